This is an optimization exercise on Yosys and OpenROAD, whose aim is small area and few clock cycles, not a production implementation. At most, simulation tests tie the RTL to the original design; equivalence was not proved. Order is by start time. A run may have started before the one above it ended, and the first run may already hold edits. Not every run is shown, and edits may drop behaviour that the tests do not exercise. Only the layout flow was run in runs 18, 19 and 24; the RTL was not checked for function there.

## flow/run.sh

```bash
#!/bin/bash
# synth_recipe.tcl (not shown) runs the flow's synth.tcl, then flattens the netlist and writes it again
# the make line also repeats each setting of config.mk as NAME=value (left out here)
make -C /OpenROAD-flow-scripts/flow DESIGN_CONFIG=/design/flow/config.mk WORK_HOME=/design/flow/orfs CLKGATE_MAP_FILE= SYNTH_SCRIPT=/design/flow/synth_recipe.tcl finish
```

## flow/design.v

```verilog
`default_nettype none
module marching_squares_top (
    input  wire        clk,
    input  wire        rst_n,
    input  wire        cell_valid,
    output wire        cell_stall,
    input  wire [79:0] cell_word,
    output wire        seg_valid,
    input  wire        seg_stall,
    output wire [36:0] seg,
    input  wire        psel,
    input  wire        penable,
    input  wire        pwrite,
    input  wire [3:0]  paddr,
    input  wire [31:0] pwdata,
    output wire [31:0] prdata,
    output wire        pready
);
    marching_squares_cell_segments u_core (
        .clk        (clk),
        .rst_n      (rst_n),
        .cell_valid (cell_valid),
        .cell_stall (cell_stall),
        .cell_word  (cell_word),
        .seg_valid  (seg_valid),
        .seg_stall  (seg_stall),
        .seg        (seg),
        .psel       (psel),
        .penable    (penable),
        .pwrite     (pwrite),
        .paddr      (paddr),
        .pwdata     (pwdata),
        .prdata     (prdata),
        .pready     (pready)
    );
endmodule
`default_nettype wire

`default_nettype none
package mscs_pkg;
    localparam int MAX_COLUMNS = 256;
    localparam int MAX_ROWS    = 256;
    localparam int SAMPLE_BITS = 16;
    localparam int COORD_BITS  = 8;
    localparam int COUNT_BITS  = 9;
    localparam int INDEX_BITS  = 17;
    localparam int ADDR_BITS   = 4;
    localparam int DATA_BITS   = 32;
    localparam logic [1:0] REG_THRESHOLD = 2'd0;
    localparam logic [1:0] REG_COLUMNS   = 2'd1;
    localparam logic [1:0] REG_ROWS      = 2'd2;
    typedef struct packed {
        logic [COORD_BITS-1:0]         cell_x;
        logic [COORD_BITS-1:0]         cell_y;
        logic signed [SAMPLE_BITS-1:0] top_left;
        logic signed [SAMPLE_BITS-1:0] top_right;
        logic signed [SAMPLE_BITS-1:0] bottom_right;
        logic signed [SAMPLE_BITS-1:0] bottom_left;
    } cell_t;
    typedef struct packed {
        logic                  first_is_vertex;
        logic [INDEX_BITS-1:0] first_index;
        logic                  second_is_vertex;
        logic [INDEX_BITS-1:0] second_index;
        logic                  last_of_cell;
    } segment_t;
    typedef struct packed {
        logic                  is_vertex;
        logic [INDEX_BITS-1:0] index;
    } endpoint_t;
    typedef struct packed {
        logic [1:0] count;
        segment_t   first;
        segment_t   second;
    } seg_pair_t;
endpackage
`default_nettype wire
`default_nettype none
module mscs_seg_calc (
    input  wire logic [mscs_pkg::COUNT_BITS-1:0]         cols,
    input  wire logic [mscs_pkg::COUNT_BITS-1:0]         rows,
    input  wire logic signed [mscs_pkg::SAMPLE_BITS-1:0] threshold,
    input  wire mscs_pkg::cell_t                         cell_word,
    output mscs_pkg::seg_pair_t                          pair
);
    typedef mscs_pkg::endpoint_t endpoint_t;
    typedef mscs_pkg::segment_t  segment_t;
    localparam int IW = mscs_pkg::INDEX_BITS;
    localparam int SW = mscs_pkg::SAMPLE_BITS;
    localparam logic [3:0] CODE_BL      = 4'd1;
    localparam logic [3:0] CODE_BR      = 4'd2;
    localparam logic [3:0] CODE_BR_BL   = 4'd3;
    localparam logic [3:0] CODE_TR      = 4'd4;
    localparam logic [3:0] SADDLE_TR_BL = 4'd5;
    localparam logic [3:0] CODE_TR_BR   = 4'd6;
    localparam logic [3:0] CODE_NOT_TL  = 4'd7;
    localparam logic [3:0] CODE_TL      = 4'd8;
    localparam logic [3:0] CODE_TL_BL   = 4'd9;
    localparam logic [3:0] SADDLE_TL_BR = 4'd10;
    localparam logic [3:0] CODE_NOT_TR  = 4'd11;
    localparam logic [3:0] CODE_TL_TR   = 4'd12;
    localparam logic [3:0] CODE_NOT_BR  = 4'd13;
    localparam logic [3:0] CODE_NOT_BL  = 4'd14;
    function automatic endpoint_t edge_key(
        input logic [IW-1:0] edge_idx,
        input logic          a_on,
        input logic          b_on,
        input logic [IW-1:0] va,
        input logic [IW-1:0] vb
    );
        mscs_pkg::endpoint_t k;
        k.is_vertex = a_on ^ b_on;
        if (a_on && !b_on)
            k.index = va;
        else if (b_on && !a_on)
            k.index = vb;
        else
            k.index = edge_idx;
        edge_key = k;
    endfunction
    function automatic segment_t make_seg(
        input mscs_pkg::endpoint_t p,
        input mscs_pkg::endpoint_t q,
        input logic                last
    );
        mscs_pkg::segment_t s;
        s.first_is_vertex  = p.is_vertex;
        s.first_index      = p.index;
        s.second_is_vertex = q.is_vertex;
        s.second_index     = q.index;
        s.last_of_cell     = last;
        make_seg = s;
    endfunction
    logic [9:0]          x_end;
    logic [9:0]          y_end;
    logic                in_grid;
    logic [3:0]          code;
    logic [7:0]          cols_m1;
    logic [IW-1:0]       horiz;
    logic [IW-1:0]       vtl;
    logic [IW-1:0]       vtr;
    logic [IW-1:0]       vbl;
    logic [IW-1:0]       vbr;
    logic [IW-1:0]       h_top;
    logic [IW-1:0]       h_bot;
    logic                on_tl;
    logic                on_tr;
    logic                on_br;
    logic                on_bl;
    logic signed [SW+1:0] corner_sum;
    logic signed [SW+1:0] thr4;
    logic                high;
    mscs_pkg::endpoint_t top_ep;
    mscs_pkg::endpoint_t right_ep;
    mscs_pkg::endpoint_t bottom_ep;
    mscs_pkg::endpoint_t left_ep;
    assign x_end   = {2'b00, cell_word.cell_x} + 10'd2;
    assign y_end   = {2'b00, cell_word.cell_y} + 10'd2;
    assign in_grid = (x_end <= {1'b0, cols}) && (y_end <= {1'b0, rows});
    assign code = {cell_word.top_left >= threshold, cell_word.top_right >= threshold,
                   cell_word.bottom_right >= threshold,
                   cell_word.bottom_left >= threshold};
    assign cols_m1 = 8'(cols - 9'd1);
    assign horiz   = IW'(rows) * IW'(cols_m1);
    assign vtl     = IW'(cell_word.cell_y) * IW'(cols) + IW'(cell_word.cell_x);
    assign vtr     = vtl + IW'(1);
    assign vbl     = vtl + IW'(cols);
    assign vbr     = vbl + IW'(1);
    assign h_top   = IW'(cell_word.cell_y) * IW'(cols_m1) + IW'(cell_word.cell_x);
    assign h_bot   = h_top + IW'(cols_m1);
    assign on_tl = cell_word.top_left == threshold;
    assign on_tr = cell_word.top_right == threshold;
    assign on_br = cell_word.bottom_right == threshold;
    assign on_bl = cell_word.bottom_left == threshold;
    assign top_ep    = edge_key(h_top, on_tl, on_tr, vtl, vtr);
    assign right_ep  = edge_key(horiz + vtr, on_tr, on_br, vtr, vbr);
    assign bottom_ep = edge_key(h_bot, on_bl, on_br, vbl, vbr);
    assign left_ep   = edge_key(horiz + vtl, on_tl, on_bl, vtl, vbl);
    assign corner_sum = (SW+2)'(cell_word.top_left) + (SW+2)'(cell_word.top_right)
                      + (SW+2)'(cell_word.bottom_right) + (SW+2)'(cell_word.bottom_left);
    assign thr4       = {threshold, 2'b00};
    assign high       = corner_sum >= thr4;
    always_comb
    begin
        pair.count  = 2'd1;
        pair.first  = make_seg(left_ep, bottom_ep, 1'b1);
        pair.second = make_seg(top_ep, right_ep, 1'b1);
        case (code)
            CODE_BL, CODE_NOT_BL:
            begin
                pair.first = make_seg(left_ep, bottom_ep, 1'b1);
            end
            CODE_BR, CODE_NOT_BR:
            begin
                pair.first = make_seg(bottom_ep, right_ep, 1'b1);
            end
            CODE_BR_BL, CODE_TL_TR:
            begin
                pair.first = make_seg(left_ep, right_ep, 1'b1);
            end
            CODE_TR, CODE_NOT_TR:
            begin
                pair.first = make_seg(top_ep, right_ep, 1'b1);
            end
            CODE_TR_BR, CODE_TL_BL:
            begin
                pair.first = make_seg(top_ep, bottom_ep, 1'b1);
            end
            CODE_NOT_TL, CODE_TL:
            begin
                pair.first = make_seg(left_ep, top_ep, 1'b1);
            end
            SADDLE_TR_BL, SADDLE_TL_BR:
            begin
                pair.count = 2'd2;
                if (high == (code == SADDLE_TR_BL))
                begin
                    pair.first  = make_seg(left_ep, top_ep, 1'b0);
                    pair.second = make_seg(bottom_ep, right_ep, 1'b1);
                end
                else
                begin
                    pair.first  = make_seg(left_ep, bottom_ep, 1'b0);
                    pair.second = make_seg(top_ep, right_ep, 1'b1);
                end
            end
            default:
            begin
                pair.count = 2'd0;
            end
        endcase
        if (!in_grid)
            pair.count = 2'd0;
    end
endmodule
`default_nettype wire
`default_nettype none
module marching_squares_cell_segments (
    input  wire logic                            clk,
    input  wire logic                            rst_n,
    input  wire logic                            cell_valid,
    output logic                                 cell_stall,
    input  wire mscs_pkg::cell_t                 cell_word,
    output logic                                 seg_valid,
    input  wire logic                            seg_stall,
    output mscs_pkg::segment_t                   seg,
    input  wire logic                            psel,
    input  wire logic                            penable,
    input  wire logic                            pwrite,
    input  wire logic [mscs_pkg::ADDR_BITS-1:0]  paddr,
    input  wire logic [mscs_pkg::DATA_BITS-1:0]  pwdata,
    output logic [mscs_pkg::DATA_BITS-1:0]       prdata,
    output logic                                 pready
);
    localparam int CW = mscs_pkg::COUNT_BITS;
    localparam int SW = mscs_pkg::SAMPLE_BITS;
    function automatic logic [CW-1:0] clamp_count(
        input logic [CW-1:0] v,
        input logic [CW-1:0] maxv
    );
        logic [CW-1:0] r;
        if (v < CW'(2))
            r = CW'(2);
        else if (v > maxv)
            r = maxv;
        else
            r = v;
        clamp_count = r;
    endfunction
    logic signed [SW-1:0] thr_reg;
    logic [CW-1:0]        cols_raw_reg;
    logic [CW-1:0]        rows_raw_reg;
    logic [CW-1:0]        cols_reg;
    logic [CW-1:0]        rows_reg;
    logic                 cfg_wr;
    logic                 s1_valid_reg;
    logic                 s1_valid_next;
    mscs_pkg::cell_t      s1_cell_reg;
    mscs_pkg::seg_pair_t  pair;
    logic                 in_take;
    logic                 out_free;
    logic                 s1_move;
    logic                 seg_valid_reg;
    logic                 seg_valid_next;
    mscs_pkg::segment_t   seg_reg;
    mscs_pkg::segment_t   seg_next;
    logic                 spare_valid_reg;
    logic                 spare_valid_next;
    mscs_pkg::segment_t   spare_reg;
    mscs_pkg::segment_t   spare_next;
    assign pready = 1'b1;
    assign cfg_wr = psel && penable && pwrite;
    always_ff @(posedge clk or negedge rst_n)
    begin
        if (!rst_n)
        begin
            thr_reg      <= '0;
            cols_raw_reg <= CW'(mscs_pkg::MAX_COLUMNS);
            rows_raw_reg <= CW'(mscs_pkg::MAX_ROWS);
            cols_reg     <= CW'(mscs_pkg::MAX_COLUMNS);
            rows_reg     <= CW'(mscs_pkg::MAX_ROWS);
        end
        else if (cfg_wr)
        begin
            unique case (paddr[3:2])
                mscs_pkg::REG_THRESHOLD:
                begin
                    thr_reg <= pwdata[SW-1:0];
                end
                mscs_pkg::REG_COLUMNS:
                begin
                    cols_raw_reg <= pwdata[CW-1:0];
                    cols_reg     <= clamp_count(pwdata[CW-1:0],
                                                CW'(mscs_pkg::MAX_COLUMNS));
                end
                mscs_pkg::REG_ROWS:
                begin
                    rows_raw_reg <= pwdata[CW-1:0];
                    rows_reg     <= clamp_count(pwdata[CW-1:0],
                                                CW'(mscs_pkg::MAX_ROWS));
                end
                default:
                begin
                end
            endcase
        end
    end
    always_comb
    begin
        unique case (paddr[3:2])
            mscs_pkg::REG_THRESHOLD: prdata = mscs_pkg::DATA_BITS'(unsigned'(thr_reg));
            mscs_pkg::REG_COLUMNS:   prdata = mscs_pkg::DATA_BITS'(cols_raw_reg);
            mscs_pkg::REG_ROWS:      prdata = mscs_pkg::DATA_BITS'(rows_raw_reg);
            default:                 prdata = '0;
        endcase
    end
    mscs_seg_calc u_calc (
        .cols      (cols_reg),
        .rows      (rows_reg),
        .threshold (thr_reg),
        .cell_word (s1_cell_reg),
        .pair      (pair)
    );
    assign out_free   = !seg_valid_reg || !seg_stall;
    assign s1_move    = s1_valid_reg &&
                        ((pair.count == 2'd0) || (!spare_valid_reg && out_free));
    assign cell_stall = s1_valid_reg && !s1_move;
    assign in_take    = cell_valid && !cell_stall;
    assign s1_valid_next = in_take || (s1_valid_reg && !s1_move);
    always_comb
    begin
        seg_valid_next   = seg_valid_reg;
        seg_next         = seg_reg;
        spare_valid_next = spare_valid_reg;
        spare_next       = spare_reg;
        if (spare_valid_reg && out_free)
        begin
            seg_valid_next   = 1'b1;
            seg_next         = spare_reg;
            spare_valid_next = 1'b0;
        end
        else if (s1_move && (pair.count != 2'd0))
        begin
            seg_valid_next = 1'b1;
            seg_next       = pair.first;
            if (pair.count == 2'd2)
            begin
                spare_valid_next = 1'b1;
                spare_next       = pair.second;
            end
        end
        else if (out_free)
        begin
            seg_valid_next = 1'b0;
        end
    end
    always_ff @(posedge clk or negedge rst_n)
    begin
        if (!rst_n)
        begin
            s1_valid_reg    <= 1'b0;
            seg_valid_reg   <= 1'b0;
            spare_valid_reg <= 1'b0;
        end
        else
        begin
            s1_valid_reg    <= s1_valid_next;
            seg_valid_reg   <= seg_valid_next;
            spare_valid_reg <= spare_valid_next;
        end
    end
    always_ff @(posedge clk)
    begin
        if (in_take)
            s1_cell_reg <= cell_word;
        seg_reg   <= seg_next;
        spare_reg <= spare_next;
    end
    assign seg_valid = seg_valid_reg;
    assign seg       = seg_reg;
endmodule
`default_nettype wire
```

## flow/config.mk

```make
export PLATFORM = sky130hd
export DESIGN_NAME = marching_squares_top
export DESIGN_NICKNAME = marching_squares_top
export VERILOG_FILES = /design/flow/design.v
export SDC_FILE = /design/flow/constraint.sdc
export NUM_CORES = 4
export LEC_CHECK = 0
export CAP_MARGIN = 20
export CORE_MARGIN = 2
export CORE_UTILIZATION = 40
export SLEW_MARGIN = 20
```

## flow/constraint.sdc

```tcl
create_clock -name core_clock -period 9.0 [get_ports {clk}]
set_input_delay 1.8000 -clock core_clock [delete_from_list [all_inputs] [get_ports {clk}]]
set_output_delay 1.8000 -clock core_clock [all_outputs]
set_load 0.01 [all_outputs]
```

==> results of run 1 <==
[worst max-delay path, cell delays in order (launching register included)]
cell	delay, ns
sky130_fd_sc_hd__dfrtp_1	0.60
sky130_fd_sc_hd__nor3_1	0.40
sky130_fd_sc_hd__nand3_1	0.14
sky130_fd_sc_hd__xnor2_1	0.67
sky130_fd_sc_hd__inv_1	0.31
sky130_fd_sc_hd__buf_4	0.27
sky130_fd_sc_hd__and2_1	0.17
sky130_fd_sc_hd__fa_1	0.47
sky130_fd_sc_hd__inv_1	0.05
sky130_fd_sc_hd__fa_1	0.54
sky130_fd_sc_hd__inv_1	0.06
sky130_fd_sc_hd__fa_1	0.53
sky130_fd_sc_hd__inv_1	0.06
sky130_fd_sc_hd__fa_1	0.53
sky130_fd_sc_hd__inv_1	0.04
sky130_fd_sc_hd__ha_1	0.34
sky130_fd_sc_hd__and3_1	0.17
sky130_fd_sc_hd__a221oi_1	0.61
sky130_fd_sc_hd__o2111ai_1	0.23
sky130_fd_sc_hd__a32oi_1	0.23
sky130_fd_sc_hd__and4b_1	0.27
sky130_fd_sc_hd__and3_1	0.21
sky130_fd_sc_hd__nand3_1	0.10
sky130_fd_sc_hd__xnor2_1	0.23
sky130_fd_sc_hd__a22oi_1	0.20
sky130_fd_sc_hd__o311ai_1	0.17
sky130_fd_sc_hd__a221oi_1	0.37
sky130_fd_sc_hd__a21oi_1	0.12
[cell usage after synthesis (all sizes together), types with 5 or more instances]
cell type  number
inv           329
ha            292
nand2         244
nor2          193
fa            173
edfxtp        153
a21oi         149
o21ai         132
xnor2          99
clkbuf         83
and2           82
nor3           58
dfrtp          51
nand3          51
mux2           37
xor2           37
a21o           35
nand4          34
o21a           34
a211oi         28
mux2i          26
a31oi          25
buf            25
and3           21
nor2b          20
a222oi         18
o211ai         18
nand2b         17
a22oi          16
o21bai         12
nor4           11
a221oi         10
o22ai          10
or3            10
nand3b          8
o2111ai         8
a211o           7
o31ai           7
or2             7
o221ai          6
nor3b           5
o31a            5
[how the worst max path moves through the flow]
stage | startpoint | end | slack (ns)
after floorplan | u_core.s1_cell_reg[67] | u_core.seg_reg[17] | 1.81
after global placement | u_core.cols_reg[2] | u_core.seg_reg[34] | 0.87
after detailed placement | u_core.cols_reg[2] | u_core.seg_reg[17] | 0.76
after CTS | u_core.cols_reg[2] | u_core.seg_reg[17] | 0.78
after global routing | u_core.cols_reg[2] | u_core.seg_reg[16] | 0.22
final | u_core.cols_reg[2] | u_core.seg_reg[34] | 0.64
[kinds of logic after synthesis]
kind of cell             count (synthesis)
AND/OR/NAND/NOR                        778
AO/OA/AOI/OAI                          552
adder cells (fa/ha/maj)                466
buffers and inverters                  440
flip-flops                             208
XOR/XNOR                               136
multiplexers                            63
other                                    2
[metal layers]
metal	vias to the layer above	GRT usage
li1	9425	-
met1	9586	0.293
met2	551	0.388
met3	115	0.0237
met4	0	0.0800
met5	-	0
[layout make-up]
| cell class | instances | area (sq um) | area share |
|---|---|---|---|
| clock inverters | 14 | 141 | 0.00515 |
| diodes | 1 | 2.50 | 0.0000912 |
| well taps | 782 | 978 | 0.0357 |
| clock buffers | 32 | 682 | 0.0248 |
| inverters | 332 | 1250 | 0.0455 |
| multi-input cells | 2012 | 16500 | 0.603 |
| flip-flops and latches | 208 | 5980 | 0.218 |
| repair buffers | 193 | 1870 | 0.0681 |
[cells in the final DEF (no fill, tap or decap), types with 16 or more instances in the layout]
cell / instances
sky130_fd_sc_hd__buf_4: 32
sky130_fd_sc_hd__nand4_1: 33
sky130_fd_sc_hd__a211oi_1: 26
sky130_fd_sc_hd__conb_1: 17
sky130_fd_sc_hd__dfrtp_1: 51
sky130_fd_sc_hd__a31oi_1: 25
sky130_fd_sc_hd__a21o_1: 35
sky130_fd_sc_hd__xnor2_1: 89
sky130_fd_sc_hd__nor2b_1: 18
sky130_fd_sc_hd__o21a_1: 34
sky130_fd_sc_hd__o21ai_0: 121
sky130_fd_sc_hd__nand3_1: 51
sky130_fd_sc_hd__xor2_1: 37
sky130_fd_sc_hd__a22oi_1: 16
sky130_fd_sc_hd__nor3_1: 54
sky130_fd_sc_hd__fa_1: 173
sky130_fd_sc_hd__and2_1: 82
sky130_fd_sc_hd__a222oi_1: 18
sky130_fd_sc_hd__nand2_1: 241
sky130_fd_sc_hd__and3_1: 21
sky130_fd_sc_hd__ha_1: 292
sky130_fd_sc_hd__a21oi_1: 145
sky130_fd_sc_hd__mux2i_1: 25
sky130_fd_sc_hd__clkbuf_16: 25
sky130_fd_sc_hd__inv_1: 324
sky130_fd_sc_hd__mux2_2: 36
sky130_fd_sc_hd__o211ai_1: 18
sky130_fd_sc_hd__clkdlybuf4s50_1: 158
sky130_fd_sc_hd__edfxtp_1: 153
sky130_fd_sc_hd__nand2b_1: 17
sky130_fd_sc_hd__nor2_1: 191
[metrics by stage]
stage	hold slack [ns]	utilization	instances	cell area, sq um	setup WS (ns)
3_3_place_gp	0.478	0.443	3525	26600	0.866
6_report	0.486	0.457	3574	27400	0.638
3_5_place_dp	0.482	0.443	3525	26600	0.762
2_1_floorplan	0.450	-	2660	24200	1.81
5_1_grt	0.516	0.457	3573	27400	0.219
4_1_cts	0.498	0.456	3571	27400	0.779
==> summary.md, run 1 <==
| Metric | Value |
|---|---|
| Final Hold Vio Count | 0 |
| Number of buffers inserted by port buffering | 159 |
| Largest register FFs | 80 |
| Metal3 WL | 3110 microns |
| Maximum operating frequency | 120 MHz |
| Number of failing setup endpoints in the final timing report | 0 |
| Routed wirelength normalized by instance count | 19.9 microns |
| Largest cells by area after synthesis | sky130_fd_sc_hd__edfxtp_1, sky130_fd_sc_hd__ha_1, sky130_fd_sc_hd__fa_1 |
| Clock tree from TritonCTS | done |
| CTS max path bufs | 3 |
| Die width | 250 microns |
| Max Fanout on Critical Path | 13 |
| Unique cell type count in the Yosys netlist | 96 |
| Top routing layer used | met4 |
| Clock net sink count | 208 |
| Wire length after detailed routing | 71,200 microns |
| Relative max-transition margin | 0.274 |
| # Post-CTS Setup Buffers | 0 |
| Antenna Violating Nets Remaining | 0 |
| Wire length on met2 | 34,300 microns |
| Ratio of cells with drive above 1 in the final layout | 0.0613 |
| Avg Synthesized Cell Area | 9.13 sq um |
| Reg-to-Reg Start | u_core.cols_reg[2] |
| Mean number of vias per cell | 5.51 |
| Number of I/O pins | 195 |
| Number of global-route vias before repair | 20,000 |
| Max-Cap Viols | 0 |
| Fraction of the mapped netlist area in compound gates | 0.149 |
| Total count of max-transition violations in the final report | 0 |
| Post-synth top area cell | sky130_fd_sc_hd__edfxtp_1 |
| Hold Path Cell Cnt | 2 |
| Area of the die | 62,400 sq um |
| Sequential share of the synthesized area | 0.247 |
| Number of synthesized flops with an enable pin | 153 |
| Result of the run | complete, no violations |
| Critical path launch point type | flop |
| Clock Root Buffer | sky130_fd_sc_hd__clkbuf_16 |
| Share of synthesized cell area in full adder, half adder and majority cells | 0.295 |
| Share of the clock period used by the worst path | 0.929 |
| Critical path capture point type | flop |
| Register-to-Register Setup Slack | 0.64 ns |
| Main combinational cell family by area after synthesis | adder cells |
| Synthesized-area fraction occupied by xor and xnor cells | 0.0538 |
| Crit path kind | reg2reg |
| Worst slew pin tran | 1.09 ns |
| Worst Reg2Reg Path Length in Cells | 27 |
| Number of nets in the final layout | 3,360 |
| Required time of the critical path | 9.30 ns |
| Clock insertion delay at the later pin of the skew report | 0.56 ns |
| DRC errors left | 0 |
| Count of TritonRoute iterations in the first routing pass | 7 |
| Reg-to-reg critical path endpoint | u_core.seg_reg[34] |
| Effective utilization at floorplan | 0.403 |
| Number of buffers inserted during clock tree synthesis | 25 |
| Antenna violations before repair | 1 |
| Fin Setup TNS | 0 ns |
| P&R area growth vs syn | 13.6% |
| Post-synthesis async set-or-reset flop share | 0.264 |
| Arrival time at the worst endpoint | 8.66 ns |
| Half-perimeter wire length after placement | 57,200 microns |
| Netlist area before placement | 24,200 sq um |
| Metal-1 WL | 31,100 microns |
| CTS HTree Levels | 1 |
| Mux share of post-synthesis cell area | 0.0280 |
| Flip-flop cell with the highest count after synthesis | sky130_fd_sc_hd__edfxtp_1 |
| Global-route total usage across every layer | 0.225 |
| Leftover overflow at the end of global routing | 0 |
| Resize count post-CTS | 0 |
| Setup Skew | 0.0295 ns |
| Core area | 60,000 sq um |
| Fraction of the mapped netlist area in simple logic gates | 0.155 |
| Yosys warning count | 2 |
| Seq cells post-synth | 208 |
| Min cycle time layout | 8.36 ns |
| Post-CTS Hold Fix Bufs | 0 |
| Post-synth top area share | 0.190 |
| Routability cong. | 0.953 |
| Hold WC Path Type | reg2reg |
| End point of the worst hold path | u_core.cols_raw_reg[8] |
| Detailed-route via count | 19,700 |
| Wire length of the first global-routing pass | 111,000 microns |
| Hold Path Origin | u_core.cols_raw_reg[8] |
| Setup repair after global routing missed its margin | false |
| Maximum number of pins on one net before global-route repair | 81 |
| Count of mapped cells out of synthesis | 2,645 |
| Initial detailed-routing violation count | 1,219 |
| Register clock-pin slew on the reported worst setup and hold paths | 0.06 ns |
| Fillers | 5,776 |
| FP Rows | 90 |
| Die height | 250 microns |
Testbench counts, summed over its fixed seeds: cycles 10,645.
Power of run 1 is not shown: default switching activity piles up to over one toggle a cycle in this logic, so the estimate is an artifact.
==> run 2, diff against run 1 <==
==> flow/design.v (replaced) <==
`default_nettype none
module marching_squares_top (
    input  wire        clk,
    input  wire        rst_n,
    input  wire        cell_valid,
    output wire        cell_stall,
    input  wire [79:0] cell_word,
    output wire        seg_valid,
    input  wire        seg_stall,
    output wire [36:0] seg,
    input  wire        psel,
    input  wire        penable,
    input  wire        pwrite,
    input  wire [3:0]  paddr,
    input  wire [31:0] pwdata,
    output wire [31:0] prdata,
    output wire        pready
);
    marching_squares_cell_segments u_core (
        .clk        (clk),
        .rst_n      (rst_n),
        .cell_valid (cell_valid),
        .cell_stall (cell_stall),
        .cell_word  (cell_word),
        .seg_valid  (seg_valid),
        .seg_stall  (seg_stall),
        .seg        (seg),
        .psel       (psel),
        .penable    (penable),
        .pwrite     (pwrite),
        .paddr      (paddr),
        .pwdata     (pwdata),
        .prdata     (prdata),
        .pready     (pready)
    );
endmodule
`default_nettype wire

`default_nettype none
package mscs_pkg;
    localparam int MAX_COLUMNS = 256;
    localparam int MAX_ROWS    = 256;
    localparam int SAMPLE_BITS = 16;
    localparam int COORD_BITS  = 8;
    localparam int COUNT_BITS  = 9;
    localparam int INDEX_BITS  = 17;
    localparam int ADDR_BITS   = 4;
    localparam int DATA_BITS   = 32;
    localparam logic [1:0] REG_THRESHOLD = 2'd0;
    localparam logic [1:0] REG_COLUMNS   = 2'd1;
    localparam logic [1:0] REG_ROWS      = 2'd2;
    typedef struct packed {
        logic [COORD_BITS-1:0]         cell_x;
        logic [COORD_BITS-1:0]         cell_y;
        logic signed [SAMPLE_BITS-1:0] top_left;
        logic signed [SAMPLE_BITS-1:0] top_right;
        logic signed [SAMPLE_BITS-1:0] bottom_right;
        logic signed [SAMPLE_BITS-1:0] bottom_left;
    } cell_t;
    typedef struct packed {
        logic                  first_is_vertex;
        logic [INDEX_BITS-1:0] first_index;
        logic                  second_is_vertex;
        logic [INDEX_BITS-1:0] second_index;
        logic                  last_of_cell;
    } segment_t;
    typedef struct packed {
        logic                  is_vertex;
        logic [INDEX_BITS-1:0] index;
    } endpoint_t;
    typedef struct packed {
        logic [1:0] count;
        segment_t   first;
        segment_t   second;
    } seg_pair_t;
endpackage
`default_nettype wire
`default_nettype none
module mscs_seg_calc (
    input  wire logic [mscs_pkg::COUNT_BITS-1:0]  cols,       
    input  wire logic [mscs_pkg::INDEX_BITS-1:0]  horiz,      
    input  wire logic [7:0]                       ma,         
    input  wire logic [8:0]                       mb,         
    input  wire logic [7:0]                       mc,         
    input  wire logic                             hmode,      
    input  wire logic [3:0]                       on,         
    input  wire logic [1:0]                       pe,         
    input  wire logic [1:0]                       qe,         
    input  wire logic                             last,
    output mscs_pkg::segment_t                    seg
);
    localparam int IW = mscs_pkg::INDEX_BITS;
    localparam logic [1:0] E_TOP    = 2'd0;
    localparam logic [1:0] E_RIGHT  = 2'd1;
    localparam logic [1:0] E_BOTTOM = 2'd2;
    localparam logic [1:0] E_LEFT   = 2'd3;
    function automatic logic [4:0] ep_ctl(input logic [1:0] e, input logic [3:0] o);
        logic ta, tb;
        logic v;
        logic [2:0] sel;
        logic cin;
        case (e)
            E_TOP:    begin ta = o[3]; tb = o[2]; end
            E_RIGHT:  begin ta = o[2]; tb = o[1]; end
            E_BOTTOM: begin ta = o[0]; tb = o[1]; end
            default:  begin ta = o[3]; tb = o[0]; end
        endcase
        v = ta ^ tb;
        case (e)
            E_TOP:    begin sel = v ? 3'd0 : 3'd3; cin = v ? tb : 1'b1; end
            E_RIGHT:  begin sel = v ? (tb ? 3'd1 : 3'd0) : 3'd2; cin = 1'b1; end
            E_BOTTOM: begin sel = v ? 3'd1 : 3'd4; cin = v & tb; end
            default:  begin sel = v ? (tb ? 3'd1 : 3'd0) : 3'd2; cin = 1'b0; end
        endcase
        ep_ctl = {v, sel, cin};
    endfunction
    function automatic logic [IW-1:0] offs(input logic [2:0] s, input logic [IW-1:0] c,
                                           input logic [IW-1:0] h, input logic [IW-1:0] n,
                                           input logic [IW-1:0] cn);
        case (s)
            3'd1:    offs = c;
            3'd2:    offs = h;
            3'd3:    offs = n;
            3'd4:    offs = cn;
            default: offs = '0;
        endcase
    endfunction
    function automatic logic [IW-1:0] c_minus_y1(input logic [8:0] c, input logic [7:0] y);
        logic [IW-1:0] a, b, s;
        logic          k;
        a = {8'h00, c};
        b = {9'h1ff, ~y};
        k = 1'b0;
        for (int i = 0; i < IW; i++)
        begin
            s[i] = a[i] ^ b[i] ^ k;
            k    = (a[i] & b[i]) | (a[i] & k) | (b[i] & k);
        end
        c_minus_y1 = s;
    endfunction
    logic [4:0]    pc, qc;
    logic [2:0]    psel;
    logic          pcin;
    logic [IW-1:0] ny, cny, cz;
    logic [IW-1:0] po, qo;
    assign pc   = ep_ctl(pe, on);
    assign qc   = ep_ctl(qe, on);
    assign psel = hmode ? 3'd4 : pc[3:1];
    assign pcin = hmode ? 1'b0 : pc[0];
    assign ny   = {9'h1ff, ~ma};
    assign cz   = {8'h00, cols};
    assign cny  = c_minus_y1(cols, ma);
    assign po   = offs(psel, cz, horiz, ny, cny);
    assign qo   = offs(qc[3:1], cz, horiz, ny, cny);
    mscs_idx u_idx (
        .a    (ma),
        .b    (mb),
        .c    (mc),
        .po   (po),
        .pcin (pcin),
        .qo   (qo),
        .qcin (qc[0]),
        .pi   (seg.first_index),
        .qi   (seg.second_index)
    );
    assign seg.first_is_vertex  = pc[4];
    assign seg.second_is_vertex = qc[4];
    assign seg.last_of_cell     = last;
endmodule
module mscs_idx (
    input  wire logic [7:0]  a,
    input  wire logic [8:0]  b,
    input  wire logic [7:0]  c,
    input  wire logic [16:0] po,
    input  wire logic        pcin,
    input  wire logic [16:0] qo,
    input  wire logic        qcin,
    output logic [16:0]      pi,
    output logic [16:0]      qi
);
    wire [8:0] pp0 = b & {9{a[0]}};
    wire [8:0] pp1 = b & {9{a[1]}};
    wire [8:0] pp2 = b & {9{a[2]}};
    wire [8:0] pp3 = b & {9{a[3]}};
    wire [8:0] pp4 = b & {9{a[4]}};
    wire [8:0] pp5 = b & {9{a[5]}};
    wire [8:0] pp6 = b & {9{a[6]}};
    wire [8:0] pp7 = b & {9{a[7]}};
    wire t1;
    wire t2;
    wire t3;
    wire t4;
    wire t5;
    wire t6;
    wire t7;
    wire t8;
    wire t9;
    wire t10;
    wire t11;
    wire t12;
    wire t13;
    wire t14;
    wire t15;
    wire t16;
    wire t17;
    wire t18;
    wire t19;
    wire t20;
    wire t21;
    wire t22;
    wire t23;
    wire t24;
    wire t25;
    wire t26;
    wire t27;
    wire t28;
    wire t29;
    wire t30;
    wire t31;
    wire t32;
    wire t33;
    wire t34;
    wire t35;
    wire t36;
    wire t37;
    wire t38;
    wire t39;
    wire t40;
    wire t41;
    wire t42;
    wire t43;
    wire t44;
    wire t45;
    wire t46;
    wire t47;
    wire t48;
    wire t49;
    wire t50;
    wire t51;
    wire t52;
    wire t53;
    wire t54;
    wire t55;
    wire t56;
    wire t57;
    wire t58;
    wire t59;
    wire t60;
    wire t61;
    wire t62;
    wire t63;
    wire t64;
    wire t65;
    wire t66;
    wire t67;
    wire t68;
    wire t69;
    wire t70;
    wire t71;
    wire t72;
    wire t73;
    wire t74;
    wire t75;
    wire t76;
    wire t77;
    wire t78;
    wire t79;
    wire t80;
    wire t81;
    wire t82;
    wire t83;
    wire t84;
    wire t85;
    wire t86;
    wire t87;
    wire t88;
    wire t89;
    wire t90;
    wire t91;
    wire t92;
    wire t93;
    wire t94;
    wire t95;
    wire t96;
    wire t97;
    wire t98;
    wire t99;
    wire t100;
    wire t101;
    wire t102;
    wire t103;
    wire t104;
    wire t105;
    wire t106;
    wire t107;
    wire t108;
    wire t109;
    wire t110;
    wire t111;
    wire t112;
    wire t113;
    wire t114;
    wire t115;
    wire t116;
    wire t117;
    wire t118;
    wire t119;
    wire t120;
    wire t121;
    wire t122;
    wire t123;
    wire t124;
    wire t125;
    wire t126;
    wire t127;
    wire t128;
    wire t129;
    wire t130;
    wire t131;
    wire t132;
    wire t133;
    wire t134;
    wire t135;
    wire t136;
    wire t137;
    wire t138;
    wire t139;
    wire t140;
    wire t141;
    wire t142;
    wire t143;
    wire t144;
    wire t145;
    wire t146;
    wire t147;
    wire t148;
    wire t149;
    wire t150;
    wire t151;
    wire t152;
    wire t153;
    wire t154;
    wire t155;
    wire t156;
    wire t157;
    wire t158;
    wire t159;
    wire t160;
    wire t161;
    wire t162;
    wire t163;
    wire t164;
    wire t165;
    wire t166;
    wire t167;
    wire t168;
    wire t169;
    wire t170;
    wire t171;
    wire t172;
    wire t173;
    wire t174;
    wire t175;
    wire t176;
    wire t177;
    wire t178;
    wire t179;
    wire t180;
    wire t181;
    wire t182;
    wire t183;
    wire t184;
    wire t185;
    wire t186;
    wire t187;
    wire t188;
    wire t189;
    wire t190;
    wire t191;
    wire t192;
    wire t193;
    wire t194;
    wire t195;
    wire t196;
    wire t197;
    wire t198;
    wire t199;
    wire t200;
    wire t201;
    wire t202;
    wire t203;
    wire t204;
    wire t205;
    wire t206;
    wire t207;
    wire t208;
    wire t209;
    wire t210;
    wire t211;
    wire t212;
    wire t213;
    wire t214;
    wire t215;
    wire t216;
    wire t217;
    wire t218;
    wire t219;
    wire t220;
    wire t221;
    wire t222;
    wire t223;
    wire t224;
    wire t225;
    wire t226;
    wire t227;
    wire t228;
    wire t229;
    wire t230;
    wire t231;
    wire t232;
    wire t233;
    wire t234;
    wire t235;
    wire t236;
    wire t237;
    wire t238;
    wire t239;
    wire t240;
    wire t241;
    wire t242;
    wire t243;
    wire t244;
    wire t245;
    wire t246;
    wire t247;
    wire t248;
    wire t249;
    wire t250;
    wire t251;
    wire t252;
    wire t253;
    wire t254;
    wire t255;
    wire t256;
    wire t257;
    wire t258;
    wire t259;
    wire t260;
    wire t261;
    wire t262;
    wire t263;
    wire t264;
    wire t265;
    wire t266;
    wire t267;
    wire t268;
    wire t269;
    wire t270;
    wire t271;
    wire t272;
    wire t273;
    wire t274;
    wire t275;
    wire t276;
    wire t277;
    wire t278;
    wire t279;
    wire t280;
    wire t281;
    wire t282;
    wire t283;
    wire t284;
    wire t285;
    wire t286;
    wire t287;
    wire t288;
    wire t289;
    wire t290;
    wire t291;
    wire t292;
    wire t293;
    wire t294;
    wire t295;
    wire t296;
    wire t297;
    wire t298;
    wire t299;
    wire t300;
    wire t301;
    wire t302;
    wire t303;
    wire t304;
    wire t305;
    wire t306;
    wire t307;
    wire t308;
    wire t309;
    wire t310;
    wire t311;
    wire t312;
    assign t1 = pp0[5] ^ pp1[4];
    assign t2 = pp0[5] & pp1[4];
    assign t3 = pp0[6] ^ pp1[5] ^ pp2[4];
    assign t4 = (pp0[6] & pp1[5]) | (pp0[6] & pp2[4]) | (pp1[5] & pp2[4]);
    assign t5 = pp3[3] ^ pp4[2];
    assign t6 = pp3[3] & pp4[2];
    assign t7 = pp0[7] ^ pp1[6] ^ pp2[5];
    assign t8 = (pp0[7] & pp1[6]) | (pp0[7] & pp2[5]) | (pp1[6] & pp2[5]);
    assign t9 = pp3[4] ^ pp4[3] ^ pp5[2];
    assign t10 = (pp3[4] & pp4[3]) | (pp3[4] & pp5[2]) | (pp4[3] & pp5[2]);
    assign t11 = pp6[1] ^ pp7[0];
    assign t12 = pp6[1] & pp7[0];
    assign t13 = pp0[8] ^ pp1[7] ^ pp2[6];
    assign t14 = (pp0[8] & pp1[7]) | (pp0[8] & pp2[6]) | (pp1[7] & pp2[6]);
    assign t15 = pp3[5] ^ pp4[4] ^ pp5[3];
    assign t16 = (pp3[5] & pp4[4]) | (pp3[5] & pp5[3]) | (pp4[4] & pp5[3]);
    assign t17 = pp6[2] ^ pp7[1];
    assign t18 = pp6[2] & pp7[1];
    assign t19 = pp1[8] ^ pp2[7] ^ pp3[6];
    assign t20 = (pp1[8] & pp2[7]) | (pp1[8] & pp3[6]) | (pp2[7] & pp3[6]);
    assign t21 = pp4[5] ^ pp5[4] ^ pp6[3];
    assign t22 = (pp4[5] & pp5[4]) | (pp4[5] & pp6[3]) | (pp5[4] & pp6[3]);
    assign t23 = pp2[8] ^ pp3[7] ^ pp4[6];
    assign t24 = (pp2[8] & pp3[7]) | (pp2[8] & pp4[6]) | (pp3[7] & pp4[6]);
    assign t25 = pp0[3] ^ pp1[2];
    assign t26 = pp0[3] & pp1[2];
    assign t27 = pp0[4] ^ pp1[3] ^ pp2[2];
    assign t28 = (pp0[4] & pp1[3]) | (pp0[4] & pp2[2]) | (pp1[3] & pp2[2]);
    assign t29 = pp3[1] ^ pp4[0];
    assign t30 = pp3[1] & pp4[0];
    assign t31 = t1 ^ pp2[3] ^ pp3[2];
    assign t32 = (t1 & pp2[3]) | (t1 & pp3[2]) | (pp2[3] & pp3[2]);
    assign t33 = pp4[1] ^ pp5[0] ^ c[5];
    assign t34 = (pp4[1] & pp5[0]) | (pp4[1] & c[5]) | (pp5[0] & c[5]);
    assign t35 = t2 ^ t3 ^ t5;
    assign t36 = (t2 & t3) | (t2 & t5) | (t3 & t5);
    assign t37 = pp5[1] ^ pp6[0] ^ c[6];
    assign t38 = (pp5[1] & pp6[0]) | (pp5[1] & c[6]) | (pp6[0] & c[6]);
    assign t39 = t4 ^ t6 ^ t7;
    assign t40 = (t4 & t6) | (t4 & t7) | (t6 & t7);
    assign t41 = t9 ^ t11 ^ c[7];
    assign t42 = (t9 & t11) | (t9 & c[7]) | (t11 & c[7]);
    assign t43 = t8 ^ t10 ^ t12;
    assign t44 = (t8 & t10) | (t8 & t12) | (t10 & t12);
    assign t45 = t13 ^ t15 ^ t17;
    assign t46 = (t13 & t15) | (t13 & t17) | (t15 & t17);
    assign t47 = t14 ^ t16 ^ t18;
    assign t48 = (t14 & t16) | (t14 & t18) | (t16 & t18);
    assign t49 = t19 ^ t21 ^ pp7[2];
    assign t50 = (t19 & t21) | (t19 & pp7[2]) | (t21 & pp7[2]);
    assign t51 = t20 ^ t22 ^ t23;
    assign t52 = (t20 & t22) | (t20 & t23) | (t22 & t23);
    assign t53 = pp5[5] ^ pp6[4] ^ pp7[3];
    assign t54 = (pp5[5] & pp6[4]) | (pp5[5] & pp7[3]) | (pp6[4] & pp7[3]);
    assign t55 = t24 ^ pp3[8] ^ pp4[7];
    assign t56 = (t24 & pp3[8]) | (t24 & pp4[7]) | (pp3[8] & pp4[7]);
    assign t57 = pp5[6] ^ pp6[5] ^ pp7[4];
    assign t58 = (pp5[6] & pp6[5]) | (pp5[6] & pp7[4]) | (pp6[5] & pp7[4]);
    assign t59 = pp4[8] ^ pp5[7] ^ pp6[6];
    assign t60 = (pp4[8] & pp5[7]) | (pp4[8] & pp6[6]) | (pp5[7] & pp6[6]);
    assign t61 = pp0[2] ^ pp1[1];
    assign t62 = pp0[2] & pp1[1];
    assign t63 = t25 ^ pp2[1] ^ pp3[0];
    assign t64 = (t25 & pp2[1]) | (t25 & pp3[0]) | (pp2[1] & pp3[0]);
    assign t65 = t26 ^ t27 ^ t29;
    assign t66 = (t26 & t27) | (t26 & t29) | (t27 & t29);
    assign t67 = t28 ^ t30 ^ t31;
    assign t68 = (t28 & t30) | (t28 & t31) | (t30 & t31);
    assign t69 = t32 ^ t34 ^ t35;
    assign t70 = (t32 & t34) | (t32 & t35) | (t34 & t35);
    assign t71 = t36 ^ t38 ^ t39;
    assign t72 = (t36 & t38) | (t36 & t39) | (t38 & t39);
    assign t73 = t40 ^ t42 ^ t43;
    assign t74 = (t40 & t42) | (t40 & t43) | (t42 & t43);
    assign t75 = t44 ^ t46 ^ t47;
    assign t76 = (t44 & t46) | (t44 & t47) | (t46 & t47);
    assign t77 = t48 ^ t50 ^ t51;
    assign t78 = (t48 & t50) | (t48 & t51) | (t50 & t51);
    assign t79 = t52 ^ t54 ^ t55;
    assign t80 = (t52 & t54) | (t52 & t55) | (t54 & t55);
    assign t81 = t56 ^ t58 ^ t59;
    assign t82 = (t56 & t58) | (t56 & t59) | (t58 & t59);
    assign t83 = t60 ^ pp5[8] ^ pp6[7];
    assign t84 = (t60 & pp5[8]) | (t60 & pp6[7]) | (pp5[8] & pp6[7]);
    assign t85 = pp0[1] ^ pp1[0];
    assign t86 = pp0[1] & pp1[0];
    assign t87 = t61 ^ pp2[0] ^ c[2];
    assign t88 = (t61 & pp2[0]) | (t61 & c[2]) | (pp2[0] & c[2]);
    assign t89 = t62 ^ t63 ^ c[3];
    assign t90 = (t62 & t63) | (t62 & c[3]) | (t63 & c[3]);
    assign t91 = t64 ^ t65 ^ c[4];
    assign t92 = (t64 & t65) | (t64 & c[4]) | (t65 & c[4]);
    assign t93 = t66 ^ t67 ^ t33;
    assign t94 = (t66 & t67) | (t66 & t33) | (t67 & t33);
    assign t95 = t68 ^ t69 ^ t37;
    assign t96 = (t68 & t69) | (t68 & t37) | (t69 & t37);
    assign t97 = t70 ^ t71 ^ t41;
    assign t98 = (t70 & t71) | (t70 & t41) | (t71 & t41);
    assign t99 = t72 ^ t73 ^ t45;
    assign t100 = (t72 & t73) | (t72 & t45) | (t73 & t45);
    assign t101 = t74 ^ t75 ^ t49;
    assign t102 = (t74 & t75) | (t74 & t49) | (t75 & t49);
    assign t103 = t76 ^ t77 ^ t53;
    assign t104 = (t76 & t77) | (t76 & t53) | (t77 & t53);
    assign t105 = t78 ^ t79 ^ t57;
    assign t106 = (t78 & t79) | (t78 & t57) | (t79 & t57);
    assign t107 = t80 ^ t81 ^ pp7[5];
    assign t108 = (t80 & t81) | (t80 & pp7[5]) | (t81 & pp7[5]);
    assign t109 = t82 ^ t83 ^ pp7[6];
    assign t110 = (t82 & t83) | (t82 & pp7[6]) | (t83 & pp7[6]);
    assign t111 = t84 ^ pp6[8] ^ pp7[7];
    assign t112 = (t84 & pp6[8]) | (t84 & pp7[7]) | (pp6[8] & pp7[7]);
    assign t113 = pp0[0] ^ c[0];
    assign t114 = pp0[0] & c[0];
    assign t115 = t85 ^ c[1] ^ po[1];
    assign t116 = (t85 & c[1]) | (t85 & po[1]) | (c[1] & po[1]);
    assign t117 = t86 ^ t87 ^ po[2];
    assign t118 = (t86 & t87) | (t86 & po[2]) | (t87 & po[2]);
    assign t119 = t88 ^ t89 ^ po[3];
    assign t120 = (t88 & t89) | (t88 & po[3]) | (t89 & po[3]);
    assign t121 = t90 ^ t91 ^ po[4];
    assign t122 = (t90 & t91) | (t90 & po[4]) | (t91 & po[4]);
    assign t123 = t92 ^ t93 ^ po[5];
    assign t124 = (t92 & t93) | (t92 & po[5]) | (t93 & po[5]);
    assign t125 = t94 ^ t95 ^ po[6];
    assign t126 = (t94 & t95) | (t94 & po[6]) | (t95 & po[6]);
    assign t127 = t96 ^ t97 ^ po[7];
    assign t128 = (t96 & t97) | (t96 & po[7]) | (t97 & po[7]);
    assign t129 = t98 ^ t99 ^ po[8];
    assign t130 = (t98 & t99) | (t98 & po[8]) | (t99 & po[8]);
    assign t131 = t100 ^ t101 ^ po[9];
    assign t132 = (t100 & t101) | (t100 & po[9]) | (t101 & po[9]);
    assign t133 = t102 ^ t103 ^ po[10];
    assign t134 = (t102 & t103) | (t102 & po[10]) | (t103 & po[10]);
    assign t135 = t104 ^ t105 ^ po[11];
    assign t136 = (t104 & t105) | (t104 & po[11]) | (t105 & po[11]);
    assign t137 = t106 ^ t107 ^ po[12];
    assign t138 = (t106 & t107) | (t106 & po[12]) | (t107 & po[12]);
    assign t139 = t108 ^ t109 ^ po[13];
    assign t140 = (t108 & t109) | (t108 & po[13]) | (t109 & po[13]);
    assign t141 = t110 ^ t111 ^ po[14];
    assign t142 = (t110 & t111) | (t110 & po[14]) | (t111 & po[14]);
    assign t143 = t112 ^ pp7[8] ^ po[15];
    assign t144 = (t112 & pp7[8]) | (t112 & po[15]) | (pp7[8] & po[15]);
    assign t145 = t113 ^ po[0] ^ pcin;
    assign t146 = (t113 & po[0]) | (t113 & pcin) | (po[0] & pcin);
    assign t147 = t114 ^ t115 ^ t146;
    assign t148 = (t114 & t115) | (t114 & t146) | (t115 & t146);
    assign t149 = t116 ^ t117 ^ t148;
    assign t150 = (t116 & t117) | (t116 & t148) | (t117 & t148);
    assign t151 = t118 ^ t119 ^ t150;
    assign t152 = (t118 & t119) | (t118 & t150) | (t119 & t150);
    assign t153 = t120 ^ t121 ^ t152;
    assign t154 = (t120 & t121) | (t120 & t152) | (t121 & t152);
    assign t155 = t122 ^ t123 ^ t154;
    assign t156 = (t122 & t123) | (t122 & t154) | (t123 & t154);
    assign t157 = t124 ^ t125 ^ 1'b0;
    assign t158 = (t124 & t125) | (t124 & 1'b0) | (t125 & 1'b0);
    assign t159 = t126 ^ t127 ^ t158;
    assign t160 = (t126 & t127) | (t126 & t158) | (t127 & t158);
    assign t161 = t128 ^ t129 ^ t160;
    assign t162 = (t128 & t129) | (t128 & t160) | (t129 & t160);
    assign t163 = t130 ^ t131 ^ t162;
    assign t164 = (t130 & t131) | (t130 & t162) | (t131 & t162);
    assign t165 = t132 ^ t133 ^ t164;
    assign t166 = (t132 & t133) | (t132 & t164) | (t133 & t164);
    assign t167 = t134 ^ t135 ^ t166;
    assign t168 = (t134 & t135) | (t134 & t166) | (t135 & t166);
    assign t169 = t124 ^ t125 ^ 1'b1;
    assign t170 = (t124 & t125) | (t124 & 1'b1) | (t125 & 1'b1);
    assign t171 = t126 ^ t127 ^ t170;
    assign t172 = (t126 & t127) | (t126 & t170) | (t127 & t170);
    assign t173 = t128 ^ t129 ^ t172;
    assign t174 = (t128 & t129) | (t128 & t172) | (t129 & t172);
    assign t175 = t130 ^ t131 ^ t174;
    assign t176 = (t130 & t131) | (t130 & t174) | (t131 & t174);
    assign t177 = t132 ^ t133 ^ t176;
    assign t178 = (t132 & t133) | (t132 & t176) | (t133 & t176);
    assign t179 = t134 ^ t135 ^ t178;
    assign t180 = (t134 & t135) | (t134 & t178) | (t135 & t178);
    assign t181 = t156 ? t169 : t157;
    assign t182 = t156 ? t171 : t159;
    assign t183 = t156 ? t173 : t161;
    assign t184 = t156 ? t175 : t163;
    assign t185 = t156 ? t177 : t165;
    assign t186 = t156 ? t179 : t167;
    assign t187 = t156 ? t180 : t168;
    assign t188 = t136 ^ t137 ^ 1'b0;
    assign t189 = (t136 & t137) | (t136 & 1'b0) | (t137 & 1'b0);
    assign t190 = t138 ^ t139 ^ t189;
    assign t191 = (t138 & t139) | (t138 & t189) | (t139 & t189);
    assign t192 = t140 ^ t141 ^ t191;
    assign t193 = (t140 & t141) | (t140 & t191) | (t141 & t191);
    assign t194 = t142 ^ t143 ^ t193;
    assign t195 = (t142 & t143) | (t142 & t193) | (t143 & t193);
    assign t196 = t144 ^ po[16] ^ t195;
    assign t197 = (t144 & po[16]) | (t144 & t195) | (po[16] & t195);
    assign t198 = t136 ^ t137 ^ 1'b1;
    assign t199 = (t136 & t137) | (t136 & 1'b1) | (t137 & 1'b1);
    assign t200 = t138 ^ t139 ^ t199;
    assign t201 = (t138 & t139) | (t138 & t199) | (t139 & t199);
    assign t202 = t140 ^ t141 ^ t201;
    assign t203 = (t140 & t141) | (t140 & t201) | (t141 & t201);
    assign t204 = t142 ^ t143 ^ t203;
    assign t205 = (t142 & t143) | (t142 & t203) | (t143 & t203);
    assign t206 = t144 ^ po[16] ^ t205;
    assign t207 = (t144 & po[16]) | (t144 & t205) | (po[16] & t205);
    assign t208 = t187 ? t198 : t188;
    assign t209 = t187 ? t200 : t190;
    assign t210 = t187 ? t202 : t192;
    assign t211 = t187 ? t204 : t194;
    assign t212 = t187 ? t206 : t196;
    assign t213 = pp0[0] ^ c[0];
    assign t214 = pp0[0] & c[0];
    assign t215 = t85 ^ c[1] ^ qo[1];
    assign t216 = (t85 & c[1]) | (t85 & qo[1]) | (c[1] & qo[1]);
    assign t217 = t86 ^ t87 ^ qo[2];
    assign t218 = (t86 & t87) | (t86 & qo[2]) | (t87 & qo[2]);
    assign t219 = t88 ^ t89 ^ qo[3];
    assign t220 = (t88 & t89) | (t88 & qo[3]) | (t89 & qo[3]);
    assign t221 = t90 ^ t91 ^ qo[4];
    assign t222 = (t90 & t91) | (t90 & qo[4]) | (t91 & qo[4]);
    assign t223 = t92 ^ t93 ^ qo[5];
    assign t224 = (t92 & t93) | (t92 & qo[5]) | (t93 & qo[5]);
    assign t225 = t94 ^ t95 ^ qo[6];
    assign t226 = (t94 & t95) | (t94 & qo[6]) | (t95 & qo[6]);
    assign t227 = t96 ^ t97 ^ qo[7];
    assign t228 = (t96 & t97) | (t96 & qo[7]) | (t97 & qo[7]);
    assign t229 = t98 ^ t99 ^ qo[8];
    assign t230 = (t98 & t99) | (t98 & qo[8]) | (t99 & qo[8]);
    assign t231 = t100 ^ t101 ^ qo[9];
    assign t232 = (t100 & t101) | (t100 & qo[9]) | (t101 & qo[9]);
    assign t233 = t102 ^ t103 ^ qo[10];
    assign t234 = (t102 & t103) | (t102 & qo[10]) | (t103 & qo[10]);
    assign t235 = t104 ^ t105 ^ qo[11];
    assign t236 = (t104 & t105) | (t104 & qo[11]) | (t105 & qo[11]);
    assign t237 = t106 ^ t107 ^ qo[12];
    assign t238 = (t106 & t107) | (t106 & qo[12]) | (t107 & qo[12]);
    assign t239 = t108 ^ t109 ^ qo[13];
    assign t240 = (t108 & t109) | (t108 & qo[13]) | (t109 & qo[13]);
    assign t241 = t110 ^ t111 ^ qo[14];
    assign t242 = (t110 & t111) | (t110 & qo[14]) | (t111 & qo[14]);
    assign t243 = t112 ^ pp7[8] ^ qo[15];
    assign t244 = (t112 & pp7[8]) | (t112 & qo[15]) | (pp7[8] & qo[15]);
    assign t245 = t213 ^ qo[0] ^ qcin;
    assign t246 = (t213 & qo[0]) | (t213 & qcin) | (qo[0] & qcin);
    assign t247 = t214 ^ t215 ^ t246;
    assign t248 = (t214 & t215) | (t214 & t246) | (t215 & t246);
    assign t249 = t216 ^ t217 ^ t248;
    assign t250 = (t216 & t217) | (t216 & t248) | (t217 & t248);
    assign t251 = t218 ^ t219 ^ t250;
    assign t252 = (t218 & t219) | (t218 & t250) | (t219 & t250);
    assign t253 = t220 ^ t221 ^ t252;
    assign t254 = (t220 & t221) | (t220 & t252) | (t221 & t252);
    assign t255 = t222 ^ t223 ^ t254;
    assign t256 = (t222 & t223) | (t222 & t254) | (t223 & t254);
    assign t257 = t224 ^ t225 ^ 1'b0;
    assign t258 = (t224 & t225) | (t224 & 1'b0) | (t225 & 1'b0);
    assign t259 = t226 ^ t227 ^ t258;
    assign t260 = (t226 & t227) | (t226 & t258) | (t227 & t258);
    assign t261 = t228 ^ t229 ^ t260;
    assign t262 = (t228 & t229) | (t228 & t260) | (t229 & t260);
    assign t263 = t230 ^ t231 ^ t262;
    assign t264 = (t230 & t231) | (t230 & t262) | (t231 & t262);
    assign t265 = t232 ^ t233 ^ t264;
    assign t266 = (t232 & t233) | (t232 & t264) | (t233 & t264);
    assign t267 = t234 ^ t235 ^ t266;
    assign t268 = (t234 & t235) | (t234 & t266) | (t235 & t266);
    assign t269 = t224 ^ t225 ^ 1'b1;
    assign t270 = (t224 & t225) | (t224 & 1'b1) | (t225 & 1'b1);
    assign t271 = t226 ^ t227 ^ t270;
    assign t272 = (t226 & t227) | (t226 & t270) | (t227 & t270);
    assign t273 = t228 ^ t229 ^ t272;
    assign t274 = (t228 & t229) | (t228 & t272) | (t229 & t272);
    assign t275 = t230 ^ t231 ^ t274;
    assign t276 = (t230 & t231) | (t230 & t274) | (t231 & t274);
    assign t277 = t232 ^ t233 ^ t276;
    assign t278 = (t232 & t233) | (t232 & t276) | (t233 & t276);
    assign t279 = t234 ^ t235 ^ t278;
    assign t280 = (t234 & t235) | (t234 & t278) | (t235 & t278);
    assign t281 = t256 ? t269 : t257;
    assign t282 = t256 ? t271 : t259;
    assign t283 = t256 ? t273 : t261;
    assign t284 = t256 ? t275 : t263;
    assign t285 = t256 ? t277 : t265;
    assign t286 = t256 ? t279 : t267;
    assign t287 = t256 ? t280 : t268;
    assign t288 = t236 ^ t237 ^ 1'b0;
    assign t289 = (t236 & t237) | (t236 & 1'b0) | (t237 & 1'b0);
    assign t290 = t238 ^ t239 ^ t289;
    assign t291 = (t238 & t239) | (t238 & t289) | (t239 & t289);
    assign t292 = t240 ^ t241 ^ t291;
    assign t293 = (t240 & t241) | (t240 & t291) | (t241 & t291);
    assign t294 = t242 ^ t243 ^ t293;
    assign t295 = (t242 & t243) | (t242 & t293) | (t243 & t293);
    assign t296 = t244 ^ qo[16] ^ t295;
    assign t297 = (t244 & qo[16]) | (t244 & t295) | (qo[16] & t295);
    assign t298 = t236 ^ t237 ^ 1'b1;
    assign t299 = (t236 & t237) | (t236 & 1'b1) | (t237 & 1'b1);
    assign t300 = t238 ^ t239 ^ t299;
    assign t301 = (t238 & t239) | (t238 & t299) | (t239 & t299);
    assign t302 = t240 ^ t241 ^ t301;
    assign t303 = (t240 & t241) | (t240 & t301) | (t241 & t301);
    assign t304 = t242 ^ t243 ^ t303;
    assign t305 = (t242 & t243) | (t242 & t303) | (t243 & t303);
    assign t306 = t244 ^ qo[16] ^ t305;
    assign t307 = (t244 & qo[16]) | (t244 & t305) | (qo[16] & t305);
    assign t308 = t287 ? t298 : t288;
    assign t309 = t287 ? t300 : t290;
    assign t310 = t287 ? t302 : t292;
    assign t311 = t287 ? t304 : t294;
    assign t312 = t287 ? t306 : t296;
    assign pi = {t212, t211, t210, t209, t208, t186, t185, t184, t183, t182, t181, t155, t153, t151, t149, t147, t145};
    assign qi = {t312, t311, t310, t309, t308, t286, t285, t284, t283, t282, t281, t255, t253, t251, t249, t247, t245};
endmodule
`default_nettype wire
`default_nettype none
module marching_squares_cell_segments (
    input  wire logic                            clk,
    input  wire logic                            rst_n,
    input  wire logic                            cell_valid,
    output logic                                 cell_stall,
    input  wire mscs_pkg::cell_t                 cell_word,
    output logic                                 seg_valid,
    input  wire logic                            seg_stall,
    output mscs_pkg::segment_t                   seg,
    input  wire logic                            psel,
    input  wire logic                            penable,
    input  wire logic                            pwrite,
    input  wire logic [mscs_pkg::ADDR_BITS-1:0]  paddr,
    input  wire logic [mscs_pkg::DATA_BITS-1:0]  pwdata,
    output logic [mscs_pkg::DATA_BITS-1:0]       prdata,
    output logic                                 pready
);
    localparam int CW = mscs_pkg::COUNT_BITS;
    localparam int SW = mscs_pkg::SAMPLE_BITS;
    localparam int IW = mscs_pkg::INDEX_BITS;
    localparam logic [1:0] E_TOP    = 2'd0;
    localparam logic [1:0] E_RIGHT  = 2'd1;
    localparam logic [1:0] E_BOTTOM = 2'd2;
    localparam logic [1:0] E_LEFT   = 2'd3;
    function automatic logic ge16(input logic [15:0] a, input logic [15:0] t);
        logic c;
        c = 1'b1;
        for (int i = 0; i < 16; i++)
            c = t[i] ? a[i] : c;
        ge16 = c;
    endfunction
    function automatic logic ge8(input logic [7:0] a, input logic [7:0] b);
        logic c;
        c = 1'b1;
        for (int i = 0; i < 8; i++)
            c = (a[i] & ~b[i]) | ((a[i] | ~b[i]) & c);
        ge8 = c;
    endfunction
    function automatic logic [7:0] sub8(input logic [7:0] v, input logic [7:0] k);
        logic [7:0] d;
        logic       b;
        b = 1'b0;
        for (int i = 0; i < 8; i++)
        begin
            d[i] = v[i] ^ k[i] ^ b;
            b    = (~v[i] & k[i]) | (~v[i] & b) | (k[i] & b);
        end
        sub8 = d;
    endfunction
    function automatic logic [7:0] clamp_minus(input logic [CW-1:0] v, input logic lo,
                                               input logic hi, input logic [7:0] k);
        if (lo)
            clamp_minus = 8'd2 - k;
        else if (hi)
            clamp_minus = 8'd0 - k;
        else
            clamp_minus = sub8(v[7:0], k);
    endfunction
    logic [SW-1:0]        thr_reg;
    logic [CW-1:0]        cols_raw_reg;
    logic [CW-1:0]        rows_raw_reg;
    logic                 cols_lo_reg, cols_hi_reg;
    logic                 rows_lo_reg, rows_hi_reg;
    logic [IW-1:0]        horiz_reg;
    logic [CW-1:0]        cols_c;
    logic [7:0]           cols_m2;
    logic [7:0]           rows_m1;
    logic [7:0]           rows_m2;
    logic [7:0]           wr_rows_m1;
    logic                 wd_lo, wd_hi;
    logic                 cfg_wr;
    logic                 wr_rows;
    assign pready  = 1'b1;
    assign cfg_wr  = psel && penable && pwrite;
    assign wr_rows = cfg_wr && (paddr[3:2] == mscs_pkg::REG_ROWS);
    assign wd_lo   = pwdata[8:1] == 8'd0;
    assign wd_hi   = pwdata[8] && (pwdata[7:0] != 8'd0);
    assign cols_c  = cols_lo_reg ? CW'(2) : (cols_hi_reg ? CW'(256) : cols_raw_reg);
    assign cols_m2 = clamp_minus(cols_raw_reg, cols_lo_reg, cols_hi_reg, 8'd2);
    assign rows_m1 = clamp_minus(rows_raw_reg, rows_lo_reg, rows_hi_reg, 8'd1);
    assign rows_m2 = clamp_minus(rows_raw_reg, rows_lo_reg, rows_hi_reg, 8'd2);
    assign wr_rows_m1 = clamp_minus(pwdata[CW-1:0], wd_lo, wd_hi, 8'd1);
    always_ff @(posedge clk or negedge rst_n)
    begin
        if (!rst_n)
        begin
            thr_reg      <= '0;
            cols_raw_reg <= CW'(mscs_pkg::MAX_COLUMNS);
            rows_raw_reg <= CW'(mscs_pkg::MAX_ROWS);
            cols_lo_reg  <= 1'b0;
            cols_hi_reg  <= 1'b0;
            rows_lo_reg  <= 1'b0;
            rows_hi_reg  <= 1'b0;
        end
        else if (cfg_wr)
        begin
            unique case (paddr[3:2])
                mscs_pkg::REG_THRESHOLD:
                begin
                    thr_reg <= pwdata[SW-1:0];
                end
                mscs_pkg::REG_COLUMNS:
                begin
                    cols_raw_reg <= pwdata[CW-1:0];
                    cols_lo_reg  <= wd_lo;
                    cols_hi_reg  <= wd_hi;
                end
                mscs_pkg::REG_ROWS:
                begin
                    rows_raw_reg <= pwdata[CW-1:0];
                    rows_lo_reg  <= wd_lo;
                    rows_hi_reg  <= wd_hi;
                end
                default:
                begin
                end
            endcase
        end
    end
    always_comb
    begin
        unique case (paddr[3:2])
            mscs_pkg::REG_THRESHOLD: prdata = mscs_pkg::DATA_BITS'(thr_reg);
            mscs_pkg::REG_COLUMNS:   prdata = mscs_pkg::DATA_BITS'(cols_raw_reg);
            mscs_pkg::REG_ROWS:      prdata = mscs_pkg::DATA_BITS'(rows_raw_reg);
            default:                 prdata = '0;
        endcase
    end
    logic [SW-1:0] u_tl, u_tr, u_br, u_bl, u_thr;
    logic [3:0]    code;
    logic [3:0]    on_cell;
    logic          high;
    logic          in_grid;
    logic          flip;
    logic          has_seg;
    logic          saddle;
    logic [1:0]    pe_cell;
    logic [1:0]    qe_cell;
    assign u_tl  = cell_word.top_left     ^ 16'h8000;
    assign u_tr  = cell_word.top_right    ^ 16'h8000;
    assign u_br  = cell_word.bottom_right ^ 16'h8000;
    assign u_bl  = cell_word.bottom_left  ^ 16'h8000;
    assign u_thr = thr_reg ^ 16'h8000;
    logic [SW-1:0] t_tl, t_tr, t_br, t_bl;
    assign t_tl    = cell_word.top_left     ^ thr_reg;
    assign t_tr    = cell_word.top_right    ^ thr_reg;
    assign t_br    = cell_word.bottom_right ^ thr_reg;
    assign t_bl    = cell_word.bottom_left  ^ thr_reg;
    assign code    = {ge16(u_tl, t_tl), ge16(u_tr, t_tr), ge16(u_br, t_br), ge16(u_bl, t_bl)};
    assign on_cell = {t_tl == '0, t_tr == '0, t_br == '0, t_bl == '0};
    logic [18:0] s1, c1, s2, c2, s3, c3, nt;
    logic        hc;
    assign nt = {1'b0, ~u_thr, 2'b11};
    assign s1 = {3'b000, u_tl ^ u_tr ^ u_br};
    assign c1 = {2'b00, (u_tl & u_tr) | (u_tl & u_br) | (u_tr & u_br), 1'b0};
    assign s2 = s1 ^ c1 ^ {3'b000, u_bl};
    assign c2 = {(s1[17:0] & c1[17:0]) | (s1[17:0] & {2'b00, u_bl}) | (c1[17:0] & {2'b00, u_bl}), 1'b0};
    assign s3 = s2 ^ c2 ^ nt;
    assign c3 = {(s2[17:0] & c2[17:0]) | (s2[17:0] & nt[17:0]) | (c2[17:0] & nt[17:0]), 1'b0};
    always_comb
    begin
        hc = 1'b1;
        for (int i = 0; i < 18; i++)
            hc = (s3[i] & c3[i]) | (s3[i] & hc) | (c3[i] & hc);
        high = s3[18] ^ c3[18] ^ hc;
    end
    assign in_grid = ge8(cols_m2, cell_word.cell_x) && ge8(rows_m2, cell_word.cell_y);
    assign saddle  = (code == 4'd5) || (code == 4'd10);
    assign has_seg = in_grid && (code != 4'd0) && (code != 4'd15);
    assign flip    = high != (code == 4'd5);
    always_comb
    begin
        case (code)
            4'd1, 4'd14: begin pe_cell = E_LEFT;   qe_cell = E_BOTTOM; end
            4'd2, 4'd13: begin pe_cell = E_BOTTOM; qe_cell = E_RIGHT;  end
            4'd3, 4'd12: begin pe_cell = E_LEFT;   qe_cell = E_RIGHT;  end
            4'd4, 4'd11: begin pe_cell = E_TOP;    qe_cell = E_RIGHT;  end
            4'd6, 4'd9:  begin pe_cell = E_TOP;    qe_cell = E_BOTTOM; end
            4'd7, 4'd8:  begin pe_cell = E_LEFT;   qe_cell = E_TOP;    end
            default:     begin pe_cell = E_LEFT;   qe_cell = flip ? E_BOTTOM : E_TOP; end
        endcase
    end
    logic          d_valid_reg;
    logic [7:0]    d_x_reg;
    logic [7:0]    d_y_reg;
    logic [3:0]    d_on_reg;
    logic [1:0]    d_pe_reg;
    logic [1:0]    d_qe_reg;
    logic          d_pend_reg;      
    logic          d_top2_reg;      
    logic deliver;
    logic free;
    logic load;
    assign deliver    = d_valid_reg && !seg_stall;
    assign free       = !d_valid_reg || (deliver && !d_pend_reg);
    assign cell_stall = !free;
    assign load       = cell_valid && has_seg && free;
    always_ff @(posedge clk or negedge rst_n)
    begin
        if (!rst_n)
            d_valid_reg <= 1'b0;
        else if (free)
            d_valid_reg <= cell_valid && has_seg;
    end
    always_ff @(posedge clk)
    begin
        if (load)
        begin
            d_x_reg <= cell_word.cell_x;
            d_y_reg <= cell_word.cell_y;
        end
        else if (free)
        begin
            d_x_reg <= 8'd0;
            d_y_reg <= wr_rows ? wr_rows_m1 : rows_m1;
        end
    end
    always_ff @(posedge clk)
    begin
        if (load)
        begin
            d_on_reg   <= on_cell;
            d_pe_reg   <= pe_cell;
            d_qe_reg   <= qe_cell;
            d_pend_reg <= saddle;
            d_top2_reg <= flip;
        end
        else if (deliver && d_pend_reg)
        begin
            d_pe_reg   <= d_top2_reg ? E_TOP : E_BOTTOM;
            d_qe_reg   <= E_RIGHT;
            d_pend_reg <= 1'b0;
        end
    end
    mscs_seg_calc u_calc (
        .cols   (cols_c),
        .horiz  (horiz_reg),
        .ma     (d_y_reg),
        .mb     (cols_c),
        .mc     (d_x_reg),
        .hmode  (!d_valid_reg),
        .on     (d_on_reg),
        .pe     (d_pe_reg),
        .qe     (d_qe_reg),
        .last   (!d_pend_reg),
        .seg    (seg)
    );
    always_ff @(posedge clk)
    begin
        if (!d_valid_reg)
            horiz_reg <= seg.first_index;
    end
    assign seg_valid = d_valid_reg;
endmodule
`default_nettype wire
==> run 2 against run 1 <==
Net effect:
- setup slack worse by 0.29 ns
- cell area down 48%
- die area down 50%
- synthesized cell count down 50%
- utilization up 2.6 points
- still clean
- routed wire length down 51%
==> summary.md, run 2 <==
| Metric | Value |
|---|---|
| P&R area growth vs syn | 19.3% |
| Post-synth top area cell | sky130_fd_sc_hd__fa_1 |
| Effective utilization at floorplan | 0.405 (+0.00203) |
| Maximum operating frequency | 116 MHz (-3.3%) |
| Maximum number of pins on one net before global-route repair | 40 (-51%) |
| Leftover overflow at the end of global routing | 0 (unchanged) |
| Post-synthesis async set-or-reset flop share | 0.476 (+0.211) |
| Netlist area before placement | 12,000 sq um (-51%) |
| Flip-flop cell with the highest count after synthesis | sky130_fd_sc_hd__edfxtp_1 |
| End point of the worst hold path | u_core.cols_raw_reg[8] |
| CTS max path bufs | 2 (-1) |
| Hold Path Cell Cnt | 2 (unchanged) |
| Fin Setup TNS | 0 ns (unchanged) |
| Yosys warning count | 2 (unchanged) |
| Number of I/O pins | 195 (unchanged) |
| Max-Cap Viols | 0 (unchanged) |
| Routability cong. | 0.945 (-0.84%) |
| Multi-input logic area | 8530 sq um (-48%) |
| Required time of the critical path | 7.20 ns (-2.10 ns) |
| Post-synth top area share | 0.239 (+0.0492) |
| DRC errors left | 0 (unchanged) |
| Count of TritonRoute iterations in the first routing pass | 7 (unchanged) |
| CTS HTree Levels | 3 (+2) |
| Most common cell after layout, fill and taps aside | sky130_fd_sc_hd__inv_1 |
| Number of global-route vias before repair | 10,400 (-48%) |
| Largest register FFs | 17 (-79%) |
| Min cycle time layout | 8.65 ns (+0.289 ns) |
| Worst Reg2Reg Path Length in Cells | 25 (-7.4%) |
| Clock insertion delay at the later pin of the skew report | 0.36 ns (-0.20 ns) |
| Commonest cells after routing, fill and taps aside | sky130_fd_sc_hd__inv_1, sky130_fd_sc_hd__clkdlybuf4s50_1, sky130_fd_sc_hd__fa_1, sky130_fd_sc_hd__nand2_1, sky130_fd_sc_hd__ha_1 |
| Register clock-pin slew on the reported worst setup and hold paths | 0.06 ns (about the same) |
| Count of mapped cells out of synthesis | 1,326 (-50%) |
| Most common library cells after synthesis | sky130_fd_sc_hd__inv_1, sky130_fd_sc_hd__fa_1, sky130_fd_sc_hd__nand2_1 |
| Number of buffers inserted during clock tree synthesis | 9 (-64%) |
| Initial detailed-routing violation count | 839 (-31%) |
| Hold WC Path Type | reg2reg |
| Wire length after detailed routing | 34,900 microns (-51%) |
| Unique cell type count in the Yosys netlist | 91 (-5.2%) |
| Hold Path Origin | u_core.cols_raw_reg[8] |
| Final Hold Vio Count | 0 (unchanged) |
| Core area | 29,600 sq um (-51%) |
| Mean number of vias per cell | 5.40 (-2.0%) |
| ANT cells | 0 (-1) |
| Fillers | 2,836 (-51%) |
| Die width | 177 microns (-29%) |
| Routed wirelength normalized by instance count | 18.7 microns (-6.2%) |
| Avg Synthesized Cell Area | 9.02 sq um (-1.3%) |
| Result of the run | complete, no violations |
| Global-route total usage across every layer | 0.233 (+0.00838) |
| Register-to-Register Setup Slack | 2.48 ns (+1.84 ns) |
| Relative max-transition margin | 0.311 (+0.0372) |
| Slowest CP cell | sky130_fd_sc_hd__fa_1 |
| Largest cells by area after synthesis | sky130_fd_sc_hd__fa_1, sky130_fd_sc_hd__edfxtp_1, sky130_fd_sc_hd__ha_1 |
| Antenna Violating Nets Remaining | 0 (unchanged) |
| Antenna violations before repair | 0 (-1) |
| Die height | 177 microns (-29%) |
| Largest incremental delay on the critical path | 0.48 ns (-0.19 ns) |
| Number of failing setup endpoints in the final timing report | 0 (unchanged) |
| Sequential share of the synthesized area | 0.190 (-0.0575) |
| Most instantiated library cell after synthesis | sky130_fd_sc_hd__inv_1 |
| Number of buffers inserted by port buffering | 159 (unchanged) |
| Wire length of the first global-routing pass | 56,700 microns (-49%) |
| Clock Root Buffer | sky130_fd_sc_hd__clkbuf_16 |
| Sequential cell area | 2270 sq um (-62%) |
| Dpl cells | 1,846 (-48%) |
| Total count of max-transition violations in the final report | 0 (unchanged) |
| Critical path capture point type | output port |
| Clock tree from TritonCTS | done |
| Ratio of cells with drive above 1 in the final layout | 0.0859 (+0.0246) |
| Reg-to-reg critical path endpoint | u_core.horiz_reg[16] |
| Detailed-route via count | 10,100 (-49%) |
| Final hold slack | 0.477 ns (-0.00922 ns) |
| Clock net sink count | 82 (-61%) |
| Area of the die | 31,300 sq um (-50%) |
| Post-CTS Hold Fix Bufs | 0 (unchanged) |
| Seq cells post-synth | 82 (-61%) |
| Number of nets in the final layout | 1,821 (-46%) |
| Crit path kind | reg2out |
| FP Rows | 63 (-30%) |
| Critical path launch point type | flop |
| Share of the clock period used by the worst path | 0.961 (+0.0321) |
| Worst slew pin tran | 1.03 ns (-0.0590 ns) |
| Cell occurring most often along the worst timing path | sky130_fd_sc_hd__fa_2 |
| Final Instance Count excl. Fillers | 1,869 (-48%) |
| Max Fanout on Critical Path | 3 (-10) |
| Reg-to-Reg Start | u_core.d_pe_reg[0] |
| Arrival time at the worst endpoint | 6.85 ns (-1.81 ns) |
| Half-perimeter wire length after placement | 29,500 microns (-48%) |
| Number of synthesized flops with an enable pin | 43 (-72%) |
| Setup Skew | 0.00833 ns (-0.0211 ns) |
-- run 2: cell families (layout without fill, tap and decap cells) --
| logic type | Yosys count | count (layout) | synth area share |
|---|---|---|---|
| flops | 82 | 82 | 0.190 |
| simple gates | 378 | 378 | 0.159 |
| mux | 24 | 24 | 0.0234 |
| buf+inv | 298 | 436 | 0.112 |
| xor+xnor | 34 | 34 | 0.0249 |
| fa+ha+maj | 231 | 231 | 0.330 |
| other cells | 2 | 17 | 0.000628 |
| compound gates | 277 | 277 | 0.160 |
-- run 2: layer usage --
metal | up-vias | part of all wire | GRT usage
met4 | 0 | 0.020 | 0.0579
li1 | 4702 | - | -
met2 | 358 | 0.47 | 0.382
met3 | 45 | 0.054 | 0.0320
met1 | 4979 | 0.46 | 0.327
met5 | - | 0 | 0
-- run 2: cell type report --
class	count	share of cell area
multi-input combinational	961	0.598
sequential	82	0.159
timing repair buffer	200	0.132
inverter	220	0.0579
tap	390	0.0342
clock buffer	12	0.0166
clock inverter	4	0.00202
-- run 2: worst max-delay path, delay by kind of cell (launching register included) --
kind	cells	cell delay (ns)
adder cells (fa/ha/maj)	8	2.97
AO/OA/AOI/OAI	10	1.80
AND/OR/NAND/NOR	4	0.82
flip-flops	1	0.38
buffers and inverters	3	0.30
XOR/XNOR	1	0.21
-- run 2: per-stage QoR --
stage	area [sq um]	utilization	setup slack (ns)
floorplan	12000	-	0.537
global placement	13900	0.469	-0.0391
detailed placement	13900	0.469	-0.129
CTS	14200	0.479	-0.0274
global route	14300	0.483	-0.0378
finish	14300	0.483	0.349
-- run 2: what timing repair did --
action,4_1_cts,5_1_grt
setup buffers,1,6
setup endpoints to repair,7,12
endpoints found under the hold margin,0,0
gates resized for setup,16,28
cloned,0,0
pin swaps,3,6
-- run 2: how the worst max path moves through the flow --
stage / start / endpoint / cells past startpoint
6_report: u_core.d_pe_reg[0] / seg[35] / 26
5_1_grt: u_core.d_pe_reg[0] / seg[35] / 26
4_1_cts: u_core.d_pe_reg[0] / seg[35] / 25
3_5_place_dp: u_core.d_pe_reg[0] / seg[35] / 26
3_3_place_gp: u_core.d_pe_reg[0] / seg[35] / 26
2_1_floorplan: u_core.d_pe_reg[0] / seg[35] / 26
Testbench counts for the RTL of run 2, summed over its fixed seeds: cycles 10,639.
Power of run 2 is left out for the same reason.
==> run 3, diff against run 2 <==
==> flow/flow/run.sh (new file) <==
#!/bin/bash
set -uo pipefail
export BUFFER_PORTS_ARGS="-buffer_cell sky130_fd_sc_hd__buf_1"
export CTS_ARGS="-sink_clustering_enable -repair_clock_nets -buf_list sky130_fd_sc_hd__clkbuf_8 -root_buf sky130_fd_sc_hd__clkbuf_8 -dont_use_dummy_load -sink_clustering_size 30"
bash standard.sh > standard.log 2>&1
==> flow/standard.sh (new file) <==
#!/bin/bash
# synth_recipe.tcl (not shown) runs the flow's synth.tcl, then flattens the netlist and writes it again
# the make line also repeats each setting of config.mk as NAME=value (left out here)
make -C /OpenROAD-flow-scripts/flow DESIGN_CONFIG=/design/flow/config.mk WORK_HOME=/design/flow/orfs CLKGATE_MAP_FILE= SYNTH_SCRIPT=/design/flow/synth_recipe.tcl "${@:-finish}"
removed: flow/run.sh
==> run 3 against run 2 <==
Net effect:
- setup slack lost 0.050 ns
- routed wire length shrank 3.7%
- cell count shrank 1.1%
- critical path type unchanged
- largest cell class unchanged
==> summary.md, run 3 <==
| Metric | Value |
|---|---|
| Worst slew pin tran | 0.893 ns (-0.137 ns) |
| Post-synthesis async set-or-reset flop share | 0.476 (unchanged) |
| Number of failing setup endpoints in the final timing report | 0 (unchanged) |
| Maximum number of pins on one net before global-route repair | 40 (unchanged) |
| Critical path capture point type | output port |
| Count of TritonRoute iterations in the first routing pass | 8 (+1) |
| Largest cells by area after synthesis | sky130_fd_sc_hd__fa_1, sky130_fd_sc_hd__edfxtp_1, sky130_fd_sc_hd__ha_1 |
| CP Launch Point | u_core.d_pe_reg[1] |
| Number of global-route vias before repair | 9,795 (-5.7%) |
| Max-Cap Viols | 0 (unchanged) |
| Netlist area before placement | 12,000 sq um (unchanged) |
| Most common cell after layout, fill and taps aside | sky130_fd_sc_hd__inv_1 |
| Register clock-pin slew on the reported worst setup and hold paths | 0.10 ns (+0.04 ns) |
| Antenna violations before repair | 3 (+3) |
| Top routing layer used | met5 |
| Final standard cell area without fillers | 13,000 sq um (-8.7%) |
| Wire length on met2 | 15,600 microns (-4.1%) |
| Clock tree from TritonCTS | done |
| Reg-to-Reg Start | u_core.d_pe_reg[1] |
| Required time of the critical path | 7.20 ns (about the same) |
| Setup repair after global routing missed its margin | true |
| Clock Root Buffer | sky130_fd_sc_hd__clkbuf_8 |
| Metal-1 WL | 15,500 microns (-3.7%) |
| Leftover overflow at the end of global routing | 0 (unchanged) |
| Number of nets in the final layout | 1,806 (-0.82%) |
| FP Rows | 63 (unchanged) |
| Effective utilization at floorplan | 0.405 (unchanged) |
| Antenna Violating Nets Remaining | 0 (unchanged) |
| Seq cells post-synth | 82 (unchanged) |
| Maximum operating frequency | 115 MHz (-0.57%) |
| Unique cell type count in the Yosys netlist | 91 (unchanged) |
| Result of the run | complete, no violations |
| Metal3 WL | 1840 microns (-2.5%) |
| Ratio of cells with drive above 1 in the final layout | 0.0707 (-0.0152) |
| Relative max-transition margin | 0.405 (+0.0937) |
| Post-CTS Hold Fix Bufs | 0 (unchanged) |
| Initial detailed-routing violation count | 684 (-18%) |
| Clock insertion delay at the later pin of the skew report | 0.38 ns (+0.02 ns) |
| Commonest cells after routing, fill and taps aside | sky130_fd_sc_hd__inv_1, sky130_fd_sc_hd__buf_1, sky130_fd_sc_hd__fa_1, sky130_fd_sc_hd__nand2_1, sky130_fd_sc_hd__ha_1 |
| Mean number of vias per cell | 5.34 (-1.0%) |
| Hold Path Origin | u_core.cols_raw_reg[8] |
| Yosys warning count | 2 (unchanged) |
| CTS HTree Levels | 3 (unchanged) |
| Routability cong. | 0.917 (-3.0%) |
| Area of the die | 31,300 sq um (unchanged) |
| Number of I/O pins | 195 (unchanged) |
| Setup Skew | 0.0211 ns (+0.0128 ns) |
| Avg Synthesized Cell Area | 9.02 sq um (unchanged) |
| Post-synth top area cell | sky130_fd_sc_hd__fa_1 |
| Critical path launch point type | flop |
| Half-perimeter wire length after placement | 28,300 microns (-4.0%) |
| Most instantiated library cell after synthesis | sky130_fd_sc_hd__inv_1 |
| Wire length after detailed routing | 33,600 microns (-3.7%) |
| Arrival time at the worst endpoint | 6.90 ns (+0.05 ns) |
| Largest register FFs | 17 (unchanged) |
| Die height | 177 microns (unchanged) |
| Number of buffers inserted during clock tree synthesis | 9 (unchanged) |
| Core area | 29,600 sq um (unchanged) |
| Number of synthesized flops with an enable pin | 43 (unchanged) |
| Clock net sink count | 82 (unchanged) |
| Min cycle time layout | 8.70 ns (+0.0496 ns) |
| Post-place instance area | 12,800 sq um (-7.7%) |
| Hold WC Path Type | reg2reg |
| Final Hold Vio Count | 0 (unchanged) |
| Die width | 177 microns (unchanged) |
| Count of mapped cells out of synthesis | 1,326 (unchanged) |
| Flip-flop cell with the highest count after synthesis | sky130_fd_sc_hd__edfxtp_1 |
| Most common library cells after synthesis | sky130_fd_sc_hd__inv_1, sky130_fd_sc_hd__fa_1, sky130_fd_sc_hd__nand2_1 |
| Post-synth top area share | 0.239 (unchanged) |
| Sequential share of the synthesized area | 0.190 (unchanged) |
| Fillers | 2,972 (+4.8%) |
| Global-route total usage across every layer | 0.220 (-0.0139) |
| Routed wirelength normalized by instance count | 18.2 microns (-2.7%) |
| Number of buffers inserted by port buffering | 159 (unchanged) |
| CTS max path bufs | 2 (unchanged) |
| Total count of max-transition violations in the final report | 0 (unchanged) |
| Detailed-route via count | 9,874 (-2.1%) |
| Crit path kind | reg2out |
| P&R area growth vs syn | 8.95% |
| DRC errors left | 0 (unchanged) |
| Max Fanout on Critical Path | 4 (+1) |
| Wire length of the first global-routing pass | 53,100 microns (-6.3%) |
| Share of the clock period used by the worst path | 0.967 (+0.00551) |
run 3: worst max-delay path, stage by stage (launching register included):
cell	delay (ns)
sky130_fd_sc_hd__edfxtp_1	0.43
sky130_fd_sc_hd__inv_1	0.10
sky130_fd_sc_hd__ha_2	0.29
sky130_fd_sc_hd__a22oi_1	0.16
sky130_fd_sc_hd__o21ai_1	0.10
sky130_fd_sc_hd__ha_1	0.31
sky130_fd_sc_hd__inv_1	0.05
sky130_fd_sc_hd__or3_1	0.37
sky130_fd_sc_hd__o21bai_2	0.24
sky130_fd_sc_hd__o21ai_2	0.15
sky130_fd_sc_hd__a221oi_2	0.06
sky130_fd_sc_hd__fa_1	0.49
sky130_fd_sc_hd__fa_2	0.38
sky130_fd_sc_hd__fa_1	0.40
sky130_fd_sc_hd__fa_2	0.36
sky130_fd_sc_hd__fa_2	0.36
sky130_fd_sc_hd__fa_2	0.38
sky130_fd_sc_hd__nand2b_4	0.16
sky130_fd_sc_hd__a31o_2	0.25
sky130_fd_sc_hd__a21o_4	0.22
sky130_fd_sc_hd__a21o_1	0.17
sky130_fd_sc_hd__a2111o_1	0.47
sky130_fd_sc_hd__a21oi_2	0.19
sky130_fd_sc_hd__o21bai_1	0.11
sky130_fd_sc_hd__xnor2_1	0.18
sky130_fd_sc_hd__buf_2	0.16
run 3: cell families (layout without fill, tap and decap cells):
kind of cell | count (synthesis) | in the layout | synth area share
other | 2 | 19 | 0.000628
muxes | 24 | 24 | 0.0234
DFF | 82 | 82 | 0.190
xor gates and xnor gates | 34 | 34 | 0.0249
AOI/OAI and AO/OA | 277 | 277 | 0.160
adders and majority gates | 231 | 231 | 0.330
buffers and inverters | 298 | 414 | 0.112
and+or+nand+nor | 378 | 378 | 0.159
run 3: through the flow:
| step | TNS (ns) | hold WS [ns] | util | instances | worst slack (ns) |
|---|---|---|---|---|---|
| final | 0 | 0.503 | 0.441 | 1849 | 0.299 |
| after global routing | -0.0277 | 0.543 | 0.441 | 1848 | -0.0277 |
| after global placement | 0 | 0.476 | 0.432 | 1834 | 0.382 |
| after CTS | 0 | 0.505 | 0.438 | 1845 | 0.0215 |
| after detailed placement | 0 | 0.490 | 0.432 | 1834 | 0.207 |
| after floorplan | 0 | 0.446 | - | 1341 | 0.537 |
run 3: cell type report:
class                           instances  area, sq um  area share
Multi-Input combinational cell        961         8520       0.654
Sequential cell                        82         2270       0.174
Inverter                              220          826      0.0634
Timing Repair Buffer                  185          800      0.0614
Tap cell                              390          488      0.0375
Clock buffer                            9          124     0.00951
Antenna cell                            2         5.00    0.000384
run 3: path summary, 6_finish.rpt:
path                                                to  slack (ns)  depth (start not counted)
worst max-delay path                           seg[35]        0.30                         25
worst min-delay path            u_core.cols_raw_reg[8]        0.50                          2
worst max register to register    u_core.horiz_reg[16]        2.29                         25
worst min register to register  u_core.cols_raw_reg[8]        0.50                          2
max in group asynchronous       u_core.cols_raw_reg[6]        6.88                          1
min in group asynchronous       u_core.rows_raw_reg[2]        1.53                          1
run 3: layer usage:
| layer | track usage | up-vias |
|---|---|---|
| li1 | - | 4665 |
| met1 | 0.307 | 4828 |
| met2 | 0.356 | 339 |
| met3 | 0.0324 | 40 |
| met4 | 0.0585 | 2 |
| met5 | 0 | - |
run 3: repair_timing:
action / CTS / global route
pin swaps: 2 / 5
setup buffers: 2 / 2
setup endpoints to repair: 2 / 7
resized for setup: 4 / 23
endpoints found under the hold margin: 0 / 0
Power of run 3 is left out for the same reason.
==> run 4, diff against run 3 <==
--- a/flow/design.v
+++ b/flow/design.v
@@ -877,26 +877,35 @@
     logic [CW-1:0]        cols_raw_reg;
     logic [CW-1:0]        rows_raw_reg;
     logic                 cols_lo_reg, cols_hi_reg;
-    logic                 rows_lo_reg, rows_hi_reg;
+    logic                 rows_lo, rows_hi;
     logic [IW-1:0]        horiz_reg;
     logic [CW-1:0]        cols_c;
     logic [7:0]           cols_m2;
     logic [7:0]           rows_m1;
     logic [7:0]           rows_m2;
-    logic [7:0]           wr_rows_m1;
     logic                 wd_lo, wd_hi;
     logic                 cfg_wr;
-    logic                 wr_rows;
+    logic                 grid_wr;
+    logic                 grid_wr_reg;
     assign pready  = 1'b1;
     assign cfg_wr  = psel && penable && pwrite;
-    assign wr_rows = cfg_wr && (paddr[3:2] == mscs_pkg::REG_ROWS);
+    assign grid_wr = cfg_wr && ((paddr[3:2] == mscs_pkg::REG_COLUMNS) ||
+                                (paddr[3:2] == mscs_pkg::REG_ROWS));
     assign wd_lo   = pwdata[8:1] == 8'd0;
     assign wd_hi   = pwdata[8] && (pwdata[7:0] != 8'd0);
+    assign rows_lo = rows_raw_reg[8:1] == 8'd0;
+    assign rows_hi = rows_raw_reg[8] && (rows_raw_reg[7:0] != 8'd0);
     assign cols_c  = cols_lo_reg ? CW'(2) : (cols_hi_reg ? CW'(256) : cols_raw_reg);
     assign cols_m2 = clamp_minus(cols_raw_reg, cols_lo_reg, cols_hi_reg, 8'd2);
-    assign rows_m1 = clamp_minus(rows_raw_reg, rows_lo_reg, rows_hi_reg, 8'd1);
-    assign rows_m2 = clamp_minus(rows_raw_reg, rows_lo_reg, rows_hi_reg, 8'd2);
-    assign wr_rows_m1 = clamp_minus(pwdata[CW-1:0], wd_lo, wd_hi, 8'd1);
+    assign rows_m1 = clamp_minus(rows_raw_reg, rows_lo, rows_hi, 8'd1);
+    assign rows_m2 = clamp_minus(rows_raw_reg, rows_lo, rows_hi, 8'd2);
+    always_ff @(posedge clk or negedge rst_n)
+    begin
+        if (!rst_n)
+            grid_wr_reg <= 1'b0;
+        else
+            grid_wr_reg <= grid_wr;
+    end
     always_ff @(posedge clk or negedge rst_n)
     begin
         if (!rst_n)
@@ -906,8 +915,6 @@
             rows_raw_reg <= CW'(mscs_pkg::MAX_ROWS);
             cols_lo_reg  <= 1'b0;
             cols_hi_reg  <= 1'b0;
-            rows_lo_reg  <= 1'b0;
-            rows_hi_reg  <= 1'b0;
         end
         else if (cfg_wr)
         begin
@@ -925,8 +932,6 @@
                 mscs_pkg::REG_ROWS:
                 begin
                     rows_raw_reg <= pwdata[CW-1:0];
-                    rows_lo_reg  <= wd_lo;
-                    rows_hi_reg  <= wd_hi;
                 end
                 default:
                 begin
@@ -1010,14 +1015,14 @@
     logic load;
     assign deliver    = d_valid_reg && !seg_stall;
     assign free       = !d_valid_reg || (deliver && !d_pend_reg);
-    assign cell_stall = !free;
-    assign load       = cell_valid && has_seg && free;
+    assign cell_stall = !free || grid_wr_reg;
+    assign load       = cell_valid && has_seg && !cell_stall;
     always_ff @(posedge clk or negedge rst_n)
     begin
         if (!rst_n)
             d_valid_reg <= 1'b0;
         else if (free)
-            d_valid_reg <= cell_valid && has_seg;
+            d_valid_reg <= load;
     end
     always_ff @(posedge clk)
     begin
@@ -1029,7 +1034,7 @@
         else if (free)
         begin
             d_x_reg <= 8'd0;
-            d_y_reg <= wr_rows ? wr_rows_m1 : rows_m1;
+            d_y_reg <= rows_m1;
         end
     end
     always_ff @(posedge clk)
==> run 4 against run 3 <==
Net effect:
- still clean
- utilization rose by 0.19 points
- critical path depth fell by 1
- cell count is 1.6% lower
- flip-flop and latch count fell by 1
- critical path type unchanged
- largest cell class unchanged
- highest routed layer unchanged
==> summary.md, run 4 <==
| Metric | Value |
|---|---|
| Clock insertion delay at the later pin of the skew report | 0.39 ns (about the same) |
| Largest register FFs | 17 (unchanged) |
| Initial detailed-routing violation count | 689 (+0.73%) |
| Netlist area before placement | 12,000 sq um (about the same) |
| Wire length of the first global-routing pass | 54,600 microns (+2.8%) |
| Most common library cells after synthesis | sky130_fd_sc_hd__inv_1, sky130_fd_sc_hd__fa_1, sky130_fd_sc_hd__nor2_1 |
| Post-CTS Hold Fix Bufs | 0 (unchanged) |
| Core area | 29,600 sq um (unchanged) |
| Clock Root Buffer | sky130_fd_sc_hd__clkbuf_8 |
| Ratio of cells with drive above 1 in the final layout | 0.0897 (+0.0190) |
| Multi-input logic area | 8590 sq um (+0.91%) |
| Relative max-transition margin | 0.367 (-0.0382) |
| Clock tree from TritonCTS | done |
| Detailed-route via count | 9,984 (+1.1%) |
| Effective utilization at floorplan | 0.405 (about the same) |
| Most instantiated library cell after synthesis | sky130_fd_sc_hd__inv_1 |
| Min cycle time layout | 8.64 ns (-0.0571 ns) |
| Maximum operating frequency | 116 MHz (+0.66%) |
| Die width | 177 microns (about the same) |
| Number of failing setup endpoints in the final timing report | 0 (unchanged) |
| Largest cells by area after synthesis | sky130_fd_sc_hd__fa_1, sky130_fd_sc_hd__edfxtp_1, sky130_fd_sc_hd__ha_1 |
| Seq cells post-synth | 81 (-1.2%) |
| Leftover overflow at the end of global routing | 0 (unchanged) |
| Setup Skew | 0.0277 ns (+0.00653 ns) |
| FP Rows | 63 (unchanged) |
| Hold WC Path Type | reg2reg |
| Fillers | 3,002 (+1.0%) |
| Flip-flop cell with the highest count after synthesis | sky130_fd_sc_hd__edfxtp_1 |
| Register clock-pin slew on the reported worst setup and hold paths | 0.07 ns (-0.03 ns) |
| Most common cell after layout, fill and taps aside | sky130_fd_sc_hd__inv_1 |
| Number of nets in the final layout | 1,774 (-1.8%) |
| Sequential cell area | 2240 sq um (-1.1%) |
| Worst Reg2Reg Path Length in Cells | 23 (-8.0%) |
| Number of buffers inserted by port buffering | 159 (unchanged) |
| Number of global-route vias before repair | 10,200 (+3.7%) |
| Antenna Violating Nets Remaining | 0 (unchanged) |
| Pre-CTS WS | 0.165 ns (-0.0421 ns) |
| Total count of max-transition violations in the final report | 0 (unchanged) |
| Share of the clock period used by the worst path | 0.960 (-0.00634) |
| Number of buffers inserted during clock tree synthesis | 9 (unchanged) |
| Number of synthesized flops with an enable pin | 43 (unchanged) |
| Number of I/O pins | 195 (unchanged) |
| Global-route total usage across every layer | 0.225 (+0.00515) |
| P&R area growth vs syn | 9.36% |
| Post-synthesis async set-or-reset flop share | 0.469 (-0.00647) |
| Fin Setup TNS | 0 ns (unchanged) |
| Max Fanout on Critical Path | 4 (unchanged) |
| Result of the run | complete, no violations |
| Area of the die | 31,300 sq um (about the same) |
| Count of mapped cells out of synthesis | 1,298 (-2.1%) |
| Crit path kind | reg2out |
| Clock net sink count | 81 (-1.2%) |
| Routed wirelength normalized by instance count | 18.8 microns (+3.3%) |
| Die height | 177 microns (about the same) |
| CTS max path bufs | 2 (unchanged) |
| DRC errors left | 0 (unchanged) |
| Half-perimeter wire length after placement | 28,500 microns (+0.50%) |
| Critical path capture point type | output port |
| Sequential share of the synthesized area | 0.188 (-0.00219) |
| Commonest cells after routing, fill and taps aside | sky130_fd_sc_hd__inv_1, sky130_fd_sc_hd__buf_1, sky130_fd_sc_hd__fa_1, sky130_fd_sc_hd__nor2_1, sky130_fd_sc_hd__ha_1 |
| Maximum number of pins on one net before global-route repair | 39 (-2.5%) |
| Routability cong. | 0.994 (+8.5%) |
| Post-synth top area share | 0.239 (about the same) |
| Post-synth top area cell | sky130_fd_sc_hd__fa_1 |
| Count of TritonRoute iterations in the first routing pass | 5 (-3) |
| Hold Path Cell Cnt | 1 (-1) |
| Antenna violations before repair | 4 (+1) |
| Worst setup slack after layout | 0.356 ns (+0.0571 ns) |
| Max-Cap Viols | 0 (unchanged) |
| Final hold slack | 0.570 ns (+0.0661 ns) |
| Critical path launch point type | flop |
| Worst slew pin tran | 0.950 ns (+0.0573 ns) |
| Final cell utilization of the core | 0.443 (+0.00190) |
| Final Hold Vio Count | 0 (unchanged) |
| Required time of the critical path | 7.20 ns (about the same) |
| Avg Synthesized Cell Area | 9.22 sq um (+2.2%) |
| Mean number of vias per cell | 5.49 (+2.8%) |
| Arrival time at the worst endpoint | 6.84 ns (-0.06 ns) |
| CTS HTree Levels | 3 (unchanged) |
| Yosys warning count | 2 (unchanged) |
| Unique cell type count in the Yosys netlist | 81 (-11%) |
| Wire length after detailed routing | 34,200 microns (+1.7%) |
[run 4: cell count changes after synthesis, sizes merged, moves of 9 or more]
cell	before	now
nand2	120	66
o21ai	74	36
mux2	11	42
nor2	77	93
a21oi	35	50
and2	12	25
mux2i	13	1
inv	217	208
nand2b	42	33
[run 4: cells by family after synthesis]
group	after synthesis	synth area share
xor gates and xnor gates	36	0.0264
DFF	81	0.188
buffers and inverters	295	0.110
and+or+nand+nor	347	0.148
other	2	0.000628
adders and majority gates	230	0.329
muxes	43	0.0404
AOI/OAI and AO/OA	264	0.159
[run 4: metrics by stage]
step | cells | area (sq um)
4_1_cts | 1815 | 13000
6_report | 1819 | 13100
2_1_floorplan | 1313 | 12000
3_3_place_gp | 1804 | 12800
5_1_grt | 1819 | 13100
3_5_place_dp | 1804 | 12800
[run 4: metal layers]
| metal | global-route usage | wire, microns | up-vias |
|---|---|---|---|
| li1 | - | - | 4635 |
| met1 | 0.311 | 15500 | 4932 |
| met2 | 0.354 | 15600 | 362 |
| met3 | 0.0460 | 2290 | 51 |
| met4 | 0.0671 | 754 | 4 |
| met5 | 0 | 23 | - |
[run 4: layout make-up]
type / instances / share of cell area
well taps: 390 / 0.0373
diodes: 2 / 0.000382
flip-flops and latches: 81 / 0.172
clock buffers: 9 / 0.00947
repair buffers: 190 / 0.0643
multi-input cells: 937 / 0.657
inverters: 210 / 0.0602
[run 4: repair_timing]
item                       4_1_cts  5_1_grt
setup endpoints to repair        7        8
resized for setup                8       27
setup buffers                    2        2
pin swaps                        0        3
[run 4: path summary, 6_finish.rpt]
check	start	end	slack, ns
max	u_core.d_pe_reg[0]	seg[34]	0.36
min	u_core.rows_raw_reg[5]	u_core.rows_raw_reg[5]	0.57
max reg2reg	u_core.d_pe_reg[0]	u_core.horiz_reg[16]	2.42
min reg2reg	u_core.rows_raw_reg[5]	u_core.rows_raw_reg[5]	0.57
max in group asynchronous	rst_n	u_core.d_valid_reg	6.85
min in group asynchronous	rst_n	u_core.rows_raw_reg[6]	1.54
[run 4: worst max-delay path: stages, from the launching register on]
cell and delay (ns):
sky130_fd_sc_hd__edfxtp_1 0.42, sky130_fd_sc_hd__inv_1 0.10, sky130_fd_sc_hd__ha_1 0.26, sky130_fd_sc_hd__a22oi_1 0.17
sky130_fd_sc_hd__o21ai_1 0.10, sky130_fd_sc_hd__ha_1 0.35, sky130_fd_sc_hd__buf_4 0.15, sky130_fd_sc_hd__nor3_1 0.05
sky130_fd_sc_hd__buf_4 0.15, sky130_fd_sc_hd__a221oi_2 0.30, sky130_fd_sc_hd__fa_1 0.49, sky130_fd_sc_hd__fa_1 0.43
sky130_fd_sc_hd__fa_1 0.40, sky130_fd_sc_hd__fa_1 0.40, sky130_fd_sc_hd__fa_1 0.41, sky130_fd_sc_hd__fa_2 0.39
sky130_fd_sc_hd__nand2b_1 0.20, sky130_fd_sc_hd__a31o_2 0.28, sky130_fd_sc_hd__a21oi_4 0.15, sky130_fd_sc_hd__o21ai_2 0.11
sky130_fd_sc_hd__and3_1 0.16, sky130_fd_sc_hd__or4_4 0.53, sky130_fd_sc_hd__a21oi_2 0.16, sky130_fd_sc_hd__xnor2_1 0.15
sky130_fd_sc_hd__clkbuf_2 0.16
Testbench counts for the RTL of run 4, summed over its fixed seeds: cycles 10,644.
Power of run 4 is left out for the same reason.
==> run 5, diff against run 4 <==
==> flow/flow/run.sh (replaced) <==
#!/bin/bash
# The standard layout with three changes:
#  - synthesis maps logic with flow/abc_area.script, ORFS's speed script without
#    its blanket buffering and up-sizing (timing is repaired later in the flow);
#    everything else in synthesis, registers included, is the standard script
#  - plain buf_1 cells as the port buffers
#  - a clock tree of clkbuf_8 cells, larger sink clusters, no dummy loads
set -uo pipefail
W=$(pwd)
sed "s#^source \$::env(SCRIPTS_DIR)/synth_preamble.tcl\$#source \$::env(SCRIPTS_DIR)/synth_preamble.tcl\nset abc_args [lreplace \$abc_args 1 1 $W/flow/abc_area.script]#" \
    "$FLOW_HOME/scripts/synth.tcl" > "$W/my_synth_core.tcl"
sed "s#source \$::env(SCRIPTS_DIR)/synth.tcl#source $W/my_synth_core.tcl#" synth_recipe.tcl > "$W/my_synth.tcl"
sed "s#SYNTH_SCRIPT=[^ ]*#SYNTH_SCRIPT=$W/my_synth.tcl#" standard.sh > "$W/my_standard.sh"
export BUFFER_PORTS_ARGS="-buffer_cell sky130_fd_sc_hd__buf_1"
export CTS_ARGS="-sink_clustering_enable -repair_clock_nets -buf_list sky130_fd_sc_hd__clkbuf_8 -root_buf sky130_fd_sc_hd__clkbuf_8 -dont_use_dummy_load -sink_clustering_size 30"
bash "$W/my_standard.sh" > standard.log 2>&1
==> flow/flow/abc_area.script (new file) <==
&get -n
&st
&dch
&nf
&st
&syn2
&if -g -K 6
&synch2
&nf
&st
&syn2
&if -g -K 6
&synch2
&nf
&st
&syn2
&if -g -K 6
&synch2
&nf
&st
&syn2
&if -g -K 6
&synch2
&nf
&st
&syn2
&if -g -K 6
&synch2
&nf
&put
topo
stime -c
dnsize -c
==> run 5 against run 4 <==
Net effect:
- area after synthesis down 1.3%
- worst hold slack better by 0.0073 ns
- still clean
- synthesized cell count down 2.5%
- sequential share of layout area down 0.16 points
- flip-flop and latch count unchanged
==> summary.md, run 5 <==
| Metric | Value |
|---|---|
| DRC errors left | 0 (unchanged) |
| Register clock-pin slew on the reported worst setup and hold paths | 0.11 ns (+0.04 ns) |
| Hold Path Origin | u_core.rows_raw_reg[2] |
| Half-perimeter wire length after placement | 29,000 microns (+1.9%) |
| Die height | 176 microns (-0.66%) |
| Area of the die | 30,900 sq um (-1.3%) |
| Seq cells post-synth | 81 (unchanged) |
| Number of buffers inserted by port buffering | 159 (unchanged) |
| P&R area growth vs syn | 12.0% |
| Cell occurring most often along the worst timing path | sky130_fd_sc_hd__buf_4 |
| Critical path's top delay family | adder cells |
| CTS HTree Levels | 3 (unchanged) |
| Yosys warning count | 2 (unchanged) |
| Count of mapped cells out of synthesis | 1,265 (-2.5%) |
| Initial detailed-routing violation count | 722 (+4.8%) |
| Largest cells by area after synthesis | sky130_fd_sc_hd__fa_1, sky130_fd_sc_hd__edfxtp_1, sky130_fd_sc_hd__ha_1 |
| Wire length of the first global-routing pass | 54,900 microns (+0.57%) |
| Flip-flop cell with the highest count after synthesis | sky130_fd_sc_hd__edfxtp_1 |
| Count of TritonRoute iterations in the first routing pass | 6 (+1) |
| Critical path capture point type | output port |
| Number of nets in the final layout | 1,795 (+1.2%) |
| Most common cell after layout, fill and taps aside | sky130_fd_sc_hd__clkinv_1 |
| Clock tree from TritonCTS | done |
| Number of global-route vias before repair | 10,100 (-0.46%) |
| Unique cell type count in the Yosys netlist | 69 (-15%) |
| Register-to-Register Setup Slack | 2.38 ns (-0.04 ns) |
| Max-Cap Viols | 0 (unchanged) |
| Clock net sink count | 81 (unchanged) |
| Routability cong. | 1.01 (+1.3%) |
| Most common library cells after synthesis | sky130_fd_sc_hd__clkinv_1, sky130_fd_sc_hd__fa_1, sky130_fd_sc_hd__nor2_1 |
| Sequential share of the synthesized area | 0.190 (+0.00255) |
| Required time of the critical path | 7.20 ns (about the same) |
| Number of failing setup endpoints in the final timing report | 0 (unchanged) |
| Critical path launch point type | flop |
| Mean number of vias per cell | 5.51 (+0.39%) |
| Slowest CP cell | sky130_fd_sc_hd__or4_4 |
| Arrival time at the worst endpoint | 6.88 ns (+0.04 ns) |
| Most instantiated library cell after synthesis | sky130_fd_sc_hd__clkinv_1 |
| CTS max path bufs | 2 (unchanged) |
| Post-synth top area share | 0.243 (+0.00325) |
| Crit path kind | reg2out |
| Fillers | 2,891 (-3.7%) |
| Total count of max-transition violations in the final report | 0 (unchanged) |
| Detailed-route via count | 10,100 (+1.1%) |
| Routed wirelength normalized by instance count | 19.1 microns (+2.0%) |
| Final hold slack | 0.577 ns (+0.00731 ns) |
| Share of the clock period used by the worst path | 0.964 (+0.00400) |
| Effective utilization at floorplan | 0.409 (+0.00430) |
| Number of buffers inserted during clock tree synthesis | 9 (unchanged) |
| Clock insertion delay at the later pin of the skew report | 0.39 ns (about the same) |
| Post-CTS Hold Fix Bufs | 0 (unchanged) |
| Min cycle time layout | 8.68 ns (+0.0360 ns) |
| Post-synth top area cell | sky130_fd_sc_hd__fa_1 |
| Reg-to-Reg Start | u_core.d_pe_reg[0] |
| FP Rows | 62 (-1.6%) |
| Setup Skew | 0.0340 ns (+0.00635 ns) |
| Maximum operating frequency | 115 MHz (-0.41%) |
| Die width | 176 microns (-0.66%) |
| Largest register FFs | 17 (unchanged) |
| Leftover overflow at the end of global routing | 0 (unchanged) |
| Result of the run | complete, no violations |
| Number of synthesized flops with an enable pin | 43 (unchanged) |
| Avg Synthesized Cell Area | 9.33 sq um (+1.2%) |
| Global-route total usage across every layer | 0.231 (+0.00595) |
| Clock Root Buffer | sky130_fd_sc_hd__clkbuf_8 |
| Antenna violations before repair | 0 (-4) |
| ANT cells | 0 (-2) |
| Worst slew pin tran | 1.02 ns (+0.0677 ns) |
| Maximum number of pins on one net before global-route repair | 39 (unchanged) |
| Hold WC Path Type | reg2reg |
| Fin Setup TNS | 0 ns (unchanged) |
| Core area | 28,900 sq um (-2.4%) |
| CP Launch Point | u_core.d_pe_reg[0] |
| Ratio of cells with drive above 1 in the final layout | 0.0691 (-0.0206) |
| Max Fanout on Critical Path | 4 (unchanged) |
| Largest incremental delay on the critical path | 0.53 ns (about the same) |
| Number of I/O pins | 195 (unchanged) |
| Worst Path Buf+Inv | 5 (+1) |
| Relative max-transition margin | 0.304 (-0.0627) |
| Post-synthesis async set-or-reset flop share | 0.469 (unchanged) |
| Antenna Violating Nets Remaining | 0 (unchanged) |
| Commonest cells after routing, fill and taps aside | sky130_fd_sc_hd__clkinv_1, sky130_fd_sc_hd__buf_1, sky130_fd_sc_hd__fa_1, sky130_fd_sc_hd__nor2_1, sky130_fd_sc_hd__ha_1 |
| Wire length after detailed routing | 35,100 microns (+2.7%) |
| Netlist area before placement | 11,800 sq um (-1.3%) |
| Final Hold Vio Count | 0 (unchanged) |
-- run 5: cell count changes after synthesis, sizes merged --
cell,delta
buf,-10
clkbuf,-23
clkinv,+208
inv,-208
nand4bb,+1
or4bb,-1
-- run 5: worst paths after layout --
check	to	depth (start not counted)
min reg2reg	u_core.rows_raw_reg[2]	1
max	seg[33]	26
max in group asynchronous	u_core.cols_hi_reg	1
min in group asynchronous	u_core.thr_reg[13]	1
min	u_core.rows_raw_reg[2]	1
max reg2reg	u_core.horiz_reg[16]	25
-- run 5: area by class of cell --
| class | count | area [sq um] | share of cell area |
|---|---|---|---|
| tap | 384 | 480 | 0.0363 |
| inverter | 210 | 788 | 0.0596 |
| sequential | 81 | 2250 | 0.170 |
| multi-input combinational | 937 | 8590 | 0.650 |
| timing repair buffer | 211 | 993 | 0.0752 |
| clock buffer | 9 | 124 | 0.00937 |
-- run 5: timing repair --
item / 4_1_cts / 5_1_grt
setup buffers: 0 / 6
resized for setup: 13 / 30
pin swaps: 0 / 6
endpoints found under the setup margin: 7 / 8
-- run 5: stage by stage --
stage          utilization  std cells  cell area [sq um]  setup WS (ns)
2_1_floorplan            -       1280              11900          0.160
3_3_place_gp         0.447       1817              12900         0.0978
3_5_place_dp         0.447       1817              12900        -0.0323
4_1_cts              0.453       1826              13100        0.00422
5_1_grt              0.458       1832              13200        -0.0176
6_report             0.458       1832              13200          0.320
-- run 5: cell families after synthesis --
kind of cell | count (synthesis) | share of synthesized area
and+or+nand+nor | 347 | 0.150
AOI/OAI and AO/OA | 264 | 0.159
adders and majority gates | 230 | 0.333
buffers and inverters | 262 | 0.0998
xor gates and xnor gates | 36 | 0.0267
other | 2 | 0.000636
DFF | 81 | 0.190
muxes | 43 | 0.0409
-- run 5: layer usage --
layer	track usage	share of wire
met1	0.299	0.43
met2	0.401	0.49
met3	0.0329	0.058
met4	0.0671	0.024
met5	0	0
Power of run 5 is left out for the same reason.
==> run 6, diff against run 5 <==
==> flow/flow/run.sh (replaced) <==
#!/bin/bash
set -uo pipefail
export BUFFER_PORTS_ARGS="-buffer_cell sky130_fd_sc_hd__buf_1"
export CTS_ARGS="-sink_clustering_enable -repair_clock_nets -buf_list sky130_fd_sc_hd__clkbuf_8 -root_buf sky130_fd_sc_hd__clkbuf_8 -dont_use_dummy_load -sink_clustering_size 30"
export REMOVE_ABC_BUFFERS=1
bash standard.sh > standard.log 2>&1
removed: flow/flow/abc_area.script
==> run 6 against run 5 <==
Net effect:
- still clean on timing, DRC and antenna
- cell count is 0.71% lower
- synthesized cell count is 2.6% higher
- count of clock-buffer cells in the layout stayed put
- via count is 2.2% lower
- setup slack worse by 0.026 ns
- clock skew is 0.0030 ns higher
- register-to-register slack worse by 0.03 ns
- critical path depth is 2 lower
- die area is 1.3% higher
- area after synthesis is 1.4% higher
- routed wire length is 3.6% lower
- utilization is 1.5 points lower
- largest cell class unchanged
==> summary.md, run 6 <==
| Metric | Value |
|---|---|
| Reg-to-Reg Start | u_core.d_pe_reg[0] |
| Critical path launch point type | flop |
| Routability cong. | 0.932 (-7.5%) |
| Number of buffers inserted by port buffering | 159 (unchanged) |
| Leftover overflow at the end of global routing | 0 (unchanged) |
| Setup Skew | 0.0370 ns (+0.00297 ns) |
| CP Launch Point | u_core.d_pe_reg[0] |
| FP Rows | 63 (+1.6%) |
| Min cycle time layout | 8.71 ns (+0.0258 ns) |
| Ratio of cells with drive above 1 in the final layout | 0.0889 (+0.0199) |
| Most instantiated library cell after synthesis | sky130_fd_sc_hd__inv_1 |
| Largest register FFs | 17 (unchanged) |
| Worst slew pin tran | 1.32 ns (+0.306 ns) |
| Flip-flop cell with the highest count after synthesis | sky130_fd_sc_hd__edfxtp_1 |
| Clock tree from TritonCTS | done |
| Hold WC Path Type | reg2reg |
| Maximum operating frequency | 115 MHz (-0.30%) |
| Global-route total usage across every layer | 0.221 (-0.00913) |
| Effective utilization at floorplan | 0.405 (-0.00430) |
| DRC errors left | 0 (unchanged) |
| Total count of max-transition violations in the final report | 0 (unchanged) |
| Die width | 177 microns (+0.66%) |
| Antenna violations before repair | 2 (+2) |
| Clock insertion delay at the later pin of the skew report | 0.39 ns (about the same) |
| CTS HTree Levels | 3 (unchanged) |
| Largest cells by area after synthesis | sky130_fd_sc_hd__fa_1, sky130_fd_sc_hd__edfxtp_1, sky130_fd_sc_hd__ha_1 |
| Wire length of the first global-routing pass | 54,000 microns (-1.6%) |
| Number of I/O pins | 195 (unchanged) |
| Number of failing setup endpoints in the final timing report | 0 (unchanged) |
| Relative max-transition margin | 0.0946 (-0.210) |
| Most common library cells after synthesis | sky130_fd_sc_hd__inv_1, sky130_fd_sc_hd__fa_1, sky130_fd_sc_hd__nor2_1 |
| Post-synth top area share | 0.239 (-0.00325) |
| Die height | 177 microns (+0.66%) |
| Setup repair after global routing missed its margin | false |
| Avg Synthesized Cell Area | 9.22 sq um (-1.2%) |
| Commonest cells after routing, fill and taps aside | sky130_fd_sc_hd__inv_1, sky130_fd_sc_hd__buf_1, sky130_fd_sc_hd__fa_1, sky130_fd_sc_hd__nor2_1, sky130_fd_sc_hd__ha_1 |
| Fin Setup TNS | 0 ns (unchanged) |
| Netlist area before placement | 12,000 sq um (+1.4%) |
| Post-synth top area cell | sky130_fd_sc_hd__fa_1 |
| Register clock-pin slew on the reported worst setup and hold paths | 0.09 ns (-0.02 ns) |
| Clock Root Buffer | sky130_fd_sc_hd__clkbuf_8 |
| Final standard cell area without fillers | 13,100 sq um (-0.88%) |
| Mean number of vias per cell | 5.43 (-1.5%) |
| Worst Reg2Reg Path Length in Cells | 23 (-8.0%) |
| Final hold slack | 0.570 ns (-0.00681 ns) |
| Count of mapped cells out of synthesis | 1,298 (+2.6%) |
| Half-perimeter wire length after placement | 28,300 microns (-2.4%) |
| End point of the worst hold path | u_core.rows_raw_reg[5] |
| Final Hold Vio Count | 0 (unchanged) |
| P&R area growth vs syn | 9.51% |
| Number of nets in the final layout | 1,775 (-1.1%) |
| Yosys warning count | 2 (unchanged) |
| Unique cell type count in the Yosys netlist | 81 (+17%) |
| Critical path capture point type | output port |
| Post-synthesis async set-or-reset flop share | 0.469 (unchanged) |
| Area of the die | 31,300 sq um (+1.3%) |
| Max Fanout on Critical Path | 4 (unchanged) |
| Number of buffers inserted during clock tree synthesis | 9 (unchanged) |
| Max-Cap Viols | 0 (unchanged) |
| Number of synthesized flops with an enable pin | 43 (unchanged) |
| Post-CTS Hold Fix Bufs | 0 (unchanged) |
| Initial detailed-routing violation count | 757 (+4.8%) |
| CTS max path bufs | 2 (unchanged) |
| Required time of the critical path | 7.20 ns (about the same) |
| Hold Path Origin | u_core.rows_raw_reg[5] |
| Hold Path Cell Cnt | 1 (unchanged) |
| Reg-to-reg critical path endpoint | u_core.horiz_reg[16] |
| Clock net sink count | 81 (unchanged) |
| Antenna Violating Nets Remaining | 0 (unchanged) |
| Detailed-route via count | 9,872 (-2.2%) |
| Worst setup slack after layout | 0.294 ns (-0.0258 ns) |
| Register-to-Register Setup Slack | 2.35 ns (-0.03 ns) |
| Sequential share of the synthesized area | 0.188 (-0.00255) |
| Most common cell after layout, fill and taps aside | sky130_fd_sc_hd__inv_1 |
| Core area | 29,600 sq um (+2.4%) |
| Seq cells post-synth | 81 (unchanged) |
| Wire length after detailed routing | 33,800 microns (-3.6%) |
| Post-place instance area | 12,800 sq um (-1.1%) |
| Maximum number of pins on one net before global-route repair | 39 (unchanged) |
| Share of the clock period used by the worst path | 0.967 (+0.00286) |
| Crit path kind | reg2out |
| Number of global-route vias before repair | 10,100 (-0.45%) |
| Pre-CTS WS | 0.0717 ns (+0.104 ns) |
| Result of the run | complete, no violations |
| Arrival time at the worst endpoint | 6.91 ns (+0.03 ns) |
| Routed wirelength normalized by instance count | 18.6 microns (-3.0%) |
| Count of TritonRoute iterations in the first routing pass | 6 (unchanged) |
## run 6: cell count changes in the layout (fill, tap and decap cells not counted), sizes merged
| cell | previous run | this run |
|---|---|---|
| inv | 2 | 208 |
| or4bb | 0 | 1 |
| clkinv | 208 | 2 |
| diode | 0 | 1 |
| nand4bb | 1 | 0 |
| buf | 209 | 189 |
## run 6: kinds of logic after synthesis
| family | Yosys count | share of synthesized area |
|---|---|---|
| xor+xnor | 36 | 0.0264 |
| buf+inv | 295 | 0.110 |
| mux | 43 | 0.0404 |
| fa+ha+maj | 230 | 0.329 |
| simple gates | 347 | 0.148 |
| compound gates | 264 | 0.159 |
| flops | 81 | 0.188 |
| other cells | 2 | 0.000628 |
## run 6: repair_timing
| action | in CTS | in global routing |
|---|---|---|
| setup buffers | 0 | 8 |
| gates resized for setup | 9 | 25 |
| endpoints found under the setup margin | 4 | 8 |
| pin swaps | 0 | 8 |
## run 6: worst max-delay path by stage
stage,to,slack (ns),cells past startpoint
after floorplan,seg[35],0.25,23
after detailed placement,seg[35],0.07,23
after global routing,seg[34],0.003,24
final,seg[34],0.29,24
after CTS,seg[34],0.004,24
after global placement,seg[34],0.20,24
## run 6: layout make-up
class	instances	area, sq um
fill	2941	16500
multi-input combinational	937	8610
sequential	81	2240
timing repair buffer	191	848
inverter	210	788
tap	390	488
clock buffer	9	124
antenna	1	2.50
## run 6: through the flow
step | std cells | util
after floorplan | 1228 | -
after global placement | 1801 | 0.432
after detailed placement | 1801 | 0.432
after CTS | 1810 | 0.438
after global routing | 1818 | 0.443
final | 1819 | 0.443
## run 6: per-layer routing
layer,up-vias,global-route usage,share of wire
met1,4822,0.307,0.45
met5,-,0,0.00038
met2,383,0.364,0.47
met3,36,0.0380,0.068
met4,2,0.0472,0.014
li1,4629,-,-
## run 6: critical path: stages, from the launching register on
cell                       delay [ns]
sky130_fd_sc_hd__edfxtp_1        0.44
sky130_fd_sc_hd__inv_2           0.13
sky130_fd_sc_hd__ha_4            0.22
sky130_fd_sc_hd__a22oi_2         0.15
sky130_fd_sc_hd__o21ai_1         0.10
sky130_fd_sc_hd__ha_1            0.35
sky130_fd_sc_hd__buf_4           0.16
sky130_fd_sc_hd__nor3_1          0.33
sky130_fd_sc_hd__buf_4           0.20
sky130_fd_sc_hd__a221oi_1        0.09
sky130_fd_sc_hd__fa_1            0.44
sky130_fd_sc_hd__fa_1            0.40
sky130_fd_sc_hd__fa_2            0.36
sky130_fd_sc_hd__fa_1            0.40
sky130_fd_sc_hd__fa_1            0.40
sky130_fd_sc_hd__fa_2            0.38
sky130_fd_sc_hd__nand2b_1        0.19
sky130_fd_sc_hd__a31o_2          0.28
sky130_fd_sc_hd__a21oi_4         0.19
sky130_fd_sc_hd__o21ai_2         0.10
sky130_fd_sc_hd__and3_1          0.15
sky130_fd_sc_hd__or4_4           0.60
sky130_fd_sc_hd__a21oi_2         0.16
sky130_fd_sc_hd__xnor2_1         0.14
sky130_fd_sc_hd__clkbuf_2        0.16
Power of run 6 is left out for the same reason.
==> run 7, diff against run 6 <==
==> flow/flow/run.sh (replaced) <==
#!/bin/bash
set -uo pipefail
export BUFFER_PORTS_ARGS="-buffer_cell sky130_fd_sc_hd__buf_1"
export CTS_ARGS="-sink_clustering_enable -repair_clock_nets -buf_list sky130_fd_sc_hd__clkbuf_8 -root_buf sky130_fd_sc_hd__clkbuf_8 -dont_use_dummy_load -sink_clustering_size 30"
bash standard.sh > standard.log 2>&1
--- a/flow/config.mk
+++ b/flow/config.mk
@@ -5,6 +5,7 @@
 export SDC_FILE = /design/flow/constraint.sdc
 export NUM_CORES = 4
 export LEC_CHECK = 0
+export ABC_AREA = 1
 export CAP_MARGIN = 20
 export CORE_MARGIN = 2
 export CORE_UTILIZATION = 40
==> run 7 against run 6 <==
Net effect:
- largest cell class unchanged
- count of clock-buffer cells in the layout is the same
- clock skew decreased by 0.0068 ns
- still clean
- critical endpoint is now seg[35]
- cell count rose by 13%
- highest routed layer unchanged
- register-to-register slack improved by 0.07 ns
- flip-flop and latch count unchanged
- synthesized cell count grew 18%
- sequential share of layout area grew 0.25 points
- via count is 2.4% higher
==> summary.md, run 7 <==
| Metric | Value |
|---|---|
| Seq cells post-synth | 81 (unchanged) |
| Number of failing setup endpoints in the final timing report | 0 (unchanged) |
| Number of buffers inserted during clock tree synthesis | 9 (unchanged) |
| Share of synthesized cell area in full adder, half adder and majority cells | 0.327 (-0.00198) |
| Final Hold Vio Count | 0 (unchanged) |
| Maximum operating frequency | 116 MHz (+0.79%) |
| Required time of the critical path | 7.20 ns (about the same) |
| Number of synthesized flops with an enable pin | 43 (unchanged) |
| Register-to-Register Setup Slack | 2.42 ns (+0.07 ns) |
| Fraction of the mapped netlist area in compound gates | 0.123 (-0.0354) |
| Post-place instance area | 12,500 sq um (-1.9%) |
| Effective utilization at floorplan | 0.409 (+0.00386) |
| Half-perimeter wire length after placement | 26,700 microns (-5.6%) |
| Initial detailed-routing violation count | 504 (-33%) |
| Worst slew pin tran | 1.04 ns (-0.288 ns) |
| Crit path kind | reg2out |
| Clock insertion delay at the later pin of the skew report | 0.39 ns (about the same) |
| Area of the die | 30,900 sq um (-1.4%) |
| Most common cell after layout, fill and taps aside | sky130_fd_sc_hd__inv_1 |
| Setup Skew | 0.0302 ns (-0.00681 ns) |
| Critical path launch point type | flop |
| Result of the run | complete, no violations |
| Post-synth top area share | 0.243 (+0.00350) |
| Hold WC Path Type | reg2reg |
| CTS HTree Levels | 3 (unchanged) |
| Detailed-route via count | 10,100 (+2.4%) |
| Number of nets in the final layout | 2,014 (+13%) |
| Fraction of the mapped netlist area in simple logic gates | 0.176 (+0.0277) |
| Largest cells by area after synthesis | sky130_fd_sc_hd__fa_1, sky130_fd_sc_hd__inv_1, sky130_fd_sc_hd__edfxtp_1 |
| Final cell utilization of the core | 0.447 (+0.00423) |
| Count of TritonRoute iterations in the first routing pass | 5 (-1) |
| Max Fanout on Critical Path | 5 (+1) |
| Ratio of cells with drive above 1 in the final layout | 0.0708 (-0.0181) |
| DRC errors left | 0 (unchanged) |
| Synthesized-area fraction occupied by xor and xnor cells | 0.0201 (-0.00630) |
| Critical path capture point type | output port |
| Relative max-transition margin | 0.308 (+0.213) |
| Most instantiated library cell after synthesis | sky130_fd_sc_hd__inv_1 |
| Post-synthesis async set-or-reset flop share | 0.469 (unchanged) |
| Die height | 176 microns (-0.71%) |
| Count of mapped cells out of synthesis | 1,529 (+18%) |
| Share of the clock period used by the worst path | 0.960 (-0.00754) |
| Antenna Violating Nets Remaining | 0 (unchanged) |
| Sequential share of the synthesized area | 0.190 (+0.00275) |
| Wire length after detailed routing | 31,800 microns (-5.9%) |
| Post-synth top area cell | sky130_fd_sc_hd__fa_1 |
| Number of buffers inserted by port buffering | 159 (unchanged) |
| Clock tree from TritonCTS | done |
| Post-CTS Hold Fix Bufs | 0 (unchanged) |
| Total count of max-transition violations in the final report | 0 (unchanged) |
| Clock net sink count | 81 (unchanged) |
| Slowest CP cell | sky130_fd_sc_hd__fa_1 |
| Avg Synthesized Cell Area | 7.71 sq um (-16%) |
| Arrival time at the worst endpoint | 6.84 ns (-0.07 ns) |
| Register clock-pin slew on the reported worst setup and hold paths | 0.10 ns (about the same) |
| Number of global-route vias before repair | 10,300 (+2.5%) |
| Largest incremental delay on the critical path | 0.43 ns (-0.17 ns) |
| Yosys warning count | 2 (unchanged) |
| Unique cell type count in the Yosys netlist | 53 (-35%) |
| Final standard cell area without fillers | 12,900 sq um (-1.4%) |
| Min cycle time layout | 8.64 ns (-0.0679 ns) |
| Routability cong. | 0.926 (-0.69%) |
| Max-Cap Viols | 0 (unchanged) |
| Mux share of post-synthesis cell area | 0 (-0.0404) |
| Commonest cells after routing, fill and taps aside | sky130_fd_sc_hd__inv_1, sky130_fd_sc_hd__nand2_1, sky130_fd_sc_hd__buf_1, sky130_fd_sc_hd__fa_1, sky130_fd_sc_hd__nor2_1 |
| Flip-flop cell with the highest count after synthesis | sky130_fd_sc_hd__edfxtp_1 |
| Global-route total usage across every layer | 0.216 (-0.00559) |
| CTS max path bufs | 2 (unchanged) |
| Antenna violations before repair | 3 (+1) |
| Netlist area before placement | 11,800 sq um (-1.4%) |
| Pre-CTS WS | -0.0282 ns (-0.0998 ns) |
| FP Rows | 62 (-1.6%) |
| Core area | 28,900 sq um (-2.4%) |
| P&R area growth vs syn | 9.51% (about the same) |
| Largest register FFs | 17 (unchanged) |
| Clock Root Buffer | sky130_fd_sc_hd__clkbuf_8 |
| Most common library cells after synthesis | sky130_fd_sc_hd__inv_1, sky130_fd_sc_hd__nand2_1, sky130_fd_sc_hd__fa_1 |
| Mean number of vias per cell | 4.92 (-9.3%) |
| Leftover overflow at the end of global routing | 0 (unchanged) |
| Wire length of the first global-routing pass | 51,900 microns (-4.0%) |
| Routed wirelength normalized by instance count | 15.5 microns (-17%) |
| Number of I/O pins | 195 (unchanged) |
| Worst setup slack after layout | 0.362 ns (+0.0679 ns) |
| Die width | 176 microns (-0.71%) |
| Maximum number of pins on one net before global-route repair | 39 (unchanged) |
| Main combinational cell family by area after synthesis | adder cells |
run 7: cell types whose count changed in the layout (fill, tap and decap cells not counted), moves of 17 or more:
cell                       change
sky130_fd_sc_hd__and2_1       -24
sky130_fd_sc_hd__o21ai_0      +42
sky130_fd_sc_hd__a21o_1       -19
sky130_fd_sc_hd__inv_1       +152
sky130_fd_sc_hd__nand2b_1     -33
sky130_fd_sc_hd__o22ai_1      +22
sky130_fd_sc_hd__nor2b_1      -23
sky130_fd_sc_hd__nand3_1      +23
sky130_fd_sc_hd__mux2_2       -42
sky130_fd_sc_hd__and3_1       -24
sky130_fd_sc_hd__nor2_1       +17
sky130_fd_sc_hd__nand2_1     +246
run 7: critical path: cells and delay by family (launching register included):
kind | cells | cell delay [ns]
AOI/OAI and AO/OA | 12 | 1.58
xor gates and xnor gates | 1 | 0.21
adders and majority gates | 8 | 2.72
buffers and inverters | 7 | 0.75
DFF | 1 | 0.42
and+or+nand+nor | 9 | 0.73
run 7: stage by stage:
step | hold slack, ns | TNS (ns) | instances
6_report | 0.518 | 0 | 2053
5_1_grt | 0.560 | -0.0496 | 2051
4_1_cts | 0.522 | -0.00824 | 2039
3_5_place_dp | 0.504 | -0.0282 | 2028
3_3_place_gp | 0.492 | 0 | 2028
2_1_floorplan | 0.474 | 0 | 1544
run 7: final cells by class:
type | count | area, sq um
fill | 2984 | 15900
multi-input combinational | 1010 | 7820
sequential | 81 | 2240
inverter | 379 | 1420
timing repair buffer | 188 | 822
tap | 384 | 480
clock buffer | 9 | 124
antenna | 2 | 5.00
run 7: layer usage:
| layer | vias to the layer above | wire [microns] | track usage |
|---|---|---|---|
| met4 | 2 | 1020 | 0.0771 |
| met2 | 361 | 14800 | 0.358 |
| met1 | 4747 | 13700 | 0.277 |
| li1 | 4944 | - | - |
| met5 | - | 11 | 0 |
| met3 | 53 | 2240 | 0.0498 |
run 7: cells by family after synthesis:
| family | after synthesis |
|---|---|
| simple gates | 506 |
| buf+inv | 453 |
| compound gates | 238 |
| fa+ha+maj | 222 |
| flops | 81 |
| xor+xnor | 27 |
| other cells | 2 |
run 7: path summary, 6_finish.rpt:
kind	from	endpoint	cells after the start
setup reg to reg	u_core.d_pe_reg[0]	u_core.horiz_reg[16]	37
setup / recovery	u_core.d_pe_reg[0]	seg[35]	37
hold / removal	u_core.cols_raw_reg[5]	u_core.cols_raw_reg[5]	2
max in group asynchronous	rst_n	u_core.d_valid_reg	1
min in group asynchronous	rst_n	u_core.rows_raw_reg[7]	1
hold reg to reg	u_core.cols_raw_reg[5]	u_core.cols_raw_reg[5]	2
run 7: repair_timing:
action,in CTS,in global routing
setup buffers,2,12
pin swaps,2,13
setup endpoints to repair,7,10
gates resized for setup,10,33
Power of run 7 is not shown: the default activity estimate is doubtful for this run.
==> run 8, diff against run 7 <==
==> flow/flow/run.sh (replaced) <==
#!/bin/bash
# The standard layout with three changes:
#  - synthesis maps logic with flow/abc_area.script (area-oriented mapping);
#    timing is repaired later in the flow by OpenROAD;
#    everything else in synthesis, registers included, is the standard script
#  - plain buf_1 cells as the port buffers
#  - a clock tree of clkbuf_8 cells, larger sink clusters, no dummy loads
set -uo pipefail
W=$(pwd)
sed "s#^source \$::env(SCRIPTS_DIR)/synth_preamble.tcl\$#source \$::env(SCRIPTS_DIR)/synth_preamble.tcl\nset abc_args [lreplace \$abc_args 1 1 $W/flow/abc_area.script]#" \
    "$FLOW_HOME/scripts/synth.tcl" > "$W/my_synth_core.tcl"
sed "s#source \$::env(SCRIPTS_DIR)/synth.tcl#source $W/my_synth_core.tcl#" synth_recipe.tcl > "$W/my_synth.tcl"
sed "s#SYNTH_SCRIPT=[^ ]*#SYNTH_SCRIPT=$W/my_synth.tcl#" standard.sh > "$W/my_standard.sh"
export BUFFER_PORTS_ARGS="-buffer_cell sky130_fd_sc_hd__buf_1"
export CTS_ARGS="-sink_clustering_enable -repair_clock_nets -buf_list sky130_fd_sc_hd__clkbuf_8 -root_buf sky130_fd_sc_hd__clkbuf_8 -dont_use_dummy_load -sink_clustering_size 30"
bash "$W/my_standard.sh" > standard.log 2>&1
==> flow/flow/abc_area.script (new file) <==
strash
dch
amap
topo
stime -c
--- a/flow/config.mk
+++ b/flow/config.mk
@@ -5,7 +5,6 @@
 export SDC_FILE = /design/flow/constraint.sdc
 export NUM_CORES = 4
 export LEC_CHECK = 0
-export ABC_AREA = 1
 export CAP_MARGIN = 20
 export CORE_MARGIN = 2
 export CORE_UTILIZATION = 40
==> run 8 against run 7 <==
Net effect:
- now fails the layout checks on negative setup slack
- flip-flop and latch count is the same
- utilization grew 3.2 points
- non-clock buffer count grew 61
- routed wire length grew 1.6%
- worst hold slack lost 0.022 ns
- clock skew grew 0.0079 ns
- die area shrank 7.6%
- setup slack lost 0.57 ns
- count of clock-buffer cells in the layout is the same
- critical path depth grew 4
- critical path type unchanged
==> summary.md, run 8 <==
| Metric | Value |
|---|---|
| Antenna violations before repair | 0 (-3) |
| Max Fanout on Critical Path | 6 (+1) |
| Critical path launch point type | flop |
| CP Launch Point | u_core.d_pe_reg[0] |
| Mean number of vias per cell | 5.30 (+7.7%) |
| Most common cell after layout, fill and taps aside | sky130_fd_sc_hd__clkinv_1 |
| Most congested layer reported by global routing | met2 |
| Hold WC Path Type | reg2reg |
| P&R area growth vs syn | 18.2% |
| Number of global-route vias before repair | 9,881 (-4.2%) |
| Setup repair after global routing missed its margin | true |
| ANT cells | 0 (-2) |
| Commonest cells after routing, fill and taps aside | sky130_fd_sc_hd__clkinv_1, sky130_fd_sc_hd__nor2_1, sky130_fd_sc_hd__buf_1, sky130_fd_sc_hd__fa_1, sky130_fd_sc_hd__nand2_1 |
| Hold Path Origin | u_core.cols_raw_reg[8] |
| Area of the die | 28,500 sq um (-7.6%) |
| Antenna Violating Nets Remaining | 0 (unchanged) |
| Fillers | 2,683 (-10%) |
| Leftover overflow at the end of global routing | 0 (unchanged) |
| Result of the run | finished with violations |
| Count of TritonRoute iterations in the first routing pass | 5 (unchanged) |
| Sequential share of the synthesized area | 0.206 (+0.0161) |
| Number of failing setup endpoints in the final timing report | 4 (+4) |
| Final Hold Vio Count | 0 (unchanged) |
| Largest register FFs | 17 (unchanged) |
| Avg Synthesized Cell Area | 8.49 sq um (+10%) |
| Setup Skew | 0.0380 ns (+0.00786 ns) |
| Total count of max-transition violations in the final report | 0 (unchanged) |
| Clock net sink count | 81 (unchanged) |
| Sequential cell area | 2250 sq um (about the same) |
| Relative max-transition margin | 0.289 (-0.0189) |
| Seq cells post-synth | 81 (unchanged) |
| Number of I/O pins | 195 (unchanged) |
| Wire length after detailed routing | 32,300 microns (+1.6%) |
| Maximum number of pins on one net before global-route repair | 39 (unchanged) |
| Post-synth top area cell | sky130_fd_sc_hd__fa_1 |
| Flip-flop cell with the highest count after synthesis | sky130_fd_sc_hd__edfxtp_1 |
| Reg-to-Reg Start | u_core.d_pe_reg[0] |
| Multi-input logic area | 7720 sq um (-1.3%) |
| Worst setup slack after layout | -0.211 ns (-0.573 ns) |
| Final hold slack | 0.496 ns (-0.0219 ns) |
| Count of mapped cells out of synthesis | 1,281 (-16%) |
| Clock insertion delay at the later pin of the skew report | 0.39 ns (about the same) |
| Most common library cells after synthesis | sky130_fd_sc_hd__clkinv_1, sky130_fd_sc_hd__nor2_1, sky130_fd_sc_hd__fa_1 |
| Largest incremental delay on the critical path | 0.42 ns (about the same) |
| CTS HTree Levels | 3 (unchanged) |
| Maximum operating frequency | 109 MHz (-6.2%) |
| Clock tree from TritonCTS | done |
| Initial detailed-routing violation count | 440 (-13%) |
| Worst slew pin tran | 1.05 ns (+0.0170 ns) |
| Required time of the critical path | 7.20 ns (about the same) |
| Netlist area before placement | 10,900 sq um (-7.8%) |
| Yosys warning count | 2 (unchanged) |
| Routed wirelength normalized by instance count | 17.5 microns (+13%) |
| Effective utilization at floorplan | 0.406 (-0.00295) |
| Post-CTS Hold Fix Bufs | 0 (unchanged) |
| Die height | 169 microns (-3.9%) |
| Share of the clock period used by the worst path | 1.02 (+0.0637) |
| Cell occurring most often along the worst timing path | sky130_fd_sc_hd__buf_4 |
| Number of nets in the final layout | 1,849 (-8.2%) |
| Met3 Resource Use GR | 0.0372 (-0.0126) |
| FP Rows | 60 (-3.2%) |
| Post-synth top area share | 0.263 (+0.0205) |
| Slowest CP cell | sky130_fd_sc_hd__fa_2 |
| Global-route met1 utilization | 0.289 (+0.0119) |
| Number of buffers inserted by port buffering | 159 (unchanged) |
| Ratio of cells with drive above 1 in the final layout | 0.128 (+0.0577) |
| Crit path kind | reg2out |
| Half-perimeter wire length after placement | 26,100 microns (-2.3%) |
| Wire length of the first global-routing pass | 51,400 microns (-0.88%) |
| Core area | 26,800 sq um (-7.1%) |
| Routability cong. | 0.937 (+1.2%) |
| CTS max path bufs | 2 (unchanged) |
| Arrival time at the worst endpoint | 7.41 ns (+0.57 ns) |
| Clock Root Buffer | sky130_fd_sc_hd__clkbuf_8 |
| Min cycle time layout | 9.21 ns (+0.573 ns) |
| Critical path capture point type | output port |
| Final cell utilization of the core | 0.479 (+0.0319) |
| Fin Setup TNS | -0.445 ns (-0.445 ns) |
| Max-Cap Viols | 0 (unchanged) |
| Detailed-route via count | 9,774 (-3.3%) |
| Number of buffers inserted during clock tree synthesis | 9 (unchanged) |
| DRC errors left | 0 (unchanged) |
| Failed Checks | negative setup slack |
| Post-synthesis async set-or-reset flop share | 0.469 (unchanged) |
| Number of synthesized flops with an enable pin | 43 (unchanged) |
| Unique cell type count in the Yosys netlist | 42 (-21%) |
| Register clock-pin slew on the reported worst setup and hold paths | 0.08 ns (-0.02 ns) |
| Most instantiated library cell after synthesis | sky130_fd_sc_hd__clkinv_1 |
| Largest cells by area after synthesis | sky130_fd_sc_hd__fa_1, sky130_fd_sc_hd__edfxtp_1, sky130_fd_sc_hd__clkinv_1 |
| Die width | 169 microns (-3.9%) |
| Global-route total usage across every layer | 0.230 (+0.0142) |
| Grt met2 use | 0.406 (+0.0483) |
## run 8: changes by cell type in the layout (fill, tap and decap cells not counted), moves of 11 or more
| cell | change |
|---|---|
| sky130_fd_sc_hd__inv_1 | -359 |
| sky130_fd_sc_hd__buf_4 | +53 |
| sky130_fd_sc_hd__o22ai_1 | +32 |
| sky130_fd_sc_hd__xnor2_1 | -12 |
| sky130_fd_sc_hd__nand3_1 | -33 |
| sky130_fd_sc_hd__a21oi_1 | -29 |
| sky130_fd_sc_hd__clkinv_1 | +254 |
| sky130_fd_sc_hd__nand2_1 | -206 |
| sky130_fd_sc_hd__nor2_2 | +11 |
| sky130_fd_sc_hd__o21ai_1 | -17 |
| sky130_fd_sc_hd__inv_2 | -12 |
| sky130_fd_sc_hd__nor2_1 | +71 |
| sky130_fd_sc_hd__xor2_1 | -15 |
| sky130_fd_sc_hd__o221ai_1 | +11 |
## run 8: critical path: cells and delay by family (launching register included)
family,cells,cell delay (ns)
fa+ha+maj,8,2.78
buf+inv,17,1.94
compound gates,8,1.21
simple gates,8,0.68
flops,1,0.39
## run 8: logic make-up (layout without fill, tap and decap cells)
kind of cell / Yosys count / in the layout / synth area share
other: 2 / 17 / 0.000691
DFF: 81 / 81 / 0.206
buffers and inverters: 320 / 526 / 0.128
AOI/OAI and AO/OA: 286 / 286 / 0.168
and+or+nand+nor: 370 / 370 / 0.142
adders and majority gates: 222 / 222 / 0.354
## run 8: metal layers
metal | part of all wire | routed length (microns)
met4 | 0.030 | 968
met2 | 0.50 | 16100
met5 | 0 | 0
met3 | 0.059 | 1910
met1 | 0.41 | 13300
## run 8: layout make-up
class,instances,area share
clock buffer,9,0.00964
sequential,81,0.175
tap,341,0.0332
inverter,268,0.0791
timing repair buffer,249,0.103
multi-input combinational,895,0.601
## run 8: final timing paths
path	end	slack, ns	cells past startpoint
min reg2reg	u_core.cols_raw_reg[8]	0.50	2
min in group asynchronous	u_core.thr_reg[3]	1.51	1
max reg2reg	u_core.horiz_reg[15]	1.80	42
min	u_core.cols_raw_reg[8]	0.50	2
max	seg[30]	-0.21	41
max in group asynchronous	u_core.cols_lo_reg	6.83	1
## run 8: stage by stage
step | area [sq um] | std cells | setup slack [ns]
floorplan | 10900 | 1296 | 0.0240
global placement | 12000 | 1804 | -0.255
detailed placement | 12000 | 1804 | -0.359
CTS | 12600 | 1836 | -0.321
global route | 12800 | 1843 | -0.532
finish | 12800 | 1843 | -0.211
## run 8: timing repair
item | in CTS | in global routing
pin swaps | 37 | 37
endpoints found under the setup margin | 10 | 10
gates resized for setup | 70 | 63
setup buffers | 25 | 10
Power of run 8 is not shown: default switching activity piles up to over one toggle a cycle in this logic, so the estimate is an artifact.
==> run 9, diff against run 8 <==
==> flow/flow/abc_area.script (replaced) <==
&get -n
&st
&syn2
&dch
&nf -a
&put
topo
stime -c
==> run 9 against run 8 <==
Net effect:
- routed wire length fell by 2.4%
- first-iteration DRC count is 16% higher
- via count fell by 5.2%
- largest cell class unchanged
- sequential share of layout area rose by 0.14 points
- synthesized cell count down 9.3%
- global-route usage decreased by 0.63 points
- clock skew down 0.018 ns
- area after synthesis up 0.81%
- the run now finishes clean
- register-to-register slack better by 0.56 ns
- flip-flop and latch count is the same
- cell count down 6.7%
- setup slack improved by 0.48 ns
==> summary.md, run 9 <==
| Metric | Value |
|---|---|
| Result of the run | complete, no violations |
| Setup repair after global routing missed its margin | true |
| CTS max path bufs | 2 (unchanged) |
| Final standard cell area without fillers | 12,700 sq um (-0.84%) |
| Routability cong. | 0.937 (about the same) |
| Required time of the critical path | 7.20 ns (about the same) |
| Most common library cells after synthesis | sky130_fd_sc_hd__clkinv_1, sky130_fd_sc_hd__fa_1, sky130_fd_sc_hd__nor2_1 |
| Number of failing setup endpoints in the final timing report | 0 (-4) |
| Clock Root Buffer | sky130_fd_sc_hd__clkbuf_8 |
| Fin Setup TNS | 0 ns (+0.445 ns) |
| Die height | 170 microns (+0.39%) |
| Max-Cap Viols | 0 (unchanged) |
| DRC errors left | 0 (unchanged) |
| Number of I/O pins | 195 (unchanged) |
| Clock insertion delay at the later pin of the skew report | 0.38 ns (about the same) |
| Number of buffers inserted by port buffering | 159 (unchanged) |
| Core area | 27,000 sq um (+0.56%) |
| Count of mapped cells out of synthesis | 1,162 (-9.3%) |
| Setup Skew | 0.0200 ns (-0.0181 ns) |
| Arrival time at the worst endpoint | 6.93 ns (-0.48 ns) |
| Post-synth top area cell | sky130_fd_sc_hd__fa_1 |
| Post-place instance area | 12,200 sq um (+1.5%) |
| Leftover overflow at the end of global routing | 0 (unchanged) |
| Reg-to-reg critical path endpoint | u_core.horiz_reg[15] |
| Routed wirelength normalized by instance count | 18.3 microns (+4.6%) |
| Antenna Violating Nets Remaining | 0 (unchanged) |
| FP Rows | 60 (unchanged) |
| Initial detailed-routing violation count | 510 (+16%) |
| Wire length of the first global-routing pass | 49,900 microns (-3.0%) |
| Clock net sink count | 81 (unchanged) |
| Wire length after detailed routing | 31,500 microns (-2.4%) |
| Crit path kind | reg2out |
| Largest cells by area after synthesis | sky130_fd_sc_hd__fa_1, sky130_fd_sc_hd__edfxtp_1, sky130_fd_sc_hd__ha_1 |
| Slowest CP cell | sky130_fd_sc_hd__fa_1 |
| Die width | 170 microns (+0.39%) |
| Global-route total usage across every layer | 0.224 (-0.00629) |
| Unique cell type count in the Yosys netlist | 53 (+26%) |
| Min cycle time layout | 8.73 ns (-0.476 ns) |
| Relative max-transition margin | 0.317 (+0.0277) |
| Final cell utilization of the core | 0.473 (-0.00666) |
| Hold WC Path Type | reg2reg |
| Effective utilization at floorplan | 0.407 (+0.000990) |
| Netlist area before placement | 11,000 sq um (+0.81%) |
| Number of synthesized flops with an enable pin | 43 (unchanged) |
| Maximum operating frequency | 114 MHz (+5.5%) |
| Area of the die | 28,700 sq um (+0.79%) |
| Number of global-route vias before repair | 9,538 (-3.5%) |
| Worst slew pin tran | 1.02 ns (-0.0302 ns) |
| Largest register FFs | 17 (unchanged) |
| Seq cells post-synth | 81 (unchanged) |
| Number of nets in the final layout | 1,725 (-6.7%) |
| Avg Synthesized Cell Area | 9.43 sq um (+11%) |
| Most common cell after layout, fill and taps aside | sky130_fd_sc_hd__clkinv_1 |
| Reg-to-Reg Start | u_core.d_pe_reg[0] |
| Register clock-pin slew on the reported worst setup and hold paths | 0.10 ns (+0.02 ns) |
| Post-synthesis async set-or-reset flop share | 0.469 (unchanged) |
| Hold Path Origin | u_core.cols_raw_reg[1] |
| Worst Reg2Reg Path Length in Cells | 28 (-33%) |
| CTS HTree Levels | 3 (unchanged) |
| Cell occurring most often along the worst timing path | sky130_fd_sc_hd__fa_2 |
| Post-synth top area share | 0.261 (-0.00210) |
| Antenna violations before repair | 1 (+1) |
| Count of TritonRoute iterations in the first routing pass | 6 (+1) |
| Critical path capture point type | output port |
| Clock tree from TritonCTS | done |
| P&R area growth vs syn | 16.2% |
| Half-perimeter wire length after placement | 25,900 microns (-0.79%) |
| Flip-flop cell with the highest count after synthesis | sky130_fd_sc_hd__edfxtp_1 |
| CP Launch Point | u_core.d_pe_reg[0] |
| Number of buffers inserted during clock tree synthesis | 9 (unchanged) |
| Most instantiated library cell after synthesis | sky130_fd_sc_hd__clkinv_1 |
| Register-to-Register Setup Slack | 2.36 ns (+0.56 ns) |
| Final Hold Vio Count | 0 (unchanged) |
| Detailed-route via count | 9,269 (-5.2%) |
| Ratio of cells with drive above 1 in the final layout | 0.122 (-0.00658) |
| Commonest cells after routing, fill and taps aside | sky130_fd_sc_hd__clkinv_1, sky130_fd_sc_hd__buf_1, sky130_fd_sc_hd__fa_1, sky130_fd_sc_hd__nor2_1, sky130_fd_sc_hd__buf_4 |
| Critical path launch point type | flop |
| Total count of max-transition violations in the final report | 0 (unchanged) |
| Max Fanout on Critical Path | 4 (-2) |
| Critical path endpoint | seg[35] |
| Maximum number of pins on one net before global-route repair | 39 (unchanged) |
| Share of the clock period used by the worst path | 0.971 (-0.0529) |
| Sequential share of the synthesized area | 0.205 (-0.00165) |
| Largest incremental delay on the critical path | 0.45 ns (+0.03 ns) |
| Yosys warning count | 2 (unchanged) |
| Mean number of vias per cell | 5.39 (+1.6%) |
-- run 9: cell count changes after synthesis, moves of 12 or more --
cell / previous run / this run
sky130_fd_sc_hd__a21o_1: 0 / 18
sky130_fd_sc_hd__a21oi_1: 27 / 61
sky130_fd_sc_hd__a31oi_1: 13 / 1
sky130_fd_sc_hd__and2_0: 0 / 15
sky130_fd_sc_hd__and3_1: 0 / 24
sky130_fd_sc_hd__clkinv_1: 268 / 205
sky130_fd_sc_hd__mux2_1: 0 / 14
sky130_fd_sc_hd__nand2_1: 112 / 58
sky130_fd_sc_hd__nor2_1: 199 / 101
sky130_fd_sc_hd__o21ai_0: 89 / 41
sky130_fd_sc_hd__o22a_1: 6 / 22
sky130_fd_sc_hd__o22ai_1: 70 / 21
sky130_fd_sc_hd__xnor2_1: 0 / 19
-- run 9: kinds of logic (layout without fill, tap and decap cells) --
kind of cell	Yosys count	after routing	share of synthesized area
simple gates	275	275	0.120
fa+ha+maj	230	230	0.359
xor+xnor	29	29	0.0232
buf+inv	257	458	0.106
mux	17	17	0.0171
other cells	2	18	0.000685
compound gates	271	271	0.170
flops	81	81	0.205
-- run 9: worst max-delay path, delay by kind of cell, from the launching register on --
kind                       cells  cell delay, ns
AOI/OAI and AO/OA             11            1.60
xor gates and xnor gates       1            0.13
adders and majority gates      8            2.95
buffers and inverters          3            0.41
DFF                            1            0.37
muxes                          1            0.27
and+or+nand+nor                5            0.82
-- run 9: cell type report --
type                       count  area [sq um]
inverter                     205           773
clock buffer                   9           124
sequential                    81          2240
timing repair buffer         244          1250
fill                        2650         14200
tap                          341           427
antenna                        1          2.50
multi-input combinational    839          7920
-- run 9: what timing repair did --
action | CTS | global route
hold buffers | 0 | 0
endpoints found under the setup margin | 8 | 7
setup buffers | 5 | 10
pin swaps | 14 | 44
resized for setup | 29 | 62
-- run 9: how the worst min path moves through the flow --
stage	endpoint	slack, ns	cells after the start
after floorplan	u_core.cols_raw_reg[0]	0.51	1
after global placement	u_core.cols_raw_reg[1]	0.57	2
after detailed placement	u_core.cols_raw_reg[1]	0.57	2
after CTS	u_core.cols_raw_reg[1]	0.58	2
after global routing	u_core.cols_raw_reg[1]	0.62	2
final	u_core.cols_raw_reg[1]	0.58	2
-- run 9: stage by stage --
step / setup WS [ns] / hold WS (ns) / std cells
detailed placement: -0.0823 / 0.569 / 1695
finish: 0.265 / 0.585 / 1720
CTS: 0.00455 / 0.585 / 1709
floorplan: -0.0286 / 0.507 / 1177
global route: -0.0624 / 0.619 / 1719
global placement: 0.0333 / 0.572 / 1695
-- run 9: routing by layer --
layer  track usage  part of all wire
met3        0.0278             0.054
met1         0.291              0.42
met2         0.385              0.49
met5             0                 0
met4        0.0803             0.030
Power of run 9 is left out for the same reason.
==> run 10, diff against run 9 <==
==> flow/flow/run.sh (replaced) <==
#!/bin/bash
# The standard layout with these changes:
#  - synthesis: the standard script (same registers, names and cell types), but
#    the design's modules are kept apart until after technology mapping; the
#    index adder tree (mscs_idx), which holds the critical path, is mapped with
#    ORFS's speed script and every other module with flow/abc_area.script, an
#    area-oriented mapping; the yosys pre-mapping abc pass is skipped; the
#    netlist is flattened and renamed as in the standard synthesis
#  - plain buf_1 cells as the port buffers
#  - a clock tree of clkbuf_8 cells, larger sink clusters, no dummy loads
set -uo pipefail
W=$(pwd)
sed -e "s#^source \$::env(SCRIPTS_DIR)/synth_preamble.tcl\$#source \$::env(SCRIPTS_DIR)/synth_preamble.tcl\nset abc_area_args [lreplace \$abc_args 1 1 $W/flow/abc_area.script]#" \
    -e "s#^  log_cmd abc {\*}\$abc_args\$#  log_cmd abc {*}\$abc_args mscs_idx\n  log_cmd abc {*}\$abc_area_args marching_squares_top marching_squares_cell_segments mscs_seg_calc#" \
    "$FLOW_HOME/scripts/synth.tcl" > "$W/my_synth_core.tcl"
sed -e "s#source \$::env(SCRIPTS_DIR)/synth.tcl#source $W/my_synth_core.tcl#" \
    -e "s#yosys synth -nofsm -noshare#yosys synth -nofsm -noshare -noabc#" \
    synth_recipe.tcl > "$W/my_synth.tcl"
sed "s#SYNTH_SCRIPT=[^ ]*#SYNTH_SCRIPT=$W/my_synth.tcl#" standard.sh > "$W/my_standard.sh"
SYNTH_HIERARCHICAL=1 SYNTH_MINIMUM_KEEP_SIZE=0 bash "$W/my_standard.sh" synth > synth.log 2>&1
export BUFFER_PORTS_ARGS="-buffer_cell sky130_fd_sc_hd__buf_1"
export CTS_ARGS="-sink_clustering_enable -repair_clock_nets -buf_list sky130_fd_sc_hd__clkbuf_8 -root_buf sky130_fd_sc_hd__clkbuf_8 -dont_use_dummy_load -sink_clustering_size 30"
bash "$W/my_standard.sh" > standard.log 2>&1
==> flow/flow/abc_area.script (replaced) <==
strash
&get -n
&fraig -x
&put
scorr
dc2
dch -f
amap
topo
stime -c
==> run 10 against run 9 <==
Net effect:
- critical endpoint unchanged
- die area is 0.47% higher
- largest cell class unchanged
- still clean on timing, DRC and antenna
- cell count shrank 2.1%
- critical path depth fell by 5
- worst hold slack got worse by 0.053 ns
- register-to-register slack better by 0.06 ns
- via count fell by 0.49%
- non-clock buffer count decreased by 56
- routed wire length is 2.1% lower
- highest routed layer unchanged
- global-route usage down 0.45 points
==> summary.md, run 10 <==
| Metric | Value |
|---|---|
| Unique cell type count in the Yosys netlist | 60 (+13%) |
| Effective utilization at floorplan | 0.407 (+0.000815) |
| Commonest cells after routing, fill and taps aside | sky130_fd_sc_hd__buf_1, sky130_fd_sc_hd__clkinv_1, sky130_fd_sc_hd__fa_1, sky130_fd_sc_hd__nor2_1, sky130_fd_sc_hd__and2_1 |
| Antenna Violating Nets Remaining | 0 (unchanged) |
| Max Fanout on Critical Path | 9 (+5) |
| Maximum number of pins on one net before global-route repair | 39 (unchanged) |
| Share of the clock period used by the worst path | 0.963 (-0.00762) |
| Register clock-pin slew on the reported worst setup and hold paths | 0.12 ns (+0.02 ns) |
| Number of global-route vias before repair | 9,390 (-1.6%) |
| P&R area growth vs syn | 10.3% |
| Max-Cap Viols | 0 (unchanged) |
| Wire length of the first global-routing pass | 49,600 microns (-0.62%) |
| Routability cong. | 0.916 (-2.3%) |
| Min cycle time layout | 8.67 ns (-0.0686 ns) |
| CTS HTree Levels | 3 (unchanged) |
| Post-synth top area cell | sky130_fd_sc_hd__fa_1 |
| Initial detailed-routing violation count | 584 (+15%) |
| Area of the die | 28,900 sq um (+0.47%) |
| Final Instance Count excl. Fillers | 1,684 (-2.1%) |
| Slowest CP cell | sky130_fd_sc_hd__fa_1 |
| Largest incremental delay on the critical path | 0.51 ns (+0.06 ns) |
| Number of buffers inserted during clock tree synthesis | 9 (unchanged) |
| Avg Synthesized Cell Area | 9.31 sq um (-1.3%) |
| Yosys warning count | 8 (+6) |
| Required time of the critical path | 7.20 ns (about the same) |
| Clock insertion delay at the later pin of the skew report | 0.39 ns (about the same) |
| FP Rows | 60 (unchanged) |
| Count of TritonRoute iterations in the first routing pass | 5 (-1) |
| Number of synthesized flops with an enable pin | 43 (unchanged) |
| Worst slew pin tran | 0.963 ns (-0.0595 ns) |
| Clock Root Buffer | sky130_fd_sc_hd__clkbuf_8 |
| Maximum operating frequency | 115 MHz (+0.79%) |
| Setup Skew | 0.0406 ns (+0.0206 ns) |
| Number of buffers inserted by port buffering | 159 (unchanged) |
| Critical path launch point type | flop |
| Fin Setup TNS | 0 ns (unchanged) |
| Seq cells post-synth | 81 (unchanged) |
| Total count of max-transition violations in the final report | 0 (unchanged) |
| Count of mapped cells out of synthesis | 1,183 (+1.8%) |
| Routed wirelength normalized by instance count | 18.3 microns (about the same) |
| Detailed-route via count | 9,224 (-0.49%) |
| Leftover overflow at the end of global routing | 0 (unchanged) |
| Flip-flop cell with the highest count after synthesis | sky130_fd_sc_hd__edfxtp_1 |
| Clock net sink count | 81 (unchanged) |
| Arrival time at the worst endpoint | 6.87 ns (-0.06 ns) |
| CTS max path bufs | 2 (unchanged) |
| Global-route total usage across every layer | 0.219 (-0.00450) |
| Ratio of cells with drive above 1 in the final layout | 0.0529 (-0.0690) |
| Final cell utilization of the core | 0.449 (-0.0233) |
| Post-CTS Hold Fix Bufs | 0 (unchanged) |
| Relative max-transition margin | 0.358 (+0.0413) |
| Crit-path cells | clkinv_1 -> ha_1 -> a22oi_1 -> nand2_1 -> o21ai_0 -> ha_1 -> o21a_1 -> or3_4 -> nor2_1 -> nor2_1 -> o21ai_0 -> fa_1 -> fa_1 -> fa_1 -> fa_1 -> fa_1 -> fa_1 -> and2_1 -> o311ai_4 -> a211oi_4 -> buf_12 -> mux2_1 -> nand3_1 -> buf_1 |
| Cell occurring most often along the worst timing path | sky130_fd_sc_hd__fa_1 |
| Wire length after detailed routing | 30,900 microns (-2.1%) |
| Critical path capture point type | output port |
| Sequential share of the synthesized area | 0.204 (-0.000977) |
| Largest cells by area after synthesis | sky130_fd_sc_hd__fa_1, sky130_fd_sc_hd__edfxtp_1, sky130_fd_sc_hd__dfrtp_1 |
| Largest register FFs | 17 (unchanged) |
| Post-synth top area share | 0.260 (-0.00125) |
| Most common library cells after synthesis | sky130_fd_sc_hd__clkinv_1, sky130_fd_sc_hd__fa_1, sky130_fd_sc_hd__nor2_1 |
| Half-perimeter wire length after placement | 25,200 microns (-2.5%) |
| Clock tree from TritonCTS | done |
| Crit path kind | reg2out |
| Die height | 170 microns (+0.23%) |
| Antenna violations before repair | 2 (+1) |
| Post-synthesis async set-or-reset flop share | 0.469 (unchanged) |
| Result of the run | complete, no violations |
| Netlist area before placement | 11,000 sq um (+0.48%) |
| Final Hold Vio Count | 0 (unchanged) |
| Most instantiated library cell after synthesis | sky130_fd_sc_hd__clkinv_1 |
| Core area | 27,000 sq um (+0.28%) |
| Mean number of vias per cell | 5.48 (+1.6%) |
| Die width | 170 microns (+0.23%) |
| Worst setup slack after layout | 0.334 ns (+0.0686 ns) |
| Dpl cells | 1,664 (-1.8%) |
| Pre-CTS WS | 0.331 ns (+0.413 ns) |
| DRC errors left | 0 (unchanged) |
| Number of nets in the final layout | 1,678 (-2.7%) |
| Number of I/O pins | 195 (unchanged) |
| Hold WC Path Type | reg2reg |
| Number of failing setup endpoints in the final timing report | 0 (unchanged) |
| Most common cell after layout, fill and taps aside | sky130_fd_sc_hd__buf_1 |
-- run 10: changes by cell type in the layout (fill, tap and decap cells not counted), moves of 14 or more --
cell	before	now
sky130_fd_sc_hd__a21oi_1	54	32
sky130_fd_sc_hd__a31oi_1	1	16
sky130_fd_sc_hd__and2_0	15	0
sky130_fd_sc_hd__and2_1	0	73
sky130_fd_sc_hd__and3_1	23	0
sky130_fd_sc_hd__buf_4	84	27
sky130_fd_sc_hd__clkinv_1	200	149
sky130_fd_sc_hd__fa_1	128	142
sky130_fd_sc_hd__fa_2	15	1
sky130_fd_sc_hd__inv_1	0	14
sky130_fd_sc_hd__nand2_1	55	72
sky130_fd_sc_hd__o21ai_0	27	54
sky130_fd_sc_hd__o22ai_1	20	70
sky130_fd_sc_hd__or2_0	5	21
-- run 10: layer usage --
layer / GRT usage / up-vias / part of all wire
met1: 0.305 / 4556 / 0.46
met3: 0.0344 / 35 / 0.056
met4: 0.0591 / 0 / 0.020
li1: - / 4356 / -
met2: 0.358 / 277 / 0.46
met5: 0 / - / 0
-- run 10: Yosys stat by module (local to each module, per instance), a selection --
module,area (sq um),flip-flops and latches,copies in the design
mscs_seg_calc,1110,0,1
mscs_idx,3730,0,1
marching_squares_cell_segments,6170,81,1
-- run 10: worst max-delay path, delay by kind of cell, from the launching register on --
kind,cells,cell delay [ns]
AND/OR/NAND/NOR,6,1.02
multiplexers,1,0.31
AO/OA/AOI/OAI,6,1.13
adder cells (fa/ha/maj),8,3.22
buffers and inverters,3,0.41
flip-flops,1,0.39
-- run 10: through the flow --
step | area (sq um) | hold WS (ns)
5_1_grt | 12100 | 0.552
3_5_place_dp | 11800 | 0.523
4_1_cts | 12000 | 0.539
2_1_floorplan | 11100 | 0.478
3_3_place_gp | 11800 | 0.525
6_report | 12100 | 0.532
-- run 10: cell families after synthesis --
kind of cell	Yosys count	synth area share
flip-flops	81	0.204
buffers and inverters	219	0.0930
other	2	0.000682
multiplexers	10	0.00932
AO/OA/AOI/OAI	292	0.183
adder cells (fa/ha/maj)	212	0.338
XOR/XNOR	22	0.0175
AND/OR/NAND/NOR	345	0.154
-- run 10: what timing repair did --
item,in CTS,in global routing
cloned,0,0
setup buffers,4,5
pin swaps,2,5
gates resized for setup,0,29
endpoints found under the setup margin,7,13
hold endpoints to repair,0,0
-- run 10: final timing paths --
path / start / depth (start not counted) / slack (ns) / to
min in group asynchronous: rst_n / 1 / 1.55 / u_core.rows_raw_reg[7]
worst min-delay path: u_core.rows_raw_reg[8] / 2 / 0.53 / u_core.rows_raw_reg[8]
worst min register to register: u_core.rows_raw_reg[8] / 2 / 0.53 / u_core.rows_raw_reg[8]
worst max register to register: u_core.d_pe_reg[0] / 24 / 2.42 / u_core.horiz_reg[15]
worst max-delay path: u_core.d_pe_reg[0] / 24 / 0.33 / seg[35]
max in group asynchronous: rst_n / 1 / 6.81 / u_core.cols_hi_reg
-- run 10: layout make-up --
cell class | instances | area, sq um
multi-input cells | 898 | 7880
diodes | 2 | 5.00
flip-flops and latches | 81 | 2240
repair buffers | 188 | 843
fillers | 2725 | 14900
inverters | 165 | 623
clock buffers | 9 | 124
well taps | 341 | 427
Power of run 10 is left out for the same reason.
==> run 11, diff against run 10 <==
--- a/flow/design.v
+++ b/flow/design.v
@@ -882,7 +882,6 @@
     logic [CW-1:0]        cols_c;
     logic [7:0]           cols_m2;
     logic [7:0]           rows_m1;
-    logic [7:0]           rows_m2;
     logic                 wd_lo, wd_hi;
     logic                 cfg_wr;
     logic                 grid_wr;
@@ -898,7 +897,6 @@
     assign cols_c  = cols_lo_reg ? CW'(2) : (cols_hi_reg ? CW'(256) : cols_raw_reg);
     assign cols_m2 = clamp_minus(cols_raw_reg, cols_lo_reg, cols_hi_reg, 8'd2);
     assign rows_m1 = clamp_minus(rows_raw_reg, rows_lo, rows_hi, 8'd1);
-    assign rows_m2 = clamp_minus(rows_raw_reg, rows_lo, rows_hi, 8'd2);
     always_ff @(posedge clk or negedge rst_n)
     begin
         if (!rst_n)
@@ -986,7 +984,7 @@
             hc = (s3[i] & c3[i]) | (s3[i] & hc) | (c3[i] & hc);
         high = s3[18] ^ c3[18] ^ hc;
     end
-    assign in_grid = ge8(cols_m2, cell_word.cell_x) && ge8(rows_m2, cell_word.cell_y);
+    assign in_grid = ge8(cols_m2, cell_word.cell_x) && !ge8(cell_word.cell_y, rows_m1);
     assign saddle  = (code == 4'd5) || (code == 4'd10);
     assign has_seg = in_grid && (code != 4'd0) && (code != 4'd15);
     assign flip    = high != (code == 4'd5);
--- a/flow/flow/run.sh
+++ b/flow/flow/run.sh
@@ -20,4 +20,5 @@
 SYNTH_HIERARCHICAL=1 SYNTH_MINIMUM_KEEP_SIZE=0 bash "$W/my_standard.sh" synth > synth.log 2>&1
 export BUFFER_PORTS_ARGS="-buffer_cell sky130_fd_sc_hd__buf_1"
 export CTS_ARGS="-sink_clustering_enable -repair_clock_nets -buf_list sky130_fd_sc_hd__clkbuf_8 -root_buf sky130_fd_sc_hd__clkbuf_8 -dont_use_dummy_load -sink_clustering_size 30"
+export REMOVE_ABC_BUFFERS=1
 bash "$W/my_standard.sh" > standard.log 2>&1
==> run 11 against run 10 <==
Net effect:
- still clean
- register-to-register slack worse by 0.02 ns
- die area decreased by 2.6%
- maximum frequency down 0.27%
- area after synthesis down 2.7%
- worst hold slack improved by 0.016 ns
- global-route usage fell by 0.73 points
- non-clock buffer count up 5
- sequential share of layout area increased by 0.40 points
- first-iteration DRC count is 8.6% lower
- cell count decreased by 2.0%
==> summary.md, run 11 <==
| Metric | Value |
|---|---|
| Largest cells by area after synthesis | sky130_fd_sc_hd__fa_1, sky130_fd_sc_hd__edfxtp_1, sky130_fd_sc_hd__dfrtp_1 |
| Maximum operating frequency | 115 MHz (-0.27%) |
| Hold Path Origin | u_core.rows_raw_reg[8] |
| Dpl cells | 1,629 (-2.1%) |
| Wire length of the first global-routing pass | 47,000 microns (-5.1%) |
| Routability cong. | 0.941 (+2.7%) |
| Die height | 168 microns (-1.3%) |
| Number of I/O pins | 195 (unchanged) |
| Number of buffers inserted by port buffering | 159 (unchanged) |
| Leftover overflow at the end of global routing | 0 (unchanged) |
| Post-CTS Hold Fix Bufs | 0 (unchanged) |
| P&R area growth vs syn | 11.0% |
| Arrival time at the worst endpoint | 6.89 ns (+0.02 ns) |
| Yosys warning count | 8 (unchanged) |
| Routed wirelength normalized by instance count | 17.9 microns (-2.3%) |
| Required time of the critical path | 7.20 ns (about the same) |
| Number of failing setup endpoints in the final timing report | 0 (unchanged) |
| Register clock-pin slew on the reported worst setup and hold paths | 0.11 ns (about the same) |
| Final Instance Count excl. Fillers | 1,650 (-2.0%) |
| Cell occurring most often along the worst timing path | sky130_fd_sc_hd__fa_1 |
| Slowest CP cell | sky130_fd_sc_hd__fa_1 |
| Largest register FFs | 17 (unchanged) |
| Largest incremental delay on the critical path | 0.51 ns (about the same) |
| Antenna violations before repair | 0 (-2) |
| Clock tree from TritonCTS | done |
| Wire length after detailed routing | 29,600 microns (-4.3%) |
| Min cycle time layout | 8.69 ns (+0.0236 ns) |
| End point of the worst hold path | u_core.rows_raw_reg[8] |
| Setup repair after global routing missed its margin | true |
| Hold WC Path Type | reg2reg |
| Count of TritonRoute iterations in the first routing pass | 6 (+1) |
| Number of global-route vias before repair | 8,941 (-4.8%) |
| Max Fanout on Critical Path | 7 (-2) |
| Register-to-Register Setup Slack | 2.40 ns (-0.02 ns) |
| Crit path kind | reg2out |
| CTS HTree Levels | 3 (unchanged) |
| Number of synthesized flops with an enable pin | 43 (unchanged) |
| Clock insertion delay at the later pin of the skew report | 0.39 ns (about the same) |
| ANT cells | 0 (-2) |
| Relative max-transition margin | 0.372 (+0.0138) |
| Netlist area before placement | 10,700 sq um (-2.7%) |
| FP Rows | 59 (-1.7%) |
| Seq cells post-synth | 81 (unchanged) |
| Reg-to-Reg Start | u_core.cols_hi_reg |
| Antenna Violating Nets Remaining | 0 (unchanged) |
| Most common cell after layout, fill and taps aside | sky130_fd_sc_hd__buf_1 |
| Core area | 26,200 sq um (-3.0%) |
| Detailed-route via count | 9,007 (-2.4%) |
| Count of mapped cells out of synthesis | 1,152 (-2.6%) |
| Worst Reg2Reg Path Length in Cells | 25 (+4.2%) |
| Ratio of cells with drive above 1 in the final layout | 0.0707 (+0.0178) |
| Half-perimeter wire length after placement | 24,200 microns (-3.9%) |
| Initial detailed-routing violation count | 534 (-8.6%) |
| Post-synth top area cell | sky130_fd_sc_hd__fa_1 |
| Clock Root Buffer | sky130_fd_sc_hd__clkbuf_8 |
| Commonest cells after routing, fill and taps aside | sky130_fd_sc_hd__buf_1, sky130_fd_sc_hd__fa_1, sky130_fd_sc_hd__clkinv_1, sky130_fd_sc_hd__nor2_1, sky130_fd_sc_hd__nand2_1 |
| Setup Skew | 0.0314 ns (-0.00919 ns) |
| Reg-to-reg critical path endpoint | u_core.horiz_reg[14] |
| Mean number of vias per cell | 5.46 (-0.34%) |
| Maximum number of pins on one net before global-route repair | 39 (unchanged) |
| Most common library cells after synthesis | sky130_fd_sc_hd__clkinv_1, sky130_fd_sc_hd__fa_1, sky130_fd_sc_hd__nor2_1 |
| Hold Path Cell Cnt | 2 (unchanged) |
| Post-synthesis async set-or-reset flop share | 0.469 (unchanged) |
| Most instantiated library cell after synthesis | sky130_fd_sc_hd__clkinv_1 |
| Post-synth top area share | 0.267 (+0.00710) |
| Unique cell type count in the Yosys netlist | 59 (-1.7%) |
| Final Hold Vio Count | 0 (unchanged) |
| Die width | 168 microns (-1.3%) |
| Effective utilization at floorplan | 0.409 (+0.00157) |
| Worst slew pin tran | 0.942 ns (-0.0207 ns) |
| Sequential share of the synthesized area | 0.209 (+0.00557) |
| DRC errors left | 0 (unchanged) |
| Total count of max-transition violations in the final report | 0 (unchanged) |
| Critical path capture point type | output port |
| Flip-flop cell with the highest count after synthesis | sky130_fd_sc_hd__edfxtp_1 |
| Clock net sink count | 81 (unchanged) |
| Global-route total usage across every layer | 0.212 (-0.00730) |
| Share of the clock period used by the worst path | 0.966 (+0.00262) |
| Area of the die | 28,100 sq um (-2.6%) |
| Result of the run | complete, no violations |
| Number of buffers inserted during clock tree synthesis | 9 (unchanged) |
| Max-Cap Viols | 0 (unchanged) |
| CTS max path bufs | 2 (unchanged) |
| Avg Synthesized Cell Area | 9.31 sq um (about the same) |
| Number of nets in the final layout | 1,646 (-1.9%) |
| Critical path launch point type | flop |
==> run 11: changes by cell type after synthesis, moves of 7 or more <==
cell / change
sky130_fd_sc_hd__o22a_1: -8
sky130_fd_sc_hd__nor2_1: -11
sky130_fd_sc_hd__o21ai_0: +17
sky130_fd_sc_hd__a21oi_1: -9
sky130_fd_sc_hd__or2_0: -12
sky130_fd_sc_hd__clkinv_1: -7
sky130_fd_sc_hd__nand2_1: +8
==> run 11: cell type report <==
class	instances	area, sq um
Timing Repair Buffer	193	860
Multi-Input combinational cell	876	7660
Clock buffer	9	124
Inverter	156	591
Tap cell	335	419
Sequential cell	81	2250
Fill cell	2586	14300
==> run 11: worst max-delay path by stage <==
stage                                   from       to  slack (ns)  depth (start not counted)
after global placement    u_core.d_pe_reg[0]  seg[33]        0.25                         27
after detailed placement  u_core.d_pe_reg[0]  seg[33]        0.14                         27
after floorplan           u_core.d_pe_reg[0]  seg[33]        0.53                         27
after CTS                 u_core.d_pe_reg[0]  seg[34]       0.006                         28
after global routing      u_core.d_pe_reg[1]  seg[34]       -0.04                         29
final                     u_core.cols_hi_reg  seg[34]        0.31                         25
==> run 11: timing repair <==
action	CTS	global route
setup buffers	3	9
endpoints found under the setup margin	5	12
resized for setup	8	30
endpoints found under the hold margin	0	0
pin swaps	2	10
==> run 11: layer usage <==
layer / share of wire / wire length, microns / up-vias / GRT usage
li1: - / - / 4253 / -
met1: 0.46 / 13500 / 4396 / 0.300
met2: 0.47 / 13900 / 333 / 0.350
met3: 0.062 / 1820 / 25 / 0.0303
met4: 0.011 / 312 / 0 / 0.0405
met5: 0 / 0 / - / 0
==> run 11: kinds of logic after synthesis <==
| logic type | count (synthesis) | synth area share |
|---|---|---|
| AO/OA/AOI/OAI | 291 | 0.181 |
| XOR/XNOR | 23 | 0.0188 |
| adder cells (fa/ha/maj) | 206 | 0.341 |
| buffers and inverters | 210 | 0.0924 |
| flip-flops | 81 | 0.209 |
| multiplexers | 6 | 0.00560 |
| other | 2 | 0.000701 |
| AND/OR/NAND/NOR | 333 | 0.151 |
==> run 11: worst max-delay path: cells and delay by family, from the launching register on <==
kind | cells | cell delay [ns]
flops | 1 | 0.43
buf+inv | 5 | 0.75
mux | 1 | 0.23
xor+xnor | 1 | 0.22
compound gates | 6 | 1.02
fa+ha+maj | 10 | 3.62
simple gates | 2 | 0.21
==> run 11: metrics by stage <==
step | utilization | setup TNS (ns) | hold WS, ns | area, sq um | setup slack, ns
floorplan | - | 0 | 0.478 | 10400 | 0.528
global placement | 0.441 | 0 | 0.516 | 11600 | 0.247
detailed placement | 0.441 | 0 | 0.523 | 11600 | 0.135
CTS | 0.447 | 0 | 0.539 | 11700 | 0.00622
global route | 0.454 | -0.0501 | 0.573 | 11900 | -0.0356
finish | 0.454 | 0 | 0.548 | 11900 | 0.310
==> run 11: modules after synthesis (local to each module, per instance), excerpt <==
| module | copies in the design | cells inside | area, sq um | flops+latches |
|---|---|---|---|---|
| mscs_idx | 1 | 332 | 3630 | 0 |
| marching_squares_cell_segments | 1 | 646 | 6010 | 81 |
| mscs_seg_calc | 1 | 174 | 1070 | 0 |
Testbench counts for the RTL of run 11, summed over its fixed seeds: cycles 10,644.
Power of run 11 is left out for the same reason.
==> run 12, diff against run 11 <==
--- a/flow/flow/run.sh
+++ b/flow/flow/run.sh
@@ -17,8 +17,7 @@
     -e "s#yosys synth -nofsm -noshare#yosys synth -nofsm -noshare -noabc#" \
     synth_recipe.tcl > "$W/my_synth.tcl"
 sed "s#SYNTH_SCRIPT=[^ ]*#SYNTH_SCRIPT=$W/my_synth.tcl#" standard.sh > "$W/my_standard.sh"
-SYNTH_HIERARCHICAL=1 SYNTH_MINIMUM_KEEP_SIZE=0 bash "$W/my_standard.sh" synth > synth.log 2>&1
+SYNTH_HIERARCHICAL=1 SYNTH_MINIMUM_KEEP_SIZE=0 SYNTH_INSBUF=0 bash "$W/my_standard.sh" synth > synth.log 2>&1
 export BUFFER_PORTS_ARGS="-buffer_cell sky130_fd_sc_hd__buf_1"
 export CTS_ARGS="-sink_clustering_enable -repair_clock_nets -buf_list sky130_fd_sc_hd__clkbuf_8 -root_buf sky130_fd_sc_hd__clkbuf_8 -dont_use_dummy_load -sink_clustering_size 30"
-export REMOVE_ABC_BUFFERS=1
 bash "$W/my_standard.sh" > standard.log 2>&1
==> run 12 against run 11 <==
Net effect:
- global-route usage grew 0.99 points
- register-to-register slack gained 0.03 ns
- first-iteration DRC count grew 3.0%
- cell area shrank 0.54%
- utilization grew 1.5 points
- flip-flop and latch count is the same
- area after synthesis shrank 3.8%
- critical path type unchanged
==> summary.md, run 12 <==
| Metric | Value |
|---|---|
| Flip-flop cell with the highest count after synthesis | sky130_fd_sc_hd__edfxtp_1 |
| Wire length after detailed routing | 29,300 microns (-0.94%) |
| FP Rows | 58 (-1.7%) |
| Clock Root Buffer | sky130_fd_sc_hd__clkbuf_8 |
| Most instantiated library cell after synthesis | sky130_fd_sc_hd__clkinv_1 |
| Half-perimeter wire length after placement | 24,300 microns (+0.40%) |
| DRC errors left | 0 (unchanged) |
| Antenna Violating Nets Remaining | 0 (unchanged) |
| Largest register FFs | 17 (unchanged) |
| Ratio of cells with drive above 1 in the final layout | 0.0625 (-0.00817) |
| Register clock-pin slew on the reported worst setup and hold paths | 0.09 ns (-0.02 ns) |
| Worst slew pin tran | 0.937 ns (-0.00545 ns) |
| Max-Cap Viols | 0 (unchanged) |
| Slowest CP cell | sky130_fd_sc_hd__fa_1 |
| Post-synth top area share | 0.278 (+0.0105) |
| Clock net sink count | 81 (unchanged) |
| Mean number of vias per cell | 5.41 (-0.90%) |
| Number of I/O pins | 195 (unchanged) |
| Maximum number of pins on one net before global-route repair | 39 (unchanged) |
| Sequential share of the synthesized area | 0.218 (+0.00823) |
| Count of mapped cells out of synthesis | 1,098 (-4.7%) |
| Critical path launch point type | flop |
| Largest incremental delay on the critical path | 0.54 ns (+0.03 ns) |
| Initial detailed-routing violation count | 550 (+3.0%) |
| Arrival time at the worst endpoint | 6.88 ns (about the same) |
| Post-synthesis async set-or-reset flop share | 0.469 (unchanged) |
| Netlist area before placement | 10,300 sq um (-3.8%) |
| Number of failing setup endpoints in the final timing report | 0 (unchanged) |
| Commonest cells after routing, fill and taps aside | sky130_fd_sc_hd__buf_1, sky130_fd_sc_hd__fa_1, sky130_fd_sc_hd__clkinv_1, sky130_fd_sc_hd__nor2_1, sky130_fd_sc_hd__nand2_1 |
| Die width | 165 microns (-1.9%) |
| Largest cells by area after synthesis | sky130_fd_sc_hd__fa_1, sky130_fd_sc_hd__edfxtp_1, sky130_fd_sc_hd__dfrtp_1 |
| Die height | 165 microns (-1.9%) |
| ANT cells | 0 (unchanged) |
| Post-synth top area cell | sky130_fd_sc_hd__fa_1 |
| Crit path kind | reg2out |
| Most common cell after layout, fill and taps aside | sky130_fd_sc_hd__buf_1 |
| Clock insertion delay at the later pin of the skew report | 0.38 ns (about the same) |
| Number of buffers inserted during clock tree synthesis | 9 (unchanged) |
| Area of the die | 27,100 sq um (-3.7%) |
| P&R area growth vs syn | 14.7% |
| Hold WC Path Type | reg2reg |
| Global-route total usage across every layer | 0.222 (+0.00994) |
| Wire length of the first global-routing pass | 46,600 microns (-0.88%) |
| Fillers | 2,503 (-3.2%) |
| Worst Reg2Reg Path Length in Cells | 29 (+16%) |
| Effective utilization at floorplan | 0.408 (-0.000629) |
| CTS max path bufs | 2 (unchanged) |
| Avg Synthesized Cell Area | 9.39 sq um (+0.95%) |
| Setup Skew | 0.0169 ns (-0.0145 ns) |
| CTS HTree Levels | 3 (unchanged) |
| Number of buffers inserted by port buffering | 159 (unchanged) |
| Unique cell type count in the Yosys netlist | 58 (-1.7%) |
| Number of synthesized flops with an enable pin | 43 (unchanged) |
| Number of global-route vias before repair | 8,841 (-1.1%) |
| Seq cells post-synth | 81 (unchanged) |
| Routability cong. | 0.947 (+0.66%) |
| Final hold slack | 0.548 ns (-0.000285 ns) |
| Share of the clock period used by the worst path | 0.964 (-0.00115) |
| Critical path capture point type | output port |
| Result of the run | complete, no violations |
| Required time of the critical path | 7.20 ns (about the same) |
| Clock tree from TritonCTS | done |
| Number of nets in the final layout | 1,642 (-0.24%) |
| Min cycle time layout | 8.68 ns (-0.0103 ns) |
| Hold Path Cell Cnt | 1 (-1) |
| Leftover overflow at the end of global routing | 0 (unchanged) |
| Yosys warning count | 8 (unchanged) |
| Core area | 25,300 sq um (-3.6%) |
| Antenna violations before repair | 0 (unchanged) |
| Final Hold Vio Count | 0 (unchanged) |
| Relative max-transition margin | 0.375 (+0.00363) |
| Maximum operating frequency | 115 MHz (+0.12%) |
| Total count of max-transition violations in the final report | 0 (unchanged) |
| Cell occurring most often along the worst timing path | sky130_fd_sc_hd__fa_1 |
| Count of TritonRoute iterations in the first routing pass | 6 (unchanged) |
| Most common library cells after synthesis | sky130_fd_sc_hd__clkinv_1, sky130_fd_sc_hd__fa_1, sky130_fd_sc_hd__nor2_1 |
| Max Fanout on Critical Path | 7 (unchanged) |
| Routed wirelength normalized by instance count | 17.8 microns (-0.40%) |
| Detailed-route via count | 8,877 (-1.4%) |
==> run 12: modules after synthesis (local to each module, per instance), a selection <==
module	cells inside	area, sq um	times used
marching_squares_cell_segments	629	5890	1
mscs_idx	298	3380	1
mscs_seg_calc	171	1050	1
==> run 12: cell type report <==
| class | count | area [sq um] | area share |
|---|---|---|---|
| clock buffer | 9 | 124 | 0.0105 |
| multi-input combinational | 876 | 7630 | 0.645 |
| sequential | 81 | 2240 | 0.190 |
| timing repair buffer | 189 | 831 | 0.0702 |
| inverter | 156 | 587 | 0.0496 |
| tap | 330 | 413 | 0.0349 |
==> run 12: critical path: cells and delay by family, from the launching register on <==
family                   cells  cell delay [ns]
buffers and inverters        4             0.51
flip-flops                   1             0.44
XOR/XNOR                     1             0.14
AND/OR/NAND/NOR              2             0.27
AO/OA/AOI/OAI                7             1.04
adder cells (fa/ha/maj)     10             3.81
multiplexers                 1             0.28
==> run 12: cell families (layout without fill, tap and decap cells) <==
| group | count (synthesis) | after routing | share of synthesized area |
|---|---|---|---|
| adder cells (fa/ha/maj) | 206 | 206 | 0.354 |
| XOR/XNOR | 23 | 23 | 0.0195 |
| buffers and inverters | 156 | 354 | 0.0568 |
| AO/OA/AOI/OAI | 291 | 291 | 0.189 |
| other | 2 | 17 | 0.000728 |
| AND/OR/NAND/NOR | 333 | 333 | 0.157 |
| flip-flops | 81 | 81 | 0.218 |
| multiplexers | 6 | 6 | 0.00582 |
==> run 12: routing by layer <==
| layer | share of wire | up-vias | wire length, microns | track usage |
|---|---|---|---|---|
| met1 | 0.46 | 4318 | 13500 | 0.313 |
| met5 | 0 | - | 0 | 0 |
| met4 | 0.015 | 0 | 432 | 0.0435 |
| met2 | 0.46 | 292 | 13500 | 0.358 |
| li1 | - | 4242 | - | - |
| met3 | 0.063 | 25 | 1850 | 0.0439 |
==> run 12: timing repair <==
action / 4_1_cts / 5_1_grt
hold buffers: 0 / 0
setup buffers: 3 / 5
gates cloned: 0 / 0
endpoints found under the setup margin: 4 / 11
pin swaps: 1 / 7
gates resized for setup: 8 / 25
==> run 12: stage by stage <==
stage / std cells / cell area, sq um / TNS [ns] / setup WS (ns) / util
5_1_grt: 1641 / 11800 / -0.0621 / -0.0242 / 0.468
4_1_cts: 1636 / 11700 / 0 / 0.00364 / 0.464
2_1_floorplan: 1113 / 10400 / 0 / 0.528 / -
3_5_place_dp: 1624 / 11500 / 0 / 0.203 / 0.457
6_report: 1641 / 11800 / 0 / 0.321 / 0.468
3_3_place_gp: 1624 / 11500 / 0 / 0.277 / 0.457
==> run 12: worst paths after layout <==
path / start / endpoint / slack, ns
min in group asynchronous: rst_n / u_core.rows_raw_reg[7] / 1.54
setup / recovery: u_core.cols_lo_reg / seg[17] / 0.32
max in group asynchronous: rst_n / u_core.d_valid_reg / 6.84
setup reg to reg: u_core.d_pe_reg[1] / u_core.horiz_reg[15] / 2.43
hold reg to reg: u_core.cols_raw_reg[8] / u_core.cols_raw_reg[8] / 0.55
hold / removal: u_core.cols_raw_reg[8] / u_core.cols_raw_reg[8] / 0.55
Power of run 12 is left out for the same reason.
==> run 13, diff against run 12 <==
--- a/flow/flow/run.sh
+++ b/flow/flow/run.sh
@@ -4,8 +4,11 @@
 #    the design's modules are kept apart until after technology mapping; the
 #    index adder tree (mscs_idx), which holds the critical path, is mapped with
 #    ORFS's speed script and every other module with flow/abc_area.script, an
-#    area-oriented mapping; the yosys pre-mapping abc pass is skipped; the
-#    netlist is flattened and renamed as in the standard synthesis
+#    area-oriented mapping; the yosys pre-mapping abc pass is skipped. After
+#    flattening, the index datapath's internal wire names are dropped so that
+#    its outputs drive the output ports directly, buffers are inserted only for
+#    outputs that share a net (as the standard synthesis does), and the netlist
+#    is renamed as in the standard synthesis
 #  - plain buf_1 cells as the port buffers
 #  - a clock tree of clkbuf_8 cells, larger sink clusters, no dummy loads
 set -uo pipefail
@@ -15,6 +18,7 @@
     "$FLOW_HOME/scripts/synth.tcl" > "$W/my_synth_core.tcl"
 sed -e "s#source \$::env(SCRIPTS_DIR)/synth.tcl#source $W/my_synth_core.tcl#" \
     -e "s#yosys synth -nofsm -noshare#yosys synth -nofsm -noshare -noabc#" \
+    -e "s#^opt_clean -purge\$#rename -hide w:u_core.u_calc.*\nopt_clean -purge\ninsbuf -buf {*}\$::env(MIN_BUF_CELL_AND_PORTS)#" \
     synth_recipe.tcl > "$W/my_synth.tcl"
 sed "s#SYNTH_SCRIPT=[^ ]*#SYNTH_SCRIPT=$W/my_synth.tcl#" standard.sh > "$W/my_standard.sh"
 SYNTH_HIERARCHICAL=1 SYNTH_MINIMUM_KEEP_SIZE=0 SYNTH_INSBUF=0 bash "$W/my_standard.sh" synth > synth.log 2>&1
==> run 13 against run 12 <==
Net effect:
- the run now fails in synthesis
==> summary.md, run 13 <==
| Metric | Value |
|---|---|
| Last stage reached | synthesis |
| Err | ERROR: TCL interpreter returned an error: can't rename "-hide": command doesn't exist |
| Yosys warning count | 2 (-6) |
| Result of the run | aborted with a tool error |
==> run 14, diff against run 13 <==
--- a/flow/flow/run.sh
+++ b/flow/flow/run.sh
@@ -9,6 +9,7 @@
 #    its outputs drive the output ports directly, buffers are inserted only for
 #    outputs that share a net (as the standard synthesis does), and the netlist
 #    is renamed as in the standard synthesis
+#  - synthesis buffers removed before placement (timing is repaired after)
 #  - plain buf_1 cells as the port buffers
 #  - a clock tree of clkbuf_8 cells, larger sink clusters, no dummy loads
 set -uo pipefail
@@ -18,10 +19,11 @@
     "$FLOW_HOME/scripts/synth.tcl" > "$W/my_synth_core.tcl"
 sed -e "s#source \$::env(SCRIPTS_DIR)/synth.tcl#source $W/my_synth_core.tcl#" \
     -e "s#yosys synth -nofsm -noshare#yosys synth -nofsm -noshare -noabc#" \
-    -e "s#^opt_clean -purge\$#rename -hide w:u_core.u_calc.*\nopt_clean -purge\ninsbuf -buf {*}\$::env(MIN_BUF_CELL_AND_PORTS)#" \
+    -e "s#^opt_clean -purge\$#yosys rename -hide w:u_core.u_calc.*\nopt_clean -purge\ninsbuf -buf {*}\$::env(MIN_BUF_CELL_AND_PORTS)#" \
     synth_recipe.tcl > "$W/my_synth.tcl"
 sed "s#SYNTH_SCRIPT=[^ ]*#SYNTH_SCRIPT=$W/my_synth.tcl#" standard.sh > "$W/my_standard.sh"
 SYNTH_HIERARCHICAL=1 SYNTH_MINIMUM_KEEP_SIZE=0 SYNTH_INSBUF=0 bash "$W/my_standard.sh" synth > synth.log 2>&1
 export BUFFER_PORTS_ARGS="-buffer_cell sky130_fd_sc_hd__buf_1"
 export CTS_ARGS="-sink_clustering_enable -repair_clock_nets -buf_list sky130_fd_sc_hd__clkbuf_8 -root_buf sky130_fd_sc_hd__clkbuf_8 -dont_use_dummy_load -sink_clustering_size 30"
+export REMOVE_ABC_BUFFERS=1
 bash "$W/my_standard.sh" > standard.log 2>&1
==> run 14 against run 13 <==
Net effect:
- now clean on timing, DRC and antenna
==> summary.md, run 14 <==
| Metric | Value |
|---|---|
| Result of the run | complete, no violations |
| Min cycle time layout | 8.69 ns |
| Fin Setup TNS | 0 ns |
| Maximum number of pins on one net before global-route repair | 39 |
| Required time of the critical path | 7.20 ns |
| Routability cong. | 0.932 |
| Count of TritonRoute iterations in the first routing pass | 6 |
| Commonest cells after routing, fill and taps aside | sky130_fd_sc_hd__buf_1, sky130_fd_sc_hd__fa_1, sky130_fd_sc_hd__clkinv_1, sky130_fd_sc_hd__nor2_1, sky130_fd_sc_hd__nand2_1 |
| Largest register FFs | 17 |
| Netlist area before placement | 10,400 sq um |
| Detailed-route via count | 9,001 |
| Mean number of vias per cell | 5.46 |
| Setup Skew | 0.0414 ns |
| Clock tree from TritonCTS | done |
| Post-CTS Hold Fix Bufs | 0 |
| Number of I/O pins | 195 |
| Avg Synthesized Cell Area | 9.37 sq um |
| Clock insertion delay at the later pin of the skew report | 0.40 ns |
| Yosys warning count | 8 (+6) |
| Number of buffers inserted during clock tree synthesis | 9 |
| CTS max path bufs | 2 |
| Clock net sink count | 81 |
| CTS HTree Levels | 3 |
| Worst slew pin tran | 1.09 ns |
| Total count of max-transition violations in the final report | 0 |
| Core area | 25,800 sq um |
| Count of mapped cells out of synthesis | 1,113 |
| Relative max-transition margin | 0.252 |
| Final hold slack | 0.544 ns |
| Effective utilization at floorplan | 0.404 |
| Leftover overflow at the end of global routing | 0 |
| Number of failing setup endpoints in the final timing report | 0 |
| Number of buffers inserted by port buffering | 159 |
| Critical path capture point type | output port |
| Wire length of the first global-routing pass | 46,600 microns |
| Hold WC Path Type | reg2reg |
| Half-perimeter wire length after placement | 24,300 microns |
| DRC errors left | 0 |
| Max-Cap Viols | 0 |
| P&R area growth vs syn | 13.9% |
| FP Rows | 59 |
| Die width | 165 microns |
| Clock Root Buffer | sky130_fd_sc_hd__clkbuf_8 |
| Arrival time at the worst endpoint | 6.89 ns |
| Antenna Violating Nets Remaining | 0 |
| Final Hold Vio Count | 0 |
| Final cell utilization of the core | 0.460 |
| Initial detailed-routing violation count | 562 |
| Maximum operating frequency | 115 MHz |
| Fillers | 2,577 |
| Wire length after detailed routing | 29,400 microns |
| Share of the clock period used by the worst path | 0.966 |
| Die height | 165 microns |
| Antenna violations before repair | 0 |
| Number of global-route vias before repair | 8,787 |
| Ratio of cells with drive above 1 in the final layout | 0.0701 |
| Most common cell after layout, fill and taps aside | sky130_fd_sc_hd__buf_1 |
| Area of the die | 27,400 sq um |
| Crit path kind | reg2out |
| Number of nets in the final layout | 1,643 |
| Global-route total usage across every layer | 0.220 |
| Critical path launch point type | flop |
| Routed wirelength normalized by instance count | 17.8 microns |
| Max Fanout on Critical Path | 7 |
| Register clock-pin slew on the reported worst setup and hold paths | 0.12 ns |
## run 14: layer usage
layer	GRT usage	share of wire	up-vias
met4	0.0553	0.013	0
met3	0.0337	0.060	23
li1	-	-	4254
met1	0.314	0.46	4408
met5	0	0	-
met2	0.351	0.47	316
## run 14: area by class of cell
| type | count | area (sq um) | share of cell area |
|---|---|---|---|
| Tap cell | 335 | 419 | 0.0353 |
| Inverter | 156 | 591 | 0.0497 |
| Timing Repair Buffer | 190 | 837 | 0.0705 |
| Antenna cell | 1 | 2.50 | 0.000211 |
| Clock buffer | 9 | 124 | 0.0104 |
| Sequential cell | 81 | 2250 | 0.189 |
| Multi-Input combinational cell | 876 | 7660 | 0.645 |
## run 14: final timing paths
kind | from | slack, ns | to | cells past startpoint
max | u_core.cols_hi_reg | 0.31 | seg[17] | 25
min | u_core.rows_raw_reg[8] | 0.54 | u_core.rows_raw_reg[8] | 2
max reg2reg | u_core.cols_hi_reg | 2.47 | u_core.horiz_reg[16] | 24
min reg2reg | u_core.rows_raw_reg[8] | 0.54 | u_core.rows_raw_reg[8] | 2
max in group asynchronous | rst_n | 6.81 | u_core.cols_hi_reg | 1
min in group asynchronous | rst_n | 1.52 | u_core.rows_raw_reg[6] | 1
## run 14: timing repair
action,CTS,global route
pin swaps,1,5
setup endpoints to repair,5,11
setup buffers,2,7
endpoints found under the hold margin,0,0
resized for setup,8,29
## run 14: metrics by stage
step	std cells	setup WS [ns]	cell area (sq um)
global route	1647	-0.0293	11900
global placement	1629	0.291	11600
detailed placement	1629	0.154	11600
floorplan	1113	0.528	10400
CTS	1640	0.0405	11700
finish	1648	0.309	11900
## run 14: worst max-delay path, stage by stage (launching register included)
cell                         delay [ns]
sky130_fd_sc_hd__dfrtp_2           0.44
sky130_fd_sc_hd__clkinvlp_4        0.14
sky130_fd_sc_hd__nand2_2           0.12
sky130_fd_sc_hd__nor2_4            0.13
sky130_fd_sc_hd__ha_1              0.16
sky130_fd_sc_hd__clkinv_1          0.07
sky130_fd_sc_hd__fa_1              0.39
sky130_fd_sc_hd__fa_1              0.40
sky130_fd_sc_hd__fa_1              0.40
sky130_fd_sc_hd__fa_1              0.40
sky130_fd_sc_hd__fa_1              0.40
sky130_fd_sc_hd__fa_1              0.40
sky130_fd_sc_hd__fa_1              0.37
sky130_fd_sc_hd__ha_1              0.31
sky130_fd_sc_hd__or2_0             0.11
sky130_fd_sc_hd__o2111ai_1         0.18
sky130_fd_sc_hd__fa_1              0.59
sky130_fd_sc_hd__ha_1              0.21
sky130_fd_sc_hd__inv_1             0.08
sky130_fd_sc_hd__o311ai_4          0.12
sky130_fd_sc_hd__a211oi_2          0.23
sky130_fd_sc_hd__buf_4             0.17
sky130_fd_sc_hd__mux2i_2           0.26
sky130_fd_sc_hd__a21oi_1           0.11
sky130_fd_sc_hd__xnor2_1           0.14
sky130_fd_sc_hd__buf_1             0.17
Power of run 14 is left out for the same reason.
==> run 15, diff against run 14 <==
--- a/flow/flow/run.sh
+++ b/flow/flow/run.sh
@@ -9,7 +9,6 @@
 #    its outputs drive the output ports directly, buffers are inserted only for
 #    outputs that share a net (as the standard synthesis does), and the netlist
 #    is renamed as in the standard synthesis
-#  - synthesis buffers removed before placement (timing is repaired after)
 #  - plain buf_1 cells as the port buffers
 #  - a clock tree of clkbuf_8 cells, larger sink clusters, no dummy loads
 set -uo pipefail
@@ -25,5 +24,4 @@
 SYNTH_HIERARCHICAL=1 SYNTH_MINIMUM_KEEP_SIZE=0 SYNTH_INSBUF=0 bash "$W/my_standard.sh" synth > synth.log 2>&1
 export BUFFER_PORTS_ARGS="-buffer_cell sky130_fd_sc_hd__buf_1"
 export CTS_ARGS="-sink_clustering_enable -repair_clock_nets -buf_list sky130_fd_sc_hd__clkbuf_8 -root_buf sky130_fd_sc_hd__clkbuf_8 -dont_use_dummy_load -sink_clustering_size 30"
-export REMOVE_ABC_BUFFERS=1
 bash "$W/my_standard.sh" > standard.log 2>&1
==> run 15 against run 14 <==
Net effect:
- still clean
- routed wire length rose by 0.52%
- maximum frequency rose by 0.38%
- synthesized cell count did not move
- flip-flop and latch count did not move
- die area did not move
- count of clock-buffer cells in the layout did not move
- critical endpoint is now seg[34]
==> summary.md, run 15 <==
| Metric | Value |
|---|---|
| Reg-to-Reg Start | u_core.cols_lo_reg |
| Worst setup slack after layout | 0.342 ns (+0.0328 ns) |
| Min cycle time layout | 8.66 ns (-0.0328 ns) |
| DRC errors left | 0 (unchanged) |
| CTS HTree Levels | 3 (unchanged) |
| Worst Reg2Reg Path Length in Cells | 24 (unchanged) |
| Avg Synthesized Cell Area | 9.37 sq um (unchanged) |
| Initial detailed-routing violation count | 672 (+20%) |
| Relative max-transition margin | 0.253 (+0.00168) |
| Netlist area before placement | 10,400 sq um (unchanged) |
| Ratio of cells with drive above 1 in the final layout | 0.0672 (-0.00295) |
| Critical path capture point type | output port |
| Number of I/O pins | 195 (unchanged) |
| Routability cong. | 0.926 (-0.61%) |
| Routed wirelength normalized by instance count | 17.9 microns (+0.70%) |
| Crit path kind | reg2out |
| Hold Path Cell Cnt | 2 (unchanged) |
| Final hold slack | 0.532 ns (-0.0123 ns) |
| Die width | 165 microns (unchanged) |
| Die height | 165 microns (unchanged) |
| Max Fanout on Critical Path | 7 (unchanged) |
| Maximum number of pins on one net before global-route repair | 39 (unchanged) |
| Number of buffers inserted during clock tree synthesis | 9 (unchanged) |
| Largest register FFs | 17 (unchanged) |
| Reg-to-reg critical path endpoint | u_core.horiz_reg[16] |
| Clock insertion delay at the later pin of the skew report | 0.39 ns (about the same) |
| Share of the clock period used by the worst path | 0.962 (-0.00364) |
| Yosys warning count | 8 (unchanged) |
| Number of global-route vias before repair | 8,792 (+0.057%) |
| Final Hold Vio Count | 0 (unchanged) |
| Antenna violations before repair | 1 (+1) |
| End point of the worst hold path | u_core.rows_raw_reg[8] |
| Number of failing setup endpoints in the final timing report | 0 (unchanged) |
| Antenna Violating Nets Remaining | 0 (unchanged) |
| Count of mapped cells out of synthesis | 1,113 (unchanged) |
| Required time of the critical path | 7.20 ns (about the same) |
| Half-perimeter wire length after placement | 24,300 microns (about the same) |
| Effective utilization at floorplan | 0.404 (unchanged) |
| Hold WC Path Type | reg2reg |
| Maximum operating frequency | 116 MHz (+0.38%) |
| Dpl cells | 1,628 (-0.061%) |
| Pre-CTS WS | 0.260 ns (+0.107 ns) |
| ANT cells | 0 (-1) |
| Wire length after detailed routing | 29,500 microns (+0.52%) |
| Critical path launch point type | flop |
| FP Rows | 59 (unchanged) |
| Worst slew pin tran | 1.09 ns (-0.00245 ns) |
| Most common cell after layout, fill and taps aside | sky130_fd_sc_hd__buf_1 |
| Number of nets in the final layout | 1,641 (-0.12%) |
| Post-CTS Hold Fix Bufs | 0 (unchanged) |
| Max-Cap Viols | 0 (unchanged) |
| P&R area growth vs syn | 13.6% |
| Detailed-route via count | 9,055 (+0.60%) |
| Register-to-Register Setup Slack | 2.52 ns (+0.05 ns) |
| Total count of max-transition violations in the final report | 0 (unchanged) |
| Number of buffers inserted by port buffering | 159 (unchanged) |
| Commonest cells after routing, fill and taps aside | sky130_fd_sc_hd__buf_1, sky130_fd_sc_hd__fa_1, sky130_fd_sc_hd__clkinv_1, sky130_fd_sc_hd__nor2_1, sky130_fd_sc_hd__nand2_1 |
| Area of the die | 27,400 sq um (unchanged) |
| Global-route total usage across every layer | 0.220 (about the same) |
| CP Launch Point | u_core.cols_lo_reg |
| Mean number of vias per cell | 5.50 (+0.78%) |
| Hold Path Origin | u_core.rows_raw_reg[8] |
| Clock net sink count | 81 (unchanged) |
| Setup Skew | 0.0362 ns (-0.00516 ns) |
| Register clock-pin slew on the reported worst setup and hold paths | 0.11 ns (about the same) |
| Clock tree from TritonCTS | done |
| Core area | 25,800 sq um (unchanged) |
| CTS max path bufs | 2 (unchanged) |
| Result of the run | complete, no violations |
| Wire length of the first global-routing pass | 46,400 microns (-0.36%) |
| Count of TritonRoute iterations in the first routing pass | 6 (unchanged) |
| Leftover overflow at the end of global routing | 0 (unchanged) |
| Clock Root Buffer | sky130_fd_sc_hd__clkbuf_8 |
| Final Instance Count excl. Fillers | 1,645 (-0.18%) |
| Arrival time at the worst endpoint | 6.86 ns (-0.03 ns) |
| Fillers | 2,549 (-1.1%) |
[run 15: cell types whose count changed in the layout (fill, tap and decap cells not counted), sizes merged]
cell / before / now
clkinv: 139 / 137
clkinvlp: 1 / 3
buf: 190 / 188
diode: 1 / 0
[run 15: critical path, stage by stage (launching register included)]
cell and delay (ns):
sky130_fd_sc_hd__dfrtp_2 0.46, sky130_fd_sc_hd__clkinvlp_4 0.15, sky130_fd_sc_hd__nand2_4 0.09, sky130_fd_sc_hd__nor2_4 0.12
sky130_fd_sc_hd__ha_1 0.17, sky130_fd_sc_hd__clkinv_1 0.08, sky130_fd_sc_hd__fa_1 0.39, sky130_fd_sc_hd__fa_1 0.40
sky130_fd_sc_hd__fa_1 0.39, sky130_fd_sc_hd__fa_1 0.39, sky130_fd_sc_hd__fa_1 0.40, sky130_fd_sc_hd__fa_1 0.40
sky130_fd_sc_hd__fa_1 0.37, sky130_fd_sc_hd__ha_1 0.29, sky130_fd_sc_hd__o221ai_1 0.30, sky130_fd_sc_hd__fa_1 0.47
sky130_fd_sc_hd__or2_4 0.27, sky130_fd_sc_hd__a21oi_2 0.17, sky130_fd_sc_hd__a21oi_2 0.10, sky130_fd_sc_hd__a2111oi_4 0.29
sky130_fd_sc_hd__buf_6 0.19, sky130_fd_sc_hd__mux2i_2 0.23, sky130_fd_sc_hd__xor2_1 0.19, sky130_fd_sc_hd__buf_2 0.16
[run 15: area by class of cell]
type | instances | area (sq um) | share of cell area
flip-flops and latches | 81 | 2250 | 0.190
inverters | 156 | 597 | 0.0504
clock buffers | 9 | 124 | 0.0105
repair buffers | 188 | 823 | 0.0695
multi-input cells | 876 | 7640 | 0.645
well taps | 335 | 419 | 0.0354
[run 15: metrics by stage]
stage / utilization / cell area (sq um) / setup TNS (ns)
2_1_floorplan: - / 10500 / 0
6_report: 0.458 / 11800 / 0
4_1_cts: 0.453 / 11700 / 0
3_3_place_gp: 0.447 / 11500 / 0
5_1_grt: 0.458 / 11800 / -0.0451
3_5_place_dp: 0.447 / 11500 / 0
[run 15: per-layer routing]
layer | track usage | up-vias | part of all wire
li1 | - | 4241 | -
met1 | 0.318 | 4456 | 0.46
met2 | 0.353 | 326 | 0.46
met3 | 0.0325 | 30 | 0.062
met4 | 0.0447 | 2 | 0.014
met5 | 0 | - | 0.00024
[run 15: worst max path at each step]
stage                     endpoint  slack [ns]  cells past startpoint
after floorplan            seg[33]        0.53                     27
after global placement     seg[33]        0.32                     27
after detailed placement   seg[34]        0.26                     28
after CTS                  seg[34]        0.03                     25
after global routing       seg[17]       -0.05                     26
final                      seg[34]        0.34                     23
[run 15: timing repair]
item	in CTS	in global routing
endpoints found under the hold margin	0	0
pin swaps	1	6
resized for setup	8	30
setup buffers	1	7
setup endpoints to repair	6	13
Power of run 15 is left out for the same reason.
==> run 16, diff against run 15 <==
--- a/flow/flow/run.sh
+++ b/flow/flow/run.sh
@@ -23,5 +23,5 @@
 sed "s#SYNTH_SCRIPT=[^ ]*#SYNTH_SCRIPT=$W/my_synth.tcl#" standard.sh > "$W/my_standard.sh"
 SYNTH_HIERARCHICAL=1 SYNTH_MINIMUM_KEEP_SIZE=0 SYNTH_INSBUF=0 bash "$W/my_standard.sh" synth > synth.log 2>&1
 export BUFFER_PORTS_ARGS="-buffer_cell sky130_fd_sc_hd__buf_1"
-export CTS_ARGS="-sink_clustering_enable -repair_clock_nets -buf_list sky130_fd_sc_hd__clkbuf_8 -root_buf sky130_fd_sc_hd__clkbuf_8 -dont_use_dummy_load -sink_clustering_size 30"
+export CTS_ARGS="-sink_clustering_enable -repair_clock_nets -buf_list sky130_fd_sc_hd__clkbuf_8 -root_buf sky130_fd_sc_hd__clkbuf_8 -dont_use_dummy_load -sink_clustering_size 30 -sink_clustering_max_diameter 300"
 bash "$W/my_standard.sh" > standard.log 2>&1
==> run 16 against run 15 <==
Net effect:
- clock skew unchanged
- sequential share of layout area unchanged
- routed wire length unchanged
- utilization unchanged
- non-clock buffer count unchanged
- setup slack unchanged
- register-to-register slack about the same
- area after synthesis unchanged
- count of clock-buffer cells in the layout unchanged
- cell area unchanged
- synthesized cell count unchanged
- cell count unchanged
- largest cell class unchanged
==> summary.md, run 16 <==
| Metric | Value |
|---|---|
| Result of the run | complete, no violations |
| CTS HTree Levels | 3 (unchanged) |
| Relative max-transition margin | 0.253 (unchanged) |
| Detailed-route via count | 9,055 (unchanged) |
| Area of the die | 27,400 sq um (unchanged) |
| Number of failing setup endpoints in the final timing report | 0 (unchanged) |
| Hold WC Path Type | reg2reg |
| Cell occurring most often along the worst timing path | sky130_fd_sc_hd__fa_1 |
| Min cycle time layout | 8.66 ns (unchanged) |
| Register clock-pin slew on the reported worst setup and hold paths | 0.11 ns (about the same) |
| Wire length after detailed routing | 29,500 microns (unchanged) |
| Clock net sink count | 81 (unchanged) |
| Register-to-Register Setup Slack | 2.52 ns (about the same) |
| Number of buffers inserted by port buffering | 159 (unchanged) |
| Number of nets in the final layout | 1,641 (unchanged) |
| Setup Skew | 0.0362 ns (unchanged) |
| Maximum operating frequency | 116 MHz (unchanged) |
| Dpl cells | 1,628 (unchanged) |
| Leftover overflow at the end of global routing | 0 (unchanged) |
| Clock Root Buffer | sky130_fd_sc_hd__clkbuf_8 |
| Critical path's top delay family | adder cells |
| Largest incremental delay on the critical path | 0.47 ns (about the same) |
| Critical path launch point type | flop |
| Routed wirelength normalized by instance count | 17.9 microns (unchanged) |
| Worst setup slack after layout | 0.342 ns (unchanged) |
| Routability cong. | 0.926 (unchanged) |
| Number of global-route vias before repair | 8,792 (unchanged) |
| Final Instance Count excl. Fillers | 1,645 (unchanged) |
| Fillers | 2,549 (unchanged) |
| Global-route total usage across every layer | 0.220 (unchanged) |
| CTS max path bufs | 2 (unchanged) |
| Max-Cap Viols | 0 (unchanged) |
| Number of buffers inserted during clock tree synthesis | 9 (unchanged) |
| Slowest CP cell | sky130_fd_sc_hd__fa_1 |
| P&R area growth vs syn | 13.6% (unchanged) |
| Commonest cells after routing, fill and taps aside | sky130_fd_sc_hd__buf_1, sky130_fd_sc_hd__fa_1, sky130_fd_sc_hd__clkinv_1, sky130_fd_sc_hd__nor2_1, sky130_fd_sc_hd__nand2_1 |
| Wire length of the first global-routing pass | 46,400 microns (unchanged) |
| Antenna Violating Nets Remaining | 0 (unchanged) |
| Die height | 165 microns (unchanged) |
| Critical path capture point type | output port |
| Arrival time at the worst endpoint | 6.86 ns (about the same) |
| Largest register FFs | 17 (unchanged) |
| ANT cells | 0 (unchanged) |
| Half-perimeter wire length after placement | 24,300 microns (unchanged) |
| Required time of the critical path | 7.20 ns (about the same) |
| Antenna violations before repair | 1 (unchanged) |
| Crit path kind | reg2out |
| DRC errors left | 0 (unchanged) |
| Ratio of cells with drive above 1 in the final layout | 0.0672 (unchanged) |
| Post-CTS Hold Fix Bufs | 0 (unchanged) |
| Yosys warning count | 8 (unchanged) |
| Number of I/O pins | 195 (unchanged) |
| Core area | 25,800 sq um (unchanged) |
| Netlist area before placement | 10,400 sq um (unchanged) |
| Max Fanout on Critical Path | 7 (unchanged) |
| Share of the clock period used by the worst path | 0.962 (unchanged) |
| FP Rows | 59 (unchanged) |
| Count of mapped cells out of synthesis | 1,113 (unchanged) |
| Total count of max-transition violations in the final report | 0 (unchanged) |
| Most common cell after layout, fill and taps aside | sky130_fd_sc_hd__buf_1 |
| Effective utilization at floorplan | 0.404 (unchanged) |
| Clock tree from TritonCTS | done |
| Avg Synthesized Cell Area | 9.37 sq um (unchanged) |
| Count of TritonRoute iterations in the first routing pass | 6 (unchanged) |
| Mean number of vias per cell | 5.50 (unchanged) |
| Initial detailed-routing violation count | 672 (unchanged) |
| Clock insertion delay at the later pin of the skew report | 0.39 ns (about the same) |
| Final hold slack | 0.532 ns (unchanged) |
| Pre-CTS WS | 0.260 ns (unchanged) |
| Die width | 165 microns (unchanged) |
| Worst slew pin tran | 1.09 ns (unchanged) |
| Worst Path Buf+Inv | 4 (unchanged) |
| Crit-path cells | clkinvlp_4 -> nand2_4 -> nor2_4 -> ha_1 -> clkinv_1 -> fa_1 -> fa_1 -> fa_1 -> fa_1 -> fa_1 -> fa_1 -> fa_1 -> ha_1 -> o221ai_1 -> fa_1 -> or2_4 -> a21oi_2 -> a21oi_2 -> a2111oi_4 -> buf_6 -> mux2i_2 -> xor2_1 -> buf_2 |
| Maximum number of pins on one net before global-route repair | 39 (unchanged) |
| Final Hold Vio Count | 0 (unchanged) |
## run 16: cell counts in the layout (fill, tap and decap cells not counted)
No cell type changed its count.
## run 16: stage by stage
step                       util  area (sq um)  TNS (ns)
final                     0.458         11800         0
after global routing      0.458         11800   -0.0451
after CTS                 0.453         11700         0
after detailed placement  0.447         11500         0
after global placement    0.447         11500         0
after floorplan               -         10500         0
## run 16: worst register-to-register path, delay by kind of cell, from the launching register on
| family | cells | cell delay (ns) |
|---|---|---|
| buffers and inverters | 4 | 0.52 |
| AO/OA/AOI/OAI | 4 | 0.76 |
| multiplexers | 1 | 0.13 |
| adder cells (fa/ha/maj) | 10 | 3.63 |
| AND/OR/NAND/NOR | 5 | 0.73 |
| flip-flops | 1 | 0.46 |
## run 16: path summary, 6_finish.rpt
check | depth (start not counted) | to | start
max | 23 | seg[34] | u_core.cols_lo_reg
min in group asynchronous | 1 | u_core.cols_raw_reg[6] | rst_n
max reg2reg | 24 | u_core.horiz_reg[16] | u_core.cols_lo_reg
min | 2 | u_core.rows_raw_reg[8] | u_core.rows_raw_reg[8]
max in group asynchronous | 1 | u_core.cols_lo_reg | rst_n
min reg2reg | 2 | u_core.rows_raw_reg[8] | u_core.rows_raw_reg[8]
## run 16: routing by layer
| metal | track usage | up-vias | routed length [microns] |
|---|---|---|---|
| met5 | 0 | - | 7 |
| met4 | 0.0447 | 2 | 415 |
| met3 | 0.0325 | 30 | 1820 |
| met2 | 0.353 | 326 | 13600 |
| met1 | 0.318 | 4456 | 13700 |
| li1 | - | 4241 | - |
## run 16: repair_timing
| action | CTS | global route |
|---|---|---|
| endpoints found under the setup margin | 6 | 13 |
| hold endpoints to repair | 0 | 0 |
| setup buffers | 1 | 7 |
| gates resized for setup | 8 | 30 |
| cloned | 0 | 0 |
| pin swaps | 1 | 6 |
## run 16: final cells by class
class                      count  area [sq um]  area share
clock buffer                   9           124      0.0105
sequential                    81          2250       0.190
multi-input combinational    876          7640       0.645
tap                          335           419      0.0354
inverter                     156           597      0.0504
timing repair buffer         188           823      0.0695
Power of run 16 is left out for the same reason.
==> run 17, diff against run 16 <==
--- a/flow/flow/run.sh
+++ b/flow/flow/run.sh
@@ -10,7 +10,7 @@
 #    outputs that share a net (as the standard synthesis does), and the netlist
 #    is renamed as in the standard synthesis
 #  - plain buf_1 cells as the port buffers
-#  - a clock tree of clkbuf_8 cells, larger sink clusters, no dummy loads
+#  - a clock tree of a few clkbuf_16 cells (large sink clusters), no dummy loads
 set -uo pipefail
 W=$(pwd)
 sed -e "s#^source \$::env(SCRIPTS_DIR)/synth_preamble.tcl\$#source \$::env(SCRIPTS_DIR)/synth_preamble.tcl\nset abc_area_args [lreplace \$abc_args 1 1 $W/flow/abc_area.script]#" \
@@ -23,5 +23,5 @@
 sed "s#SYNTH_SCRIPT=[^ ]*#SYNTH_SCRIPT=$W/my_synth.tcl#" standard.sh > "$W/my_standard.sh"
 SYNTH_HIERARCHICAL=1 SYNTH_MINIMUM_KEEP_SIZE=0 SYNTH_INSBUF=0 bash "$W/my_standard.sh" synth > synth.log 2>&1
 export BUFFER_PORTS_ARGS="-buffer_cell sky130_fd_sc_hd__buf_1"
-export CTS_ARGS="-sink_clustering_enable -repair_clock_nets -buf_list sky130_fd_sc_hd__clkbuf_8 -root_buf sky130_fd_sc_hd__clkbuf_8 -dont_use_dummy_load -sink_clustering_size 30 -sink_clustering_max_diameter 300"
+export CTS_ARGS="-sink_clustering_enable -repair_clock_nets -buf_list sky130_fd_sc_hd__clkbuf_16 -root_buf sky130_fd_sc_hd__clkbuf_16 -dont_use_dummy_load -sink_clustering_size 45 -sink_clustering_max_diameter 300"
 bash "$W/my_standard.sh" > standard.log 2>&1
==> run 17 against run 16 <==
Net effect:
- still clean on timing, DRC and antenna
- maximum frequency about the same
- first-iteration DRC count is 12% lower
- register-to-register slack got worse by 0.03 ns
- setup slack got worse by 0.0085 ns
- sequential share of layout area decreased by 0.12 points
- via count down 0.56%
- global-route usage is essentially flat
- critical path depth rose by 2
- critical endpoint is now seg[33]
==> summary.md, run 17 <==
| Metric | Value |
|---|---|
| Ratio of cells with drive above 1 in the final layout | 0.0627 (-0.00448) |
| Commonest cells after routing, fill and taps aside | sky130_fd_sc_hd__buf_1, sky130_fd_sc_hd__fa_1, sky130_fd_sc_hd__clkinv_1, sky130_fd_sc_hd__nor2_1, sky130_fd_sc_hd__nand2_1 |
| Number of global-route vias before repair | 8,817 (+0.28%) |
| Avg Synthesized Cell Area | 9.37 sq um (unchanged) |
| Clock net sink count | 81 (unchanged) |
| ANT cells | 0 (unchanged) |
| Slowest CP cell | sky130_fd_sc_hd__fa_1 |
| Initial detailed-routing violation count | 593 (-12%) |
| DRC errors left | 0 (unchanged) |
| Number of buffers inserted during clock tree synthesis | 9 (unchanged) |
| CTS HTree Levels | 3 (unchanged) |
| Setup Skew | 0.0228 ns (-0.0134 ns) |
| Die width | 165 microns (unchanged) |
| Fillers | 2,527 (-0.86%) |
| Netlist area before placement | 10,400 sq um (unchanged) |
| Worst slew pin tran | 1.07 ns (-0.0236 ns) |
| Most common cell after layout, fill and taps aside | sky130_fd_sc_hd__buf_1 |
| Crit path kind | reg2out |
| Result of the run | complete, no violations |
| Half-perimeter wire length after placement | 24,300 microns (unchanged) |
| Critical path capture point type | output port |
| Largest incremental delay on the critical path | 0.51 ns (+0.04 ns) |
| Clock tree from TritonCTS | done |
| Die height | 165 microns (unchanged) |
| Final cell utilization of the core | 0.461 (+0.00281) |
| Number of failing setup endpoints in the final timing report | 0 (unchanged) |
| Wire length after detailed routing | 29,500 microns (about the same) |
| Area of the die | 27,400 sq um (unchanged) |
| Hold WC Path Type | reg2reg |
| Final standard cell area without fillers | 11,900 sq um (+0.61%) |
| Count of mapped cells out of synthesis | 1,113 (unchanged) |
| Antenna violations before repair | 1 (unchanged) |
| Routability cong. | 0.926 (unchanged) |
| Share of the clock period used by the worst path | 0.963 (about the same) |
| Maximum number of pins on one net before global-route repair | 39 (unchanged) |
| Number of nets in the final layout | 1,639 (-0.12%) |
| CTS max path bufs | 2 (unchanged) |
| Detailed-route via count | 9,004 (-0.56%) |
| FP Rows | 59 (unchanged) |
| Required time of the critical path | 7.20 ns (about the same) |
| Largest register FFs | 17 (unchanged) |
| P&R area growth vs syn | 14.3% |
| Leftover overflow at the end of global routing | 0 (unchanged) |
| Sequential cell area | 2250 sq um (unchanged) |
| Routed wirelength normalized by instance count | 18.0 microns (+0.17%) |
| Clock Root Buffer | sky130_fd_sc_hd__clkbuf_16 |
| Core area | 25,800 sq um (unchanged) |
| Wire length of the first global-routing pass | 46,400 microns (about the same) |
| Number of I/O pins | 195 (unchanged) |
| Max-Cap Viols | 0 (unchanged) |
| Global-route total usage across every layer | 0.220 (+0.000429) |
| Arrival time at the worst endpoint | 6.87 ns (about the same) |
| Clock insertion delay at the later pin of the skew report | 0.36 ns (-0.03 ns) |
| Max Fanout on Critical Path | 8 (+1) |
| Register clock-pin slew on the reported worst setup and hold paths | 0.07 ns (-0.04 ns) |
| Yosys warning count | 8 (unchanged) |
| Effective utilization at floorplan | 0.404 (unchanged) |
| Antenna Violating Nets Remaining | 0 (unchanged) |
| Post-place instance area | 11,500 sq um (unchanged) |
| Relative max-transition margin | 0.270 (+0.0161) |
| Total count of max-transition violations in the final report | 0 (unchanged) |
| Number of buffers inserted by port buffering | 159 (unchanged) |
| Maximum operating frequency | 115 MHz (about the same) |
| Count of TritonRoute iterations in the first routing pass | 6 (unchanged) |
| Final Hold Vio Count | 0 (unchanged) |
| Mean number of vias per cell | 5.48 (-0.44%) |
| Final Instance Count excl. Fillers | 1,643 (-0.12%) |
| Critical path launch point type | flop |
| Multi-input logic area | 7630 sq um (about the same) |
| Cell occurring most often along the worst timing path | sky130_fd_sc_hd__fa_1 |
| Min cycle time layout | 8.67 ns (+0.00849 ns) |
| Post-CTS Hold Fix Bufs | 0 (unchanged) |
| Dpl cells | 1,628 (unchanged) |
==> run 17: changes by cell type in the layout (fill, tap and decap cells not counted), sizes merged <==
| cell | before | now |
|---|---|---|
| buf | 188 | 186 |
| clkinvlp | 3 | 2 |
| inv | 16 | 17 |
==> run 17: area by class of cell <==
class | count | share of cell area
Clock buffer | 9 | 0.0189
Multi-Input combinational cell | 876 | 0.640
Timing Repair Buffer | 186 | 0.0676
Tap cell | 335 | 0.0352
Sequential cell | 81 | 0.188
Inverter | 156 | 0.0498
==> run 17: path summary, 6_finish.rpt <==
path,cells past startpoint,end,from,slack (ns)
worst max register to register,24,u_core.horiz_reg[16],u_core.cols_lo_reg,2.49
worst max-delay path,25,seg[33],u_core.cols_lo_reg,0.33
worst min register to register,1,u_core.cols_raw_reg[8],u_core.cols_raw_reg[8],0.54
min in group asynchronous,1,u_core.cols_raw_reg[5],rst_n,1.58
worst min-delay path,1,u_core.cols_raw_reg[8],u_core.cols_raw_reg[8],0.54
max in group asynchronous,1,u_core.cols_lo_reg,rst_n,6.80
==> run 17: stage by stage <==
step / setup WS [ns] / hold WS (ns) / setup TNS (ns)
after floorplan: 0.528 / 0.478 / 0
after global placement: 0.316 / 0.516 / 0
after detailed placement: 0.260 / 0.515 / 0
after CTS: 0.000597 / 0.524 / 0
after global routing: -0.00686 / 0.549 / -0.00686
final: 0.334 / 0.535 / 0
==> run 17: what timing repair did <==
item / 4_1_cts / 5_1_grt
gates resized for setup: 3 / 29
pin swaps: 0 / 6
setup endpoints to repair: 4 / 13
setup buffers: 1 / 5
==> run 17: critical path, delay by kind of cell, from the launching register on <==
family | cells | cell delay [ns]
xor+xnor | 1 | 0.20
flops | 1 | 0.44
buf+inv | 5 | 0.76
mux | 1 | 0.21
compound gates | 6 | 1.03
fa+ha+maj | 10 | 3.64
simple gates | 2 | 0.23
==> run 17: layer usage <==
metal	track usage	wire length (microns)	vias to the layer above
li1	-	-	4245
met3	0.0347	1760	26
met2	0.353	13700	299
met4	0.0502	401	2
met5	0	7	-
met1	0.315	13600	4432
Power of run 17 is left out for the same reason.
==> run 18, diff against run 17 <==
--- a/flow/design.v
+++ b/flow/design.v
@@ -478,26 +478,6 @@
     wire t290;
     wire t291;
     wire t292;
-    wire t293;
-    wire t294;
-    wire t295;
-    wire t296;
-    wire t297;
-    wire t298;
-    wire t299;
-    wire t300;
-    wire t301;
-    wire t302;
-    wire t303;
-    wire t304;
-    wire t305;
-    wire t306;
-    wire t307;
-    wire t308;
-    wire t309;
-    wire t310;
-    wire t311;
-    wire t312;
     assign t1 = pp0[5] ^ pp1[4];
     assign t2 = pp0[5] & pp1[4];
     assign t3 = pp0[6] ^ pp1[5] ^ pp2[4];
@@ -654,108 +634,108 @@
     assign t154 = (t120 & t121) | (t120 & t152) | (t121 & t152);
     assign t155 = t122 ^ t123 ^ t154;
     assign t156 = (t122 & t123) | (t122 & t154) | (t123 & t154);
-    assign t157 = t124 ^ t125 ^ 1'b0;
-    assign t158 = (t124 & t125) | (t124 & 1'b0) | (t125 & 1'b0);
+    assign t157 = t124 ^ t125 ^ t156;
+    assign t158 = (t124 & t125) | (t124 & t156) | (t125 & t156);
     assign t159 = t126 ^ t127 ^ t158;
     assign t160 = (t126 & t127) | (t126 & t158) | (t127 & t158);
     assign t161 = t128 ^ t129 ^ t160;
     assign t162 = (t128 & t129) | (t128 & t160) | (t129 & t160);
-    assign t163 = t130 ^ t131 ^ t162;
-    assign t164 = (t130 & t131) | (t130 & t162) | (t131 & t162);
+    assign t163 = t130 ^ t131 ^ 1'b0;
+    assign t164 = (t130 & t131) | (t130 & 1'b0) | (t131 & 1'b0);
     assign t165 = t132 ^ t133 ^ t164;
     assign t166 = (t132 & t133) | (t132 & t164) | (t133 & t164);
     assign t167 = t134 ^ t135 ^ t166;
     assign t168 = (t134 & t135) | (t134 & t166) | (t135 & t166);
-    assign t169 = t124 ^ t125 ^ 1'b1;
-    assign t170 = (t124 & t125) | (t124 & 1'b1) | (t125 & 1'b1);
-    assign t171 = t126 ^ t127 ^ t170;
-    assign t172 = (t126 & t127) | (t126 & t170) | (t127 & t170);
-    assign t173 = t128 ^ t129 ^ t172;
-    assign t174 = (t128 & t129) | (t128 & t172) | (t129 & t172);
-    assign t175 = t130 ^ t131 ^ t174;
-    assign t176 = (t130 & t131) | (t130 & t174) | (t131 & t174);
-    assign t177 = t132 ^ t133 ^ t176;
-    assign t178 = (t132 & t133) | (t132 & t176) | (t133 & t176);
-    assign t179 = t134 ^ t135 ^ t178;
-    assign t180 = (t134 & t135) | (t134 & t178) | (t135 & t178);
-    assign t181 = t156 ? t169 : t157;
-    assign t182 = t156 ? t171 : t159;
-    assign t183 = t156 ? t173 : t161;
-    assign t184 = t156 ? t175 : t163;
-    assign t185 = t156 ? t177 : t165;
-    assign t186 = t156 ? t179 : t167;
-    assign t187 = t156 ? t180 : t168;
-    assign t188 = t136 ^ t137 ^ 1'b0;
-    assign t189 = (t136 & t137) | (t136 & 1'b0) | (t137 & 1'b0);
-    assign t190 = t138 ^ t139 ^ t189;
-    assign t191 = (t138 & t139) | (t138 & t189) | (t139 & t189);
-    assign t192 = t140 ^ t141 ^ t191;
-    assign t193 = (t140 & t141) | (t140 & t191) | (t141 & t191);
-    assign t194 = t142 ^ t143 ^ t193;
-    assign t195 = (t142 & t143) | (t142 & t193) | (t143 & t193);
-    assign t196 = t144 ^ po[16] ^ t195;
-    assign t197 = (t144 & po[16]) | (t144 & t195) | (po[16] & t195);
-    assign t198 = t136 ^ t137 ^ 1'b1;
-    assign t199 = (t136 & t137) | (t136 & 1'b1) | (t137 & 1'b1);
-    assign t200 = t138 ^ t139 ^ t199;
-    assign t201 = (t138 & t139) | (t138 & t199) | (t139 & t199);
-    assign t202 = t140 ^ t141 ^ t201;
-    assign t203 = (t140 & t141) | (t140 & t201) | (t141 & t201);
-    assign t204 = t142 ^ t143 ^ t203;
-    assign t205 = (t142 & t143) | (t142 & t203) | (t143 & t203);
-    assign t206 = t144 ^ po[16] ^ t205;
-    assign t207 = (t144 & po[16]) | (t144 & t205) | (po[16] & t205);
-    assign t208 = t187 ? t198 : t188;
-    assign t209 = t187 ? t200 : t190;
-    assign t210 = t187 ? t202 : t192;
-    assign t211 = t187 ? t204 : t194;
-    assign t212 = t187 ? t206 : t196;
-    assign t213 = pp0[0] ^ c[0];
-    assign t214 = pp0[0] & c[0];
-    assign t215 = t85 ^ c[1] ^ qo[1];
-    assign t216 = (t85 & c[1]) | (t85 & qo[1]) | (c[1] & qo[1]);
-    assign t217 = t86 ^ t87 ^ qo[2];
-    assign t218 = (t86 & t87) | (t86 & qo[2]) | (t87 & qo[2]);
-    assign t219 = t88 ^ t89 ^ qo[3];
-    assign t220 = (t88 & t89) | (t88 & qo[3]) | (t89 & qo[3]);
-    assign t221 = t90 ^ t91 ^ qo[4];
-    assign t222 = (t90 & t91) | (t90 & qo[4]) | (t91 & qo[4]);
-    assign t223 = t92 ^ t93 ^ qo[5];
-    assign t224 = (t92 & t93) | (t92 & qo[5]) | (t93 & qo[5]);
-    assign t225 = t94 ^ t95 ^ qo[6];
-    assign t226 = (t94 & t95) | (t94 & qo[6]) | (t95 & qo[6]);
-    assign t227 = t96 ^ t97 ^ qo[7];
-    assign t228 = (t96 & t97) | (t96 & qo[7]) | (t97 & qo[7]);
-    assign t229 = t98 ^ t99 ^ qo[8];
-    assign t230 = (t98 & t99) | (t98 & qo[8]) | (t99 & qo[8]);
-    assign t231 = t100 ^ t101 ^ qo[9];
-    assign t232 = (t100 & t101) | (t100 & qo[9]) | (t101 & qo[9]);
-    assign t233 = t102 ^ t103 ^ qo[10];
-    assign t234 = (t102 & t103) | (t102 & qo[10]) | (t103 & qo[10]);
-    assign t235 = t104 ^ t105 ^ qo[11];
-    assign t236 = (t104 & t105) | (t104 & qo[11]) | (t105 & qo[11]);
-    assign t237 = t106 ^ t107 ^ qo[12];
-    assign t238 = (t106 & t107) | (t106 & qo[12]) | (t107 & qo[12]);
-    assign t239 = t108 ^ t109 ^ qo[13];
-    assign t240 = (t108 & t109) | (t108 & qo[13]) | (t109 & qo[13]);
-    assign t241 = t110 ^ t111 ^ qo[14];
-    assign t242 = (t110 & t111) | (t110 & qo[14]) | (t111 & qo[14]);
-    assign t243 = t112 ^ pp7[8] ^ qo[15];
-    assign t244 = (t112 & pp7[8]) | (t112 & qo[15]) | (pp7[8] & qo[15]);
-    assign t245 = t213 ^ qo[0] ^ qcin;
-    assign t246 = (t213 & qo[0]) | (t213 & qcin) | (qo[0] & qcin);
+    assign t169 = t136 ^ t137 ^ t168;
+    assign t170 = (t136 & t137) | (t136 & t168) | (t137 & t168);
+    assign t171 = t138 ^ t139 ^ t170;
+    assign t172 = (t138 & t139) | (t138 & t170) | (t139 & t170);
+    assign t173 = t140 ^ t141 ^ t172;
+    assign t174 = (t140 & t141) | (t140 & t172) | (t141 & t172);
+    assign t175 = t142 ^ t143 ^ t174;
+    assign t176 = (t142 & t143) | (t142 & t174) | (t143 & t174);
+    assign t177 = t144 ^ po[16] ^ t176;
+    assign t178 = (t144 & po[16]) | (t144 & t176) | (po[16] & t176);
+    assign t179 = t130 ^ t131 ^ 1'b1;
+    assign t180 = (t130 & t131) | (t130 & 1'b1) | (t131 & 1'b1);
+    assign t181 = t132 ^ t133 ^ t180;
+    assign t182 = (t132 & t133) | (t132 & t180) | (t133 & t180);
+    assign t183 = t134 ^ t135 ^ t182;
+    assign t184 = (t134 & t135) | (t134 & t182) | (t135 & t182);
+    assign t185 = t136 ^ t137 ^ t184;
+    assign t186 = (t136 & t137) | (t136 & t184) | (t137 & t184);
+    assign t187 = t138 ^ t139 ^ t186;
+    assign t188 = (t138 & t139) | (t138 & t186) | (t139 & t186);
+    assign t189 = t140 ^ t141 ^ t188;
+    assign t190 = (t140 & t141) | (t140 & t188) | (t141 & t188);
+    assign t191 = t142 ^ t143 ^ t190;
+    assign t192 = (t142 & t143) | (t142 & t190) | (t143 & t190);
+    assign t193 = t144 ^ po[16] ^ t192;
+    assign t194 = (t144 & po[16]) | (t144 & t192) | (po[16] & t192);
+    assign t195 = t162 ? t179 : t163;
+    assign t196 = t162 ? t181 : t165;
+    assign t197 = t162 ? t183 : t167;
+    assign t198 = t162 ? t185 : t169;
+    assign t199 = t162 ? t187 : t171;
+    assign t200 = t162 ? t189 : t173;
+    assign t201 = t162 ? t191 : t175;
+    assign t202 = t162 ? t193 : t177;
+    assign t203 = pp0[0] ^ c[0];
+    assign t204 = pp0[0] & c[0];
+    assign t205 = t85 ^ c[1] ^ qo[1];
+    assign t206 = (t85 & c[1]) | (t85 & qo[1]) | (c[1] & qo[1]);
+    assign t207 = t86 ^ t87 ^ qo[2];
+    assign t208 = (t86 & t87) | (t86 & qo[2]) | (t87 & qo[2]);
+    assign t209 = t88 ^ t89 ^ qo[3];
+    assign t210 = (t88 & t89) | (t88 & qo[3]) | (t89 & qo[3]);
+    assign t211 = t90 ^ t91 ^ qo[4];
+    assign t212 = (t90 & t91) | (t90 & qo[4]) | (t91 & qo[4]);
+    assign t213 = t92 ^ t93 ^ qo[5];
+    assign t214 = (t92 & t93) | (t92 & qo[5]) | (t93 & qo[5]);
+    assign t215 = t94 ^ t95 ^ qo[6];
+    assign t216 = (t94 & t95) | (t94 & qo[6]) | (t95 & qo[6]);
+    assign t217 = t96 ^ t97 ^ qo[7];
+    assign t218 = (t96 & t97) | (t96 & qo[7]) | (t97 & qo[7]);
+    assign t219 = t98 ^ t99 ^ qo[8];
+    assign t220 = (t98 & t99) | (t98 & qo[8]) | (t99 & qo[8]);
+    assign t221 = t100 ^ t101 ^ qo[9];
+    assign t222 = (t100 & t101) | (t100 & qo[9]) | (t101 & qo[9]);
+    assign t223 = t102 ^ t103 ^ qo[10];
+    assign t224 = (t102 & t103) | (t102 & qo[10]) | (t103 & qo[10]);
+    assign t225 = t104 ^ t105 ^ qo[11];
+    assign t226 = (t104 & t105) | (t104 & qo[11]) | (t105 & qo[11]);
+    assign t227 = t106 ^ t107 ^ qo[12];
+    assign t228 = (t106 & t107) | (t106 & qo[12]) | (t107 & qo[12]);
+    assign t229 = t108 ^ t109 ^ qo[13];
+    assign t230 = (t108 & t109) | (t108 & qo[13]) | (t109 & qo[13]);
+    assign t231 = t110 ^ t111 ^ qo[14];
+    assign t232 = (t110 & t111) | (t110 & qo[14]) | (t111 & qo[14]);
+    assign t233 = t112 ^ pp7[8] ^ qo[15];
+    assign t234 = (t112 & pp7[8]) | (t112 & qo[15]) | (pp7[8] & qo[15]);
+    assign t235 = t203 ^ qo[0] ^ qcin;
+    assign t236 = (t203 & qo[0]) | (t203 & qcin) | (qo[0] & qcin);
+    assign t237 = t204 ^ t205 ^ t236;
+    assign t238 = (t204 & t205) | (t204 & t236) | (t205 & t236);
+    assign t239 = t206 ^ t207 ^ t238;
+    assign t240 = (t206 & t207) | (t206 & t238) | (t207 & t238);
+    assign t241 = t208 ^ t209 ^ t240;
+    assign t242 = (t208 & t209) | (t208 & t240) | (t209 & t240);
+    assign t243 = t210 ^ t211 ^ t242;
+    assign t244 = (t210 & t211) | (t210 & t242) | (t211 & t242);
+    assign t245 = t212 ^ t213 ^ t244;
+    assign t246 = (t212 & t213) | (t212 & t244) | (t213 & t244);
     assign t247 = t214 ^ t215 ^ t246;
     assign t248 = (t214 & t215) | (t214 & t246) | (t215 & t246);
     assign t249 = t216 ^ t217 ^ t248;
     assign t250 = (t216 & t217) | (t216 & t248) | (t217 & t248);
     assign t251 = t218 ^ t219 ^ t250;
     assign t252 = (t218 & t219) | (t218 & t250) | (t219 & t250);
-    assign t253 = t220 ^ t221 ^ t252;
-    assign t254 = (t220 & t221) | (t220 & t252) | (t221 & t252);
+    assign t253 = t220 ^ t221 ^ 1'b0;
+    assign t254 = (t220 & t221) | (t220 & 1'b0) | (t221 & 1'b0);
     assign t255 = t222 ^ t223 ^ t254;
     assign t256 = (t222 & t223) | (t222 & t254) | (t223 & t254);
-    assign t257 = t224 ^ t225 ^ 1'b0;
-    assign t258 = (t224 & t225) | (t224 & 1'b0) | (t225 & 1'b0);
+    assign t257 = t224 ^ t225 ^ t256;
+    assign t258 = (t224 & t225) | (t224 & t256) | (t225 & t256);
     assign t259 = t226 ^ t227 ^ t258;
     assign t260 = (t226 & t227) | (t226 & t258) | (t227 & t258);
     assign t261 = t228 ^ t229 ^ t260;
@@ -764,54 +744,34 @@
     assign t264 = (t230 & t231) | (t230 & t262) | (t231 & t262);
     assign t265 = t232 ^ t233 ^ t264;
     assign t266 = (t232 & t233) | (t232 & t264) | (t233 & t264);
-    assign t267 = t234 ^ t235 ^ t266;
-    assign t268 = (t234 & t235) | (t234 & t266) | (t235 & t266);
-    assign t269 = t224 ^ t225 ^ 1'b1;
-    assign t270 = (t224 & t225) | (t224 & 1'b1) | (t225 & 1'b1);
-    assign t271 = t226 ^ t227 ^ t270;
-    assign t272 = (t226 & t227) | (t226 & t270) | (t227 & t270);
-    assign t273 = t228 ^ t229 ^ t272;
-    assign t274 = (t228 & t229) | (t228 & t272) | (t229 & t272);
-    assign t275 = t230 ^ t231 ^ t274;
-    assign t276 = (t230 & t231) | (t230 & t274) | (t231 & t274);
-    assign t277 = t232 ^ t233 ^ t276;
-    assign t278 = (t232 & t233) | (t232 & t276) | (t233 & t276);
-    assign t279 = t234 ^ t235 ^ t278;
-    assign t280 = (t234 & t235) | (t234 & t278) | (t235 & t278);
-    assign t281 = t256 ? t269 : t257;
-    assign t282 = t256 ? t271 : t259;
-    assign t283 = t256 ? t273 : t261;
-    assign t284 = t256 ? t275 : t263;
-    assign t285 = t256 ? t277 : t265;
-    assign t286 = t256 ? t279 : t267;
-    assign t287 = t256 ? t280 : t268;
-    assign t288 = t236 ^ t237 ^ 1'b0;
-    assign t289 = (t236 & t237) | (t236 & 1'b0) | (t237 & 1'b0);
-    assign t290 = t238 ^ t239 ^ t289;
-    assign t291 = (t238 & t239) | (t238 & t289) | (t239 & t289);
-    assign t292 = t240 ^ t241 ^ t291;
-    assign t293 = (t240 & t241) | (t240 & t291) | (t241 & t291);
-    assign t294 = t242 ^ t243 ^ t293;
-    assign t295 = (t242 & t243) | (t242 & t293) | (t243 & t293);
-    assign t296 = t244 ^ qo[16] ^ t295;
-    assign t297 = (t244 & qo[16]) | (t244 & t295) | (qo[16] & t295);
-    assign t298 = t236 ^ t237 ^ 1'b1;
-    assign t299 = (t236 & t237) | (t236 & 1'b1) | (t237 & 1'b1);
-    assign t300 = t238 ^ t239 ^ t299;
-    assign t301 = (t238 & t239) | (t238 & t299) | (t239 & t299);
-    assign t302 = t240 ^ t241 ^ t301;
-    assign t303 = (t240 & t241) | (t240 & t301) | (t241 & t301);
-    assign t304 = t242 ^ t243 ^ t303;
-    assign t305 = (t242 & t243) | (t242 & t303) | (t243 & t303);
-    assign t306 = t244 ^ qo[16] ^ t305;
-    assign t307 = (t244 & qo[16]) | (t244 & t305) | (qo[16] & t305);
-    assign t308 = t287 ? t298 : t288;
-    assign t309 = t287 ? t300 : t290;
-    assign t310 = t287 ? t302 : t292;
-    assign t311 = t287 ? t304 : t294;
-    assign t312 = t287 ? t306 : t296;
-    assign pi = {t212, t211, t210, t209, t208, t186, t185, t184, t183, t182, t181, t155, t153, t151, t149, t147, t145};
-    assign qi = {t312, t311, t310, t309, t308, t286, t285, t284, t283, t282, t281, t255, t253, t251, t249, t247, t245};
+    assign t267 = t234 ^ qo[16] ^ t266;
+    assign t268 = (t234 & qo[16]) | (t234 & t266) | (qo[16] & t266);
+    assign t269 = t220 ^ t221 ^ 1'b1;
+    assign t270 = (t220 & t221) | (t220 & 1'b1) | (t221 & 1'b1);
+    assign t271 = t222 ^ t223 ^ t270;
+    assign t272 = (t222 & t223) | (t222 & t270) | (t223 & t270);
+    assign t273 = t224 ^ t225 ^ t272;
+    assign t274 = (t224 & t225) | (t224 & t272) | (t225 & t272);
+    assign t275 = t226 ^ t227 ^ t274;
+    assign t276 = (t226 & t227) | (t226 & t274) | (t227 & t274);
+    assign t277 = t228 ^ t229 ^ t276;
+    assign t278 = (t228 & t229) | (t228 & t276) | (t229 & t276);
+    assign t279 = t230 ^ t231 ^ t278;
+    assign t280 = (t230 & t231) | (t230 & t278) | (t231 & t278);
+    assign t281 = t232 ^ t233 ^ t280;
+    assign t282 = (t232 & t233) | (t232 & t280) | (t233 & t280);
+    assign t283 = t234 ^ qo[16] ^ t282;
+    assign t284 = (t234 & qo[16]) | (t234 & t282) | (qo[16] & t282);
+    assign t285 = t252 ? t269 : t253;
+    assign t286 = t252 ? t271 : t255;
+    assign t287 = t252 ? t273 : t257;
+    assign t288 = t252 ? t275 : t259;
+    assign t289 = t252 ? t277 : t261;
+    assign t290 = t252 ? t279 : t263;
+    assign t291 = t252 ? t281 : t265;
+    assign t292 = t252 ? t283 : t267;
+    assign pi = {t202, t201, t200, t199, t198, t197, t196, t195, t161, t159, t157, t155, t153, t151, t149, t147, t145};
+    assign qi = {t292, t291, t290, t289, t288, t287, t286, t285, t251, t249, t247, t245, t243, t241, t239, t237, t235};
 endmodule
 `default_nettype wire
 `default_nettype none
--- a/flow/flow/run.sh
+++ b/flow/flow/run.sh
@@ -10,7 +10,7 @@
 #    outputs that share a net (as the standard synthesis does), and the netlist
 #    is renamed as in the standard synthesis
 #  - plain buf_1 cells as the port buffers
-#  - a clock tree of a few clkbuf_16 cells (large sink clusters), no dummy loads
+#  - a clock tree of clkbuf_8 cells, larger sink clusters, no dummy loads
 set -uo pipefail
 W=$(pwd)
 sed -e "s#^source \$::env(SCRIPTS_DIR)/synth_preamble.tcl\$#source \$::env(SCRIPTS_DIR)/synth_preamble.tcl\nset abc_area_args [lreplace \$abc_args 1 1 $W/flow/abc_area.script]#" \
@@ -23,5 +23,5 @@
 sed "s#SYNTH_SCRIPT=[^ ]*#SYNTH_SCRIPT=$W/my_synth.tcl#" standard.sh > "$W/my_standard.sh"
 SYNTH_HIERARCHICAL=1 SYNTH_MINIMUM_KEEP_SIZE=0 SYNTH_INSBUF=0 bash "$W/my_standard.sh" synth > synth.log 2>&1
 export BUFFER_PORTS_ARGS="-buffer_cell sky130_fd_sc_hd__buf_1"
-export CTS_ARGS="-sink_clustering_enable -repair_clock_nets -buf_list sky130_fd_sc_hd__clkbuf_16 -root_buf sky130_fd_sc_hd__clkbuf_16 -dont_use_dummy_load -sink_clustering_size 45 -sink_clustering_max_diameter 300"
+export CTS_ARGS="-sink_clustering_enable -repair_clock_nets -buf_list sky130_fd_sc_hd__clkbuf_8 -root_buf sky130_fd_sc_hd__clkbuf_8 -dont_use_dummy_load -sink_clustering_size 30"
 bash "$W/my_standard.sh" > standard.log 2>&1
==> run 18 against run 17 <==
Net effect:
- clock skew is 0.011 ns higher
- non-clock buffer count is 38 higher
- maximum frequency is 3.0% lower
- synthesized cell count is 3.7% lower
- global-route usage is 0.72 points higher
- routed wire length is 0.47% higher
- critical path type unchanged
- largest cell class unchanged
==> summary.md, run 18 <==
| Metric | Value |
|---|---|
| Die height | 164 microns (-0.97%) |
| Leftover overflow at the end of global routing | 0 (unchanged) |
| Largest incremental delay on the critical path | 0.45 ns (-0.06 ns) |
| Routability cong. | 0.951 (+2.7%) |
| Hold WC Path Type | reg2reg |
| Detailed-route via count | 8,925 (-0.88%) |
| Worst Reg2Reg Path Length in Cells | 29 (+21%) |
| Clock net sink count | 81 (unchanged) |
| Number of buffers inserted during clock tree synthesis | 9 (unchanged) |
| Register clock-pin slew on the reported worst setup and hold paths | 0.11 ns (+0.04 ns) |
| P&R area growth vs syn | 18.5% |
| Maximum operating frequency | 112 MHz (-3.0%) |
| CTS HTree Levels | 3 (unchanged) |
| Required time of the critical path | 7.20 ns (about the same) |
| Max-Cap Viols | 0 (unchanged) |
| Yosys warning count | 8 (unchanged) |
| Met3 Resource Use GR | 0.0318 (-0.00290) |
| Worst slew pin tran | 0.802 ns (-0.266 ns) |
| Die width | 164 microns (-0.97%) |
| Multi-input logic area | 7660 sq um (+0.43%) |
| Sequential cell area | 2250 sq um (unchanged) |
| Setup repair after global routing missed its margin | true |
| Hold Path Cell Cnt | 2 (+1) |
| CTS max path bufs | 2 (unchanged) |
| Global-route total usage across every layer | 0.228 (+0.00722) |
| Final Hold Vio Count | 0 (unchanged) |
| Wire length after detailed routing | 29,700 microns (+0.47%) |
| Min cycle time layout | 8.93 ns (+0.267 ns) |
| Slowest CP cell | sky130_fd_sc_hd__fa_1 |
| Number of failing setup endpoints in the final timing report | 0 (unchanged) |
| Number of I/O pins | 195 (unchanged) |
| Global-route met1 utilization | 0.326 (+0.0109) |
| Crit path kind | reg2out |
| Ratio of cells with drive above 1 in the final layout | 0.114 (+0.0515) |
| Final hold slack | 0.533 ns (-0.00196 ns) |
| Wire length of the first global-routing pass | 47,200 microns (+1.7%) |
| DRC errors left | 0 (unchanged) |
| Worst Path Buf+Inv | 5 (unchanged) |
| Relative max-transition margin | 0.452 (+0.182) |
| Most common cell after layout, fill and taps aside | sky130_fd_sc_hd__buf_1 |
| Core area | 25,100 sq um (-2.8%) |
| Arrival time at the worst endpoint | 7.13 ns (+0.26 ns) |
| Largest register FFs | 17 (unchanged) |
| ANT cells | 0 (unchanged) |
| Fillers | 2,489 (-1.5%) |
| Number of nets in the final layout | 1,634 (-0.31%) |
| Critical path's top delay family | adder cells |
| Half-perimeter wire length after placement | 24,600 microns (+1.2%) |
| Number of buffers inserted by port buffering | 159 (unchanged) |
| Antenna Violating Nets Remaining | 0 (unchanged) |
| Result of the run | complete, no violations |
| FP Rows | 58 (-1.7%) |
| Antenna violations before repair | 0 (-1) |
| Effective utilization at floorplan | 0.407 (+0.00353) |
| Grt met2 use | 0.366 (+0.0132) |
| Clock Root Buffer | sky130_fd_sc_hd__clkbuf_8 |
| Critical path launch point type | flop |
| Count of TritonRoute iterations in the first routing pass | 5 (-1) |
| Max Fanout on Critical Path | 3 (-5) |
| Avg Synthesized Cell Area | 9.54 sq um (+1.8%) |
| Post-CTS Hold Fix Bufs | 0 (unchanged) |
| Number of global-route vias before repair | 8,994 (+2.0%) |
| Critical path capture point type | output port |
| Total count of max-transition violations in the final report | 0 (unchanged) |
| Commonest cells after routing, fill and taps aside | sky130_fd_sc_hd__buf_1, sky130_fd_sc_hd__clkinv_1, sky130_fd_sc_hd__fa_1, sky130_fd_sc_hd__nor2_1, sky130_fd_sc_hd__nand2_1 |
| Count of mapped cells out of synthesis | 1,072 (-3.7%) |
| Area of the die | 26,900 sq um (-1.9%) |
| Clock insertion delay at the later pin of the skew report | 0.39 ns (+0.03 ns) |
| Routed wirelength normalized by instance count | 18.1 microns (+0.96%) |
| Mean number of vias per cell | 5.46 (-0.39%) |
| WP depth | 28 (+12%) |
| Maximum number of pins on one net before global-route repair | 39 (unchanged) |
| Netlist area before placement | 10,200 sq um (-2.0%) |
| Share of the clock period used by the worst path | 0.993 (+0.0297) |
| Clock tree from TritonCTS | done |
| Initial detailed-routing violation count | 628 (+5.9%) |
| Most congested layer reported by global routing | met2 |
| Setup Skew | 0.0336 ns (+0.0108 ns) |
| Cell occurring most often along the worst timing path | sky130_fd_sc_hd__fa_2 |
-- run 18: path summary, 6_finish.rpt --
check                                       start                      to  slack [ns]
hold / removal             u_core.rows_raw_reg[8]  u_core.rows_raw_reg[8]        0.53
min in group asynchronous                   rst_n  u_core.rows_raw_reg[6]        1.31
max in group asynchronous                   rst_n  u_core.cols_raw_reg[8]        7.12
setup reg to reg               u_core.d_pe_reg[1]    u_core.horiz_reg[16]        1.95
hold reg to reg            u_core.rows_raw_reg[8]  u_core.rows_raw_reg[8]        0.53
setup / recovery               u_core.d_pe_reg[1]                 seg[35]        0.07
-- run 18: final cells by class --
class,count,area share
Multi-Input combinational cell,847,0.632
Sequential cell,81,0.185
Timing Repair Buffer,224,0.0928
Inverter,144,0.0450
Tap cell,330,0.0341
Clock buffer,9,0.0102
-- run 18: worst min-delay path, stage by stage, from the launching register on --
cell and delay (ns):
sky130_fd_sc_hd__dfstp_2 0.39, sky130_fd_sc_hd__clkinv_1 0.07, sky130_fd_sc_hd__o22ai_1 0.08
-- run 18: through the flow --
step	util	area (sq um)	instances	setup WS (ns)	TNS, ns
3_5_place_dp	0.459	11500	1607	-0.156	-0.406
5_1_grt	0.483	12100	1635	-0.180	-0.576
3_3_place_gp	0.459	11500	1607	-0.137	-0.283
2_1_floorplan	-	10300	1087	0.0945	0
6_report	0.483	12100	1635	0.0661	0
4_1_cts	0.471	11800	1624	0.0128	0
-- run 18: metal layers --
metal	routed length, microns	share of wire	vias up
met4	442	0.015	0
li1	-	-	4190
met2	13800	0.47	303
met3	1510	0.051	25
met1	13900	0.47	4407
met5	0	0	-
-- run 18: timing repair --
action,4_1_cts,5_1_grt
pin swaps,13,39
setup buffers,8,10
setup endpoints to repair,13,11
resized for setup,35,46
hold endpoints to repair,0,0
Power of run 18 is left out for the same reason.
==> run 19, diff against run 18 <==
--- a/flow/design.v
+++ b/flow/design.v
@@ -478,6 +478,20 @@
     wire t290;
     wire t291;
     wire t292;
+    wire t293;
+    wire t294;
+    wire t295;
+    wire t296;
+    wire t297;
+    wire t298;
+    wire t299;
+    wire t300;
+    wire t301;
+    wire t302;
+    wire t303;
+    wire t304;
+    wire t305;
+    wire t306;
     assign t1 = pp0[5] ^ pp1[4];
     assign t2 = pp0[5] & pp1[4];
     assign t3 = pp0[6] ^ pp1[5] ^ pp2[4];
@@ -636,142 +650,156 @@
     assign t156 = (t122 & t123) | (t122 & t154) | (t123 & t154);
     assign t157 = t124 ^ t125 ^ t156;
     assign t158 = (t124 & t125) | (t124 & t156) | (t125 & t156);
-    assign t159 = t126 ^ t127 ^ t158;
-    assign t160 = (t126 & t127) | (t126 & t158) | (t127 & t158);
+    assign t159 = t126 ^ t127 ^ 1'b0;
+    assign t160 = (t126 & t127) | (t126 & 1'b0) | (t127 & 1'b0);
     assign t161 = t128 ^ t129 ^ t160;
     assign t162 = (t128 & t129) | (t128 & t160) | (t129 & t160);
-    assign t163 = t130 ^ t131 ^ 1'b0;
-    assign t164 = (t130 & t131) | (t130 & 1'b0) | (t131 & 1'b0);
+    assign t163 = t130 ^ t131 ^ t162;
+    assign t164 = (t130 & t131) | (t130 & t162) | (t131 & t162);
     assign t165 = t132 ^ t133 ^ t164;
     assign t166 = (t132 & t133) | (t132 & t164) | (t133 & t164);
     assign t167 = t134 ^ t135 ^ t166;
     assign t168 = (t134 & t135) | (t134 & t166) | (t135 & t166);
     assign t169 = t136 ^ t137 ^ t168;
     assign t170 = (t136 & t137) | (t136 & t168) | (t137 & t168);
-    assign t171 = t138 ^ t139 ^ t170;
-    assign t172 = (t138 & t139) | (t138 & t170) | (t139 & t170);
-    assign t173 = t140 ^ t141 ^ t172;
-    assign t174 = (t140 & t141) | (t140 & t172) | (t141 & t172);
-    assign t175 = t142 ^ t143 ^ t174;
-    assign t176 = (t142 & t143) | (t142 & t174) | (t143 & t174);
-    assign t177 = t144 ^ po[16] ^ t176;
-    assign t178 = (t144 & po[16]) | (t144 & t176) | (po[16] & t176);
-    assign t179 = t130 ^ t131 ^ 1'b1;
-    assign t180 = (t130 & t131) | (t130 & 1'b1) | (t131 & 1'b1);
-    assign t181 = t132 ^ t133 ^ t180;
-    assign t182 = (t132 & t133) | (t132 & t180) | (t133 & t180);
-    assign t183 = t134 ^ t135 ^ t182;
-    assign t184 = (t134 & t135) | (t134 & t182) | (t135 & t182);
-    assign t185 = t136 ^ t137 ^ t184;
-    assign t186 = (t136 & t137) | (t136 & t184) | (t137 & t184);
-    assign t187 = t138 ^ t139 ^ t186;
-    assign t188 = (t138 & t139) | (t138 & t186) | (t139 & t186);
-    assign t189 = t140 ^ t141 ^ t188;
-    assign t190 = (t140 & t141) | (t140 & t188) | (t141 & t188);
-    assign t191 = t142 ^ t143 ^ t190;
-    assign t192 = (t142 & t143) | (t142 & t190) | (t143 & t190);
-    assign t193 = t144 ^ po[16] ^ t192;
-    assign t194 = (t144 & po[16]) | (t144 & t192) | (po[16] & t192);
-    assign t195 = t162 ? t179 : t163;
-    assign t196 = t162 ? t181 : t165;
-    assign t197 = t162 ? t183 : t167;
-    assign t198 = t162 ? t185 : t169;
-    assign t199 = t162 ? t187 : t171;
-    assign t200 = t162 ? t189 : t173;
-    assign t201 = t162 ? t191 : t175;
-    assign t202 = t162 ? t193 : t177;
-    assign t203 = pp0[0] ^ c[0];
-    assign t204 = pp0[0] & c[0];
-    assign t205 = t85 ^ c[1] ^ qo[1];
-    assign t206 = (t85 & c[1]) | (t85 & qo[1]) | (c[1] & qo[1]);
-    assign t207 = t86 ^ t87 ^ qo[2];
-    assign t208 = (t86 & t87) | (t86 & qo[2]) | (t87 & qo[2]);
-    assign t209 = t88 ^ t89 ^ qo[3];
-    assign t210 = (t88 & t89) | (t88 & qo[3]) | (t89 & qo[3]);
-    assign t211 = t90 ^ t91 ^ qo[4];
-    assign t212 = (t90 & t91) | (t90 & qo[4]) | (t91 & qo[4]);
-    assign t213 = t92 ^ t93 ^ qo[5];
-    assign t214 = (t92 & t93) | (t92 & qo[5]) | (t93 & qo[5]);
-    assign t215 = t94 ^ t95 ^ qo[6];
-    assign t216 = (t94 & t95) | (t94 & qo[6]) | (t95 & qo[6]);
-    assign t217 = t96 ^ t97 ^ qo[7];
-    assign t218 = (t96 & t97) | (t96 & qo[7]) | (t97 & qo[7]);
-    assign t219 = t98 ^ t99 ^ qo[8];
-    assign t220 = (t98 & t99) | (t98 & qo[8]) | (t99 & qo[8]);
-    assign t221 = t100 ^ t101 ^ qo[9];
-    assign t222 = (t100 & t101) | (t100 & qo[9]) | (t101 & qo[9]);
-    assign t223 = t102 ^ t103 ^ qo[10];
-    assign t224 = (t102 & t103) | (t102 & qo[10]) | (t103 & qo[10]);
-    assign t225 = t104 ^ t105 ^ qo[11];
-    assign t226 = (t104 & t105) | (t104 & qo[11]) | (t105 & qo[11]);
-    assign t227 = t106 ^ t107 ^ qo[12];
-    assign t228 = (t106 & t107) | (t106 & qo[12]) | (t107 & qo[12]);
-    assign t229 = t108 ^ t109 ^ qo[13];
-    assign t230 = (t108 & t109) | (t108 & qo[13]) | (t109 & qo[13]);
-    assign t231 = t110 ^ t111 ^ qo[14];
-    assign t232 = (t110 & t111) | (t110 & qo[14]) | (t111 & qo[14]);
-    assign t233 = t112 ^ pp7[8] ^ qo[15];
-    assign t234 = (t112 & pp7[8]) | (t112 & qo[15]) | (pp7[8] & qo[15]);
-    assign t235 = t203 ^ qo[0] ^ qcin;
-    assign t236 = (t203 & qo[0]) | (t203 & qcin) | (qo[0] & qcin);
-    assign t237 = t204 ^ t205 ^ t236;
-    assign t238 = (t204 & t205) | (t204 & t236) | (t205 & t236);
-    assign t239 = t206 ^ t207 ^ t238;
-    assign t240 = (t206 & t207) | (t206 & t238) | (t207 & t238);
-    assign t241 = t208 ^ t209 ^ t240;
-    assign t242 = (t208 & t209) | (t208 & t240) | (t209 & t240);
-    assign t243 = t210 ^ t211 ^ t242;
-    assign t244 = (t210 & t211) | (t210 & t242) | (t211 & t242);
-    assign t245 = t212 ^ t213 ^ t244;
-    assign t246 = (t212 & t213) | (t212 & t244) | (t213 & t244);
-    assign t247 = t214 ^ t215 ^ t246;
-    assign t248 = (t214 & t215) | (t214 & t246) | (t215 & t246);
-    assign t249 = t216 ^ t217 ^ t248;
-    assign t250 = (t216 & t217) | (t216 & t248) | (t217 & t248);
-    assign t251 = t218 ^ t219 ^ t250;
-    assign t252 = (t218 & t219) | (t218 & t250) | (t219 & t250);
-    assign t253 = t220 ^ t221 ^ 1'b0;
-    assign t254 = (t220 & t221) | (t220 & 1'b0) | (t221 & 1'b0);
-    assign t255 = t222 ^ t223 ^ t254;
-    assign t256 = (t222 & t223) | (t222 & t254) | (t223 & t254);
-    assign t257 = t224 ^ t225 ^ t256;
-    assign t258 = (t224 & t225) | (t224 & t256) | (t225 & t256);
-    assign t259 = t226 ^ t227 ^ t258;
-    assign t260 = (t226 & t227) | (t226 & t258) | (t227 & t258);
-    assign t261 = t228 ^ t229 ^ t260;
-    assign t262 = (t228 & t229) | (t228 & t260) | (t229 & t260);
-    assign t263 = t230 ^ t231 ^ t262;
-    assign t264 = (t230 & t231) | (t230 & t262) | (t231 & t262);
-    assign t265 = t232 ^ t233 ^ t264;
-    assign t266 = (t232 & t233) | (t232 & t264) | (t233 & t264);
-    assign t267 = t234 ^ qo[16] ^ t266;
-    assign t268 = (t234 & qo[16]) | (t234 & t266) | (qo[16] & t266);
-    assign t269 = t220 ^ t221 ^ 1'b1;
-    assign t270 = (t220 & t221) | (t220 & 1'b1) | (t221 & 1'b1);
-    assign t271 = t222 ^ t223 ^ t270;
-    assign t272 = (t222 & t223) | (t222 & t270) | (t223 & t270);
-    assign t273 = t224 ^ t225 ^ t272;
-    assign t274 = (t224 & t225) | (t224 & t272) | (t225 & t272);
-    assign t275 = t226 ^ t227 ^ t274;
-    assign t276 = (t226 & t227) | (t226 & t274) | (t227 & t274);
-    assign t277 = t228 ^ t229 ^ t276;
-    assign t278 = (t228 & t229) | (t228 & t276) | (t229 & t276);
-    assign t279 = t230 ^ t231 ^ t278;
-    assign t280 = (t230 & t231) | (t230 & t278) | (t231 & t278);
-    assign t281 = t232 ^ t233 ^ t280;
-    assign t282 = (t232 & t233) | (t232 & t280) | (t233 & t280);
-    assign t283 = t234 ^ qo[16] ^ t282;
-    assign t284 = (t234 & qo[16]) | (t234 & t282) | (qo[16] & t282);
-    assign t285 = t252 ? t269 : t253;
-    assign t286 = t252 ? t271 : t255;
-    assign t287 = t252 ? t273 : t257;
-    assign t288 = t252 ? t275 : t259;
-    assign t289 = t252 ? t277 : t261;
-    assign t290 = t252 ? t279 : t263;
-    assign t291 = t252 ? t281 : t265;
-    assign t292 = t252 ? t283 : t267;
-    assign pi = {t202, t201, t200, t199, t198, t197, t196, t195, t161, t159, t157, t155, t153, t151, t149, t147, t145};
-    assign qi = {t292, t291, t290, t289, t288, t287, t286, t285, t251, t249, t247, t245, t243, t241, t239, t237, t235};
+    assign t171 = t126 ^ t127 ^ 1'b1;
+    assign t172 = (t126 & t127) | (t126 & 1'b1) | (t127 & 1'b1);
+    assign t173 = t128 ^ t129 ^ t172;
+    assign t174 = (t128 & t129) | (t128 & t172) | (t129 & t172);
+    assign t175 = t130 ^ t131 ^ t174;
+    assign t176 = (t130 & t131) | (t130 & t174) | (t131 & t174);
+    assign t177 = t132 ^ t133 ^ t176;
+    assign t178 = (t132 & t133) | (t132 & t176) | (t133 & t176);
+    assign t179 = t134 ^ t135 ^ t178;
+    assign t180 = (t134 & t135) | (t134 & t178) | (t135 & t178);
+    assign t181 = t136 ^ t137 ^ t180;
+    assign t182 = (t136 & t137) | (t136 & t180) | (t137 & t180);
+    assign t183 = t158 ? t171 : t159;
+    assign t184 = t158 ? t173 : t161;
+    assign t185 = t158 ? t175 : t163;
+    assign t186 = t158 ? t177 : t165;
+    assign t187 = t158 ? t179 : t167;
+    assign t188 = t158 ? t181 : t169;
+    assign t189 = t158 ? t182 : t170;
+    assign t190 = t138 ^ t139 ^ 1'b0;
+    assign t191 = (t138 & t139) | (t138 & 1'b0) | (t139 & 1'b0);
+    assign t192 = t140 ^ t141 ^ t191;
+    assign t193 = (t140 & t141) | (t140 & t191) | (t141 & t191);
+    assign t194 = t142 ^ t143 ^ t193;
+    assign t195 = (t142 & t143) | (t142 & t193) | (t143 & t193);
+    assign t196 = t144 ^ po[16] ^ t195;
+    assign t197 = (t144 & po[16]) | (t144 & t195) | (po[16] & t195);
+    assign t198 = t138 ^ t139 ^ 1'b1;
+    assign t199 = (t138 & t139) | (t138 & 1'b1) | (t139 & 1'b1);
+    assign t200 = t140 ^ t141 ^ t199;
+    assign t201 = (t140 & t141) | (t140 & t199) | (t141 & t199);
+    assign t202 = t142 ^ t143 ^ t201;
+    assign t203 = (t142 & t143) | (t142 & t201) | (t143 & t201);
+    assign t204 = t144 ^ po[16] ^ t203;
+    assign t205 = (t144 & po[16]) | (t144 & t203) | (po[16] & t203);
+    assign t206 = t189 ? t198 : t190;
+    assign t207 = t189 ? t200 : t192;
+    assign t208 = t189 ? t202 : t194;
+    assign t209 = t189 ? t204 : t196;
+    assign t210 = pp0[0] ^ c[0];
+    assign t211 = pp0[0] & c[0];
+    assign t212 = t85 ^ c[1] ^ qo[1];
+    assign t213 = (t85 & c[1]) | (t85 & qo[1]) | (c[1] & qo[1]);
+    assign t214 = t86 ^ t87 ^ qo[2];
+    assign t215 = (t86 & t87) | (t86 & qo[2]) | (t87 & qo[2]);
+    assign t216 = t88 ^ t89 ^ qo[3];
+    assign t217 = (t88 & t89) | (t88 & qo[3]) | (t89 & qo[3]);
+    assign t218 = t90 ^ t91 ^ qo[4];
+    assign t219 = (t90 & t91) | (t90 & qo[4]) | (t91 & qo[4]);
+    assign t220 = t92 ^ t93 ^ qo[5];
+    assign t221 = (t92 & t93) | (t92 & qo[5]) | (t93 & qo[5]);
+    assign t222 = t94 ^ t95 ^ qo[6];
+    assign t223 = (t94 & t95) | (t94 & qo[6]) | (t95 & qo[6]);
+    assign t224 = t96 ^ t97 ^ qo[7];
+    assign t225 = (t96 & t97) | (t96 & qo[7]) | (t97 & qo[7]);
+    assign t226 = t98 ^ t99 ^ qo[8];
+    assign t227 = (t98 & t99) | (t98 & qo[8]) | (t99 & qo[8]);
+    assign t228 = t100 ^ t101 ^ qo[9];
+    assign t229 = (t100 & t101) | (t100 & qo[9]) | (t101 & qo[9]);
+    assign t230 = t102 ^ t103 ^ qo[10];
+    assign t231 = (t102 & t103) | (t102 & qo[10]) | (t103 & qo[10]);
+    assign t232 = t104 ^ t105 ^ qo[11];
+    assign t233 = (t104 & t105) | (t104 & qo[11]) | (t105 & qo[11]);
+    assign t234 = t106 ^ t107 ^ qo[12];
+    assign t235 = (t106 & t107) | (t106 & qo[12]) | (t107 & qo[12]);
+    assign t236 = t108 ^ t109 ^ qo[13];
+    assign t237 = (t108 & t109) | (t108 & qo[13]) | (t109 & qo[13]);
+    assign t238 = t110 ^ t111 ^ qo[14];
+    assign t239 = (t110 & t111) | (t110 & qo[14]) | (t111 & qo[14]);
+    assign t240 = t112 ^ pp7[8] ^ qo[15];
+    assign t241 = (t112 & pp7[8]) | (t112 & qo[15]) | (pp7[8] & qo[15]);
+    assign t242 = t210 ^ qo[0] ^ qcin;
+    assign t243 = (t210 & qo[0]) | (t210 & qcin) | (qo[0] & qcin);
+    assign t244 = t211 ^ t212 ^ t243;
+    assign t245 = (t211 & t212) | (t211 & t243) | (t212 & t243);
+    assign t246 = t213 ^ t214 ^ t245;
+    assign t247 = (t213 & t214) | (t213 & t245) | (t214 & t245);
+    assign t248 = t215 ^ t216 ^ t247;
+    assign t249 = (t215 & t216) | (t215 & t247) | (t216 & t247);
+    assign t250 = t217 ^ t218 ^ t249;
+    assign t251 = (t217 & t218) | (t217 & t249) | (t218 & t249);
+    assign t252 = t219 ^ t220 ^ t251;
+    assign t253 = (t219 & t220) | (t219 & t251) | (t220 & t251);
+    assign t254 = t221 ^ t222 ^ t253;
+    assign t255 = (t221 & t222) | (t221 & t253) | (t222 & t253);
+    assign t256 = t223 ^ t224 ^ 1'b0;
+    assign t257 = (t223 & t224) | (t223 & 1'b0) | (t224 & 1'b0);
+    assign t258 = t225 ^ t226 ^ t257;
+    assign t259 = (t225 & t226) | (t225 & t257) | (t226 & t257);
+    assign t260 = t227 ^ t228 ^ t259;
+    assign t261 = (t227 & t228) | (t227 & t259) | (t228 & t259);
+    assign t262 = t229 ^ t230 ^ t261;
+    assign t263 = (t229 & t230) | (t229 & t261) | (t230 & t261);
+    assign t264 = t231 ^ t232 ^ t263;
+    assign t265 = (t231 & t232) | (t231 & t263) | (t232 & t263);
+    assign t266 = t233 ^ t234 ^ t265;
+    assign t267 = (t233 & t234) | (t233 & t265) | (t234 & t265);
+    assign t268 = t223 ^ t224 ^ 1'b1;
+    assign t269 = (t223 & t224) | (t223 & 1'b1) | (t224 & 1'b1);
+    assign t270 = t225 ^ t226 ^ t269;
+    assign t271 = (t225 & t226) | (t225 & t269) | (t226 & t269);
+    assign t272 = t227 ^ t228 ^ t271;
+    assign t273 = (t227 & t228) | (t227 & t271) | (t228 & t271);
+    assign t274 = t229 ^ t230 ^ t273;
+    assign t275 = (t229 & t230) | (t229 & t273) | (t230 & t273);
+    assign t276 = t231 ^ t232 ^ t275;
+    assign t277 = (t231 & t232) | (t231 & t275) | (t232 & t275);
+    assign t278 = t233 ^ t234 ^ t277;
+    assign t279 = (t233 & t234) | (t233 & t277) | (t234 & t277);
+    assign t280 = t255 ? t268 : t256;
+    assign t281 = t255 ? t270 : t258;
+    assign t282 = t255 ? t272 : t260;
+    assign t283 = t255 ? t274 : t262;
+    assign t284 = t255 ? t276 : t264;
+    assign t285 = t255 ? t278 : t266;
+    assign t286 = t255 ? t279 : t267;
+    assign t287 = t235 ^ t236 ^ 1'b0;
+    assign t288 = (t235 & t236) | (t235 & 1'b0) | (t236 & 1'b0);
+    assign t289 = t237 ^ t238 ^ t288;
+    assign t290 = (t237 & t238) | (t237 & t288) | (t238 & t288);
+    assign t291 = t239 ^ t240 ^ t290;
+    assign t292 = (t239 & t240) | (t239 & t290) | (t240 & t290);
+    assign t293 = t241 ^ qo[16] ^ t292;
+    assign t294 = (t241 & qo[16]) | (t241 & t292) | (qo[16] & t292);
+    assign t295 = t235 ^ t236 ^ 1'b1;
+    assign t296 = (t235 & t236) | (t235 & 1'b1) | (t236 & 1'b1);
+    assign t297 = t237 ^ t238 ^ t296;
+    assign t298 = (t237 & t238) | (t237 & t296) | (t238 & t296);
+    assign t299 = t239 ^ t240 ^ t298;
+    assign t300 = (t239 & t240) | (t239 & t298) | (t240 & t298);
+    assign t301 = t241 ^ qo[16] ^ t300;
+    assign t302 = (t241 & qo[16]) | (t241 & t300) | (qo[16] & t300);
+    assign t303 = t286 ? t295 : t287;
+    assign t304 = t286 ? t297 : t289;
+    assign t305 = t286 ? t299 : t291;
+    assign t306 = t286 ? t301 : t293;
+    assign pi = {t209, t208, t207, t206, t188, t187, t186, t185, t184, t183, t157, t155, t153, t151, t149, t147, t145};
+    assign qi = {t306, t305, t304, t303, t285, t284, t283, t282, t281, t280, t254, t252, t250, t248, t246, t244, t242};
 endmodule
 `default_nettype wire
 `default_nettype none
==> run 19 against run 18 <==
Net effect:
- non-clock buffer count is 21 lower
- cell area is 1.3% lower
- flip-flop and latch count stayed put
- routed wire length is 0.57% higher
- register-to-register slack better by 0.49 ns
- clock skew is 0.0014 ns higher
- highest routed layer unchanged
==> summary.md, run 19 <==
| Metric | Value |
|---|---|
| Number of global-route vias before repair | 9,010 (+0.18%) |
| Global-route total usage across every layer | 0.224 (-0.00349) |
| Total count of max-transition violations in the final report | 0 (unchanged) |
| Grt met2 use | 0.372 (+0.00566) |
| Clock tree from TritonCTS | done |
| Setup Skew | 0.0351 ns (+0.00144 ns) |
| Sequential cell area | 2250 sq um (unchanged) |
| Max Fanout on Critical Path | 3 (unchanged) |
| Wire length of the first global-routing pass | 47,300 microns (+0.19%) |
| Fillers | 2,547 (+2.3%) |
| Met3 Resource Use GR | 0.0305 (-0.00135) |
| Largest incremental delay on the critical path | 0.42 ns (-0.03 ns) |
| Reg-to-Reg Start | u_core.d_pe_reg[0] |
| FP Rows | 59 (+1.7%) |
| Wire length after detailed routing | 29,800 microns (+0.57%) |
| Worst slew pin tran | 0.953 ns (+0.151 ns) |
| Effective utilization at floorplan | 0.403 (-0.00402) |
| Global-route met1 utilization | 0.314 (-0.0117) |
| Antenna Violating Nets Remaining | 0 (unchanged) |
| Most common cell after layout, fill and taps aside | sky130_fd_sc_hd__buf_1 |
| Area of the die | 27,300 sq um (+1.8%) |
| Clock insertion delay at the later pin of the skew report | 0.39 ns (about the same) |
| Worst Reg2Reg Path Length in Cells | 32 (+10%) |
| Fin Setup TNS | 0 ns (unchanged) |
| CP Launch Point | u_core.d_pe_reg[0] |
| P&R area growth vs syn | 14.8% |
| Number of buffers inserted during clock tree synthesis | 9 (unchanged) |
| Clock Root Buffer | sky130_fd_sc_hd__clkbuf_8 |
| Core area | 25,800 sq um (+2.9%) |
| Maximum number of pins on one net before global-route repair | 39 (unchanged) |
| CTS HTree Levels | 3 (unchanged) |
| Share of the clock period used by the worst path | 0.962 (-0.0305) |
| Ratio of cells with drive above 1 in the final layout | 0.0767 (-0.0374) |
| Antenna violations before repair | 1 (+1) |
| Routability cong. | 0.940 (-1.1%) |
| Result of the run | complete, no violations |
| Relative max-transition margin | 0.365 (-0.0867) |
| Die height | 165 microns (+0.92%) |
| Die width | 165 microns (+0.92%) |
| Yosys warning count | 8 (unchanged) |
| Critical path's top delay family | adder cells |
| Hold Path Cell Cnt | 2 (unchanged) |
| Crit path kind | reg2out |
| Hold WC Path Type | reg2reg |
| Worst Path Buf+Inv | 13 (+8) |
| Commonest cells after routing, fill and taps aside | sky130_fd_sc_hd__buf_1, sky130_fd_sc_hd__fa_1, sky130_fd_sc_hd__clkinv_1, sky130_fd_sc_hd__nor2_1, sky130_fd_sc_hd__nand2_1 |
| Routed wirelength normalized by instance count | 18.1 microns (-0.47%) |
| Required time of the critical path | 7.20 ns (about the same) |
| Reg-to-reg critical path endpoint | u_core.horiz_reg[16] |
| Hold Path Origin | u_core.rows_raw_reg[8] |
| Slowest CP cell | sky130_fd_sc_hd__edfxtp_1 |
| Register-to-Register Setup Slack | 2.44 ns (+0.49 ns) |
| Number of I/O pins | 195 (unchanged) |
| Half-perimeter wire length after placement | 24,400 microns (-1.1%) |
| Register clock-pin slew on the reported worst setup and hold paths | 0.10 ns (about the same) |
| Min cycle time layout | 8.66 ns (-0.275 ns) |
| Leftover overflow at the end of global routing | 0 (unchanged) |
| Count of TritonRoute iterations in the first routing pass | 5 (unchanged) |
| Number of buffers inserted by port buffering | 159 (unchanged) |
| Avg Synthesized Cell Area | 9.43 sq um (-1.1%) |
| Critical path capture point type | output port |
| Number of failing setup endpoints in the final timing report | 0 (unchanged) |
| Count of mapped cells out of synthesis | 1,104 (+3.0%) |
| Final Hold Vio Count | 0 (unchanged) |
| Netlist area before placement | 10,400 sq um (+1.9%) |
| Largest register FFs | 17 (unchanged) |
| Max-Cap Viols | 0 (unchanged) |
| DRC errors left | 0 (unchanged) |
| End point of the worst hold path | u_core.rows_raw_reg[8] |
| Arrival time at the worst endpoint | 6.86 ns (-0.27 ns) |
| Multi-input logic area | 7640 sq um (-0.26%) |
| CTS max path bufs | 2 (unchanged) |
| Maximum operating frequency | 115 MHz (+3.2%) |
| Cell occurring most often along the worst timing path | sky130_fd_sc_hd__buf_4 |
| Final hold slack | 0.541 ns (+0.00730 ns) |
| Number of nets in the final layout | 1,647 (+0.80%) |
| Initial detailed-routing violation count | 494 (-21%) |
| Post-CTS Hold Fix Bufs | 0 (unchanged) |
| Clock net sink count | 81 (unchanged) |
| Mean number of vias per cell | 5.46 (+0.10%) |
| Most congested layer reported by global routing | met2 |
| Critical path launch point type | flop |
| Detailed-route via count | 9,027 (+1.1%) |
## run 19: what timing repair did
item	CTS	global route
endpoints found under the setup margin	7	13
pin swaps	7	9
setup buffers	17	6
resized for setup	13	31
## run 19: per-stage QoR
stage / cell area (sq um) / cells / setup WS (ns) / util
CTS: 11800 / 1645 / -0.000118 / 0.458
finish: 12000 / 1652 / 0.341 / 0.463
global placement: 11500 / 1619 / 0.197 / 0.446
detailed placement: 11500 / 1619 / 0.0555 / 0.446
global route: 12000 / 1652 / -0.00245 / 0.463
floorplan: 10500 / 1119 / 0.341 / -
## run 19: tightest hold or removal path, stage by stage, from the launching register on
cell                       delay (ns)
sky130_fd_sc_hd__dfstp_2         0.38
sky130_fd_sc_hd__clkinv_1        0.07
sky130_fd_sc_hd__o22ai_1         0.08
## run 19: worst max-delay path by stage
stage | endpoint | slack [ns] | cells after the start
floorplan | seg[34] | 0.34 | 27
global placement | seg[35] | 0.20 | 29
detailed placement | seg[35] | 0.06 | 29
CTS | seg[35] | -0.0001 | 30
global route | seg[34] | -0.002 | 26
finish | seg[34] | 0.34 | 32
## run 19: layout make-up
| cell class | count | share of cell area |
|---|---|---|
| timing repair buffer | 203 | 0.0781 |
| multi-input combinational | 867 | 0.639 |
| tap | 335 | 0.0351 |
| antenna | 1 | 0.000209 |
| sequential | 81 | 0.188 |
| inverter | 156 | 0.0494 |
| clock buffer | 9 | 0.0104 |
## run 19: per-layer routing
metal	vias up	wire length, microns
li1	4231	-
met1	4511	13700
met2	264	14200
met3	21	1600
met4	0	397
met5	-	0
Power of run 19 is left out for the same reason.
==> run 20, diff against run 19 <==
==> flow/design.v: back to that of run 11 <==
--- a/flow/config.mk
+++ b/flow/config.mk
@@ -7,5 +7,5 @@
 export LEC_CHECK = 0
 export CAP_MARGIN = 20
 export CORE_MARGIN = 2
-export CORE_UTILIZATION = 40
+export CORE_UTILIZATION = 60
 export SLEW_MARGIN = 20
==> run 20 against run 19 <==
Net effect:
- maximum frequency shrank 0.14%
- sequential share of layout area grew 0.31 points
- utilization grew 22 points
- critical path type unchanged
- highest routed layer unchanged
==> summary.md, run 20 <==
| Metric | Value |
|---|---|
| Ratio of cells with drive above 1 in the final layout | 0.0705 (-0.00629) |
| Mean number of vias per cell | 5.92 (+8.4%) |
| Multi-input logic area | 7620 sq um (-0.26%) |
| Final Hold Vio Count | 0 (unchanged) |
| Setup Skew | 0.0454 ns (+0.0104 ns) |
| Commonest cells after routing, fill and taps aside | sky130_fd_sc_hd__buf_1, sky130_fd_sc_hd__clkinv_1, sky130_fd_sc_hd__fa_1, sky130_fd_sc_hd__nor2_1, sky130_fd_sc_hd__nand2_1 |
| Clock tree from TritonCTS | done |
| Leftover overflow at the end of global routing | 0 (unchanged) |
| Number of buffers inserted by port buffering | 159 (unchanged) |
| Sequential cell area | 2250 sq um (unchanged) |
| Post-CTS Hold Fix Bufs | 0 (unchanged) |
| Wire length of the first global-routing pass | 46,000 microns (-2.7%) |
| Clock insertion delay at the later pin of the skew report | 0.39 ns (about the same) |
| Worst slew pin tran | 0.907 ns (-0.0458 ns) |
| Count of TritonRoute iterations in the first routing pass | 5 (unchanged) |
| Avg Synthesized Cell Area | 9.37 sq um (-0.69%) |
| Core area | 17,100 sq um (-34%) |
| Half-perimeter wire length after placement | 23,600 microns (-3.1%) |
| Result of the run | complete, no violations |
| P&R area growth vs syn | 12.8% |
| Area of the die | 18,400 sq um (-33%) |
| Number of buffers inserted during clock tree synthesis | 9 (unchanged) |
| Final Instance Count excl. Fillers | 1,546 (-6.4%) |
| Total count of max-transition violations in the final report | 0 (unchanged) |
| Initial detailed-routing violation count | 553 (+12%) |
| CTS max path bufs | 2 (unchanged) |
| Detailed-route via count | 9,154 (+1.4%) |
| Global-route total usage across every layer | 0.323 (+0.0988) |
| Register clock-pin slew on the reported worst setup and hold paths | 0.09 ns (about the same) |
| Hold WC Path Type | reg2reg |
| CTS HTree Levels | 3 (unchanged) |
| Share of the clock period used by the worst path | 0.964 (+0.00139) |
| Antenna violations before repair | 1 (unchanged) |
| Post-place instance area | 11,400 sq um (-0.76%) |
| Fin Setup TNS | 0 ns (unchanged) |
| Clock net sink count | 81 (unchanged) |
| Routability cong. | 0.966 (+2.8%) |
| Final cell utilization of the core | 0.687 (+0.224) |
| Largest register FFs | 17 (unchanged) |
| Die width | 136 microns (-18%) |
| Relative max-transition margin | 0.396 (+0.0306) |
| Wire length after detailed routing | 28,600 microns (-4.2%) |
| Yosys warning count | 8 (unchanged) |
| Number of nets in the final layout | 1,651 (+0.24%) |
| Max Fanout on Critical Path | 8 (+5) |
| Arrival time at the worst endpoint | 6.87 ns (about the same) |
| Dpl cells | 1,523 (-5.9%) |
| Most common cell after layout, fill and taps aside | sky130_fd_sc_hd__buf_1 |
| Critical path launch point type | flop |
| Crit path kind | reg2out |
| Final standard cell area without fillers | 11,800 sq um (-1.6%) |
| Routed wirelength normalized by instance count | 18.5 microns (+2.3%) |
| Fillers | 1,468 (-42%) |
| Maximum number of pins on one net before global-route repair | 39 (unchanged) |
| Count of mapped cells out of synthesis | 1,113 (+0.82%) |
| FP Rows | 48 (-19%) |
| Effective utilization at floorplan | 0.609 (+0.206) |
| Number of I/O pins | 195 (unchanged) |
| Clock Root Buffer | sky130_fd_sc_hd__clkbuf_8 |
| Required time of the critical path | 7.20 ns (about the same) |
| DRC errors left | 0 (unchanged) |
| Number of failing setup endpoints in the final timing report | 0 (unchanged) |
| Antenna Violating Nets Remaining | 0 (unchanged) |
| Netlist area before placement | 10,400 sq um (+0.12%) |
| Die height | 136 microns (-18%) |
| Max-Cap Viols | 0 (unchanged) |
| Maximum operating frequency | 115 MHz (-0.14%) |
| Min cycle time layout | 8.67 ns (+0.0125 ns) |
| Number of global-route vias before repair | 9,168 (+1.8%) |
| Critical path capture point type | output port |
==> run 20: layout make-up <==
cell class | count | area share
multi-input combinational | 876 | 0.648
timing repair buffer | 198 | 0.0765
sequential | 81 | 0.191
tap | 225 | 0.0239
clock buffer | 9 | 0.0105
antenna | 1 | 0.000213
inverter | 156 | 0.0498
==> run 20: worst max-delay path, stage by stage, from the launching register on <==
cell and delay [ns]:
sky130_fd_sc_hd__dfrtp_1 0.36, sky130_fd_sc_hd__clkinv_1 0.13, sky130_fd_sc_hd__o21ai_2 0.28, sky130_fd_sc_hd__clkinv_1 0.21
sky130_fd_sc_hd__fa_1 0.48, sky130_fd_sc_hd__fa_1 0.39, sky130_fd_sc_hd__fa_1 0.40, sky130_fd_sc_hd__fa_1 0.40
sky130_fd_sc_hd__fa_1 0.39, sky130_fd_sc_hd__fa_1 0.40, sky130_fd_sc_hd__fa_1 0.39, sky130_fd_sc_hd__ha_1 0.22
sky130_fd_sc_hd__a21oi_1 0.13, sky130_fd_sc_hd__buf_4 0.18, sky130_fd_sc_hd__o21ai_0 0.12, sky130_fd_sc_hd__fa_1 0.51
sky130_fd_sc_hd__ha_1 0.22, sky130_fd_sc_hd__o21a_1 0.13, sky130_fd_sc_hd__a2111oi_4 0.36, sky130_fd_sc_hd__buf_6 0.19
sky130_fd_sc_hd__mux2i_1 0.25, sky130_fd_sc_hd__xnor2_1 0.18, sky130_fd_sc_hd__buf_2 0.18
==> run 20: timing repair <==
| action | CTS | global route |
|---|---|---|
| setup buffers | 3 | 10 |
| gates resized for setup | 6 | 28 |
| pin swaps | 2 | 8 |
| setup endpoints to repair | 7 | 11 |
==> run 20: worst paths after layout <==
path,start,endpoint,slack [ns],cells past startpoint
min in group asynchronous,rst_n,u_core.rows_raw_reg[7],1.54,1
max in group asynchronous,rst_n,u_core.cols_lo_reg,6.81,1
setup / recovery,u_core.cols_raw_reg[1],seg[32],0.33,22
hold reg to reg,u_core.d_pend_reg,u_core.d_valid_reg,0.53,2
hold / removal,u_core.d_pend_reg,u_core.d_valid_reg,0.53,2
setup reg to reg,u_core.cols_raw_reg[1],u_core.horiz_reg[14],2.28,23
==> run 20: per-layer routing <==
metal | global-route usage | share of wire
met5 | 0 | 0
met4 | 0.0990 | 0.023
met3 | 0.0563 | 0.069
met2 | 0.545 | 0.49
met1 | 0.428 | 0.42
==> run 20: through the flow <==
stage	hold slack (ns)	worst slack (ns)
2_1_floorplan	0.478	0.528
3_3_place_gp	0.502	0.260
3_5_place_dp	0.515	0.195
4_1_cts	0.536	0.0211
5_1_grt	0.555	-0.0275
6_report	0.532	0.328
Testbench counts for the RTL of run 20, summed over its fixed seeds: cycles 10,644.
Power of run 20 is left out for the same reason.
==> run 21, diff against run 20 <==
--- a/flow/config.mk
+++ b/flow/config.mk
@@ -7,5 +7,6 @@
 export LEC_CHECK = 0
 export CAP_MARGIN = 20
 export CORE_MARGIN = 2
-export CORE_UTILIZATION = 60
+export CORE_UTILIZATION = 40
+export GPL_TIMING_DRIVEN = 0
 export SLEW_MARGIN = 20
==> run 21 against run 20 <==
Net effect:
- still clean
- routed wire length grew 3.3%
- non-clock buffer count is 4 higher
- worst hold slack improved by 0.021 ns
- synthesized cell count did not move
- critical path type unchanged
==> summary.md, run 21 <==
| Metric | Value |
|---|---|
| Result of the run | complete, no violations |
| Setup Skew | 0.0310 ns (-0.0145 ns) |
| Maximum number of pins on one net before global-route repair | 25 (-36%) |
| Routability cong. | 0.932 (-3.6%) |
| Wire length after detailed routing | 29,500 microns (+3.3%) |
| Ratio of cells with drive above 1 in the final layout | 0.0891 (+0.0187) |
| Clock insertion delay at the later pin of the skew report | 0.40 ns (about the same) |
| Crit path kind | reg2out |
| Initial detailed-routing violation count | 531 (-4.0%) |
| Effective utilization at floorplan | 0.404 (-0.206) |
| Avg Synthesized Cell Area | 9.37 sq um (unchanged) |
| Area of the die | 27,400 sq um (+48%) |
| Half-perimeter wire length after placement | 24,000 microns (+1.6%) |
| Total count of max-transition violations in the final report | 0 (unchanged) |
| Clock Root Buffer | sky130_fd_sc_hd__clkbuf_8 |
| Min cycle time layout | 8.67 ns (-0.000855 ns) |
| Leftover overflow at the end of global routing | 0 (unchanged) |
| Clock net sink count | 81 (unchanged) |
| Detailed-route via count | 9,017 (-1.5%) |
| Crit-path cells | clkinvlp_4 -> nand2_2 -> nor2_4 -> ha_1 -> clkinv_1 -> fa_1 -> fa_1 -> fa_2 -> fa_1 -> fa_1 -> fa_1 -> fa_1 -> ha_1 -> a21oi_4 -> o21ai_0 -> fa_1 -> ha_1 -> o21a_1 -> a2111oi_4 -> buf_6 -> mux2i_1 -> xor2_1 -> buf_2 |
| Final Hold Vio Count | 0 (unchanged) |
| Die width | 165 microns (+22%) |
| WP depth | 23 (+4.5%) |
| P&R area growth vs syn | 16.3% |
| DRC errors left | 0 (unchanged) |
| Max-Cap Viols | 0 (unchanged) |
| Die height | 165 microns (+22%) |
| Share of the clock period used by the worst path | 0.963 (about the same) |
| Critical path capture point type | output port |
| Global-route total usage across every layer | 0.222 (-0.101) |
| Hold Path Cell Cnt | 2 (unchanged) |
| Netlist area before placement | 10,400 sq um (unchanged) |
| Multi-input logic area | 7760 sq um (+1.9%) |
| Antenna violations before repair | 0 (-1) |
| Number of nets in the final layout | 1,655 (+0.24%) |
| Hold WC Path Type | reg2reg |
| ANT cells | 0 (-1) |
| Cell occurring most often along the worst timing path | sky130_fd_sc_hd__fa_1 |
| Most common cell after layout, fill and taps aside | sky130_fd_sc_hd__buf_1 |
| Mean number of vias per cell | 5.44 (-8.2%) |
| Largest incremental delay on the critical path | 0.55 ns (+0.04 ns) |
| Count of TritonRoute iterations in the first routing pass | 6 (+1) |
| Relative max-transition margin | 0.216 (-0.179) |
| Fillers | 2,557 (+74%) |
| Core area | 25,800 sq um (+51%) |
| Worst Reg2Reg Path Length in Cells | 23 (unchanged) |
| Worst slew pin tran | 1.15 ns (+0.240 ns) |
| Fin Setup TNS | 0 ns (unchanged) |
| Number of buffers inserted during clock tree synthesis | 9 (unchanged) |
| Antenna Violating Nets Remaining | 0 (unchanged) |
| Critical path launch point type | flop |
| Clock tree from TritonCTS | done |
| Count of mapped cells out of synthesis | 1,113 (unchanged) |
| Critical path's top delay family | adder cells |
| Yosys warning count | 8 (unchanged) |
| Sequential cell area | 2250 sq um (about the same) |
| Arrival time at the worst endpoint | 6.87 ns (about the same) |
| Max Fanout on Critical Path | 7 (-1) |
| Number of global-route vias before repair | 8,863 (-3.3%) |
| CTS HTree Levels | 3 (unchanged) |
| Number of buffers inserted by port buffering | 159 (unchanged) |
| Routed wirelength normalized by instance count | 17.8 microns (-3.8%) |
| Commonest cells after routing, fill and taps aside | sky130_fd_sc_hd__buf_1, sky130_fd_sc_hd__fa_1, sky130_fd_sc_hd__clkinv_1, sky130_fd_sc_hd__nor2_1, sky130_fd_sc_hd__nand2_1 |
| Wire length of the first global-routing pass | 47,100 microns (+2.5%) |
| Maximum operating frequency | 115 MHz (about the same) |
| Worst Path Buf+Inv | 4 (-1) |
| Largest register FFs | 17 (unchanged) |
| CTS max path bufs | 2 (unchanged) |
| FP Rows | 59 (+23%) |
| Number of failing setup endpoints in the final timing report | 0 (unchanged) |
| Required time of the critical path | 7.20 ns (about the same) |
| Number of I/O pins | 195 (unchanged) |
| Register clock-pin slew on the reported worst setup and hold paths | 0.10 ns (about the same) |
| Slowest CP cell | sky130_fd_sc_hd__fa_1 |
-- run 21: changes by cell type in the layout (fill, tap and decap cells not counted), moves of 3 or more --
cell                       change
sky130_fd_sc_hd__o21ai_0       +3
sky130_fd_sc_hd__buf_6         +3
sky130_fd_sc_hd__nor2_2        +4
sky130_fd_sc_hd__nor2_1        -5
sky130_fd_sc_hd__o21ai_1       -5
sky130_fd_sc_hd__clkinv_1      -4
-- run 21: stage by stage --
step | worst slack (ns) | instance area (sq um) | hold slack (ns) | cells | utilization
final | 0.329 | 12100 | 0.553 | 1659 | 0.469
after global routing | -0.0388 | 12100 | 0.571 | 1659 | 0.469
after CTS | 0.0338 | 11900 | 0.549 | 1644 | 0.460
after detailed placement | -0.829 | 11600 | 0.534 | 1626 | 0.448
after global placement | -1.12 | 11500 | 0.527 | 1622 | 0.445
after floorplan | 0.528 | 10500 | 0.478 | 1128 | -
-- run 21: per-layer routing --
| metal | share of wire | wire (microns) | track usage |
|---|---|---|---|
| met3 | 0.063 | 1850 | 0.0360 |
| met5 | 0 | 0 | 0 |
| met2 | 0.47 | 13800 | 0.357 |
| met4 | 0.011 | 331 | 0.0423 |
| met1 | 0.46 | 13500 | 0.320 |
-- run 21: worst paths after layout --
path / slack (ns) / end / from
setup reg to reg: 2.41 / u_core.horiz_reg[14] / u_core.cols_hi_reg
max in group asynchronous: 7.10 / u_core.cols_raw_reg[8] / rst_n
min in group asynchronous: 1.34 / u_core.thr_reg[5] / rst_n
hold reg to reg: 0.55 / u_core.rows_raw_reg[8] / u_core.rows_raw_reg[8]
hold / removal: 0.55 / u_core.rows_raw_reg[8] / u_core.rows_raw_reg[8]
setup / recovery: 0.33 / seg[33] / u_core.cols_hi_reg
-- run 21: what timing repair did --
item / in CTS / in global routing
setup buffers: 9 / 15
endpoints found under the setup margin: 15 / 14
hold buffers: 0 / 0
resized for setup: 25 / 36
pin swaps: 7 / 14
-- run 21: final cells by class --
type / count / share of cell area
flip-flops and latches: 81 / 0.185
multi-input cells: 876 / 0.641
inverters: 156 / 0.0494
well taps: 335 / 0.0346
repair buffers: 187 / 0.0706
plain buffers: 15 / 0.00929
clock buffers: 9 / 0.0102
-- run 21: worst register-to-register path, stage by stage, from the launching register on --
cell and delay [ns]:
sky130_fd_sc_hd__dfrtp_2 0.44, sky130_fd_sc_hd__clkinvlp_4 0.11, sky130_fd_sc_hd__nand2_2 0.12, sky130_fd_sc_hd__nor2_4 0.16, sky130_fd_sc_hd__ha_1 0.17, sky130_fd_sc_hd__clkinv_1 0.07
sky130_fd_sc_hd__fa_1 0.38, sky130_fd_sc_hd__fa_1 0.40, sky130_fd_sc_hd__fa_2 0.36, sky130_fd_sc_hd__fa_1 0.39, sky130_fd_sc_hd__fa_1 0.40, sky130_fd_sc_hd__fa_1 0.39
sky130_fd_sc_hd__fa_1 0.38, sky130_fd_sc_hd__ha_1 0.24, sky130_fd_sc_hd__a21oi_4 0.22, sky130_fd_sc_hd__o21ai_0 0.16, sky130_fd_sc_hd__fa_1 0.55, sky130_fd_sc_hd__ha_1 0.23
sky130_fd_sc_hd__o21a_1 0.13, sky130_fd_sc_hd__a2111oi_4 0.33, sky130_fd_sc_hd__buf_6 0.19, sky130_fd_sc_hd__mux2i_1 0.24, sky130_fd_sc_hd__xor2_1 0.24, sky130_fd_sc_hd__buf_4 0.14
Power of run 21 is left out for the same reason.
==> run 22, diff against run 21 <==
--- a/flow/config.mk
+++ b/flow/config.mk
@@ -7,6 +7,7 @@
 export LEC_CHECK = 0
 export CAP_MARGIN = 20
 export CORE_MARGIN = 2
-export CORE_UTILIZATION = 40
+export CORE_UTILIZATION = 55
+export GPL_ROUTABILITY_DRIVEN = 0
 export GPL_TIMING_DRIVEN = 0
 export SLEW_MARGIN = 20
==> run 22 against run 21 <==
Net effect:
- still clean
- worst hold slack got worse by 0.024 ns
- first-iteration DRC count unchanged
- setup slack got worse by 0.095 ns
- clock skew grew 0.012 ns
- maximum frequency shrank 1.1%
==> summary.md, run 22 <==
| Metric | Value |
|---|---|
| Arrival time at the worst endpoint | 6.97 ns (+0.10 ns) |
| FP Rows | 50 (-15%) |
| ANT cells | 0 (unchanged) |
| Clock Root Buffer | sky130_fd_sc_hd__clkbuf_8 |
| Antenna violations before repair | 0 (unchanged) |
| Final standard cell area without fillers | 11,900 sq um (-1.9%) |
| Avg Synthesized Cell Area | 9.37 sq um (unchanged) |
| Share of the clock period used by the worst path | 0.974 (+0.0106) |
| Number of buffers inserted by port buffering | 159 (unchanged) |
| Global-route total usage across every layer | 0.289 (+0.0663) |
| Dpl cells | 1,526 (-6.2%) |
| Largest register FFs | 17 (unchanged) |
| Number of I/O pins | 195 (unchanged) |
| Critical path's top delay family | adder cells |
| Register clock-pin slew on the reported worst setup and hold paths | 0.12 ns (+0.02 ns) |
| Worst setup slack after layout | 0.234 ns (-0.0954 ns) |
| Worst Path Buf+Inv | 5 (+1) |
| Initial detailed-routing violation count | 531 (unchanged) |
| Antenna Violating Nets Remaining | 0 (unchanged) |
| Final Hold Vio Count | 0 (unchanged) |
| Core area | 18,600 sq um (-28%) |
| Post-CTS Hold Fix Bufs | 0 (unchanged) |
| Worst slew pin tran | 1.23 ns (+0.0870 ns) |
| Die width | 142 microns (-14%) |
| Half-perimeter wire length after placement | 22,700 microns (-5.2%) |
| Wire length of the first global-routing pass | 45,000 microns (-4.5%) |
| Min cycle time layout | 8.77 ns (+0.0954 ns) |
| CTS HTree Levels | 3 (unchanged) |
| Maximum number of pins on one net before global-route repair | 31 (+24%) |
| Crit-path cells | clkinvlp_4 -> nand2_4 -> nor2_4 -> ha_1 -> clkinv_1 -> fa_1 -> fa_1 -> fa_1 -> fa_1 -> fa_1 -> fa_1 -> fa_1 -> ha_1 -> or2_0 -> o2111ai_1 -> fa_2 -> ha_1 -> inv_1 -> o311ai_4 -> a211oi_4 -> mux2i_2 -> buf_4 -> xor2_1 -> clkbuf_2 |
| Most common cell after layout, fill and taps aside | sky130_fd_sc_hd__buf_1 |
| Number of failing setup endpoints in the final timing report | 0 (unchanged) |
| Critical path capture point type | output port |
| P&R area growth vs syn | 14.0% |
| Critical path launch point type | flop |
| Leftover overflow at the end of global routing | 0 (unchanged) |
| Ratio of cells with drive above 1 in the final layout | 0.0804 (-0.00870) |
| Max-Cap Viols | 0 (unchanged) |
| Commonest cells after routing, fill and taps aside | sky130_fd_sc_hd__buf_1, sky130_fd_sc_hd__fa_1, sky130_fd_sc_hd__clkinv_1, sky130_fd_sc_hd__nor2_1, sky130_fd_sc_hd__nand2_1 |
| Number of nets in the final layout | 1,649 (-0.36%) |
| Clock insertion delay at the later pin of the skew report | 0.41 ns (about the same) |
| Die height | 142 microns (-14%) |
| Relative max-transition margin | 0.157 (-0.0595) |
| Wire length after detailed routing | 28,100 microns (-4.7%) |
| Hold WC Path Type | reg2reg |
| Routed wirelength normalized by instance count | 18.1 microns (+1.9%) |
| CTS max path bufs | 2 (unchanged) |
| Clock net sink count | 81 (unchanged) |
| Count of TritonRoute iterations in the first routing pass | 5 (-1) |
| Largest incremental delay on the critical path | 0.55 ns (about the same) |
| Netlist area before placement | 10,400 sq um (unchanged) |
| Number of global-route vias before repair | 8,809 (-0.61%) |
| Fin Setup TNS | 0 ns (unchanged) |
| Post-place instance area | 11,400 sq um (-1.1%) |
| Required time of the critical path | 7.20 ns (about the same) |
| Max Fanout on Critical Path | 7 (unchanged) |
| Yosys warning count | 8 (unchanged) |
| Crit path kind | reg2out |
| Area of the die | 20,100 sq um (-27%) |
| Clock tree from TritonCTS | done |
| Final Instance Count excl. Fillers | 1,552 (-6.4%) |
| DRC errors left | 0 (unchanged) |
| Count of mapped cells out of synthesis | 1,113 (unchanged) |
| Cell occurring most often along the worst timing path | sky130_fd_sc_hd__fa_1 |
| Slowest CP cell | sky130_fd_sc_hd__fa_2 |
| Maximum operating frequency | 114 MHz (-1.1%) |
| Effective utilization at floorplan | 0.559 (+0.156) |
| Setup Skew | 0.0433 ns (+0.0124 ns) |
| Number of buffers inserted during clock tree synthesis | 9 (unchanged) |
| Result of the run | complete, no violations |
| Detailed-route via count | 8,943 (-0.82%) |
| Total count of max-transition violations in the final report | 0 (unchanged) |
| Mean number of vias per cell | 5.76 (+6.0%) |
| Pre-CTS WS | -0.819 ns (+0.00997 ns) |
run 22: layer usage:
metal	part of all wire	GRT usage	up-vias
li1	-	-	4267
met1	0.44	0.396	4326
met2	0.48	0.491	320
met3	0.059	0.0408	30
met4	0.016	0.0653	0
met5	0	0	-
run 22: area by class of cell:
| type | instances | area (sq um) |
|---|---|---|
| clock buffer | 9 | 124 |
| fill | 1667 | 6750 |
| tap | 234 | 293 |
| inverter | 156 | 596 |
| sequential | 81 | 2250 |
| multi-input combinational | 876 | 7710 |
| buffer | 15 | 113 |
| timing repair buffer | 181 | 803 |
run 22: stage by stage:
stage	util	hold WS [ns]
floorplan	-	0.478
global placement	0.610	0.498
detailed placement	0.614	0.508
CTS	0.630	0.527
global route	0.638	0.555
finish	0.638	0.529
run 22: final timing paths:
path / from / endpoint / slack [ns] / cells past startpoint
max reg2reg: u_core.cols_hi_reg / u_core.horiz_reg[16] / 2.34 / 23
min in group asynchronous: rst_n / u_core.thr_reg[15] / 1.28 / 1
max: u_core.cols_hi_reg / seg[16] / 0.23 / 24
max in group asynchronous: rst_n / u_core.cols_raw_reg[8] / 7.18 / 2
min: u_core.rows_raw_reg[8] / u_core.rows_raw_reg[8] / 0.53 / 2
min reg2reg: u_core.rows_raw_reg[8] / u_core.rows_raw_reg[8] / 0.53 / 2
run 22: worst register-to-register path, cell delays in order (launching register included):
cell                         delay, ns
sky130_fd_sc_hd__dfrtp_1          0.43
sky130_fd_sc_hd__clkinvlp_4       0.16
sky130_fd_sc_hd__nand2_4          0.10
sky130_fd_sc_hd__nor2_4           0.16
sky130_fd_sc_hd__ha_1             0.17
sky130_fd_sc_hd__clkinv_1         0.07
sky130_fd_sc_hd__fa_1             0.38
sky130_fd_sc_hd__fa_1             0.40
sky130_fd_sc_hd__fa_1             0.40
sky130_fd_sc_hd__fa_1             0.40
sky130_fd_sc_hd__fa_1             0.39
sky130_fd_sc_hd__fa_1             0.40
sky130_fd_sc_hd__fa_1             0.39
sky130_fd_sc_hd__ha_1             0.25
sky130_fd_sc_hd__a21oi_4          0.26
sky130_fd_sc_hd__o21ai_1          0.14
sky130_fd_sc_hd__fa_1             0.55
sky130_fd_sc_hd__ha_1             0.23
sky130_fd_sc_hd__o21a_1           0.14
sky130_fd_sc_hd__a2111oi_4        0.33
sky130_fd_sc_hd__buf_6            0.18
sky130_fd_sc_hd__buf_4            0.13
sky130_fd_sc_hd__mux2i_1          0.19
sky130_fd_sc_hd__nand4_1          0.14
run 22: what timing repair did:
| action | 4_1_cts | 5_1_grt |
|---|---|---|
| pin swaps | 7 | 11 |
| endpoints found under the setup margin | 15 | 13 |
| setup buffers | 10 | 7 |
| resized for setup | 20 | 31 |
Power of run 22 is left out for the same reason.
==> run 23, diff against run 22 <==
--- a/flow/flow/run.sh
+++ b/flow/flow/run.sh
@@ -2,7 +2,7 @@
 # The standard layout with these changes:
 #  - synthesis: the standard script (same registers, names and cell types), but
 #    the design's modules are kept apart until after technology mapping; the
-#    index adder tree (mscs_idx), which holds the critical path, is mapped with
+#    index datapath (mscs_idx, mscs_seg_calc), which holds the critical path, is mapped with
 #    ORFS's speed script and every other module with flow/abc_area.script, an
 #    area-oriented mapping; the yosys pre-mapping abc pass is skipped. After
 #    flattening, the index datapath's internal wire names are dropped so that
@@ -14,7 +14,7 @@
 set -uo pipefail
 W=$(pwd)
 sed -e "s#^source \$::env(SCRIPTS_DIR)/synth_preamble.tcl\$#source \$::env(SCRIPTS_DIR)/synth_preamble.tcl\nset abc_area_args [lreplace \$abc_args 1 1 $W/flow/abc_area.script]#" \
-    -e "s#^  log_cmd abc {\*}\$abc_args\$#  log_cmd abc {*}\$abc_args mscs_idx\n  log_cmd abc {*}\$abc_area_args marching_squares_top marching_squares_cell_segments mscs_seg_calc#" \
+    -e "s#^  log_cmd abc {\*}\$abc_args\$#  log_cmd abc {*}\$abc_args mscs_idx mscs_seg_calc\n  log_cmd abc {*}\$abc_area_args marching_squares_top marching_squares_cell_segments#" \
     "$FLOW_HOME/scripts/synth.tcl" > "$W/my_synth_core.tcl"
 sed -e "s#source \$::env(SCRIPTS_DIR)/synth.tcl#source $W/my_synth_core.tcl#" \
     -e "s#yosys synth -nofsm -noshare#yosys synth -nofsm -noshare -noabc#" \
--- a/flow/config.mk
+++ b/flow/config.mk
@@ -7,7 +7,5 @@
 export LEC_CHECK = 0
 export CAP_MARGIN = 20
 export CORE_MARGIN = 2
-export CORE_UTILIZATION = 55
-export GPL_ROUTABILITY_DRIVEN = 0
-export GPL_TIMING_DRIVEN = 0
+export CORE_UTILIZATION = 40
 export SLEW_MARGIN = 20
==> run 23 against run 22 <==
Net effect:
- still clean
- critical path depth rose by 2
- maximum frequency rose by 0.89%
- count of clock-buffer cells in the layout did not move
- first-iteration DRC count fell by 3.6%
- global-route usage fell by 6.1 points
==> summary.md, run 23 <==
| Metric | Value |
|---|---|
| Result of the run | complete, no violations |
| Relative max-transition margin | 0.291 (+0.134) |
| Critical path capture point type | output port |
| Number of global-route vias before repair | 9,439 (+7.2%) |
| Number of buffers inserted during clock tree synthesis | 9 (unchanged) |
| Setup repair after global routing missed its margin | false |
| Required time of the critical path | 7.20 ns (about the same) |
| Count of TritonRoute iterations in the first routing pass | 18 (+13) |
| DRC errors left | 0 (unchanged) |
| Clock net sink count | 81 (unchanged) |
| Register clock-pin slew on the reported worst setup and hold paths | 0.10 ns (-0.02 ns) |
| Max-Cap Viols | 0 (unchanged) |
| Netlist area before placement | 10,600 sq um (+2.1%) |
| Arrival time at the worst endpoint | 6.89 ns (-0.08 ns) |
| Yosys warning count | 8 (unchanged) |
| Setup Skew | 0.0213 ns (-0.0221 ns) |
| Effective utilization at floorplan | 0.407 (-0.152) |
| Number of I/O pins | 195 (unchanged) |
| Routed wirelength normalized by instance count | 19.0 microns (+5.0%) |
| Detailed-route via count | 9,230 (+3.2%) |
| Count of mapped cells out of synthesis | 1,126 (+1.2%) |
| Final cell utilization of the core | 0.459 (-0.179) |
| Crit path kind | reg2out |
| Wire length of the first global-routing pass | 50,000 microns (+11%) |
| Die width | 167 microns (+18%) |
| Most common cell after layout, fill and taps aside | sky130_fd_sc_hd__buf_1 |
| Largest incremental delay on the critical path | 0.44 ns (-0.11 ns) |
| Initial detailed-routing violation count | 512 (-3.6%) |
| CTS HTree Levels | 3 (unchanged) |
| FP Rows | 59 (+18%) |
| Routability cong. | 0.950 |
| Number of failing setup endpoints in the final timing report | 0 (unchanged) |
| Number of nets in the final layout | 1,647 (-0.12%) |
| Worst slew pin tran | 1.06 ns (-0.174 ns) |
| Final standard cell area without fillers | 12,000 sq um (+0.94%) |
| Core area | 26,100 sq um (+40%) |
| Post-CTS Hold Fix Bufs | 0 (unchanged) |
| Half-perimeter wire length after placement | 25,600 microns (+12%) |
| Share of the clock period used by the worst path | 0.965 (-0.00864) |
| Fin Setup TNS | 0 ns (unchanged) |
| Cell occurring most often along the worst timing path | sky130_fd_sc_hd__fa_1 |
| Clock tree from TritonCTS | done |
| Max Fanout on Critical Path | 7 (unchanged) |
| Antenna violations before repair | 1 (+1) |
| Critical path launch point type | flop |
| Final Hold Vio Count | 0 (unchanged) |
| Min cycle time layout | 8.69 ns (-0.0777 ns) |
| Clock Root Buffer | sky130_fd_sc_hd__clkbuf_8 |
| Largest register FFs | 17 (unchanged) |
| Hold WC Path Type | reg2reg |
| Leftover overflow at the end of global routing | 0 (unchanged) |
| Maximum operating frequency | 115 MHz (+0.89%) |
| Maximum number of pins on one net before global-route repair | 39 (+26%) |
| Area of the die | 27,900 sq um (+39%) |
| P&R area growth vs syn | 12.7% |
| Slowest CP cell | sky130_fd_sc_hd__fa_1 |
| Commonest cells after routing, fill and taps aside | sky130_fd_sc_hd__buf_1, sky130_fd_sc_hd__fa_1, sky130_fd_sc_hd__clkinv_1, sky130_fd_sc_hd__nand2_1, sky130_fd_sc_hd__nor2_1 |
| Antenna Violating Nets Remaining | 0 (unchanged) |
| Number of buffers inserted by port buffering | 159 (unchanged) |
| Avg Synthesized Cell Area | 9.46 sq um (+0.93%) |
| Global-route total usage across every layer | 0.227 (-0.0613) |
| Die height | 167 microns (+18%) |
| CTS max path bufs | 2 (unchanged) |
| Total count of max-transition violations in the final report | 0 (unchanged) |
| Ratio of cells with drive above 1 in the final layout | 0.0631 (-0.0174) |
| Mean number of vias per cell | 5.59 (-3.0%) |
| Wire length after detailed routing | 31,400 microns (+12%) |
| Post-place instance area | 11,700 sq um (+2.6%) |
| Clock insertion delay at the later pin of the skew report | 0.38 ns (-0.03 ns) |
run 23: critical path, delay by kind of cell, from the launching register on:
| family | cells | cell delay [ns] |
|---|---|---|
| xor+xnor | 1 | 0.21 |
| buf+inv | 4 | 0.50 |
| flops | 1 | 0.40 |
| compound gates | 6 | 0.89 |
| fa+ha+maj | 10 | 3.52 |
| simple gates | 4 | 0.78 |
| mux | 1 | 0.23 |
run 23: cell type report:
cell class	instances	area, sq um
multi-input combinational	895	7830
sequential	81	2240
antenna	1	2.50
timing repair buffer	193	858
tap	335	419
clock buffer	9	124
inverter	138	518
fill	2648	14100
run 23: worst paths after layout:
path,depth (start not counted),slack (ns),to,start
worst min register to register,2,0.52,u_core.rows_raw_reg[8],u_core.rows_raw_reg[8]
worst max-delay path,26,0.31,seg[34],u_core.cols_lo_reg
worst max register to register,25,2.48,u_core.horiz_reg[15],u_core.cols_lo_reg
max in group asynchronous,1,6.81,u_core.thr_reg[2],rst_n
worst min-delay path,2,0.52,u_core.rows_raw_reg[8],u_core.rows_raw_reg[8]
min in group asynchronous,1,1.56,u_core.rows_raw_reg[6],rst_n
run 23: what timing repair did:
action                                  CTS  global route
setup buffers                             1             7
endpoints found under the setup margin    4            10
pin swaps                                 2             5
resized for setup                         6            13
gates cloned                              0             0
run 23: layer usage:
metal	vias to the layer above	GRT usage	share of wire
li1	4291	-	-
met1	4557	0.307	0.43
met2	344	0.387	0.49
met3	38	0.0333	0.064
met4	0	0.0556	0.017
met5	-	0	0
run 23: through the flow:
stage               std cells  hold WS (ns)  worst slack (ns)
global route             1652         0.533           0.00644
CTS                      1644         0.516            0.0235
floorplan                1141         0.478             0.432
global placement         1634         0.501             0.255
detailed placement       1634         0.501             0.210
finish                   1652         0.519             0.311
Power of run 23 is left out for the same reason.
==> run 24, diff against run 23 <==
--- a/flow/design.v
+++ b/flow/design.v
@@ -125,23 +125,11 @@
             default: offs = '0;
         endcase
     endfunction
-    function automatic logic [IW-1:0] c_minus_y1(input logic [8:0] c, input logic [7:0] y);
-        logic [IW-1:0] a, b, s;
-        logic          k;
-        a = {8'h00, c};
-        b = {9'h1ff, ~y};
-        k = 1'b0;
-        for (int i = 0; i < IW; i++)
-        begin
-            s[i] = a[i] ^ b[i] ^ k;
-            k    = (a[i] & b[i]) | (a[i] & k) | (b[i] & k);
-        end
-        c_minus_y1 = s;
-    endfunction
     logic [4:0]    pc, qc;
     logic [2:0]    psel;
     logic          pcin;
     logic [IW-1:0] ny, cny, cz;
+    logic [9:0]    cny10;
     logic [IW-1:0] po, qo;
     assign pc   = ep_ctl(pe, on);
     assign qc   = ep_ctl(qe, on);
@@ -149,7 +137,8 @@
     assign pcin = hmode ? 1'b0 : pc[0];
     assign ny   = {9'h1ff, ~ma};
     assign cz   = {8'h00, cols};
-    assign cny  = c_minus_y1(cols, ma);
+    assign cny10 = {1'b0, cols} + {2'b11, ~ma};
+    assign cny   = {{7{cny10[9]}}, cny10};
     assign po   = offs(psel, cz, horiz, ny, cny);
     assign qo   = offs(qc[3:1], cz, horiz, ny, cny);
     mscs_idx u_idx (
==> run 24 against run 23 <==
Net effect:
- maximum frequency up 1.9%
- cell count up 1.6%
- still clean on timing, DRC and antenna
- non-clock buffer count down 13
- worst hold slack worse by 0.0022 ns
- synthesized cell count up 3.0%
==> summary.md, run 24 <==
| Metric | Value |
|---|---|
| Largest register FFs | 17 (unchanged) |
| Worst slew pin tran | 0.976 ns (-0.0833 ns) |
| Min cycle time layout | 8.52 ns (-0.165 ns) |
| Wire length after detailed routing | 31,500 microns (+0.37%) |
| Commonest cells after routing, fill and taps aside | sky130_fd_sc_hd__buf_1, sky130_fd_sc_hd__fa_1, sky130_fd_sc_hd__nor2_1, sky130_fd_sc_hd__clkinv_1, sky130_fd_sc_hd__nand2_1 |
| ANT cells | 0 (-1) |
| Number of global-route vias before repair | 9,294 (-1.5%) |
| Critical path launch point type | flop |
| Maximum operating frequency | 117 MHz (+1.9%) |
| Fin Setup TNS | 0 ns (unchanged) |
| Most common cell after layout, fill and taps aside | sky130_fd_sc_hd__buf_1 |
| End point of the worst hold path | u_core.cols_raw_reg[8] |
| Die width | 168 microns (+0.60%) |
| Number of nets in the final layout | 1,669 (+1.3%) |
| Setup Skew | 0.0205 ns (-0.000774 ns) |
| Setup repair after global routing missed its margin | false |
| Area of the die | 28,300 sq um (+1.2%) |
| Global-route total usage across every layer | 0.228 (+0.000349) |
| Clock insertion delay at the later pin of the skew report | 0.38 ns (about the same) |
| Hold Path Origin | u_core.cols_raw_reg[8] |
| DRC errors left | 0 (unchanged) |
| Clock Root Buffer | sky130_fd_sc_hd__clkbuf_8 |
| Number of buffers inserted during clock tree synthesis | 9 (unchanged) |
| Max-Cap Viols | 0 (unchanged) |
| Hold Path Cell Cnt | 2 (unchanged) |
| Antenna violations before repair | 0 (-1) |
| Half-perimeter wire length after placement | 26,100 microns (+1.9%) |
| Final hold slack | 0.517 ns (-0.00225 ns) |
| Die height | 168 microns (+0.60%) |
| Initial detailed-routing violation count | 754 (+47%) |
| Ratio of cells with drive above 1 in the final layout | 0.0411 (-0.0220) |
| Number of I/O pins | 195 (unchanged) |
| CTS HTree Levels | 3 (unchanged) |
| Reg-to-Reg Start | u_core.d_pe_reg[0] |
| Routability cong. | 0.913 (-3.9%) |
| Final standard cell area without fillers | 12,000 sq um (about the same) |
| Wire length of the first global-routing pass | 50,400 microns (+0.91%) |
| Critical path capture point type | output port |
| FP Rows | 60 (+1.7%) |
| Result of the run | complete, no violations |
| Clock net sink count | 81 (unchanged) |
| Post-place instance area | 11,800 sq um (+0.85%) |
| Number of buffers inserted by port buffering | 159 (unchanged) |
| Netlist area before placement | 10,800 sq um (+1.2%) |
| Final Hold Vio Count | 0 (unchanged) |
| Arrival time at the worst endpoint | 6.72 ns (-0.17 ns) |
| Maximum number of pins on one net before global-route repair | 39 (unchanged) |
| Reg-to-reg critical path endpoint | u_core.horiz_reg[16] |
| Core area | 26,700 sq um (+2.3%) |
| Worst Reg2Reg Path Length in Cells | 24 (-4.0%) |
| Relative max-transition margin | 0.348 (+0.0568) |
| Detailed-route via count | 9,321 (+0.99%) |
| Avg Synthesized Cell Area | 9.29 sq um (-1.7%) |
| Effective utilization at floorplan | 0.403 (-0.00408) |
| Count of TritonRoute iterations in the first routing pass | 5 (-13) |
| Antenna Violating Nets Remaining | 0 (unchanged) |
| CTS max path bufs | 2 (unchanged) |
| Register-to-Register Setup Slack | 2.66 ns (+0.18 ns) |
| Routed wirelength normalized by instance count | 18.8 microns (-1.2%) |
| Share of the clock period used by the worst path | 0.947 (-0.0183) |
| P&R area growth vs syn | 11.2% |
| Required time of the critical path | 7.20 ns (about the same) |
| Number of failing setup endpoints in the final timing report | 0 (unchanged) |
| Clock tree from TritonCTS | done |
| Hold WC Path Type | reg2reg |
| Final Instance Count excl. Fillers | 1,679 (+1.6%) |
| Yosys warning count | 8 (unchanged) |
| Leftover overflow at the end of global routing | 0 (unchanged) |
| Total count of max-transition violations in the final report | 0 (unchanged) |
| Register clock-pin slew on the reported worst setup and hold paths | 0.08 ns (-0.02 ns) |
| Crit path kind | reg2out |
| Count of mapped cells out of synthesis | 1,160 (+3.0%) |
| Dpl cells | 1,668 (+2.1%) |
| Max Fanout on Critical Path | 10 (+3) |
| Mean number of vias per cell | 5.55 (-0.64%) |
| Post-CTS Hold Fix Bufs | 0 (unchanged) |
## run 24: cell count changes in the layout (fill, tap and decap cells not counted), moves of 6 or more
cell                       delta
sky130_fd_sc_hd__a211oi_1    +11
sky130_fd_sc_hd__a21o_1       -8
sky130_fd_sc_hd__a21oi_1      -9
sky130_fd_sc_hd__a221o_1     +10
sky130_fd_sc_hd__a22o_1       -8
sky130_fd_sc_hd__buf_4       -12
sky130_fd_sc_hd__ha_1         +8
sky130_fd_sc_hd__nand2_1      -9
sky130_fd_sc_hd__nor2_1      +36
sky130_fd_sc_hd__o21ai_0     +15
sky130_fd_sc_hd__o21bai_1     -6
sky130_fd_sc_hd__o221ai_1     -6
sky130_fd_sc_hd__o22ai_1     -10
## run 24: per-layer routing
layer / GRT usage / share of wire
met1: 0.307 / 0.44
met2: 0.397 / 0.49
met3: 0.0244 / 0.046
met4: 0.0513 / 0.016
met5: 0 / 0
## run 24: worst max path at each step
stage                                   from  endpoint  slack [ns]  depth (start not counted)
after global placement    u_core.d_pe_reg[0]   seg[34]        0.68                         24
after CTS                 u_core.d_pe_reg[0]   seg[34]        0.16                         24
after floorplan           u_core.d_pe_reg[0]   seg[33]        0.94                         23
final                     u_core.d_qe_reg[0]   seg[17]        0.48                         22
after global routing      u_core.d_qe_reg[0]   seg[17]        0.01                         22
after detailed placement  u_core.d_pe_reg[0]   seg[34]        0.60                         23
## run 24: layout make-up
cell class | instances | area (sq um)
Clock buffer | 9 | 124
Fill cell | 2644 | 14700
Inverter | 136 | 510
Multi-Input combinational cell | 932 | 7930
Sequential cell | 81 | 2240
Tap cell | 341 | 427
Timing Repair Buffer | 180 | 756
## run 24: stage by stage
stage / utilization / setup WS (ns)
after floorplan: - / 0.941
final: 0.449 / 0.477
after detailed placement: 0.443 / 0.596
after global routing: 0.449 / 0.00953
after CTS: 0.448 / 0.156
after global placement: 0.443 / 0.680
## run 24: critical path, cell delays in order, from the launching register on
cell,delay [ns]
sky130_fd_sc_hd__edfxtp_1,0.42
sky130_fd_sc_hd__inv_1,0.10
sky130_fd_sc_hd__ha_1,0.39
sky130_fd_sc_hd__a22oi_1,0.15
sky130_fd_sc_hd__nand2_1,0.08
sky130_fd_sc_hd__o21ai_0,0.08
sky130_fd_sc_hd__ha_1,0.42
sky130_fd_sc_hd__a211o_1,0.31
sky130_fd_sc_hd__a221oi_1,0.25
sky130_fd_sc_hd__nor2_1,0.10
sky130_fd_sc_hd__fa_1,0.42
sky130_fd_sc_hd__fa_1,0.40
sky130_fd_sc_hd__fa_1,0.40
sky130_fd_sc_hd__fa_1,0.41
sky130_fd_sc_hd__fa_1,0.40
sky130_fd_sc_hd__fa_1,0.46
sky130_fd_sc_hd__and2_1,0.20
sky130_fd_sc_hd__o311ai_2,0.52
sky130_fd_sc_hd__a211oi_4,0.18
sky130_fd_sc_hd__mux2i_1,0.25
sky130_fd_sc_hd__a21oi_1,0.11
sky130_fd_sc_hd__xnor2_1,0.14
sky130_fd_sc_hd__buf_1,0.17
## run 24: repair_timing
action	CTS	global route
gates resized for setup	0	1
hold endpoints to repair	0	0
setup buffers	0	2
setup endpoints to repair	0	5
Power of run 24 is left out for the same reason.
==> run 25, diff against run 24 <==
--- a/flow/design.v
+++ b/flow/design.v
@@ -125,11 +125,23 @@
             default: offs = '0;
         endcase
     endfunction
+    function automatic logic [IW-1:0] c_minus_y1(input logic [8:0] c, input logic [7:0] y);
+        logic [IW-1:0] a, b, s;
+        logic          k;
+        a = {8'h00, c};
+        b = {9'h1ff, ~y};
+        k = 1'b0;
+        for (int i = 0; i < IW; i++)
+        begin
+            s[i] = a[i] ^ b[i] ^ k;
+            k    = (a[i] & b[i]) | (a[i] & k) | (b[i] & k);
+        end
+        c_minus_y1 = s;
+    endfunction
     logic [4:0]    pc, qc;
     logic [2:0]    psel;
     logic          pcin;
     logic [IW-1:0] ny, cny, cz;
-    logic [9:0]    cny10;
     logic [IW-1:0] po, qo;
     assign pc   = ep_ctl(pe, on);
     assign qc   = ep_ctl(qe, on);
@@ -137,8 +149,7 @@
     assign pcin = hmode ? 1'b0 : pc[0];
     assign ny   = {9'h1ff, ~ma};
     assign cz   = {8'h00, cols};
-    assign cny10 = {1'b0, cols} + {2'b11, ~ma};
-    assign cny   = {{7{cny10[9]}}, cny10};
+    assign cny  = c_minus_y1(cols, ma);
     assign po   = offs(psel, cz, horiz, ny, cny);
     assign qo   = offs(qc[3:1], cz, horiz, ny, cny);
     mscs_idx u_idx (
--- a/flow/flow/run.sh
+++ b/flow/flow/run.sh
@@ -2,7 +2,7 @@
 # The standard layout with these changes:
 #  - synthesis: the standard script (same registers, names and cell types), but
 #    the design's modules are kept apart until after technology mapping; the
-#    index datapath (mscs_idx, mscs_seg_calc), which holds the critical path, is mapped with
+#    index adder tree (mscs_idx), which holds the critical path, is mapped with
 #    ORFS's speed script and every other module with flow/abc_area.script, an
 #    area-oriented mapping; the yosys pre-mapping abc pass is skipped. After
 #    flattening, the index datapath's internal wire names are dropped so that
@@ -14,7 +14,7 @@
 set -uo pipefail
 W=$(pwd)
 sed -e "s#^source \$::env(SCRIPTS_DIR)/synth_preamble.tcl\$#source \$::env(SCRIPTS_DIR)/synth_preamble.tcl\nset abc_area_args [lreplace \$abc_args 1 1 $W/flow/abc_area.script]#" \
-    -e "s#^  log_cmd abc {\*}\$abc_args\$#  log_cmd abc {*}\$abc_args mscs_idx mscs_seg_calc\n  log_cmd abc {*}\$abc_area_args marching_squares_top marching_squares_cell_segments#" \
+    -e "s#^  log_cmd abc {\*}\$abc_args\$#  log_cmd abc {*}\$abc_args mscs_idx\n  log_cmd abc {*}\$abc_area_args marching_squares_top marching_squares_cell_segments mscs_seg_calc#" \
     "$FLOW_HOME/scripts/synth.tcl" > "$W/my_synth_core.tcl"
 sed -e "s#source \$::env(SCRIPTS_DIR)/synth.tcl#source $W/my_synth_core.tcl#" \
     -e "s#yosys synth -nofsm -noshare#yosys synth -nofsm -noshare -noabc#" \
--- a/flow/config.mk
+++ b/flow/config.mk
@@ -7,5 +7,6 @@
 export LEC_CHECK = 0
 export CAP_MARGIN = 20
 export CORE_MARGIN = 2
-export CORE_UTILIZATION = 40
+export CORE_UTILIZATION = 55
+export PLACE_DENSITY = 0.75
 export SLEW_MARGIN = 20
==> run 25 against run 24 <==
Net effect:
- routed wire length decreased by 9.6%
- critical path type unchanged
- sequential share of layout area grew 0.47 points
- flip-flop and latch count unchanged
- critical path depth increased by 3
- area after synthesis down 3.3%
- utilization increased by 18 points
- cell area down 2.5%
- global-route usage is 6.5 points higher
- synthesized cell count down 4.1%
==> summary.md, run 25 <==
| Metric | Value |
|---|---|
| Hold WC Path Type | reg2reg |
| Commonest cells after routing, fill and taps aside | sky130_fd_sc_hd__buf_1, sky130_fd_sc_hd__fa_1, sky130_fd_sc_hd__clkinv_1, sky130_fd_sc_hd__nor2_1, sky130_fd_sc_hd__nand2_1 |
| CP Launch Point | u_core.cols_hi_reg |
| Die width | 142 microns (-16%) |
| Clock Root Buffer | sky130_fd_sc_hd__clkbuf_8 |
| Metal-1 WL | 12,200 microns (-13%) |
| Leftover overflow at the end of global routing | 0 (unchanged) |
| Share of the clock period used by the worst path | 0.963 (+0.0162) |
| Number of failing setup endpoints in the final timing report | 0 (unchanged) |
| Top routing layer used | met4 |
| Antenna Violating Nets Remaining | 0 (unchanged) |
| Cell occurring most often along the worst timing path | sky130_fd_sc_hd__fa_1 |
| Count of TritonRoute iterations in the first routing pass | 7 (+2) |
| Number of buffers inserted by port buffering | 159 (unchanged) |
| Count of mapped cells out of synthesis | 1,113 (-4.1%) |
| Relative max-transition margin | 0.375 (+0.0275) |
| Ratio of cells with drive above 1 in the final layout | 0.0628 (+0.0217) |
| Avg Synthesized Cell Area | 9.37 sq um (+0.81%) |
| FP Rows | 50 (-17%) |
| Clock tree from TritonCTS | done |
| Core area | 18,600 sq um (-30%) |
| Slowest CP cell | sky130_fd_sc_hd__fa_1 |
| Largest register FFs | 17 (unchanged) |
| Crit path kind | reg2out |
| Hold Path Origin | u_core.rows_raw_reg[8] |
| Max Fanout on Critical Path | 7 (-3) |
| Half-perimeter wire length after placement | 23,500 microns (-9.8%) |
| Setup Skew | 0.0299 ns (+0.00940 ns) |
| Initial detailed-routing violation count | 721 (-4.4%) |
| Antenna violations before repair | 0 (unchanged) |
| Number of I/O pins | 195 (unchanged) |
| Total count of max-transition violations in the final report | 0 (unchanged) |
| ANT cells | 0 (unchanged) |
| Final Hold Vio Count | 0 (unchanged) |
| Worst slew pin tran | 0.937 ns (-0.0393 ns) |
| Number of nets in the final layout | 1,637 (-1.9%) |
| Routed wirelength normalized by instance count | 18.5 microns (-1.5%) |
| Wire length on met2 | 13,600 microns (-13%) |
| Min cycle time layout | 8.67 ns (+0.146 ns) |
| Number of buffers inserted during clock tree synthesis | 9 (unchanged) |
| Maximum number of pins on one net before global-route repair | 39 (unchanged) |
| Clock insertion delay at the later pin of the skew report | 0.39 ns (about the same) |
| Wire length after detailed routing | 28,500 microns (-9.6%) |
| Result of the run | complete, no violations |
| Number of global-route vias before repair | 9,135 (-1.7%) |
| Max-Cap Viols | 0 (unchanged) |
| Critical path launch point type | flop |
| Critical path's top delay family | adder cells |
| Reg-to-Reg Start | u_core.cols_hi_reg |
| Routability cong. | 0.949 (+3.9%) |
| Netlist area before placement | 10,400 sq um (-3.3%) |
| Mean number of vias per cell | 5.99 (+8.0%) |
| Final hold slack | 0.536 ns (+0.0185 ns) |
| CTS HTree Levels | 3 (unchanged) |
| Die height | 142 microns (-16%) |
| Maximum operating frequency | 115 MHz (-1.7%) |
| DRC errors left | 0 (unchanged) |
| Arrival time at the worst endpoint | 6.87 ns (+0.15 ns) |
| Required time of the critical path | 7.20 ns (about the same) |
| Metal3 WL | 2180 microns (+49%) |
| Register-to-Register Setup Slack | 2.52 ns (-0.14 ns) |
| Largest incremental delay on the critical path | 0.50 ns (-0.02 ns) |
| Yosys warning count | 8 (unchanged) |
| Worst Path Buf+Inv | 5 (+3) |
| Global-route total usage across every layer | 0.293 (+0.0650) |
| P&R area growth vs syn | 12.2% |
| Wire length of the first global-routing pass | 45,900 microns (-9.0%) |
| CTS max path bufs | 2 (unchanged) |
| Clock net sink count | 81 (unchanged) |
| Critical path capture point type | output port |
| Effective utilization at floorplan | 0.559 (+0.156) |
| Register clock-pin slew on the reported worst setup and hold paths | 0.10 ns (+0.02 ns) |
| Area of the die | 20,100 sq um (-29%) |
| Detailed-route via count | 9,230 (-0.98%) |
| Most common cell after layout, fill and taps aside | sky130_fd_sc_hd__buf_1 |
==> run 25: cell types whose count changed in the layout (fill, tap and decap cells not counted), moves of 5 or more <==
cell / before / now
sky130_fd_sc_hd__clkinv_1: 106 / 138
sky130_fd_sc_hd__inv_1: 30 / 12
sky130_fd_sc_hd__nor2_1: 113 / 96
sky130_fd_sc_hd__a211oi_1: 12 / 1
sky130_fd_sc_hd__mux2i_1: 15 / 4
sky130_fd_sc_hd__o22ai_1: 64 / 75
sky130_fd_sc_hd__a221o_1: 11 / 1
sky130_fd_sc_hd__ha_1: 69 / 62
sky130_fd_sc_hd__a21oi_1: 27 / 22
sky130_fd_sc_hd__nand2_1: 86 / 81
sky130_fd_sc_hd__nor3_1: 15 / 10
==> run 25: stage by stage <==
stage / instances / setup WS (ns) / setup TNS, ns / utilization / cell area (sq um)
2_1_floorplan: 1128 / 0.528 / 0 / - / 10500
3_3_place_gp: 1525 / 0.122 / 0 / 0.612 / 11400
3_5_place_dp: 1525 / 0.0129 / 0 / 0.612 / 11400
4_1_cts: 1534 / 0.0377 / 0 / 0.620 / 11600
5_1_grt: 1540 / -0.0111 / -0.0111 / 0.627 / 11700
6_report: 1540 / 0.331 / 0 / 0.627 / 11700
==> run 25: repair_timing <==
| action | in CTS | in global routing |
|---|---|---|
| cloned | 0 | 0 |
| gates resized for setup | 12 | 25 |
| setup buffers | 0 | 6 |
| endpoints found under the setup margin | 10 | 12 |
| pin swaps | 1 | 8 |
| hold buffers | 0 | 0 |
==> run 25: layer usage <==
layer  track usage  vias up
met2         0.476      431
met4        0.0805        0
li1              -     4233
met5             0        -
met1         0.407     4517
met3        0.0523       49
==> run 25: worst paths after layout <==
kind	endpoint	cells after the start
worst max-delay path	seg[33]	25
worst min-delay path	u_core.rows_raw_reg[8]	2
worst max register to register	u_core.horiz_reg[16]	24
worst min register to register	u_core.rows_raw_reg[8]	2
max in group asynchronous	u_core.cols_lo_reg	1
min in group asynchronous	u_core.rows_raw_reg[3]	1
==> run 25: worst min-delay path, cell delays in order (launching register included) <==
cell and delay, ns:
sky130_fd_sc_hd__dfstp_2 0.38, sky130_fd_sc_hd__clkinv_1 0.07, sky130_fd_sc_hd__o22ai_1 0.08
==> run 25: layout make-up <==
cell class                 count  area [sq um]
fill                        1610          6950
clock buffer                   9           124
inverter                     156           591
timing repair buffer         184           795
sequential                    81          2240
multi-input combinational    876          7650
tap                          234           293
Testbench counts for the RTL of run 25, summed over its fixed seeds: cycles 10,644.
Power of run 25 is left out for the same reason.

-- separate check: timing with driven ports --
The flow's constraints put no driver on any port. The routed layouts listed below were extracted and timed again, unchanged, in two steps. Step 1 (the two cells are an assumption about what drives the block):
set clk [get_ports {clk}]
set_driving_cell -lib_cell sky130_fd_sc_hd__clkbuf_16 $clk
set_driving_cell -lib_cell sky130_fd_sc_hd__buf_2 [delete_from_list [all_inputs] $clk]
Step 2 adds t to the input delays and takes it off the output delays; t is the mean of the earliest and latest rising clock arrival at the registers after step 1. Input paths then give back, and output paths get back, about the clock's delay inside the block. Slacks: ideal / step 1 / step 2; pairs: ideal / step 1.
run	shift t [ns]	setup slack, ns	worst setup path after step 2	worst register clock-pin slew, ns	worst slew at a driven data input, ns
run 1	0.603	0.638 / 0.638 / 0.638	register to register	0.07 / 0.07	0.05
run 2	0.406	0.349 / 0.299 / 0.705	register to output	0.07 / 0.07	0.06
run 3	0.414	0.299 / 0.258 / 0.672	register to output	0.10 / 0.10	0.09
run 4	0.420	0.356 / 0.316 / 0.736	register to output	0.10 / 0.10	0.08
run 5	0.415	0.320 / 0.274 / 0.689	register to output	0.11 / 0.11	0.05
run 6	0.412	0.294 / 0.254 / 0.667	register to output	0.11 / 0.11	0.09
run 7	0.413	0.362 / 0.319 / 0.732	register to output	0.10 / 0.10	0.08
run 8	0.420	-0.211 / -0.256 / 0.164	register to output	0.11 / 0.11	0.06
run 9	0.413	0.265 / 0.225 / 0.638	register to output	0.10 / 0.10	0.09
run 10	0.415	0.334 / 0.292 / 0.707	register to output	0.12 / 0.12	0.07
run 11	0.416	0.310 / 0.269 / 0.686	register to output	0.11 / 0.11	0.07
run 12	0.415	0.321 / 0.277 / 0.692	register to output	0.09 / 0.09	0.06
run 14	0.424	0.309 / 0.265 / 0.689	register to output	0.12 / 0.12	0.07
run 15	0.410	0.342 / 0.300 / 0.711	register to output	0.11 / 0.11	0.07
run 16	0.410	0.342 / 0.300 / 0.711	register to output	0.11 / 0.11	0.07
run 17	0.395	0.334 / 0.287 / 0.682	register to output	0.07 / 0.07	0.07
run 18	0.414	0.066 / 0.025 / 0.439	register to output	0.11 / 0.11	0.07
run 19	0.413	0.341 / 0.295 / 0.709	register to output	0.10 / 0.10	0.08
run 20	0.408	0.328 / 0.286 / 0.695	register to output	0.11 / 0.11	0.07
run 21	0.429	0.329 / 0.286 / 0.715	register to output	0.11 / 0.11	0.06
run 22	0.429	0.234 / 0.189 / 0.619	register to output	0.12 / 0.12	0.06
run 23	0.411	0.311 / 0.270 / 0.681	register to output	0.10 / 0.10	0.07
run 24	0.417	0.477 / 0.432 / 0.849	register to output	0.10 / 0.10	0.06
run 25	0.412	0.331 / 0.292 / 0.704	register to output	0.10 / 0.10	0.06
